This design comes from an exercise in tuning for small area and a short achievable clock period on the open sky130 flow, not from production work. RTL that was checked went through simulation tests only; none was proved equivalent to the original. The runs stand in the order in which they began. Some may have run side by side, so a run need not build on the results above it, and the first need not be the original design. The series may have gaps, and a smaller design here may also do less where the tests do not look. No functional check of the RTL was part of runs 2 to 7 and 16 to 18.

$ cat config.mk
export PLATFORM = sky130hd
export DESIGN_NAME = bfly_engine_top
export DESIGN_NICKNAME = bfly_engine_top
export VERILOG_FILES = /design/flow/design.v
export SDC_FILE = /design/flow/constraint.sdc
export NUM_CORES = 4
export LEC_CHECK = 0
export CAP_MARGIN = 20
export CELL_PAD_IN_SITES_DETAIL_PLACEMENT = 1
export CELL_PAD_IN_SITES_GLOBAL_PLACEMENT = 1
export CORE_MARGIN = 2
export CORE_UTILIZATION = 30
export SLEW_MARGIN = 20
$ cat constraint.sdc
create_clock -name core_clock -period 8.0 [get_ports {clk}]
set_input_delay 1.6000 -clock core_clock [delete_from_list [all_inputs] [get_ports {clk}]]
set_output_delay 1.6000 -clock core_clock [all_outputs]
set_load 0.01 [all_outputs]
$ cat design.v
`timescale 1ns/100ps
package bfly_pkg;
  localparam int DATA_WIDTH = 16;
  localparam int BU_PAR = 4;
  localparam int FRAC_BITS = 14;
  localparam int BFLY_LATENCY = 2;
  localparam int CFG_ADDR_W = 4;    
  localparam int CFG_DATA_W = 32;   
  localparam int CFG_PERMUTE_ADDR = 0;   
  localparam int CFG_RECOVER_ADDR = 1;   
  localparam int CFG_COEF_BASE = 2;
endpackage
`timescale 1ns/100ps
import bfly_pkg::*;
module sample_packer #(
  parameter int data_width = DATA_WIDTH,
  parameter int bu_par     = BU_PAR
) (
  input  logic                           clk,
  input  logic                           rst_n,
  input  logic                           up_vld,
  input  logic signed [data_width-1:0]   up_dat,
  output logic                           vec_vld,
  output logic [2*bu_par*data_width-1:0] vec_dat
);
  localparam int lanes = 2 * bu_par;
  localparam int cnt_w = $clog2(lanes);
  logic [cnt_w-1:0] lane_cnt;   
  logic             last_lane;
  assign last_lane = (lane_cnt == cnt_w'(lanes - 1));
  always_ff @(posedge clk or negedge rst_n) begin
    if (!rst_n) begin
      lane_cnt <= '0;
      vec_vld  <= 1'b0;
    end else begin
      vec_vld <= up_vld && last_lane;   
      if (up_vld) begin
        lane_cnt <= last_lane ? '0 : lane_cnt + 1'b1;
      end
    end
  end
  always_ff @(posedge clk) begin
    if (up_vld) begin
      vec_dat[lane_cnt*data_width +: data_width] <= up_dat;
    end
  end
endmodule
`timescale 1ns/100ps
import bfly_pkg::*;
module lane_crossbar #(
  parameter int data_width = DATA_WIDTH,
  parameter int bu_par     = BU_PAR
) (
  input  logic [2*bu_par*data_width-1:0]       lanes_in,
  input  logic [2*bu_par*$clog2(2*bu_par)-1:0] sel,
  output logic [2*bu_par*data_width-1:0]       lanes_out
);
  localparam int lanes = 2 * bu_par;
  localparam int sel_w = $clog2(lanes);
  logic [data_width-1:0] lane_arr [lanes];
  for (genvar k = 0; k < lanes; k++) begin : g_split
    assign lane_arr[k] = lanes_in[k*data_width +: data_width];
  end
  for (genvar i = 0; i < lanes; i++) begin : g_pick
    assign lanes_out[i*data_width +: data_width] = lane_arr[sel[i*sel_w +: sel_w]];
  end
endmodule
`timescale 1ns/100ps
import bfly_pkg::*;
module bfly_unit #(
  parameter int data_width = DATA_WIDTH,
  parameter int frac_bits  = FRAC_BITS
) (
  input  logic                         clk,
  input  logic                         rst_n,
  input  logic                         in_vld,
  input  logic signed [data_width-1:0] x1,
  input  logic signed [data_width-1:0] x2,
  input  logic signed [data_width-1:0] w1,
  input  logic signed [data_width-1:0] w2,
  input  logic signed [data_width-1:0] w3,
  input  logic signed [data_width-1:0] w4,
  output logic                         out_vld,
  output logic signed [data_width-1:0] y1,
  output logic signed [data_width-1:0] y2
);
  localparam int prod_w = 2 * data_width;
  logic signed [prod_w-1:0] p_x1w1, p_x1w2, p_x2w3, p_x2w4;
  logic signed [prod_w:0]   sum1, sum2;     
  logic signed [prod_w:0]   sum1_sh, sum2_sh;
  logic                     vld_s1;
  always_ff @(posedge clk or negedge rst_n) begin
    if (!rst_n) begin
      vld_s1  <= 1'b0;
      out_vld <= 1'b0;
    end else begin
      vld_s1  <= in_vld;
      out_vld <= vld_s1;
    end
  end
  always_ff @(posedge clk) begin
    p_x1w1 <= x1 * w1;
    p_x1w2 <= x1 * w2;
    p_x2w3 <= x2 * w3;
    p_x2w4 <= x2 * w4;
  end
  assign sum1    = p_x1w1 + p_x2w3;
  assign sum2    = p_x1w2 + p_x2w4;
  assign sum1_sh = sum1 >>> frac_bits;
  assign sum2_sh = sum2 >>> frac_bits;
  always_ff @(posedge clk) begin
    y1 <= sum1_sh[data_width-1:0];   
    y2 <= sum2_sh[data_width-1:0];
  end
endmodule
`timescale 1ns/100ps
import bfly_pkg::*;
module bfly_datapath #(
  parameter int data_width = DATA_WIDTH,
  parameter int bu_par     = BU_PAR,
  parameter int frac_bits  = FRAC_BITS
) (
  input  logic                                 clk,
  input  logic                                 rst_n,
  input  logic                                 vec_vld,
  input  logic [2*bu_par*data_width-1:0]       vec_dat,
  input  logic [2*bu_par*$clog2(2*bu_par)-1:0] permute_sel,
  input  logic [2*bu_par*$clog2(2*bu_par)-1:0] recover_sel,
  input  logic [4*bu_par*data_width-1:0]       coefs,
  output logic                                 dn_vld,
  output logic [2*bu_par*data_width-1:0]       dn_dat
);
  localparam int lanes    = 2 * bu_par;
  localparam int sel_bits = lanes * $clog2(lanes);
  localparam int vec_w    = lanes * data_width;
  logic [vec_w-1:0]             permuted;
  logic [vec_w-1:0]             cap_lanes;    
  logic [4*bu_par*data_width-1:0] cap_coefs;
  logic                         cap_vld;
  logic [sel_bits-1:0]          rec_pipe [BFLY_LATENCY+1];
  logic [bu_par-1:0]            unit_vld;
  logic [vec_w-1:0]             bfly_out;
  logic [vec_w-1:0]             recovered;
  lane_crossbar #(.data_width(data_width), .bu_par(bu_par)) permute_xbar_i (
    .lanes_in  (vec_dat),
    .sel       (permute_sel),
    .lanes_out (permuted)
  );
  always_ff @(posedge clk or negedge rst_n) begin
    if (!rst_n) cap_vld <= 1'b0;
    else        cap_vld <= vec_vld;
  end
  always_ff @(posedge clk) begin
    if (vec_vld) begin
      cap_lanes   <= permuted;
      cap_coefs   <= coefs;
      rec_pipe[0] <= recover_sel;   
    end
    for (int s = 1; s <= BFLY_LATENCY; s++) begin
      rec_pipe[s] <= rec_pipe[s-1];
    end
  end
  for (genvar u = 0; u < bu_par; u++) begin : g_unit
    bfly_unit #(.data_width(data_width), .frac_bits(frac_bits)) unit_i (
      .clk     (clk),
      .rst_n   (rst_n),
      .in_vld  (cap_vld),
      .x1      (cap_lanes[(2*u)*data_width +: data_width]),
      .x2      (cap_lanes[(2*u+1)*data_width +: data_width]),
      .w1      (cap_coefs[(4*u)*data_width +: data_width]),
      .w2      (cap_coefs[(4*u+1)*data_width +: data_width]),
      .w3      (cap_coefs[(4*u+2)*data_width +: data_width]),
      .w4      (cap_coefs[(4*u+3)*data_width +: data_width]),
      .out_vld (unit_vld[u]),
      .y1      (bfly_out[(2*u)*data_width +: data_width]),
      .y2      (bfly_out[(2*u+1)*data_width +: data_width])
    );
  end
  lane_crossbar #(.data_width(data_width), .bu_par(bu_par)) recover_xbar_i (
    .lanes_in  (bfly_out),
    .sel       (rec_pipe[BFLY_LATENCY]),
    .lanes_out (recovered)
  );
  always_ff @(posedge clk or negedge rst_n) begin
    if (!rst_n) dn_vld <= 1'b0;
    else        dn_vld <= unit_vld[0];   
  end
  always_ff @(posedge clk) begin
    if (unit_vld[0]) dn_dat <= recovered;
  end
endmodule
`timescale 1ns/100ps
import bfly_pkg::*;
module engine_cfg_regs #(
  parameter int data_width = DATA_WIDTH,
  parameter int bu_par     = BU_PAR
) (
  input  logic                                 clk,
  input  logic                                 rst_n,
  input  logic                                 cfg_we,
  input  logic [CFG_ADDR_W-1:0]                cfg_addr,
  input  logic [CFG_DATA_W-1:0]                cfg_wdata,
  output logic [2*bu_par*$clog2(2*bu_par)-1:0] permute_sel,
  output logic [2*bu_par*$clog2(2*bu_par)-1:0] recover_sel,
  output logic [4*bu_par*data_width-1:0]       coefs
);
  localparam int lanes        = 2 * bu_par;
  localparam int sel_w        = $clog2(lanes);
  localparam int sel_bits     = lanes * sel_w;
  localparam int n_coef       = 4 * bu_par;
  localparam int n_coef_words = n_coef / 2;
  logic [data_width-1:0] coef_q [n_coef];
  function automatic logic [sel_bits-1:0] identity_sel();
    logic [sel_bits-1:0] s;
    s = '0;
    for (int i = 0; i < lanes; i++) begin
      s[i*sel_w +: sel_w] = i[sel_w-1:0];
    end
    identity_sel = s;
  endfunction
  always_ff @(posedge clk or negedge rst_n) begin
    if (!rst_n) begin
      permute_sel <= identity_sel();
      recover_sel <= identity_sel();
      for (int n = 0; n < n_coef; n++) coef_q[n] <= '0;
    end else if (cfg_we) begin
      if (cfg_addr == CFG_ADDR_W'(CFG_PERMUTE_ADDR)) permute_sel <= cfg_wdata[sel_bits-1:0];
      if (cfg_addr == CFG_ADDR_W'(CFG_RECOVER_ADDR)) recover_sel <= cfg_wdata[sel_bits-1:0];
      for (int m = 0; m < n_coef_words; m++) begin
        if (cfg_addr == CFG_ADDR_W'(CFG_COEF_BASE + m)) begin
          coef_q[2*m]   <= cfg_wdata[data_width-1:0];
          coef_q[2*m+1] <= cfg_wdata[CFG_DATA_W/2 +: data_width];
        end
      end
    end
  end
  for (genvar n = 0; n < n_coef; n++) begin : g_coef
    assign coefs[n*data_width +: data_width] = coef_q[n];
  end
endmodule
`timescale 1ns/100ps
import bfly_pkg::*;
module bfly_engine_top #(
  parameter int data_width = DATA_WIDTH,
  parameter int bu_par     = BU_PAR,
  parameter int frac_bits  = FRAC_BITS
) (
  input  logic                           clk,
  input  logic                           rst_n,
  input  logic                           up_vld,
  input  logic signed [data_width-1:0]   up_dat,
  input  logic                           cfg_we,
  input  logic [CFG_ADDR_W-1:0]          cfg_addr,
  input  logic [CFG_DATA_W-1:0]          cfg_wdata,
  output logic                           dn_vld,
  output logic [2*bu_par*data_width-1:0] dn_dat
);
  logic                                 vec_vld;
  logic [2*bu_par*data_width-1:0]       vec_dat;
  logic [2*bu_par*$clog2(2*bu_par)-1:0] permute_sel;
  logic [2*bu_par*$clog2(2*bu_par)-1:0] recover_sel;
  logic [4*bu_par*data_width-1:0]       coefs;
  sample_packer #(.data_width(data_width), .bu_par(bu_par)) packer_i (
    .clk     (clk),
    .rst_n   (rst_n),
    .up_vld  (up_vld),
    .up_dat  (up_dat),
    .vec_vld (vec_vld),
    .vec_dat (vec_dat)
  );
  engine_cfg_regs #(.data_width(data_width), .bu_par(bu_par)) cfg_i (
    .clk         (clk),
    .rst_n       (rst_n),
    .cfg_we      (cfg_we),
    .cfg_addr    (cfg_addr),
    .cfg_wdata   (cfg_wdata),
    .permute_sel (permute_sel),
    .recover_sel (recover_sel),
    .coefs       (coefs)
  );
  bfly_datapath #(
    .data_width (data_width),
    .bu_par     (bu_par),
    .frac_bits  (frac_bits)
  ) datapath_i (
    .clk         (clk),
    .rst_n       (rst_n),
    .vec_vld     (vec_vld),
    .vec_dat     (vec_dat),
    .permute_sel (permute_sel),
    .recover_sel (recover_sel),
    .coefs       (coefs),
    .dn_vld      (dn_vld),
    .dn_dat      (dn_dat)
  );
endmodule
$ cat run.sh
#!/bin/bash
# synth_recipe.tcl (not shown) runs the flow's synth.tcl, then flattens the netlist and writes it again
# the make line also repeats each setting of config.mk as NAME=value (left out here)
make -C /OpenROAD-flow-scripts/flow DESIGN_CONFIG=/design/flow/config.mk WORK_HOME=/design/flow/orfs CLKGATE_MAP_FILE= SYNTH_SCRIPT=/design/flow/synth_recipe.tcl finish
==> summary.txt, run 1 <==
Status: complete, no violations
Ports: 185
Horiz. Die Dim: 860 um
Cells after DPL: 31,600
Cells after Synth: 22,400
Worst-path clk slew: 0.06 ns
Met2 Routed Length: 380,000 um
Max Clock Freq: 0.134 GHz
Die ar.: 0.739 mm^2
RSZ-0062 raised after global routing: false
CP required: 8.79 ns
Cells resized by post-CTS repair: 0
Largest net degree at the start of global routing: 135
Fin cells: 32,200
WL met1: 354,000 um
Top area cells in the synthesized netlist: fa_1 (36%), edfxtp_1 (9.1%), ha_1 (8.5%), inv_1 (7.9%), dfxtp_1 (6.0%)
Pre-CTS setup slack: 0.678 ns
Number of DRC markers in iteration 0: 13,100
EDFF count, synth: 664
Startpoint class of the critical path: register
First drt pass iteration count: 6
Initial Util: 30.1%
Post-synthesis sequential area ratio: 18.6%
CTS Buf Count: 204
Top-area cell type share of the netlist area: 36.1%
Die Span Y: 860 um
Post-CTS Hold Buffers: 0
CTS max path bufs: 4
Clock Latency Late Sink: 1.02 ns
Crit path arrival time: 8.25 ns
Final setup margin: 0.543 ns
Yosys warnings: 9
Core area: 0.730 mm^2
Fin Clk Skew: 0.107 ns
Layout area overhead: 9.68%
CTS tree: built
Vias: 162,000
Mapped Avg Cell Area: 9.82 um^2
Routed WL per cell: 26.0 um
Nets: 27,700
Critical path peak fanout: 18
Filler cell count: 82,700
Synthesized area: 0.220 mm^2
CTS Sinks: 1,632
Synth Net Count: 27,900
Max_cap viols: 0
Top sig layer: met5
Fin crit period: 7.46 ns
Met3 Routed Length: 62,800 um
Number of hold violations in the final report: 0
CTS Root Cell: clkbuf_16
Finished Core Util: 33.0%
# rows: 314
Post-CTS setup buffers: 0
Post-DRT Antenna Nets: 0
Global route overflow: 0
Setup violations, final: 0
GR Util All Layers: 22.6%
First-pass GRT wire length: 1,230,000 um
Fin. max-slew vios: 0
Setup TNS: 0 ns
Largest area contributor in the netlist: fa_1
Max H-tree Level: 4
Worst Hold Depth: 0
Critical path class: reg -> reg
DRC viols: 0
Tcrit/Tclk final: 93.2%
Vias per inst: 5.01
Initial antenna violation count: 133
Slew headroom: 16.2%
Vias in the first global route: 176,000
Final wirelength: 837,000 um
DP Wirelength: 650,000 um
Async SR Flop Fraction: 19.1%
Share of cells above drive strength 1: 6.76%
Worst slew pin tran: 1.25 ns
#FFs+latches synth: 1,632
Reg2reg path depth: 19
Gp weighted congestion: 0.986
# port buffers: 184
Critical Path Sink Type: register
Yosys cell types: 96
Hold WC Path Type: reg -> reg
Post-synth top flop: edfxtp_1
[layout make-up]
cell class	instances	area (um^2)	share of cell area, %
clock buffer	250	5450	2.26
clock inverter	131	1440	0.595
inverter	4615	17300	7.19
sequential	1632	40900	17.0
multi-input combinational	15100	158000	65.4
antenna	249	623	0.259
timing repair buffer	671	5600	2.32
tap	9638	12100	5.00
[Yosys cell counts, drive strengths merged (91+ instances only)]
cell,instances
inv,4613
fa,3968
nand2,2280
and2,2010
ha,1494
clkbuf,948
nor2,882
a21oi,680
edfxtp,664
dfxtp,656
xnor2,558
mux2,388
o21ai,381
dfrtp,288
a21o,228
mux2i,201
xor2,177
nand2b,167
a221oi,154
nand3,145
a22o,139
mux4,124
buf,118
nor2b,96
o21a,91
[layer usage]
layer | up-vias | track usage (%)
met1 | 85600 | 30.3
met2 | 5749 | 35.6
met4 | 48 | 10.2
met5 | - | 0
li1 | 68900 | -
met3 | 1348 | 4.36
[through the flow]
step	hold WS, ns	cell area, um^2
after global routing	0.312	241000
after floorplan	0.310	220000
after global placement	0.311	233000
final	0.309	241000
after CTS	0.297	240000
after detailed placement	0.313	233000
[logic make-up after synthesis]
logic type               count (synthesis)  synth area share (%)
AND/OR/NAND/NOR                       5849                  13.0
AO/OA/AOI/OAI                         2295                  6.96
buffers and inverters                 5681                  9.72
adder cells (fa/ha/maj)               5462                  44.7
multiplexers                           713                  4.17
flip-flops                            1632                  18.6
XOR/XNOR                               735                  2.93
[cell usage in the layout (no fill, tap or decap), drive strengths merged, types with 61 or more instances in the layout]
master         count
inv             4641
fa              3968
nand2           2280
and2            2010
ha              1494
nor2             882
a21oi            680
edfxtp           664
dfxtp            656
xnor2            558
buf              521
mux2             388
o21ai            381
dfrtp            288
clkbuf           250
diode            249
a21o             228
mux2i            201
xor2             177
nand2b           167
a221oi           154
clkdlybuf4s50    150
nand3            145
a22o             139
mux4             124
nor2b             96
o21a              91
nor3              82
o22ai             75
a22oi             75
and3              66
clkinv            66
o21bai            61
[flip-flops by register name (all words and copies together) (netlist names)]
| register | cells |
|---|---|
| datapath_i.cap_coefs | 256 |
| datapath_i.g_unit.unit_i.p_x1w1 | 120 |
| cfg_i.coef_q | 256 |
| datapath_i.g_unit.unit_i.p_x2w4 | 120 |
| datapath_i.g_unit.unit_i.vld_s1 | 1 |
| packer_i.lane_cnt | 3 |
| datapath_i.cap_lanes | 128 |
| datapath_i.g_unit.unit_i.p_x2w3 | 120 |
| datapath_i.cap_vld | 1 |
| datapath_i.dn_vld | 1 |
| packer_i.vec_vld | 1 |
| cfg_i.permute_sel | 24 |
| packer_i.vec_dat | 128 |
| cfg_i.recover_sel | 24 |
| datapath_i.g_unit.unit_i.out_vld | 1 |
| datapath_i.g_unit.unit_i.y1 | 64 |
| datapath_i.dn_dat | 128 |
| datapath_i.rec_pipe | 72 |
| datapath_i.g_unit.unit_i.y2 | 64 |
| datapath_i.g_unit.unit_i.p_x1w2 | 120 |
[worst max-delay path, cell delays in order (launching register included)]
cell      delay (ns)
edfxtp_1        0.99
buf_4           0.39
and2_1          0.19
fa_1            0.45
fa_1            0.50
ha_1            0.21
fa_1            0.49
inv_1           0.06
fa_1            0.50
fa_1            0.49
inv_1           0.04
ha_1            0.33
o21ai_0         0.12
nand2b_1        0.08
a31oi_1         0.16
o31ai_1         0.78
a211oi_1        0.27
o31ai_1         0.53
a21oi_1         0.16
xnor2_1         0.52
[path summary, 6_finish.rpt]
path                                                  from  slack (ns)                                      to
worst max-delay path             datapath_i.cap_lanes[117]        0.54  datapath_i.g_unit[3].unit_i.p_x2w4[26]
max in group asynchronous                            rst_n        5.84                    cfg_i.coef_q[10][13]
worst min register to register  datapath_i.rec_pipe[0][22]        0.31              datapath_i.rec_pipe[1][22]
min in group asynchronous                            rst_n        0.51                       datapath_i.dn_vld
worst min-delay path            datapath_i.rec_pipe[0][22]        0.31              datapath_i.rec_pipe[1][22]
worst max register to register   datapath_i.cap_lanes[117]        0.54  datapath_i.g_unit[3].unit_i.p_x2w4[26]
Power of run 1 is not shown: default switching activity piles up to over one toggle a cycle in this logic, so the estimate is an artifact.
==> run 2: changes to the inputs <==
==> design.v (replaced) <==
`timescale 1ns/100ps
package bfly_pkg;
  localparam int DATA_WIDTH = 16;
  localparam int BU_PAR = 4;
  localparam int FRAC_BITS = 14;
  localparam int DOT_STAGES = 3;
  localparam int CFG_ADDR_W = 4;    
  localparam int CFG_DATA_W = 32;   
endpackage
`timescale 1ns/100ps
module bfly_dot (
  input  logic        clk,
  input  logic [15:0] a0,
  input  logic [15:0] a1,
  input  logic [15:0] b0,
  input  logic [15:0] b1,
  output logic [15:0] y
);
  localparam int STAGES = 3;
  logic one1, two2, neg3, r4, r5, r6, pp7, pp8, pp9, pp10, pp11, pp12;
  logic pp13, pp14, pp15, pp16, pp17, pp18, pp19, pp20, pp21, pp22, pp23, one24;
  logic two25, neg26, r27, r28, r29, pp30, pp31, pp32, pp33, pp34, pp35, pp36;
  logic pp37, pp38, pp39, pp40, pp41, pp42, pp43, pp44, pp45, pp46, one47, two48;
  logic neg49, r50, r51, r52, pp53, pp54, pp55, pp56, pp57, pp58, pp59, pp60;
  logic pp61, pp62, pp63, pp64, pp65, pp66, pp67, pp68, pp69, one70, two71, neg72;
  logic r73, r74, r75, pp76, pp77, pp78, pp79, pp80, pp81, pp82, pp83, pp84;
  logic pp85, pp86, pp87, pp88, pp89, pp90, pp91, pp92, one93, two94, neg95, r96;
  logic r97, r98, pp99, pp100, pp101, pp102, pp103, pp104, pp105, pp106, pp107, pp108;
  logic pp109, pp110, pp111, pp112, pp113, pp114, pp115, one116, two117, neg118, r119, r120;
  logic r121, pp122, pp123, pp124, pp125, pp126, pp127, pp128, pp129, pp130, pp131, pp132;
  logic pp133, pp134, pp135, pp136, pp137, pp138, one139, two140, neg141, r142, r143, r144;
  logic pp145, pp146, pp147, pp148, pp149, pp150, pp151, pp152, pp153, pp154, pp155, pp156;
  logic pp157, pp158, pp159, pp160, pp161, one162, two163, neg164, r165, r166, r167, pp168;
  logic pp169, pp170, pp171, pp172, pp173, pp174, pp175, pp176, pp177, pp178, pp179, pp180;
  logic pp181, pp182, pp183, one184, two185, neg186, r187, r188, r189, pp190, pp191, pp192;
  logic pp193, pp194, pp195, pp196, pp197, pp198, pp199, pp200, pp201, pp202, pp203, pp204;
  logic pp205, pp206, one207, two208, neg209, r210, r211, r212, pp213, pp214, pp215, pp216;
  logic pp217, pp218, pp219, pp220, pp221, pp222, pp223, pp224, pp225, pp226, pp227, pp228;
  logic pp229, one230, two231, neg232, r233, r234, r235, pp236, pp237, pp238, pp239, pp240;
  logic pp241, pp242, pp243, pp244, pp245, pp246, pp247, pp248, pp249, pp250, pp251, pp252;
  logic one253, two254, neg255, r256, r257, r258, pp259, pp260, pp261, pp262, pp263, pp264;
  logic pp265, pp266, pp267, pp268, pp269, pp270, pp271, pp272, pp273, pp274, pp275, one276;
  logic two277, neg278, r279, r280, r281, pp282, pp283, pp284, pp285, pp286, pp287, pp288;
  logic pp289, pp290, pp291, pp292, pp293, pp294, pp295, pp296, pp297, pp298, one299, two300;
  logic neg301, r302, r303, r304, pp305, pp306, pp307, pp308, pp309, pp310, pp311, pp312;
  logic pp313, pp314, pp315, pp316, pp317, pp318, pp319, pp320, pp321, one322, two323, neg324;
  logic r325, r326, r327, pp328, pp329, pp330, pp331, pp332, pp333, pp334, pp335, pp336;
  logic pp337, pp338, pp339, pp340, pp341, pp342, pp343, pp344, one345, two346, neg347, r348;
  logic r349, r350, pp351, pp352, pp353, pp354, pp355, pp356, pp357, pp358, pp359, pp360;
  logic pp361, pp362, pp363, pp364, pp365, pp366, s367, c368, s369, c370, s371, c372;
  logic s373, c374, s375, c376, s377, c378, s379, c380, s381, c382, s383, c384;
  logic s385, c386, s387, c388, s389, c390, s391, c392, s393, c394, s395, c396;
  logic s397, c398, s399, c400, s401, c402, s403, c404, s405, c406, s407, c408;
  logic s409, c410, s411, c412, s413, c414, s415, c416, s417, c418, s419, c420;
  logic s421, c422, s423, c424, s425, c426, s427, c428, s429, c430, s431, c432;
  logic s433, c434, s435, c436, s437, c438, s439, c440, s441, c442, s443, c444;
  logic s445, c446, s447, c448, s449, c450, s451, c452, s453, c454, s455, c456;
  logic s457, c458, s459, c460, s461, c462, s463, c464, s465, c466, s467, c468;
  logic s469, c470, s471, c472, s473, c474, s475, c476, s477, c478, s479, c480;
  logic s481, c482, s483, c484, s485, c486, s487, c488, s489, c490, s491, c492;
  logic s493, c494, s495, c496, s497, c498, s499, c500, s501, c502, s503, c504;
  logic s505, c506, s507, c508, s509, c510, s511, c512, s513, c514, s515, c516;
  logic s517, c518, s519, c520, s521, c522, s523, c524, s525, c526, s527, c528;
  logic s529, c530, s531, c532, s533, c534, s535, c536, s537, c538, s539, c540;
  logic s541, c542, s543, c544, s545, c546, s547, c548, s549, c550, s551, c552;
  logic s553, c554, s555, c556, s557, c558, s559, c560, s561, c562, s563, c564;
  logic s565, c566, s567, c568, s569, c570, s571, c572, s573, c574, s575, c576;
  logic s577, c578, s579, c580, s581, c582, s583, c584, s585, c586, s587, c588;
  logic s589, c590, s591, c592, s593, c594, s595, c596, s597, c598, s599, c600;
  logic s601, c602, s603, c604, s605, c606, s607, c608, s609, c610, s611, c612;
  logic s613, c614, s615, c616, s617, c618, s619, c620, s621, c622, s623, c624;
  logic s625, c626, s627, c628, s629, c630, s631, c632, s633, c634, s635, c636;
  logic s637, c638, s639, c640, s641, c642, s643, c644, s645, c646, s647, c648;
  logic s649, c650, s651, c652, s653, c654, s655, c656, s657, c658, s659, c660;
  logic s661, c662, s663, c664, s665, c666, s667, c668, s669, c670, s671, c672;
  logic s673, c674, s675, c676, s677, c678, s679, c680, s681, c682, s683, c684;
  logic s685, c686, s687, c688, s689, c690, s691, c692, s693, c694, s695, c696;
  logic s697, c698, s699, c700, s701, c702, s703, c704, s705, c706, s707, c708;
  logic s709, c710, s711, c712, s713, c714, s715, c716, s717, c718, s719, c720;
  logic s721, c722, s723, c724, s725, c726, s727, c728, s729, c730, s731, c732;
  logic s733, c734, s735, c736, r737, r738, r739, r740, r741, r742, r743, r744;
  logic r745, r746, r747, r748, r749, r750, r751, r752, r753, r754, r755, r756;
  logic r757, r758, r759, r760, r761, r762, r763, r764, r765, r766, r767, r768;
  logic r769, r770, r771, r772, r773, r774, r775, r776, r777, r778, r779, r780;
  logic r781, r782, r783, r784, r785, r786, r787, r788, r789, r790, r791, r792;
  logic r793, r794, r795, r796, r797, r798, r799, r800, r801, r802, r803, r804;
  logic r805, r806, r807, r808, r809, r810, r811, r812, r813, r814, r815, r816;
  logic r817, r818, r819, r820, r821, r822, r823, r824, r825, r826, r827, r828;
  logic r829, r830, r831, r832, r833, r834, r835, r836, r837, r838, r839, r840;
  logic r841, r842, r843, s844, c845, s846, c847, s848, c849, s850, c851, s852;
  logic c853, s854, c855, s856, c857, s858, c859, s860, c861, s862, c863, s864;
  logic c865, s866, c867, s868, c869, s870, c871, s872, c873, s874, c875, s876;
  logic c877, s878, c879, s880, c881, s882, c883, s884, c885, s886, c887, s888;
  logic c889, s890, c891, s892, c893, s894, c895, s896, c897, s898, c899, s900;
  logic c901, s902, c903, s904, c905, s906, c907, s908, c909, s910, c911, s912;
  logic c913, s914, c915, s916, c917, s918, c919, s920, c921, s922, c923, s924;
  logic c925, s926, c927, s928, c929, s930, c931, s932, c933, s934, c935, s936;
  logic c937, s938, c939, s940, c941, s942, c943, s944, c945, s946, c947, s948;
  logic c949, s950, c951, s952, c953, s954, c955, s956, c957, s958, c959, s960;
  logic c961, s962, c963, s964, c965, s966, c967, s968, c969, s970, c971, s972;
  logic c973, s974, c975, s976, c977, s978, c979;
  logic [15:0] a0_q;
  logic [15:0] a1_q;
  assign one1 = b0[0] ^ 1'b0;
  assign two2 = (b0[1] & ~b0[0] & ~1'b0) | (~b0[1] & b0[0] & 1'b0);
  assign neg3 = b0[1];
  assign pp7 = ((r4 & a0_q[0]) | (r5 & 1'b0)) ^ r6;
  assign pp8 = ((r4 & a0_q[1]) | (r5 & a0_q[0])) ^ r6;
  assign pp9 = ((r4 & a0_q[2]) | (r5 & a0_q[1])) ^ r6;
  assign pp10 = ((r4 & a0_q[3]) | (r5 & a0_q[2])) ^ r6;
  assign pp11 = ((r4 & a0_q[4]) | (r5 & a0_q[3])) ^ r6;
  assign pp12 = ((r4 & a0_q[5]) | (r5 & a0_q[4])) ^ r6;
  assign pp13 = ((r4 & a0_q[6]) | (r5 & a0_q[5])) ^ r6;
  assign pp14 = ((r4 & a0_q[7]) | (r5 & a0_q[6])) ^ r6;
  assign pp15 = ((r4 & a0_q[8]) | (r5 & a0_q[7])) ^ r6;
  assign pp16 = ((r4 & a0_q[9]) | (r5 & a0_q[8])) ^ r6;
  assign pp17 = ((r4 & a0_q[10]) | (r5 & a0_q[9])) ^ r6;
  assign pp18 = ((r4 & a0_q[11]) | (r5 & a0_q[10])) ^ r6;
  assign pp19 = ((r4 & a0_q[12]) | (r5 & a0_q[11])) ^ r6;
  assign pp20 = ((r4 & a0_q[13]) | (r5 & a0_q[12])) ^ r6;
  assign pp21 = ((r4 & a0_q[14]) | (r5 & a0_q[13])) ^ r6;
  assign pp22 = ((r4 & a0_q[15]) | (r5 & a0_q[14])) ^ r6;
  assign pp23 = ~(((r4 & a0_q[15]) | (r5 & a0_q[15])) ^ r6);
  assign one24 = b0[2] ^ b0[1];
  assign two25 = (b0[3] & ~b0[2] & ~b0[1]) | (~b0[3] & b0[2] & b0[1]);
  assign neg26 = b0[3];
  assign pp30 = ((r27 & a0_q[0]) | (r28 & 1'b0)) ^ r29;
  assign pp31 = ((r27 & a0_q[1]) | (r28 & a0_q[0])) ^ r29;
  assign pp32 = ((r27 & a0_q[2]) | (r28 & a0_q[1])) ^ r29;
  assign pp33 = ((r27 & a0_q[3]) | (r28 & a0_q[2])) ^ r29;
  assign pp34 = ((r27 & a0_q[4]) | (r28 & a0_q[3])) ^ r29;
  assign pp35 = ((r27 & a0_q[5]) | (r28 & a0_q[4])) ^ r29;
  assign pp36 = ((r27 & a0_q[6]) | (r28 & a0_q[5])) ^ r29;
  assign pp37 = ((r27 & a0_q[7]) | (r28 & a0_q[6])) ^ r29;
  assign pp38 = ((r27 & a0_q[8]) | (r28 & a0_q[7])) ^ r29;
  assign pp39 = ((r27 & a0_q[9]) | (r28 & a0_q[8])) ^ r29;
  assign pp40 = ((r27 & a0_q[10]) | (r28 & a0_q[9])) ^ r29;
  assign pp41 = ((r27 & a0_q[11]) | (r28 & a0_q[10])) ^ r29;
  assign pp42 = ((r27 & a0_q[12]) | (r28 & a0_q[11])) ^ r29;
  assign pp43 = ((r27 & a0_q[13]) | (r28 & a0_q[12])) ^ r29;
  assign pp44 = ((r27 & a0_q[14]) | (r28 & a0_q[13])) ^ r29;
  assign pp45 = ((r27 & a0_q[15]) | (r28 & a0_q[14])) ^ r29;
  assign pp46 = ~(((r27 & a0_q[15]) | (r28 & a0_q[15])) ^ r29);
  assign one47 = b0[4] ^ b0[3];
  assign two48 = (b0[5] & ~b0[4] & ~b0[3]) | (~b0[5] & b0[4] & b0[3]);
  assign neg49 = b0[5];
  assign pp53 = ((r50 & a0_q[0]) | (r51 & 1'b0)) ^ r52;
  assign pp54 = ((r50 & a0_q[1]) | (r51 & a0_q[0])) ^ r52;
  assign pp55 = ((r50 & a0_q[2]) | (r51 & a0_q[1])) ^ r52;
  assign pp56 = ((r50 & a0_q[3]) | (r51 & a0_q[2])) ^ r52;
  assign pp57 = ((r50 & a0_q[4]) | (r51 & a0_q[3])) ^ r52;
  assign pp58 = ((r50 & a0_q[5]) | (r51 & a0_q[4])) ^ r52;
  assign pp59 = ((r50 & a0_q[6]) | (r51 & a0_q[5])) ^ r52;
  assign pp60 = ((r50 & a0_q[7]) | (r51 & a0_q[6])) ^ r52;
  assign pp61 = ((r50 & a0_q[8]) | (r51 & a0_q[7])) ^ r52;
  assign pp62 = ((r50 & a0_q[9]) | (r51 & a0_q[8])) ^ r52;
  assign pp63 = ((r50 & a0_q[10]) | (r51 & a0_q[9])) ^ r52;
  assign pp64 = ((r50 & a0_q[11]) | (r51 & a0_q[10])) ^ r52;
  assign pp65 = ((r50 & a0_q[12]) | (r51 & a0_q[11])) ^ r52;
  assign pp66 = ((r50 & a0_q[13]) | (r51 & a0_q[12])) ^ r52;
  assign pp67 = ((r50 & a0_q[14]) | (r51 & a0_q[13])) ^ r52;
  assign pp68 = ((r50 & a0_q[15]) | (r51 & a0_q[14])) ^ r52;
  assign pp69 = ~(((r50 & a0_q[15]) | (r51 & a0_q[15])) ^ r52);
  assign one70 = b0[6] ^ b0[5];
  assign two71 = (b0[7] & ~b0[6] & ~b0[5]) | (~b0[7] & b0[6] & b0[5]);
  assign neg72 = b0[7];
  assign pp76 = ((r73 & a0_q[0]) | (r74 & 1'b0)) ^ r75;
  assign pp77 = ((r73 & a0_q[1]) | (r74 & a0_q[0])) ^ r75;
  assign pp78 = ((r73 & a0_q[2]) | (r74 & a0_q[1])) ^ r75;
  assign pp79 = ((r73 & a0_q[3]) | (r74 & a0_q[2])) ^ r75;
  assign pp80 = ((r73 & a0_q[4]) | (r74 & a0_q[3])) ^ r75;
  assign pp81 = ((r73 & a0_q[5]) | (r74 & a0_q[4])) ^ r75;
  assign pp82 = ((r73 & a0_q[6]) | (r74 & a0_q[5])) ^ r75;
  assign pp83 = ((r73 & a0_q[7]) | (r74 & a0_q[6])) ^ r75;
  assign pp84 = ((r73 & a0_q[8]) | (r74 & a0_q[7])) ^ r75;
  assign pp85 = ((r73 & a0_q[9]) | (r74 & a0_q[8])) ^ r75;
  assign pp86 = ((r73 & a0_q[10]) | (r74 & a0_q[9])) ^ r75;
  assign pp87 = ((r73 & a0_q[11]) | (r74 & a0_q[10])) ^ r75;
  assign pp88 = ((r73 & a0_q[12]) | (r74 & a0_q[11])) ^ r75;
  assign pp89 = ((r73 & a0_q[13]) | (r74 & a0_q[12])) ^ r75;
  assign pp90 = ((r73 & a0_q[14]) | (r74 & a0_q[13])) ^ r75;
  assign pp91 = ((r73 & a0_q[15]) | (r74 & a0_q[14])) ^ r75;
  assign pp92 = ~(((r73 & a0_q[15]) | (r74 & a0_q[15])) ^ r75);
  assign one93 = b0[8] ^ b0[7];
  assign two94 = (b0[9] & ~b0[8] & ~b0[7]) | (~b0[9] & b0[8] & b0[7]);
  assign neg95 = b0[9];
  assign pp99 = ((r96 & a0_q[0]) | (r97 & 1'b0)) ^ r98;
  assign pp100 = ((r96 & a0_q[1]) | (r97 & a0_q[0])) ^ r98;
  assign pp101 = ((r96 & a0_q[2]) | (r97 & a0_q[1])) ^ r98;
  assign pp102 = ((r96 & a0_q[3]) | (r97 & a0_q[2])) ^ r98;
  assign pp103 = ((r96 & a0_q[4]) | (r97 & a0_q[3])) ^ r98;
  assign pp104 = ((r96 & a0_q[5]) | (r97 & a0_q[4])) ^ r98;
  assign pp105 = ((r96 & a0_q[6]) | (r97 & a0_q[5])) ^ r98;
  assign pp106 = ((r96 & a0_q[7]) | (r97 & a0_q[6])) ^ r98;
  assign pp107 = ((r96 & a0_q[8]) | (r97 & a0_q[7])) ^ r98;
  assign pp108 = ((r96 & a0_q[9]) | (r97 & a0_q[8])) ^ r98;
  assign pp109 = ((r96 & a0_q[10]) | (r97 & a0_q[9])) ^ r98;
  assign pp110 = ((r96 & a0_q[11]) | (r97 & a0_q[10])) ^ r98;
  assign pp111 = ((r96 & a0_q[12]) | (r97 & a0_q[11])) ^ r98;
  assign pp112 = ((r96 & a0_q[13]) | (r97 & a0_q[12])) ^ r98;
  assign pp113 = ((r96 & a0_q[14]) | (r97 & a0_q[13])) ^ r98;
  assign pp114 = ((r96 & a0_q[15]) | (r97 & a0_q[14])) ^ r98;
  assign pp115 = ~(((r96 & a0_q[15]) | (r97 & a0_q[15])) ^ r98);
  assign one116 = b0[10] ^ b0[9];
  assign two117 = (b0[11] & ~b0[10] & ~b0[9]) | (~b0[11] & b0[10] & b0[9]);
  assign neg118 = b0[11];
  assign pp122 = ((r119 & a0_q[0]) | (r120 & 1'b0)) ^ r121;
  assign pp123 = ((r119 & a0_q[1]) | (r120 & a0_q[0])) ^ r121;
  assign pp124 = ((r119 & a0_q[2]) | (r120 & a0_q[1])) ^ r121;
  assign pp125 = ((r119 & a0_q[3]) | (r120 & a0_q[2])) ^ r121;
  assign pp126 = ((r119 & a0_q[4]) | (r120 & a0_q[3])) ^ r121;
  assign pp127 = ((r119 & a0_q[5]) | (r120 & a0_q[4])) ^ r121;
  assign pp128 = ((r119 & a0_q[6]) | (r120 & a0_q[5])) ^ r121;
  assign pp129 = ((r119 & a0_q[7]) | (r120 & a0_q[6])) ^ r121;
  assign pp130 = ((r119 & a0_q[8]) | (r120 & a0_q[7])) ^ r121;
  assign pp131 = ((r119 & a0_q[9]) | (r120 & a0_q[8])) ^ r121;
  assign pp132 = ((r119 & a0_q[10]) | (r120 & a0_q[9])) ^ r121;
  assign pp133 = ((r119 & a0_q[11]) | (r120 & a0_q[10])) ^ r121;
  assign pp134 = ((r119 & a0_q[12]) | (r120 & a0_q[11])) ^ r121;
  assign pp135 = ((r119 & a0_q[13]) | (r120 & a0_q[12])) ^ r121;
  assign pp136 = ((r119 & a0_q[14]) | (r120 & a0_q[13])) ^ r121;
  assign pp137 = ((r119 & a0_q[15]) | (r120 & a0_q[14])) ^ r121;
  assign pp138 = ~(((r119 & a0_q[15]) | (r120 & a0_q[15])) ^ r121);
  assign one139 = b0[12] ^ b0[11];
  assign two140 = (b0[13] & ~b0[12] & ~b0[11]) | (~b0[13] & b0[12] & b0[11]);
  assign neg141 = b0[13];
  assign pp145 = ((r142 & a0_q[0]) | (r143 & 1'b0)) ^ r144;
  assign pp146 = ((r142 & a0_q[1]) | (r143 & a0_q[0])) ^ r144;
  assign pp147 = ((r142 & a0_q[2]) | (r143 & a0_q[1])) ^ r144;
  assign pp148 = ((r142 & a0_q[3]) | (r143 & a0_q[2])) ^ r144;
  assign pp149 = ((r142 & a0_q[4]) | (r143 & a0_q[3])) ^ r144;
  assign pp150 = ((r142 & a0_q[5]) | (r143 & a0_q[4])) ^ r144;
  assign pp151 = ((r142 & a0_q[6]) | (r143 & a0_q[5])) ^ r144;
  assign pp152 = ((r142 & a0_q[7]) | (r143 & a0_q[6])) ^ r144;
  assign pp153 = ((r142 & a0_q[8]) | (r143 & a0_q[7])) ^ r144;
  assign pp154 = ((r142 & a0_q[9]) | (r143 & a0_q[8])) ^ r144;
  assign pp155 = ((r142 & a0_q[10]) | (r143 & a0_q[9])) ^ r144;
  assign pp156 = ((r142 & a0_q[11]) | (r143 & a0_q[10])) ^ r144;
  assign pp157 = ((r142 & a0_q[12]) | (r143 & a0_q[11])) ^ r144;
  assign pp158 = ((r142 & a0_q[13]) | (r143 & a0_q[12])) ^ r144;
  assign pp159 = ((r142 & a0_q[14]) | (r143 & a0_q[13])) ^ r144;
  assign pp160 = ((r142 & a0_q[15]) | (r143 & a0_q[14])) ^ r144;
  assign pp161 = ~(((r142 & a0_q[15]) | (r143 & a0_q[15])) ^ r144);
  assign one162 = b0[14] ^ b0[13];
  assign two163 = (b0[15] & ~b0[14] & ~b0[13]) | (~b0[15] & b0[14] & b0[13]);
  assign neg164 = b0[15];
  assign pp168 = ((r165 & a0_q[0]) | (r166 & 1'b0)) ^ r167;
  assign pp169 = ((r165 & a0_q[1]) | (r166 & a0_q[0])) ^ r167;
  assign pp170 = ((r165 & a0_q[2]) | (r166 & a0_q[1])) ^ r167;
  assign pp171 = ((r165 & a0_q[3]) | (r166 & a0_q[2])) ^ r167;
  assign pp172 = ((r165 & a0_q[4]) | (r166 & a0_q[3])) ^ r167;
  assign pp173 = ((r165 & a0_q[5]) | (r166 & a0_q[4])) ^ r167;
  assign pp174 = ((r165 & a0_q[6]) | (r166 & a0_q[5])) ^ r167;
  assign pp175 = ((r165 & a0_q[7]) | (r166 & a0_q[6])) ^ r167;
  assign pp176 = ((r165 & a0_q[8]) | (r166 & a0_q[7])) ^ r167;
  assign pp177 = ((r165 & a0_q[9]) | (r166 & a0_q[8])) ^ r167;
  assign pp178 = ((r165 & a0_q[10]) | (r166 & a0_q[9])) ^ r167;
  assign pp179 = ((r165 & a0_q[11]) | (r166 & a0_q[10])) ^ r167;
  assign pp180 = ((r165 & a0_q[12]) | (r166 & a0_q[11])) ^ r167;
  assign pp181 = ((r165 & a0_q[13]) | (r166 & a0_q[12])) ^ r167;
  assign pp182 = ((r165 & a0_q[14]) | (r166 & a0_q[13])) ^ r167;
  assign pp183 = ((r165 & a0_q[15]) | (r166 & a0_q[14])) ^ r167;
  assign one184 = b1[0] ^ 1'b0;
  assign two185 = (b1[1] & ~b1[0] & ~1'b0) | (~b1[1] & b1[0] & 1'b0);
  assign neg186 = b1[1];
  assign pp190 = ((r187 & a1_q[0]) | (r188 & 1'b0)) ^ r189;
  assign pp191 = ((r187 & a1_q[1]) | (r188 & a1_q[0])) ^ r189;
  assign pp192 = ((r187 & a1_q[2]) | (r188 & a1_q[1])) ^ r189;
  assign pp193 = ((r187 & a1_q[3]) | (r188 & a1_q[2])) ^ r189;
  assign pp194 = ((r187 & a1_q[4]) | (r188 & a1_q[3])) ^ r189;
  assign pp195 = ((r187 & a1_q[5]) | (r188 & a1_q[4])) ^ r189;
  assign pp196 = ((r187 & a1_q[6]) | (r188 & a1_q[5])) ^ r189;
  assign pp197 = ((r187 & a1_q[7]) | (r188 & a1_q[6])) ^ r189;
  assign pp198 = ((r187 & a1_q[8]) | (r188 & a1_q[7])) ^ r189;
  assign pp199 = ((r187 & a1_q[9]) | (r188 & a1_q[8])) ^ r189;
  assign pp200 = ((r187 & a1_q[10]) | (r188 & a1_q[9])) ^ r189;
  assign pp201 = ((r187 & a1_q[11]) | (r188 & a1_q[10])) ^ r189;
  assign pp202 = ((r187 & a1_q[12]) | (r188 & a1_q[11])) ^ r189;
  assign pp203 = ((r187 & a1_q[13]) | (r188 & a1_q[12])) ^ r189;
  assign pp204 = ((r187 & a1_q[14]) | (r188 & a1_q[13])) ^ r189;
  assign pp205 = ((r187 & a1_q[15]) | (r188 & a1_q[14])) ^ r189;
  assign pp206 = ~(((r187 & a1_q[15]) | (r188 & a1_q[15])) ^ r189);
  assign one207 = b1[2] ^ b1[1];
  assign two208 = (b1[3] & ~b1[2] & ~b1[1]) | (~b1[3] & b1[2] & b1[1]);
  assign neg209 = b1[3];
  assign pp213 = ((r210 & a1_q[0]) | (r211 & 1'b0)) ^ r212;
  assign pp214 = ((r210 & a1_q[1]) | (r211 & a1_q[0])) ^ r212;
  assign pp215 = ((r210 & a1_q[2]) | (r211 & a1_q[1])) ^ r212;
  assign pp216 = ((r210 & a1_q[3]) | (r211 & a1_q[2])) ^ r212;
  assign pp217 = ((r210 & a1_q[4]) | (r211 & a1_q[3])) ^ r212;
  assign pp218 = ((r210 & a1_q[5]) | (r211 & a1_q[4])) ^ r212;
  assign pp219 = ((r210 & a1_q[6]) | (r211 & a1_q[5])) ^ r212;
  assign pp220 = ((r210 & a1_q[7]) | (r211 & a1_q[6])) ^ r212;
  assign pp221 = ((r210 & a1_q[8]) | (r211 & a1_q[7])) ^ r212;
  assign pp222 = ((r210 & a1_q[9]) | (r211 & a1_q[8])) ^ r212;
  assign pp223 = ((r210 & a1_q[10]) | (r211 & a1_q[9])) ^ r212;
  assign pp224 = ((r210 & a1_q[11]) | (r211 & a1_q[10])) ^ r212;
  assign pp225 = ((r210 & a1_q[12]) | (r211 & a1_q[11])) ^ r212;
  assign pp226 = ((r210 & a1_q[13]) | (r211 & a1_q[12])) ^ r212;
  assign pp227 = ((r210 & a1_q[14]) | (r211 & a1_q[13])) ^ r212;
  assign pp228 = ((r210 & a1_q[15]) | (r211 & a1_q[14])) ^ r212;
  assign pp229 = ~(((r210 & a1_q[15]) | (r211 & a1_q[15])) ^ r212);
  assign one230 = b1[4] ^ b1[3];
  assign two231 = (b1[5] & ~b1[4] & ~b1[3]) | (~b1[5] & b1[4] & b1[3]);
  assign neg232 = b1[5];
  assign pp236 = ((r233 & a1_q[0]) | (r234 & 1'b0)) ^ r235;
  assign pp237 = ((r233 & a1_q[1]) | (r234 & a1_q[0])) ^ r235;
  assign pp238 = ((r233 & a1_q[2]) | (r234 & a1_q[1])) ^ r235;
  assign pp239 = ((r233 & a1_q[3]) | (r234 & a1_q[2])) ^ r235;
  assign pp240 = ((r233 & a1_q[4]) | (r234 & a1_q[3])) ^ r235;
  assign pp241 = ((r233 & a1_q[5]) | (r234 & a1_q[4])) ^ r235;
  assign pp242 = ((r233 & a1_q[6]) | (r234 & a1_q[5])) ^ r235;
  assign pp243 = ((r233 & a1_q[7]) | (r234 & a1_q[6])) ^ r235;
  assign pp244 = ((r233 & a1_q[8]) | (r234 & a1_q[7])) ^ r235;
  assign pp245 = ((r233 & a1_q[9]) | (r234 & a1_q[8])) ^ r235;
  assign pp246 = ((r233 & a1_q[10]) | (r234 & a1_q[9])) ^ r235;
  assign pp247 = ((r233 & a1_q[11]) | (r234 & a1_q[10])) ^ r235;
  assign pp248 = ((r233 & a1_q[12]) | (r234 & a1_q[11])) ^ r235;
  assign pp249 = ((r233 & a1_q[13]) | (r234 & a1_q[12])) ^ r235;
  assign pp250 = ((r233 & a1_q[14]) | (r234 & a1_q[13])) ^ r235;
  assign pp251 = ((r233 & a1_q[15]) | (r234 & a1_q[14])) ^ r235;
  assign pp252 = ~(((r233 & a1_q[15]) | (r234 & a1_q[15])) ^ r235);
  assign one253 = b1[6] ^ b1[5];
  assign two254 = (b1[7] & ~b1[6] & ~b1[5]) | (~b1[7] & b1[6] & b1[5]);
  assign neg255 = b1[7];
  assign pp259 = ((r256 & a1_q[0]) | (r257 & 1'b0)) ^ r258;
  assign pp260 = ((r256 & a1_q[1]) | (r257 & a1_q[0])) ^ r258;
  assign pp261 = ((r256 & a1_q[2]) | (r257 & a1_q[1])) ^ r258;
  assign pp262 = ((r256 & a1_q[3]) | (r257 & a1_q[2])) ^ r258;
  assign pp263 = ((r256 & a1_q[4]) | (r257 & a1_q[3])) ^ r258;
  assign pp264 = ((r256 & a1_q[5]) | (r257 & a1_q[4])) ^ r258;
  assign pp265 = ((r256 & a1_q[6]) | (r257 & a1_q[5])) ^ r258;
  assign pp266 = ((r256 & a1_q[7]) | (r257 & a1_q[6])) ^ r258;
  assign pp267 = ((r256 & a1_q[8]) | (r257 & a1_q[7])) ^ r258;
  assign pp268 = ((r256 & a1_q[9]) | (r257 & a1_q[8])) ^ r258;
  assign pp269 = ((r256 & a1_q[10]) | (r257 & a1_q[9])) ^ r258;
  assign pp270 = ((r256 & a1_q[11]) | (r257 & a1_q[10])) ^ r258;
  assign pp271 = ((r256 & a1_q[12]) | (r257 & a1_q[11])) ^ r258;
  assign pp272 = ((r256 & a1_q[13]) | (r257 & a1_q[12])) ^ r258;
  assign pp273 = ((r256 & a1_q[14]) | (r257 & a1_q[13])) ^ r258;
  assign pp274 = ((r256 & a1_q[15]) | (r257 & a1_q[14])) ^ r258;
  assign pp275 = ~(((r256 & a1_q[15]) | (r257 & a1_q[15])) ^ r258);
  assign one276 = b1[8] ^ b1[7];
  assign two277 = (b1[9] & ~b1[8] & ~b1[7]) | (~b1[9] & b1[8] & b1[7]);
  assign neg278 = b1[9];
  assign pp282 = ((r279 & a1_q[0]) | (r280 & 1'b0)) ^ r281;
  assign pp283 = ((r279 & a1_q[1]) | (r280 & a1_q[0])) ^ r281;
  assign pp284 = ((r279 & a1_q[2]) | (r280 & a1_q[1])) ^ r281;
  assign pp285 = ((r279 & a1_q[3]) | (r280 & a1_q[2])) ^ r281;
  assign pp286 = ((r279 & a1_q[4]) | (r280 & a1_q[3])) ^ r281;
  assign pp287 = ((r279 & a1_q[5]) | (r280 & a1_q[4])) ^ r281;
  assign pp288 = ((r279 & a1_q[6]) | (r280 & a1_q[5])) ^ r281;
  assign pp289 = ((r279 & a1_q[7]) | (r280 & a1_q[6])) ^ r281;
  assign pp290 = ((r279 & a1_q[8]) | (r280 & a1_q[7])) ^ r281;
  assign pp291 = ((r279 & a1_q[9]) | (r280 & a1_q[8])) ^ r281;
  assign pp292 = ((r279 & a1_q[10]) | (r280 & a1_q[9])) ^ r281;
  assign pp293 = ((r279 & a1_q[11]) | (r280 & a1_q[10])) ^ r281;
  assign pp294 = ((r279 & a1_q[12]) | (r280 & a1_q[11])) ^ r281;
  assign pp295 = ((r279 & a1_q[13]) | (r280 & a1_q[12])) ^ r281;
  assign pp296 = ((r279 & a1_q[14]) | (r280 & a1_q[13])) ^ r281;
  assign pp297 = ((r279 & a1_q[15]) | (r280 & a1_q[14])) ^ r281;
  assign pp298 = ~(((r279 & a1_q[15]) | (r280 & a1_q[15])) ^ r281);
  assign one299 = b1[10] ^ b1[9];
  assign two300 = (b1[11] & ~b1[10] & ~b1[9]) | (~b1[11] & b1[10] & b1[9]);
  assign neg301 = b1[11];
  assign pp305 = ((r302 & a1_q[0]) | (r303 & 1'b0)) ^ r304;
  assign pp306 = ((r302 & a1_q[1]) | (r303 & a1_q[0])) ^ r304;
  assign pp307 = ((r302 & a1_q[2]) | (r303 & a1_q[1])) ^ r304;
  assign pp308 = ((r302 & a1_q[3]) | (r303 & a1_q[2])) ^ r304;
  assign pp309 = ((r302 & a1_q[4]) | (r303 & a1_q[3])) ^ r304;
  assign pp310 = ((r302 & a1_q[5]) | (r303 & a1_q[4])) ^ r304;
  assign pp311 = ((r302 & a1_q[6]) | (r303 & a1_q[5])) ^ r304;
  assign pp312 = ((r302 & a1_q[7]) | (r303 & a1_q[6])) ^ r304;
  assign pp313 = ((r302 & a1_q[8]) | (r303 & a1_q[7])) ^ r304;
  assign pp314 = ((r302 & a1_q[9]) | (r303 & a1_q[8])) ^ r304;
  assign pp315 = ((r302 & a1_q[10]) | (r303 & a1_q[9])) ^ r304;
  assign pp316 = ((r302 & a1_q[11]) | (r303 & a1_q[10])) ^ r304;
  assign pp317 = ((r302 & a1_q[12]) | (r303 & a1_q[11])) ^ r304;
  assign pp318 = ((r302 & a1_q[13]) | (r303 & a1_q[12])) ^ r304;
  assign pp319 = ((r302 & a1_q[14]) | (r303 & a1_q[13])) ^ r304;
  assign pp320 = ((r302 & a1_q[15]) | (r303 & a1_q[14])) ^ r304;
  assign pp321 = ~(((r302 & a1_q[15]) | (r303 & a1_q[15])) ^ r304);
  assign one322 = b1[12] ^ b1[11];
  assign two323 = (b1[13] & ~b1[12] & ~b1[11]) | (~b1[13] & b1[12] & b1[11]);
  assign neg324 = b1[13];
  assign pp328 = ((r325 & a1_q[0]) | (r326 & 1'b0)) ^ r327;
  assign pp329 = ((r325 & a1_q[1]) | (r326 & a1_q[0])) ^ r327;
  assign pp330 = ((r325 & a1_q[2]) | (r326 & a1_q[1])) ^ r327;
  assign pp331 = ((r325 & a1_q[3]) | (r326 & a1_q[2])) ^ r327;
  assign pp332 = ((r325 & a1_q[4]) | (r326 & a1_q[3])) ^ r327;
  assign pp333 = ((r325 & a1_q[5]) | (r326 & a1_q[4])) ^ r327;
  assign pp334 = ((r325 & a1_q[6]) | (r326 & a1_q[5])) ^ r327;
  assign pp335 = ((r325 & a1_q[7]) | (r326 & a1_q[6])) ^ r327;
  assign pp336 = ((r325 & a1_q[8]) | (r326 & a1_q[7])) ^ r327;
  assign pp337 = ((r325 & a1_q[9]) | (r326 & a1_q[8])) ^ r327;
  assign pp338 = ((r325 & a1_q[10]) | (r326 & a1_q[9])) ^ r327;
  assign pp339 = ((r325 & a1_q[11]) | (r326 & a1_q[10])) ^ r327;
  assign pp340 = ((r325 & a1_q[12]) | (r326 & a1_q[11])) ^ r327;
  assign pp341 = ((r325 & a1_q[13]) | (r326 & a1_q[12])) ^ r327;
  assign pp342 = ((r325 & a1_q[14]) | (r326 & a1_q[13])) ^ r327;
  assign pp343 = ((r325 & a1_q[15]) | (r326 & a1_q[14])) ^ r327;
  assign pp344 = ~(((r325 & a1_q[15]) | (r326 & a1_q[15])) ^ r327);
  assign one345 = b1[14] ^ b1[13];
  assign two346 = (b1[15] & ~b1[14] & ~b1[13]) | (~b1[15] & b1[14] & b1[13]);
  assign neg347 = b1[15];
  assign pp351 = ((r348 & a1_q[0]) | (r349 & 1'b0)) ^ r350;
  assign pp352 = ((r348 & a1_q[1]) | (r349 & a1_q[0])) ^ r350;
  assign pp353 = ((r348 & a1_q[2]) | (r349 & a1_q[1])) ^ r350;
  assign pp354 = ((r348 & a1_q[3]) | (r349 & a1_q[2])) ^ r350;
  assign pp355 = ((r348 & a1_q[4]) | (r349 & a1_q[3])) ^ r350;
  assign pp356 = ((r348 & a1_q[5]) | (r349 & a1_q[4])) ^ r350;
  assign pp357 = ((r348 & a1_q[6]) | (r349 & a1_q[5])) ^ r350;
  assign pp358 = ((r348 & a1_q[7]) | (r349 & a1_q[6])) ^ r350;
  assign pp359 = ((r348 & a1_q[8]) | (r349 & a1_q[7])) ^ r350;
  assign pp360 = ((r348 & a1_q[9]) | (r349 & a1_q[8])) ^ r350;
  assign pp361 = ((r348 & a1_q[10]) | (r349 & a1_q[9])) ^ r350;
  assign pp362 = ((r348 & a1_q[11]) | (r349 & a1_q[10])) ^ r350;
  assign pp363 = ((r348 & a1_q[12]) | (r349 & a1_q[11])) ^ r350;
  assign pp364 = ((r348 & a1_q[13]) | (r349 & a1_q[12])) ^ r350;
  assign pp365 = ((r348 & a1_q[14]) | (r349 & a1_q[13])) ^ r350;
  assign pp366 = ((r348 & a1_q[15]) | (r349 & a1_q[14])) ^ r350;
  assign s367 = pp7 ^ r6 ^ pp190;
  assign c368 = (pp7 & r6) | (pp7 & pp190) | (r6 & pp190);
  assign s369 = pp9 ^ pp30 ^ r29;
  assign c370 = (pp9 & pp30) | (pp9 & r29) | (pp30 & r29);
  assign s371 = pp192 ^ pp213 ^ r212;
  assign c372 = (pp192 & pp213) | (pp192 & r212) | (pp213 & r212);
  assign s373 = pp10 ^ pp31 ^ pp193;
  assign c374 = (pp10 & pp31) | (pp10 & pp193) | (pp31 & pp193);
  assign s375 = pp11 ^ pp32 ^ pp53;
  assign c376 = (pp11 & pp32) | (pp11 & pp53) | (pp32 & pp53);
  assign s377 = r52 ^ pp194 ^ pp215;
  assign c378 = (r52 & pp194) | (r52 & pp215) | (pp194 & pp215);
  assign s379 = pp12 ^ pp33 ^ pp54;
  assign c380 = (pp12 & pp33) | (pp12 & pp54) | (pp33 & pp54);
  assign s381 = pp195 ^ pp216 ^ pp237;
  assign c382 = (pp195 & pp216) | (pp195 & pp237) | (pp216 & pp237);
  assign s383 = pp13 ^ pp34 ^ pp55;
  assign c384 = (pp13 & pp34) | (pp13 & pp55) | (pp34 & pp55);
  assign s385 = pp76 ^ r75 ^ pp196;
  assign c386 = (pp76 & r75) | (pp76 & pp196) | (r75 & pp196);
  assign s387 = pp217 ^ pp238 ^ pp259;
  assign c388 = (pp217 & pp238) | (pp217 & pp259) | (pp238 & pp259);
  assign s389 = pp14 ^ pp35 ^ pp56;
  assign c390 = (pp14 & pp35) | (pp14 & pp56) | (pp35 & pp56);
  assign s391 = pp77 ^ pp197 ^ pp218;
  assign c392 = (pp77 & pp197) | (pp77 & pp218) | (pp197 & pp218);
  assign s393 = pp15 ^ pp36 ^ pp57;
  assign c394 = (pp15 & pp36) | (pp15 & pp57) | (pp36 & pp57);
  assign s395 = pp78 ^ pp99 ^ r98;
  assign c396 = (pp78 & pp99) | (pp78 & r98) | (pp99 & r98);
  assign s397 = pp198 ^ pp219 ^ pp240;
  assign c398 = (pp198 & pp219) | (pp198 & pp240) | (pp219 & pp240);
  assign s399 = pp261 ^ pp282 ^ r281;
  assign c400 = (pp261 & pp282) | (pp261 & r281) | (pp282 & r281);
  assign s401 = pp16 ^ pp37 ^ pp58;
  assign c402 = (pp16 & pp37) | (pp16 & pp58) | (pp37 & pp58);
  assign s403 = pp79 ^ pp100 ^ pp199;
  assign c404 = (pp79 & pp100) | (pp79 & pp199) | (pp100 & pp199);
  assign s405 = pp220 ^ pp241 ^ pp262;
  assign c406 = (pp220 & pp241) | (pp220 & pp262) | (pp241 & pp262);
  assign s407 = pp17 ^ pp38 ^ pp59;
  assign c408 = (pp17 & pp38) | (pp17 & pp59) | (pp38 & pp59);
  assign s409 = pp80 ^ pp101 ^ pp122;
  assign c410 = (pp80 & pp101) | (pp80 & pp122) | (pp101 & pp122);
  assign s411 = r121 ^ pp200 ^ pp221;
  assign c412 = (r121 & pp200) | (r121 & pp221) | (pp200 & pp221);
  assign s413 = pp242 ^ pp263 ^ pp284;
  assign c414 = (pp242 & pp263) | (pp242 & pp284) | (pp263 & pp284);
  assign s415 = pp18 ^ pp39 ^ pp60;
  assign c416 = (pp18 & pp39) | (pp18 & pp60) | (pp39 & pp60);
  assign s417 = pp81 ^ pp102 ^ pp123;
  assign c418 = (pp81 & pp102) | (pp81 & pp123) | (pp102 & pp123);
  assign s419 = pp201 ^ pp222 ^ pp243;
  assign c420 = (pp201 & pp222) | (pp201 & pp243) | (pp222 & pp243);
  assign s421 = pp264 ^ pp285 ^ pp306;
  assign c422 = (pp264 & pp285) | (pp264 & pp306) | (pp285 & pp306);
  assign s423 = pp19 ^ pp40 ^ pp61;
  assign c424 = (pp19 & pp40) | (pp19 & pp61) | (pp40 & pp61);
  assign s425 = pp82 ^ pp103 ^ pp124;
  assign c426 = (pp82 & pp103) | (pp82 & pp124) | (pp103 & pp124);
  assign s427 = pp145 ^ r144 ^ pp202;
  assign c428 = (pp145 & r144) | (pp145 & pp202) | (r144 & pp202);
  assign s429 = pp223 ^ pp244 ^ pp265;
  assign c430 = (pp223 & pp244) | (pp223 & pp265) | (pp244 & pp265);
  assign s431 = pp286 ^ pp307 ^ pp328;
  assign c432 = (pp286 & pp307) | (pp286 & pp328) | (pp307 & pp328);
  assign s433 = pp20 ^ pp41 ^ pp62;
  assign c434 = (pp20 & pp41) | (pp20 & pp62) | (pp41 & pp62);
  assign s435 = pp83 ^ pp104 ^ pp125;
  assign c436 = (pp83 & pp104) | (pp83 & pp125) | (pp104 & pp125);
  assign s437 = pp146 ^ pp203 ^ pp224;
  assign c438 = (pp146 & pp203) | (pp146 & pp224) | (pp203 & pp224);
  assign s439 = pp245 ^ pp266 ^ pp287;
  assign c440 = (pp245 & pp266) | (pp245 & pp287) | (pp266 & pp287);
  assign s441 = pp21 ^ pp42 ^ pp63;
  assign c442 = (pp21 & pp42) | (pp21 & pp63) | (pp42 & pp63);
  assign s443 = pp84 ^ pp105 ^ pp126;
  assign c444 = (pp84 & pp105) | (pp84 & pp126) | (pp105 & pp126);
  assign s445 = pp147 ^ pp168 ^ r167;
  assign c446 = (pp147 & pp168) | (pp147 & r167) | (pp168 & r167);
  assign s447 = pp204 ^ pp225 ^ pp246;
  assign c448 = (pp204 & pp225) | (pp204 & pp246) | (pp225 & pp246);
  assign s449 = pp267 ^ pp288 ^ pp309;
  assign c450 = (pp267 & pp288) | (pp267 & pp309) | (pp288 & pp309);
  assign s451 = pp330 ^ pp351 ^ r350;
  assign c452 = (pp330 & pp351) | (pp330 & r350) | (pp351 & r350);
  assign s453 = pp22 ^ pp43 ^ pp64;
  assign c454 = (pp22 & pp43) | (pp22 & pp64) | (pp43 & pp64);
  assign s455 = pp85 ^ pp106 ^ pp127;
  assign c456 = (pp85 & pp106) | (pp85 & pp127) | (pp106 & pp127);
  assign s457 = pp148 ^ pp169 ^ pp205;
  assign c458 = (pp148 & pp169) | (pp148 & pp205) | (pp169 & pp205);
  assign s459 = pp226 ^ pp247 ^ pp268;
  assign c460 = (pp226 & pp247) | (pp226 & pp268) | (pp247 & pp268);
  assign s461 = pp289 ^ pp310 ^ pp331;
  assign c462 = (pp289 & pp310) | (pp289 & pp331) | (pp310 & pp331);
  assign s463 = pp23 ^ pp44 ^ pp65;
  assign c464 = (pp23 & pp44) | (pp23 & pp65) | (pp44 & pp65);
  assign s465 = pp86 ^ pp107 ^ pp128;
  assign c466 = (pp86 & pp107) | (pp86 & pp128) | (pp107 & pp128);
  assign s467 = pp149 ^ pp170 ^ pp206;
  assign c468 = (pp149 & pp170) | (pp149 & pp206) | (pp170 & pp206);
  assign s469 = pp227 ^ pp248 ^ pp269;
  assign c470 = (pp227 & pp248) | (pp227 & pp269) | (pp248 & pp269);
  assign s471 = pp290 ^ pp311 ^ pp332;
  assign c472 = (pp290 & pp311) | (pp290 & pp332) | (pp311 & pp332);
  assign s473 = ~(pp45 ^ pp66);
  assign c474 = pp45 | pp66;
  assign s475 = pp87 ^ pp108 ^ pp129;
  assign c476 = (pp87 & pp108) | (pp87 & pp129) | (pp108 & pp129);
  assign s477 = pp150 ^ pp171 ^ pp228;
  assign c478 = (pp150 & pp171) | (pp150 & pp228) | (pp171 & pp228);
  assign s479 = pp249 ^ pp270 ^ pp291;
  assign c480 = (pp249 & pp270) | (pp249 & pp291) | (pp270 & pp291);
  assign s481 = pp312 ^ pp333 ^ pp354;
  assign c482 = (pp312 & pp333) | (pp312 & pp354) | (pp333 & pp354);
  assign s483 = ~(pp46 ^ pp67);
  assign c484 = pp46 | pp67;
  assign s485 = pp88 ^ pp109 ^ pp130;
  assign c486 = (pp88 & pp109) | (pp88 & pp130) | (pp109 & pp130);
  assign s487 = pp151 ^ pp172 ^ pp229;
  assign c488 = (pp151 & pp172) | (pp151 & pp229) | (pp172 & pp229);
  assign s489 = pp250 ^ pp271 ^ pp292;
  assign c490 = (pp250 & pp271) | (pp250 & pp292) | (pp271 & pp292);
  assign s491 = pp313 ^ pp334 ^ pp355;
  assign c492 = (pp313 & pp334) | (pp313 & pp355) | (pp334 & pp355);
  assign s493 = pp68 ^ pp89 ^ pp110;
  assign c494 = (pp68 & pp89) | (pp68 & pp110) | (pp89 & pp110);
  assign s495 = pp131 ^ pp152 ^ pp173;
  assign c496 = (pp131 & pp152) | (pp131 & pp173) | (pp152 & pp173);
  assign s497 = pp251 ^ pp272 ^ pp293;
  assign c498 = (pp251 & pp272) | (pp251 & pp293) | (pp272 & pp293);
  assign s499 = pp314 ^ pp335 ^ pp356;
  assign c500 = (pp314 & pp335) | (pp314 & pp356) | (pp335 & pp356);
  assign s501 = ~(pp69 ^ pp90);
  assign c502 = pp69 | pp90;
  assign s503 = pp111 ^ pp132 ^ pp153;
  assign c504 = (pp111 & pp132) | (pp111 & pp153) | (pp132 & pp153);
  assign s505 = pp174 ^ pp252 ^ pp273;
  assign c506 = (pp174 & pp252) | (pp174 & pp273) | (pp252 & pp273);
  assign s507 = pp294 ^ pp315 ^ pp336;
  assign c508 = (pp294 & pp315) | (pp294 & pp336) | (pp315 & pp336);
  assign s509 = pp91 ^ pp112 ^ pp133;
  assign c510 = (pp91 & pp112) | (pp91 & pp133) | (pp112 & pp133);
  assign s511 = pp154 ^ pp175 ^ pp274;
  assign c512 = (pp154 & pp175) | (pp154 & pp274) | (pp175 & pp274);
  assign s513 = pp295 ^ pp316 ^ pp337;
  assign c514 = (pp295 & pp316) | (pp295 & pp337) | (pp316 & pp337);
  assign s515 = ~(pp92 ^ pp113);
  assign c516 = pp92 | pp113;
  assign s517 = pp134 ^ pp155 ^ pp176;
  assign c518 = (pp134 & pp155) | (pp134 & pp176) | (pp155 & pp176);
  assign s519 = pp275 ^ pp296 ^ pp317;
  assign c520 = (pp275 & pp296) | (pp275 & pp317) | (pp296 & pp317);
  assign s521 = pp114 ^ pp135 ^ pp156;
  assign c522 = (pp114 & pp135) | (pp114 & pp156) | (pp135 & pp156);
  assign s523 = pp177 ^ pp297 ^ pp318;
  assign c524 = (pp177 & pp297) | (pp177 & pp318) | (pp297 & pp318);
  assign s525 = ~(pp115 ^ pp136);
  assign c526 = pp115 | pp136;
  assign s527 = pp157 ^ pp178 ^ pp298;
  assign c528 = (pp157 & pp178) | (pp157 & pp298) | (pp178 & pp298);
  assign s529 = pp319 ^ pp340 ^ pp361;
  assign c530 = (pp319 & pp340) | (pp319 & pp361) | (pp340 & pp361);
  assign s531 = pp137 ^ pp158 ^ pp179;
  assign c532 = (pp137 & pp158) | (pp137 & pp179) | (pp158 & pp179);
  assign s533 = pp320 ^ pp341 ^ pp362;
  assign c534 = (pp320 & pp341) | (pp320 & pp362) | (pp341 & pp362);
  assign s535 = ~(pp138 ^ pp159);
  assign c536 = pp138 | pp159;
  assign s537 = pp180 ^ pp321 ^ pp342;
  assign c538 = (pp180 & pp321) | (pp180 & pp342) | (pp321 & pp342);
  assign s539 = pp160 ^ pp181 ^ pp343;
  assign c540 = (pp160 & pp181) | (pp160 & pp343) | (pp181 & pp343);
  assign s541 = ~(pp161 ^ pp182);
  assign c542 = pp161 | pp182;
  assign s543 = pp8 ^ pp191 ^ c368;
  assign c544 = (pp8 & pp191) | (pp8 & c368) | (pp191 & c368);
  assign s545 = pp214 ^ c370 ^ c372;
  assign c546 = (pp214 & c370) | (pp214 & c372) | (c370 & c372);
  assign s547 = pp236 ^ r235 ^ c374;
  assign c548 = (pp236 & r235) | (pp236 & c374) | (r235 & c374);
  assign s549 = c376 ^ c378 ^ s379;
  assign c550 = (c376 & c378) | (c376 & s379) | (c378 & s379);
  assign s551 = r258 ^ c380 ^ c382;
  assign c552 = (r258 & c380) | (r258 & c382) | (c380 & c382);
  assign s553 = s383 ^ s385 ^ s387;
  assign c554 = (s383 & s385) | (s383 & s387) | (s385 & s387);
  assign s555 = pp239 ^ pp260 ^ c384;
  assign c556 = (pp239 & pp260) | (pp239 & c384) | (pp260 & c384);
  assign s557 = c386 ^ c388 ^ s389;
  assign c558 = (c386 & c388) | (c386 & s389) | (c388 & s389);
  assign s559 = c390 ^ c392 ^ s393;
  assign c560 = (c390 & c392) | (c390 & s393) | (c392 & s393);
  assign s561 = s395 ^ s397 ^ s399;
  assign c562 = (s395 & s397) | (s395 & s399) | (s397 & s399);
  assign s563 = pp283 ^ c394 ^ c396;
  assign c564 = (pp283 & c394) | (pp283 & c396) | (c394 & c396);
  assign s565 = c398 ^ c400 ^ s401;
  assign c566 = (c398 & c400) | (c398 & s401) | (c400 & s401);
  assign s567 = pp305 ^ r304 ^ c402;
  assign c568 = (pp305 & r304) | (pp305 & c402) | (r304 & c402);
  assign s569 = c404 ^ c406 ^ s407;
  assign c570 = (c404 & c406) | (c404 & s407) | (c406 & s407);
  assign s571 = s409 ^ s411 ^ s413;
  assign c572 = (s409 & s411) | (s409 & s413) | (s411 & s413);
  assign s573 = c408 ^ c410 ^ c412;
  assign c574 = (c408 & c410) | (c408 & c412) | (c410 & c412);
  assign s575 = c414 ^ s415 ^ s417;
  assign c576 = (c414 & s415) | (c414 & s417) | (s415 & s417);
  assign s577 = r327 ^ c416 ^ c418;
  assign c578 = (r327 & c416) | (r327 & c418) | (c416 & c418);
  assign s579 = c420 ^ c422 ^ s423;
  assign c580 = (c420 & c422) | (c420 & s423) | (c422 & s423);
  assign s581 = s425 ^ s427 ^ s429;
  assign c582 = (s425 & s427) | (s425 & s429) | (s427 & s429);
  assign s583 = pp308 ^ pp329 ^ c424;
  assign c584 = (pp308 & pp329) | (pp308 & c424) | (pp329 & c424);
  assign s585 = c426 ^ c428 ^ c430;
  assign c586 = (c426 & c428) | (c426 & c430) | (c428 & c430);
  assign s587 = c432 ^ s433 ^ s435;
  assign c588 = (c432 & s433) | (c432 & s435) | (s433 & s435);
  assign s589 = c434 ^ c436 ^ c438;
  assign c590 = (c434 & c436) | (c434 & c438) | (c436 & c438);
  assign s591 = c440 ^ s441 ^ s443;
  assign c592 = (c440 & s441) | (c440 & s443) | (s441 & s443);
  assign s593 = s445 ^ s447 ^ s449;
  assign c594 = (s445 & s447) | (s445 & s449) | (s447 & s449);
  assign s595 = pp352 ^ c442 ^ c444;
  assign c596 = (pp352 & c442) | (pp352 & c444) | (c442 & c444);
  assign s597 = c446 ^ c448 ^ c450;
  assign c598 = (c446 & c448) | (c446 & c450) | (c448 & c450);
  assign s599 = c452 ^ s453 ^ s455;
  assign c600 = (c452 & s453) | (c452 & s455) | (s453 & s455);
  assign s601 = s457 ^ s459 ^ s461;
  assign c602 = (s457 & s459) | (s457 & s461) | (s459 & s461);
  assign s603 = pp353 ^ c454 ^ c456;
  assign c604 = (pp353 & c454) | (pp353 & c456) | (c454 & c456);
  assign s605 = c458 ^ c460 ^ c462;
  assign c606 = (c458 & c460) | (c458 & c462) | (c460 & c462);
  assign s607 = s463 ^ s465 ^ s467;
  assign c608 = (s463 & s465) | (s463 & s467) | (s465 & s467);
  assign s609 = c464 ^ c466 ^ c468;
  assign c610 = (c464 & c466) | (c464 & c468) | (c466 & c468);
  assign s611 = c470 ^ c472 ^ s473;
  assign c612 = (c470 & c472) | (c470 & s473) | (c472 & s473);
  assign s613 = s475 ^ s477 ^ s479;
  assign c614 = (s475 & s477) | (s475 & s479) | (s477 & s479);
  assign s615 = c474 ^ c476 ^ c478;
  assign c616 = (c474 & c476) | (c474 & c478) | (c476 & c478);
  assign s617 = c480 ^ c482 ^ s483;
  assign c618 = (c480 & c482) | (c480 & s483) | (c482 & s483);
  assign s619 = s485 ^ s487 ^ s489;
  assign c620 = (s485 & s487) | (s485 & s489) | (s487 & s489);
  assign s621 = c484 ^ c486 ^ c488;
  assign c622 = (c484 & c486) | (c484 & c488) | (c486 & c488);
  assign s623 = c490 ^ c492 ^ s493;
  assign c624 = (c490 & c492) | (c490 & s493) | (c492 & s493);
  assign s625 = s495 ^ s497 ^ s499;
  assign c626 = (s495 & s497) | (s495 & s499) | (s497 & s499);
  assign s627 = pp357 ^ c494 ^ c496;
  assign c628 = (pp357 & c494) | (pp357 & c496) | (c494 & c496);
  assign s629 = c498 ^ c500 ^ s501;
  assign c630 = (c498 & c500) | (c498 & s501) | (c500 & s501);
  assign s631 = s503 ^ s505 ^ s507;
  assign c632 = (s503 & s505) | (s503 & s507) | (s505 & s507);
  assign s633 = pp358 ^ c502 ^ c504;
  assign c634 = (pp358 & c502) | (pp358 & c504) | (c502 & c504);
  assign s635 = c506 ^ c508 ^ s509;
  assign c636 = (c506 & c508) | (c506 & s509) | (c508 & s509);
  assign s637 = pp338 ^ pp359 ^ c510;
  assign c638 = (pp338 & pp359) | (pp338 & c510) | (pp359 & c510);
  assign s639 = c512 ^ c514 ^ s515;
  assign c640 = (c512 & c514) | (c512 & s515) | (c514 & s515);
  assign s641 = pp339 ^ pp360 ^ c516;
  assign c642 = (pp339 & pp360) | (pp339 & c516) | (pp360 & c516);
  assign s643 = c518 ^ c520 ^ s521;
  assign c644 = (c518 & c520) | (c518 & s521) | (c520 & s521);
  assign s645 = c522 ^ c524 ^ s525;
  assign c646 = (c522 & c524) | (c522 & s525) | (c524 & s525);
  assign s647 = c526 ^ c528 ^ c530;
  assign c648 = (c526 & c528) | (c526 & c530) | (c528 & c530);
  assign s649 = pp363 ^ c532 ^ c534;
  assign c650 = (pp363 & c532) | (pp363 & c534) | (c532 & c534);
  assign s651 = pp364 ^ c536 ^ c538;
  assign c652 = (pp364 & c536) | (pp364 & c538) | (c536 & c538);
  assign s653 = pp344 ^ pp365 ^ c540;
  assign c654 = (pp344 & pp365) | (pp344 & c540) | (pp365 & c540);
  assign s655 = pp183 ^ pp366 ^ c542;
  assign c656 = (pp183 & pp366) | (pp183 & c542) | (pp366 & c542);
  assign s657 = s369 ^ s371 ^ c544;
  assign c658 = (s369 & s371) | (s369 & c544) | (s371 & c544);
  assign s659 = s375 ^ s377 ^ c546;
  assign c660 = (s375 & s377) | (s375 & c546) | (s377 & c546);
  assign s661 = s381 ^ c548 ^ s549;
  assign c662 = (s381 & c548) | (s381 & s549) | (c548 & s549);
  assign s663 = c550 ^ s551 ^ s553;
  assign c664 = (c550 & s551) | (c550 & s553) | (s551 & s553);
  assign s665 = s391 ^ c552 ^ c554;
  assign c666 = (s391 & c552) | (s391 & c554) | (c552 & c554);
  assign s667 = c556 ^ c558 ^ s559;
  assign c668 = (c556 & c558) | (c556 & s559) | (c558 & s559);
  assign s669 = s403 ^ s405 ^ c560;
  assign c670 = (s403 & s405) | (s403 & c560) | (s405 & c560);
  assign s671 = c562 ^ s563 ^ s565;
  assign c672 = (c562 & s563) | (c562 & s565) | (s563 & s565);
  assign s673 = c564 ^ c566 ^ s567;
  assign c674 = (c564 & c566) | (c564 & s567) | (c566 & s567);
  assign s675 = s419 ^ s421 ^ c568;
  assign c676 = (s419 & s421) | (s419 & c568) | (s421 & c568);
  assign s677 = c570 ^ c572 ^ s573;
  assign c678 = (c570 & c572) | (c570 & s573) | (c572 & s573);
  assign s679 = s431 ^ c574 ^ c576;
  assign c680 = (s431 & c574) | (s431 & c576) | (c574 & c576);
  assign s681 = s577 ^ s579 ^ s581;
  assign c682 = (s577 & s579) | (s577 & s581) | (s579 & s581);
  assign s683 = s437 ^ s439 ^ c578;
  assign c684 = (s437 & s439) | (s437 & c578) | (s439 & c578);
  assign s685 = c580 ^ c582 ^ s583;
  assign c686 = (c580 & c582) | (c580 & s583) | (c582 & s583);
  assign s687 = s451 ^ c584 ^ c586;
  assign c688 = (s451 & c584) | (s451 & c586) | (c584 & c586);
  assign s689 = c588 ^ s589 ^ s591;
  assign c690 = (c588 & s589) | (c588 & s591) | (s589 & s591);
  assign s691 = c590 ^ c592 ^ c594;
  assign c692 = (c590 & c592) | (c590 & c594) | (c592 & c594);
  assign s693 = s595 ^ s597 ^ s599;
  assign c694 = (s595 & s597) | (s595 & s599) | (s597 & s599);
  assign s695 = s469 ^ s471 ^ c596;
  assign c696 = (s469 & s471) | (s469 & c596) | (s471 & c596);
  assign s697 = c598 ^ c600 ^ c602;
  assign c698 = (c598 & c600) | (c598 & c602) | (c600 & c602);
  assign s699 = s603 ^ s605 ^ s607;
  assign c700 = (s603 & s605) | (s603 & s607) | (s605 & s607);
  assign s701 = s481 ^ c604 ^ c606;
  assign c702 = (s481 & c604) | (s481 & c606) | (c604 & c606);
  assign s703 = c608 ^ s609 ^ s611;
  assign c704 = (c608 & s609) | (c608 & s611) | (s609 & s611);
  assign s705 = s491 ^ c610 ^ c612;
  assign c706 = (s491 & c610) | (s491 & c612) | (c610 & c612);
  assign s707 = c614 ^ s615 ^ s617;
  assign c708 = (c614 & s615) | (c614 & s617) | (s615 & s617);
  assign s709 = c616 ^ c618 ^ c620;
  assign c710 = (c616 & c618) | (c616 & c620) | (c618 & c620);
  assign s711 = s621 ^ s623 ^ s625;
  assign c712 = (s621 & s623) | (s621 & s625) | (s623 & s625);
  assign s713 = c622 ^ c624 ^ c626;
  assign c714 = (c622 & c624) | (c622 & c626) | (c624 & c626);
  assign s715 = s627 ^ s629 ^ s631;
  assign c716 = (s627 & s629) | (s627 & s631) | (s629 & s631);
  assign s717 = s511 ^ s513 ^ c628;
  assign c718 = (s511 & s513) | (s511 & c628) | (s513 & c628);
  assign s719 = c630 ^ c632 ^ s633;
  assign c720 = (c630 & c632) | (c630 & s633) | (c632 & s633);
  assign s721 = s517 ^ s519 ^ c634;
  assign c722 = (s517 & s519) | (s517 & c634) | (s519 & c634);
  assign s723 = c636 ^ s637 ^ s639;
  assign c724 = (c636 & s637) | (c636 & s639) | (s637 & s639);
  assign s725 = s523 ^ c638 ^ c640;
  assign c726 = (s523 & c638) | (s523 & c640) | (c638 & c640);
  assign s727 = s527 ^ s529 ^ c642;
  assign c728 = (s527 & s529) | (s527 & c642) | (s529 & c642);
  assign s729 = s531 ^ s533 ^ c646;
  assign c730 = (s531 & s533) | (s531 & c646) | (s533 & c646);
  assign s731 = s535 ^ s537 ^ c648;
  assign c732 = (s535 & s537) | (s535 & c648) | (s537 & c648);
  assign s733 = s539 ^ c650 ^ s651;
  assign c734 = (s539 & c650) | (s539 & s651) | (c650 & s651);
  assign s735 = s541 ^ c652 ^ s653;
  assign c736 = (s541 & c652) | (s541 & s653) | (c652 & s653);
  assign s844 = r760 ^ r761;
  assign c845 = r760 & r761;
  assign s846 = r765 ^ r766;
  assign c847 = r765 & r766;
  assign s848 = r769 ^ r770;
  assign c849 = r769 & r770;
  assign s850 = r773 ^ r774 ^ r775;
  assign c851 = (r773 & r774) | (r773 & r775) | (r774 & r775);
  assign s852 = r776 ^ r777;
  assign c853 = r776 & r777;
  assign s854 = r779 ^ r780 ^ r781;
  assign c855 = (r779 & r780) | (r779 & r781) | (r780 & r781);
  assign s856 = r782 ^ r783;
  assign c857 = r782 & r783;
  assign s858 = r784 ^ r785 ^ r786;
  assign c859 = (r784 & r785) | (r784 & r786) | (r785 & r786);
  assign s860 = r787 ^ r788;
  assign c861 = r787 & r788;
  assign s862 = r789 ^ r790 ^ r791;
  assign c863 = (r789 & r790) | (r789 & r791) | (r790 & r791);
  assign s864 = r792 ^ r793;
  assign c865 = r792 & r793;
  assign s866 = r794 ^ r795 ^ r796;
  assign c867 = (r794 & r795) | (r794 & r796) | (r795 & r796);
  assign s868 = r797 ^ r798 ^ r799;
  assign c869 = (r797 & r798) | (r797 & r799) | (r798 & r799);
  assign s870 = r800 ^ r801 ^ r802;
  assign c871 = (r800 & r801) | (r800 & r802) | (r801 & r802);
  assign s872 = r803 ^ r804;
  assign c873 = r803 & r804;
  assign s874 = r805 ^ r806 ^ r807;
  assign c875 = (r805 & r806) | (r805 & r807) | (r806 & r807);
  assign s876 = r809 ^ r810;
  assign c877 = r809 & r810;
  assign s878 = r813 ^ r814 ^ r815;
  assign c879 = (r813 & r814) | (r813 & r815) | (r814 & r815);
  assign s880 = r818 ^ r819;
  assign c881 = r818 & r819;
  assign s882 = r822 ^ r823 ^ r824;
  assign c883 = (r822 & r823) | (r822 & r824) | (r823 & r824);
  assign s884 = r827 ^ r828;
  assign c885 = r827 & r828;
  assign s886 = r750 ^ r751;
  assign c887 = r750 & r751;
  assign s888 = r754 ^ r755;
  assign c889 = r754 & r755;
  assign s890 = r757 ^ r758;
  assign c891 = r757 & r758;
  assign s892 = r762 ^ r763 ^ r764;
  assign c893 = (r762 & r763) | (r762 & r764) | (r763 & r764);
  assign s894 = r767 ^ r768 ^ c845;
  assign c895 = (r767 & r768) | (r767 & c845) | (r768 & c845);
  assign s896 = r771 ^ r772 ^ c847;
  assign c897 = (r771 & r772) | (r771 & c847) | (r772 & c847);
  assign s898 = r778 ^ c849 ^ s850;
  assign c899 = (r778 & c849) | (r778 & s850) | (c849 & s850);
  assign s900 = c851 ^ c853 ^ s854;
  assign c901 = (c851 & c853) | (c851 & s854) | (c853 & s854);
  assign s902 = c855 ^ c857 ^ s858;
  assign c903 = (c855 & c857) | (c855 & s858) | (c857 & s858);
  assign s904 = c859 ^ c861 ^ s862;
  assign c905 = (c859 & c861) | (c859 & s862) | (c861 & s862);
  assign s906 = c863 ^ c865 ^ s866;
  assign c907 = (c863 & c865) | (c863 & s866) | (c865 & s866);
  assign s908 = c867 ^ c869 ^ s870;
  assign c909 = (c867 & c869) | (c867 & s870) | (c869 & s870);
  assign s910 = r808 ^ c871 ^ c873;
  assign c911 = (r808 & c871) | (r808 & c873) | (c871 & c873);
  assign s912 = r811 ^ r812 ^ c875;
  assign c913 = (r811 & r812) | (r811 & c875) | (r812 & c875);
  assign s914 = r816 ^ r817 ^ c877;
  assign c915 = (r816 & r817) | (r816 & c877) | (r817 & c877);
  assign s916 = r820 ^ r821 ^ c879;
  assign c917 = (r820 & r821) | (r820 & c879) | (r821 & c879);
  assign s918 = r825 ^ r826 ^ c881;
  assign c919 = (r825 & r826) | (r825 & c881) | (r826 & c881);
  assign s920 = r829 ^ r830 ^ c883;
  assign c921 = (r829 & r830) | (r829 & c883) | (r830 & c883);
  assign s922 = r831 ^ r832 ^ r833;
  assign c923 = (r831 & r832) | (r831 & r833) | (r832 & r833);
  assign s924 = r834 ^ r835;
  assign c925 = r834 & r835;
  assign s926 = r741 ^ r742;
  assign c927 = r741 & r742;
  assign s928 = r744 ^ r745;
  assign c929 = r744 & r745;
  assign s930 = r746 ^ r747;
  assign c931 = r746 & r747;
  assign s932 = r748 ^ r749;
  assign c933 = r748 & r749;
  assign s934 = r752 ^ r753 ^ s886;
  assign c935 = (r752 & r753) | (r752 & s886) | (r753 & s886);
  assign s936 = r756 ^ c887 ^ s888;
  assign c937 = (r756 & c887) | (r756 & s888) | (c887 & s888);
  assign s938 = r759 ^ c889 ^ s890;
  assign c939 = (r759 & c889) | (r759 & s890) | (c889 & s890);
  assign s940 = s844 ^ c891 ^ s892;
  assign c941 = (s844 & c891) | (s844 & s892) | (c891 & s892);
  assign s942 = s846 ^ c893 ^ s894;
  assign c943 = (s846 & c893) | (s846 & s894) | (c893 & s894);
  assign s944 = s848 ^ c895 ^ s896;
  assign c945 = (s848 & c895) | (s848 & s896) | (c895 & s896);
  assign s946 = s852 ^ c897 ^ s898;
  assign c947 = (s852 & c897) | (s852 & s898) | (c897 & s898);
  assign s948 = s856 ^ c899 ^ s900;
  assign c949 = (s856 & c899) | (s856 & s900) | (c899 & s900);
  assign s950 = s860 ^ c901 ^ s902;
  assign c951 = (s860 & c901) | (s860 & s902) | (c901 & s902);
  assign s952 = s864 ^ c903 ^ s904;
  assign c953 = (s864 & c903) | (s864 & s904) | (c903 & s904);
  assign s954 = s868 ^ c905 ^ s906;
  assign c955 = (s868 & c905) | (s868 & s906) | (c905 & s906);
  assign s956 = s872 ^ c907 ^ s908;
  assign c957 = (s872 & c907) | (s872 & s908) | (c907 & s908);
  assign s958 = s874 ^ c909 ^ s910;
  assign c959 = (s874 & c909) | (s874 & s910) | (c909 & s910);
  assign s960 = s876 ^ c911 ^ s912;
  assign c961 = (s876 & c911) | (s876 & s912) | (c911 & s912);
  assign s962 = s878 ^ c913 ^ s914;
  assign c963 = (s878 & c913) | (s878 & s914) | (c913 & s914);
  assign s964 = s880 ^ c915 ^ s916;
  assign c965 = (s880 & c915) | (s880 & s916) | (c915 & s916);
  assign s966 = s882 ^ c917 ^ s918;
  assign c967 = (s882 & c917) | (s882 & s918) | (c917 & s918);
  assign s968 = s884 ^ c919 ^ s920;
  assign c969 = (s884 & c919) | (s884 & s920) | (c919 & s920);
  assign s970 = c885 ^ c921 ^ s922;
  assign c971 = (c885 & c921) | (c885 & s922) | (c921 & s922);
  assign s972 = r836 ^ c923 ^ s924;
  assign c973 = (r836 & c923) | (r836 & s924) | (c923 & s924);
  assign s974 = r837 ^ r838 ^ c925;
  assign c975 = (r837 & r838) | (r837 & c925) | (r838 & c925);
  assign s976 = r839 ^ r840;
  assign c977 = r839 & r840;
  assign s978 = r841 ^ r842 ^ r843;
  assign c979 = (r841 & r842) | (r841 & r843) | (r842 & r843);
  logic [29:0] row0, row1, sum;
  assign row0 = {c977, c975, c973, c971, c969, c967, c965, c963, c961, c959, c957, c955, c953, c951, c949, c947, c945, c943, c941, c939, c937, c935, c933, c931, c929, c927, r743, r740, r739, r737};
  assign row1 = {s978, s976, s974, s972, s970, s968, s966, s964, s962, s960, s958, s956, s954, s952, s950, s948, s946, s944, s942, s940, s938, s936, s934, s932, s930, s928, s926, 1'b0, 1'b0, r738};
  assign sum = row0 + row1;
  always_ff @(posedge clk) begin
    a0_q <= a0;
    a1_q <= a1;
    r4 <= one1;
    r5 <= two2;
    r6 <= neg3;
    r27 <= one24;
    r28 <= two25;
    r29 <= neg26;
    r50 <= one47;
    r51 <= two48;
    r52 <= neg49;
    r73 <= one70;
    r74 <= two71;
    r75 <= neg72;
    r96 <= one93;
    r97 <= two94;
    r98 <= neg95;
    r119 <= one116;
    r120 <= two117;
    r121 <= neg118;
    r142 <= one139;
    r143 <= two140;
    r144 <= neg141;
    r165 <= one162;
    r166 <= two163;
    r167 <= neg164;
    r187 <= one184;
    r188 <= two185;
    r189 <= neg186;
    r210 <= one207;
    r211 <= two208;
    r212 <= neg209;
    r233 <= one230;
    r234 <= two231;
    r235 <= neg232;
    r256 <= one253;
    r257 <= two254;
    r258 <= neg255;
    r279 <= one276;
    r280 <= two277;
    r281 <= neg278;
    r302 <= one299;
    r303 <= two300;
    r304 <= neg301;
    r325 <= one322;
    r326 <= two323;
    r327 <= neg324;
    r348 <= one345;
    r349 <= two346;
    r350 <= neg347;
    r737 <= r189;
    r738 <= s367;
    r739 <= s543;
    r740 <= s657;
    r741 <= s373;
    r742 <= s545;
    r743 <= c658;
    r744 <= s547;
    r745 <= s659;
    r746 <= c660;
    r747 <= s661;
    r748 <= c662;
    r749 <= s663;
    r750 <= s555;
    r751 <= s557;
    r752 <= c664;
    r753 <= s665;
    r754 <= s561;
    r755 <= c666;
    r756 <= s667;
    r757 <= c668;
    r758 <= s669;
    r759 <= s671;
    r760 <= s569;
    r761 <= s571;
    r762 <= c670;
    r763 <= c672;
    r764 <= s673;
    r765 <= s575;
    r766 <= c674;
    r767 <= s675;
    r768 <= s677;
    r769 <= c676;
    r770 <= c678;
    r771 <= s679;
    r772 <= s681;
    r773 <= s585;
    r774 <= s587;
    r775 <= c680;
    r776 <= c682;
    r777 <= s683;
    r778 <= s685;
    r779 <= s593;
    r780 <= c684;
    r781 <= c686;
    r782 <= s687;
    r783 <= s689;
    r784 <= s601;
    r785 <= c688;
    r786 <= c690;
    r787 <= s691;
    r788 <= s693;
    r789 <= c692;
    r790 <= c694;
    r791 <= s695;
    r792 <= s697;
    r793 <= s699;
    r794 <= s613;
    r795 <= c696;
    r796 <= c698;
    r797 <= c700;
    r798 <= s701;
    r799 <= s703;
    r800 <= s619;
    r801 <= c702;
    r802 <= c704;
    r803 <= s705;
    r804 <= s707;
    r805 <= c706;
    r806 <= c708;
    r807 <= s709;
    r808 <= s711;
    r809 <= c710;
    r810 <= c712;
    r811 <= s713;
    r812 <= s715;
    r813 <= s635;
    r814 <= c714;
    r815 <= c716;
    r816 <= s717;
    r817 <= s719;
    r818 <= c718;
    r819 <= c720;
    r820 <= s721;
    r821 <= s723;
    r822 <= s641;
    r823 <= s643;
    r824 <= c722;
    r825 <= c724;
    r826 <= s725;
    r827 <= c644;
    r828 <= s645;
    r829 <= c726;
    r830 <= s727;
    r831 <= s647;
    r832 <= c728;
    r833 <= s729;
    r834 <= s649;
    r835 <= c730;
    r836 <= s731;
    r837 <= c732;
    r838 <= s733;
    r839 <= c734;
    r840 <= s735;
    r841 <= c654;
    r842 <= s655;
    r843 <= c736;
    y <= sum[29:14];
  end
endmodule
`timescale 1ns/100ps
import bfly_pkg::*;
module bfly_engine_top #(
  parameter int data_width = DATA_WIDTH,
  parameter int bu_par     = BU_PAR,
  parameter int frac_bits  = FRAC_BITS
) (
  input  logic                           clk,
  input  logic                           rst_n,
  input  logic                           up_vld,
  input  logic signed [data_width-1:0]   up_dat,
  input  logic                           cfg_we,
  input  logic [CFG_ADDR_W-1:0]          cfg_addr,
  input  logic [CFG_DATA_W-1:0]          cfg_wdata,
  output logic                           dn_vld,
  output logic [2*bu_par*data_width-1:0] dn_dat
);
  localparam int DW = 16;
  logic                  in_vld, in_we;
  logic [DW-1:0]         in_dat;
  logic [CFG_ADDR_W-1:0] in_addr;
  logic [CFG_DATA_W-1:0] in_wdata;
  always_ff @(posedge clk or negedge rst_n) begin
    if (!rst_n) begin
      in_vld <= 1'b0;
      in_we  <= 1'b0;
    end else begin
      in_vld <= up_vld;
      in_we  <= cfg_we;
    end
  end
  always_ff @(posedge clk) begin
    in_dat   <= up_dat;
    in_addr  <= cfg_addr;
    in_wdata <= cfg_wdata;
  end
  logic [2:0]    lane_cnt;
  logic          grp_done;            
  logic [DW-1:0] slot [8];
  always_ff @(posedge clk or negedge rst_n) begin
    if (!rst_n) begin
      lane_cnt <= '0;
      grp_done <= 1'b0;
    end else begin
      grp_done <= in_vld && (lane_cnt == 3'd7);
      if (in_vld) lane_cnt <= lane_cnt + 3'd1;
    end
  end
  always_ff @(posedge clk) begin
    for (int k = 0; k < 8; k++) begin
      if (in_vld && lane_cnt == 3'(k)) slot[k] <= in_dat;
    end
  end
  logic [9:0]    cfg_set;
  logic [23:0]   perm_q, rec_q;
  logic [DW-1:0] coef_q [16];
  logic [23:0]   perm_eff, rec_eff;
  logic [DW-1:0] coef_eff [16];
  logic [23:0]   ident;
  always_ff @(posedge clk or negedge rst_n) begin
    if (!rst_n) begin
      cfg_set <= '0;
    end else if (in_we) begin
      for (int w = 0; w < 10; w++) begin
        if (in_addr == 4'(w)) cfg_set[w] <= 1'b1;
      end
    end
  end
  always_ff @(posedge clk) begin
    if (in_we) begin
      if (in_addr == 4'd0) perm_q <= in_wdata[23:0];
      if (in_addr == 4'd1) rec_q  <= in_wdata[23:0];
      for (int m = 0; m < 8; m++) begin
        if (in_addr == 4'(2 + m)) begin
          coef_q[2*m]   <= in_wdata[15:0];
          coef_q[2*m+1] <= in_wdata[31:16];
        end
      end
    end
  end
  for (genvar i = 0; i < 8; i++) begin : g_ident
    assign ident[3*i +: 3] = 3'(i);
  end
  assign perm_eff = cfg_set[0] ? perm_q : ident;
  assign rec_eff  = cfg_set[1] ? rec_q  : ident;
  for (genvar n = 0; n < 16; n++) begin : g_coef_eff
    assign coef_eff[n] = cfg_set[2 + n/2] ? coef_q[n] : '0;
  end
  logic [DW-1:0]   samp_s [8];
  logic [2*DW-1:0] coef_s [8];
  logic [23:0]     perm_s;
  logic [5:0]      perm_pair;
  logic [23:0]     rec_s;
  logic            act;
  logic [2:0]      step;
  always_ff @(posedge clk or negedge rst_n) begin
    if (!rst_n) begin
      act  <= 1'b0;
      step <= '0;
    end else begin
      if (grp_done) begin
        act  <= 1'b1;
        step <= '0;
      end else if (act) begin
        step <= step + 3'd1;
        if (step == 3'd7) act <= 1'b0;
      end
    end
  end
  always_ff @(posedge clk) begin
    if (grp_done) begin
      for (int j = 0; j < 8; j++) samp_s[j] <= slot[j];
      rec_s  <= rec_eff;
      perm_s <= perm_eff;
    end
    for (int k = 0; k < 8; k++) begin
      if (grp_done || k == 7) begin
        coef_s[k] <= {coef_eff[4*(k/2) + 2 + k%2], coef_eff[4*(k/2) + k%2]};
      end else begin
        coef_s[k] <= coef_s[k+1];
      end
    end
  end
  logic [DW-1:0] y;
  logic [7:0]    mask;
  logic [7:0]    mask_d [DOT_STAGES+1];
  logic          last_d [DOT_STAGES+1];
  assign perm_pair = perm_s[6*step[2:1] +: 6];
  bfly_dot dot_i (
    .clk (clk),
    .a0  (samp_s[perm_pair[2:0]]),
    .a1  (samp_s[perm_pair[5:3]]),
    .b0  (coef_s[0][DW-1:0]),
    .b1  (coef_s[0][2*DW-1:DW]),
    .y   (y)
  );
  for (genvar i = 0; i < 8; i++) begin : g_mask
    assign mask[i] = act && (rec_s[3*i +: 3] == step);
  end
  assign mask_d[0] = mask;
  assign last_d[0] = act && (step == 3'd7);
  always_ff @(posedge clk or negedge rst_n) begin
    if (!rst_n) begin
      for (int s = 1; s <= DOT_STAGES; s++) last_d[s] <= 1'b0;
      dn_vld <= 1'b0;
    end else begin
      for (int s = 1; s <= DOT_STAGES; s++) last_d[s] <= last_d[s-1];
      dn_vld <= last_d[DOT_STAGES];
    end
  end
  always_ff @(posedge clk) begin
    for (int s = 1; s <= DOT_STAGES; s++) mask_d[s] <= mask_d[s-1];
  end
  always_ff @(posedge clk) begin
    for (int i = 0; i < 8; i++) begin
      if (mask_d[DOT_STAGES][i]) dn_dat[DW*i +: DW] <= y;
    end
  end
endmodule
--- a/config.mk
+++ b/config.mk
@@ -11,3 +11,4 @@
 export CORE_MARGIN = 2
 export CORE_UTILIZATION = 30
+export SETUP_SLACK_MARGIN = 5
 export SLEW_MARGIN = 20
==> run 2 against run 1 <==
Wire length is 84% lower. Highest routed layer unchanged. Sequential cell count shrank 337. Still clean. Synthesized area decreased by 76%. Critical endpoint is now dot_i.y[12]. Critical path depth down 8.
==> summary.txt, run 2 <==
Layout area overhead: 17.4%
# rows: 153
DP Wirelength: 88,800 um
CTS Buf Count: 140
First drt pass iteration count: 6
# port buffers: 184
Number of DRC markers in iteration 0: 2,039
Largest area contributor in the netlist: edfxtp_1
Die ar.: 0.177 mm^2
Fin. max-slew vios: 0
Max_cap viols: 0
Cells after Synth: 3,982
Synthesized area: 0.0522 mm^2
Routed WL per cell: 20.9 um
Worst-path clk slew: 0.06 ns
Synth Net Count: 4,312
Max H-tree Level: 4
GR Util All Layers: 15.5%
Initial Util: 30.1%
Post-CTS Hold Buffers: 0
Startpoint class of the critical path: register
RSZ-0062 raised after global routing: true
Horiz. Die Dim: 421 um
Top-area cell type share of the netlist area: 42.4%
Final wirelength: 138,000 um
Gp weighted congestion: 0.829
Share of cells above drive strength 1: 14.4%
Post-DRT Antenna Nets: 0
CTS tree: built
Tcrit/Tclk final: 42.3%
Post-synth top flop: edfxtp_1
Number of hold violations in the final report: 0
Async SR Flop Fraction: 1.85%
First-pass GRT wire length: 208,000 um
Die Span Y: 421 um
Vias per inst: 4.57
Biggest regs: coef_q (256), coef_s (256)
Fin crit period: 3.39 ns
Global route overflow: 0
Top post-synthesis cells by count: edfxtp_1 (736), dfxtp_1 (535), inv_1 (456), nand2_1 (329), o21ai_0 (299)
Largest net degree at the start of global routing: 139
Most frequent cell after synthesis: edfxtp_1
Yosys cell types: 61
Hold WC Path Type: reg -> reg
Slew headroom: 29.9%
Critical path peak fanout: 6
DRC viols: 0
Ports: 185
CTS Sinks: 1,295
Fin Clk Skew: 0.0538 ns
Core area: 0.173 mm^2
Post-synthesis sequential area ratio: 64.1%
Max Clock Freq: 0.295 GHz
#FFs+latches synth: 1,295
EDFF count, synth: 736
Mapped Avg Cell Area: 13.1 um^2
Top area cells in the synthesized netlist: edfxtp_1 (42%), dfxtp_1 (21%), fa_1 (8.2%), a22oi_1 (3.6%), inv_1 (3.3%)
CTS max path bufs: 3
Status: complete, no violations
Yosys warnings: 16
Vias: 30,000
Leading cell type in the layout, fill and taps excluded: edfxtp_1
Critical Path Sink Type: register
Nets: 4,459
Most frequent cells in the layout: edfxtp_1 (736), dfxtp_1 (476), inv_1 (452), nand2_1 (323), o21ai_0 (288)
CTS Root Cell: clkbuf_16
Clock Latency Late Sink: 0.80 ns
Setup violations, final: 0
Critical path class: reg -> reg
Setup TNS: 0 ns
CP required: 8.68 ns
Vias in the first global route: 32,300
Worst slew pin tran: 1.05 ns
Initial antenna violation count: 2
Crit path arrival time: 4.07 ns
[run 2: routing by layer]
layer,vias to the layer above,routed length (um),global-route usage [%]
li1,13800,-,-
met1,15200,61100,20.2
met2,811,65400,25.6
met3,268,6890,2.89
met4,2,4240,5.84
met5,-,13,0
[run 2: path summary, 6_finish.rpt]
kind | startpoint | endpoint | slack [ns] | cells past startpoint
max in group asynchronous | rst_n | grp_done | 6.40 | 1
hold reg to reg | mask_d[1][3] | mask_d[2][3] | 0.33 | 0
setup / recovery | dot_i.r775 | dot_i.y[12] | 4.61 | 11
min in group asynchronous | rst_n | cfg_set[8] | 0.89 | 1
setup reg to reg | dot_i.r775 | dot_i.y[12] | 4.61 | 11
hold / removal | mask_d[1][3] | mask_d[2][3] | 0.33 | 0
[run 2: cell type report]
cell class,count,area (um^2)
fill,18300,112000
clock inverter,64,842
antenna,1,2.50
clock buffer,197,3930
inverter,457,1720
timing repair buffer,258,1810
sequential,1295,33500
multi-input combinational,1977,16500
tap,2325,2910
[run 2: metrics by stage]
stage,setup WS [ns],instance area [um^2],util (%),instances,hold WS (ns)
after floorplan,4.80,52300,-,3982,0.310
after global placement,4.17,56600,32.7,6298,0.310
after detailed placement,4.47,56600,32.7,6300,0.313
after CTS,4.62,61100,35.3,6570,0.327
after global routing,4.48,61200,35.3,6573,0.335
final,4.61,61200,35.3,6574,0.325
[run 2: cells by family (layout without fill, tap and decap cells)]
kind of cell | Yosys count | in the layout | synth area share, %
adders and majority gates | 274 | 274 | 9.64
buffers and inverters | 710 | 976 | 5.17
other | 0 | 1 | 0
and+or+nand+nor | 594 | 594 | 5.20
DFF | 1295 | 1295 | 64.1
AOI/OAI and AO/OA | 711 | 711 | 8.59
muxes | 71 | 71 | 1.85
xor gates and xnor gates | 327 | 327 | 5.49
[run 2: worst max-delay path, stage by stage, from the launching register on]
cell and delay, ns:
dfxtp_1 0.31, fa_1 0.53, inv_1 0.05, fa_1 0.45, fa_1 0.51, inv_2 0.05, ha_4 0.31, nand4_1 0.21
a211oi_4 0.51, buf_4 0.19, o21ai_2 0.05, xnor2_1 0.12
[run 2: repair_timing]
action / in CTS / in global routing
gates resized for setup: 604 / 39
pin swaps: 16 / 13
setup buffers: 9 / 2
endpoints found under the setup margin: 212 / 75
hold endpoints to repair: 0 / 0
Power of run 2 is left out for the same reason.
==> run 3: changes to the inputs <==
--- a/design.v
+++ b/design.v
@@ -99,5 +99,10 @@
   logic c949, s950, c951, s952, c953, s954, c955, s956, c957, s958, c959, s960;
   logic c961, s962, c963, s964, c965, s966, c967, s968, c969, s970, c971, s972;
-  logic c973, s974, c975, s976, c977, s978, c979;
+  logic c973, s974, c975, s976, c977, s978, c979, r980, r981, r982, r983, r984;
+  logic r985, r986, r987, r988, r989, r990, r991, r992, r993, r994, r995, r996;
+  logic r997, r998, r999, r1000, r1001, r1002, r1003, r1004, r1005, r1006, r1007, r1008;
+  logic r1009, r1010, r1011, r1012, r1013, r1014, r1015, r1016, r1017, r1018, r1019, r1020;
+  logic r1021, r1022, r1023, r1024, r1025, r1026, r1027, r1028, r1029, r1030, r1031, r1032;
+  logic r1033, r1034, r1035, r1036, r1037;
   logic [15:0] a0_q;
   logic [15:0] a1_q;
@@ -927,6 +932,6 @@
   assign c979 = (r841 & r842) | (r841 & r843) | (r842 & r843);
   logic [29:0] row0, row1, sum;
-  assign row0 = {c977, c975, c973, c971, c969, c967, c965, c963, c961, c959, c957, c955, c953, c951, c949, c947, c945, c943, c941, c939, c937, c935, c933, c931, c929, c927, r743, r740, r739, r737};
-  assign row1 = {s978, s976, s974, s972, s970, s968, s966, s964, s962, s960, s958, s956, s954, s952, s950, s948, s946, s944, s942, s940, s938, s936, s934, s932, s930, s928, s926, 1'b0, 1'b0, r738};
+  assign row0 = {r1036, r1034, r1032, r1030, r1028, r1026, r1024, r1022, r1020, r1018, r1016, r1014, r1012, r1010, r1008, r1006, r1004, r1002, r1000, r998, r996, r994, r992, r990, r988, r986, r984, r983, r982, r980};
+  assign row1 = {r1037, r1035, r1033, r1031, r1029, r1027, r1025, r1023, r1021, r1019, r1017, r1015, r1013, r1011, r1009, r1007, r1005, r1003, r1001, r999, r997, r995, r993, r991, r989, r987, r985, 1'b0, 1'b0, r981};
   assign sum = row0 + row1;
   always_ff @(posedge clk) begin
@@ -1088,6 +1093,64 @@
     r842 <= s655;
     r843 <= c736;
-    y <= sum[29:14];
+    r980 <= r737;
+    r981 <= r738;
+    r982 <= r739;
+    r983 <= r740;
+    r984 <= r743;
+    r985 <= s926;
+    r986 <= c927;
+    r987 <= s928;
+    r988 <= c929;
+    r989 <= s930;
+    r990 <= c931;
+    r991 <= s932;
+    r992 <= c933;
+    r993 <= s934;
+    r994 <= c935;
+    r995 <= s936;
+    r996 <= c937;
+    r997 <= s938;
+    r998 <= c939;
+    r999 <= s940;
+    r1000 <= c941;
+    r1001 <= s942;
+    r1002 <= c943;
+    r1003 <= s944;
+    r1004 <= c945;
+    r1005 <= s946;
+    r1006 <= c947;
+    r1007 <= s948;
+    r1008 <= c949;
+    r1009 <= s950;
+    r1010 <= c951;
+    r1011 <= s952;
+    r1012 <= c953;
+    r1013 <= s954;
+    r1014 <= c955;
+    r1015 <= s956;
+    r1016 <= c957;
+    r1017 <= s958;
+    r1018 <= c959;
+    r1019 <= s960;
+    r1020 <= c961;
+    r1021 <= s962;
+    r1022 <= c963;
+    r1023 <= s964;
+    r1024 <= c965;
+    r1025 <= s966;
+    r1026 <= c967;
+    r1027 <= s968;
+    r1028 <= c969;
+    r1029 <= s970;
+    r1030 <= c971;
+    r1031 <= s972;
+    r1032 <= c973;
+    r1033 <= s974;
+    r1034 <= c975;
+    r1035 <= s976;
+    r1036 <= c977;
+    r1037 <= s978;
   end
+  assign y = sum[29:14];   
 endmodule
 `timescale 1ns/100ps
--- a/config.mk
+++ b/config.mk
@@ -11,4 +11,5 @@
 export CORE_MARGIN = 2
 export CORE_UTILIZATION = 30
+export CTS_BUF_LIST = sky130_fd_sc_hd__clkbuf_4 sky130_fd_sc_hd__clkbuf_8
 export SETUP_SLACK_MARGIN = 5
 export SLEW_MARGIN = 20
==> run 3 against run 2 <==
Worst setup slack improved by 0.23 ns. Core utilization about the same. Still clean. Synthesized area increased by 1.7%. Die area increased by 1.7%. Clock skew increased by 0.0027 ns. Largest cell class unchanged. Global-route usage increased by 0.23 points.
==> summary.txt, run 3 <==
Leading cell type in the layout, fill and taps excluded: edfxtp_1
Multiplexer area fraction after synthesis: 1.55%
Adder-cell share of the synthesized area: 9.47%
Number of hold violations in the final report: 0
Post-DRT Antenna Nets: 0
Die Span Y: 425 um
CP required: 6.40 ns
Core area: 0.176 mm^2
Startpoint class of the critical path: register
DRC viols: 0
Worst-path clk slew: 0.06 ns
# rows: 154
Top post-synthesis cells by count: edfxtp_1 (736), dfxtp_1 (577), inv_1 (443), nand2_1 (335), o21ai_0 (284)
Storage cell area: 0.0343 mm^2
CTS max path bufs: 3
Simple-gate area share of the yosys netlist: 5.44%
Yosys cell types: 71
Mapped Avg Cell Area: 13.2 um^2
Worst slew pin tran: 1.03 ns
EDFF count, synth: 736
Min-Delay Endpoint: mask_d[3][0]
CTS tree: built
Number of DRC markers in iteration 0: 2,110
Yosys warnings: 16
Vias in the first global route: 33,000
RR Endpoint: dot_i.r793
Main combinational cell family by area after synthesis: adder cells
Largest area contributor in the netlist: edfxtp_1
Initial Util: 30.2%
CP max stage delay: 0.45 ns
Ports: 185
Gp weighted congestion: 0.847
Setup violations, final: 0
Reg2reg path depth: 6
Top area cells in the synthesized netlist: edfxtp_1 (42%), dfxtp_1 (22%), fa_1 (8.0%), a22oi_1 (3.4%), inv_1 (3.1%)
# port buffers: 184
Vias: 30,900
Delay-heaviest family, CP: flip-flops
Critical path class: reg -> out
Top-area cell type share of the netlist area: 41.6%
Worst Hold Depth: 0
Setup TNS: 0 ns
#FFs+latches synth: 1,337
Die ar.: 0.180 mm^2
Hold slack: 0.321 ns
CTS Sinks: 1,337
Post-synthesis xor/xnor area fraction: 5.43%
Max Clock Freq: 0.317 GHz
Worst path slowest cell: edfxtp_1
Fin Clk Skew: 0.0564 ns
Synth Net Count: 4,354
Initial antenna violation count: 9
Critical path peak fanout: 1
Nets: 4,582
Synthesized area: 0.0531 mm^2
First drt pass iteration count: 8
Final wirelength: 143,000 um
Hold WC Path Type: reg -> reg
WP buf/inv: 1
Most frequent cells in the layout: edfxtp_1 (736), dfxtp_1 (518), inv_1 (442), nand2_1 (335), o21ai_0 (282)
Status: complete, no violations
Post-synthesis compound-gate area fraction: 8.45%
Post-synth top flop: edfxtp_1
CTS Buf Count: 220
Hold path start: mask_d[2][0]
Async SR Flop Fraction: 1.80%
Layout area overhead: 17.1%
Fin crit period: 3.15 ns
GR Util All Layers: 15.7%
Routed WL per cell: 21.0 um
Clock Latency Late Sink: 0.96 ns
DP Wirelength: 90,800 um
Fin. max-slew vios: 0
Worst path cell trace: buf_2
Critical Path Sink Type: primary output
Post-synthesis sequential area ratio: 64.5%
R2r setup slk: 5.06 ns
Largest net degree at the start of global routing: 176
Most frequent cell after synthesis: edfxtp_1
Max_cap viols: 0
RSZ-0062 raised after global routing: true
Cells after Synth: 4,024
Biggest regs: coef_q (256), coef_s (256)
Horiz. Die Dim: 425 um
Crit path arrival time: 1.55 ns
Filler cell count: 18,700
Share of cells above drive strength 1: 16.8%
Worst flop-to-flop path startpoint: dot_i.a0_q[15]
CTS Root Cell: clkbuf_8
Setup crit start: dn_dat[96]
Tcrit/Tclk final: 39.4%
Vias per inst: 4.55
First-pass GRT wire length: 213,000 um
Area of the multi-input gates: 0.0164 mm^2
Slew headroom: 30.9%
Global route overflow: 0
Max H-tree Level: 4
-- run 3: cell types whose count changed after synthesis, sizes merged, moves of 6 or more --
cell     delta
xor2       -44
o2bb2ai    +11
mux2i       +6
buf        +13
xnor2      +46
dfxtp      +42
mux2        -9
nor2       +18
nor3        +8
clkbuf     -20
inv        -13
o21ai      -13
nand2       +6
a22oi       -7
-- run 3: how the worst max path moves through the flow --
| stage | endpoint | cells after the start |
|---|---|---|
| 2_1_floorplan | perm_q[0] | 2 |
| 3_3_place_gp | dn_dat[127] | 7 |
| 3_5_place_dp | dn_dat[15] | 7 |
| 4_1_cts | dn_dat[96] | 1 |
| 5_1_grt | dn_dat[96] | 1 |
| 6_report | dn_dat[96] | 1 |
-- run 3: metrics by stage --
| stage | instance area (um^2) | utilization [%] | std cells | worst slack, ns |
|---|---|---|---|---|
| after floorplan | 53100 | - | 4024 | 5.03 |
| after global placement | 57300 | 32.6 | 6357 | 4.45 |
| after detailed placement | 57300 | 32.6 | 6357 | 4.44 |
| after CTS | 61900 | 35.2 | 6787 | 4.68 |
| after global routing | 62100 | 35.3 | 6793 | 4.74 |
| final | 62100 | 35.3 | 6795 | 4.85 |
-- run 3: routing by layer --
layer | up-vias | part of all wire [%] | global-route usage, % | routed length [um]
met2 | 1027 | 47 | 25.3 | 66300
met4 | 0 | 2.7 | 5.58 | 3780
li1 | 14100 | - | - | -
met3 | 250 | 5.9 | 2.92 | 8470
met5 | - | 0 | 0 | 0
met1 | 15500 | 45 | 21.1 | 64000
-- run 3: cell type report --
type | instances | share of cell area (%)
flip-flops and latches | 1337 | 55.3
multi-input cells | 1997 | 26.3
clock buffers | 338 | 6.63
well taps | 2340 | 4.71
repair buffers | 251 | 2.90
inverters | 445 | 2.70
clock inverters | 84 | 1.44
diodes | 3 | 0.0121
-- run 3: timing repair --
item | CTS | global route
gates cloned | 1 | 0
setup buffers | 7 | 2
pin swaps | 2 | 4
setup endpoints to repair | 300 | 228
hold buffers | 0 | 0
gates resized for setup | 577 | 35
-- run 3: logic make-up (layout without fill, tap and decap cells) --
| kind of cell | after synthesis | in the layout |
|---|---|---|
| AOI/OAI and AO/OA | 704 | 704 |
| xor gates and xnor gates | 329 | 329 |
| adders and majority gates | 274 | 274 |
| buffers and inverters | 691 | 1118 |
| DFF | 1337 | 1337 |
| muxes | 63 | 64 |
| other | 0 | 3 |
| and+or+nand+nor | 626 | 626 |
Power of run 3 is not shown: the default activity estimate is doubtful for this run.
==> run 4: changes to the inputs <==
--- a/config.mk
+++ b/config.mk
@@ -11,5 +11,7 @@
 export CORE_MARGIN = 2
 export CORE_UTILIZATION = 30
-export CTS_BUF_LIST = sky130_fd_sc_hd__clkbuf_4 sky130_fd_sc_hd__clkbuf_8
+export CTS_BUF_LIST = sky130_fd_sc_hd__clkbuf_8
+export CTS_CLUSTER_DIAMETER = 50
+export CTS_CLUSTER_SIZE = 20
 export SETUP_SLACK_MARGIN = 5
 export SLEW_MARGIN = 20
==> run 4 against run 3 <==
Non-clock buffer count is 4 higher. Sequential cell count stayed put. Still clean. Via count is 2.2% lower. Synthesized cell count stayed put. Final cell count decreased by 2.4%. Highest routed layer is now met5. First-iteration DRC count is 4.2% higher. Core utilization is 1.0 points lower. Worst setup slack better by 0.0085 ns. Sequential share of layout area grew 1.7 points. Die area unchanged. Wire length fell by 1.3%. Global-route usage decreased by 0.19 points. Critical path type unchanged.
==> summary.txt, run 4 <==
Status: complete, no violations
Max_cap viols: 0
Worst path slowest cell: edfxtp_1
First-pass GRT wire length: 210,000 um
Worst flop-to-flop path startpoint: dot_i.a1_q[1]
CTS max path bufs: 3
Fin Clk Skew: 0.0597 ns
Die Span Y: 425 um
Critical path peak fanout: 1
Yosys warnings: 16
Mapped Avg Cell Area: 13.2 um^2
Global route overflow: 0
Delay-heaviest family, CP: flip-flops
Ports: 185
Worst path cell trace: buf_2
Number of hold violations in the final report: 0
Filler cell count: 18,700
Post-CTS Hold Buffers: 0
Vias per inst: 4.56
RR Endpoint: dot_i.r749
Cells after Synth: 4,024
Post-synthesis sequential area ratio: 64.5%
Async SR Flop Fraction: 1.80%
Post-DRT Antenna Nets: 0
Initial antenna violation count: 8
Worst Hold Depth: 0
# port buffers: 184
Synth Net Count: 4,354
Reg2reg path depth: 6
Routed WL per cell: 21.2 um
Yosys cell types: 71
DRC viols: 0
Hold path start: mask_d[1][0]
Vias: 30,200
Setup violations, final: 0
CP required: 6.40 ns
Most frequent cells in the layout: edfxtp_1 (736), dfxtp_1 (519), inv_1 (450), nand2_1 (335), o21ai_0 (283)
Largest net degree at the start of global routing: 176
Area of the multi-input gates: 0.0163 mm^2
Critical path class: reg -> out
Gp weighted congestion: 0.847
Fin crit period: 3.14 ns
Max Clock Freq: 0.318 GHz
Top area cells in the synthesized netlist: edfxtp_1 (42%), dfxtp_1 (22%), fa_1 (8.0%), a22oi_1 (3.4%), inv_1 (3.1%)
Biggest regs: coef_q (256), coef_s (256)
Most frequent cell after synthesis: edfxtp_1
CTS Buf Count: 136
Largest area contributor in the netlist: edfxtp_1
Storage cell area: 0.0343 mm^2
Hold slack: 0.330 ns
WP buf/inv: 1
Slew headroom: 32.7%
Top post-synthesis cells by count: edfxtp_1 (736), dfxtp_1 (577), inv_1 (443), nand2_1 (335), o21ai_0 (284)
Crit path arrival time: 1.54 ns
Setup TNS: 0 ns
Die ar.: 0.180 mm^2
# rows: 154
Layout area overhead: 13.6%
Number of DRC markers in iteration 0: 2,198
Max H-tree Level: 4
Fin. max-slew vios: 0
Startpoint class of the critical path: register
#FFs+latches synth: 1,337
Clock Latency Late Sink: 0.92 ns
Share of cells above drive strength 1: 13.5%
CTS tree: built
Top-area cell type share of the netlist area: 41.6%
Post-synth top flop: edfxtp_1
Final wirelength: 141,000 um
Min-Delay Endpoint: mask_d[2][0]
R2r setup slk: 5.04 ns
Core area: 0.176 mm^2
Critical Path Sink Type: primary output
GR Util All Layers: 15.5%
Synthesized area: 0.0531 mm^2
CTS Sinks: 1,337
RSZ-0062 raised after global routing: true
EDFF count, synth: 736
DP Wirelength: 90,800 um
Initial Util: 30.2%
Leading cell type in the layout, fill and taps excluded: edfxtp_1
First drt pass iteration count: 7
Horiz. Die Dim: 425 um
CTS Root Cell: clkbuf_8
Hold WC Path Type: reg -> reg
Worst-path clk slew: 0.11 ns
Vias in the first global route: 32,000
Tcrit/Tclk final: 39.3%
CP max stage delay: 0.47 ns
Nets: 4,502
Worst slew pin tran: 1.01 ns
==> run 4: area by class of cell <==
class | count | share of cell area (%)
antenna | 5 | 0.0208
clock buffer | 144 | 3.29
clock inverter | 106 | 1.98
inverter | 445 | 2.78
multi-input combinational | 1997 | 27.1
sequential | 1337 | 56.9
tap | 2340 | 4.86
timing repair buffer | 255 | 3.03
==> run 4: worst max path at each step <==
stage | start | endpoint | cells after the start
3_5_place_dp | dot_i.r987 | dn_dat[15] | 7
5_1_grt | dn_dat[96] | dn_dat[96] | 1
2_1_floorplan | in_we | perm_q[0] | 2
3_3_place_gp | dot_i.r987 | dn_dat[127] | 7
6_report | dn_dat[96] | dn_dat[96] | 1
4_1_cts | dn_dat[96] | dn_dat[96] | 1
==> run 4: timing repair <==
item / 4_1_cts / 5_1_grt
setup buffers: 4 / 9
endpoints found under the setup margin: 299 / 236
pin swaps: 2 / 3
resized for setup: 578 / 26
gates cloned: 1 / 0
==> run 4: per-stage QoR <==
step | instance area [um^2] | std cells | util [%] | setup slack [ns]
after CTS | 60000 | 6612 | 34.1 | 4.69
after global placement | 57300 | 6357 | 32.6 | 4.45
after floorplan | 53100 | 4024 | - | 5.03
after global routing | 60300 | 6626 | 34.3 | 4.74
final | 60300 | 6629 | 34.3 | 4.86
after detailed placement | 57300 | 6357 | 32.6 | 4.44
==> run 4: cells by family (layout without fill, tap and decap cells) <==
| kind of cell | after synthesis | in the layout | share of synthesized area (%) |
|---|---|---|---|
| buf+inv | 691 | 950 | 5.10 |
| mux | 63 | 64 | 1.55 |
| flops | 1337 | 1337 | 64.5 |
| fa+ha+maj | 274 | 274 | 9.47 |
| compound gates | 704 | 704 | 8.45 |
| xor+xnor | 329 | 329 | 5.43 |
| other cells | 0 | 5 | 0 |
| simple gates | 626 | 626 | 5.44 |
==> run 4: metal layers <==
layer | wire [um] | track usage (%)
met3 | 8270 | 2.97
met2 | 64900 | 24.8
met1 | 63700 | 21.0
met5 | 13 | 0
met4 | 3930 | 5.48
Power of run 4 is not shown: the default activity estimate is doubtful for this run.
==> run 5: changes to the inputs <==
--- a/design.v
+++ b/design.v
@@ -1191,6 +1191,9 @@
   end
   logic [2:0]    lane_cnt;
+  logic          grp_last;            
   logic          grp_done;            
-  logic [DW-1:0] slot [8];
+  logic [DW-1:0] slot [7];
+  logic [DW-1:0] samp_s [8];
+  assign grp_last = in_vld && (lane_cnt == 3'd7);
   always_ff @(posedge clk or negedge rst_n) begin
     if (!rst_n) begin
@@ -1198,12 +1201,16 @@
       grp_done <= 1'b0;
     end else begin
-      grp_done <= in_vld && (lane_cnt == 3'd7);
+      grp_done <= grp_last;
       if (in_vld) lane_cnt <= lane_cnt + 3'd1;
     end
   end
   always_ff @(posedge clk) begin
-    for (int k = 0; k < 8; k++) begin
+    for (int k = 0; k < 7; k++) begin
       if (in_vld && lane_cnt == 3'(k)) slot[k] <= in_dat;
     end
+    if (grp_last) begin
+      for (int j = 0; j < 7; j++) samp_s[j] <= slot[j];
+      samp_s[7] <= in_dat;
+    end
   end
   logic [9:0]    cfg_set;
@@ -1242,22 +1249,25 @@
     assign coef_eff[n] = cfg_set[2 + n/2] ? coef_q[n] : '0;
   end
-  logic [DW-1:0]   samp_s [8];
-  logic [2*DW-1:0] coef_s [8];
+  logic [2*DW-1:0] coef_s [7];
   logic [23:0]     perm_s;
-  logic [5:0]      perm_pair;
   logic [23:0]     rec_s;
-  logic            act;
+  logic            busy;                
   logic [2:0]      step;
+  logic            act;
+  logic [2:0]      k_now;
+  logic [5:0]      perm_pair;
+  logic [2*DW-1:0] coef_pair;
+  logic [23:0]     rec_now;
   always_ff @(posedge clk or negedge rst_n) begin
     if (!rst_n) begin
-      act  <= 1'b0;
+      busy <= 1'b0;
       step <= '0;
     end else begin
       if (grp_done) begin
-        act  <= 1'b1;
-        step <= '0;
-      end else if (act) begin
+        busy <= 1'b1;
+        step <= 3'd1;
+      end else if (busy) begin
         step <= step + 3'd1;
-        if (step == 3'd7) act <= 1'b0;
+        if (step == 3'd7) busy <= 1'b0;
       end
     end
@@ -1265,34 +1275,37 @@
   always_ff @(posedge clk) begin
     if (grp_done) begin
-      for (int j = 0; j < 8; j++) samp_s[j] <= slot[j];
       rec_s  <= rec_eff;
       perm_s <= perm_eff;
     end
-    for (int k = 0; k < 8; k++) begin
-      if (grp_done || k == 7) begin
-        coef_s[k] <= {coef_eff[4*(k/2) + 2 + k%2], coef_eff[4*(k/2) + k%2]};
+    for (int m = 0; m < 7; m++) begin
+      if (grp_done || m == 6) begin
+        coef_s[m] <= {coef_eff[4*((m+1)/2) + 2 + (m+1)%2], coef_eff[4*((m+1)/2) + (m+1)%2]};
       end else begin
-        coef_s[k] <= coef_s[k+1];
+        coef_s[m] <= coef_s[m+1];
       end
     end
   end
+  assign act       = grp_done || busy;
+  assign k_now     = grp_done ? 3'd0 : step;
+  assign perm_pair = grp_done ? perm_eff[5:0] : perm_s[6*step[2:1] +: 6];
+  assign coef_pair = grp_done ? {coef_eff[2], coef_eff[0]} : coef_s[0];
+  assign rec_now   = grp_done ? rec_eff : rec_s;
   logic [DW-1:0] y;
   logic [7:0]    mask;
   logic [7:0]    mask_d [DOT_STAGES+1];
   logic          last_d [DOT_STAGES+1];
-  assign perm_pair = perm_s[6*step[2:1] +: 6];
   bfly_dot dot_i (
     .clk (clk),
     .a0  (samp_s[perm_pair[2:0]]),
     .a1  (samp_s[perm_pair[5:3]]),
-    .b0  (coef_s[0][DW-1:0]),
-    .b1  (coef_s[0][2*DW-1:DW]),
+    .b0  (coef_pair[DW-1:0]),
+    .b1  (coef_pair[2*DW-1:DW]),
     .y   (y)
   );
   for (genvar i = 0; i < 8; i++) begin : g_mask
-    assign mask[i] = act && (rec_s[3*i +: 3] == step);
+    assign mask[i] = act && (rec_now[3*i +: 3] == k_now);
   end
   assign mask_d[0] = mask;
-  assign last_d[0] = act && (step == 3'd7);
+  assign last_d[0] = busy && (step == 3'd7);
   always_ff @(posedge clk or negedge rst_n) begin
     if (!rst_n) begin
==> run 5 against run 4 <==
Final cell count shrank 6.4%. First-iteration DRC count grew 7.6%. Critical path depth is the same. Register-to-register slack gained 0.05 ns. Clock skew grew 0.026 ns. Critical endpoint is now dn_vld.
==> summary.txt, run 5 <==
Horiz. Die Dim: 419 um
CP max stage delay: 0.40 ns
Gp weighted congestion: 0.843
Reg2reg path depth: 6
Worst slew pin tran: 1.09 ns
Vias: 30,400
Vias per inst: 4.90
RSZ-0062 raised after global routing: true
Max_cap viols: 0
Synthesized area: 0.0516 mm^2
Die ar.: 0.175 mm^2
Max Clock Freq: 0.328 GHz
Final wirelength: 144,000 um
Number of DRC markers in iteration 0: 2,366
Hold WC Path Type: reg -> reg
CTS Buf Count: 116
Initial antenna violation count: 9
Yosys warnings: 16
Largest net degree at the start of global routing: 117
CTS tree: built
Largest Register: coef_q
Post-synthesis sequential area ratio: 63.8%
Worst path slowest cell: dfrtp_1
Max FFs per register: 256
Top-area cell type share of the netlist area: 40.5%
Fin Clk Skew: 0.0860 ns
Post-synth top flop: edfxtp_1
Finished Core Util: 34.1%
Critical path class: reg -> out
Most frequent cell after synthesis: edfxtp_1
Slew headroom: 27.2%
Startpoint class of the critical path: register
Fin. max-slew vios: 0
Biggest regs: coef_q (256), coef_s (224)
Most frequent cells in the layout: edfxtp_1 (696), dfxtp_1 (505), a22oi_1 (272), inv_1 (261), nand2_1 (241)
DRC viols: 0
Top area cells in the synthesized netlist: edfxtp_1 (41%), dfxtp_1 (22%), fa_1 (8.3%), a22oi_1 (4.0%), xnor2_1 (3.4%)
Worst Hold Depth: 0
Initial Util: 30.1%
Delay-heaviest family, CP: flip-flops
Nets: 4,195
CTS Sinks: 1,289
Ports: 185
Largest area contributor in the netlist: edfxtp_1
Crit path arrival time: 1.45 ns
Routed WL per cell: 23.3 um
Clock Latency Late Sink: 0.93 ns
Post-DRT Antenna Nets: 0
Worst path cell trace: buf_6
Status: complete, no violations
Core area: 0.171 mm^2
Fin crit period: 3.05 ns
Max H-tree Level: 3
Critical Path Sink Type: primary output
Yosys cell types: 77
CTS max path bufs: 3
First-pass GRT wire length: 213,000 um
Leading cell type in the layout, fill and taps excluded: edfxtp_1
Vias in the first global route: 31,700
Post-CTS Hold Buffers: 0
# rows: 152
EDFF count, synth: 696
DP Wirelength: 94,800 um
CP required: 6.40 ns
First drt pass iteration count: 5
Cells after Synth: 3,764
GR Util All Layers: 16.3%
WP buf/inv: 1
Number of hold violations in the final report: 0
Synth Net Count: 4,094
Layout area overhead: 13.0%
Die Span Y: 419 um
Setup violations, final: 0
CTS Root Cell: clkbuf_8
Critical path depth: 1
Mapped Avg Cell Area: 13.7 um^2
Critical path peak fanout: 1
Setup TNS: 0 ns
Tcrit/Tclk final: 38.2%
Share of cells above drive strength 1: 13.9%
Global route overflow: 0
Worst-path clk slew: 0.11 ns
#FFs+latches synth: 1,289
# port buffers: 184
Top post-synthesis cells by count: edfxtp_1 (696), dfxtp_1 (569), a22oi_1 (272), inv_1 (256), nand2_1 (244)
Async SR Flop Fraction: 1.86%
==> run 5: cell count changes in the layout (fill, tap and decap cells not counted), moves of 20 or more <==
cell,delta
a22o_1,+191
a22oi_1,+32
clkbuf_8,-26
edfxtp_1,-40
inv_1,-189
nand2_1,-94
nand2b_1,-24
nand3_1,+73
nor2_1,-20
o21ai_0,-187
xor2_1,-24
==> run 5: cells by family (layout without fill, tap and decap cells) <==
kind of cell | Yosys count | count (layout) | synth area share, %
buffers and inverters | 515 | 719 | 3.92
adder cells (fa/ha/maj) | 274 | 274 | 9.75
flip-flops | 1289 | 1289 | 63.8
other | 0 | 3 | 0
AND/OR/NAND/NOR | 536 | 537 | 4.82
AO/OA/AOI/OAI | 784 | 784 | 11.2
multiplexers | 48 | 48 | 1.10
XOR/XNOR | 318 | 318 | 5.40
==> run 5: final timing paths <==
path / startpoint / to / slack (ns)
worst max-delay path: dn_vld / dn_vld / 4.95
worst min-delay path: dot_i.r740 / dot_i.r983 / 0.33
worst max register to register: dot_i.r1013 / dn_dat[6] / 5.09
worst min register to register: dot_i.r740 / dot_i.r983 / 0.33
max in group asynchronous: rst_n / step[1] / 6.35
min in group asynchronous: rst_n / cfg_set[7] / 0.83
==> run 5: final cells by class <==
cell class                      instances  area, um^2
Fill cell                           18100      113000
Sequential cell                      1289       33000
Multi-Input combinational cell       1961       16900
Tap cell                             2233        2790
Timing Repair Buffer                  238        1710
Clock buffer                          118        1620
Clock inverter                        104        1270
Inverter                              259         990
Antenna cell                            3        7.51
==> run 5: per-stage QoR <==
stage	cells	hold slack [ns]	setup WS [ns]	instance area [um^2]
4_1_cts	6197	0.324	4.82	58100
5_1_grt	6204	0.319	4.84	58300
6_report	6205	0.330	4.95	58300
3_5_place_dp	5973	0.313	4.38	55700
3_3_place_gp	5972	0.311	4.50	55700
2_1_floorplan	3764	0.310	5.03	51600
==> run 5: timing repair <==
action | CTS | global route
cloned | 0 | 1
pin swaps | 0 | 0
endpoints found under the setup margin | 319 | 234
gates resized for setup | 584 | 41
setup buffers | 2 | 2
==> run 5: per-layer routing <==
layer  global-route usage, %  routed length [um]
met1                    23.2               67200
met2                    24.9               63500
met3                    3.29                9610
met4                    4.72                3910
met5                       0                   0
Power of run 5 is not shown: default switching activity piles up to over one toggle a cycle in this logic, so the estimate is an artifact.
==> run 6: changes to the inputs <==
--- a/config.mk
+++ b/config.mk
@@ -11,7 +11,7 @@
 export CORE_MARGIN = 2
 export CORE_UTILIZATION = 30
-export CTS_BUF_LIST = sky130_fd_sc_hd__clkbuf_8
-export CTS_CLUSTER_DIAMETER = 50
-export CTS_CLUSTER_SIZE = 20
+export CTS_BUF_LIST = sky130_fd_sc_hd__clkbuf_8 sky130_fd_sc_hd__clkbuf_16
+export CTS_CLUSTER_DIAMETER = 60
+export CTS_CLUSTER_SIZE = 25
 export SETUP_SLACK_MARGIN = 5
 export SLEW_MARGIN = 20
==> run 6 against run 5 <==
Die area unchanged. Clock-buffer cell count decreased by 19. Cell area rose by 1.5%. Core utilization increased by 0.52 points. Largest cell class unchanged. Highest routed layer unchanged.
==> summary.txt, run 6 <==
Mapped Avg Cell Area: 13.7 um^2
Max FFs per register: 256
Post-synthesis sequential area ratio: 63.8%
Ports: 185
Post-synth top flop: edfxtp_1
Clock Latency Late Sink: 0.77 ns
Top area cells in the synthesized netlist: edfxtp_1 (41%), dfxtp_1 (22%), fa_1 (8.3%), a22oi_1 (4.0%), xnor2_1 (3.4%)
Routed WL per cell: 23.4 um
Fin crit period: 2.97 ns
Setup violations, final: 0
EDFF count, synth: 696
Fin. max-slew vios: 0
Max Clock Freq: 0.337 GHz
Simple-gate area share of the yosys netlist: 4.82%
Core area: 0.171 mm^2
# rows: 152
Largest area contributor in the netlist: edfxtp_1
Number of DRC markers in iteration 0: 2,415
Critical path peak fanout: 35
Global route overflow: 0
First-pass GRT wire length: 213,000 um
Status: complete, no violations
DRC viols: 0
Layout area overhead: 14.7%
Worst-path clk slew: 0.08 ns
Final wirelength: 144,000 um
DP Wirelength: 94,800 um
CTS Buf Count: 98
Multiplexer area fraction after synthesis: 1.10%
Max H-tree Level: 3
Main combinational cell family by area after synthesis: compound AO/OA/AOI/OAI gates
CP required: 8.61 ns
Die ar.: 0.175 mm^2
Most frequent cells in the layout: edfxtp_1 (696), dfxtp_1 (510), a22oi_1 (272), inv_1 (260), nand2_1 (242)
Die Span Y: 419 um
Post-synthesis compound-gate area fraction: 11.2%
CTS Sinks: 1,289
Async SR Flop Fraction: 1.86%
R2r setup slk: 5.03 ns
Max_cap viols: 0
Critical path class: reg -> reg
Vias per inst: 4.91
Hold path start: mask_d[2][7]
Area of the multi-input gates: 0.0169 mm^2
Startpoint class of the critical path: register
RR Endpoint: dot_i.a0_q[11]
Most frequent cell after synthesis: edfxtp_1
# port buffers: 184
Share of cells above drive strength 1: 11.8%
Worst flop-to-flop path startpoint: grp_done
Top post-synthesis cells by count: edfxtp_1 (696), dfxtp_1 (569), a22oi_1 (272), inv_1 (256), nand2_1 (244)
Post-DRT Antenna Nets: 0
Slew headroom: 26.5%
Synthesized area: 0.0516 mm^2
Storage cell area: 0.0330 mm^2
Synth Net Count: 4,094
Gp weighted congestion: 0.843
Initial antenna violation count: 7
Setup TNS: 0 ns
Tcrit/Tclk final: 37.1%
Filler cell count: 18,000
Biggest regs: coef_q (256), coef_s (224)
Leading cell type in the layout, fill and taps excluded: edfxtp_1
Diode count: 0
Horiz. Die Dim: 419 um
#FFs+latches synth: 1,289
Placed cell area: 0.0557 mm^2
CTS max path bufs: 3
Hold WC Path Type: reg -> reg
Worst slew pin tran: 1.09 ns
Largest net degree at the start of global routing: 117
Reg2reg path depth: 6
Number of hold violations in the final report: 0
Vias in the first global route: 31,600
Post-CTS Hold Buffers: 0
Cells after DPL: 5,973
Largest Register: coef_q
Initial Util: 30.1%
GR Util All Layers: 16.2%
Min-Delay Endpoint: mask_d[3][7]
Post-synthesis xor/xnor area fraction: 5.40%
Nets: 4,174
CTS Root Cell: clkbuf_16
Fin Clk Skew: 0.102 ns
Cells after Synth: 3,764
Fin cells: 6,163
Yosys cell types: 77
Cell area after layout: 0.0592 mm^2
Crit path arrival time: 3.58 ns
Worst Hold Depth: 0
Yosys warnings: 16
Vias: 30,300
Critical Path Sink Type: register
Top-area cell type share of the netlist area: 40.5%
CTS tree: built
RSZ-0062 raised after global routing: true
Adder-cell share of the synthesized area: 9.75%
First drt pass iteration count: 6
-- run 6: cell counts after synthesis --
No cell type changed its count.
-- run 6: final cells by class --
class	instances	share of cell area, %
sequential	1289	55.7
multi-input combinational	1960	28.5
tap	2233	4.72
clock buffer	99	4.19
timing repair buffer	236	3.12
clock inverter	87	2.09
inverter	259	1.67
-- run 6: worst max-delay path by stage --
stage / startpoint / slack, ns / to
after floorplan: in_we / 5.03 / perm_q[0]
after global placement: step[1] / 4.50 / dot_i.a0_q[11]
after global routing: step[1] / 4.97 / dot_i.a0_q[11]
after detailed placement: step[1] / 4.38 / dot_i.a0_q[11]
after CTS: step[1] / 4.94 / dot_i.a0_q[11]
final: grp_done / 5.03 / dot_i.a0_q[11]
-- run 6: repair_timing --
action | 4_1_cts | 5_1_grt
resized for setup | 502 | 36
endpoints found under the setup margin | 298 | 176
cloned | 0 | 0
setup buffers | 1 | 1
-- run 6: worst max-delay path: stages, from the launching register on --
cell	delay (ns)
dfrtp_4	0.72
a21boi_0	0.54
a221o_1	0.21
buf_4	0.43
nand2_1	0.34
o22ai_1	0.25
o32a_1	0.30
-- run 6: per-stage QoR --
stage / utilization, % / worst slack [ns] / hold slack [ns]
final: 34.6 / 5.03 / 0.328
after global routing: 34.6 / 4.97 / 0.334
after CTS: 34.5 / 4.94 / 0.327
after detailed placement: 32.5 / 4.38 / 0.313
after global placement: 32.5 / 4.50 / 0.311
after floorplan: - / 5.03 / 0.310
-- run 6: kinds of logic (layout without fill, tap and decap cells) --
family | count (synthesis) | count (layout)
DFF | 1289 | 1289
adders and majority gates | 274 | 274
muxes | 48 | 48
xor gates and xnor gates | 318 | 318
and+or+nand+nor | 536 | 536
AOI/OAI and AO/OA | 784 | 784
buffers and inverters | 515 | 681
-- run 6: metal layers --
layer  global-route usage [%]  share of wire, %
met1                     23.3                46
met2                     24.7                44
met3                     3.17               6.9
met4                     4.93               2.8
met5                        0                 0
Power of run 6 is left out for the same reason.
==> run 7: changes to the inputs <==
==> flow/run.sh (new file) <==
#!/bin/bash
# The standard layout (standard.sh, which runs the standard synthesis
# unchanged), with two ORFS arguments set:
#  - port buffers use buf_2 instead of the default delay-cell buffer;
#  - clock tree synthesis inserts no dummy balancing loads.
# Each tool's full output goes to the ORFS logs under orfs/logs, and the
# make output to standard.log here.
set -euo pipefail
export BUFFER_PORTS_ARGS="-buffer_cell sky130_fd_sc_hd__buf_2"
export CTS_ARGS="-sink_clustering_enable -repair_clock_nets -buf_list sky130_fd_sc_hd__clkbuf_8 -sink_clustering_size 20 -sink_clustering_max_diameter 50 -dont_use_dummy_load"
bash standard.sh > standard.log 2>&1
==> standard.sh (new file) <==
#!/bin/bash
# synth_recipe.tcl (not shown) runs the flow's synth.tcl, then flattens the netlist and writes it again
# the make line also repeats each setting of config.mk as NAME=value (left out here)
make -C /OpenROAD-flow-scripts/flow DESIGN_CONFIG=/design/flow/config.mk WORK_HOME=/design/flow/orfs CLKGATE_MAP_FILE= SYNTH_SCRIPT=/design/flow/synth_recipe.tcl "${@:-finish}"
--- a/config.mk
+++ b/config.mk
@@ -11,7 +11,7 @@
 export CORE_MARGIN = 2
 export CORE_UTILIZATION = 30
-export CTS_BUF_LIST = sky130_fd_sc_hd__clkbuf_8 sky130_fd_sc_hd__clkbuf_16
-export CTS_CLUSTER_DIAMETER = 60
-export CTS_CLUSTER_SIZE = 25
+export CTS_BUF_LIST = sky130_fd_sc_hd__clkbuf_8
+export CTS_CLUSTER_DIAMETER = 50
+export CTS_CLUSTER_SIZE = 20
 export SETUP_SLACK_MARGIN = 5
 export SLEW_MARGIN = 20
removed: run.sh
==> run 7 against run 6 <==
Clock skew increased by 0.020 ns. Final cell count decreased by 0.73%. Sequential share of layout area increased by 2.2 points.
==> summary.txt, run 7 <==
Status: complete, no violations
Global route overflow: 0
CP required: 6.40 ns
Top-area cell type share of the netlist area: 40.5%
CTS Sinks: 1,289
Yosys cell types: 77
Leading cell type in the layout, fill and taps excluded: edfxtp_1
Startpoint class of the critical path: register
CTS max path bufs: 3
WL met1: 67,400 um
Share of cells above drive strength 1: 13.3%
RSZ-0062 raised after global routing: true
EDFF count, synth: 696
Max Clock Freq: 0.327 GHz
#FFs+latches synth: 1,289
Met3 Routed Length: 9400 um
First drt pass iteration count: 5
Slew headroom: 28.6%
Max H-tree Level: 4
Vias: 30,200
Filler cell count: 18,100
Largest Register: coef_q
Initial antenna violation count: 9
Synth Net Count: 4,094
DRC viols: 0
Hold WC Path Type: reg -> reg
Async SR Flop Fraction: 1.86%
Met2 Routed Length: 63,300 um
First-pass GRT wire length: 212,000 um
Number of hold violations in the final report: 0
Tcrit/Tclk final: 38.2%
Post-synth top flop: edfxtp_1
# port buffers: 184
Storage cell area: 0.0330 mm^2
Ports: 185
Synthesized area: 0.0516 mm^2
Worst path slowest cell: edfxtp_1
Fin Clk Skew: 0.122 ns
WP buf/inv: 1
Gp weighted congestion: 0.822
CP max stage delay: 0.45 ns
Crit path arrival time: 1.45 ns
Top area cells in the synthesized netlist: edfxtp_1 (41%), dfxtp_1 (22%), fa_1 (8.3%), a22oi_1 (4.0%), xnor2_1 (3.4%)
Top post-synthesis cells by count: edfxtp_1 (696), dfxtp_1 (569), a22oi_1 (272), inv_1 (256), nand2_1 (244)
Critical Path Sink Type: primary output
Top sig layer: met4
CTS Buf Count: 131
Die Span Y: 419 um
Biggest regs: coef_q (256), coef_s (224)
Routed WL per cell: 23.5 um
Core area: 0.171 mm^2
CTS Root Cell: clkbuf_8
Die ar.: 0.175 mm^2
Delay-heaviest family, CP: flip-flops
# rows: 152
Post-DRT Antenna Nets: 0
Largest net degree at the start of global routing: 99
Most frequent cells in the layout: edfxtp_1 (696), dfxtp_1 (512), a22oi_1 (272), inv_1 (256), nand2_1 (242)
Yosys warnings: 16
CTS tree: built
Vias in the first global route: 31,400
Setup TNS: 0 ns
Most frequent cell after synthesis: edfxtp_1
Post-synthesis sequential area ratio: 63.8%
Fin. max-slew vios: 0
Layout area overhead: 10.4%
Critical path class: reg -> out
Number of DRC markers in iteration 0: 2,636
Initial Util: 30.1%
Worst path cell trace: buf_6
Max_cap viols: 0
Clock Latency Late Sink: 0.91 ns
Nets: 4,213
Setup violations, final: 0
Fin crit period: 3.05 ns
Critical path peak fanout: 1
Largest area contributor in the netlist: edfxtp_1
Mapped Avg Cell Area: 13.7 um^2
Vias per inst: 4.93
Cells after Synth: 3,764
Final wirelength: 144,000 um
Max FFs per register: 256
DP Wirelength: 94,900 um
Horiz. Die Dim: 419 um
GR Util All Layers: 16.3%
Worst-path clk slew: 0.08 ns
Worst slew pin tran: 1.07 ns
Area of the multi-input gates: 0.0169 mm^2
[run 7: repair_timing]
item | in CTS | in global routing
hold endpoints to repair | 0 | 0
endpoints found under the setup margin | 284 | 292
resized for setup | 65 | 34
setup buffers | 2 | 0
hold buffers | 0 | 0
[run 7: cell type report]
| cell class | count | area share, % |
|---|---|---|
| antenna | 4 | 0.0176 |
| clock buffer | 131 | 3.17 |
| multi-input combinational | 1960 | 29.7 |
| inverter | 259 | 1.72 |
| timing repair buffer | 242 | 2.56 |
| tap | 2233 | 4.91 |
| sequential | 1289 | 57.9 |
[run 7: final timing paths]
kind,start,to,slack [ns],cells past startpoint
max,dn_dat[60],dn_dat[60],4.95,1
min reg2reg,dot_i.r743,dot_i.r984,0.27,0
max reg2reg,dot_i.r327,dot_i.r808,5.08,7
min in group asynchronous,rst_n,cfg_set[8],0.82,1
max in group asynchronous,rst_n,grp_done,6.38,1
min,dot_i.r743,dot_i.r984,0.27,0
[run 7: routing by layer]
layer	up-vias	global-route usage [%]
met4	0	5.15
met3	245	2.92
met1	15400	23.3
li1	13500	-
met5	-	0
met2	1073	24.9
[run 7: logic make-up (layout without fill, tap and decap cells)]
| group | after synthesis | count (layout) | share of synthesized area [%] |
|---|---|---|---|
| flip-flops | 1289 | 1289 | 63.8 |
| AO/OA/AOI/OAI | 784 | 784 | 11.2 |
| AND/OR/NAND/NOR | 536 | 536 | 4.82 |
| buffers and inverters | 515 | 632 | 3.92 |
| XOR/XNOR | 318 | 318 | 5.40 |
| adder cells (fa/ha/maj) | 274 | 274 | 9.75 |
| multiplexers | 48 | 48 | 1.10 |
| other | 0 | 4 | 0 |
[run 7: metrics by stage]
stage / setup slack, ns / hold WS (ns) / area [um^2] / instances / utilization, %
after floorplan: 5.03 / 0.310 / 51600 / 3764 / -
after global placement: 4.57 / 0.310 / 54800 / 5978 / 32.0
after detailed placement: 4.45 / 0.313 / 54800 / 5979 / 32.0
after CTS: 4.84 / 0.263 / 56800 / 6112 / 33.2
after global routing: 4.86 / 0.270 / 56900 / 6115 / 33.3
final: 4.95 / 0.268 / 56900 / 6118 / 33.3
Power of run 7 is left out for the same reason.
==> run 8: changes to the inputs <==
--- a/design.v
+++ b/design.v
@@ -99,10 +99,5 @@
   logic c949, s950, c951, s952, c953, s954, c955, s956, c957, s958, c959, s960;
   logic c961, s962, c963, s964, c965, s966, c967, s968, c969, s970, c971, s972;
-  logic c973, s974, c975, s976, c977, s978, c979, r980, r981, r982, r983, r984;
-  logic r985, r986, r987, r988, r989, r990, r991, r992, r993, r994, r995, r996;
-  logic r997, r998, r999, r1000, r1001, r1002, r1003, r1004, r1005, r1006, r1007, r1008;
-  logic r1009, r1010, r1011, r1012, r1013, r1014, r1015, r1016, r1017, r1018, r1019, r1020;
-  logic r1021, r1022, r1023, r1024, r1025, r1026, r1027, r1028, r1029, r1030, r1031, r1032;
-  logic r1033, r1034, r1035, r1036, r1037;
+  logic c973, s974, c975, s976, c977, s978, c979;
   logic [15:0] a0_q;
   logic [15:0] a1_q;
@@ -932,7 +927,14 @@
   assign c979 = (r841 & r842) | (r841 & r843) | (r842 & r843);
   logic [29:0] row0, row1, sum;
-  assign row0 = {r1036, r1034, r1032, r1030, r1028, r1026, r1024, r1022, r1020, r1018, r1016, r1014, r1012, r1010, r1008, r1006, r1004, r1002, r1000, r998, r996, r994, r992, r990, r988, r986, r984, r983, r982, r980};
-  assign row1 = {r1037, r1035, r1033, r1031, r1029, r1027, r1025, r1023, r1021, r1019, r1017, r1015, r1013, r1011, r1009, r1007, r1005, r1003, r1001, r999, r997, r995, r993, r991, r989, r987, r985, 1'b0, 1'b0, r981};
-  assign sum = row0 + row1;
+  assign row0 = {c977, c975, c973, c971, c969, c967, c965, c963, c961, c959, c957, c955, c953, c951, c949, c947, c945, c943, c941, c939, c937, c935, c933, c931, c929, c927, r743, r740, r739, r737};
+  assign row1 = {s978, s976, s974, s972, s970, s968, s966, s964, s962, s960, s958, s956, s954, s952, s950, s948, s946, s944, s942, s940, s938, s936, s934, s932, s930, s928, s926, 1'b0, 1'b0, r738};
+  logic [14:0] low;
+  logic [29:14] hi0, hi1, hi0_q, hi1_q;
+  logic cin_q;
+  assign low = row0[13:0] + row1[13:0];
+  assign hi0 = row0[29:14];
+  assign hi1 = row1[29:14];
+  assign sum[13:0] = '0;
+  assign sum[29:14] = hi0_q + hi1_q + 16'(cin_q);
   always_ff @(posedge clk) begin
     a0_q <= a0;
@@ -1093,62 +1095,7 @@
     r842 <= s655;
     r843 <= c736;
-    r980 <= r737;
-    r981 <= r738;
-    r982 <= r739;
-    r983 <= r740;
-    r984 <= r743;
-    r985 <= s926;
-    r986 <= c927;
-    r987 <= s928;
-    r988 <= c929;
-    r989 <= s930;
-    r990 <= c931;
-    r991 <= s932;
-    r992 <= c933;
-    r993 <= s934;
-    r994 <= c935;
-    r995 <= s936;
-    r996 <= c937;
-    r997 <= s938;
-    r998 <= c939;
-    r999 <= s940;
-    r1000 <= c941;
-    r1001 <= s942;
-    r1002 <= c943;
-    r1003 <= s944;
-    r1004 <= c945;
-    r1005 <= s946;
-    r1006 <= c947;
-    r1007 <= s948;
-    r1008 <= c949;
-    r1009 <= s950;
-    r1010 <= c951;
-    r1011 <= s952;
-    r1012 <= c953;
-    r1013 <= s954;
-    r1014 <= c955;
-    r1015 <= s956;
-    r1016 <= c957;
-    r1017 <= s958;
-    r1018 <= c959;
-    r1019 <= s960;
-    r1020 <= c961;
-    r1021 <= s962;
-    r1022 <= c963;
-    r1023 <= s964;
-    r1024 <= c965;
-    r1025 <= s966;
-    r1026 <= c967;
-    r1027 <= s968;
-    r1028 <= c969;
-    r1029 <= s970;
-    r1030 <= c971;
-    r1031 <= s972;
-    r1032 <= c973;
-    r1033 <= s974;
-    r1034 <= c975;
-    r1035 <= s976;
-    r1036 <= c977;
-    r1037 <= s978;
+    hi0_q <= hi0;
+    hi1_q <= hi1;
+    cin_q <= low[14];
   end
   assign y = sum[29:14];   
==> run 8 against run 7 <==
Critical path depth did not move. Cell area fell by 1.8%. Still clean. First-iteration DRC count fell by 18%.
==> summary.txt, run 8 <==
CTS Sinks: 1,264
Cell area after layout: 0.0559 mm^2
CTS Buf Count: 116
First drt pass iteration count: 6
Critical path peak fanout: 1
GR Util All Layers: 15.7%
# port buffers: 184
Vias: 28,900
Top post-synthesis cells by count: edfxtp_1 (696), dfxtp_1 (544), a22oi_1 (276), inv_1 (264), fa_1 (215)
Fin Clk Skew: 0.178 ns
Gp weighted congestion: 0.828
Ports: 185
Placed cell area: 0.0539 mm^2
Hold WC Path Type: reg -> reg
DP Wirelength: 90,700 um
Vias per inst: 4.90
Vias in the first global route: 30,300
Initial antenna violation count: 11
Largest Register: coef_q
Nets: 4,017
Synthesized area: 0.0507 mm^2
Yosys warnings: 16
CTS tree: built
Number of hold violations in the final report: 0
Tcrit/Tclk final: 38.0%
Pre-CTS setup slack: 4.24 ns
Number of DRC markers in iteration 0: 2,156
DRC viols: 0
Setup violations, final: 0
Fin crit period: 3.04 ns
Yosys cell types: 82
Fin. max-slew vios: 0
Max_cap viols: 0
Leading cell type in the layout, fill and taps excluded: edfxtp_1
Top area cells in the synthesized netlist: edfxtp_1 (41%), dfxtp_1 (21%), fa_1 (8.5%), a22oi_1 (4.1%), a22o_1 (3.5%)
Mapped Avg Cell Area: 14.3 um^2
First-pass GRT wire length: 203,000 um
Final wirelength: 137,000 um
CP required: 6.40 ns
Slew headroom: 30.6%
Die ar.: 0.172 mm^2
Clock Latency Late Sink: 0.94 ns
CTS Root Cell: clkbuf_8
Async SR Flop Fraction: 1.90%
Setup TNS: 0 ns
Global route overflow: 0
Top-area cell type share of the netlist area: 41.2%
Post-DRT Antenna Nets: 0
Final setup margin: 4.96 ns
Status: complete, no violations
Layout area overhead: 10.3%
#FFs+latches synth: 1,264
Cells after Synth: 3,553
Core area: 0.167 mm^2
Worst path slowest cell: edfxtp_1
Share of cells above drive strength 1: 14.4%
RSZ-0062 raised after global routing: true
# rows: 150
Horiz. Die Dim: 415 um
CP max stage delay: 0.41 ns
EDFF count, synth: 696
Max H-tree Level: 3
Post-synth top flop: edfxtp_1
Worst path cell trace: buf_2
Worst slew pin tran: 1.04 ns
Crit path arrival time: 1.44 ns
Post-synthesis sequential area ratio: 63.9%
Routed WL per cell: 23.3 um
Synth Net Count: 3,884
Critical path class: reg -> out
Max Clock Freq: 0.329 GHz
Post-CTS Hold Buffers: 0
Initial Util: 30.3%
Critical Path Sink Type: primary output
Startpoint class of the critical path: register
Worst-path clk slew: 0.10 ns
Fin cells: 5,896
Biggest regs: coef_q (256), coef_s (224)
CTS max path bufs: 3
Cells after DPL: 5,751
Largest net degree at the start of global routing: 97
Die Span Y: 415 um
Max FFs per register: 256
Delay-heaviest family, CP: flip-flops
Most frequent cells in the layout: edfxtp_1 (696), dfxtp_1 (486), a22oi_1 (276), inv_1 (264), fa_1 (215)
Most frequent cell after synthesis: edfxtp_1
Largest area contributor in the netlist: edfxtp_1
WP buf/inv: 1
==> run 8: final cells by class <==
cell class	instances	area, um^2
fillers	17600	111000
flip-flops and latches	1264	32500
multi-input cells	1781	16500
well taps	2204	2760
clock buffers	116	1600
repair buffers	255	1570
inverters	268	1020
diodes	8	20.0
==> run 8: layer usage <==
metal  track usage (%)  routed length (um)
met5                 0                  52
met4              4.57                3620
met3              2.52                6870
met2              25.6               63800
met1              21.4               62800
==> run 8: path summary, 6_finish.rpt <==
kind | slack [ns] | startpoint | end | depth (start not counted)
worst max-delay path | 4.96 | dn_dat[70] | dn_dat[70] | 1
worst min-delay path | 0.30 | slot[3][6] | samp_s[3][6] | 0
worst max register to register | 5.06 | step[1] | dot_i.a1_q[8] | 8
worst min register to register | 0.30 | slot[3][6] | samp_s[3][6] | 0
max in group asynchronous | 6.71 | rst_n | dn_vld | 2
min in group asynchronous | 0.73 | rst_n | cfg_set[8] | 2
==> run 8: repair_timing <==
item / in CTS / in global routing
pin swaps: 4 / 2
setup buffers: 10 / 4
gates cloned: 3 / 0
gates resized for setup: 53 / 32
setup endpoints to repair: 248 / 203
==> run 8: logic make-up (layout without fill, tap and decap cells) <==
group | Yosys count | count (layout) | share of synthesized area, %
XOR/XNOR | 312 | 312 | 5.39
adder cells (fa/ha/maj) | 275 | 275 | 9.97
other | 0 | 8 | 0
buffers and inverters | 511 | 639 | 3.97
AO/OA/AOI/OAI | 755 | 757 | 11.6
multiplexers | 67 | 67 | 1.55
flip-flops | 1264 | 1264 | 63.9
AND/OR/NAND/NOR | 369 | 370 | 3.61
==> run 8: per-stage QoR <==
step / hold WS [ns] / util (%)
after floorplan: 0.310 / -
after global placement: 0.311 / 32.2
after detailed placement: 0.313 / 32.2
after CTS: 0.293 / 33.3
after global routing: 0.308 / 33.4
final: 0.297 / 33.4
Power of run 8 is not shown: the default activity estimate is doubtful for this run.
==> run 9: changes to the inputs <==
--- a/config.mk
+++ b/config.mk
@@ -10,5 +10,5 @@
 export CELL_PAD_IN_SITES_GLOBAL_PLACEMENT = 1
 export CORE_MARGIN = 2
-export CORE_UTILIZATION = 30
+export CORE_UTILIZATION = 50
 export CTS_BUF_LIST = sky130_fd_sc_hd__clkbuf_8
 export CTS_CLUSTER_DIAMETER = 50
==> run 9 against run 8 <==
Still clean. Sequential share of layout area grew 1.3 points. Fmax grew 0.33%. Final cell count shrank 15%.
==> summary.txt, run 9 <==
Status: complete, no violations
Vias: 29,000
CP max stage delay: 0.45 ns
Top post-synthesis cells by count: edfxtp_1 (696), dfxtp_1 (544), a22oi_1 (276), inv_1 (264), fa_1 (215)
Final wirelength: 136,000 um
Initial antenna violation count: 10
Most frequent cell after synthesis: edfxtp_1
Worst slew pin tran: 1.09 ns
DP Wirelength: 92,400 um
Post-synthesis sequential area ratio: 63.9%
Worst-path clk slew: 0.09 ns
Delay-heaviest family, CP: flip-flops
Core area: 0.100 mm^2
Max H-tree Level: 3
Largest Register: coef_q
CTS tree: built
DRC viols: 0
Yosys cell types: 82
Max Clock Freq: 0.330 GHz
Horiz. Die Dim: 322 um
Nets: 4,000
WP buf/inv: 1
Post-CTS Hold Buffers: 0
Routed WL per cell: 27.1 um
Critical path peak fanout: 1
#FFs+latches synth: 1,264
Yosys warnings: 16
# rows: 116
Layout area overhead: 8.00%
Cells after Synth: 3,553
Area of the multi-input gates: 0.0165 mm^2
Number of DRC markers in iteration 0: 2,331
CTS Sinks: 1,264
Post-DRT Antenna Nets: 0
Vias per inst: 5.78
Global route overflow: 0
Setup TNS: 0 ns
Max FFs per register: 256
Clock Latency Late Sink: 0.81 ns
Fin. max-slew vios: 0
Initial Util: 50.5%
Leading cell type in the layout, fill and taps excluded: edfxtp_1
Gp weighted congestion: 0.882
Die Span Y: 322 um
Async SR Flop Fraction: 1.90%
Critical path class: reg -> out
Most frequent cells in the layout: edfxtp_1 (696), dfxtp_1 (481), a22oi_1 (276), inv_1 (264), fa_1 (215)
GR Util All Layers: 26.3%
CP required: 6.40 ns
# port buffers: 184
Mapped Avg Cell Area: 14.3 um^2
Worst path cell trace: buf_2
Hold WC Path Type: reg -> reg
Filler cell count: 9,662
CTS Root Cell: clkbuf_8
EDFF count, synth: 696
Top-area cell type share of the netlist area: 41.2%
Startpoint class of the critical path: register
Worst path slowest cell: edfxtp_1
Die ar.: 0.104 mm^2
First-pass GRT wire length: 203,000 um
Storage cell area: 0.0325 mm^2
Crit path arrival time: 1.43 ns
RSZ-0062 raised after global routing: true
Largest area contributor in the netlist: edfxtp_1
Slew headroom: 27.3%
Synth Net Count: 3,884
Largest net degree at the start of global routing: 106
Max_cap viols: 0
Tcrit/Tclk final: 37.8%
Post-synth top flop: edfxtp_1
Critical Path Sink Type: primary output
Ports: 185
Vias in the first global route: 31,100
Fin Clk Skew: 0.126 ns
Number of hold violations in the final report: 0
Synthesized area: 0.0507 mm^2
Fin crit period: 3.03 ns
Finished Core Util: 54.6%
Setup violations, final: 0
Top area cells in the synthesized netlist: edfxtp_1 (41%), dfxtp_1 (21%), fa_1 (8.5%), a22oi_1 (4.1%), a22o_1 (3.5%)
Biggest regs: coef_q (256), coef_s (224)
Share of cells above drive strength 1: 14.2%
CTS Buf Count: 111
First drt pass iteration count: 5
CTS max path bufs: 3
run 9: per-stage QoR:
step,cells,area [um^2],setup WS [ns],hold WS [ns]
after floorplan,3553,50700,5.03,0.310
after global placement,4893,52700,4.39,0.310
after detailed placement,4894,52700,4.37,0.313
after CTS,5013,54500,4.88,0.296
after global routing,5026,54700,4.90,0.296
final,5028,54700,4.97,0.294
run 9: final timing paths:
kind / from / end / slack (ns) / depth (start not counted)
hold / removal: mask_d[2][2] / mask_d[3][2] / 0.29 / 0
min in group asynchronous: rst_n / cfg_set[0] / 0.95 / 1
setup / recovery: dn_dat[14] / dn_dat[14] / 4.97 / 1
setup reg to reg: dot_i.a1_q[3] / dot_i.r772 / 5.05 / 6
hold reg to reg: mask_d[2][2] / mask_d[3][2] / 0.29 / 0
max in group asynchronous: rst_n / grp_done / 6.29 / 1
run 9: kinds of logic (layout without fill, tap and decap cells):
logic type                 Yosys count  in the layout  share of synthesized area [%]
adders and majority gates          275            275                           9.97
other                                0              4                              0
and+or+nand+nor                    369            369                           3.61
muxes                               67             67                           1.55
DFF                               1264           1264                           63.9
buffers and inverters              511            625                           3.97
AOI/OAI and AO/OA                  755            755                           11.6
xor gates and xnor gates           312            312                           5.39
run 9: area by class of cell:
type	instances	share of cell area [%]
Multi-Input combinational cell	1778	30.2
Antenna cell	4	0.0183
Inverter	268	1.86
Tap cell	1357	3.10
Timing Repair Buffer	246	2.75
Clock buffer	111	2.79
Sequential cell	1264	59.3
run 9: metal layers:
| layer | up-vias | track usage (%) | wire length [um] |
|---|---|---|---|
| met1 | 15100 | 36.7 | 59500 |
| li1 | 12800 | - | - |
| met3 | 242 | 3.87 | 8170 |
| met4 | 8 | 8.29 | 3670 |
| met5 | - | 0 | 47 |
| met2 | 918 | 42.8 | 64800 |
run 9: what timing repair did:
item	4_1_cts	5_1_grt
pin swaps	3	2
endpoints found under the setup margin	178	194
gates resized for setup	70	48
setup buffers	8	9
Power of run 9 is not shown: default switching activity piles up to over one toggle a cycle in this logic, so the estimate is an artifact.
==> run 10: changes to the inputs <==
--- a/flow/run.sh
+++ b/flow/run.sh
@@ -8,4 +8,4 @@
 set -euo pipefail
 export BUFFER_PORTS_ARGS="-buffer_cell sky130_fd_sc_hd__buf_2"
-export CTS_ARGS="-sink_clustering_enable -repair_clock_nets -buf_list sky130_fd_sc_hd__clkbuf_8 -sink_clustering_size 20 -sink_clustering_max_diameter 50 -dont_use_dummy_load"
+export CTS_ARGS="-sink_clustering_enable -repair_clock_nets -buf_list sky130_fd_sc_hd__clkbuf_8 -sink_clustering_size 25 -sink_clustering_max_diameter 40 -dont_use_dummy_load"
 bash standard.sh > standard.log 2>&1
==> run 10 against run 9 <==
Critical path depth unchanged. Final cell count grew 0.52%. Fmax fell by 0.88%. Clock skew down 0.022 ns. Synthesized cell count stayed put. Still clean. Worst hold slack improved by 0.026 ns.
==> summary.txt, run 10 <==
Slew headroom: 26.7%
Ports: 185
GR Util All Layers: 26.5%
Final wirelength: 137,000 um
WL met1: 59,700 um
Max Clock Freq: 0.328 GHz
Worst Hold Depth: 0
Worst path slowest cell: edfxtp_1
Critical Path Sink Type: primary output
Biggest regs: coef_q (256), coef_s (224)
Leading cell type in the layout, fill and taps excluded: edfxtp_1
Most frequent cells in the layout: edfxtp_1 (696), dfxtp_1 (478), a22oi_1 (276), inv_1 (264), fa_1 (215)
Delay-heaviest family, CP: flip-flops
Largest area contributor in the netlist: edfxtp_1
Die ar.: 0.104 mm^2
Cells after Synth: 3,553
Die Span Y: 322 um
Top-area cell type share of the netlist area: 41.2%
CTS tree: built
Crit path arrival time: 1.45 ns
First-pass GRT wire length: 204,000 um
EDFF count, synth: 696
CP required: 6.40 ns
Finished Core Util: 55.0%
Reg2reg path depth: 7
#FFs+latches synth: 1,264
Largest net degree at the start of global routing: 106
RSZ-0062 raised after global routing: true
Initial antenna violation count: 9
Met2 Routed Length: 64,700 um
Vias in the first global route: 31,300
Critical path peak fanout: 1
Worst slew pin tran: 1.10 ns
# port buffers: 184
Gp weighted congestion: 0.882
Routed WL per cell: 27.1 um
Critical path class: reg -> out
CTS Root Cell: clkbuf_8
CP max stage delay: 0.45 ns
Filler cell count: 9,632
# rows: 116
Fin crit period: 3.05 ns
Nets: 4,027
Top area cells in the synthesized netlist: edfxtp_1 (41%), dfxtp_1 (21%), fa_1 (8.5%), a22oi_1 (4.1%), a22o_1 (3.5%)
Met3 Routed Length: 8290 um
Setup TNS: 0 ns
DP Wirelength: 92,400 um
First drt pass iteration count: 5
Yosys cell types: 82
Core area: 0.100 mm^2
DRC viols: 0
Max H-tree Level: 4
Synthesized area: 0.0507 mm^2
Setup violations, final: 0
CTS Sinks: 1,264
Fin cells: 5,054
Synth Net Count: 3,884
Yosys warnings: 16
Horiz. Die Dim: 322 um
Top sig layer: met5
Hold slack: 0.320 ns
Layout area overhead: 8.78%
Hold WC Path Type: reg -> reg
Fin Clk Skew: 0.104 ns
Mapped Avg Cell Area: 14.3 um^2
Global route overflow: 0
Startpoint class of the critical path: register
Vias: 29,200
Most frequent cell after synthesis: edfxtp_1
Fin. max-slew vios: 0
Number of DRC markers in iteration 0: 2,307
Critical path depth: 1
Post-synthesis sequential area ratio: 63.9%
Post-CTS Hold Buffers: 0
Tcrit/Tclk final: 38.2%
Max_cap viols: 0
WP buf/inv: 1
Vias per inst: 5.79
Worst-path clk slew: 0.08 ns
Largest Register: coef_q
Status: complete, no violations
Number of hold violations in the final report: 0
Post-synth top flop: edfxtp_1
Initial Util: 50.5%
CTS Buf Count: 146
Cells after DPL: 4,894
Worst path cell trace: buf_2
Share of cells above drive strength 1: 14.9%
Clock Latency Late Sink: 0.85 ns
Max FFs per register: 256
Async SR Flop Fraction: 1.90%
Top post-synthesis cells by count: edfxtp_1 (696), dfxtp_1 (544), a22oi_1 (276), inv_1 (264), fa_1 (215)
Post-DRT Antenna Nets: 0
CTS max path bufs: 3
==> run 10: cell counts after synthesis <==
No cell type changed its count.
==> run 10: per-stage QoR <==
stage / worst slack, ns / instance area (um^2)
floorplan: 5.03 / 50700
global placement: 4.39 / 52700
detailed placement: 4.37 / 52700
CTS: 4.87 / 54900
global route: 4.88 / 55100
finish: 4.95 / 55100
==> run 10: per-layer routing <==
layer / track usage [%] / up-vias
met5: 0 / -
met4: 8.96 / 6
met3: 4.67 / 268
met2: 42.5 / 978
met1: 36.7 / 15100
li1: - / 12900
==> run 10: what timing repair did <==
action                                  in CTS  in global routing
hold endpoints to repair                     0                  0
setup buffers                                5                  4
gates cloned                                 0                  1
gates resized for setup                     65                 55
endpoints found under the setup margin     203                196
pin swaps                                    3                  1
==> run 10: path summary, 6_finish.rpt <==
path | startpoint | end | slack [ns]
setup reg to reg | step[2] | dot_i.a1_q[14] | 5.10
min in group asynchronous | rst_n | cfg_set[0] | 0.93
max in group asynchronous | rst_n | grp_done | 6.34
hold / removal | mask_d[1][6] | mask_d[2][6] | 0.32
hold reg to reg | mask_d[1][6] | mask_d[2][6] | 0.32
setup / recovery | dn_dat[14] | dn_dat[14] | 4.95
==> run 10: area by class of cell <==
class                   count  area [um^2]  area share (%)
flip-flops and latches   1264        32500            58.9
diodes                      3         7.51          0.0136
clock buffers             146         2010            3.64
repair buffers            237         1430            2.58
well taps                1357         1700            3.08
multi-input cells        1779        16500            29.9
inverters                 268         1020            1.84
==> run 10: logic make-up after synthesis <==
group	after synthesis	synth area share, %
muxes	67	1.55
adders and majority gates	275	9.97
buffers and inverters	511	3.97
DFF	1264	63.9
xor gates and xnor gates	312	5.39
and+or+nand+nor	369	3.61
AOI/OAI and AO/OA	755	11.6
Power of run 10 is left out for the same reason.
==> run 11: changes to the inputs <==
--- a/flow/run.sh
+++ b/flow/run.sh
@@ -8,4 +8,4 @@
 set -euo pipefail
 export BUFFER_PORTS_ARGS="-buffer_cell sky130_fd_sc_hd__buf_2"
-export CTS_ARGS="-sink_clustering_enable -repair_clock_nets -buf_list sky130_fd_sc_hd__clkbuf_8 -sink_clustering_size 25 -sink_clustering_max_diameter 40 -dont_use_dummy_load"
+export CTS_ARGS="-sink_clustering_enable -repair_clock_nets -buf_list sky130_fd_sc_hd__clkbuf_16 -sink_clustering_size 30 -sink_clustering_max_diameter 60 -dont_use_dummy_load"
 bash standard.sh > standard.log 2>&1
==> run 11 against run 10 <==
Still clean on timing, DRC and antenna. First-iteration DRC count grew 3.5%. Final cell count shrank 1.1%. Fmax grew 3.9%. Non-clock buffer count grew 1. Sequential cell count is the same. Synthesized area is the same. Core utilization grew 0.26 points. Critical path type unchanged. Largest cell class unchanged. Highest routed layer unchanged.
==> summary.txt, run 11 <==
Worst Hold Depth: 0
Yosys warnings: 16
Top-area cell type share of the netlist area: 41.2%
DRC viols: 0
Nets: 3,975
CTS Sinks: 1,264
First-pass GRT wire length: 204,000 um
Vias: 29,000
CP required: 6.40 ns
Slew headroom: 26.0%
Reg2reg path depth: 7
Max FFs per register: 256
Top Usage Layer GRT: met2
Fin Clk Skew: 0.0977 ns
Cells after Synth: 3,553
# port buffers: 184
Routed WL per cell: 27.2 um
EDFF count, synth: 696
Hold slack: 0.289 ns
WP buf/inv: 1
Hold WC Path Type: reg -> reg
Met2 Use GR: 42.9%
Horiz. Die Dim: 322 um
CTS Buf Count: 94
DP Wirelength: 92,400 um
Largest area contributor in the netlist: edfxtp_1
CTS Root Cell: clkbuf_16
Share of cells above drive strength 1: 13.6%
Most frequent cells in the layout: edfxtp_1 (696), dfxtp_1 (482), a22oi_1 (276), inv_1 (264), fa_1 (215)
Storage cell area: 0.0325 mm^2
Fin crit period: 2.94 ns
Final wirelength: 136,000 um
Critical path peak fanout: 1
Top post-synthesis cells by count: edfxtp_1 (696), dfxtp_1 (544), a22oi_1 (276), inv_1 (264), fa_1 (215)
Top area cells in the synthesized netlist: edfxtp_1 (41%), dfxtp_1 (21%), fa_1 (8.5%), a22oi_1 (4.1%), a22o_1 (3.5%)
Post-synth top flop: edfxtp_1
GR Util met3: 3.95%
Mapped Avg Cell Area: 14.3 um^2
Worst path cell trace: buf_2
Max H-tree Level: 3
Synth Net Count: 3,884
Vias per inst: 5.80
Yosys cell types: 82
Startpoint class of the critical path: register
Delay-heaviest family, CP: flip-flops
First drt pass iteration count: 6
Die ar.: 0.104 mm^2
Worst slew pin tran: 1.11 ns
Worst-path clk slew: 0.09 ns
Synthesized area: 0.0507 mm^2
Worst path slowest cell: edfxtp_1
Area of the multi-input gates: 0.0165 mm^2
Global route overflow: 0
Max Clock Freq: 0.340 GHz
Number of hold violations in the final report: 0
#FFs+latches synth: 1,264
Async SR Flop Fraction: 1.90%
CTS tree: built
R2r setup slk: 5.09 ns
Setup violations, final: 0
Biggest regs: coef_q (256), coef_s (224)
Largest Register: coef_q
Largest net degree at the start of global routing: 106
Fin. max-slew vios: 0
Post-DRT Antenna Nets: 0
Die Span Y: 322 um
Crit path arrival time: 1.34 ns
CTS max path bufs: 3
Most frequent cell after synthesis: edfxtp_1
Critical path class: reg -> out
Filler cell count: 9,576
GR Util All Layers: 26.4%
CP max stage delay: 0.45 ns
Vias in the first global route: 31,000
Critical Path Sink Type: primary output
Status: complete, no violations
Critical path depth: 1
# rows: 116
Max_cap viols: 0
Gp weighted congestion: 0.882
Tcrit/Tclk final: 36.7%
RSZ-0062 raised after global routing: false
Initial antenna violation count: 8
Met1 usage: 36.8%
Clock Latency Late Sink: 0.71 ns
Initial Util: 50.5%
Number of DRC markers in iteration 0: 2,388
Layout area overhead: 9.29%
Ports: 185
Leading cell type in the layout, fill and taps excluded: edfxtp_1
Setup TNS: 0 ns
Core area: 0.100 mm^2
Post-synthesis sequential area ratio: 63.9%
[run 11: cell type report]
| type | count | share of cell area (%) |
|---|---|---|
| flip-flops and latches | 1264 | 58.6 |
| multi-input cells | 1778 | 29.8 |
| clock buffers | 94 | 4.25 |
| well taps | 1357 | 3.07 |
| repair buffers | 238 | 2.47 |
| inverters | 268 | 1.83 |
| diodes | 1 | 0.00452 |
[run 11: logic make-up (layout without fill, tap and decap cells)]
group,after synthesis,after routing,share of synthesized area (%)
DFF,1264,1264,63.9
AOI/OAI and AO/OA,755,755,11.6
and+or+nand+nor,369,369,3.61
other,0,1,0
buffers and inverters,511,600,3.97
xor gates and xnor gates,312,312,5.39
adders and majority gates,275,275,9.97
muxes,67,67,1.55
[run 11: worst paths after layout]
check / startpoint / endpoint
setup / recovery: dn_dat[88] / dn_dat[88]
hold / removal: mask_d[2][2] / mask_d[3][2]
setup reg to reg: step[1] / dot_i.a1_q[13]
hold reg to reg: mask_d[2][2] / mask_d[3][2]
max in group asynchronous: rst_n / grp_done
min in group asynchronous: rst_n / cfg_set[3]
[run 11: worst register-to-register path, stage by stage, from the launching register on]
cell     delay (ns)
dfrtp_1        0.34
buf_6          0.26
mux4_2         0.61
mux2i_4        0.16
buf_6          0.32
nand2_1        0.12
a311o_1        0.35
a31oi_2        0.49
[run 11: per-layer routing]
layer	vias to the layer above	wire, um
li1	12800	-
met1	15100	59900
met2	905	64600
met3	239	7730
met4	6	3970
met5	-	34
[run 11: per-stage QoR]
stage	utilization (%)	setup slack [ns]	area [um^2]	std cells
finish	55.2	5.06	55400	5000
global route	55.2	5.00	55400	4999
CTS	55.1	4.98	55200	4994
detailed placement	52.6	4.37	52700	4894
global placement	52.5	4.39	52700	4893
floorplan	-	5.03	50700	3553
[run 11: what timing repair did]
action                                  4_1_cts  5_1_grt
gates resized for setup                      58       43
endpoints found under the setup margin       79       66
setup buffers                                 6        5
pin swaps                                     3        0
hold buffers                                  0        0
Power of run 11 is left out for the same reason.
==> run 12: changes to the inputs <==
--- a/flow/run.sh
+++ b/flow/run.sh
@@ -8,4 +8,4 @@
 set -euo pipefail
 export BUFFER_PORTS_ARGS="-buffer_cell sky130_fd_sc_hd__buf_2"
-export CTS_ARGS="-sink_clustering_enable -repair_clock_nets -buf_list sky130_fd_sc_hd__clkbuf_16 -sink_clustering_size 30 -sink_clustering_max_diameter 60 -dont_use_dummy_load"
+export CTS_ARGS="-sink_clustering_enable -repair_clock_nets -buf_list sky130_fd_sc_hd__clkbuf_16 -sink_clustering_size 40 -sink_clustering_max_diameter 60 -dont_use_dummy_load"
 bash standard.sh > standard.log 2>&1
==> run 12 against run 11 <==
Worst setup slack did not move. Critical endpoint unchanged. Non-clock buffer count unchanged. Clock-buffer cell count unchanged. Synthesized area unchanged. Die area did not move. Worst hold slack stayed put. Cell area is the same. Via count is the same. Clock skew did not move. Sequential share of layout area did not move.
==> summary.txt, run 12 <==
Status: complete, no violations
CP required: 6.40 ns
Worst path slowest cell: edfxtp_1
EDFF count, synth: 696
Vias: 29,000
Post-DRT Antenna Nets: 0
Synth Net Count: 3,884
Delay-heaviest family, CP: flip-flops
Top-area cell type share of the netlist area: 41.2%
Top area cells in the synthesized netlist: edfxtp_1 (41%), dfxtp_1 (21%), fa_1 (8.5%), a22oi_1 (4.1%), a22o_1 (3.5%)
Post-synthesis compound-gate area fraction: 11.6%
CTS tree: built
Final setup margin: 5.06 ns
Routed WL per cell: 27.2 um
Multiplexer area fraction after synthesis: 1.55%
Synthesized area: 0.0507 mm^2
Nets: 3,975
Cells after Synth: 3,553
Met2 Routed Length: 64,600 um
Fin Clk Skew: 0.0977 ns
Placed cell area: 0.0527 mm^2
Main combinational cell family by area after synthesis: compound AO/OA/AOI/OAI gates
# rows: 116
Ports: 185
Slew headroom: 26.0%
Initial antenna violation count: 8
Crit path arrival time: 1.34 ns
Worst slew pin tran: 1.11 ns
WL met1: 59,900 um
Simple-gate area share of the yosys netlist: 3.61%
Die Span Y: 322 um
Critical path class: reg -> out
Met3 Routed Length: 7730 um
Top sig layer: met5
Cell area after layout: 0.0554 mm^2
Yosys warnings: 16
Most frequent cell after synthesis: edfxtp_1
Vias in the first global route: 31,000
Most frequent cells in the layout: edfxtp_1 (696), dfxtp_1 (482), a22oi_1 (276), inv_1 (264), fa_1 (215)
Adder-cell share of the synthesized area: 9.97%
Largest Register: coef_q
Largest area contributor in the netlist: edfxtp_1
WP buf/inv: 1
Share of cells above drive strength 1: 13.6%
Async SR Flop Fraction: 1.90%
DRC viols: 0
Hold WC Path Type: reg -> reg
Largest net degree at the start of global routing: 106
Layout area overhead: 9.29%
CTS Root Cell: clkbuf_16
Clock Latency Late Sink: 0.71 ns
Worst path cell trace: buf_2
Startpoint class of the critical path: register
Number of DRC markers in iteration 0: 2,388
Number of hold violations in the final report: 0
Initial Util: 50.5%
Max FFs per register: 256
Tcrit/Tclk final: 36.7%
Core area: 0.100 mm^2
CTS max path bufs: 3
# port buffers: 184
DP Wirelength: 92,400 um
First-pass GRT wire length: 204,000 um
Post-synth top flop: edfxtp_1
Global route overflow: 0
Horiz. Die Dim: 322 um
Top post-synthesis cells by count: edfxtp_1 (696), dfxtp_1 (544), a22oi_1 (276), inv_1 (264), fa_1 (215)
RSZ-0062 raised after global routing: false
Setup violations, final: 0
CTS Buf Count: 94
Fin. max-slew vios: 0
Gp weighted congestion: 0.882
GR Util All Layers: 26.4%
Yosys cell types: 82
#FFs+latches synth: 1,264
Setup TNS: 0 ns
Pre-CTS setup slack: 4.37 ns
Fin crit period: 2.94 ns
Critical Path Sink Type: primary output
Post-synthesis sequential area ratio: 63.9%
Max_cap viols: 0
Critical path peak fanout: 1
First drt pass iteration count: 6
Post-synthesis xor/xnor area fraction: 5.39%
Mapped Avg Cell Area: 14.3 um^2
Max Clock Freq: 0.340 GHz
Die ar.: 0.104 mm^2
Worst-path clk slew: 0.09 ns
Vias per inst: 5.80
Max H-tree Level: 3
Leading cell type in the layout, fill and taps excluded: edfxtp_1
CTS Sinks: 1,264
CP max stage delay: 0.45 ns
Biggest regs: coef_q (256), coef_s (224)
Final wirelength: 136,000 um
-- run 12: cell counts after synthesis --
Identical to the previous run, type by type.
-- run 12: final timing paths --
| path | slack (ns) | to | start | cells past startpoint |
|---|---|---|---|---|
| setup / recovery | 5.06 | dn_dat[88] | dn_dat[88] | 1 |
| max in group asynchronous | 6.18 | grp_done | rst_n | 1 |
| hold / removal | 0.29 | mask_d[3][2] | mask_d[2][2] | 0 |
| hold reg to reg | 0.29 | mask_d[3][2] | mask_d[2][2] | 0 |
| setup reg to reg | 5.09 | dot_i.a1_q[13] | step[1] | 7 |
| min in group asynchronous | 1.08 | cfg_set[3] | rst_n | 1 |
-- run 12: timing repair --
action,CTS,global route
resized for setup,58,43
pin swaps,3,0
setup buffers,6,5
hold buffers,0,0
setup endpoints to repair,79,66
-- run 12: metrics by stage --
| step | hold slack, ns | utilization [%] | std cells |
|---|---|---|---|
| after floorplan | 0.310 | - | 3553 |
| after global placement | 0.310 | 52.5 | 4893 |
| after detailed placement | 0.313 | 52.6 | 4894 |
| after CTS | 0.288 | 55.1 | 4994 |
| after global routing | 0.308 | 55.2 | 4999 |
| final | 0.289 | 55.2 | 5000 |
-- run 12: logic make-up after synthesis --
| logic type | after synthesis |
|---|---|
| AOI/OAI and AO/OA | 755 |
| xor gates and xnor gates | 312 |
| adders and majority gates | 275 |
| buffers and inverters | 511 |
| DFF | 1264 |
| muxes | 67 |
| and+or+nand+nor | 369 |
-- run 12: routing by layer --
layer | track usage (%) | vias to the layer above
li1 | - | 12800
met1 | 36.8 | 15100
met2 | 42.9 | 905
met3 | 3.95 | 239
met4 | 8.29 | 6
met5 | 0 | -
-- run 12: cell type report --
cell class | instances | area (um^2)
repair buffers | 238 | 1370
well taps | 1357 | 1700
multi-input cells | 1778 | 16500
fillers | 9576 | 44900
flip-flops and latches | 1264 | 32500
clock buffers | 94 | 2350
diodes | 1 | 2.50
inverters | 268 | 1020
-- run 12: worst reg2reg max path, cell delays in order (launching register included) --
cell,delay (ns)
dfrtp_1,0.34
buf_6,0.26
mux4_2,0.61
mux2i_4,0.16
buf_6,0.32
nand2_1,0.12
a311o_1,0.35
a31oi_2,0.49
Power of run 12 is left out for the same reason.
==> run 13: changes to the inputs <==
--- a/design.v
+++ b/design.v
@@ -1220,4 +1220,14 @@
     end
   end
+  logic [23:0] perm_byp;
+  logic [5:0]  sel_q;
+  assign perm_byp = (in_we && in_addr == 4'd0) ? in_wdata[23:0] : perm_eff;
+  always_ff @(posedge clk) begin
+    if (grp_last) begin
+      sel_q <= perm_byp[5:0];
+    end else if (busy && step[0] && step != 3'd7) begin
+      sel_q <= perm_s[6*(step[2:1]+2'd1) +: 6];
+    end
+  end
   always_ff @(posedge clk) begin
     if (grp_done) begin
@@ -1235,5 +1245,5 @@
   assign act       = grp_done || busy;
   assign k_now     = grp_done ? 3'd0 : step;
-  assign perm_pair = grp_done ? perm_eff[5:0] : perm_s[6*step[2:1] +: 6];
+  assign perm_pair = sel_q;
   assign coef_pair = grp_done ? {coef_eff[2], coef_eff[0]} : coef_s[0];
   assign rec_now   = grp_done ? rec_eff : rec_s;
--- a/flow/run.sh
+++ b/flow/run.sh
@@ -8,4 +8,4 @@
 set -euo pipefail
 export BUFFER_PORTS_ARGS="-buffer_cell sky130_fd_sc_hd__buf_2"
-export CTS_ARGS="-sink_clustering_enable -repair_clock_nets -buf_list sky130_fd_sc_hd__clkbuf_16 -sink_clustering_size 40 -sink_clustering_max_diameter 60 -dont_use_dummy_load"
+export CTS_ARGS="-sink_clustering_enable -repair_clock_nets -buf_list sky130_fd_sc_hd__clkbuf_16 -sink_clustering_size 30 -sink_clustering_max_diameter 60 -dont_use_dummy_load"
 bash standard.sh > standard.log 2>&1
==> run 13 against run 12 <==
Still clean. Clock-buffer cell count increased by 5. Global-route usage down 0.91 points. Synthesized cell count up 9.8%. Critical path depth increased by 4. Non-clock buffer count decreased by 16. Via count up 1.6%. Synthesized area grew 0.77%. Die area rose by 0.76%. Register-to-register slack got worse by 0.07 ns. Sequential share of layout area is 0.40 points lower. Critical path type is now reg -> reg. Highest routed layer unchanged.
==> summary.txt, run 13 <==
Worst path cell trace: a22oi_1 > xnor2_1 > fa_1 > fa_1 > fa_1
Routed WL per cell: 25.0 um
Vias: 29,500
Vias per inst: 5.51
Cells after Synth: 3,902
Critical Path Sink Type: register
Critical path peak fanout: 16
Delay-heaviest family, CP: adder cells
Max H-tree Level: 3
CTS tree: built
Top-area cell type share of the netlist area: 40.9%
Storage cell area: 0.0325 mm^2
Worst Hold Depth: 0
First-pass GRT wire length: 199,000 um
Top Usage Layer GRT: met2
Final wirelength: 134,000 um
Most frequent cell on the critical path: fa_1
R2r setup slk: 5.02 ns
Hold slack: 0.309 ns
Die Span Y: 324 um
Largest Register: coef_q
Synthesized area: 0.0511 mm^2
Worst flop-to-flop path startpoint: dot_i.r51
Yosys warnings: 16
Most frequent cell after synthesis: edfxtp_1
Area of the multi-input gates: 0.0161 mm^2
CTS max path bufs: 3
Clock Latency Late Sink: 0.72 ns
Setup TNS: 0 ns
Fin Clk Skew: 0.103 ns
DRC viols: 0
Crit path arrival time: 3.50 ns
WP buf/inv: 0
First drt pass iteration count: 6
Post-synth top flop: edfxtp_1
Reg2reg path depth: 5
Layout area overhead: 9.21%
Most frequent cells in the layout: edfxtp_1 (696), dfxtp_1 (482), inv_1 (473), nand2_1 (281), o21ai_0 (271)
CTS Root Cell: clkbuf_16
CP max stage delay: 0.79 ns
Top area cells in the synthesized netlist: edfxtp_1 (41%), dfxtp_1 (21%), fa_1 (8.4%), a22oi_1 (3.8%), inv_1 (3.5%)
Hold WC Path Type: reg -> reg
RR Endpoint: dot_i.r808
# rows: 117
Share of cells above drive strength 1: 11.6%
Startpoint class of the critical path: register
CTS Sinks: 1,264
Hold path start: mask_d[2][2]
Die ar.: 0.105 mm^2
Max_cap viols: 0
Setup violations, final: 0
Synth Net Count: 4,233
Gp weighted congestion: 0.875
Filler cell count: 10,100
Vias in the first global route: 31,800
CTS Buf Count: 99
Critical path class: reg -> reg
Tcrit/Tclk final: 37.3%
Min-Delay Endpoint: mask_d[3][2]
Fin. max-slew vios: 0
Worst-path clk slew: 0.08 ns
Max Clock Freq: 0.335 GHz
EDFF count, synth: 696
Worst path slowest cell: dfxtp_1
Initial Util: 50.3%
Setup crit start: dot_i.r51
Fin crit period: 2.98 ns
Nets: 4,310
Biggest regs: coef_q (256), coef_s (224)
#FFs+latches synth: 1,264
Initial antenna violation count: 9
Post-CTS Hold Buffers: 0
Leading cell type in the layout, fill and taps excluded: edfxtp_1
CP required: 8.51 ns
Largest net degree at the start of global routing: 226
DP Wirelength: 88,500 um
GR Util All Layers: 25.5%
Mapped Avg Cell Area: 13.1 um^2
Global route overflow: 0
GR Util met3: 3.75%
Met1 usage: 33.6%
Worst slew pin tran: 1.11 ns
# port buffers: 184
Yosys cell types: 64
Met2 Use GR: 43.3%
Largest area contributor in the netlist: edfxtp_1
Number of DRC markers in iteration 0: 2,089
Horiz. Die Dim: 324 um
RSZ-0062 raised after global routing: true
Max FFs per register: 256
Status: complete, no violations
Core area: 0.102 mm^2
Ports: 185
Post-synthesis sequential area ratio: 63.4%
Post-DRT Antenna Nets: 0
Top post-synthesis cells by count: edfxtp_1 (696), dfxtp_1 (544), inv_1 (473), nand2_1 (281), o21ai_0 (272)
Slew headroom: 26.3%
Async SR Flop Fraction: 1.90%
Number of hold violations in the final report: 0
-- run 13: how the worst max path moves through the flow --
stage                      end  cells past startpoint
CTS                 dot_i.r808                      7
global route        dot_i.r808                      7
floorplan           dot_i.r772                      8
finish              dot_i.r808                      5
detailed placement  dot_i.r788                      6
global placement    dot_i.r759                      6
-- run 13: cell type report --
cell class	count	area share, %
timing repair buffer	222	2.24
tap	1368	3.07
inverter	479	3.23
clock buffer	99	4.44
multi-input combinational	1913	28.8
sequential	1264	58.2
antenna	2	0.00897
-- run 13: cell families after synthesis --
family	after synthesis	synth area share, %
compound gates	710	8.89
xor+xnor	315	5.40
fa+ha+maj	275	9.90
buf+inv	726	5.42
flops	1264	63.4
mux	80	2.17
simple gates	532	4.79
-- run 13: repair_timing --
action / 4_1_cts / 5_1_grt
gates resized for setup: 34 / 36
setup buffers: 0 / 1
endpoints found under the setup margin: 82 / 55
hold endpoints to repair: 0 / 0
pin swaps: 0 / 4
cloned: 1 / 1
-- run 13: worst register-to-register path, stage by stage, from the launching register on --
cell	delay [ns]
dfxtp_1	0.79
a22oi_1	0.19
xnor2_1	0.37
fa_1	0.53
fa_1	0.54
fa_1	0.42
-- run 13: routing by layer --
layer	share of wire, %	vias to the layer above
met5	0.0097	-
met4	2.9	2
met3	5.0	249
met2	49	796
met1	43	15200
li1	-	13300
-- run 13: per-stage QoR --
step                cells  util (%)  instance area, um^2  setup slack (ns)
finish               5347      54.9                55800              5.02
global route         5345      54.9                55800              4.96
global placement     5243      52.3                53100              4.79
detailed placement   5243      52.3                53100              4.75
floorplan            3902         -                51100              5.05
CTS                  5343      54.8                55600              4.96
Power of run 13 is not shown: the default activity estimate is doubtful for this run.
==> run 14: changes to the inputs <==
==> flow/run.sh (replaced) <==
#!/bin/bash
# The standard layout (standard.sh, which runs the standard synthesis
# unchanged), with two ORFS arguments set:
#  - port buffers use buf_2 instead of the default delay-cell buffer;
#  - clock tree synthesis inserts no dummy balancing loads;
#  - timing repair aims for 5.25 ns of setup slack (a 2.75 ns period).
# Each tool's full output goes to the ORFS logs under orfs/logs, and the
# make output to standard.log here.
set -euo pipefail
export BUFFER_PORTS_ARGS="-buffer_cell sky130_fd_sc_hd__buf_2"
export CTS_ARGS="-sink_clustering_enable -repair_clock_nets -buf_list sky130_fd_sc_hd__clkbuf_16 -sink_clustering_size 30 -sink_clustering_max_diameter 60 -dont_use_dummy_load"
bash standard.sh SETUP_SLACK_MARGIN=5.25 finish > standard.log 2>&1
--- a/config.mk
+++ b/config.mk
@@ -14,4 +14,3 @@
 export CTS_CLUSTER_DIAMETER = 50
 export CTS_CLUSTER_SIZE = 20
-export SETUP_SLACK_MARGIN = 5
 export SLEW_MARGIN = 20
==> run 14 against run 13 <==
Critical path depth down 4. Register-to-register slack better by 0.27 ns. Core utilization is 0.40 points higher. Clock-buffer cell count rose by 4. Die area unchanged. Global-route usage grew 0.60 points. Clock skew is 0.028 ns lower. Sequential cell count unchanged. Final cell count up 0.28%.
==> summary.txt, run 14 <==
Global route overflow: 0
CP required: 6.40 ns
Most frequent cells in the layout: edfxtp_1 (696), dfxtp_1 (475), inv_1 (472), nand2_1 (280), o21ai_0 (270)
Post-DRT Antenna Nets: 0
Number of DRC markers in iteration 0: 2,156
Core area: 0.102 mm^2
Yosys warnings: 16
Worst-path clk slew: 0.08 ns
Layout area overhead: 10.0%
Area of the multi-input gates: 0.0161 mm^2
Hold WC Path Type: reg -> reg
Delay-heaviest family, CP: flip-flops
CP endpoint: dn_dat[3]
Die Span Y: 324 um
Max_cap viols: 0
WP buf/inv: 1
Critical path peak fanout: 1
# port buffers: 184
Share of cells above drive strength 1: 12.4%
Async SR Flop Fraction: 1.90%
Reg2reg path depth: 6
Leading cell type in the layout, fill and taps excluded: edfxtp_1
Top-area cell type share of the netlist area: 40.9%
R2r setup slk: 5.29 ns
Setup TNS: 0 ns
Setup violations, final: 0
Routed WL per cell: 25.4 um
GR Util All Layers: 26.1%
Vias: 29,500
Vias in the first global route: 31,600
CTS tree: built
Most frequent cell after synthesis: edfxtp_1
Gp weighted congestion: 0.894
Worst path cell trace: buf_2
DRC viols: 0
Ports: 185
CP max stage delay: 0.41 ns
EDFF count, synth: 696
Cells after Synth: 3,902
Status: complete, no violations
Final wirelength: 136,000 um
Filler cell count: 10,100
Post-synthesis sequential area ratio: 63.4%
DP Wirelength: 89,700 um
First-pass GRT wire length: 203,000 um
Clock Latency Late Sink: 0.72 ns
Die ar.: 0.105 mm^2
RR Endpoint: dot_i.r799
Largest Register: coef_q
Synthesized area: 0.0511 mm^2
Number of hold violations in the final report: 0
Vias per inst: 5.51
Initial antenna violation count: 10
Initial Util: 50.3%
First drt pass iteration count: 7
Top area cells in the synthesized netlist: edfxtp_1 (41%), dfxtp_1 (21%), fa_1 (8.4%), a22oi_1 (3.8%), inv_1 (3.5%)
Largest net degree at the start of global routing: 98
Worst slew pin tran: 1.13 ns
CTS Sinks: 1,264
Largest area contributor in the netlist: edfxtp_1
Crit path arrival time: 1.25 ns
Worst flop-to-flop path startpoint: dot_i.r325
Startpoint class of the critical path: register
Fin crit period: 2.85 ns
Worst path slowest cell: edfxtp_1
Critical Path Sink Type: primary output
#FFs+latches synth: 1,264
Max Clock Freq: 0.351 GHz
RSZ-0062 raised after global routing: true
Critical path class: reg -> out
Fin. max-slew vios: 0
Max H-tree Level: 3
Horiz. Die Dim: 324 um
Setup crit start: dn_dat[3]
Tcrit/Tclk final: 35.6%
Synth Net Count: 4,233
Slew headroom: 24.8%
Post-CTS Hold Buffers: 0
Yosys cell types: 64
Post-synth top flop: edfxtp_1
CTS Buf Count: 103
Critical path depth: 1
CTS Root Cell: clkbuf_16
CTS max path bufs: 3
Storage cell area: 0.0326 mm^2
Max FFs per register: 256
Top post-synthesis cells by count: edfxtp_1 (696), dfxtp_1 (544), inv_1 (473), nand2_1 (281), o21ai_0 (272)
# rows: 117
Mapped Avg Cell Area: 13.1 um^2
Biggest regs: coef_q (256), coef_s (224)
Nets: 4,324
Fin Clk Skew: 0.0758 ns
-- run 14: changes by cell type in the layout (fill, tap and decap cells not counted), moves of 3 or more --
cell / change
buf_4: +7
xnor2_2: +5
buf_2: -5
buf_6: +7
a22oi_1: -4
dfxtp_4: +45
dfxtp_2: -38
dfxtp_1: -7
a22oi_2: +4
clkbuf_16: +3
xnor2_1: -5
-- run 14: cells by family after synthesis --
| kind of cell | synth area share, % |
|---|---|
| flip-flops | 63.4 |
| buffers and inverters | 5.42 |
| AO/OA/AOI/OAI | 8.89 |
| AND/OR/NAND/NOR | 4.79 |
| XOR/XNOR | 5.40 |
| adder cells (fa/ha/maj) | 9.90 |
| multiplexers | 2.17 |
-- run 14: layout make-up --
class                           count  area share [%]
Sequential cell                  1264            58.0
Multi-Input combinational cell   1913            28.7
Inverter                          479            3.23
Timing Repair Buffer              232            2.41
Antenna cell                        3          0.0134
Clock buffer                      103            4.59
Tap cell                         1368            3.05
-- run 14: worst min-delay path by stage --
| stage | from | endpoint | slack [ns] | cells after the start |
|---|---|---|---|---|
| CTS | mask_d[2][0] | mask_d[3][0] | 0.28 | 0 |
| detailed placement | mask_d[1][3] | mask_d[2][3] | 0.31 | 0 |
| floorplan | mask_d[1][0] | mask_d[2][0] | 0.31 | 0 |
| global placement | mask_d[2][0] | mask_d[3][0] | 0.32 | 0 |
| finish | mask_d[2][0] | mask_d[3][0] | 0.28 | 0 |
| global route | mask_d[2][0] | mask_d[3][0] | 0.29 | 0 |
-- run 14: per-layer routing --
metal  global-route usage (%)  wire, um  vias to the layer above
met5                        0         0                        -
li1                         -         -                    13300
met2                     44.2     67600                      809
met4                     7.66      3060                        0
met3                     3.69      6760                      200
met1                     35.2     59000                    15200
-- run 14: what timing repair did --
action                     4_1_cts  5_1_grt
setup buffers                    3        4
resized for setup               90       64
gates cloned                     0        1
setup endpoints to repair      433      287
pin swaps                        5        3
-- run 14: through the flow --
step	utilization (%)	hold WS (ns)	std cells	area, um^2	setup slack (ns)
after floorplan	-	0.310	3902	51100	5.25
after global placement	52.3	0.315	5248	53100	4.76
after detailed placement	52.3	0.313	5248	53100	4.75
after CTS	55.0	0.283	5354	55900	5.09
after global routing	55.3	0.289	5359	56200	5.09
final	55.3	0.284	5362	56200	5.15
Power of run 14 is not shown: the default activity estimate is doubtful for this run.
==> run 15: changes to the inputs <==
--- a/flow/run.sh
+++ b/flow/run.sh
@@ -1,7 +1,8 @@
 #!/bin/bash
 # The standard layout (standard.sh, which runs the standard synthesis
-# unchanged), with two ORFS arguments set:
+# unchanged), with these ORFS arguments set:
 #  - port buffers use buf_2 instead of the default delay-cell buffer;
-#  - clock tree synthesis inserts no dummy balancing loads;
+#  - clock tree synthesis uses clkbuf_16, clusters of up to 30 sinks within
+#    60 um, and inserts no dummy balancing loads;
 #  - timing repair aims for 5.25 ns of setup slack (a 2.75 ns period).
 # Each tool's full output goes to the ORFS logs under orfs/logs, and the
--- a/config.mk
+++ b/config.mk
@@ -11,6 +11,3 @@
 export CORE_MARGIN = 2
 export CORE_UTILIZATION = 50
-export CTS_BUF_LIST = sky130_fd_sc_hd__clkbuf_8
-export CTS_CLUSTER_DIAMETER = 50
-export CTS_CLUSTER_SIZE = 20
 export SLEW_MARGIN = 20
==> run 15 against run 14 <==
Via count unchanged. Clock skew unchanged. Global-route usage unchanged. Worst setup slack unchanged. Wire length unchanged. Cell area unchanged. Synthesized cell count unchanged.
==> summary.txt, run 15 <==
Number of hold violations in the final report: 0
CTS max path bufs: 3
CTS tree: built
Max_cap viols: 0
Die Span Y: 324 um
Ports: 185
Hold slack: 0.284 ns
Largest net degree at the start of global routing: 98
Worst-path clk slew: 0.08 ns
WP buf/inv: 1
#FFs+latches synth: 1,264
Startpoint class of the critical path: register
Post-DRT Antenna Nets: 0
Fin crit period: 2.85 ns
Critical Path Sink Type: primary output
Setup violations, final: 0
Max H-tree Level: 3
Slew headroom: 24.8%
CP required: 6.40 ns
CTS Sinks: 1,264
Vias in the first global route: 31,600
Post-synth top flop: edfxtp_1
Largest area contributor in the netlist: edfxtp_1
Crit path arrival time: 1.25 ns
Most frequent cells in the layout: edfxtp_1 (696), dfxtp_1 (475), inv_1 (472), nand2_1 (280), o21ai_0 (270)
Share of cells above drive strength 1: 12.4%
Initial antenna violation count: 10
Critical path class: reg -> out
GR Util All Layers: 26.1%
Clock Latency Late Sink: 0.72 ns
Top-area cell type share of the netlist area: 40.9%
Max Clock Freq: 0.351 GHz
Horiz. Die Dim: 324 um
Leading cell type in the layout, fill and taps excluded: edfxtp_1
DP Wirelength: 89,700 um
Worst path slowest cell: edfxtp_1
Gp weighted congestion: 0.894
Vias per inst: 5.51
Yosys warnings: 16
Synth Net Count: 4,233
Largest Register: coef_q
Post-CTS Hold Buffers: 0
# port buffers: 184
First-pass GRT wire length: 203,000 um
Fin Clk Skew: 0.0758 ns
First drt pass iteration count: 7
CTS Root Cell: clkbuf_16
DRC viols: 0
EDFF count, synth: 696
Biggest regs: coef_q (256), coef_s (224)
Post-synthesis sequential area ratio: 63.4%
Tcrit/Tclk final: 35.6%
Critical path peak fanout: 1
Cells after Synth: 3,902
Delay-heaviest family, CP: flip-flops
Hold WC Path Type: reg -> reg
Top area cells in the synthesized netlist: edfxtp_1 (41%), dfxtp_1 (21%), fa_1 (8.4%), a22oi_1 (3.8%), inv_1 (3.5%)
Worst slew pin tran: 1.13 ns
Setup TNS: 0 ns
Synthesized area: 0.0511 mm^2
Async SR Flop Fraction: 1.90%
Most frequent cell after synthesis: edfxtp_1
Layout area overhead: 10.0%
Vias: 29,500
Nets: 4,324
Initial Util: 50.3%
Max FFs per register: 256
Worst path cell trace: buf_2
RSZ-0062 raised after global routing: true
Global route overflow: 0
Core area: 0.102 mm^2
Yosys cell types: 64
Top post-synthesis cells by count: edfxtp_1 (696), dfxtp_1 (544), inv_1 (473), nand2_1 (281), o21ai_0 (272)
Fin. max-slew vios: 0
CTS Buf Count: 103
Status: complete, no violations
Die ar.: 0.105 mm^2
CP max stage delay: 0.41 ns
Final wirelength: 136,000 um
Number of DRC markers in iteration 0: 2,156
# rows: 117
Routed WL per cell: 25.4 um
Mapped Avg Cell Area: 13.1 um^2
run 15: what timing repair did:
item,4_1_cts,5_1_grt
setup buffers,3,4
setup endpoints to repair,433,287
gates resized for setup,90,64
gates cloned,0,1
pin swaps,5,3
hold endpoints to repair,0,0
run 15: through the flow:
stage                     setup slack [ns]  instances  area, um^2  utilization, %
final                                 5.15       5362       56200            55.3
after global routing                  5.09       5359       56200            55.3
after CTS                             5.09       5354       55900            55.0
after detailed placement              4.75       5248       53100            52.3
after global placement                4.76       5248       53100            52.3
after floorplan                       5.25       3902       51100               -
run 15: kinds of logic (layout without fill, tap and decap cells):
logic type               count (synthesis)  after routing  synth area share [%]
buffers and inverters                  726            814                  5.42
XOR/XNOR                               315            315                  5.40
AND/OR/NAND/NOR                        532            533                  4.79
AO/OA/AOI/OAI                          710            710                  8.89
adder cells (fa/ha/maj)                275            275                  9.90
multiplexers                            80             80                  2.17
flip-flops                            1264           1264                  63.4
other                                    0              3                     0
run 15: layer usage:
layer  vias to the layer above  global-route usage [%]  share of wire (%)
li1                      13300                       -                  -
met1                     15200                    35.2                 43
met2                       809                    44.2                 50
met3                       200                    3.69                5.0
met4                         0                    7.66                2.2
met5                         -                       0                  0
run 15: worst paths after layout:
path / from / endpoint / slack, ns / cells after the start
worst max register to register: dot_i.r325 / dot_i.r799 / 5.29 / 6
max in group asynchronous: rst_n / grp_done / 6.21 / 1
worst max-delay path: dn_dat[3] / dn_dat[3] / 5.15 / 1
min in group asynchronous: rst_n / cfg_set[5] / 1.02 / 1
worst min-delay path: mask_d[2][0] / mask_d[3][0] / 0.28 / 0
worst min register to register: mask_d[2][0] / mask_d[3][0] / 0.28 / 0
run 15: final cells by class:
type,count,area (um^2)
Fill cell,10100,45400
Timing Repair Buffer,232,1360
Inverter,479,1810
Sequential cell,1264,32600
Clock buffer,103,2580
Antenna cell,3,7.51
Multi-Input combinational cell,1913,16100
Tap cell,1368,1710
Power of run 15 is not shown: the default activity estimate is doubtful for this run.
==> run 16: changes to the inputs <==
--- a/design.v
+++ b/design.v
@@ -1123,18 +1123,9 @@
   logic [CFG_ADDR_W-1:0] in_addr;
   logic [CFG_DATA_W-1:0] in_wdata;
-  always_ff @(posedge clk or negedge rst_n) begin
-    if (!rst_n) begin
-      in_vld <= 1'b0;
-      in_we  <= 1'b0;
-    end else begin
-      in_vld <= up_vld;
-      in_we  <= cfg_we;
-    end
-  end
-  always_ff @(posedge clk) begin
-    in_dat   <= up_dat;
-    in_addr  <= cfg_addr;
-    in_wdata <= cfg_wdata;
-  end
+  assign in_vld   = up_vld;
+  assign in_dat   = up_dat;
+  assign in_we    = cfg_we;
+  assign in_addr  = cfg_addr;
+  assign in_wdata = cfg_wdata;
   logic [2:0]    lane_cnt;
   logic          grp_last;            
==> run 16 against run 15 <==
Still clean on timing, DRC and antenna. Fmax shrank 3.2%. Core utilization shrank 0.30 points. Cell area shrank 3.9%. Register-to-register slack lost 0.23 ns. Largest cell class unchanged.
==> summary.txt, run 16 <==
First drt pass iteration count: 5
Async SR Flop Fraction: 1.82%
Hold WC Path Type: reg -> reg
Leading cell type in the layout, fill and taps excluded: edfxtp_1
GR Util All Layers: 25.3%
Max FFs per register: 256
CTS Sinks: 1,210
Initial Util: 50.3%
Post-DRT Antenna Nets: 0
Max H-tree Level: 3
CP max stage delay: 0.92 ns
Worst flop-to-flop path startpoint: dot_i.r760
RR Endpoint: dot_i.cin_q
Cells after Synth: 3,426
Max Clock Freq: 0.340 GHz
Mapped Avg Cell Area: 14.4 um^2
Fin crit period: 2.94 ns
Worst-path clk slew: 0.09 ns
Delay-heaviest family, CP: simple AND/OR/NAND/NOR gates
Largest area contributor in the netlist: edfxtp_1
Vias: 27,700
Most frequent cells in the layout: edfxtp_1 (696), dfxtp_1 (419), a22oi_1 (282), inv_1 (259), fa_1 (214)
Largest Register: coef_q
Worst Hold Depth: 0
Max_cap viols: 0
CTS tree: built
Die ar.: 0.101 mm^2
DRC viols: 0
Post-synthesis sequential area ratio: 63.4%
Critical Path Sink Type: register
Post-CTS Hold Buffers: 0
Horiz. Die Dim: 318 um
Top-area cell type share of the netlist area: 42.4%
# rows: 115
Final wirelength: 129,000 um
Startpoint class of the critical path: primary input
Yosys warnings: 16
Clock Latency Late Sink: 0.68 ns
Yosys cell types: 71
Status: complete, no violations
First-pass GRT wire length: 192,000 um
Most frequent cell after synthesis: edfxtp_1
Fin Clk Skew: 0.0737 ns
CTS Root Cell: clkbuf_16
Ports: 185
Vias in the first global route: 29,600
WP buf/inv: 1
RSZ-0062 raised after global routing: true
CTS Buf Count: 90
Critical path peak fanout: 16
Setup crit start: cfg_addr[3]
Post-synth top flop: edfxtp_1
CP endpoint: coef_q[10][9]
Largest net degree at the start of global routing: 92
DP Wirelength: 85,500 um
Worst slew pin tran: 1.17 ns
R2r setup slk: 5.06 ns
Filler cell count: 9,279
Setup TNS: 0 ns
Routed WL per cell: 26.9 um
Crit path arrival time: 3.28 ns
Worst path slowest cell: nor2_2
Nets: 3,829
Setup violations, final: 0
# port buffers: 184
Top area cells in the synthesized netlist: edfxtp_1 (42%), dfxtp_1 (20%), fa_1 (8.7%), a22oi_1 (4.3%), a22o_1 (3.4%)
EDFF count, synth: 696
Critical path class: in -> reg
Critical path depth: 3
Reg2reg path depth: 11
Biggest regs: coef_q (256), coef_s (224)
#FFs+latches synth: 1,210
Tcrit/Tclk final: 36.8%
Number of hold violations in the final report: 0
Gp weighted congestion: 0.842
Die Span Y: 318 um
Share of cells above drive strength 1: 14.9%
Worst path cell trace: buf_2 > nand3b_1 > nor2_2
Top post-synthesis cells by count: edfxtp_1 (696), dfxtp_1 (492), a22oi_1 (282), inv_1 (259), fa_1 (215)
Global route overflow: 0
Slew headroom: 22.1%
Vias per inst: 5.78
Synthesized area: 0.0493 mm^2
CP required: 8.33 ns
Number of DRC markers in iteration 0: 2,379
Initial antenna violation count: 8
Core area: 0.0981 mm^2
CTS max path bufs: 3
Synth Net Count: 3,757
Layout area overhead: 9.37%
Fin. max-slew vios: 0
-- run 16: how the worst min path moves through the flow --
stage | start | end | slack, ns
after CTS | mask_d[2][5] | mask_d[3][5] | 0.32
final | mask_d[2][1] | mask_d[3][1] | 0.32
after floorplan | mask_d[1][0] | mask_d[2][0] | 0.31
after global placement | mask_d[1][6] | mask_d[2][6] | 0.31
after detailed placement | mask_d[1][4] | mask_d[2][4] | 0.31
after global routing | mask_d[2][1] | mask_d[3][1] | 0.33
-- run 16: per-layer routing --
| layer | global-route usage (%) | vias up | wire length [um] |
|---|---|---|---|
| met1 | 35.2 | 14500 | 56900 |
| met4 | 6.67 | 0 | 2560 |
| li1 | - | 12300 | - |
| met2 | 42.6 | 711 | 63500 |
| met3 | 2.72 | 165 | 5860 |
| met5 | 0 | - | 0 |
-- run 16: area by class of cell --
type / instances / area (um^2) / area share (%)
tap: 1287 / 1610 / 2.98
antenna: 1 / 2.50 / 0.00464
multi-input combinational: 1705 / 16300 / 30.2
sequential: 1210 / 31500 / 58.4
inverter: 265 / 1020 / 1.89
timing repair buffer: 226 / 1320 / 2.44
clock buffer: 90 / 2250 / 4.17
-- run 16: timing repair --
| item | 4_1_cts | 5_1_grt |
|---|---|---|
| setup buffers | 2 | 7 |
| resized for setup | 96 | 49 |
| endpoints found under the setup margin | 334 | 325 |
| cloned | 1 | 4 |
| pin swaps | 4 | 10 |
-- run 16: logic make-up after synthesis --
kind of cell    Yosys count  share of synthesized area, %
fa+ha+maj               275                          10.2
flops                  1210                          63.4
buf+inv                 516                          4.20
xor+xnor                313                          5.56
simple gates            343                          3.47
mux                      88                          2.63
compound gates          681                          10.5
-- run 16: worst reg2reg max path: stages, from the launching register on --
cell      delay [ns]
dfxtp_1         0.31
ha_2            0.17
fa_1            0.52
inv_1           0.05
fa_1            0.47
inv_1           0.05
ha_1            0.30
a21o_1          0.17
a211o_1         0.33
a211oi_2        0.18
o21ai_2         0.10
o221a_4         0.15
-- run 16: stage by stage --
step / instances / hold slack, ns / utilization, % / area, um^2 / setup WS [ns]
5_1_grt: 4783 / 0.327 / 55.0 / 54000 / 4.92
3_5_place_dp: 4679 / 0.314 / 52.2 / 51200 / 3.93
3_3_place_gp: 4679 / 0.311 / 52.2 / 51200 / 4.08
2_1_floorplan: 3426 / 0.310 / - / 49500 / 4.82
4_1_cts: 4772 / 0.325 / 54.7 / 53700 / 5.03
6_report: 4784 / 0.315 / 55.0 / 54000 / 5.06
Power of run 16 is left out: the tool's default activity adds up to more than one toggle a clock period on the data nets, which glitch-free logic cannot reach.
==> run 17: changes to the inputs <==
--- a/config.mk
+++ b/config.mk
@@ -11,3 +11,3 @@
 export CORE_MARGIN = 2
 export CORE_UTILIZATION = 50
-export SLEW_MARGIN = 20
+export SLEW_MARGIN = 60
==> run 17 against run 16 <==
Largest cell class unchanged. Synthesized cell count stayed put. Critical path type is now reg -> reg. Fmax is 0.26% lower. Worst hold slack better by 0.0023 ns. Final cell count is 0.36% higher. Highest routed layer unchanged. Die area stayed put. Worst setup slack worse by 0.0078 ns. Via count hardly changed. Wire length is 0.32% lower. Cell area is 0.75% higher.
==> summary.txt, run 17 <==
Post-synthesis compound-gate area fraction: 10.5%
Vias: 27,700
Post-synthesis xor/xnor area fraction: 5.56%
Biggest regs: coef_q (256), coef_s (224)
Filler cell count: 9,232
Clock Latency Late Sink: 0.72 ns
Simple-gate area share of the yosys netlist: 3.47%
Slew headroom: 61.8%
Crit path arrival time: 3.46 ns
Main combinational cell family by area after synthesis: compound AO/OA/AOI/OAI gates
Adder-cell share of the synthesized area: 10.2%
First-pass GRT wire length: 193,000 um
Vias per inst: 5.76
Max FFs per register: 256
Fin crit period: 2.95 ns
Critical path peak fanout: 2
Top post-synthesis cells by count: edfxtp_1 (696), dfxtp_1 (492), a22oi_1 (282), inv_1 (259), fa_1 (215)
Share of cells above drive strength 1: 15.9%
RR Endpoint: dot_i.cin_q
Max_cap viols: 0
Largest net degree at the start of global routing: 92
Die ar.: 0.101 mm^2
Top-area cell type share of the netlist area: 42.4%
Number of DRC markers in iteration 0: 2,379
Multiplexer area fraction after synthesis: 2.63%
Fin cells: 4,801
Post-synthesis sequential area ratio: 63.4%
Largest area contributor in the netlist: edfxtp_1
Number of hold violations in the final report: 0
Cells after Synth: 3,426
Critical Path Sink Type: register
Max H-tree Level: 3
Post-DRT Antenna Nets: 0
Synth Net Count: 3,757
Initial antenna violation count: 5
Worst flop-to-flop path startpoint: dot_i.r773
Tcrit/Tclk final: 36.9%
Cell area after layout: 0.0544 mm^2
Layout area overhead: 10.2%
Status: complete, no violations
Setup violations, final: 0
RSZ-0062 raised after global routing: true
Max Clock Freq: 0.339 GHz
Cells after DPL: 4,698
Yosys warnings: 16
Leading cell type in the layout, fill and taps excluded: edfxtp_1
Post-CTS Hold Buffers: 0
Die Span Y: 318 um
Worst slew pin tran: 0.573 ns
Largest Register: coef_q
First drt pass iteration count: 5
DRC viols: 0
Post-synth top flop: edfxtp_1
Area of the multi-input gates: 0.0163 mm^2
Setup TNS: 0 ns
GR Util All Layers: 25.4%
Most frequent cell after synthesis: edfxtp_1
Hold WC Path Type: reg -> reg
#FFs+latches synth: 1,210
Nets: 3,842
Most frequent cells in the layout: edfxtp_1 (696), dfxtp_1 (416), a22oi_1 (282), inv_1 (257), fa_1 (213)
Vias in the first global route: 29,700
Core area: 0.0981 mm^2
EDFF count, synth: 696
Storage cell area: 0.0315 mm^2
CP endpoint: dot_i.cin_q
Mapped Avg Cell Area: 14.4 um^2
Worst-path clk slew: 0.07 ns
CTS Root Cell: clkbuf_16
DP Wirelength: 86,600 um
Placed cell area: 0.0517 mm^2
Fin Clk Skew: 0.0753 ns
CTS Buf Count: 90
Setup crit start: dot_i.r773
Startpoint class of the critical path: register
Yosys cell types: 71
# port buffers: 184
Gp weighted congestion: 0.842
CP required: 8.50 ns
# rows: 115
Horiz. Die Dim: 318 um
Hold slack: 0.318 ns
Global route overflow: 0
Initial Util: 50.3%
Critical path class: reg -> reg
Fin. max-slew vios: 0
Async SR Flop Fraction: 1.82%
Top area cells in the synthesized netlist: edfxtp_1 (42%), dfxtp_1 (20%), fa_1 (8.7%), a22oi_1 (4.3%), a22o_1 (3.4%)
CTS tree: built
CTS Sinks: 1,210
R2r setup slk: 5.05 ns
Ports: 185
Final wirelength: 128,000 um
Reg2reg path depth: 10
Routed WL per cell: 26.8 um
CTS max path bufs: 3
Synthesized area: 0.0493 mm^2
## run 17: critical path, stage by stage (launching register included)
cell	delay, ns
dfxtp_1	0.31
inv_1	0.05
fa_1	0.56
fa_1	0.43
fa_1	0.51
inv_2	0.05
ha_4	0.15
a211o_1	0.27
a211oi_2	0.23
o21ai_2	0.10
o221a_4	0.15
## run 17: final cells by class
class / instances / area share, %
inverter: 265 / 1.88
tap: 1287 / 2.96
sequential: 1210 / 58.0
timing repair buffer: 244 / 2.98
antenna: 5 / 0.0230
clock buffer: 90 / 4.14
multi-input combinational: 1700 / 30.0
## run 17: kinds of logic after synthesis
logic type	Yosys count
AOI/OAI and AO/OA	681
adders and majority gates	275
and+or+nand+nor	343
muxes	88
buffers and inverters	516
xor gates and xnor gates	313
DFF	1210
## run 17: repair_timing
| action | in CTS | in global routing |
|---|---|---|
| setup endpoints to repair | 172 | 164 |
| resized for setup | 26 | 50 |
| setup buffers | 3 | 2 |
| pin swaps | 3 | 8 |
## run 17: how the worst min path moves through the flow
stage	start	end	cells past startpoint
finish	mask_d[2][3]	mask_d[3][3]	0
global placement	mask_d[1][6]	mask_d[2][6]	0
floorplan	mask_d[1][0]	mask_d[2][0]	0
global route	mask_d[2][1]	mask_d[3][1]	0
detailed placement	mask_d[2][6]	mask_d[3][6]	0
CTS	mask_d[2][3]	mask_d[3][3]	0
## run 17: metal layers
layer	vias up	wire [um]	GRT usage (%)
li1	12300	-	-
met1	14500	56800	35.2
met2	714	62800	42.7
met3	177	6140	3.03
met4	0	2750	6.37
met5	-	0	0
## run 17: through the flow
step                      util, %  setup WS, ns
after detailed placement     52.7          4.49
after floorplan                 -          4.82
final                        55.4          5.05
after global placement       52.2          4.08
after global routing         55.4          4.90
after CTS                    55.1          4.99
Power of run 17 is left out for the same reason.
==> run 18: changes to the inputs <==
==> flow/run.sh (replaced) <==
#!/bin/bash
# The standard layout (standard.sh, which runs the standard synthesis
# unchanged), with these ORFS arguments set:
#  - port buffers use buf_2 instead of the default delay-cell buffer;
#  - clock tree synthesis uses clkbuf_16, clusters of up to 30 sinks within
#    60 um, and inserts no dummy balancing loads;
#  - timing repair aims for 5.4 ns of setup slack (a 2.6 ns period).
# Each tool's full output goes to the ORFS logs under orfs/logs, and the
# make output to standard.log here.
set -euo pipefail
export BUFFER_PORTS_ARGS="-buffer_cell sky130_fd_sc_hd__buf_2"
export CTS_ARGS="-sink_clustering_enable -repair_clock_nets -buf_list sky130_fd_sc_hd__clkbuf_16 -sink_clustering_size 30 -sink_clustering_max_diameter 60 -dont_use_dummy_load"
bash standard.sh SETUP_SLACK_MARGIN=5.4 finish > standard.log 2>&1
--- a/config.mk
+++ b/config.mk
@@ -11,3 +11,3 @@
 export CORE_MARGIN = 2
 export CORE_UTILIZATION = 50
-export SLEW_MARGIN = 60
+export SLEW_MARGIN = 20
==> run 18 against run 17 <==
Still clean. Fmax fell by 0.35%. Sequential share of layout area fell by 1.3 points. Final cell count rose by 1.7%. Worst setup slack got worse by 0.010 ns. Worst hold slack improved by 0.0026 ns. Clock skew rose by 0.017 ns. Sequential cell count did not move. Largest cell class unchanged.
==> summary.txt, run 18 <==
DP Wirelength: 83,600 um
Most frequent cells in the layout: edfxtp_1 (696), dfxtp_1 (417), inv_1 (255), a22oi_1 (246), fa_1 (202)
Nets: 3,926
Fin. max-slew vios: 0
Fin crit period: 2.96 ns
CP max stage delay: 0.48 ns
Worst slew pin tran: 1.13 ns
Top area cells in the synthesized netlist: edfxtp_1 (42%), dfxtp_1 (20%), fa_1 (8.7%), a22oi_1 (4.3%), a22o_1 (3.4%)
Number of hold violations in the final report: 0
Largest net degree at the start of global routing: 141
#FFs+latches synth: 1,210
Post-synthesis xor/xnor area fraction: 5.56%
Mapped Avg Cell Area: 14.4 um^2
Share of cells above drive strength 1: 19.3%
Multiplexer area fraction after synthesis: 2.63%
Core area: 0.0981 mm^2
Slew headroom: 24.7%
Synth Net Count: 3,757
Delay-heaviest family, CP: adder cells
Adder-cell share of the synthesized area: 10.2%
Largest Register: coef_q
First drt pass iteration count: 5
CTS Sinks: 1,210
Post-CTS Hold Buffers: 0
Number of DRC markers in iteration 0: 2,331
Hold slack: 0.320 ns
Die Span Y: 318 um
Vias per inst: 5.76
Final wirelength: 134,000 um
Biggest regs: coef_q (256), coef_s (224)
WP buf/inv: 2
Crit path arrival time: 3.47 ns
Max Clock Freq: 0.337 GHz
Main combinational cell family by area after synthesis: compound AO/OA/AOI/OAI gates
CP required: 8.51 ns
First-pass GRT wire length: 194,000 um
Vias: 28,100
Setup violations, final: 0
Tcrit/Tclk final: 37.0%
Worst-path clk slew: 0.08 ns
Startpoint class of the critical path: register
Leading cell type in the layout, fill and taps excluded: edfxtp_1
Cells after DPL: 4,671
Clock Latency Late Sink: 0.70 ns
Routed WL per cell: 27.5 um
# rows: 115
Initial antenna violation count: 3
Ports: 185
Status: complete, no violations
# port buffers: 184
GR Util All Layers: 25.6%
Largest area contributor in the netlist: edfxtp_1
Horiz. Die Dim: 318 um
Post-synthesis sequential area ratio: 63.4%
Yosys cell types: 71
Gp weighted congestion: 0.846
Hold WC Path Type: reg -> reg
CTS Buf Count: 93
Critical Path Sink Type: register
Critical path class: reg -> reg
Max FFs per register: 256
Most frequent cell after synthesis: edfxtp_1
Cells after Synth: 3,426
Layout area overhead: 12.7%
Top-area cell type share of the netlist area: 42.4%
CTS Root Cell: clkbuf_16
Simple-gate area share of the yosys netlist: 3.47%
Finished Core Util: 56.7%
Vias in the first global route: 29,900
Global route overflow: 0
Top post-synthesis cells by count: edfxtp_1 (696), dfxtp_1 (492), a22oi_1 (282), inv_1 (259), fa_1 (215)
Max_cap viols: 0
Setup TNS: 0 ns
RSZ-0062 raised after global routing: true
Post-synth top flop: edfxtp_1
Async SR Flop Fraction: 1.82%
Yosys warnings: 16
Worst path cell trace: ha_2 > fa_1 > inv_1 > fa_1 > inv_1 > ha_1 > a21o_1 > a211o_1 > a211oi_2 > o21ai_2 > o221a_4
Fin cells: 4,881
Max H-tree Level: 3
Post-synthesis compound-gate area fraction: 10.5%
CTS max path bufs: 3
Fin Clk Skew: 0.0926 ns
CTS tree: built
Critical path peak fanout: 2
Synthesized area: 0.0493 mm^2
DRC viols: 0
Worst path slowest cell: fa_1
EDFF count, synth: 696
Die ar.: 0.101 mm^2
Initial Util: 50.3%
Post-DRT Antenna Nets: 0
-- run 18: cell count changes in the layout (fill, tap and decap cells not counted), moves of 11 or more --
cell     change
a22oi_1     -36
dfxtp_4     +15
nor2_4      +12
buf_12      +21
fa_1        -11
buf_4       +57
a22oi_2     +36
fa_2        +11
dfxtp_2     -16
-- run 18: final cells by class --
| class | instances | area, um^2 |
|---|---|---|
| Clock buffer | 93 | 2330 |
| Sequential cell | 1210 | 31600 |
| Timing Repair inverter | 2 | 20.0 |
| Multi-Input combinational cell | 1708 | 16700 |
| Inverter | 265 | 1050 |
| Fill cell | 9177 | 42500 |
| Antenna cell | 1 | 2.50 |
| Tap cell | 1287 | 1610 |
| Timing Repair Buffer | 315 | 2350 |
-- run 18: metrics by stage --
step	instance area, um^2	setup slack (ns)
6_report	55600	5.04
5_1_grt	55600	4.91
4_1_cts	54200	5.00
3_5_place_dp	51200	4.11
3_3_place_gp	51200	4.21
2_1_floorplan	49700	4.82
-- run 18: final timing paths --
kind | from | endpoint | slack [ns] | cells past startpoint
min in group asynchronous | rst_n | cfg_set[8] | 1.03 | 1
hold / removal | mask_d[1][1] | mask_d[2][1] | 0.32 | 0
max in group asynchronous | rst_n | grp_done | 6.38 | 1
hold reg to reg | mask_d[1][1] | mask_d[2][1] | 0.32 | 0
setup reg to reg | dot_i.r761 | dot_i.cin_q | 5.04 | 11
setup / recovery | dot_i.r761 | dot_i.cin_q | 5.04 | 11
-- run 18: logic make-up (layout without fill, tap and decap cells) --
group | count (synthesis) | count (layout)
buffers and inverters | 516 | 675
xor gates and xnor gates | 313 | 313
other | 0 | 1
AOI/OAI and AO/OA | 681 | 681
and+or+nand+nor | 343 | 351
DFF | 1210 | 1210
muxes | 88 | 88
adders and majority gates | 275 | 275
-- run 18: metal layers --
layer,global-route usage (%),vias up,part of all wire (%)
met4,6.67,0,2.3
met3,3.24,180,4.8
met5,0,-,0
met1,35.3,14700,44
li1,-,12500,-
met2,43.3,784,49
-- run 18: what timing repair did --
item / in CTS / in global routing
setup endpoints to repair: 697 / 468
setup buffers: 16 / 90
pin swaps: 24 / 43
gates cloned: 7 / 3
resized for setup: 189 / 126
-- run 18: worst register-to-register path, stage by stage, from the launching register on --
cell	delay, ns
dfxtp_2	0.32
ha_2	0.17
fa_1	0.48
inv_1	0.06
fa_1	0.48
inv_1	0.04
ha_1	0.30
a21o_1	0.20
a211o_1	0.32
a211oi_2	0.20
o21ai_2	0.11
o221a_4	0.15
Power of run 18 is left out for the same reason.
==> run 19: changes to the inputs <==
--- a/design.v
+++ b/design.v
@@ -790,136 +790,136 @@
   assign s735 = s541 ^ c652 ^ s653;
   assign c736 = (s541 & c652) | (s541 & s653) | (c652 & s653);
-  assign s844 = r760 ^ r761;
-  assign c845 = r760 & r761;
-  assign s846 = r765 ^ r766;
-  assign c847 = r765 & r766;
-  assign s848 = r769 ^ r770;
-  assign c849 = r769 & r770;
-  assign s850 = r773 ^ r774 ^ r775;
-  assign c851 = (r773 & r774) | (r773 & r775) | (r774 & r775);
-  assign s852 = r776 ^ r777;
-  assign c853 = r776 & r777;
-  assign s854 = r779 ^ r780 ^ r781;
-  assign c855 = (r779 & r780) | (r779 & r781) | (r780 & r781);
-  assign s856 = r782 ^ r783;
-  assign c857 = r782 & r783;
-  assign s858 = r784 ^ r785 ^ r786;
-  assign c859 = (r784 & r785) | (r784 & r786) | (r785 & r786);
-  assign s860 = r787 ^ r788;
-  assign c861 = r787 & r788;
-  assign s862 = r789 ^ r790 ^ r791;
-  assign c863 = (r789 & r790) | (r789 & r791) | (r790 & r791);
-  assign s864 = r792 ^ r793;
-  assign c865 = r792 & r793;
-  assign s866 = r794 ^ r795 ^ r796;
-  assign c867 = (r794 & r795) | (r794 & r796) | (r795 & r796);
-  assign s868 = r797 ^ r798 ^ r799;
-  assign c869 = (r797 & r798) | (r797 & r799) | (r798 & r799);
-  assign s870 = r800 ^ r801 ^ r802;
-  assign c871 = (r800 & r801) | (r800 & r802) | (r801 & r802);
-  assign s872 = r803 ^ r804;
-  assign c873 = r803 & r804;
-  assign s874 = r805 ^ r806 ^ r807;
-  assign c875 = (r805 & r806) | (r805 & r807) | (r806 & r807);
-  assign s876 = r809 ^ r810;
-  assign c877 = r809 & r810;
-  assign s878 = r813 ^ r814 ^ r815;
-  assign c879 = (r813 & r814) | (r813 & r815) | (r814 & r815);
-  assign s880 = r818 ^ r819;
-  assign c881 = r818 & r819;
-  assign s882 = r822 ^ r823 ^ r824;
-  assign c883 = (r822 & r823) | (r822 & r824) | (r823 & r824);
-  assign s884 = r827 ^ r828;
-  assign c885 = r827 & r828;
-  assign s886 = r750 ^ r751;
-  assign c887 = r750 & r751;
-  assign s888 = r754 ^ r755;
-  assign c889 = r754 & r755;
-  assign s890 = r757 ^ r758;
-  assign c891 = r757 & r758;
-  assign s892 = r762 ^ r763 ^ r764;
-  assign c893 = (r762 & r763) | (r762 & r764) | (r763 & r764);
-  assign s894 = r767 ^ r768 ^ c845;
-  assign c895 = (r767 & r768) | (r767 & c845) | (r768 & c845);
-  assign s896 = r771 ^ r772 ^ c847;
-  assign c897 = (r771 & r772) | (r771 & c847) | (r772 & c847);
-  assign s898 = r778 ^ c849 ^ s850;
-  assign c899 = (r778 & c849) | (r778 & s850) | (c849 & s850);
-  assign s900 = c851 ^ c853 ^ s854;
-  assign c901 = (c851 & c853) | (c851 & s854) | (c853 & s854);
-  assign s902 = c855 ^ c857 ^ s858;
-  assign c903 = (c855 & c857) | (c855 & s858) | (c857 & s858);
-  assign s904 = c859 ^ c861 ^ s862;
-  assign c905 = (c859 & c861) | (c859 & s862) | (c861 & s862);
-  assign s906 = c863 ^ c865 ^ s866;
-  assign c907 = (c863 & c865) | (c863 & s866) | (c865 & s866);
-  assign s908 = c867 ^ c869 ^ s870;
-  assign c909 = (c867 & c869) | (c867 & s870) | (c869 & s870);
-  assign s910 = r808 ^ c871 ^ c873;
-  assign c911 = (r808 & c871) | (r808 & c873) | (c871 & c873);
-  assign s912 = r811 ^ r812 ^ c875;
-  assign c913 = (r811 & r812) | (r811 & c875) | (r812 & c875);
-  assign s914 = r816 ^ r817 ^ c877;
-  assign c915 = (r816 & r817) | (r816 & c877) | (r817 & c877);
-  assign s916 = r820 ^ r821 ^ c879;
-  assign c917 = (r820 & r821) | (r820 & c879) | (r821 & c879);
-  assign s918 = r825 ^ r826 ^ c881;
-  assign c919 = (r825 & r826) | (r825 & c881) | (r826 & c881);
-  assign s920 = r829 ^ r830 ^ c883;
-  assign c921 = (r829 & r830) | (r829 & c883) | (r830 & c883);
-  assign s922 = r831 ^ r832 ^ r833;
-  assign c923 = (r831 & r832) | (r831 & r833) | (r832 & r833);
-  assign s924 = r834 ^ r835;
-  assign c925 = r834 & r835;
-  assign s926 = r741 ^ r742;
-  assign c927 = r741 & r742;
-  assign s928 = r744 ^ r745;
-  assign c929 = r744 & r745;
-  assign s930 = r746 ^ r747;
-  assign c931 = r746 & r747;
-  assign s932 = r748 ^ r749;
-  assign c933 = r748 & r749;
-  assign s934 = r752 ^ r753 ^ s886;
-  assign c935 = (r752 & r753) | (r752 & s886) | (r753 & s886);
-  assign s936 = r756 ^ c887 ^ s888;
-  assign c937 = (r756 & c887) | (r756 & s888) | (c887 & s888);
-  assign s938 = r759 ^ c889 ^ s890;
-  assign c939 = (r759 & c889) | (r759 & s890) | (c889 & s890);
-  assign s940 = s844 ^ c891 ^ s892;
-  assign c941 = (s844 & c891) | (s844 & s892) | (c891 & s892);
-  assign s942 = s846 ^ c893 ^ s894;
-  assign c943 = (s846 & c893) | (s846 & s894) | (c893 & s894);
-  assign s944 = s848 ^ c895 ^ s896;
-  assign c945 = (s848 & c895) | (s848 & s896) | (c895 & s896);
-  assign s946 = s852 ^ c897 ^ s898;
-  assign c947 = (s852 & c897) | (s852 & s898) | (c897 & s898);
-  assign s948 = s856 ^ c899 ^ s900;
-  assign c949 = (s856 & c899) | (s856 & s900) | (c899 & s900);
-  assign s950 = s860 ^ c901 ^ s902;
-  assign c951 = (s860 & c901) | (s860 & s902) | (c901 & s902);
-  assign s952 = s864 ^ c903 ^ s904;
-  assign c953 = (s864 & c903) | (s864 & s904) | (c903 & s904);
-  assign s954 = s868 ^ c905 ^ s906;
-  assign c955 = (s868 & c905) | (s868 & s906) | (c905 & s906);
-  assign s956 = s872 ^ c907 ^ s908;
-  assign c957 = (s872 & c907) | (s872 & s908) | (c907 & s908);
-  assign s958 = s874 ^ c909 ^ s910;
-  assign c959 = (s874 & c909) | (s874 & s910) | (c909 & s910);
-  assign s960 = s876 ^ c911 ^ s912;
-  assign c961 = (s876 & c911) | (s876 & s912) | (c911 & s912);
-  assign s962 = s878 ^ c913 ^ s914;
-  assign c963 = (s878 & c913) | (s878 & s914) | (c913 & s914);
-  assign s964 = s880 ^ c915 ^ s916;
-  assign c965 = (s880 & c915) | (s880 & s916) | (c915 & s916);
-  assign s966 = s882 ^ c917 ^ s918;
-  assign c967 = (s882 & c917) | (s882 & s918) | (c917 & s918);
-  assign s968 = s884 ^ c919 ^ s920;
-  assign c969 = (s884 & c919) | (s884 & s920) | (c919 & s920);
-  assign s970 = c885 ^ c921 ^ s922;
-  assign c971 = (c885 & c921) | (c885 & s922) | (c921 & s922);
-  assign s972 = r836 ^ c923 ^ s924;
-  assign c973 = (r836 & c923) | (r836 & s924) | (c923 & s924);
-  assign s974 = r837 ^ r838 ^ c925;
-  assign c975 = (r837 & r838) | (r837 & c925) | (r838 & c925);
+  assign s844 = r741 ^ r742;
+  assign c845 = r741 & r742;
+  assign s846 = r744 ^ r745;
+  assign c847 = r744 & r745;
+  assign s848 = r746 ^ r747;
+  assign c849 = r746 & r747;
+  assign s850 = r748 ^ r749;
+  assign c851 = r748 & r749;
+  assign s852 = r750 ^ r751 ^ r752;
+  assign c853 = (r750 & r751) | (r750 & r752) | (r751 & r752);
+  assign s854 = r754 ^ r755 ^ r756;
+  assign c855 = (r754 & r755) | (r754 & r756) | (r755 & r756);
+  assign s856 = r757 ^ r758 ^ r759;
+  assign c857 = (r757 & r758) | (r757 & r759) | (r758 & r759);
+  assign s858 = r760 ^ r761 ^ r762;
+  assign c859 = (r760 & r761) | (r760 & r762) | (r761 & r762);
+  assign s860 = r763 ^ r764;
+  assign c861 = r763 & r764;
+  assign s862 = r765 ^ r766 ^ r767;
+  assign c863 = (r765 & r766) | (r765 & r767) | (r766 & r767);
+  assign s864 = r769 ^ r770 ^ r771;
+  assign c865 = (r769 & r770) | (r769 & r771) | (r770 & r771);
+  assign s866 = r773 ^ r774 ^ r775;
+  assign c867 = (r773 & r774) | (r773 & r775) | (r774 & r775);
+  assign s868 = r776 ^ r777 ^ r778;
+  assign c869 = (r776 & r777) | (r776 & r778) | (r777 & r778);
+  assign s870 = r779 ^ r780 ^ r781;
+  assign c871 = (r779 & r780) | (r779 & r781) | (r780 & r781);
+  assign s872 = r782 ^ r783;
+  assign c873 = r782 & r783;
+  assign s874 = r784 ^ r785 ^ r786;
+  assign c875 = (r784 & r785) | (r784 & r786) | (r785 & r786);
+  assign s876 = r787 ^ r788;
+  assign c877 = r787 & r788;
+  assign s878 = r789 ^ r790 ^ r791;
+  assign c879 = (r789 & r790) | (r789 & r791) | (r790 & r791);
+  assign s880 = r792 ^ r793;
+  assign c881 = r792 & r793;
+  assign s882 = r794 ^ r795 ^ r796;
+  assign c883 = (r794 & r795) | (r794 & r796) | (r795 & r796);
+  assign s884 = r797 ^ r798 ^ r799;
+  assign c885 = (r797 & r798) | (r797 & r799) | (r798 & r799);
+  assign s886 = r800 ^ r801 ^ r802;
+  assign c887 = (r800 & r801) | (r800 & r802) | (r801 & r802);
+  assign s888 = r803 ^ r804;
+  assign c889 = r803 & r804;
+  assign s890 = r805 ^ r806 ^ r807;
+  assign c891 = (r805 & r806) | (r805 & r807) | (r806 & r807);
+  assign s892 = r809 ^ r810;
+  assign c893 = r809 & r810;
+  assign s894 = r813 ^ r814 ^ r815;
+  assign c895 = (r813 & r814) | (r813 & r815) | (r814 & r815);
+  assign s896 = r818 ^ r819;
+  assign c897 = r818 & r819;
+  assign s898 = r822 ^ r823 ^ r824;
+  assign c899 = (r822 & r823) | (r822 & r824) | (r823 & r824);
+  assign s900 = r827 ^ r828;
+  assign c901 = r827 & r828;
+  assign s902 = r753 ^ c851;
+  assign c903 = r753 & c851;
+  assign s904 = c853 ^ s854;
+  assign c905 = c853 & s854;
+  assign s906 = c855 ^ s856;
+  assign c907 = c855 & s856;
+  assign s908 = c857 ^ s858 ^ s860;
+  assign c909 = (c857 & s858) | (c857 & s860) | (s858 & s860);
+  assign s910 = r768 ^ c859 ^ c861;
+  assign c911 = (r768 & c859) | (r768 & c861) | (c859 & c861);
+  assign s912 = r772 ^ c863 ^ s864;
+  assign c913 = (r772 & c863) | (r772 & s864) | (c863 & s864);
+  assign s914 = c865 ^ s866 ^ s868;
+  assign c915 = (c865 & s866) | (c865 & s868) | (s866 & s868);
+  assign s916 = c867 ^ c869 ^ s870;
+  assign c917 = (c867 & c869) | (c867 & s870) | (c869 & s870);
+  assign s918 = c871 ^ c873 ^ s874;
+  assign c919 = (c871 & c873) | (c871 & s874) | (c873 & s874);
+  assign s920 = c875 ^ c877 ^ s878;
+  assign c921 = (c875 & c877) | (c875 & s878) | (c877 & s878);
+  assign s922 = c879 ^ c881 ^ s882;
+  assign c923 = (c879 & c881) | (c879 & s882) | (c881 & s882);
+  assign s924 = c883 ^ c885 ^ s886;
+  assign c925 = (c883 & c885) | (c883 & s886) | (c885 & s886);
+  assign s926 = r808 ^ c887 ^ c889;
+  assign c927 = (r808 & c887) | (r808 & c889) | (c887 & c889);
+  assign s928 = r811 ^ r812 ^ c891;
+  assign c929 = (r811 & r812) | (r811 & c891) | (r812 & c891);
+  assign s930 = r816 ^ r817 ^ c893;
+  assign c931 = (r816 & r817) | (r816 & c893) | (r817 & c893);
+  assign s932 = r820 ^ r821 ^ c895;
+  assign c933 = (r820 & r821) | (r820 & c895) | (r821 & c895);
+  assign s934 = r825 ^ r826 ^ c897;
+  assign c935 = (r825 & r826) | (r825 & c897) | (r826 & c897);
+  assign s936 = r829 ^ r830 ^ c899;
+  assign c937 = (r829 & r830) | (r829 & c899) | (r830 & c899);
+  assign s938 = r831 ^ r832 ^ r833;
+  assign c939 = (r831 & r832) | (r831 & r833) | (r832 & r833);
+  assign s940 = r834 ^ r835;
+  assign c941 = r834 & r835;
+  assign s942 = s862 ^ c909;
+  assign c943 = s862 & c909;
+  assign s944 = c911 ^ s912;
+  assign c945 = c911 & s912;
+  assign s946 = c913 ^ s914;
+  assign c947 = c913 & s914;
+  assign s948 = s872 ^ c915 ^ s916;
+  assign c949 = (s872 & c915) | (s872 & s916) | (c915 & s916);
+  assign s950 = s876 ^ c917 ^ s918;
+  assign c951 = (s876 & c917) | (s876 & s918) | (c917 & s918);
+  assign s952 = s880 ^ c919 ^ s920;
+  assign c953 = (s880 & c919) | (s880 & s920) | (c919 & s920);
+  assign s954 = s884 ^ c921 ^ s922;
+  assign c955 = (s884 & c921) | (s884 & s922) | (c921 & s922);
+  assign s956 = s888 ^ c923 ^ s924;
+  assign c957 = (s888 & c923) | (s888 & s924) | (c923 & s924);
+  assign s958 = s890 ^ c925 ^ s926;
+  assign c959 = (s890 & c925) | (s890 & s926) | (c925 & s926);
+  assign s960 = s892 ^ c927 ^ s928;
+  assign c961 = (s892 & c927) | (s892 & s928) | (c927 & s928);
+  assign s962 = s894 ^ c929 ^ s930;
+  assign c963 = (s894 & c929) | (s894 & s930) | (c929 & s930);
+  assign s964 = s896 ^ c931 ^ s932;
+  assign c965 = (s896 & c931) | (s896 & s932) | (c931 & s932);
+  assign s966 = s898 ^ c933 ^ s934;
+  assign c967 = (s898 & c933) | (s898 & s934) | (c933 & s934);
+  assign s968 = s900 ^ c935 ^ s936;
+  assign c969 = (s900 & c935) | (s900 & s936) | (c935 & s936);
+  assign s970 = c901 ^ c937 ^ s938;
+  assign c971 = (c901 & c937) | (c901 & s938) | (c937 & s938);
+  assign s972 = r836 ^ c939 ^ s940;
+  assign c973 = (r836 & c939) | (r836 & s940) | (c939 & s940);
+  assign s974 = r837 ^ r838 ^ c941;
+  assign c975 = (r837 & r838) | (r837 & c941) | (r838 & c941);
   assign s976 = r839 ^ r840;
   assign c977 = r839 & r840;
@@ -927,6 +927,6 @@
   assign c979 = (r841 & r842) | (r841 & r843) | (r842 & r843);
   logic [29:0] row0, row1, sum;
-  assign row0 = {c977, c975, c973, c971, c969, c967, c965, c963, c961, c959, c957, c955, c953, c951, c949, c947, c945, c943, c941, c939, c937, c935, c933, c931, c929, c927, r743, r740, r739, r737};
-  assign row1 = {s978, s976, s974, s972, s970, s968, s966, s964, s962, s960, s958, s956, s954, s952, s950, s948, s946, s944, s942, s940, s938, s936, s934, s932, s930, s928, s926, 1'b0, 1'b0, r738};
+  assign row0 = {c977, c975, c973, c971, c969, c967, c965, c963, c961, c959, c957, c955, c953, c951, c949, c947, c945, c943, s910, c907, c905, c903, s852, c849, c847, c845, r743, r740, r739, r737};
+  assign row1 = {s978, s976, s974, s972, s970, s968, s966, s964, s962, s960, s958, s956, s954, s952, s950, s948, s946, s944, s942, s908, s906, s904, s902, s850, s848, s846, s844, 1'b0, 1'b0, r738};
   logic [14:0] low;
   logic [29:14] hi0, hi1, hi0_q, hi1_q;
==> flow/run.sh (replaced) <==
#!/bin/bash
# The standard layout (standard.sh, which runs the standard synthesis
# unchanged), with these ORFS arguments set:
#  - port buffers use buf_2 instead of the default delay-cell buffer;
#  - clock tree synthesis uses clkbuf_16, clusters of up to 30 sinks within
#    60 um, and inserts no dummy balancing loads;
#  - timing repair aims for 5.25 ns of setup slack (a 2.75 ns period).
# Each tool's full output goes to the ORFS logs under orfs/logs, and the
# make output to standard.log here.
set -euo pipefail
export BUFFER_PORTS_ARGS="-buffer_cell sky130_fd_sc_hd__buf_2"
export CTS_ARGS="-sink_clustering_enable -repair_clock_nets -buf_list sky130_fd_sc_hd__clkbuf_16 -sink_clustering_size 30 -sink_clustering_max_diameter 60 -dont_use_dummy_load"
bash standard.sh SETUP_SLACK_MARGIN=5.25 finish > standard.log 2>&1
--- a/config.mk
+++ b/config.mk
@@ -11,3 +11,3 @@
 export CORE_MARGIN = 2
 export CORE_UTILIZATION = 50
-export SLEW_MARGIN = 20
+export SLEW_MARGIN = 60
==> run 19 against run 18 <==
Still clean on timing, DRC and antenna. Cell area shrank 2.5%. Core utilization shrank 1.3 points. Global-route usage is essentially flat. Synthesized area shrank 0.25%. Critical path depth shrank 10. Via count shrank 1.1%. Die area shrank 0.25%. Sequential cell count is the same. Non-clock buffer count shrank 74. Wire length shrank 3.5%. Fmax grew 2.6%. Largest cell class unchanged. Highest routed layer is now met5.
==> summary.txt, run 19 <==
Min-Delay Endpoint: mask_d[3][3]
Delay-heaviest family, CP: flip-flops
Horiz. Die Dim: 318 um
Slew headroom: 59.5%
Placed cell area: 0.0516 mm^2
Initial antenna violation count: 8
Initial Util: 50.2%
First drt pass iteration count: 5
Largest Register: coef_q
Hold path start: mask_d[2][3]
Yosys warnings: 16
DRC viols: 0
Fin. max-slew vios: 0
Startpoint class of the critical path: register
Post-DRT Antenna Nets: 0
Top-area cell type share of the netlist area: 42.5%
Largest net degree at the start of global routing: 83
Synth Net Count: 3,784
Number of DRC markers in iteration 0: 1,914
Post-synthesis sequential area ratio: 63.6%
Most frequent cells in the layout: edfxtp_1 (696), dfxtp_1 (413), a22oi_1 (278), inv_1 (252), fa_1 (214)
Setup violations, final: 0
CTS Sinks: 1,210
Worst Hold Depth: 0
Diode count: 0
Worst path slowest cell: edfxtp_1
Die Span Y: 318 um
RSZ-0062 raised after global routing: true
Gp weighted congestion: 0.855
Crit path arrival time: 1.29 ns
Max_cap viols: 0
Finished Core Util: 55.3%
Max FFs per register: 256
Setup TNS: 0 ns
CP required: 6.40 ns
Die ar.: 0.101 mm^2
Pre-CTS setup slack: 4.48 ns
Mapped Avg Cell Area: 14.3 um^2
DP Wirelength: 87,000 um
Max H-tree Level: 3
Worst slew pin tran: 0.607 ns
Critical path peak fanout: 1
Share of cells above drive strength 1: 14.8%
Async SR Flop Fraction: 1.82%
Filler cell count: 9,243
Fin Clk Skew: 0.0944 ns
Tcrit/Tclk final: 36.1%
Cell area after layout: 0.0542 mm^2
Global route overflow: 0
Top Usage Layer GRT: met2
Met2 Use GR: 43.3%
Most frequent cell after synthesis: edfxtp_1
Fin crit period: 2.89 ns
CTS tree: built
EDFF count, synth: 696
Max Clock Freq: 0.346 GHz
R2r setup slk: 5.28 ns
Top area cells in the synthesized netlist: edfxtp_1 (42%), dfxtp_1 (20%), fa_1 (8.7%), a22oi_1 (4.2%), a22o_1 (3.6%)
# port buffers: 184
CTS Buf Count: 94
Post-synth top flop: edfxtp_1
Number of hold violations in the final report: 0
CTS Root Cell: clkbuf_16
Ports: 185
Final setup margin: 5.11 ns
CP max stage delay: 0.41 ns
WP buf/inv: 1
Routed WL per cell: 26.8 um
Synthesized area: 0.0492 mm^2
Critical path class: reg -> out
Post-CTS Hold Buffers: 0
Worst-path clk slew: 0.10 ns
Hold WC Path Type: reg -> reg
# rows: 115
Final wirelength: 129,000 um
Vias: 27,800
Core area: 0.0980 mm^2
Leading cell type in the layout, fill and taps excluded: edfxtp_1
Critical Path Sink Type: primary output
Yosys cell types: 70
CTS max path bufs: 3
First-pass GRT wire length: 194,000 um
Worst flop-to-flop path startpoint: dot_i.r303
GR Util All Layers: 25.6%
Layout area overhead: 10.2%
Worst path cell trace: buf_2
GR Util met3: 3.21%
Vias per inst: 5.77
Biggest regs: coef_q (256), coef_s (224)
Nets: 3,869
Clock Latency Late Sink: 0.72 ns
Cells after Synth: 3,453
Status: complete, no violations
Vias in the first global route: 30,100
Largest area contributor in the netlist: edfxtp_1
Met1 usage: 34.7%
Top post-synthesis cells by count: edfxtp_1 (696), dfxtp_1 (492), a22oi_1 (278), inv_1 (254), fa_1 (215)
#FFs+latches synth: 1,210
Reg2reg path depth: 6
RR Endpoint: dot_i.r812
[run 19: through the flow]
| stage | hold WS, ns | instances |
|---|---|---|
| 2_1_floorplan | 0.310 | 3453 |
| 3_5_place_dp | 0.313 | 4726 |
| 5_1_grt | 0.332 | 4823 |
| 3_3_place_gp | 0.315 | 4708 |
| 6_report | 0.324 | 4823 |
| 4_1_cts | 0.329 | 4821 |
[run 19: layer usage]
metal,part of all wire (%),vias up
li1,-,12400
met1,43,14500
met2,49,744
met3,4.8,203
met4,2.5,2
met5,0.0077,-
[run 19: cell families (layout without fill, tap and decap cells)]
| logic type | after synthesis | in the layout | synth area share [%] |
|---|---|---|---|
| fa+ha+maj | 275 | 275 | 10.3 |
| simple gates | 367 | 367 | 3.68 |
| compound gates | 704 | 704 | 10.8 |
| xor+xnor | 315 | 315 | 5.61 |
| mux | 71 | 71 | 1.85 |
| flops | 1210 | 1210 | 63.6 |
| buf+inv | 511 | 594 | 4.16 |
[run 19: repair_timing]
item                       CTS  global route
resized for setup           20            58
setup buffers                1             2
pin swaps                    1             4
hold endpoints to repair     0             0
setup endpoints to repair  190           192
[run 19: final cells by class]
cell class                      instances  area (um^2)  area share [%]
Timing Repair Buffer                  241         1570            2.89
Inverter                              259          995            1.83
Sequential cell                      1210        31600            58.2
Multi-Input combinational cell       1732        16100            29.8
Clock buffer                           94         2350            4.34
Tap cell                             1287         1610            2.97
[run 19: worst max path at each step]
| stage | slack (ns) | end | from | cells past startpoint |
|---|---|---|---|---|
| 5_1_grt | 5.05 | dn_dat[119] | dn_dat[119] | 1 |
| 2_1_floorplan | 4.82 | coef_q[10][0] | cfg_addr[3] | 2 |
| 4_1_cts | 5.06 | dn_dat[35] | dn_dat[35] | 1 |
| 3_3_place_gp | 4.19 | samp_s[6][12] | up_vld | 3 |
| 6_report | 5.11 | dn_dat[35] | dn_dat[35] | 1 |
| 3_5_place_dp | 4.48 | sel_q[0] | cfg_addr[3] | 6 |
Power of run 19 is left out for the same reason.
==> run 20: changes to the inputs <==
--- a/config.mk
+++ b/config.mk
@@ -10,4 +10,5 @@
 export CELL_PAD_IN_SITES_GLOBAL_PLACEMENT = 1
 export CORE_MARGIN = 2
-export CORE_UTILIZATION = 50
+export CORE_UTILIZATION = 65
+export PLACE_DENSITY = 0.75
 export SLEW_MARGIN = 60
==> run 20 against run 19 <==
Synthesized area stayed put. Highest routed layer unchanged. Still clean. Largest cell class unchanged. Fmax is 0.63% higher. Worst hold slack improved by 0.0022 ns. First-iteration DRC count rose by 76%. Clock skew rose by 0.019 ns. Global-route usage increased by 11 points.
==> summary.txt, run 20 <==
Worst-path clk slew: 0.09 ns
Largest Register: coef_q
Worst slew pin tran: 0.706 ns
Async SR Flop Fraction: 1.82%
Routed WL per cell: 32.1 um
Tcrit/Tclk final: 35.9%
Storage cell area: 0.0315 mm^2
Global route overflow: 0
Hold WC Path Type: reg -> reg
Most frequent cells in the layout: edfxtp_1 (696), dfxtp_1 (409), a22oi_1 (278), inv_1 (252), fa_1 (213)
GR Util All Layers: 36.7%
Worst flop-to-flop path startpoint: dot_i.a0_q[13]
Max H-tree Level: 3
CTS max path bufs: 3
#FFs+latches synth: 1,210
Worst path slowest cell: edfxtp_1
Yosys warnings: 16
EDFF count, synth: 696
Yosys cell types: 70
CP required: 6.40 ns
Fin Clk Skew: 0.114 ns
Post-DRT Antenna Nets: 0
Top area cells in the synthesized netlist: edfxtp_1 (42%), dfxtp_1 (20%), fa_1 (8.7%), a22oi_1 (4.2%), a22o_1 (3.6%)
Largest area contributor in the netlist: edfxtp_1
Share of cells above drive strength 1: 14.4%
Post-synth top flop: edfxtp_1
Fin crit period: 2.87 ns
R2r setup slk: 5.26 ns
Max Clock Freq: 0.349 GHz
Clock Latency Late Sink: 0.68 ns
Fin. max-slew vios: 0
RR Endpoint: dot_i.r793
Final wirelength: 144,000 um
Slew headroom: 52.4%
Cells after Synth: 3,453
Setup violations, final: 0
First drt pass iteration count: 6
Most frequent cell after synthesis: edfxtp_1
Number of DRC markers in iteration 0: 3,363
CTS Root Cell: clkbuf_16
Core area: 0.0747 mm^2
WP buf/inv: 1
Top post-synthesis cells by count: edfxtp_1 (696), dfxtp_1 (492), a22oi_1 (278), inv_1 (254), fa_1 (215)
Synth Net Count: 3,784
Reg2reg path depth: 6
Biggest regs: coef_q (256), coef_s (224)
Leading cell type in the layout, fill and taps excluded: edfxtp_1
Delay-heaviest family, CP: flip-flops
Min-Delay Endpoint: mask_d[3][4]
Ports: 185
Critical path peak fanout: 1
Initial Util: 65.9%
# port buffers: 184
Vias: 29,800
CTS Buf Count: 68
Horiz. Die Dim: 279 um
Area of the multi-input gates: 0.0162 mm^2
Mapped Avg Cell Area: 14.3 um^2
RSZ-0062 raised after global routing: true
Filler cell count: 6,481
DRC viols: 0
Nets: 3,843
Die Span Y: 279 um
Die ar.: 0.0779 mm^2
Post-synthesis sequential area ratio: 63.6%
Initial antenna violation count: 11
# rows: 100
Vias per inst: 6.66
Status: complete, no violations
Number of hold violations in the final report: 0
Hold path start: mask_d[2][4]
Worst path cell trace: buf_6
Layout area overhead: 8.36%
Synthesized area: 0.0492 mm^2
Worst Hold Depth: 0
Max FFs per register: 256
Largest net degree at the start of global routing: 145
Critical path class: reg -> out
CP max stage delay: 0.47 ns
Crit path arrival time: 1.27 ns
Startpoint class of the critical path: register
CTS tree: built
First-pass GRT wire length: 209,000 um
Top-area cell type share of the netlist area: 42.5%
DP Wirelength: 90,600 um
Max_cap viols: 0
Critical Path Sink Type: primary output
Gp weighted congestion: 0.954
Setup TNS: 0 ns
Vias in the first global route: 32,100
CTS Sinks: 1,210
==> run 20: cell counts after synthesis <==
No cell type changed its count.
==> run 20: cells by family after synthesis <==
group,Yosys count,share of synthesized area [%]
AOI/OAI and AO/OA,704,10.8
xor gates and xnor gates,315,5.61
adders and majority gates,275,10.3
buffers and inverters,511,4.16
DFF,1210,63.6
muxes,71,1.85
and+or+nand+nor,367,3.68
==> run 20: metal layers <==
layer  share of wire, %  global-route usage (%)  up-vias
met5              0.019                       0        -
met4                5.1                    17.8        4
met3                8.0                    5.53      438
met2                 50                    62.0     1710
met1                 37                    46.7    15400
li1                   -                       -    12300
==> run 20: cell type report <==
cell class	count	area share [%]
tap	969	2.27
inverter	259	1.89
timing repair buffer	241	3.07
antenna	3	0.0141
multi-input combinational	1732	30.4
sequential	1210	59.2
clock buffer	68	3.19
==> run 20: how the worst max path moves through the flow <==
| stage | startpoint | to | cells after the start |
|---|---|---|---|
| 2_1_floorplan | cfg_addr[3] | coef_q[10][0] | 2 |
| 3_3_place_gp | up_vld | samp_s[7][12] | 3 |
| 3_5_place_dp | cfg_addr[3] | sel_q[4] | 6 |
| 4_1_cts | dn_dat[49] | dn_dat[49] | 1 |
| 5_1_grt | dn_dat[49] | dn_dat[49] | 1 |
| 6_report | dn_dat[49] | dn_dat[49] | 1 |
==> run 20: repair_timing <==
item / CTS / global route
pin swaps: 3 / 5
setup endpoints to repair: 175 / 214
gates resized for setup: 25 / 60
setup buffers: 4 / 5
hold buffers: 0 / 0
==> run 20: metrics by stage <==
step / std cells / hold slack, ns / setup WS, ns / area [um^2] / util (%)
3_3_place_gp: 4374 / 0.312 / 4.26 / 50600 / 67.7
3_5_place_dp: 4399 / 0.313 / 4.48 / 51100 / 68.4
2_1_floorplan: 3453 / 0.310 / 4.82 / 49400 / -
4_1_cts: 4471 / 0.326 / 5.13 / 52900 / 70.9
6_report: 4482 / 0.326 / 5.13 / 53300 / 71.4
5_1_grt: 4480 / 0.337 / 5.11 / 53300 / 71.4
Power of run 20 is left out for the same reason.
==> run 21: changes to the inputs <==
--- a/config.mk
+++ b/config.mk
@@ -10,5 +10,5 @@
 export CELL_PAD_IN_SITES_GLOBAL_PLACEMENT = 1
 export CORE_MARGIN = 2
-export CORE_UTILIZATION = 65
-export PLACE_DENSITY = 0.75
+export CORE_UTILIZATION = 80
+export PLACE_DENSITY = 0.88
 export SLEW_MARGIN = 60
==> run 21 against run 20 <==
The flow now stops in global placement without I/O (3_1_place_gp_skip_io). Synthesized cell count unchanged. Synthesized area did not move.
==> summary.txt, run 21 <==
Cells after Synth: 3,453
Mapped Avg Cell Area: 14.3 um^2
Status: aborted with a tool error
Async SR Flop Fraction: 1.82%
Post-synth top flop: edfxtp_1
Initial Util: 81.2%
Stop stage: global placement without I/O (3_1_place_gp_skip_io)
Synth Net Count: 3,784
Yosys cell types: 70
EDFF count, synth: 696
Largest area contributor in the netlist: edfxtp_1
Die Span Y: 252 um
# rows: 90
#FFs+latches synth: 1,210
Top area cells in the synthesized netlist: edfxtp_1 (42%), dfxtp_1 (20%), fa_1 (8.7%), a22oi_1 (4.2%), a22o_1 (3.6%)
Error: [ERROR GPL-0301] Utilization 101.503 % exceeds 100%.
Top-area cell type share of the netlist area: 42.5%
Top post-synthesis cells by count: edfxtp_1 (696), dfxtp_1 (492), a22oi_1 (278), inv_1 (254), fa_1 (215)
Yosys warnings: 16
Synthesized area: 0.0492 mm^2
Most frequent cell after synthesis: edfxtp_1
Post-synthesis sequential area ratio: 63.6%
Horiz. Die Dim: 252 um
## run 21: cell counts after synthesis
Identical to the previous run, type by type.
## run 21: cell families after synthesis
kind of cell / share of synthesized area [%]
AOI/OAI and AO/OA: 10.8
DFF: 63.6
xor gates and xnor gates: 5.61
muxes: 1.85
and+or+nand+nor: 3.68
buffers and inverters: 4.16
adders and majority gates: 10.3
==> run 22: changes to the inputs <==
==> flow/run.sh (replaced) <==
#!/bin/bash
# The standard layout (standard.sh, which runs the standard synthesis
# unchanged), with these ORFS arguments set:
#  - port buffers use buf_2 instead of the default delay-cell buffer;
#  - clock tree synthesis uses clkbuf_16, clusters of up to 30 sinks within
#    60 um, and inserts no dummy balancing loads;
#  - timing repair aims for 5.15 ns of setup slack (a 2.85 ns period).
# Each tool's full output goes to the ORFS logs under orfs/logs, and the
# make output to standard.log here.
set -euo pipefail
export BUFFER_PORTS_ARGS="-buffer_cell sky130_fd_sc_hd__buf_2"
export CTS_ARGS="-sink_clustering_enable -repair_clock_nets -buf_list sky130_fd_sc_hd__clkbuf_16 -sink_clustering_size 30 -sink_clustering_max_diameter 60 -dont_use_dummy_load"
bash standard.sh SETUP_SLACK_MARGIN=5.15 finish > standard.log 2>&1
--- a/config.mk
+++ b/config.mk
@@ -10,5 +10,5 @@
 export CELL_PAD_IN_SITES_GLOBAL_PLACEMENT = 1
 export CORE_MARGIN = 2
-export CORE_UTILIZATION = 80
-export PLACE_DENSITY = 0.88
+export CORE_UTILIZATION = 65
+export PLACE_DENSITY = 0.75
 export SLEW_MARGIN = 60
==> run 22 against run 21 <==
Now clean on timing, DRC and antenna. Synthesized cell count is the same. Synthesized area unchanged.
==> summary.txt, run 22 <==
Startpoint class of the critical path: register
Largest Register: coef_q
Worst path slowest cell: edfxtp_1
Critical Path Sink Type: primary output
Delay-heaviest family, CP: flip-flops
Cells after Synth: 3,453
Yosys cell types: 70
Die ar.: 0.0779 mm^2
Setup TNS: 0 ns
Fin. max-slew vios: 0
Core area: 0.0747 mm^2
Status: complete, no violations
Vias: 30,000
CTS Root Cell: clkbuf_16
# rows: 100
Vias per inst: 6.69
First drt pass iteration count: 6
CP required: 6.40 ns
Tcrit/Tclk final: 35.5%
Biggest regs: coef_q (256), coef_s (224)
Post-DRT Antenna Nets: 0
Slew headroom: 57.7%
Critical path class: reg -> out
Worst-path clk slew: 0.10 ns
Number of DRC markers in iteration 0: 3,553
Top area cells in the synthesized netlist: edfxtp_1 (42%), dfxtp_1 (20%), fa_1 (8.7%), a22oi_1 (4.2%), a22o_1 (3.6%)
Clock Latency Late Sink: 0.67 ns
Mapped Avg Cell Area: 14.3 um^2
WP buf/inv: 1
Nets: 3,845
Worst slew pin tran: 0.634 ns
Synth Net Count: 3,784
Horiz. Die Dim: 279 um
Leading cell type in the layout, fill and taps excluded: edfxtp_1
Setup violations, final: 0
Ports: 185
Gp weighted congestion: 0.927
Layout area overhead: 8.00%
# port buffers: 184
CP max stage delay: 0.46 ns
Global route overflow: 0
Initial antenna violation count: 10
Yosys warnings: 16
Routed WL per cell: 32.6 um
EDFF count, synth: 696
Fin Clk Skew: 0.109 ns
Synthesized area: 0.0492 mm^2
Critical path peak fanout: 1
DRC viols: 0
Initial Util: 65.9%
Share of cells above drive strength 1: 14.1%
Max_cap viols: 0
Vias in the first global route: 32,600
Max H-tree Level: 3
DP Wirelength: 91,900 um
Most frequent cell after synthesis: edfxtp_1
Filler cell count: 6,499
Max Clock Freq: 0.352 GHz
Top-area cell type share of the netlist area: 42.5%
CTS Sinks: 1,210
Max FFs per register: 256
CTS Buf Count: 70
CTS max path bufs: 3
Final wirelength: 146,000 um
Hold WC Path Type: reg -> reg
Post-synth top flop: edfxtp_1
First-pass GRT wire length: 213,000 um
Top post-synthesis cells by count: edfxtp_1 (696), dfxtp_1 (492), a22oi_1 (278), inv_1 (254), fa_1 (215)
RSZ-0062 raised after global routing: true
GR Util All Layers: 37.5%
CTS tree: built
Number of hold violations in the final report: 0
Post-synthesis sequential area ratio: 63.6%
Crit path arrival time: 1.24 ns
#FFs+latches synth: 1,210
Largest area contributor in the netlist: edfxtp_1
Largest net degree at the start of global routing: 133
Fin crit period: 2.84 ns
Most frequent cells in the layout: edfxtp_1 (696), dfxtp_1 (411), a22oi_1 (278), inv_1 (252), fa_1 (215)
Post-CTS Hold Buffers: 0
Die Span Y: 279 um
Async SR Flop Fraction: 1.82%
Worst path cell trace: buf_6
run 22: cell counts after synthesis:
No cell type changed its count.
run 22: metal layers:
layer	up-vias	share of wire (%)	global-route usage (%)
li1	12300	-	-
met1	15400	36	46.6
met2	1890	51	65.1
met3	405	8.5	6.39
met4	0	4.2	15.9
met5	-	0	0
run 22: worst paths after layout:
path                         startpoint      endpoint  slack, ns  cells past startpoint
setup reg to reg            dot_i.cin_q    dn_dat[46]       5.17                      9
max in group asynchronous         rst_n       step[2]       6.70                      1
setup / recovery             dn_dat[35]    dn_dat[35]       5.16                      1
min in group asynchronous         rst_n    cfg_set[9]       0.86                      1
hold / removal             mask_d[2][1]  mask_d[3][1]       0.31                      0
hold reg to reg            mask_d[2][1]  mask_d[3][1]       0.31                      0
run 22: cell families (layout without fill, tap and decap cells):
family,Yosys count,in the layout,synth area share (%)
flops,1210,1210,63.6
compound gates,704,704,10.8
buf+inv,511,570,4.16
simple gates,367,367,3.68
xor+xnor,315,315,5.61
fa+ha+maj,275,275,10.3
mux,71,71,1.85
other cells,0,4,0
run 22: per-stage QoR:
stage	hold WS, ns	cell area (um^2)	utilization [%]	worst slack (ns)	std cells
after CTS	0.303	53000	70.9	5.13	4475
final	0.306	53200	71.2	5.16	4485
after floorplan	0.310	49400	-	4.82	3453
after global placement	0.314	50600	67.8	4.20	4381
after detailed placement	0.313	51200	68.5	4.48	4404
after global routing	0.314	53100	71.1	5.12	4481
run 22: cell type report:
class	count	area, um^2	area share (%)
inverters	259	1000	1.89
well taps	969	1210	2.28
diodes	4	10.0	0.0188
flip-flops and latches	1210	31400	59.1
multi-input cells	1732	16200	30.4
clock buffers	70	1750	3.30
repair buffers	241	1590	2.98
run 22: timing repair:
| item | in CTS | in global routing |
|---|---|---|
| setup buffers | 1 | 5 |
| resized for setup | 13 | 8 |
| setup endpoints to repair | 51 | 68 |
| pin swaps | 0 | 3 |
Power of run 22 is left out for the same reason.
==> run 23: changes to the inputs <==
==> flow/run.sh (replaced) <==
#!/bin/bash
# The standard layout (standard.sh, which runs the standard synthesis
# unchanged), with these ORFS arguments set:
#  - port buffers use buf_2 instead of the default delay-cell buffer;
#  - clock tree synthesis uses clkbuf_16, clusters of up to 30 sinks within
#    60 um, and inserts no dummy balancing loads;
#  - timing repair aims for 5.25 ns of setup slack (a 2.75 ns period).
# Each tool's full output goes to the ORFS logs under orfs/logs, and the
# make output to standard.log here.
set -euo pipefail
export BUFFER_PORTS_ARGS="-buffer_cell sky130_fd_sc_hd__buf_2"
export CTS_ARGS="-sink_clustering_enable -repair_clock_nets -buf_list sky130_fd_sc_hd__clkbuf_16 -sink_clustering_size 30 -sink_clustering_max_diameter 60 -dont_use_dummy_load"
bash standard.sh SETUP_SLACK_MARGIN=5.25 finish > standard.log 2>&1
--- a/config.mk
+++ b/config.mk
@@ -10,5 +10,5 @@
 export CELL_PAD_IN_SITES_GLOBAL_PLACEMENT = 1
 export CORE_MARGIN = 2
-export CORE_UTILIZATION = 65
-export PLACE_DENSITY = 0.75
+export CORE_UTILIZATION = 72
+export PLACE_DENSITY = 0.8
 export SLEW_MARGIN = 60
==> run 23 against run 22 <==
The run now fails in clock tree synthesis (4_1_cts). Synthesized area did not move. Synthesized cell count did not move.
==> summary.txt, run 23 <==
Post-CTS Hold Buffers: 0
Stop stage: clock tree synthesis (4_1_cts)
Yosys cell types: 70
Max H-tree Level: 2
CTS max path bufs: 3
Die Span Y: 265 um
Gp weighted congestion: 0.930
Top post-synthesis cells by count: edfxtp_1 (696), dfxtp_1 (492), a22oi_1 (278), inv_1 (254), fa_1 (215)
#FFs+latches synth: 1,210
Top area cells in the synthesized netlist: edfxtp_1 (42%), dfxtp_1 (20%), fa_1 (8.7%), a22oi_1 (4.2%), a22o_1 (3.6%)
Post-CTS setup buffers: 19
Most frequent cell after synthesis: edfxtp_1
Cells after DPL: 4,302
Cells after Synth: 3,453
# port buffers: 184
Error: [ERROR DPL-0033] detailed placement checks failed during check placement.
Yosys warnings: 16
CTS Root Cell: clkbuf_16
DP Wirelength: 106,000 um
Status: aborted with a tool error
Ports: 185
Mapped Avg Cell Area: 14.3 um^2
Cells resized by post-CTS repair: 169
Placed cell area: 0.0510 mm^2
Post-synthesis sequential area ratio: 63.6%
Top-area cell type share of the netlist area: 42.5%
Synthesized area: 0.0492 mm^2
CTS Sinks: 1,210
Async SR Flop Fraction: 1.82%
Largest area contributor in the netlist: edfxtp_1
EDFF count, synth: 696
CTS Buf Count: 58
# rows: 95
Initial Util: 73.0%
Post-synth top flop: edfxtp_1
Synth Net Count: 3,784
Horiz. Die Dim: 265 um
[run 23: logic make-up after synthesis]
kind of cell    Yosys count  synth area share (%)
simple gates            367                  3.68
mux                      71                  1.85
fa+ha+maj               275                  10.3
xor+xnor                315                  5.61
flops                  1210                  63.6
compound gates          704                  10.8
buf+inv                 511                  4.16
[run 23: worst min path at each step]
stage / endpoint
detailed placement: mask_d[3][7]
global placement: mask_d[2][6]
floorplan: mask_d[2][0]
[run 23: metrics by stage]
stage                     util (%)  hold slack [ns]  setup WS (ns)
after detailed placement      75.7            0.313           4.38
after global placement        74.9            0.313           4.29
after floorplan                  -            0.310           4.82
==> run 24: changes to the inputs <==
--- a/flow/run.sh
+++ b/flow/run.sh
@@ -10,4 +10,4 @@
 set -euo pipefail
 export BUFFER_PORTS_ARGS="-buffer_cell sky130_fd_sc_hd__buf_2"
-export CTS_ARGS="-sink_clustering_enable -repair_clock_nets -buf_list sky130_fd_sc_hd__clkbuf_16 -sink_clustering_size 30 -sink_clustering_max_diameter 60 -dont_use_dummy_load"
+export CTS_ARGS="-sink_clustering_enable -repair_clock_nets -buf_list sky130_fd_sc_hd__clkbuf_16 -sink_clustering_size 24 -sink_clustering_max_diameter 50 -dont_use_dummy_load"
 bash standard.sh SETUP_SLACK_MARGIN=5.25 finish > standard.log 2>&1
--- a/config.mk
+++ b/config.mk
@@ -10,5 +10,5 @@
 export CELL_PAD_IN_SITES_GLOBAL_PLACEMENT = 1
 export CORE_MARGIN = 2
-export CORE_UTILIZATION = 72
-export PLACE_DENSITY = 0.8
+export CORE_UTILIZATION = 65
+export PLACE_DENSITY = 0.75
 export SLEW_MARGIN = 60
==> run 24 against run 23 <==
The run now finishes clean. Synthesized cell count is the same. Synthesized area is the same.
==> summary.txt, run 24 <==
Vias per inst: 6.99
RSZ-0062 raised after global routing: true
Post-CTS Hold Buffers: 0
Largest Register: coef_q
Post-synthesis sequential area ratio: 63.6%
Delay-heaviest family, CP: flip-flops
Gp weighted congestion: 0.954
Max FFs per register: 256
Largest net degree at the start of global routing: 145
Vias in the first global route: 33,400
Biggest regs: coef_q (256), coef_s (224)
Nets: 3,886
Storage cell area: 0.0316 mm^2
Fin crit period: 2.89 ns
Horiz. Die Dim: 279 um
Setup crit start: dn_dat[49]
Vias: 31,600
DP Wirelength: 90,600 um
Setup TNS: 0 ns
Worst slew pin tran: 0.688 ns
Hold WC Path Type: reg -> reg
Area of the multi-input gates: 0.0162 mm^2
CTS Sinks: 1,210
Fin. max-slew vios: 0
Slew headroom: 53.0%
Yosys warnings: 16
CTS max path bufs: 3
Core area: 0.0747 mm^2
Critical path class: reg -> out
WP buf/inv: 1
Cell area after layout: 0.0544 mm^2
EDFF count, synth: 696
Startpoint class of the critical path: register
CP required: 6.40 ns
Initial Util: 65.9%
Share of cells above drive strength 1: 15.4%
Tcrit/Tclk final: 36.2%
Yosys cell types: 70
Synth Net Count: 3,784
First-pass GRT wire length: 222,000 um
Max Clock Freq: 0.346 GHz
Setup violations, final: 0
Number of DRC markers in iteration 0: 3,860
Final wirelength: 161,000 um
Worst flop-to-flop path startpoint: dot_i.r167
Hold path start: mask_d[1][5]
Critical Path Sink Type: primary output
Top area cells in the synthesized netlist: edfxtp_1 (42%), dfxtp_1 (20%), fa_1 (8.7%), a22oi_1 (4.2%), a22o_1 (3.6%)
# rows: 100
Routed WL per cell: 35.6 um
Placed cell area: 0.0511 mm^2
Max_cap viols: 0
Crit path arrival time: 1.29 ns
Global route overflow: 0
Worst path cell trace: buf_6
Hold slack: 0.325 ns
Filler cell count: 6,317
Largest area contributor in the netlist: edfxtp_1
Mapped Avg Cell Area: 14.3 um^2
Clock Latency Late Sink: 0.68 ns
First drt pass iteration count: 6
Initial antenna violation count: 11
Critical path peak fanout: 1
#FFs+latches synth: 1,210
Leading cell type in the layout, fill and taps excluded: edfxtp_1
CP max stage delay: 0.46 ns
Die Span Y: 279 um
Die ar.: 0.0779 mm^2
CTS Root Cell: clkbuf_16
CTS Buf Count: 104
Most frequent cells in the layout: edfxtp_1 (696), dfxtp_1 (409), a22oi_1 (277), inv_1 (252), fa_1 (213)
Post-synth top flop: edfxtp_1
Worst path slowest cell: edfxtp_1
Worst-path clk slew: 0.07 ns
Number of hold violations in the final report: 0
Top-area cell type share of the netlist area: 42.5%
Cells after DPL: 4,399
Most frequent cell after synthesis: edfxtp_1
Post-DRT Antenna Nets: 0
CTS tree: built
Synthesized area: 0.0492 mm^2
Layout area overhead: 10.4%
Ports: 185
Fin cells: 4,526
Async SR Flop Fraction: 1.82%
Cells after Synth: 3,453
# port buffers: 184
DRC viols: 0
Top post-synthesis cells by count: edfxtp_1 (696), dfxtp_1 (492), a22oi_1 (278), inv_1 (254), fa_1 (215)
Fin Clk Skew: 0.0998 ns
Status: complete, no violations
GR Util All Layers: 38.9%
Max H-tree Level: 3
==> run 24: cell counts after synthesis <==
Identical to the previous run, type by type.
==> run 24: final timing paths <==
kind                                 to  slack (ns)  depth (start not counted)
hold / removal             mask_d[2][5]        0.33                          0
hold reg to reg            mask_d[2][5]        0.33                          0
setup / recovery             dn_dat[49]        5.11                          1
min in group asynchronous    cfg_set[9]        0.86                          1
setup reg to reg             dot_i.r793        5.25                          5
max in group asynchronous       step[1]        6.68                          1
==> run 24: kinds of logic (layout without fill, tap and decap cells) <==
group / Yosys count / count (layout) / synth area share (%)
AOI/OAI and AO/OA: 704 / 704 / 10.8
xor gates and xnor gates: 315 / 315 / 5.61
adders and majority gates: 275 / 275 / 10.3
buffers and inverters: 511 / 611 / 4.16
DFF: 1210 / 1210 / 63.6
muxes: 71 / 71 / 1.85
other: 0 / 4 / 0
and+or+nand+nor: 367 / 367 / 3.68
==> run 24: what timing repair did <==
| item | 4_1_cts | 5_1_grt |
|---|---|---|
| setup endpoints to repair | 221 | 263 |
| pin swaps | 2 | 8 |
| hold endpoints to repair | 0 | 0 |
| resized for setup | 34 | 70 |
| setup buffers | 3 | 12 |
==> run 24: stage by stage <==
stage / utilization (%) / setup WS (ns)
finish: 72.8 / 5.11
global route: 72.8 / 5.09
CTS: 72.1 / 5.10
detailed placement: 68.4 / 4.48
global placement: 67.7 / 4.26
floorplan: - / 4.82
==> run 24: layout make-up <==
| class | instances | area share [%] |
|---|---|---|
| clock buffers | 104 | 4.79 |
| repair buffers | 248 | 3.21 |
| diodes | 4 | 0.0184 |
| flip-flops and latches | 1210 | 58.1 |
| multi-input cells | 1732 | 29.8 |
| inverters | 259 | 1.85 |
| well taps | 969 | 2.23 |
==> run 24: worst reg2reg max path: cells and delay by family, from the launching register on <==
family	cells	cell delay, ns
buffers and inverters	1	0.05
adder cells (fa/ha/maj)	3	1.59
flip-flops	1	0.75
XOR/XNOR	1	0.24
==> run 24: metal layers <==
layer / wire length, um / GRT usage (%) / share of wire [%]
met2: 79800 / 66.5 / 50
met5: 71 / 0 / 0.044
met3: 15400 / 6.95 / 9.6
met1: 56100 / 48.1 / 35
met4: 9710 / 19.0 / 6.0
Power of run 24 is left out for the same reason.
==> run 25: changes to the inputs <==
--- a/flow/run.sh
+++ b/flow/run.sh
@@ -10,4 +10,4 @@
 set -euo pipefail
 export BUFFER_PORTS_ARGS="-buffer_cell sky130_fd_sc_hd__buf_2"
-export CTS_ARGS="-sink_clustering_enable -repair_clock_nets -buf_list sky130_fd_sc_hd__clkbuf_16 -sink_clustering_size 24 -sink_clustering_max_diameter 50 -dont_use_dummy_load"
+export CTS_ARGS="-sink_clustering_enable -repair_clock_nets -buf_list sky130_fd_sc_hd__clkbuf_16 -sink_clustering_size 30 -sink_clustering_max_diameter 60 -dont_use_dummy_load -balance_levels"
 bash standard.sh SETUP_SLACK_MARGIN=5.25 finish > standard.log 2>&1
==> run 25 against run 24 <==
Critical path type unchanged. Synthesized area stayed put. Global-route usage is 2.3 points lower. Wire length shrank 11%. Critical path depth is the same. Worst setup slack gained 0.024 ns. Register-to-register slack is essentially flat. First-iteration DRC count decreased by 13%. Clock-buffer cell count is 36 lower. Die area is the same. Cell area decreased by 1.9%. Sequential cell count unchanged.
==> summary.txt, run 25 <==
CTS max path bufs: 3
Multiplexer area fraction after synthesis: 1.85%
CTS Root Cell: clkbuf_16
Gp weighted congestion: 0.954
Final setup margin: 5.13 ns
Global route overflow: 0
Crit path arrival time: 1.27 ns
Post-CTS Hold Buffers: 0
Worst path slowest cell: edfxtp_1
Nets: 3,843
First drt pass iteration count: 6
Biggest regs: coef_q (256), coef_s (224)
Vias: 29,800
Die Span Y: 279 um
Most frequent cell after synthesis: edfxtp_1
Worst slew pin tran: 0.706 ns
Main combinational cell family by area after synthesis: compound AO/OA/AOI/OAI gates
Initial antenna violation count: 11
Fin Clk Skew: 0.114 ns
Post-synth top flop: edfxtp_1
Clock Latency Late Sink: 0.68 ns
Post-DRT Antenna Nets: 0
Hold WC Path Type: reg -> reg
Fin. max-slew vios: 0
Number of DRC markers in iteration 0: 3,363
Cells after Synth: 3,453
Max Clock Freq: 0.349 GHz
Top post-synthesis cells by count: edfxtp_1 (696), dfxtp_1 (492), a22oi_1 (278), inv_1 (254), fa_1 (215)
Largest Register: coef_q
Post-synthesis compound-gate area fraction: 10.8%
Worst path cell trace: buf_6
Max FFs per register: 256
Top-area cell type share of the netlist area: 42.5%
Startpoint class of the critical path: register
Share of cells above drive strength 1: 14.4%
First-pass GRT wire length: 209,000 um
CTS tree: built
GR Util All Layers: 36.7%
Final wirelength: 144,000 um
Tcrit/Tclk final: 35.9%
Fin crit period: 2.87 ns
CTS Sinks: 1,210
Die ar.: 0.0779 mm^2
Critical path class: reg -> out
Yosys cell types: 70
Worst-path clk slew: 0.09 ns
#FFs+latches synth: 1,210
Delay-heaviest family, CP: flip-flops
CP max stage delay: 0.47 ns
Ports: 185
Filler cell count: 6,481
Largest net degree at the start of global routing: 145
Initial Util: 65.9%
Horiz. Die Dim: 279 um
Core area: 0.0747 mm^2
Status: complete, no violations
Most frequent cells in the layout: edfxtp_1 (696), dfxtp_1 (409), a22oi_1 (278), inv_1 (252), fa_1 (213)
Simple-gate area share of the yosys netlist: 3.68%
CP required: 6.40 ns
Number of hold violations in the final report: 0
Vias in the first global route: 32,100
EDFF count, synth: 696
Leading cell type in the layout, fill and taps excluded: edfxtp_1
Top area cells in the synthesized netlist: edfxtp_1 (42%), dfxtp_1 (20%), fa_1 (8.7%), a22oi_1 (4.2%), a22o_1 (3.6%)
Vias per inst: 6.66
Slew headroom: 52.4%
Routed WL per cell: 32.1 um
Pre-CTS setup slack: 4.48 ns
# rows: 100
Post-synthesis xor/xnor area fraction: 5.61%
Post-synthesis sequential area ratio: 63.6%
# port buffers: 184
Critical Path Sink Type: primary output
RSZ-0062 raised after global routing: true
Setup TNS: 0 ns
CTS Buf Count: 68
WP buf/inv: 1
Max H-tree Level: 3
Adder-cell share of the synthesized area: 10.3%
Synthesized area: 0.0492 mm^2
Yosys warnings: 16
DRC viols: 0
Layout area overhead: 8.36%
Mapped Avg Cell Area: 14.3 um^2
Largest area contributor in the netlist: edfxtp_1
Critical path peak fanout: 1
Async SR Flop Fraction: 1.82%
Setup violations, final: 0
DP Wirelength: 90,600 um
Max_cap viols: 0
Synth Net Count: 3,784
==> run 25: cell counts after synthesis <==
Identical to the previous run, type by type.
==> run 25: logic make-up (layout without fill, tap and decap cells) <==
logic type,after synthesis,after routing
buffers and inverters,511,568
xor gates and xnor gates,315,315
AOI/OAI and AO/OA,704,704
muxes,71,71
adders and majority gates,275,275
other,0,3
DFF,1210,1210
and+or+nand+nor,367,367
==> run 25: layer usage <==
layer	vias to the layer above	routed length [um]	GRT usage, %
met5	-	27	0
met4	4	7300	17.8
met3	438	11500	5.53
met2	1710	72400	62.0
met1	15400	52800	46.7
li1	12300	-	-
==> run 25: repair_timing <==
action,4_1_cts,5_1_grt
setup buffers,4,5
pin swaps,3,5
resized for setup,25,60
setup endpoints to repair,175,214
==> run 25: final timing paths <==
kind	start	end	slack, ns	cells after the start
max	dn_dat[49]	dn_dat[49]	5.13	1
min reg2reg	mask_d[2][4]	mask_d[3][4]	0.33	0
max in group asynchronous	rst_n	cfg_set[0]	6.69	1
min in group asynchronous	rst_n	cfg_set[9]	0.89	1
min	mask_d[2][4]	mask_d[3][4]	0.33	0
max reg2reg	dot_i.a0_q[13]	dot_i.r793	5.26	6
==> run 25: per-stage QoR <==
stage / hold slack (ns) / std cells / util (%) / cell area [um^2]
2_1_floorplan: 0.310 / 3453 / - / 49400
3_3_place_gp: 0.312 / 4374 / 67.7 / 50600
3_5_place_dp: 0.313 / 4399 / 68.4 / 51100
4_1_cts: 0.326 / 4471 / 70.9 / 52900
5_1_grt: 0.337 / 4480 / 71.4 / 53300
6_report: 0.326 / 4482 / 71.4 / 53300
==> run 25: cell type report <==
class	instances	area [um^2]	share of cell area, %
antenna	3	7.51	0.0141
sequential	1210	31500	59.2
tap	969	1210	2.27
timing repair buffer	241	1640	3.07
multi-input combinational	1732	16200	30.4
clock buffer	68	1700	3.19
inverter	259	1010	1.89
Power of run 25 is left out for the same reason.
==> run 26: changes to the inputs <==
--- a/flow/run.sh
+++ b/flow/run.sh
@@ -10,4 +10,4 @@
 set -euo pipefail
 export BUFFER_PORTS_ARGS="-buffer_cell sky130_fd_sc_hd__buf_2"
-export CTS_ARGS="-sink_clustering_enable -repair_clock_nets -buf_list sky130_fd_sc_hd__clkbuf_16 -sink_clustering_size 30 -sink_clustering_max_diameter 60 -dont_use_dummy_load -balance_levels"
+export CTS_ARGS="-sink_clustering_enable -repair_clock_nets -buf_list sky130_fd_sc_hd__clkbuf_16 -sink_clustering_size 30 -sink_clustering_max_diameter 60 -dont_use_dummy_load -sink_clustering_levels 1"
 bash standard.sh SETUP_SLACK_MARGIN=5.25 finish > standard.log 2>&1
==> run 26 against run 25 <==
Still clean. Clock-buffer cell count unchanged. Cell area stayed put. Fmax did not move. Wire length unchanged. Final cell count unchanged. Critical path depth did not move. Global-route usage unchanged. Worst hold slack unchanged. Core utilization stayed put. Sequential share of layout area unchanged. Critical endpoint unchanged. Largest cell class unchanged.
==> summary.txt, run 26 <==
Status: complete, no violations
Most frequent cell after synthesis: edfxtp_1
Share of cells above drive strength 1: 14.4%
Initial antenna violation count: 11
Tcrit/Tclk final: 35.9%
Critical Path Sink Type: primary output
Worst flop-to-flop path startpoint: dot_i.a0_q[13]
Post-DRT Antenna Nets: 0
Critical path class: reg -> out
Worst path cell trace: buf_6
Vias: 29,800
Critical path peak fanout: 1
Crit path arrival time: 1.27 ns
Vias per inst: 6.66
CP required: 6.40 ns
Routed WL per cell: 32.1 um
R2r setup slk: 5.26 ns
CP endpoint: dn_dat[49]
Fin Clk Skew: 0.114 ns
Vias in the first global route: 32,100
CTS Sinks: 1,210
Layout area overhead: 8.36%
Die ar.: 0.0779 mm^2
Startpoint class of the critical path: register
Ports: 185
Core area: 0.0747 mm^2
Max H-tree Level: 3
# port buffers: 184
First drt pass iteration count: 6
Filler cell count: 6,481
Clock Latency Late Sink: 0.68 ns
Async SR Flop Fraction: 1.82%
Critical path depth: 1
Post-CTS Hold Buffers: 0
Cells after Synth: 3,453
Final setup margin: 5.13 ns
Initial Util: 65.9%
WP buf/inv: 1
Worst slew pin tran: 0.706 ns
Gp weighted congestion: 0.954
Setup TNS: 0 ns
Post-synth top flop: edfxtp_1
CTS max path bufs: 3
Synthesized area: 0.0492 mm^2
Fin. max-slew vios: 0
Largest Register: coef_q
Setup violations, final: 0
Mapped Avg Cell Area: 14.3 um^2
Max_cap viols: 0
Top area cells in the synthesized netlist: edfxtp_1 (42%), dfxtp_1 (20%), fa_1 (8.7%), a22oi_1 (4.2%), a22o_1 (3.6%)
First-pass GRT wire length: 209,000 um
Number of DRC markers in iteration 0: 3,363
Global route overflow: 0
Setup crit start: dn_dat[49]
# rows: 100
DRC viols: 0
CTS Root Cell: clkbuf_16
Slew headroom: 52.4%
Reg2reg path depth: 6
Number of hold violations in the final report: 0
Worst path slowest cell: edfxtp_1
Largest area contributor in the netlist: edfxtp_1
DP Wirelength: 90,600 um
Hold WC Path Type: reg -> reg
Max FFs per register: 256
Yosys warnings: 16
Worst-path clk slew: 0.09 ns
Synth Net Count: 3,784
#FFs+latches synth: 1,210
Biggest regs: coef_q (256), coef_s (224)
CTS tree: built
EDFF count, synth: 696
Pre-CTS setup slack: 4.48 ns
RSZ-0062 raised after global routing: true
Leading cell type in the layout, fill and taps excluded: edfxtp_1
Most frequent cells in the layout: edfxtp_1 (696), dfxtp_1 (409), a22oi_1 (278), inv_1 (252), fa_1 (213)
Post-synthesis sequential area ratio: 63.6%
Horiz. Die Dim: 279 um
Yosys cell types: 70
GR Util All Layers: 36.7%
Delay-heaviest family, CP: flip-flops
Fin crit period: 2.87 ns
RR Endpoint: dot_i.r793
CTS Buf Count: 68
Top-area cell type share of the netlist area: 42.5%
Hold slack: 0.326 ns
Die Span Y: 279 um
CP max stage delay: 0.47 ns
Nets: 3,843
Largest net degree at the start of global routing: 145
Final wirelength: 144,000 um
Top post-synthesis cells by count: edfxtp_1 (696), dfxtp_1 (492), a22oi_1 (278), inv_1 (254), fa_1 (215)
Max Clock Freq: 0.349 GHz
==> run 26: cell counts after synthesis <==
Identical to the previous run, type by type.
==> run 26: logic make-up (layout without fill, tap and decap cells) <==
group,Yosys count,after routing,share of synthesized area (%)
buf+inv,511,568,4.16
fa+ha+maj,275,275,10.3
flops,1210,1210,63.6
compound gates,704,704,10.8
mux,71,71,1.85
other cells,0,3,0
simple gates,367,367,3.68
xor+xnor,315,315,5.61
==> run 26: worst min path at each step <==
stage,slack [ns],to,depth (start not counted),from
2_1_floorplan,0.31,mask_d[2][0],0,mask_d[1][0]
3_3_place_gp,0.31,mask_d[3][5],0,mask_d[2][5]
3_5_place_dp,0.31,mask_d[3][5],0,mask_d[2][5]
4_1_cts,0.33,mask_d[3][4],0,mask_d[2][4]
5_1_grt,0.34,mask_d[3][4],0,mask_d[2][4]
6_report,0.33,mask_d[3][4],0,mask_d[2][4]
==> run 26: layer usage <==
layer | share of wire (%) | vias up | global-route usage (%)
li1 | - | 12300 | -
met5 | 0.019 | - | 0
met1 | 37 | 15400 | 46.7
met4 | 5.1 | 4 | 17.8
met3 | 8.0 | 438 | 5.53
met2 | 50 | 1710 | 62.0
==> run 26: final cells by class <==
cell class / instances / area [um^2] / share of cell area [%]
diodes: 3 / 7.51 / 0.0141
clock buffers: 68 / 1700 / 3.19
inverters: 259 / 1010 / 1.89
multi-input cells: 1732 / 16200 / 30.4
flip-flops and latches: 1210 / 31500 / 59.2
well taps: 969 / 1210 / 2.27
repair buffers: 241 / 1640 / 3.07
==> run 26: metrics by stage <==
stage	cells	instance area (um^2)	utilization, %
final	4482	53300	71.4
after CTS	4471	52900	70.9
after global routing	4480	53300	71.4
after floorplan	3453	49400	-
after global placement	4374	50600	67.7
after detailed placement	4399	51100	68.4
==> run 26: what timing repair did <==
item / CTS / global route
gates resized for setup: 25 / 60
endpoints found under the setup margin: 175 / 214
setup buffers: 4 / 5
pin swaps: 3 / 5
cloned: 0 / 0
Power of run 26 is left out for the same reason.
==> run 27: changes to the inputs <==
--- a/design.v
+++ b/design.v
@@ -1237,4 +1237,13 @@
   assign k_now     = grp_done ? 3'd0 : step;
   assign perm_pair = sel_q;
+  logic [DW-1:0] pick_a, pick_b;
+  always_comb begin
+    pick_a = '0;
+    pick_b = '0;
+    for (int j = 0; j < 8; j++) begin
+      pick_a |= samp_s[j] & {DW{perm_pair[2:0] == 3'(j)}};
+      pick_b |= samp_s[j] & {DW{perm_pair[5:3] == 3'(j)}};
+    end
+  end
   assign coef_pair = grp_done ? {coef_eff[2], coef_eff[0]} : coef_s[0];
   assign rec_now   = grp_done ? rec_eff : rec_s;
@@ -1245,6 +1254,6 @@
   bfly_dot dot_i (
     .clk (clk),
-    .a0  (samp_s[perm_pair[2:0]]),
-    .a1  (samp_s[perm_pair[5:3]]),
+    .a0  (pick_a),
+    .a1  (pick_b),
     .b0  (coef_pair[DW-1:0]),
     .b1  (coef_pair[2*DW-1:DW]),
--- a/flow/run.sh
+++ b/flow/run.sh
@@ -10,4 +10,4 @@
 set -euo pipefail
 export BUFFER_PORTS_ARGS="-buffer_cell sky130_fd_sc_hd__buf_2"
-export CTS_ARGS="-sink_clustering_enable -repair_clock_nets -buf_list sky130_fd_sc_hd__clkbuf_16 -sink_clustering_size 30 -sink_clustering_max_diameter 60 -dont_use_dummy_load -sink_clustering_levels 1"
+export CTS_ARGS="-sink_clustering_enable -repair_clock_nets -buf_list sky130_fd_sc_hd__clkbuf_16 -sink_clustering_size 30 -sink_clustering_max_diameter 60 -dont_use_dummy_load"
 bash standard.sh SETUP_SLACK_MARGIN=5.25 finish > standard.log 2>&1
==> run 27 against run 26 <==
Still clean. Sequential share of layout area up 0.20 points. Synthesized cell count down 2.1%. Worst hold slack worse by 0.019 ns.
==> summary.txt, run 27 <==
Met1 usage: 46.4%
Largest area contributor in the netlist: edfxtp_1
Filler cell count: 6,449
Clock Latency Late Sink: 0.65 ns
Max H-tree Level: 3
Vias: 29,500
Critical Path Sink Type: primary output
Horiz. Die Dim: 279 um
Synthesized area: 0.0491 mm^2
Core area: 0.0746 mm^2
Post-synth top flop: edfxtp_1
Number of hold violations in the final report: 0
Gp weighted congestion: 0.909
Hold WC Path Type: reg -> reg
Critical path class: reg -> out
Async SR Flop Fraction: 1.82%
Vias per inst: 6.68
#FFs+latches synth: 1,210
Cells after Synth: 3,379
Delay-heaviest family, CP: flip-flops
# rows: 100
Post-synthesis sequential area ratio: 63.8%
Max Clock Freq: 0.352 GHz
CP required: 6.40 ns
Worst-path clk slew: 0.10 ns
Tcrit/Tclk final: 35.5%
Top Usage Layer GRT: met2
RSZ-0062 raised after global routing: true
Ports: 185
Critical path peak fanout: 1
Largest net degree at the start of global routing: 133
Worst path slowest cell: edfxtp_1
CTS Sinks: 1,210
First-pass GRT wire length: 211,000 um
Number of DRC markers in iteration 0: 3,407
Mapped Avg Cell Area: 14.5 um^2
Setup violations, final: 0
CTS Root Cell: clkbuf_16
Largest Register: coef_q
Layout area overhead: 8.26%
CTS Buf Count: 68
Worst slew pin tran: 0.603 ns
Max FFs per register: 256
Top area cells in the synthesized netlist: edfxtp_1 (43%), dfxtp_1 (20%), fa_1 (8.8%), a22oi_1 (4.3%), a22o_1 (3.4%)
Status: complete, no violations
Post-DRT Antenna Nets: 0
Startpoint class of the critical path: register
Die Span Y: 279 um
# port buffers: 184
Share of cells above drive strength 1: 16.4%
Crit path arrival time: 1.24 ns
EDFF count, synth: 696
Routed WL per cell: 32.9 um
Yosys cell types: 71
Most frequent cell after synthesis: edfxtp_1
Yosys warnings: 9
Fin. max-slew vios: 0
Storage cell area: 0.0315 mm^2
Global route overflow: 0
Worst path cell trace: buf_2
Die ar.: 0.0777 mm^2
Max_cap viols: 0
WP buf/inv: 1
CP max stage delay: 0.45 ns
CTS tree: built
Synth Net Count: 3,710
CTS max path bufs: 3
First drt pass iteration count: 7
Top-area cell type share of the netlist area: 42.6%
DP Wirelength: 94,100 um
GR Util met3: 6.50%
Met2 Use GR: 63.7%
Initial Util: 65.8%
GR Util All Layers: 37.2%
Initial antenna violation count: 8
Fin crit period: 2.84 ns
Setup TNS: 0 ns
Top post-synthesis cells by count: edfxtp_1 (696), dfxtp_1 (492), a22oi_1 (283), inv_1 (226), fa_1 (215)
Final wirelength: 145,000 um
Nets: 3,778
Slew headroom: 59.8%
Leading cell type in the layout, fill and taps excluded: edfxtp_1
Area of the multi-input gates: 0.0161 mm^2
Biggest regs: coef_q (256), coef_s (224)
DRC viols: 0
Most frequent cells in the layout: edfxtp_1 (696), dfxtp_1 (413), a22oi_1 (283), inv_1 (223), fa_1 (213)
Fin Clk Skew: 0.0770 ns
Vias in the first global route: 32,200
run 27: changes by cell type in the layout (fill, tap and decap cells not counted), sizes merged, moves of 8 or more:
cell   change
a21oi     -11
a22o       -9
a22oi     +15
inv        -8
mux2      +28
mux2i     -14
nand2     -14
nor2      -28
nor2b     -10
o21ai     -15
run 27: cell type report:
class | count | share of cell area [%]
repair buffers | 237 | 2.89
clock buffers | 68 | 3.20
diodes | 5 | 0.0236
inverters | 253 | 1.86
flip-flops and latches | 1210 | 59.3
well taps | 969 | 2.28
multi-input cells | 1676 | 30.4
repair inverters | 1 | 0.0165
run 27: cell families (layout without fill, tap and decap cells):
family,count (synthesis),in the layout,share of synthesized area [%]
AO/OA/AOI/OAI,696,696,11.0
adder cells (fa/ha/maj),275,275,10.3
AND/OR/NAND/NOR,310,310,3.18
buffers and inverters,493,559,3.98
flip-flops,1210,1210,63.8
multiplexers,84,84,2.17
XOR/XNOR,311,311,5.55
other,0,5,0
run 27: repair_timing:
action / CTS / global route
hold buffers: 0 / 0
setup buffers: 6 / 5
hold endpoints to repair: 0 / 0
gates cloned: 0 / 1
setup endpoints to repair: 257 / 203
gates resized for setup: 25 / 53
pin swaps: 5 / 4
run 27: layer usage:
metal / wire length, um / share of wire [%]
met4: 7230 / 5.0
met3: 12000 / 8.3
met2: 73100 / 50
met5: 41 / 0.028
met1: 53100 / 36
run 27: per-stage QoR:
step,area [um^2],utilization [%],hold slack [ns],cells,setup WS [ns]
after global placement,50500,67.7,0.316,4316,4.28
after global routing,53100,71.2,0.317,4414,5.14
after detailed placement,51000,68.3,0.317,4333,4.51
after CTS,52800,70.8,0.318,4407,5.12
final,53100,71.2,0.307,4419,5.16
after floorplan,49200,-,0.310,3379,4.82
run 27: path summary, 6_finish.rpt:
check	startpoint	to	slack, ns	cells after the start
min in group asynchronous	rst_n	cfg_set[8]	0.89	1
worst min-delay path	mask_d[2][1]	mask_d[3][1]	0.31	0
worst min register to register	mask_d[2][1]	mask_d[3][1]	0.31	0
max in group asynchronous	rst_n	grp_done	6.74	1
worst max-delay path	dn_dat[99]	dn_dat[99]	5.16	1
worst max register to register	grp_done	mask_d[1][5]	5.23	6
Power of run 27 is left out for the same reason.
==> run 28: changes to the inputs <==
--- a/config.mk
+++ b/config.mk
@@ -7,8 +7,8 @@
 export LEC_CHECK = 0
 export CAP_MARGIN = 20
-export CELL_PAD_IN_SITES_DETAIL_PLACEMENT = 1
-export CELL_PAD_IN_SITES_GLOBAL_PLACEMENT = 1
+export CELL_PAD_IN_SITES_DETAIL_PLACEMENT = 0
+export CELL_PAD_IN_SITES_GLOBAL_PLACEMENT = 0
 export CORE_MARGIN = 2
-export CORE_UTILIZATION = 65
-export PLACE_DENSITY = 0.75
+export CORE_UTILIZATION = 78
+export PLACE_DENSITY = 0.88
 export SLEW_MARGIN = 60
==> run 28 against run 27 <==
Worst hold slack gained 0.0011 ns. Sequential share of layout area grew 0.76 points. Worst setup slack lost 0.028 ns. Still clean. Synthesized cell count is the same. Core utilization grew 13 points.
==> summary.txt, run 28 <==
Largest net degree at the start of global routing: 141
Worst path slowest cell: edfxtp_1
RR Endpoint: dot_i.a1_q[7]
Fin crit period: 2.87 ns
Slew headroom: 59.0%
Clock Latency Late Sink: 0.66 ns
Hold WC Path Type: reg -> reg
Max H-tree Level: 2
Routed WL per cell: 28.3 um
CP required: 6.40 ns
EDFF count, synth: 696
CTS max path bufs: 3
CTS tree: built
Delay-heaviest family, CP: flip-flops
Setup TNS: 0 ns
Final wirelength: 120,000 um
Number of hold violations in the final report: 0
Async SR Flop Fraction: 1.82%
WP buf/inv: 1
First drt pass iteration count: 7
Min-Delay Endpoint: mask_d[2][7]
Core area: 0.0619 mm^2
Vias per inst: 6.88
CTS Root Cell: clkbuf_16
Startpoint class of the critical path: register
Top-area cell type share of the netlist area: 42.6%
Initial Util: 79.2%
Horiz. Die Dim: 255 um
CP max stage delay: 0.47 ns
Finished Core Util: 84.7%
Worst Hold Depth: 0
DP Wirelength: 76,500 um
Max FFs per register: 256
Mapped Avg Cell Area: 14.5 um^2
Top post-synthesis cells by count: edfxtp_1 (696), dfxtp_1 (492), a22oi_1 (283), inv_1 (226), fa_1 (215)
Number of DRC markers in iteration 0: 3,991
Synth Net Count: 3,710
Top area cells in the synthesized netlist: edfxtp_1 (43%), dfxtp_1 (20%), fa_1 (8.8%), a22oi_1 (4.3%), a22o_1 (3.4%)
Reg2reg path depth: 5
Max_cap viols: 0
Tcrit/Tclk final: 35.8%
Vias: 29,300
Status: complete, no violations
Post-DRT Antenna Nets: 0
Worst-path clk slew: 0.10 ns
Global route overflow: 0
Ports: 185
Synthesized area: 0.0491 mm^2
Yosys cell types: 71
Layout area overhead: 6.93%
Leading cell type in the layout, fill and taps excluded: edfxtp_1
Post-CTS Hold Buffers: 0
Most frequent cell after synthesis: edfxtp_1
Diode count: 0
Hold path start: mask_d[1][7]
Fin Clk Skew: 0.0839 ns
Max Clock Freq: 0.349 GHz
First-pass GRT wire length: 180,000 um
Critical path peak fanout: 1
Worst path cell trace: buf_6
CTS Sinks: 1,210
Biggest regs: coef_q (256), coef_s (224)
Nets: 3,748
Initial antenna violation count: 7
Critical path class: reg -> out
Gp weighted congestion: 0.964
#FFs+latches synth: 1,210
# rows: 91
Cells after Synth: 3,379
Post-synthesis sequential area ratio: 63.8%
Most frequent cells in the layout: edfxtp_1 (696), dfxtp_1 (406), a22oi_1 (283), inv_1 (223), fa_1 (214)
GR Util All Layers: 37.5%
Worst flop-to-flop path startpoint: sel_q[3]
Setup violations, final: 0
Yosys warnings: 9
RSZ-0062 raised after global routing: true
Crit path arrival time: 1.27 ns
Fin. max-slew vios: 0
DRC viols: 0
Post-synth top flop: edfxtp_1
Die ar.: 0.0649 mm^2
Worst slew pin tran: 0.614 ns
Largest Register: coef_q
Filler cell count: 2,801
Die Span Y: 255 um
Largest area contributor in the netlist: edfxtp_1
# port buffers: 184
Share of cells above drive strength 1: 15.8%
Critical Path Sink Type: primary output
Vias in the first global route: 30,000
R2r setup slk: 5.23 ns
CTS Buf Count: 55
[run 28: cell counts after synthesis]
No cell type changed its count.
[run 28: layer usage]
layer / GRT usage (%) / up-vias / wire, um
met4: 18.6 / 8 / 6850
met5: 0 / - / 50
met3: 8.51 / 497 / 14200
met1: 47.8 / 14400 / 40800
li1: - / 12100 / -
met2: 61.4 / 2220 / 58300
[run 28: through the flow]
stage | area (um^2) | hold slack (ns) | std cells | worst slack, ns
after global placement | 50300 | 0.315 | 4176 | 4.19
after CTS | 52200 | 0.314 | 4247 | 5.15
after floorplan | 49200 | 0.310 | 3379 | 4.82
final | 52500 | 0.308 | 4252 | 5.13
after global routing | 52500 | 0.313 | 4252 | 5.13
after detailed placement | 50700 | 0.312 | 4191 | 4.59
[run 28: timing repair]
item / in CTS / in global routing
resized for setup: 26 / 48
setup buffers: 1 / 2
gates cloned: 0 / 0
setup endpoints to repair: 187 / 204
pin swaps: 1 / 2
[run 28: logic make-up after synthesis]
logic type / after synthesis / synth area share [%]
buffers and inverters: 493 / 3.98
muxes: 84 / 2.17
and+or+nand+nor: 310 / 3.18
AOI/OAI and AO/OA: 696 / 11.0
xor gates and xnor gates: 311 / 5.55
adders and majority gates: 275 / 10.3
DFF: 1210 / 63.8
[run 28: worst max path at each step]
stage                      startpoint             to  slack, ns  cells past startpoint
after floorplan           cfg_addr[3]  coef_q[10][0]       4.82                      2
after global placement         up_vld       sel_q[0]       4.19                      4
after detailed placement  cfg_addr[3]       sel_q[0]       4.59                      6
after CTS                 dn_dat[121]    dn_dat[121]       5.15                      1
after global routing      dn_dat[122]    dn_dat[122]       5.13                      1
final                     dn_dat[122]    dn_dat[122]       5.13                      1
[run 28: layout make-up]
type,count,area (um^2),area share (%)
well taps,837,1050,2.00
multi-input cells,1676,16100,30.8
inverters,253,988,1.88
flip-flops and latches,1210,31500,60.1
repair buffers,221,1380,2.63
clock buffers,55,1380,2.62
Power of run 28 is left out for the same reason.
==> run 29: changes to the inputs <==
--- a/config.mk
+++ b/config.mk
@@ -10,5 +10,5 @@
 export CELL_PAD_IN_SITES_GLOBAL_PLACEMENT = 0
 export CORE_MARGIN = 2
-export CORE_UTILIZATION = 78
-export PLACE_DENSITY = 0.88
+export CORE_UTILIZATION = 70
+export PLACE_DENSITY = 0.8
 export SLEW_MARGIN = 60
==> run 29 against run 28 <==
Core utilization is 9.0 points lower. Final cell count rose by 2.8%. Critical path depth unchanged. Worst hold slack worse by 0.041 ns. Worst setup slack improved by 0.035 ns. Global-route usage shrank 5.8 points. Fmax rose by 1.2%. First-iteration DRC count shrank 13%. Synthesized area did not move. Wire length decreased by 5.3%. Synthesized cell count unchanged. Clock skew increased by 0.039 ns. Critical path type unchanged. Largest cell class unchanged.
==> summary.txt, run 29 <==
Status: complete, no violations
WP buf/inv: 1
#FFs+latches synth: 1,210
Biggest regs: coef_q (256), coef_s (224)
First drt pass iteration count: 6
Most frequent cell after synthesis: edfxtp_1
Worst slew pin tran: 0.601 ns
CP required: 6.40 ns
EDFF count, synth: 696
First-pass GRT wire length: 171,000 um
Top area cells in the synthesized netlist: edfxtp_1 (43%), dfxtp_1 (20%), fa_1 (8.8%), a22oi_1 (4.3%), a22o_1 (3.4%)
Fin Clk Skew: 0.123 ns
RSZ-0062 raised after global routing: true
Final wirelength: 114,000 um
Post-synthesis compound-gate area fraction: 11.0%
Top-area cell type share of the netlist area: 42.6%
Clock Latency Late Sink: 0.69 ns
Horiz. Die Dim: 269 um
Max FFs per register: 256
Top post-synthesis cells by count: edfxtp_1 (696), dfxtp_1 (492), a22oi_1 (283), inv_1 (226), fa_1 (215)
Die ar.: 0.0722 mm^2
Hold WC Path Type: reg -> reg
Fin cells: 4,369
CTS Root Cell: clkbuf_16
Critical path class: reg -> out
Ports: 185
Vias per inst: 6.46
Area of the multi-input gates: 0.0161 mm^2
Main combinational cell family by area after synthesis: compound AO/OA/AOI/OAI gates
DRC viols: 0
Cells after DPL: 4,295
CP max stage delay: 0.44 ns
DP Wirelength: 74,400 um
Post-synthesis sequential area ratio: 63.8%
CTS Sinks: 1,210
Yosys cell types: 71
Critical Path Sink Type: primary output
Cells after Synth: 3,379
Layout area overhead: 7.49%
Post-DRT Antenna Nets: 0
Storage cell area: 0.0315 mm^2
Post-synth top flop: edfxtp_1
Post-synthesis xor/xnor area fraction: 5.55%
Setup TNS: 0 ns
Worst path cell trace: buf_2
Fin crit period: 2.83 ns
Adder-cell share of the synthesized area: 10.3%
Initial Util: 70.4%
Startpoint class of the critical path: register
Synth Net Count: 3,710
Critical path peak fanout: 1
CTS Buf Count: 60
Nets: 3,755
Routed WL per cell: 26.1 um
Max_cap viols: 0
Worst path slowest cell: dfrtp_1
Slew headroom: 59.9%
Global route overflow: 0
Number of DRC markers in iteration 0: 3,459
Number of hold violations in the final report: 0
Initial antenna violation count: 11
Final setup margin: 5.17 ns
CTS max path bufs: 3
Worst-path clk slew: 0.10 ns
Setup violations, final: 0
# port buffers: 184
# rows: 97
Mapped Avg Cell Area: 14.5 um^2
Core area: 0.0697 mm^2
Multiplexer area fraction after synthesis: 2.17%
Largest area contributor in the netlist: edfxtp_1
Vias: 28,200
Simple-gate area share of the yosys netlist: 3.18%
Yosys warnings: 9
Filler cell count: 4,133
Pre-CTS setup slack: 4.58 ns
Most frequent cells in the layout: edfxtp_1 (696), dfxtp_1 (408), a22oi_1 (281), inv_1 (223), fa_1 (215)
Async SR Flop Fraction: 1.82%
GR Util All Layers: 31.7%
CTS tree: built
Vias in the first global route: 28,800
Largest Register: coef_q
Synthesized area: 0.0491 mm^2
Max Clock Freq: 0.353 GHz
Finished Core Util: 75.7%
Post-CTS Hold Buffers: 0
Share of cells above drive strength 1: 15.9%
Delay-heaviest family, CP: flip-flops
Crit path arrival time: 1.23 ns
Max H-tree Level: 2
Tcrit/Tclk final: 35.4%
Die Span Y: 269 um
Leading cell type in the layout, fill and taps excluded: edfxtp_1
Largest net degree at the start of global routing: 129
Fin. max-slew vios: 0
Gp weighted congestion: 0.990
## run 29: changes by cell type in the layout (fill, tap and decap cells not counted), moves of 3 or more
| cell | before | now |
|---|---|---|
| dfxtp_2 | 39 | 30 |
| buf_6 | 20 | 13 |
| dfxtp_4 | 47 | 54 |
| diode_2 | 0 | 7 |
| buf_2 | 176 | 182 |
| clkbuf_16 | 55 | 60 |
| buf_8 | 2 | 6 |
| nor2_2 | 18 | 15 |
## run 29: path summary, 6_finish.rpt
check | slack [ns] | cells after the start | start | to
min | 0.27 | 0 | mask_d[2][1] | mask_d[3][1]
max | 5.17 | 1 | dn_vld | dn_vld
min reg2reg | 0.27 | 0 | mask_d[2][1] | mask_d[3][1]
min in group asynchronous | 0.82 | 1 | rst_n | cfg_set[9]
max reg2reg | 5.30 | 6 | dot_i.r188 | dot_i.r759
max in group asynchronous | 6.76 | 1 | rst_n | lane_cnt[0]
## run 29: repair_timing
item | 4_1_cts | 5_1_grt
pin swaps | 2 | 4
endpoints found under the setup margin | 210 | 178
gates cloned | 1 | 0
setup buffers | 1 | 2
resized for setup | 22 | 52
## run 29: logic make-up after synthesis
family                     Yosys count
DFF                               1210
muxes                               84
buffers and inverters              493
and+or+nand+nor                    310
AOI/OAI and AO/OA                  696
adders and majority gates          275
xor gates and xnor gates           311
## run 29: layer usage
metal	vias up	GRT usage, %	part of all wire, %	wire [um]
met3	345	5.15	8.9	10100
met4	2	13.6	4.2	4810
met1	14200	42.4	38	43000
met5	-	0	0.025	29
li1	12100	-	-	-
met2	1568	52.2	49	55900
## run 29: area by class of cell
| type | instances | area share, % |
|---|---|---|
| antenna | 7 | 0.0332 |
| tap | 940 | 2.23 |
| sequential | 1210 | 59.8 |
| inverter | 253 | 1.87 |
| clock buffer | 60 | 2.85 |
| multi-input combinational | 1677 | 30.6 |
| timing repair buffer | 222 | 2.57 |
## run 29: per-stage QoR
step	hold WS, ns	instance area [um^2]
after floorplan	0.310	49200
after detailed placement	0.313	50800
after CTS	0.255	52400
after global placement	0.313	50400
after global routing	0.274	52700
final	0.267	52700
## run 29: worst reg2reg max path, cell delays in order (launching register included)
cell     delay, ns
dfxtp_2       0.60
a22oi_1       0.21
xor2_1        0.20
fa_1          0.55
inv_1         0.06
fa_1          0.43
fa_1          0.49
Power of run 29 is left out for the same reason.
==> run 30: changes to the inputs <==
==> flow/run.sh (replaced) <==
#!/bin/bash
# The standard layout (standard.sh, which runs the standard synthesis
# unchanged), with these ORFS arguments set:
#  - port buffers use buf_2 instead of the default delay-cell buffer;
#  - clock tree synthesis uses clkbuf_16, clusters of up to 30 sinks within
#    60 um, and inserts no dummy balancing loads;
#  - timing repair aims for 5.35 ns of setup slack (a 2.65 ns period).
# Each tool's full output goes to the ORFS logs under orfs/logs, and the
# make output to standard.log here.
set -euo pipefail
export BUFFER_PORTS_ARGS="-buffer_cell sky130_fd_sc_hd__buf_2"
export CTS_ARGS="-sink_clustering_enable -repair_clock_nets -buf_list sky130_fd_sc_hd__clkbuf_16 -sink_clustering_size 30 -sink_clustering_max_diameter 60 -dont_use_dummy_load"
bash standard.sh SETUP_SLACK_MARGIN=5.35 finish > standard.log 2>&1
==> run 30 against run 29 <==
Still clean. Global-route usage shrank 0.11 points. Synthesized cell count is the same. Register-to-register slack is essentially flat. Fmax shrank 0.20%. Wire length grew 3.2%. Via count grew 0.81%. Clock-buffer cell count shrank 2. Critical path depth is the same. Final cell count grew 1.5%. Clock skew grew 0.014 ns. Sequential cell count is the same. Critical endpoint unchanged.
==> summary.txt, run 30 <==
Hold slack: 0.336 ns
Fin crit period: 2.84 ns
DP Wirelength: 74,100 um
Initial antenna violation count: 8
RSZ-0062 raised after global routing: true
Worst-path clk slew: 0.10 ns
Leading cell type in the layout, fill and taps excluded: edfxtp_1
Most frequent cells in the layout: edfxtp_1 (696), dfxtp_1 (411), a22oi_1 (241), inv_1 (221), fa_1 (202)
Pre-CTS setup slack: 4.58 ns
Most frequent cell after synthesis: edfxtp_1
Die ar.: 0.0722 mm^2
Yosys cell types: 71
Vias: 28,500
Largest net degree at the start of global routing: 88
Critical path depth: 1
Number of hold violations in the final report: 0
Max H-tree Level: 2
Top post-synthesis cells by count: edfxtp_1 (696), dfxtp_1 (492), a22oi_1 (283), inv_1 (226), fa_1 (215)
DRC viols: 0
Top-area cell type share of the netlist area: 42.6%
Delay-heaviest family, CP: flip-flops
GR Util All Layers: 31.6%
Async SR Flop Fraction: 1.82%
Fin Clk Skew: 0.138 ns
# rows: 97
Worst path cell trace: buf_6
CTS Buf Count: 58
Mapped Avg Cell Area: 14.5 um^2
Tcrit/Tclk final: 35.5%
Top area cells in the synthesized netlist: edfxtp_1 (43%), dfxtp_1 (20%), fa_1 (8.8%), a22oi_1 (4.3%), a22o_1 (3.4%)
First-pass GRT wire length: 169,000 um
Share of cells above drive strength 1: 19.7%
Largest Register: coef_q
# port buffers: 184
Setup TNS: 0 ns
Yosys warnings: 9
Final setup margin: 5.16 ns
Startpoint class of the critical path: register
Biggest regs: coef_q (256), coef_s (224)
Filler cell count: 4,042
EDFF count, synth: 696
Layout area overhead: 9.59%
Max_cap viols: 0
Finished Core Util: 77.2%
Storage cell area: 0.0316 mm^2
Horiz. Die Dim: 269 um
Fin. max-slew vios: 0
Post-synth top flop: edfxtp_1
Final wirelength: 118,000 um
First drt pass iteration count: 7
Core area: 0.0697 mm^2
WP buf/inv: 1
Worst path slowest cell: dfrtp_1
Status: complete, no violations
Area of the multi-input gates: 0.0165 mm^2
Vias per inst: 6.42
Die Span Y: 269 um
Global route overflow: 0
RR Endpoint: dot_i.r756
Max Clock Freq: 0.352 GHz
Synthesized area: 0.0491 mm^2
Post-synthesis sequential area ratio: 63.8%
Max FFs per register: 256
Clock Latency Late Sink: 0.70 ns
#FFs+latches synth: 1,210
Critical path class: reg -> out
Critical path peak fanout: 1
Setup violations, final: 0
Reg2reg path depth: 8
CTS max path bufs: 3
R2r setup slk: 5.31 ns
CP required: 6.40 ns
CTS Sinks: 1,210
CP max stage delay: 0.44 ns
Hold WC Path Type: reg -> reg
Gp weighted congestion: 0.950
Cells after Synth: 3,379
Synth Net Count: 3,710
CTS tree: built
Initial Util: 70.4%
CTS Root Cell: clkbuf_16
Nets: 3,824
Worst flop-to-flop path startpoint: dot_i.r4
Worst slew pin tran: 0.622 ns
CP endpoint: dn_vld
Number of DRC markers in iteration 0: 3,592
Ports: 185
Largest area contributor in the netlist: edfxtp_1
Routed WL per cell: 26.5 um
Crit path arrival time: 1.24 ns
Critical Path Sink Type: primary output
Setup crit start: dn_vld
Post-DRT Antenna Nets: 0
Vias in the first global route: 28,300
Slew headroom: 58.5%
run 30: cell counts after synthesis:
Identical to the previous run, type by type.
run 30: area by class of cell:
class / count / share of cell area (%)
Clock buffer: 58 / 2.70
Antenna cell: 5 / 0.0233
Inverter: 253 / 1.83
Timing Repair Buffer: 294 / 3.80
Sequential cell: 1210 / 58.8
Multi-Input combinational cell: 1676 / 30.7
Tap cell: 940 / 2.19
run 30: per-layer routing:
metal,up-vias,share of wire [%],track usage [%],routed length [um]
li1,12300,-,-,-
met1,14200,38,42.5,44400
met2,1615,49,52.3,57100
met3,377,8.9,5.11,10500
met4,0,4.7,12.2,5580
met5,-,0,0,0
run 30: repair_timing:
item	4_1_cts	5_1_grt
endpoints found under the setup margin	239	215
pin swaps	2	47
hold buffers	0	0
setup buffers	4	66
resized for setup	60	133
endpoints found under the hold margin	0	0
run 30: cells by family after synthesis:
kind of cell / synth area share (%)
flip-flops: 63.8
AO/OA/AOI/OAI: 11.0
buffers and inverters: 3.98
XOR/XNOR: 5.55
AND/OR/NAND/NOR: 3.18
adder cells (fa/ha/maj): 10.3
multiplexers: 2.17
run 30: through the flow:
| stage | cell area, um^2 | instances |
|---|---|---|
| 4_1_cts | 52500 | 4363 |
| 3_5_place_dp | 50900 | 4301 |
| 5_1_grt | 53800 | 4433 |
| 3_3_place_gp | 50400 | 4285 |
| 6_report | 53800 | 4436 |
| 2_1_floorplan | 49200 | 3379 |
run 30: worst min-delay path by stage:
stage	start	depth (start not counted)	slack [ns]	endpoint
2_1_floorplan	mask_d[1][0]	0	0.31	mask_d[2][0]
3_3_place_gp	mask_d[1][3]	0	0.31	mask_d[2][3]
3_5_place_dp	mask_d[1][2]	0	0.31	mask_d[2][2]
4_1_cts	mask_d[1][4]	0	0.34	mask_d[2][4]
5_1_grt	mask_d[1][1]	0	0.33	mask_d[2][1]
6_report	mask_d[1][4]	0	0.34	mask_d[2][4]
Power of run 30 is left out for the same reason.
==> run 31: changes to the inputs <==
==> flow/run.sh (replaced) <==
#!/bin/bash
# The standard layout (standard.sh, which runs the standard synthesis
# unchanged), with these ORFS arguments set:
#  - port buffers use buf_2 instead of the default delay-cell buffer;
#  - clock tree synthesis uses clkbuf_16, clusters of up to 20 sinks within
#    40 um, and inserts no dummy balancing loads;
#  - timing repair aims for 5.25 ns of setup slack (a 2.75 ns period).
# Each tool's full output goes to the ORFS logs under orfs/logs, and the
# make output to standard.log here.
set -euo pipefail
export BUFFER_PORTS_ARGS="-buffer_cell sky130_fd_sc_hd__buf_2"
export CTS_ARGS="-sink_clustering_enable -repair_clock_nets -buf_list sky130_fd_sc_hd__clkbuf_16 -sink_clustering_size 20 -sink_clustering_max_diameter 40 -dont_use_dummy_load"
bash standard.sh SETUP_SLACK_MARGIN=5.25 finish > standard.log 2>&1
==> run 31 against run 30 <==
Clock-buffer cell count up 52. Fmax down 0.41%. Worst hold slack worse by 0.0083 ns. Clock skew fell by 0.039 ns. Final cell count down 0.45%. First-iteration DRC count shrank 4.9%. Non-clock buffer count decreased by 73. Critical path depth is the same. Die area stayed put. Synthesized cell count stayed put. Highest routed layer is now met5.
==> summary.txt, run 31 <==
Core area: 0.0697 mm^2
Initial antenna violation count: 7
CTS Root Cell: clkbuf_16
Horiz. Die Dim: 269 um
DRC viols: 0
Async SR Flop Fraction: 1.82%
Yosys cell types: 71
CP max stage delay: 0.42 ns
Biggest regs: coef_q (256), coef_s (224)
Max FFs per register: 256
Setup TNS: 0 ns
Worst slew pin tran: 0.611 ns
Ports: 185
Final wirelength: 116,000 um
CTS max path bufs: 3
CTS tree: built
Share of cells above drive strength 1: 17.1%
Critical path class: reg -> out
Most frequent cell after synthesis: edfxtp_1
Max H-tree Level: 3
CP required: 6.40 ns
Nets: 3,804
RSZ-0062 raised after global routing: true
Vias in the first global route: 29,400
Setup violations, final: 0
Largest area contributor in the netlist: edfxtp_1
Delay-heaviest family, CP: flip-flops
Top post-synthesis cells by count: edfxtp_1 (696), dfxtp_1 (492), a22oi_1 (283), inv_1 (226), fa_1 (215)
Largest net degree at the start of global routing: 129
Fin crit period: 2.85 ns
Max Clock Freq: 0.351 GHz
Pre-CTS setup slack: 4.58 ns
Post-DRT Antenna Nets: 0
Clock Latency Late Sink: 0.69 ns
Finished Core Util: 77.4%
Cells after Synth: 3,379
WP buf/inv: 1
Crit path arrival time: 1.25 ns
Synthesized area: 0.0491 mm^2
Startpoint class of the critical path: register
R2r setup slk: 5.30 ns
DP Wirelength: 74,400 um
CTS Sinks: 1,210
Routed WL per cell: 26.3 um
Tcrit/Tclk final: 35.6%
Synth Net Count: 3,710
Number of DRC markers in iteration 0: 3,415
Post-CTS Hold Buffers: 0
Post-synthesis sequential area ratio: 63.8%
First-pass GRT wire length: 174,000 um
Vias per inst: 6.49
EDFF count, synth: 696
Number of hold violations in the final report: 0
Hold WC Path Type: reg -> reg
Global route overflow: 0
Die ar.: 0.0722 mm^2
Worst path slowest cell: edfxtp_1
Worst path cell trace: buf_6
Layout area overhead: 9.98%
Top area cells in the synthesized netlist: edfxtp_1 (43%), dfxtp_1 (20%), fa_1 (8.8%), a22oi_1 (4.3%), a22o_1 (3.4%)
# rows: 97
Status: complete, no violations
Fin Clk Skew: 0.0987 ns
# port buffers: 184
Final setup margin: 5.15 ns
CTS Buf Count: 110
Yosys warnings: 9
Top-area cell type share of the netlist area: 42.6%
GR Util All Layers: 32.4%
Most frequent cells in the layout: edfxtp_1 (696), dfxtp_1 (408), a22oi_1 (283), inv_1 (223), fa_1 (215)
Gp weighted congestion: 0.990
Leading cell type in the layout, fill and taps excluded: edfxtp_1
Post-synth top flop: edfxtp_1
Slew headroom: 59.3%
Fin. max-slew vios: 0
Mapped Avg Cell Area: 14.5 um^2
Largest Register: coef_q
Critical Path Sink Type: primary output
Max_cap viols: 0
#FFs+latches synth: 1,210
Initial Util: 70.4%
Vias: 28,700
Critical path peak fanout: 1
First drt pass iteration count: 6
Die Span Y: 269 um
Worst-path clk slew: 0.07 ns
[run 31: kinds of logic after synthesis]
family	Yosys count	share of synthesized area, %
fa+ha+maj	275	10.3
simple gates	310	3.18
xor+xnor	311	5.55
compound gates	696	11.0
flops	1210	63.8
mux	84	2.17
buf+inv	493	3.98
[run 31: per-layer routing]
layer | up-vias | global-route usage, % | share of wire [%]
met3 | 358 | 6.60 | 9.7
met1 | 14300 | 42.7 | 37
met4 | 4 | 12.9 | 3.7
met2 | 1737 | 53.4 | 49
li1 | 12200 | - | -
met5 | - | 0 | 0.021
[run 31: repair_timing]
action,CTS,global route
pin swaps,2,2
resized for setup,11,50
setup buffers,1,1
cloned,1,0
hold endpoints to repair,0,0
endpoints found under the setup margin,206,178
[run 31: path summary, 6_finish.rpt]
kind | depth (start not counted) | to | from
min in group asynchronous | 1 | cfg_set[9] | rst_n
setup reg to reg | 6 | dot_i.r759 | dot_i.a1_q[7]
hold reg to reg | 0 | mask_d[3][7] | mask_d[2][7]
max in group asynchronous | 1 | grp_done | rst_n
hold / removal | 0 | mask_d[3][7] | mask_d[2][7]
setup / recovery | 1 | dn_dat[90] | dn_dat[90]
[run 31: layout make-up]
class / count / area, um^2
well taps: 940 / 1180
diodes: 5 / 12.5
clock buffers: 110 / 2750
inverters: 253 / 991
fillers: 3944 / 15700
repair buffers: 221 / 1350
flip-flops and latches: 1210 / 31500
multi-input cells: 1677 / 16100
[run 31: stage by stage]
step | area [um^2] | hold slack [ns] | instances
global placement | 50400 | 0.313 | 4281
global route | 53900 | 0.332 | 4413
detailed placement | 50800 | 0.313 | 4295
floorplan | 49200 | 0.310 | 3379
CTS | 53600 | 0.330 | 4407
finish | 54000 | 0.327 | 4416
Power of run 31 is left out for the same reason.
==> run 32: changes to the inputs <==
==> flow/run.sh (replaced) <==
#!/bin/bash
# The standard layout (standard.sh, which runs the standard synthesis
# unchanged), with these ORFS arguments set:
#  - port buffers use buf_2 instead of the default delay-cell buffer;
#  - clock tree synthesis uses clkbuf_16, clusters of up to 30 sinks within
#    60 um, and inserts no dummy balancing loads;
#  - timing repair aims for 5.25 ns of setup slack (a 2.75 ns period).
# Each tool's full output goes to the ORFS logs under orfs/logs, and the
# make output to standard.log here.
set -euo pipefail
export BUFFER_PORTS_ARGS="-buffer_cell sky130_fd_sc_hd__buf_2"
export CTS_ARGS="-sink_clustering_enable -repair_clock_nets -buf_list sky130_fd_sc_hd__clkbuf_16 -sink_clustering_size 30 -sink_clustering_max_diameter 60 -dont_use_dummy_load"
bash standard.sh SETUP_SLACK_MARGIN=5.25 finish > standard.log 2>&1
--- a/config.mk
+++ b/config.mk
@@ -12,3 +12,3 @@
 export CORE_UTILIZATION = 70
 export PLACE_DENSITY = 0.8
-export SLEW_MARGIN = 60
+export SLEW_MARGIN = 45
==> run 32 against run 31 <==
Final cell count is 1.3% lower. Fmax increased by 0.97%. Sequential cell count stayed put. Sequential share of layout area is 1.6 points higher. Worst hold slack got worse by 0.0038 ns. First-iteration DRC count up 1.9%. Die area stayed put. Wire length decreased by 3.2%. Core utilization down 2.1 points.
==> summary.txt, run 32 <==
Most frequent cell after synthesis: edfxtp_1
Most frequent cells in the layout: edfxtp_1 (696), dfxtp_1 (408), a22oi_1 (283), inv_1 (225), fa_1 (215)
Cells after Synth: 3,379
Post-synthesis sequential area ratio: 63.8%
Layout area overhead: 6.96%
Area of the multi-input gates: 0.0160 mm^2
Vias in the first global route: 28,500
Leading cell type in the layout, fill and taps excluded: edfxtp_1
RSZ-0062 raised after global routing: true
Top post-synthesis cells by count: edfxtp_1 (696), dfxtp_1 (492), a22oi_1 (283), inv_1 (226), fa_1 (215)
R2r setup slk: 5.32 ns
Critical path peak fanout: 1
Slew headroom: 43.6%
Setup crit start: dn_dat[90]
Synthesized area: 0.0491 mm^2
Async SR Flop Fraction: 1.82%
Top area cells in the synthesized netlist: edfxtp_1 (43%), dfxtp_1 (20%), fa_1 (8.8%), a22oi_1 (4.3%), a22o_1 (3.4%)
Largest Register: coef_q
Hold WC Path Type: reg -> reg
Biggest regs: coef_q (256), coef_s (224)
Routed WL per cell: 25.8 um
Critical path depth: 1
#FFs+latches synth: 1,210
Setup violations, final: 0
Storage cell area: 0.0315 mm^2
Clock Latency Late Sink: 0.66 ns
Die ar.: 0.0722 mm^2
# port buffers: 184
Setup TNS: 0 ns
CTS Sinks: 1,210
CTS Root Cell: clkbuf_16
Initial Util: 70.4%
Worst-path clk slew: 0.10 ns
CTS Buf Count: 61
CTS tree: built
Worst slew pin tran: 0.843 ns
Share of cells above drive strength 1: 15.0%
Global route overflow: 0
First-pass GRT wire length: 170,000 um
CTS max path bufs: 3
# rows: 97
Reg2reg path depth: 6
Initial antenna violation count: 10
CP endpoint: dn_dat[90]
Ports: 185
Worst path cell trace: buf_6
EDFF count, synth: 696
Vias per inst: 6.43
WP buf/inv: 1
RR Endpoint: dot_i.r793
Status: complete, no violations
Max_cap viols: 0
Critical path class: reg -> out
Tcrit/Tclk final: 35.3%
Final wirelength: 113,000 um
Critical Path Sink Type: primary output
Max Clock Freq: 0.354 GHz
Largest area contributor in the netlist: edfxtp_1
Startpoint class of the critical path: register
Largest net degree at the start of global routing: 129
Max FFs per register: 256
Horiz. Die Dim: 269 um
Crit path arrival time: 1.22 ns
Post-synth top flop: edfxtp_1
GR Util All Layers: 31.5%
Fin Clk Skew: 0.0936 ns
Synth Net Count: 3,710
Fin. max-slew vios: 0
First drt pass iteration count: 6
Delay-heaviest family, CP: flip-flops
DRC viols: 0
Yosys warnings: 9
Post-CTS Hold Buffers: 0
Post-DRT Antenna Nets: 0
Die Span Y: 269 um
CP max stage delay: 0.43 ns
Worst flop-to-flop path startpoint: dot_i.r165
Fin crit period: 2.82 ns
Number of hold violations in the final report: 0
Gp weighted congestion: 0.990
Mapped Avg Cell Area: 14.5 um^2
Vias: 28,000
Top-area cell type share of the netlist area: 42.6%
DP Wirelength: 73,800 um
Worst path slowest cell: edfxtp_1
Core area: 0.0697 mm^2
Max H-tree Level: 2
Nets: 3,746
Number of DRC markers in iteration 0: 3,480
Yosys cell types: 71
Filler cell count: 4,218
CP required: 6.40 ns
[run 32: through the flow]
step	hold WS [ns]	setup WS, ns	instance area (um^2)	instances	util [%]
after floorplan	0.310	4.82	49200	3379	-
after global placement	0.313	4.33	50400	4281	72.4
after detailed placement	0.313	4.49	50600	4288	72.6
after CTS	0.314	5.14	52300	4353	75.0
after global routing	0.329	5.14	52500	4355	75.3
final	0.324	5.18	52500	4357	75.3
[run 32: metal layers]
metal  GRT usage, %  wire (um)  vias up
met1           42.1      43000    14100
met3           5.82       9930      320
met2           51.8      55000     1517
met4           12.1       4580        8
met5              0         57        -
li1               -          -    12100
[run 32: worst register-to-register path: stages (launching register included)]
cell	delay, ns
dfxtp_2	0.59
a22oi_1	0.18
xor2_1	0.18
fa_1	0.52
inv_1	0.06
fa_1	0.59
fa_1	0.47
[run 32: area by class of cell]
type / instances / share of cell area (%)
well taps: 940 / 2.24
diodes: 4 / 0.0191
inverters: 253 / 1.88
repair buffers: 213 / 2.35
flip-flops and latches: 1210 / 60.1
multi-input cells: 1676 / 30.5
clock buffers: 61 / 2.91
[run 32: worst min-delay path by stage]
stage,startpoint,to,cells after the start,slack [ns]
3_3_place_gp,mask_d[1][1],mask_d[2][1],0,0.31
4_1_cts,mask_d[1][7],mask_d[2][7],0,0.31
3_5_place_dp,mask_d[2][5],mask_d[3][5],0,0.31
6_report,mask_d[1][7],mask_d[2][7],0,0.32
5_1_grt,mask_d[1][1],mask_d[2][1],0,0.33
2_1_floorplan,mask_d[1][0],mask_d[2][0],0,0.31
[run 32: kinds of logic after synthesis]
group	count (synthesis)	share of synthesized area, %
mux	84	2.17
xor+xnor	311	5.55
compound gates	696	11.0
simple gates	310	3.18
fa+ha+maj	275	10.3
flops	1210	63.8
buf+inv	493	3.98
[run 32: repair_timing]
action | CTS | global route
setup buffers | 4 | 0
pin swaps | 1 | 0
endpoints found under the setup margin | 321 | 285
resized for setup | 77 | 57
Power of run 32 is left out for the same reason.
==> run 33: changes to the inputs <==
--- a/config.mk
+++ b/config.mk
@@ -12,3 +12,3 @@
 export CORE_UTILIZATION = 70
 export PLACE_DENSITY = 0.8
-export SLEW_MARGIN = 45
+export SLEW_MARGIN = 35
==> run 33 against run 32 <==
Still clean. Synthesized area did not move. Final cell count hardly changed. Wire length shrank 0.14%. Synthesized cell count unchanged. Sequential cell count unchanged. Global-route usage is 0.17 points lower. Clock-buffer cell count decreased by 3. Fmax is 1.3% lower. Critical path type unchanged. Critical endpoint is now dn_vld. Highest routed layer is now met4.
==> summary.txt, run 33 <==
Most frequent cells in the layout: edfxtp_1 (696), dfxtp_1 (408), a22oi_1 (283), inv_1 (225), fa_1 (215)
Ports: 185
Most frequent cell after synthesis: edfxtp_1
Global route overflow: 0
Post-synthesis sequential area ratio: 63.8%
Delay-heaviest family, CP: flip-flops
Worst-path clk slew: 0.10 ns
Routed WL per cell: 25.8 um
CTS Root Cell: clkbuf_16
CTS tree: built
Min-Delay Endpoint: mask_d[3][7]
Fin Clk Skew: 0.116 ns
Largest Register: coef_q
CP required: 6.40 ns
Worst path slowest cell: dfrtp_1
CP max stage delay: 0.42 ns
Worst path cell trace: buf_2
Fin crit period: 2.86 ns
Final setup margin: 5.14 ns
Setup TNS: 0 ns
Top-area cell type share of the netlist area: 42.6%
WP buf/inv: 1
Tcrit/Tclk final: 35.7%
Core area: 0.0697 mm^2
Worst flop-to-flop path startpoint: grp_done
Share of cells above drive strength 1: 14.8%
Clock Latency Late Sink: 0.68 ns
Reg2reg path depth: 6
Max_cap viols: 0
Final wirelength: 112,000 um
Startpoint class of the critical path: register
GR Util met3: 5.20%
Crit path arrival time: 1.26 ns
Hold WC Path Type: reg -> reg
Top Usage Layer GRT: met2
EDFF count, synth: 696
Post-DRT Antenna Nets: 0
Leading cell type in the layout, fill and taps excluded: edfxtp_1
Largest net degree at the start of global routing: 129
Vias in the first global route: 28,400
Slew headroom: 37.0%
Cells after Synth: 3,379
Gp weighted congestion: 0.990
Vias: 28,100
First-pass GRT wire length: 169,000 um
Fin. max-slew vios: 0
Critical path peak fanout: 1
Die ar.: 0.0722 mm^2
Met1 usage: 42.7%
Die Span Y: 269 um
#FFs+latches synth: 1,210
Filler cell count: 4,211
Cell area after layout: 0.0524 mm^2
RSZ-0062 raised after global routing: true
First drt pass iteration count: 6
Post-synth top flop: edfxtp_1
Post-CTS Hold Buffers: 0
Hold path start: mask_d[2][7]
Status: complete, no violations
R2r setup slk: 5.15 ns
Synthesized area: 0.0491 mm^2
# port buffers: 184
Biggest regs: coef_q (256), coef_s (224)
Nets: 3,743
CTS max path bufs: 3
Initial antenna violation count: 9
Critical path class: reg -> out
Max Clock Freq: 0.350 GHz
Critical Path Sink Type: primary output
# rows: 97
Worst slew pin tran: 0.941 ns
CTS Sinks: 1,210
GR Util All Layers: 31.3%
DRC viols: 0
Number of hold violations in the final report: 0
Placed cell area: 0.0505 mm^2
Max FFs per register: 256
CTS Buf Count: 58
Worst Hold Depth: 0
Mapped Avg Cell Area: 14.5 um^2
Horiz. Die Dim: 269 um
Yosys cell types: 71
Max H-tree Level: 2
Initial Util: 70.4%
Synth Net Count: 3,710
Finished Core Util: 75.2%
Pre-CTS setup slack: 4.49 ns
Top post-synthesis cells by count: edfxtp_1 (696), dfxtp_1 (492), a22oi_1 (283), inv_1 (226), fa_1 (215)
Async SR Flop Fraction: 1.82%
Setup violations, final: 0
Met2 Use GR: 51.2%
DP Wirelength: 73,400 um
Yosys warnings: 9
Vias per inst: 6.46
Top area cells in the synthesized netlist: edfxtp_1 (43%), dfxtp_1 (20%), fa_1 (8.8%), a22oi_1 (4.3%), a22o_1 (3.4%)
Layout area overhead: 6.75%
Number of DRC markers in iteration 0: 3,429
Largest area contributor in the netlist: edfxtp_1
RR Endpoint: mask_d[1][5]
==> run 33: cell counts after synthesis <==
No cell type changed its count.
==> run 33: cell families (layout without fill, tap and decap cells) <==
group,after synthesis,after routing,synth area share [%]
multiplexers,84,84,2.17
XOR/XNOR,311,311,5.55
buffers and inverters,493,524,3.98
AND/OR/NAND/NOR,310,310,3.18
flip-flops,1210,1210,63.8
AO/OA/AOI/OAI,696,696,11.0
other,0,4,0
adder cells (fa/ha/maj),275,275,10.3
==> run 33: worst max path at each step <==
stage,start,to,cells after the start
after global routing,grp_done,mask_d[1][5],6
after detailed placement,up_vld,samp_s[3][6],3
final,dn_vld,dn_vld,1
after floorplan,cfg_addr[3],coef_q[10][0],2
after global placement,up_vld,samp_s[3][13],3
after CTS,dn_vld,dn_vld,1
==> run 33: repair_timing <==
| action | CTS | global route |
|---|---|---|
| setup buffers | 4 | 1 |
| resized for setup | 86 | 31 |
| cloned | 0 | 0 |
| pin swaps | 0 | 2 |
| endpoints found under the setup margin | 320 | 305 |
| hold endpoints to repair | 0 | 0 |
==> run 33: stage by stage <==
stage,hold slack [ns],std cells
6_report,0.332,4354
4_1_cts,0.333,4344
3_3_place_gp,0.313,4281
5_1_grt,0.336,4352
2_1_floorplan,0.310,3379
3_5_place_dp,0.313,4282
==> run 33: per-layer routing <==
| metal | vias up | part of all wire [%] |
|---|---|---|
| met3 | 317 | 9.5 |
| met4 | 0 | 3.9 |
| met2 | 1592 | 49 |
| met1 | 14100 | 38 |
| li1 | 12100 | - |
| met5 | - | 0 |
==> run 33: cell type report <==
| type | instances | area [um^2] | share of cell area (%) |
|---|---|---|---|
| multi-input cells | 1676 | 16000 | 30.6 |
| inverters | 253 | 983 | 1.88 |
| diodes | 4 | 10.0 | 0.0191 |
| repair buffers | 213 | 1290 | 2.47 |
| flip-flops and latches | 1210 | 31400 | 60.0 |
| clock buffers | 58 | 1450 | 2.77 |
| well taps | 940 | 1180 | 2.25 |
Power of run 33 is left out for the same reason.

-- afterwards: timing with drivers on the ports --
In the flow no input, the clock included, has a driving cell. The finished layouts below were timed again as built, in two steps. Step 1, drivers: a clkbuf_16 drives clk and a buf_2 each remaining input, both assumed. Step 2, shift: input delay + t, output delay - t, t = (earliest + latest rising clock arrival at the registers) / 2. This alone moves slack from input paths to output paths. Slacks: no drivers / after step 1 / after step 2; pairs: no drivers / after step 1.
run	t (ns)	setup WS [ns]	clock arrival spread, ns
run 1	1.101	0.543 / 0.543 / 0.543	0.113 / 0.114
run 2	0.855	4.614 / 4.614 / 4.614	0.058 / 0.058
run 3	1.008	4.848 / 4.776 / 5.064	0.057 / 0.057
run 4	0.964	4.856 / 4.782 / 5.036	0.060 / 0.060
run 5	0.952	4.948 / 4.882 / 5.091	0.117 / 0.117
run 6	0.795	5.031 / 4.996 / 5.031	0.124 / 0.123
run 7	0.916	4.946 / 4.878 / 5.075	0.152 / 0.153
run 8	0.917	4.964 / 4.885 / 5.057	0.201 / 0.201
run 9	0.827	4.974 / 4.902 / 5.050	0.142 / 0.142
run 10	0.873	4.947 / 4.875 / 5.098	0.123 / 0.123
run 11	0.729	5.063 / 4.995 / 5.090	0.115 / 0.115
run 12	0.729	5.063 / 4.995 / 5.090	0.115 / 0.115
run 13	0.742	5.016 / 5.016 / 5.016	0.105 / 0.106
run 14	0.746	5.148 / 5.078 / 5.288	0.093 / 0.093
run 15	0.746	5.148 / 5.078 / 5.288	0.093 / 0.093
run 16	0.729	5.055 / 5.058 / 4.378	0.095 / 0.095
run 17	0.738	5.047 / 5.047 / 4.670	0.115 / 0.115
run 18	0.727	5.037 / 5.037 / 4.549	0.093 / 0.093
run 19	0.740	5.113 / 5.040 / 4.713	0.099 / 0.099
run 20	0.689	5.131 / 5.060 / 4.623	0.128 / 0.129
run 22	0.681	5.160 / 5.092 / 4.588	0.121 / 0.121
run 24	0.713	5.107 / 5.036 / 4.600	0.137 / 0.137
run 25	0.689	5.131 / 5.060 / 4.623	0.128 / 0.129
run 26	0.689	5.131 / 5.060 / 4.623	0.128 / 0.129
run 27	0.679	5.160 / 5.091 / 4.627	0.082 / 0.082
run 28	0.695	5.132 / 5.066 / 4.705	0.100 / 0.100
run 29	0.697	5.167 / 5.099 / 4.714	0.130 / 0.129
run 30	0.695	5.161 / 5.096 / 4.776	0.145 / 0.145
run 31	0.711	5.150 / 5.082 / 4.694	0.100 / 0.100
run 32	0.697	5.177 / 5.107 / 4.731	0.116 / 0.116
run 33	0.694	5.141 / 5.073 / 4.700	0.118 / 0.118
After both steps setup and hold are still met in every run listed. For run 16, which loses most, drivers alone change the setup slack by +0.003 ns; drivers and shift together by -0.677 ns.
